Source: an optimization exercise on an open RTL-to-GDS flow (aim: small area, a short achievable clock period and few clock cycles). Production flows keep margins and buffers that such runs may drop. Where RTL was checked, it was by simulation tests only, not by an equivalence proof against the original. The runs stand in the order in which they began. Some may have run side by side, so a run need not build on the results above it, and the first need not be the original design. The series may have gaps, and a smaller design here may also do less where the tests do not look. Only the layout flow was run in runs 4 to 9, 11 to 13, 15, 16, 18, 20 to 30, 32 to 34, 39, 50 to 52, 54, 55, 57, 59 and 60; the RTL was not checked for function there. Power figures rest on the tool's default switching activity, not on a simulated workload.

[design/flow/run.sh]
#!/bin/bash
# synth_recipe.tcl (not shown) runs the flow's synth.tcl, then flattens the netlist and writes it again
# the make line also repeats each setting of config.mk as NAME=value (left out here)
make -C /OpenROAD-flow-scripts/flow DESIGN_CONFIG=/design/flow/config.mk WORK_HOME=/design/flow/orfs CLKGATE_MAP_FILE= SYNTH_SCRIPT=/design/flow/synth_recipe.tcl finish
[design/flow/config.mk]
export PLATFORM = sky130hd
export DESIGN_NAME = text_char_scanner_core
export DESIGN_NICKNAME = text_char_scanner_core
export VERILOG_FILES = /design/flow/design.v
export SDC_FILE = /design/flow/constraint.sdc
export NUM_CORES = 4
export LEC_CHECK = 0
export CAP_MARGIN = 20
export CORE_MARGIN = 2
export CORE_UTILIZATION = 40
export SLEW_MARGIN = 20
[design/flow/constraint.sdc]
create_clock -name core_clock -period 4.0 [get_ports {i_clk}]
set_input_delay 0.8000 -clock core_clock [delete_from_list [all_inputs] [get_ports {i_clk}]]
set_output_delay 0.8000 -clock core_clock [all_outputs]
set_load 0.01 [all_outputs]
[design/flow/design.v]
package tcs_pkg;
    localparam int BYTE_W      = 8;
    localparam int LINE_W      = 20;
    localparam int COL_W       = 16;
    localparam int QUEUE_DEPTH = 4;
    localparam int QP_W        = 2;
    localparam int QC_W        = 3;
    localparam int RES_W       = 2 + BYTE_W + LINE_W + COL_W + 3 + 1;
    localparam int PAIR_W      = 2 * RES_W + 1;
    localparam logic [BYTE_W-1:0] C_NUL    = 8'h00;
    localparam logic [BYTE_W-1:0] C_TAB    = 8'h09;
    localparam logic [BYTE_W-1:0] C_LF     = 8'h0A;
    localparam logic [BYTE_W-1:0] C_CR     = 8'h0D;
    localparam logic [BYTE_W-1:0] C_SPACE  = 8'h20;
    localparam logic [BYTE_W-1:0] C_STAR   = 8'h2A;
    localparam logic [BYTE_W-1:0] C_SLASH  = 8'h2F;
    localparam logic [BYTE_W-1:0] C_DEL    = 8'h7F;
    localparam logic [BYTE_W-1:0] C_LEAD   = 8'hE2;
    localparam logic [BYTE_W-1:0] C_CONT80 = 8'h80;
    localparam logic [BYTE_W-1:0] C_EN     = 8'h93;
    localparam logic [BYTE_W-1:0] C_EM     = 8'h94;
    localparam logic [BYTE_W-1:0] C_APOS   = 8'h99;
    localparam logic [BYTE_W-1:0] C_LSQ    = 8'h98;
    localparam logic [BYTE_W-1:0] C_LDQ    = 8'h9C;
    localparam logic [BYTE_W-1:0] C_RDQ    = 8'h9D;
    typedef enum logic [1:0] {
        KIND_CHAR = 2'd0,
        KIND_END  = 2'd1,
        KIND_ERR  = 2'd2
    } t_kind;
    typedef enum logic [2:0] {
        ERR_NONE      = 3'd0,
        ERR_EN_DASH   = 3'd1,
        ERR_EM_DASH   = 3'd2,
        ERR_APOS      = 3'd3,
        ERR_QUOTE     = 3'd4,
        ERR_CONTROL   = 3'd5,
        ERR_OPEN_CMNT = 3'd6
    } t_err;
    typedef struct packed {
        t_kind             kind;
        logic [BYTE_W-1:0] char_out;
        logic [LINE_W-1:0] line_no;
        logic [COL_W-1:0]  column_no;
        t_err              error_code;
        logic              last;
    } t_result;
    typedef struct packed {
        logic    two;
        t_result first;
        t_result second;
    } t_pair;
    typedef struct packed {
        logic empty;
        logic full;
    } t_q_status;
endpackage
module tcs_front #(
    parameter int LINE_BITS   = 20,
    parameter int COLUMN_BITS = 16,
    parameter int TAB_STOP    = 4
) (
    input  logic                       i_clk,
    input  logic                       i_rst_n,
    input  logic                       i_valid,
    input  logic [tcs_pkg::BYTE_W-1:0] i_byte,
    output logic                       o_ready,
    input  tcs_pkg::t_q_status         i_status,
    output logic                       o_push,
    output tcs_pkg::t_pair             o_pair
);
    localparam int PW  = (TAB_STOP > 1) ? $clog2(TAB_STOP) : 1;
    localparam int AW  = $clog2(TAB_STOP + 1);
    localparam int CW1 = COLUMN_BITS + 1;
    localparam int RES_W = tcs_pkg::RES_W;
    localparam int CST_W = 3 + LINE_BITS + COLUMN_BITS;
    localparam int LX  = (LINE_BITS > tcs_pkg::LINE_W) ? LINE_BITS : tcs_pkg::LINE_W;
    localparam int CX  = (COLUMN_BITS > tcs_pkg::COL_W) ? COLUMN_BITS : tcs_pkg::COL_W;
    localparam longint unsigned COL_MAX_L = (64'd1 << COLUMN_BITS) - 64'd1;
    localparam logic [PW-1:0] SAT_PHASE = PW'((COL_MAX_L - 64'd1) % TAB_STOP);
    localparam logic [PW-1:0] LAST_PHASE = PW'(TAB_STOP - 1);
    localparam logic [AW-1:0] TAB_AMT = AW'(TAB_STOP);
    localparam logic [LINE_BITS-1:0]   LINE_MAX = {LINE_BITS{1'b1}};
    localparam logic [COLUMN_BITS-1:0] COL_MAX  = {COLUMN_BITS{1'b1}};
    localparam logic [LINE_BITS-1:0]   LINE_ONE = LINE_BITS'(1);
    localparam logic [COLUMN_BITS-1:0] COL_ONE  = COLUMN_BITS'(1);
    typedef enum logic [1:0] {
        U_IDLE   = 2'd0,
        U_LEAD   = 2'd1,
        U_LEAD80 = 2'd2
    } t_utf8;
    typedef struct packed {
        logic                   in_comment;
        logic                   star_seen;
        logic                   slash_pend;
        logic [LINE_BITS-1:0]   slash_line;
        logic [COLUMN_BITS-1:0] slash_col;
    } t_cstate;
    typedef struct packed {
        t_cstate st;
        logic    emit;
    } t_feed;
    logic [LINE_BITS-1:0]   r_line, n_line;
    logic [COLUMN_BITS-1:0] r_col, n_col;
    logic [PW-1:0]          r_phase, n_phase;
    t_cstate                r_cst;
    t_cstate                n_cst;
    logic                   r_cr_pend, n_cr_pend;
    logic [LINE_BITS-1:0]   r_cr_line, n_cr_line;
    logic [COLUMN_BITS-1:0] r_cr_col, n_cr_col;
    t_utf8                  r_utf8;
    t_utf8                  n_utf8;
    logic [LINE_BITS-1:0]   r_lead_line, n_lead_line;
    logic [COLUMN_BITS-1:0] r_lead_col, n_lead_col;
    logic                   r_failed, n_failed;
    logic                   accept;
    logic                   pre_v, main_v, have, do_reset;
    tcs_pkg::t_result                pre;
    tcs_pkg::t_result                main;
    tcs_pkg::t_err                   code;
    t_feed                  fd;
    logic [CW1-1:0]         col_sum;
    logic [AW-1:0]          tab_add;
    function automatic logic [tcs_pkg::LINE_W-1:0] f_line(input logic [LINE_BITS-1:0] v);
        logic [LX-1:0] t;
        t = LX'(v);
        f_line = t[tcs_pkg::LINE_W-1:0];
    endfunction
    function automatic logic [tcs_pkg::COL_W-1:0] f_col(input logic [COLUMN_BITS-1:0] v);
        logic [CX-1:0] t;
        t = CX'(v);
        f_col = t[tcs_pkg::COL_W-1:0];
    endfunction
    function automatic logic [RES_W-1:0] f_res(
                                      input logic [1:0] k, input logic [tcs_pkg::BYTE_W-1:0] ch,
                                      input logic [LINE_BITS-1:0] ln,
                                      input logic [COLUMN_BITS-1:0] cl,
                                      input logic [2:0] ec);
        f_res = {k, ch, f_line(ln), f_col(cl), ec, 1'b0};
    endfunction
    function automatic logic [CST_W:0] f_feed(input logic [CST_W-1:0] s,
                                     input logic [tcs_pkg::BYTE_W-1:0] ch,
                                     input logic [LINE_BITS-1:0] ln,
                                     input logic [COLUMN_BITS-1:0] cl);
        logic                   in_comment, star_seen, slash_pend, emit;
        logic [LINE_BITS-1:0]   slash_line;
        logic [COLUMN_BITS-1:0] slash_col;
        {in_comment, star_seen, slash_pend, slash_line, slash_col} = s;
        emit = 1'b0;
        if (in_comment) begin
            if (star_seen && ch == tcs_pkg::C_SLASH) begin
                in_comment = 1'b0;
                star_seen  = 1'b0;
            end else begin
                star_seen = (ch == tcs_pkg::C_STAR);
            end
        end else if (slash_pend && ch == tcs_pkg::C_STAR) begin
            slash_pend = 1'b0;
            in_comment = 1'b1;
            star_seen  = 1'b0;
        end else if (ch == tcs_pkg::C_SLASH) begin
            slash_pend = 1'b1;
            slash_line = ln;
            slash_col  = cl;
        end else begin
            emit = 1'b1;
        end
        f_feed = {in_comment, star_seen, slash_pend, slash_line, slash_col, emit};
    endfunction
    assign o_ready = !i_status.full;
    assign accept  = i_valid && o_ready;
    always_comb begin
        n_line      = r_line;
        n_col       = r_col;
        n_phase     = r_phase;
        n_cst       = r_cst;
        n_cr_pend   = r_cr_pend;
        n_cr_line   = r_cr_line;
        n_cr_col    = r_cr_col;
        n_utf8      = r_utf8;
        n_lead_line = r_lead_line;
        n_lead_col  = r_lead_col;
        n_failed    = r_failed;
        pre_v       = 1'b0;
        main_v      = 1'b0;
        have        = 1'b0;
        do_reset    = 1'b0;
        pre         = f_res(tcs_pkg::KIND_CHAR, tcs_pkg::C_SLASH, r_cst.slash_line, r_cst.slash_col, tcs_pkg::ERR_NONE);
        main        = f_res(tcs_pkg::KIND_CHAR, i_byte, r_line, r_col, tcs_pkg::ERR_NONE);
        code        = tcs_pkg::ERR_NONE;
        fd          = f_feed(r_cst, tcs_pkg::C_LF, r_cr_line, r_cr_col);
        tab_add     = TAB_AMT - AW'(r_phase);
        col_sum     = CW1'(r_col) + CW1'(tab_add);
        if (r_failed) begin
            if (i_byte == tcs_pkg::C_NUL) begin
                do_reset = 1'b1;
            end
        end else if (r_cr_pend) begin
            n_cr_pend = 1'b0;
            if (i_byte == tcs_pkg::C_LF) begin
                if (r_line != LINE_MAX) begin
                    n_line = r_line + LINE_ONE;
                end
                n_col   = COL_ONE;
                n_phase = '0;
                n_utf8  = U_IDLE;
                n_cst   = fd.st;
                main_v  = fd.emit;
                main    = f_res(tcs_pkg::KIND_CHAR, tcs_pkg::C_LF, r_cr_line, r_cr_col, tcs_pkg::ERR_NONE);
            end else begin
                main_v   = 1'b1;
                main     = f_res(tcs_pkg::KIND_ERR, tcs_pkg::C_NUL, r_cr_line, r_cr_col, tcs_pkg::ERR_CONTROL);
                n_failed = 1'b1;
                if (i_byte == tcs_pkg::C_NUL) begin
                    do_reset = 1'b1;
                end
            end
        end else begin
            if (r_cst.slash_pend && i_byte != tcs_pkg::C_STAR) begin
                pre_v            = 1'b1;
                n_cst.slash_pend = 1'b0;
            end
            if (i_byte == tcs_pkg::C_NUL) begin
                main_v   = 1'b1;
                do_reset = 1'b1;
                if (r_cst.in_comment) begin
                    main = f_res(tcs_pkg::KIND_ERR, tcs_pkg::C_NUL, r_line, r_col, tcs_pkg::ERR_OPEN_CMNT);
                end else begin
                    main = f_res(tcs_pkg::KIND_END, tcs_pkg::C_NUL, r_line, r_col, tcs_pkg::ERR_NONE);
                end
            end else if (i_byte[7]) begin
                if (i_byte[6] && r_col != COL_MAX) begin
                    n_col   = r_col + COL_ONE;
                    n_phase = (r_phase == LAST_PHASE) ? '0 : r_phase + PW'(1);
                end
                if (r_utf8 == U_LEAD80) begin
                    case (i_byte)
                        tcs_pkg::C_EN:               code = tcs_pkg::ERR_EN_DASH;
                        tcs_pkg::C_EM:               code = tcs_pkg::ERR_EM_DASH;
                        tcs_pkg::C_APOS:             code = tcs_pkg::ERR_APOS;
                        tcs_pkg::C_LSQ, tcs_pkg::C_LDQ, tcs_pkg::C_RDQ: code = tcs_pkg::ERR_QUOTE;
                        default:            code = tcs_pkg::ERR_NONE;
                    endcase
                end
                if (code != tcs_pkg::ERR_NONE) begin
                    main_v   = 1'b1;
                    main     = f_res(tcs_pkg::KIND_ERR, tcs_pkg::C_NUL, r_lead_line, r_lead_col, code);
                    n_failed = 1'b1;
                end else begin
                    have = 1'b1;
                    if (i_byte == tcs_pkg::C_LEAD) begin
                        n_utf8      = U_LEAD;
                        n_lead_line = r_line;
                        n_lead_col  = r_col;
                    end else if (r_utf8 == U_LEAD && i_byte == tcs_pkg::C_CONT80) begin
                        n_utf8 = U_LEAD80;
                    end else begin
                        n_utf8 = U_IDLE;
                    end
                end
            end else begin
                n_utf8 = U_IDLE;
                if (i_byte < tcs_pkg::C_SPACE) begin
                    case (i_byte)
                        tcs_pkg::C_TAB: begin
                            have = 1'b1;
                            if (col_sum > CW1'(COL_MAX)) begin
                                n_col   = COL_MAX;
                                n_phase = SAT_PHASE;
                            end else begin
                                n_col   = col_sum[COLUMN_BITS-1:0];
                                n_phase = '0;
                            end
                        end
                        tcs_pkg::C_CR: begin
                            n_cr_pend = 1'b1;
                            n_cr_line = r_line;
                            n_cr_col  = r_col;
                        end
                        tcs_pkg::C_LF: begin
                            have = 1'b1;
                            if (r_line != LINE_MAX) begin
                                n_line = r_line + LINE_ONE;
                            end
                            n_col   = COL_ONE;
                            n_phase = '0;
                        end
                        default: begin
                            main_v   = 1'b1;
                            main     = f_res(tcs_pkg::KIND_ERR, tcs_pkg::C_NUL, r_line, r_col, tcs_pkg::ERR_CONTROL);
                            n_failed = 1'b1;
                        end
                    endcase
                end else if (i_byte == tcs_pkg::C_DEL) begin
                    main_v   = 1'b1;
                    main     = f_res(tcs_pkg::KIND_ERR, tcs_pkg::C_NUL, r_line, r_col, tcs_pkg::ERR_CONTROL);
                    n_failed = 1'b1;
                end else begin
                    have = 1'b1;
                    if (r_col != COL_MAX) begin
                        n_col   = r_col + COL_ONE;
                        n_phase = (r_phase == LAST_PHASE) ? '0 : r_phase + PW'(1);
                    end
                end
            end
            if (have) begin
                fd     = f_feed(n_cst, i_byte, r_line, r_col);
                n_cst  = fd.st;
                main_v = fd.emit;
                main   = f_res(tcs_pkg::KIND_CHAR, i_byte, r_line, r_col, tcs_pkg::ERR_NONE);
            end
        end
        if (do_reset) begin
            n_line      = LINE_ONE;
            n_col       = COL_ONE;
            n_phase     = '0;
            n_cst       = '0;
            n_cr_pend   = 1'b0;
            n_cr_line   = '0;
            n_cr_col    = '0;
            n_utf8      = U_IDLE;
            n_lead_line = '0;
            n_lead_col  = '0;
            n_failed    = 1'b0;
        end
    end
    always_comb begin
        o_pair.two         = pre_v && main_v;
        o_pair.first       = pre_v ? pre : main;
        o_pair.first.last  = !(pre_v && main_v);
        o_pair.second      = main;
        o_pair.second.last = 1'b1;
        o_push             = accept && (pre_v || main_v);
    end
    always_ff @(posedge i_clk) begin
        if (!i_rst_n) begin
            r_line      <= LINE_ONE;
            r_col       <= COL_ONE;
            r_phase     <= '0;
            r_cst       <= '0;
            r_cr_pend   <= 1'b0;
            r_cr_line   <= '0;
            r_cr_col    <= '0;
            r_utf8      <= U_IDLE;
            r_lead_line <= '0;
            r_lead_col  <= '0;
            r_failed    <= 1'b0;
        end else if (accept) begin
            r_line      <= n_line;
            r_col       <= n_col;
            r_phase     <= n_phase;
            r_cst       <= n_cst;
            r_cr_pend   <= n_cr_pend;
            r_cr_line   <= n_cr_line;
            r_cr_col    <= n_cr_col;
            r_utf8      <= n_utf8;
            r_lead_line <= n_lead_line;
            r_lead_col  <= n_lead_col;
            r_failed    <= n_failed;
        end
    end
endmodule
module tcs_queue (
    input  logic               i_clk,
    input  logic               i_rst_n,
    input  logic               i_push,
    input  tcs_pkg::t_pair     i_pair,
    input  logic               i_pop,
    output tcs_pkg::t_pair     o_pair,
    output tcs_pkg::t_q_status o_status
);
    logic [tcs_pkg::PAIR_W-1:0] r_mem [tcs_pkg::QUEUE_DEPTH];
    logic [tcs_pkg::QP_W-1:0]  r_wr_ptr, r_rd_ptr;
    logic [tcs_pkg::QC_W-1:0]  r_count, n_count;
    assign o_pair          = r_mem[r_rd_ptr];
    assign o_status.empty  = (r_count == '0);
    assign o_status.full   = (r_count == tcs_pkg::QC_W'(tcs_pkg::QUEUE_DEPTH));
    always_comb begin
        case ({i_push, i_pop})
            2'b10:   n_count = r_count + tcs_pkg::QC_W'(1);
            2'b01:   n_count = r_count - tcs_pkg::QC_W'(1);
            default: n_count = r_count;
        endcase
    end
    always_ff @(posedge i_clk) begin
        if (i_push) begin
            r_mem[r_wr_ptr] <= i_pair;
        end
    end
    always_ff @(posedge i_clk) begin
        if (!i_rst_n) begin
            r_wr_ptr <= '0;
            r_rd_ptr <= '0;
            r_count  <= '0;
        end else begin
            if (i_push) begin
                r_wr_ptr <= r_wr_ptr + tcs_pkg::QP_W'(1);
            end
            if (i_pop) begin
                r_rd_ptr <= r_rd_ptr + tcs_pkg::QP_W'(1);
            end
            r_count <= n_count;
        end
    end
endmodule
module tcs_back (
    input  logic               i_clk,
    input  logic               i_rst_n,
    input  tcs_pkg::t_pair     i_pair,
    input  tcs_pkg::t_q_status i_status,
    output logic               o_pop,
    output logic               o_valid,
    input  logic               i_ready,
    output tcs_pkg::t_result   o_res
);
    logic    r_out_valid;
    tcs_pkg::t_result r_out;
    logic    r_sec_valid;
    tcs_pkg::t_result r_sec;
    logic    load;
    assign load    = !r_out_valid || i_ready;
    assign o_pop   = load && !r_sec_valid && !i_status.empty;
    assign o_valid = r_out_valid;
    assign o_res   = r_out;
    always_ff @(posedge i_clk) begin
        if (!i_rst_n) begin
            r_out_valid <= 1'b0;
            r_sec_valid <= 1'b0;
        end else if (load) begin
            if (r_sec_valid) begin
                r_out_valid <= 1'b1;
                r_sec_valid <= 1'b0;
            end else if (!i_status.empty) begin
                r_out_valid <= 1'b1;
                r_sec_valid <= i_pair.two;
            end else begin
                r_out_valid <= 1'b0;
            end
        end
    end
    always_ff @(posedge i_clk) begin
        if (load) begin
            if (r_sec_valid) begin
                r_out <= r_sec;
            end else if (!i_status.empty) begin
                r_out <= i_pair.first;
                r_sec <= i_pair.second;
            end
        end
    end
endmodule
module text_char_scanner_core #(
    parameter int LINE_BITS   = 20,
    parameter int COLUMN_BITS = 16,
    parameter int TAB_STOP    = 4
) (
    input  logic                       i_clk,
    input  logic                       i_rst_n,
    input  logic                       i_valid,
    input  logic [tcs_pkg::BYTE_W-1:0] i_byte,
    output logic                       o_ready,
    output logic                       o_valid,
    input  logic                       i_ready,
    output logic [1:0]                 o_kind,
    output logic [tcs_pkg::BYTE_W-1:0] o_char,
    output logic [tcs_pkg::LINE_W-1:0] o_line,
    output logic [tcs_pkg::COL_W-1:0]  o_col,
    output logic [2:0]                 o_code,
    output logic                       o_last
);
    tcs_pkg::t_q_status q_status;
    tcs_pkg::t_pair     push_pair;
    tcs_pkg::t_pair     head_pair;
    logic      push;
    logic      pop;
    tcs_pkg::t_result   res;
    tcs_front #(
        .LINE_BITS   (LINE_BITS),
        .COLUMN_BITS (COLUMN_BITS),
        .TAB_STOP    (TAB_STOP)
    ) u_front (
        .i_clk    (i_clk),
        .i_rst_n  (i_rst_n),
        .i_valid  (i_valid),
        .i_byte   (i_byte),
        .o_ready  (o_ready),
        .i_status (q_status),
        .o_push   (push),
        .o_pair   (push_pair)
    );
    tcs_queue u_queue (
        .i_clk    (i_clk),
        .i_rst_n  (i_rst_n),
        .i_push   (push),
        .i_pair   (push_pair),
        .i_pop    (pop),
        .o_pair   (head_pair),
        .o_status (q_status)
    );
    tcs_back u_back (
        .i_clk    (i_clk),
        .i_rst_n  (i_rst_n),
        .i_pair   (head_pair),
        .i_status (q_status),
        .o_pop    (pop),
        .o_valid  (o_valid),
        .i_ready  (i_ready),
        .o_res    (res)
    );
    assign o_kind = res.kind;
    assign o_char = res.char_out;
    assign o_line = res.line_no;
    assign o_col  = res.column_no;
    assign o_code = res.error_code;
    assign o_last = res.last;
endmodule
==> results of run 1 <==
-- flip-flops by register name (all words and copies together) (netlist names), named ones only --
name and cells:
u_front.r_utf8 2, u_front.r_col 16, u_queue.r_rd_ptr 2, u_front.r_cr_line 20, u_front.r_cst 39, u_front.r_line 20
u_queue.r_count 3, u_queue.r_wr_ptr 2, u_queue.r_mem 400, u_front.r_cr_col 16, u_front.r_phase 2, u_back.r_out_valid 1
u_back.r_sec 49, u_back.r_sec_valid 1, u_front.r_lead_col 16, u_front.r_cr_pend 1, u_front.r_failed 1, u_front.r_lead_line 20
u_back.r_out 50
-- cell type report --
| class | instances | area share |
|---|---|---|
| clock inverter | 32 | 0.0101 |
| sequential | 663 | 0.570 |
| tap | 882 | 0.0344 |
| timing repair buffer | 189 | 0.0548 |
| inverter | 19 | 0.00222 |
| antenna | 1 | 0.0000780 |
| multi-input combinational | 1016 | 0.265 |
| clock buffer | 101 | 0.0638 |
-- power by group --
part	internal, mW	switching, mW	leakage (nW)
registers	8.67	0.355	5.91
logic	1.91	1.95	3.28
clock network	3.97	2.66	1.16
total	14.6	4.96	10.4
-- cells by family after synthesis --
family | synth area share
AOI/OAI and AO/OA | 0.0960
xor gates and xnor gates | 0.00894
adders and majority gates | 0.00693
buffers and inverters | 0.0262
DFF | 0.666
muxes | 0.119
and+or+nand+nor | 0.0775
-- per-layer routing --
| layer | track usage | vias to the layer above | share of wire |
|---|---|---|---|
| li1 | - | 7407 | - |
| met1 | 0.255 | 8213 | 0.45 |
| met2 | 0.289 | 481 | 0.48 |
| met3 | 0.0275 | 93 | 0.056 |
| met4 | 0.0497 | 0 | 0.018 |
| met5 | 0 | - | 0 |
-- path summary, 6_finish.rpt --
kind / from / to / slack [ns] / cells past startpoint
worst max register to register: u_front.r_col[0] / u_front.r_phase[1] / 0.99 / 8
worst min-delay path: u_front.r_cr_line[1] / u_front.r_cr_line[1] / 0.45 / 2
worst max-delay path: i_byte[3] / u_queue.r_count[2] / 0.52 / 14
worst min register to register: u_front.r_cr_line[1] / u_front.r_cr_line[1] / 0.45 / 2
-- placed cells by master, fill, tap and decap left out, types with 62 or more instances in the layout --
master | Yosys | routed
edfxtp_1 | 499 | 499
clkdlybuf4s50_1 | 0 | 62
nand2_1 | 128 | 128
mux2_2 | 85 | 85
buf_4 | 10 | 111
dfxtp_1 | 164 | 160
clkbuf_16 | 0 | 76
mux4_2 | 100 | 100
nand3_1 | 104 | 103
-- critical path: stages --
cell and delay [ns]:
clkdlybuf4s50_1 0.56, buf_4 0.24, nor3b_1 0.34, a21oi_1 0.13
or3_1 0.34, nor3_1 0.32, o31a_1 0.22, inv_1 0.05
ha_1 0.21, inv_1 0.08, fa_1 0.18, xor2_1 0.07
or3_1 0.30, a21boi_0 0.17
-- per-stage QoR --
stage | util | area, um^2
after floorplan | - | 27500
after global placement | 0.436 | 29700
after detailed placement | 0.436 | 29700
after CTS | 0.470 | 32100
after global routing | 0.470 | 32100
final | 0.470 | 32100
==> key figures, run 1 <==
Global routing
  • Initial antenna violation count: 1
  • First-pass GRT wire length: slightly below 100000 um
  • Largest net degree at the start of global routing: between 80 and 90
  • Vias in the first global route: roughly 17000
  • Gr ovfl total: 0
  • Total GRT Usage: 0.180

Finish
  • Layout fillers: 5799
  • Multi-input gate area: between 8000 and 9000 um^2
  • FF+latch area: between 15000 and 20000 um^2
  • Share of cells above drive strength 1: 0.227
  • Finished Layout Cells: roughly 2900
  • Final net count: between 1500 and 2000
  • Layout area overhead: 16.9%

Job
  • Maxcap violations: 0

Synth
  • Post-synth top area share: 0.546
  • Syn Area/Cell: 14.9 um^2
  • Post-Synthesis Net Count: between 1500 and 2000
  • Mapped cell area: roughly 27000 um^2
  • EDFF count, synth: 499
  • Cells after Synth: between 1500 and 2000
  • Top-count cell post-synth: edfxtp_1
  • Register area share after synthesis: 0.666
  • Commonest cells in the netlist: edfxtp_1 (499), dfxtp_1 (164), nand2_1 (128), nand3_1 (104), mux4_2 (100)
  • Synthesis Warnings: 3
  • Primary FF master, synth: edfxtp_1
  • FF+latch count, synth: 663
  • Async SR Flop Fraction: 0
  • Synth top area cells: edfxtp_1 (55%), dfxtp_1 (12%), mux4_2 (8.2%)
  • Area leader, netlist: edfxtp_1
  • Post-synthesis cell type count: between 70 and 80

STA
  • Max Slew Vio Count: 0
  • TNS Setup: 0 ns
  • Post-route minimum period: between 3 and 4 ns
  • Worst Clk Skew: roughly 0.025 ns
  • RSZ-0062 raised after global routing: false
  • Maximum operating frequency: about 290 MHz
  • Setup violators final: 0
  • Hold Worst Slack: 0.448 ns
  • Min setup slack post-route: roughly 0.52 ns
  • Rel. slew slack: 0.287
  • Worst-margin pin slew: between 1 and 1.5 ns
  • Final Hold Fails: 0
  • Final period util: 0.870

CTS
  • H-tree levels: 3
  • Total CTS buffers: slightly above 70
  • Post-CTS setup buffers: 0
  • CTS tree: done
  • Clock Sinks: roughly 660
  • Max Root-Sink Buffers: 3
  • Clk slew on worst S/H paths: approximately 0.06 ns
  • Hold buffers post-CTS: 0
  • CTS Root Cell: clkbuf_16
  • Worst-skew pair later-pin latency: approximately 0.6 ns
  • CTS resizes: 0

Placement
  • Gpl congestion: 0.883
  • Dpl hpwl: about 40000 um
  • Placed cell count: between 2000 and 3000
  • IO Port Bufs: 63
  • Pre-CTS setup slack: -0.0557 ns

Routing
  • DRT Wirelength: roughly 63000 um
  • WL per Instance: about 22 um
  • Number of routed nets with antenna violations: 0
  • Average via count per standard cell: 5.58
  • Pre-Repair DR Iteration Count: 5
  • DR iter-0 viols: 1487
  • Remaining DRCs: 0
  • Vias: roughly 16000

Setup path
  • Setup crit start kind: primary input
  • WP data required: around 4.5 ns
  • Critical path peak fanout: 13
  • Critical Path End Type: flop
  • CP arrival: about 4 ns
  • CP Class: primary input to flop

Outcome
  • Status: timing/DRC/antenna clean

Floorplanning
  • Die X: 266 um
  • Die ar.: just over 70000 um^2
  • Total core area: 68200 um^2
  • Die H: about 270 um
  • Starting Density: 0.402
  • Rows: 96
  • Io pins: 64

Power and ir drop
  • P_leak: between 10 and 15 nW
  • P per Cell Area: just over 600 nW/um^2
  • VDD IR max: between 0.4 and 0.5 mV
  • Total power: between 15 and 20 mW

Hold path
  • Worst min path class: flop to flop
Testbench counts, summed over its fixed seeds: cycles 33,906.
==> run 2, diff against run 1 <==
==> design/flow/design.v (replaced) <==
package tcs_pkg;
    localparam int BYTE_W      = 8;
    localparam int LINE_W      = 20;
    localparam int COL_W       = 16;
    localparam int QUEUE_DEPTH = 4;
    localparam int QP_W        = 2;
    localparam int QC_W        = 3;
    localparam int RES_W       = 2 + BYTE_W + LINE_W + COL_W + 3 + 1;
    localparam int PAIR_W      = 2 * RES_W + 1;
    localparam logic [BYTE_W-1:0] C_NUL    = 8'h00;
    localparam logic [BYTE_W-1:0] C_TAB    = 8'h09;
    localparam logic [BYTE_W-1:0] C_LF     = 8'h0A;
    localparam logic [BYTE_W-1:0] C_CR     = 8'h0D;
    localparam logic [BYTE_W-1:0] C_SPACE  = 8'h20;
    localparam logic [BYTE_W-1:0] C_STAR   = 8'h2A;
    localparam logic [BYTE_W-1:0] C_SLASH  = 8'h2F;
    localparam logic [BYTE_W-1:0] C_DEL    = 8'h7F;
    localparam logic [BYTE_W-1:0] C_LEAD   = 8'hE2;
    localparam logic [BYTE_W-1:0] C_CONT80 = 8'h80;
    localparam logic [BYTE_W-1:0] C_EN     = 8'h93;
    localparam logic [BYTE_W-1:0] C_EM     = 8'h94;
    localparam logic [BYTE_W-1:0] C_APOS   = 8'h99;
    localparam logic [BYTE_W-1:0] C_LSQ    = 8'h98;
    localparam logic [BYTE_W-1:0] C_LDQ    = 8'h9C;
    localparam logic [BYTE_W-1:0] C_RDQ    = 8'h9D;
    typedef enum logic [1:0] {
        KIND_CHAR = 2'd0,
        KIND_END  = 2'd1,
        KIND_ERR  = 2'd2
    } t_kind;
    typedef enum logic [2:0] {
        ERR_NONE      = 3'd0,
        ERR_EN_DASH   = 3'd1,
        ERR_EM_DASH   = 3'd2,
        ERR_APOS      = 3'd3,
        ERR_QUOTE     = 3'd4,
        ERR_CONTROL   = 3'd5,
        ERR_OPEN_CMNT = 3'd6
    } t_err;
    typedef struct packed {
        t_kind             kind;
        logic [BYTE_W-1:0] char_out;
        logic [LINE_W-1:0] line_no;
        logic [COL_W-1:0]  column_no;
        t_err              error_code;
        logic              last;
    } t_result;
    typedef struct packed {
        logic    two;
        t_result first;
        t_result second;
    } t_pair;
    typedef struct packed {
        logic empty;
        logic full;
    } t_q_status;
endpackage
module text_char_scanner_core #(
    parameter int LINE_BITS   = 20,    
    parameter int COLUMN_BITS = 16,
    parameter int TAB_STOP    = 4
) (
    input  logic                       i_clk,
    input  logic                       i_rst_n,
    input  logic                       i_valid,
    input  logic [tcs_pkg::BYTE_W-1:0] i_byte,
    output logic                       o_ready,
    output logic                       o_valid,
    input  logic                       i_ready,
    output logic [1:0]                 o_kind,
    output logic [tcs_pkg::BYTE_W-1:0] o_char,
    output logic [tcs_pkg::LINE_W-1:0] o_line,
    output logic [tcs_pkg::COL_W-1:0]  o_col,
    output logic [2:0]                 o_code,
    output logic                       o_last
);
    logic        r_iv;
    logic [7:0]  r_ib;
    logic        r_ov;
    logic [7:0]  r_ch;
    logic [19:0] r_line;
    logic [15:0] r_col;
    logic        r_end;
    logic [2:0]  r_code;
    logic        r_last;
    logic        r_mv_rst;    
    logic        r_mv_nl;     
    logic        r_mv_inc;    
    logic        r_mv_tab;    
    logic        r_cmt, r_star, r_slash, r_cr, r_lead, r_lead80, r_failed;
    logic        r_e2sat;     
    logic        line_max, hi_max, cin, col_sat;
    logic [13:0] hi_sum;
    logic [19:0] cur_line;
    logic [15:0] cur_col, lead_col;
    assign line_max = &r_line;
    assign hi_max   = &r_col[15:2];
    assign cin      = r_mv_inc ? (&r_col[1:0]) : (|r_col[1:0]);
    assign hi_sum   = r_col[15:2] + {13'd0, cin};
    assign col_sat  = hi_max & cin;
    always_comb begin
        if (r_mv_rst)
            cur_line = 20'd1;
        else if (r_mv_nl && !line_max)
            cur_line = r_line + 20'd1;
        else
            cur_line = r_line;
        if (r_mv_rst || r_mv_nl)
            cur_col = 16'd1;
        else if (r_mv_inc || r_mv_tab)
            cur_col = col_sat ? 16'hFFFF
                              : {hi_sum, (r_mv_inc ? r_col[1:0] + 2'd1 : 2'd1)};
        else
            cur_col = r_col;
    end
    assign lead_col = r_e2sat ? r_col : r_col - 16'd1;
    logic [7:0] b;
    logic b_nul, b_tab, b_lf, b_cr, b_star, b_slash, b_lead, b_cont80;
    logic b_ctl, b_inc;
    logic [2:0] ucode;
    assign b        = r_ib;
    assign b_nul    = (b == 8'h00);
    assign b_tab    = (b == 8'h09);
    assign b_lf     = (b == 8'h0A);
    assign b_cr     = (b == 8'h0D);
    assign b_star   = (b == 8'h2A);
    assign b_slash  = (b == 8'h2F);
    assign b_lead   = (b == 8'hE2);
    assign b_cont80 = (b == 8'h80);
    assign b_ctl    = ((b[7:5] == 3'b000) && !b_nul && !b_tab && !b_lf && !b_cr) || (b == 8'h7F);
    assign b_inc    = (b[7] ? b[6] : (b[6] | b[5])) && (b != 8'h7F);
    always_comb begin
        case (b)
            8'h93:                ucode = 3'd1;
            8'h94:                ucode = 3'd2;
            8'h99:                ucode = 3'd3;
            8'h98, 8'h9C, 8'h9D:  ucode = 3'd4;
            default:              ucode = 3'd0;
        endcase
    end
    logic rel, out_v, consume;
    assign rel     = r_iv && r_slash && !b_star;
    assign out_v   = r_ov || rel;
    assign consume = r_iv && (!out_v || i_ready);
    assign o_ready = !r_iv || consume;
    logic       n_ov, n_end, n_err, n_utf_err;
    logic [2:0] n_code;
    logic       n_cmt, n_star, n_slash, n_cr, n_lead, n_lead80, n_failed;
    always_comb begin
        n_ov      = 1'b0;
        n_end     = 1'b0;
        n_err     = 1'b0;
        n_utf_err = 1'b0;
        n_code    = 3'd0;
        n_cmt     = r_cmt;
        n_star    = r_star;
        n_slash   = r_slash;
        n_cr      = r_cr;
        n_lead    = r_lead;
        n_lead80  = r_lead80;
        n_failed  = r_failed;
        if (r_failed) begin
        end else if (r_cr) begin
            n_cr = 1'b0;
            if (b_lf) begin
                n_lead   = 1'b0;
                n_lead80 = 1'b0;
                if (r_cmt)
                    n_star = 1'b0;
                else
                    n_ov = 1'b1;
            end else begin
                n_ov     = 1'b1;
                n_err    = 1'b1;
                n_code   = 3'd5;
                n_failed = 1'b1;
            end
        end else if (b_nul) begin
            n_slash = 1'b0;
            n_ov   = 1'b1;
            n_end  = !r_cmt;
            n_err  = r_cmt;
            n_code = r_cmt ? 3'd6 : 3'd0;
        end else if (b_cr) begin
            n_slash  = 1'b0;
            n_cr     = 1'b1;
            n_lead   = 1'b0;
            n_lead80 = 1'b0;
        end else if (r_lead80 && ucode != 3'd0) begin
            n_slash   = 1'b0;
            n_ov      = 1'b1;
            n_err     = 1'b1;
            n_utf_err = 1'b1;
            n_code    = ucode;
            n_failed  = 1'b1;
        end else if (b_ctl) begin
            n_slash  = 1'b0;
            n_ov     = 1'b1;
            n_err    = 1'b1;
            n_code   = 3'd5;
            n_failed = 1'b1;
            n_lead   = 1'b0;
            n_lead80 = 1'b0;
        end else begin
            n_lead   = b_lead;
            n_lead80 = r_lead && b_cont80;
            n_slash  = 1'b0;
            if (r_cmt) begin
                if (r_star && b_slash) begin
                    n_cmt  = 1'b0;
                    n_star = 1'b0;
                end else begin
                    n_star = b_star;
                end
            end else if (r_slash && b_star) begin
                n_slash = 1'b0;
                n_cmt   = 1'b1;
                n_star  = 1'b0;
            end else if (b_slash) begin
                n_slash = 1'b1;
            end else begin
                n_ov = 1'b1;
            end
        end
        if (b_nul) begin
            n_cmt    = 1'b0;
            n_star   = 1'b0;
            n_slash  = 1'b0;
            n_cr     = 1'b0;
            n_lead   = 1'b0;
            n_lead80 = 1'b0;
            n_failed = 1'b0;
        end
    end
    always_ff @(posedge i_clk) begin
        if (!i_rst_n) begin
            r_iv     <= 1'b0;
            r_ov     <= 1'b0;
            r_mv_rst <= 1'b1;
            r_mv_nl  <= 1'b0;
            r_mv_inc <= 1'b0;
            r_mv_tab <= 1'b0;
            r_cmt    <= 1'b0;
            r_star   <= 1'b0;
            r_slash  <= 1'b0;
            r_cr     <= 1'b0;
            r_lead   <= 1'b0;
            r_lead80 <= 1'b0;
            r_failed <= 1'b0;
        end else begin
            if (o_ready)
                r_iv <= i_valid;
            if (consume) begin
                r_ov     <= n_ov;
                r_mv_rst <= b_nul;
                r_mv_nl  <= b_lf;
                r_mv_inc <= b_inc;
                r_mv_tab <= b_tab;
                r_cmt    <= n_cmt;
                r_star   <= n_star;
                r_slash  <= n_slash;
                r_cr     <= n_cr;
                r_lead   <= n_lead;
                r_lead80 <= n_lead80;
                r_failed <= n_failed;
            end else if (i_ready) begin
                r_ov <= 1'b0;
            end
        end
    end
    always_ff @(posedge i_clk) begin
        if (o_ready)
            r_ib <= i_byte;
        if (consume) begin
            r_ch    <= n_err ? 8'h00 : b;
            r_line  <= cur_line;
            r_col   <= n_utf_err ? lead_col : cur_col;
            r_end   <= n_end;
            r_code  <= n_code;
            r_last  <= 1'b1;
            r_e2sat <= &r_col;
        end
    end
    assign o_valid = out_v;
    assign o_kind  = {r_code != 3'd0, r_end};
    assign o_char  = r_ch;
    assign o_line  = r_line;
    assign o_col   = r_col;
    assign o_code  = r_code;
    assign o_last  = rel ? (b_slash || b_cr) : r_last;
endmodule
==> run 2 against run 1 <==
Still clean. Highest routed layer unchanged. Clock skew down 0.011 ns. Critical path type is now flop to primary output. Setup slack improved by 0.053 ns. Sequential power shrank about 90%. Count of clock-buffer cells in the layout decreased by 91. Final cell count down 78%. Clock power shrank 91%. Maximum frequency grew 1.6%. Via count fell by 79%. Core utilization rose by 2.9 points. Synthesized area fell by 85%. Critical endpoint is now o_ready.
==> key figures, run 2 <==
Power and ir drop
  • P_int: 1.27 mW (-91%)
  • Switching share of power: 0.247 (-0.00679)
  • Clk pwr share: 0.370 (+0.030)
  • Total power: 1.69 mW (-91%)
  • VDD IR max: 0.212 mV (-48%)
  • Top pwr grp: registers
  • P_leak: 1.69 nW (-84%)
  • Clk pwr: 625 uW (-91%)
  • Comb pwr share: 0.114 (-0.084)

Routing
  • DR iter-0 viols: 208 (-86%)
  • Remaining DRCs: 0 (unchanged)
  • Number of routed nets with antenna violations: 0 (unchanged)
  • WL per Instance: 15.9 um (-27%)
  • DRT Wirelength: 9940 um (-84%)

STA
  • Hold Worst Slack: 0.477 ns (+0.0292 ns)
  • Worst-margin pin slew: 0.857 ns (-0.212 ns)
  • Max Slew Vio Count: 0 (unchanged)
  • Final period util: 0.857 (-0.0134)
  • Rel. slew slack: 0.424 (+0.137)
  • TNS Setup: 0 ns (unchanged)
  • Final Hold Fails: 0 (unchanged)
  • RSZ-0062 raised after global routing: false
  • Post-route minimum period: 3.43 ns (-0.0535 ns)

Synth
  • Primary FF master, synth: edfxtp_1
  • Post-synthesis cell type count: 61 (-22%)
  • Synth top area cells: edfxtp_1 (41%), dfxtp_1 (6.3%), xor2_1 (4.4%)
  • Syn Area/Cell: 9.63 um^2 (-35%)
  • Cells after Synth: 431 (-77%)
  • FF+latch count, synth: 70 (-89%)
  • EDFF count, synth: 57 (-89%)
  • Register area share after synthesis: 0.475 (-0.190)
  • Mapped cell area: 4150 um^2 (-85%)
  • Area leader, netlist: edfxtp_1
  • Top-count cell post-synth: edfxtp_1
  • Synthesis Warnings: 1 (-2)
  • Async SR Flop Fraction: 0 (unchanged)

CTS
  • Clk slew on worst S/H paths: 0.08 ns (+0.02 ns)
  • Total CTS buffers: 9 (-88%)
  • CTS Root Cell: clkbuf_8
  • Worst-skew pair later-pin latency: 0.35 ns (-0.25 ns)

Placement
  • Dpl hpwl: 7220 um (-82%)
  • IO Port Bufs: 63 (unchanged)
  • Gpl congestion: 0.865 (-2.0%)
  • Pre-CTS setup slack: 0.774 ns (+0.830 ns)

Setup path
  • CP Class: flop to primary output
  • Crit Reg-Reg Endpoint: r_col[14]
  • CP Launch Point: r_ib[4]
  • Worst reg2reg setup slack: 1.28 ns (+0.29 ns)
  • CP arrival: 2.63 ns (-1.38 ns)
  • Critical Path End Type: primary output

Global routing
  • Total GRT Usage: 0.185 (+0.00472)
  • Vias in the first global route: 3176 (-81%)
  • First-pass GRT wire length: 16400 um (-83%)

Finish
  • Max FFs per register: 20 (-95%)
  • Most frequent cells in the layout: clkdlybuf4s50_1 (63), edfxtp_1 (57), nor2_1 (42)
  • Finished Layout Cells: 626 (-78%)
  • Layout area overhead: 22.6%
  • Final net count: 502 (-75%)
  • Top reg by flops: r_line
  • Ant diodes: 0 (-1)
  • Share of cells above drive strength 1: 0.0653 (-0.161)
  • Layout fillers: 983 (-83%)

Floorplanning
  • Die H: 106 um (-60%)
  • Total core area: 10200 um^2 (-85%)
  • Die X: 106 um (-60%)
  • Rows: 37 (-61%)
  • Starting Density: 0.407 (+0.00514)
  • Die ar.: 11200 um^2 (-84%)

Hold path
  • Worst min path class: flop to flop
  • Hold Path Depth: 2 (unchanged)

Outcome
  • Status: timing/DRC/antenna clean
-- run 2: changes by cell type in the layout (fill, tap and decap cells not counted), moves of 76 or more --
cell / change
clkbuf_16: -76
dfxtp_1: -147
nand3_1: -79
mux4_2: -100
nand2_1: -94
edfxtp_1: -442
mux2_2: -85
buf_4: -105
-- run 2: cell type report --
class	count	area [um^2]	area share
Clock inverter	6	86.3	0.0170
Inverter	15	56.3	0.0111
Sequential cell	70	1970	0.388
Clock buffer	10	128	0.0251
Multi-Input combinational cell	320	2000	0.393
Timing Repair Buffer	69	676	0.133
Tap cell	136	170	0.0335
-- run 2: cell families (layout without fill, tap and decap cells) --
| kind of cell | Yosys count | in the layout | share of synthesized area |
|---|---|---|---|
| buf+inv | 41 | 100 | 0.0446 |
| simple gates | 192 | 192 | 0.247 |
| mux | 1 | 1 | 0.00241 |
| fa+ha+maj | 5 | 5 | 0.0151 |
| compound gates | 87 | 87 | 0.141 |
| xor+xnor | 35 | 35 | 0.0739 |
| flops | 70 | 70 | 0.475 |
-- run 2: worst max-delay path by stage --
stage                     slack (ns)  cells after the start  endpoint
after floorplan                 0.91                      6  r_col[0]
after global placement          0.79                      3   o_ready
after detailed placement        0.77                      3   o_ready
after CTS                       0.57                      5   o_ready
after global routing            0.35                      5   o_ready
final                           0.57                      5   o_ready
-- run 2: worst max-delay path, stage by stage, from the launching register on --
cell and delay, ns:
edfxtp_1 0.53, nor3_1 0.48, nand3_1 0.25, a21oi_1 0.18, or3b_2 0.26, clkdlybuf4s50_1 0.59
-- run 2: layer usage --
metal	wire length [um]	vias to the layer above	GRT usage	part of all wire
met3	489	10	0.0328	0.049
met1	4950	1627	0.273	0.50
met4	116	0	0.0592	0.012
met5	0	-	0	0
li1	-	1706	-	-
met2	4390	106	0.274	0.44
Testbench counts for the RTL of run 2, summed over its fixed seeds: cycles 33,905.
==> run 3, diff against run 2 <==
--- a/design/flow/config.mk
+++ b/design/flow/config.mk
@@ -10,2 +10,3 @@
 export CORE_UTILIZATION = 40
+export SETUP_SLACK_MARGIN = 1.5
 export SLEW_MARGIN = 20
==> run 3 against run 2 <==
Flip-flop and latch count unchanged. Still clean. Highest routed layer unchanged. Register-to-register slack better by 0.25 ns. Cell area increased by 7.1%. Global-route usage up 0.81 points. Count of clock-buffer cells in the layout decreased by 1. Critical path type unchanged. Synthesized cell count is the same. Clock power up 13%.
==> key figures, run 3 <==
Synth
  • Syn Area/Cell: 9.63 um^2 (unchanged)
  • Register area share after synthesis: 0.475 (unchanged)
  • Synth top area cells: edfxtp_1 (41%), dfxtp_1 (6.3%), xor2_1 (4.4%)
  • Mapped cell area: 4150 um^2 (unchanged)
  • Area leader, netlist: edfxtp_1
  • Top-count cell post-synth: edfxtp_1
  • Post-synthesis cell type count: 61 (unchanged)
  • Synthesis Warnings: 1 (unchanged)
  • Cells after Synth: 431 (unchanged)
  • FF+latch count, synth: 70 (unchanged)
  • Primary FF master, synth: edfxtp_1
  • Async SR Flop Fraction: 0 (unchanged)

Placement
  • IO Port Bufs: 63 (unchanged)
  • Gpl congestion: 0.890 (+3.0%)
  • Pre-CTS setup slack: 0.779 ns (+0.00459 ns)
  • Dpl hpwl: 6890 um (-4.7%)

CTS
  • CTS tree: done
  • Worst-skew pair later-pin latency: 0.35 ns (about the same)
  • Total CTS buffers: 9 (unchanged)
  • Clk slew on worst S/H paths: 0.08 ns (about the same)
  • CTS Root Cell: clkbuf_8

Power and ir drop
  • Switching share of power: 0.248 (about the same)
  • P_leak: 1.87 nW (+11%)
  • VDD IR max: 0.187 mV (-12%)
  • P_int: 1.35 mW (+6.5%)
  • Clk pwr: 709 uW (+13%)
  • Clk pwr share: 0.395 (+0.025)
  • Top pwr grp: registers
  • Seq group: 863 uW

Setup path
  • Crit path largest cell delay: 0.39 ns (-0.20 ns)
  • CP cell instances: and4bb_2 -> nand3_4 -> a21oi_2 -> or3b_4 -> buf_6
  • Critical Path End Type: primary output
  • CP Launch Point: r_ib[3]
  • Worst reg2reg setup slack: 1.53 ns (+0.25 ns)
  • Slowest-stage cell, CP: edfxtp_1
  • CP arrival: 1.70 ns (-0.93 ns)
  • CP Class: flop to primary output
  • Crit Reg-Reg Endpoint: r_col[14]
  • Top cell family by delay on the critical path: simple AND/OR/NAND/NOR gates
  • CP Buf/Inv Count: 1 (unchanged)

Routing
  • Number of routed nets with antenna violations: 0 (unchanged)
  • WL per Instance: 16.1 um (+1.4%)
  • DR iter-0 viols: 286 (+38%)
  • Remaining DRCs: 0 (unchanged)
  • DRT Wirelength: 10500 um (+5.8%)

Global routing
  • First-pass GRT wire length: 17300 um (+5.8%)
  • Total GRT Usage: 0.193 (+0.00808)

Finish
  • Most frequent cells in the layout: clkdlybuf4s50_1 (59), edfxtp_1 (57), nor2_1 (41)
  • Share of cells above drive strength 1: 0.162 (+0.0972)
  • Max FFs per register: 20 (unchanged)
  • Layout area overhead: 31.3%
  • Top reg by flops: r_line
  • Layout fillers: 968 (-1.5%)
  • Final net count: 529 (+5.4%)
  • Ant diodes: 0 (unchanged)

Floorplanning
  • Total core area: 10200 um^2 (unchanged)
  • Die H: 106 um (unchanged)
  • Rows: 37 (unchanged)
  • Die X: 106 um (unchanged)
  • Starting Density: 0.407 (unchanged)
  • Die ar.: 11200 um^2 (unchanged)

Outcome
  • Status: timing/DRC/antenna clean

Hold path
  • Worst min path class: flop to flop
  • Hold Path Depth: 2 (unchanged)

STA
  • Post-route minimum period: 2.50 ns (-0.932 ns)
  • Rel. slew slack: 0.560 (+0.136)
  • Max Slew Vio Count: 0 (unchanged)
  • Final Hold Fails: 0 (unchanged)
  • TNS Setup: 0 ns (unchanged)
  • RSZ-0062 raised after global routing: true
  • Worst-margin pin slew: 0.652 ns (-0.205 ns)
-- run 3: how the worst max path moves through the flow --
stage | to | cells after the start
2_1_floorplan | r_col[14] | 12
3_3_place_gp | o_ready | 3
3_5_place_dp | o_ready | 3
4_1_cts | o_ready | 4
5_1_grt | o_ready | 5
6_report | o_ready | 5
-- run 3: logic make-up after synthesis --
family,Yosys count,synth area share
buffers and inverters,41,0.0446
xor gates and xnor gates,35,0.0739
adders and majority gates,5,0.0151
muxes,1,0.00241
AOI/OAI and AO/OA,87,0.141
DFF,70,0.475
and+or+nand+nor,192,0.247
-- run 3: worst reg2reg max path, delay by kind of cell, from the launching register on --
kind / cells / cell delay [ns]
AND/OR/NAND/NOR: 2 / 0.84
buffers and inverters: 1 / 0.23
AO/OA/AOI/OAI: 3 / 0.63
flip-flops: 1 / 0.50
-- run 3: metal layers --
layer | GRT usage | vias up | wire length [um]
met3 | 0.0421 | 11 | 709
li1 | - | 1759 | -
met5 | 0 | - | 0
met4 | 0.0611 | 0 | 140
met2 | 0.280 | 141 | 4780
met1 | 0.285 | 1710 | 4880
-- run 3: metrics by stage --
step | hold WS (ns) | std cells | power [mW] | util | cell area, um^2
after detailed placement | 0.474 | 608 | 1.08 | 0.478 | 4870
after floorplan | 0.444 | 431 | 0.989 | - | 4160
after global placement | 0.466 | 608 | 1.07 | 0.478 | 4870
after global routing | 0.532 | 653 | 1.87 | 0.535 | 5450
after CTS | 0.490 | 640 | 1.80 | 0.518 | 5270
final | 0.496 | 653 | 1.80 | 0.535 | 5450
-- run 3: cell type report --
class	instances	area, um^2	area share
inverter	15	56.3	0.0103
tap	136	170	0.0312
multi-input combinational	320	2120	0.389
clock buffer	9	124	0.0227
sequential	70	1970	0.362
clock inverter	7	121	0.0223
timing repair buffer	96	882	0.162
==> run 4, diff against run 3 <==
--- a/design/flow/design.v
+++ b/design/flow/design.v
@@ -78,3 +78,8 @@
     logic [7:0]  r_ib;
-    logic        r_ov;
+    logic        r_sv;        
+    logic [7:0]  r_sb;
+    logic        r_ov;        
+    logic        r_outv;      
+    logic        r_olast;     
+    logic        r_kerr;      
     logic [7:0]  r_ch;
@@ -84,3 +89,2 @@
     logic [2:0]  r_code;
-    logic        r_last;
     logic        r_mv_rst;    
@@ -140,7 +144,6 @@
     end
-    logic rel, out_v, consume;
-    assign rel     = r_iv && r_slash && !b_star;
-    assign out_v   = r_ov || rel;
-    assign consume = r_iv && (!out_v || i_ready);
-    assign o_ready = !r_iv || consume;
+    logic consume, main_free;
+    assign consume   = r_iv && (!r_outv || i_ready);
+    assign main_free = !r_iv || consume;
+    assign o_ready   = !r_sv;
     logic       n_ov, n_end, n_err, n_utf_err;
@@ -234,2 +237,9 @@
     end
+    logic       iv_n, slash_n, ov_n, rel_n;
+    logic [7:0] ib_n;
+    assign iv_n    = main_free ? (r_sv || i_valid) : r_iv;
+    assign ib_n    = main_free ? (r_sv ? r_sb : i_byte) : r_ib;
+    assign slash_n = consume ? n_slash : r_slash;
+    assign ov_n    = consume ? n_ov : (r_ov && !i_ready);
+    assign rel_n   = iv_n && slash_n && (ib_n != 8'h2A);
     always_ff @(posedge i_clk) begin
@@ -237,3 +247,5 @@
             r_iv     <= 1'b0;
+            r_sv     <= 1'b0;
             r_ov     <= 1'b0;
+            r_outv   <= 1'b0;
             r_mv_rst <= 1'b1;
@@ -250,6 +262,7 @@
         end else begin
-            if (o_ready)
-                r_iv <= i_valid;
+            r_iv   <= iv_n;
+            r_sv   <= !main_free && (r_sv || i_valid);
+            r_ov   <= ov_n;
+            r_outv <= ov_n || rel_n;
             if (consume) begin
-                r_ov     <= n_ov;
                 r_mv_rst <= b_nul;
@@ -265,4 +278,2 @@
                 r_failed <= n_failed;
-            end else if (i_ready) begin
-                r_ov <= 1'b0;
             end
@@ -271,4 +282,6 @@
     always_ff @(posedge i_clk) begin
-        if (o_ready)
-            r_ib <= i_byte;
+        r_ib    <= ib_n;
+        if (!r_sv)
+            r_sb <= i_byte;
+        r_olast <= !rel_n || (ib_n == 8'h2F) || (ib_n == 8'h0D);
         if (consume) begin
@@ -278,4 +291,4 @@
             r_end   <= n_end;
+            r_kerr  <= n_err;
             r_code  <= n_code;
-            r_last  <= 1'b1;
             r_e2sat <= &r_col;
@@ -283,4 +296,4 @@
     end
-    assign o_valid = out_v;
-    assign o_kind  = {r_code != 3'd0, r_end};
+    assign o_valid = r_outv;
+    assign o_kind  = {r_kerr, r_end};
     assign o_char  = r_ch;
@@ -289,3 +302,3 @@
     assign o_code  = r_code;
-    assign o_last  = rel ? (b_slash || b_cr) : r_last;
+    assign o_last  = r_olast;
 endmodule
==> design/flow/flow/run.sh (new file) <==
#!/bin/bash
# Standard layout, with plain buf_1 cells as the port buffers.
set -euo pipefail
bash standard.sh BUFFER_PORTS_ARGS="-buffer_cell sky130_fd_sc_hd__buf_1" finish > make_finish.log 2>&1
==> design/flow/standard.sh (new file) <==
#!/bin/bash
# synth_recipe.tcl (not shown) runs the flow's synth.tcl, then flattens the netlist and writes it again
# the make line also repeats each setting of config.mk as NAME=value (left out here)
make -C /OpenROAD-flow-scripts/flow DESIGN_CONFIG=/design/flow/config.mk WORK_HOME=/design/flow/orfs CLKGATE_MAP_FILE= SYNTH_SCRIPT=/design/flow/synth_recipe.tcl "${@:-finish}"
--- a/design/flow/config.mk
+++ b/design/flow/config.mk
@@ -10,3 +10,3 @@
 export CORE_UTILIZATION = 40
-export SETUP_SLACK_MARGIN = 1.5
+export SETUP_SLACK_MARGIN = 2.0
 export SLEW_MARGIN = 20
removed: design/flow/run.sh
==> run 4 against run 3 <==
Non-clock buffer count up 37. Combinational power up about 10%. Still clean on timing, DRC and antenna. Clock power rose by about 20%. Total power up 15%.
==> key figures, run 4 <==
Global routing
  • First-pass GRT wire length: 19000 um (+9.8%)
  • Initial antenna violation count: 0
  • Total GRT Usage: 0.201 (+0.00822)

Floorplanning
  • Total core area: 10900 um^2 (+7.4%)
  • Die X: 110 um (+4.2%)
  • Rows: 38 (+2.7%)
  • Io pins: 64
  • Starting Density: 0.413 (+0.00579)
  • Die H: 110 um (+4.2%)
  • Die ar.: 12200 um^2 (+8.6%)

Setup path
  • Crit path largest cell delay: 0.58 ns (+0.19 ns)
  • Critical Path End Type: flop
  • CP Class: flop to flop
  • Slowest-stage cell, CP: or4b_4
  • CP arrival: 2.52 ns (+0.82 ns)
  • CP cell instances: or4b_4 -> buf_12 -> a2111o_2 -> nor3_2 -> nor3_1 -> a221oi_2

STA
  • TNS Setup: 0 ns (unchanged)
  • Post-route minimum period: 2.35 ns (-0.150 ns)
  • Max Slew Vio Count: 0 (unchanged)
  • Hold Worst Slack: 0.476 ns (-0.0199 ns)
  • RSZ-0062 raised after global routing: true
  • Worst-margin pin slew: 0.938 ns (+0.286 ns)
  • Rel. slew slack: 0.373 (-0.187)
  • Final Hold Fails: 0 (unchanged)

CTS
  • Clk slew on worst S/H paths: 0.06 ns (-0.02 ns)
  • CTS Root Cell: clkbuf_16
  • Clock Sinks: slightly above 80
  • H-tree levels: 3
  • Total CTS buffers: 9 (unchanged)
  • Worst-skew pair later-pin latency: 0.34 ns (about the same)

Finish
  • Final instance area: 6190 um^2 (+14%)
  • Max FFs per register: 20 (unchanged)
  • Ant diodes: 0 (unchanged)
  • Finished Layout Cells: 725 (+11%)
  • FF+latch area: 2170 um^2 (+10%)
  • Layout fillers: 934 (-3.5%)
  • Most frequent cells in the layout: buf_1 (63), buf_4 (55), edfxtp_1 (50)
  • Multi-input gate area: 2610 um^2 (+23%)
  • Share of cells above drive strength 1: 0.306 (+0.144)
  • Final net count: 597 (+13%)
  • Top reg by flops: r_line
  • Finished Core Util: 0.566 (+0.0317)
  • Layout area overhead: 37.1%

Placement
  • Gpl congestion: 0.925 (+3.9%)
  • Dpl hpwl: 7150 um (+3.8%)
  • Dpl cell area: 4950 um^2 (+1.7%)
  • Placed cell count: 638 (+4.9%)
  • IO Port Bufs: 63 (unchanged)
  • Pre-CTS setup slack: 1.13 ns (+0.351 ns)

Synth
  • Syn Area/Cell: 9.82 um^2 (+2.0%)
  • Mapped cell area: 4520 um^2 (+8.9%)
  • Async SR Flop Fraction: 0 (unchanged)
  • Area leader, netlist: edfxtp_1
  • Primary FF master, synth: edfxtp_1
  • Register area share after synthesis: 0.474 (-0.00116)
  • Synthesis Warnings: 1 (unchanged)
  • Post-Synthesis Net Count: between 400 and 500
  • Top-count cell post-synth: nor2_1
  • FF+latch count, synth: 82 (+17%)
  • Post-synthesis cell type count: 70 (+15%)
  • Cells after Synth: 460 (+6.7%)

Routing
  • Average via count per standard cell: approximately 5.6
  • Remaining DRCs: 0 (unchanged)
  • Number of routed nets with antenna violations: 0 (unchanged)
  • DRT Wirelength: 12100 um (+15%)
  • WL per Instance: 16.7 um (+3.6%)

Hold path
  • Worst min path class: flop to flop

Power and ir drop
  • Total power: 2.07 mW (+15%)
  • P_leak: 2.13 nW (+14%)
  • VDD IR max: 0.175 mV (-6.8%)

Outcome
  • Status: timing/DRC/antenna clean
[run 4: logic make-up (layout without fill, tap and decap cells)]
kind of cell / Yosys count / after routing / share of synthesized area
muxes: 19 / 19 / 0.0457
AOI/OAI and AO/OA: 87 / 90 / 0.137
xor gates and xnor gates: 30 / 30 / 0.0582
adders and majority gates: 6 / 6 / 0.0161
and+or+nand+nor: 192 / 192 / 0.227
buffers and inverters: 44 / 166 / 0.0418
DFF: 82 / 82 / 0.474
[run 4: final timing paths]
path	startpoint	to	slack [ns]	depth (start not counted)
worst min-delay path	r_sb[5]	r_sb[5]	0.48	2
worst max-delay path	r_ib[3]	r_col[14]	1.65	6
worst min register to register	r_sb[5]	r_sb[5]	0.48	2
worst max register to register	r_ib[3]	r_col[14]	1.65	6
[run 4: final cells by class]
cell class              count  share of cell area
clock buffers              13              0.0473
clock inverters             3             0.00263
inverters                  17              0.0113
multi-input cells         337               0.422
flip-flops and latches     82               0.350
well taps                 140              0.0283
repair buffers            133               0.139
[run 4: worst max-delay path: cells and delay by family (launching register included)]
family	cells	cell delay, ns
AOI/OAI and AO/OA	2	0.72
buffers and inverters	1	0.16
DFF	1	0.36
and+or+nand+nor	3	0.94
[run 4: power breakdown]
part / switching (mW) / internal, mW / total, mW
clock network: 0.338 / 0.512 / 0.850
logic: 0.137 / 0.111 / 0.248
registers: 0.0383 / 0.938 / 0.977
[run 4: what timing repair did]
item | in CTS | in global routing
endpoints found under the hold margin | 0 | 0
pin swaps | 30 | 21
cloned | 5 | 0
resized for setup | 55 | 28
setup buffers | 51 | 15
endpoints found under the setup margin | 73 | 76
[run 4: per-layer routing]
layer | up-vias | track usage | share of wire | wire length, um
met4 | 0 | 0.0643 | 0.014 | 174
li1 | 1960 | - | - | -
met5 | - | 0 | 0 | 0
met3 | 14 | 0.0423 | 0.047 | 573
met1 | 1988 | 0.277 | 0.46 | 5550
met2 | 134 | 0.316 | 0.48 | 5800
==> run 5, diff against run 4 <==
--- a/design/flow/design.v
+++ b/design/flow/design.v
@@ -78,4 +78,2 @@
     logic [7:0]  r_ib;
-    logic        r_sv;        
-    logic [7:0]  r_sb;
     logic        r_ov;        
@@ -144,6 +142,5 @@
     end
-    logic consume, main_free;
-    assign consume   = r_iv && (!r_outv || i_ready);
-    assign main_free = !r_iv || consume;
-    assign o_ready   = !r_sv;
+    logic consume;
+    assign consume = r_iv && (!r_outv || i_ready);
+    assign o_ready = !r_iv || consume;
     logic       n_ov, n_end, n_err, n_utf_err;
@@ -239,4 +236,4 @@
     logic [7:0] ib_n;
-    assign iv_n    = main_free ? (r_sv || i_valid) : r_iv;
-    assign ib_n    = main_free ? (r_sv ? r_sb : i_byte) : r_ib;
+    assign iv_n    = o_ready ? i_valid : r_iv;
+    assign ib_n    = o_ready ? i_byte : r_ib;
     assign slash_n = consume ? n_slash : r_slash;
@@ -247,3 +244,2 @@
             r_iv     <= 1'b0;
-            r_sv     <= 1'b0;
             r_ov     <= 1'b0;
@@ -263,3 +259,2 @@
             r_iv   <= iv_n;
-            r_sv   <= !main_free && (r_sv || i_valid);
             r_ov   <= ov_n;
@@ -283,4 +278,2 @@
         r_ib    <= ib_n;
-        if (!r_sv)
-            r_sb <= i_byte;
         r_olast <= !rel_n || (ib_n == 8'h2F) || (ib_n == 8'h0D);
==> run 5 against run 4 <==
Sequential share of layout area down 3.9 points. Cell area up 3.5%. Hold slack better by 0.0018 ns. Critical path depth unchanged.
==> key figures, run 5 <==
Routing
  • Pre-Repair DR Iteration Count: 5
  • Number of routed nets with antenna violations: 0 (unchanged)
  • M1 WL: 6070 um (+9.2%)
  • Average via count per standard cell: 5.92 (+4.8%)
  • Wire length on met3: 849 um (+48%)
  • Remaining DRCs: 0 (unchanged)
  • Top routing layer in use: met4
  • DRT Wirelength: 14100 um (+17%)
  • WL per Instance: 18.8 um (+13%)

Finish
  • Ant diodes: 0 (unchanged)
  • Final net count: 628 (+5.2%)
  • Most frequent cells in the layout: buf_4 (77), buf_1 (62), edfxtp_1 (50)
  • Max FFs per register: 20 (unchanged)
  • Top reg by flops: r_line
  • Layout area overhead: 49.5%
  • Finished Core Util: 0.618 (+0.0516)

Power and ir drop
  • Switching share of power: 0.275 (+0.0280)
  • Seq pwr share: 0.484 (+0.013)
  • P_int: 1.32 mW (-15%)
  • Comb pwr share: 0.153 (+0.033)
  • VDD IR max: 0.165 mV (-5.4%)
  • P_leak: 2.28 nW (+7.3%)
  • Total power: 1.83 mW (-12%)
  • Clk pwr share: 0.363 (-0.047)
  • Switching pwr: 503 uW (-2.0%)

STA
  • Rel. slew slack: 0.524 (+0.151)
  • Max Slew Vio Count: 0 (unchanged)
  • Hold Worst Slack: 0.478 ns (+0.00181 ns)
  • TNS Setup: 0 ns (unchanged)
  • RSZ-0062 raised after global routing: true
  • Final Hold Fails: 0 (unchanged)
  • Worst-margin pin slew: 0.714 ns (-0.224 ns)

Floorplanning
  • Die ar.: 11600 um^2 (-4.9%)
  • Starting Density: 0.413 (about the same)
  • Die H: 108 um (-2.5%)
  • Die X: 108 um (-2.5%)
  • Io pins: 64 (unchanged)
  • Total core area: 10400 um^2 (-5.2%)
  • Rows: 37 (-2.6%)

CTS
  • Clk slew on worst S/H paths: 0.09 ns (+0.03 ns)
  • CTS Root Cell: clkbuf_8
  • Worst-skew pair later-pin latency: 0.38 ns (+0.04 ns)
  • Total CTS buffers: 9 (unchanged)
  • Clock Sinks: 73 (-11%)
  • H-tree levels: 3 (unchanged)
  • Max Root-Sink Buffers: 2

Synth
  • FF+latch count, synth: 73 (-11%)
  • Area leader, netlist: edfxtp_1
  • Top-count cell post-synth: edfxtp_1
  • Post-synthesis cell type count: 67 (-4.3%)
  • Register area share after synthesis: 0.458 (-0.0166)
  • Syn Area/Cell: 9.34 um^2 (-4.9%)
  • Post-Synthesis Net Count: 476 (-0.21%)
  • Mapped cell area: 4290 um^2 (-5.1%)
  • Synthesis Warnings: 1 (unchanged)
  • Cells after Synth: 459 (-0.22%)
  • Async SR Flop Fraction: 0 (unchanged)

Global routing
  • Initial antenna violation count: 0 (unchanged)
  • Grt peak-use layer: met2
  • First-pass GRT wire length: 20300 um (+6.9%)
  • GR Util met2: 0.349 (+0.0335)
  • Total GRT Usage: 0.224 (+0.0230)
  • Grt met3 use: 0.0418 (-0.000560)

Setup path
  • CP arrival: 2.47 ns (-0.05 ns)
  • Critical Path End Type: flop
  • CP Class: flop to flop

Placement
  • Gpl congestion: 0.911 (-1.4%)
  • Pre-CTS setup slack: 1.03 ns (-0.104 ns)
  • IO Port Bufs: 63 (unchanged)

Hold path
  • Worst min path class: flop to flop

Outcome
  • Status: timing/DRC/antenna clean
==> run 5: metrics by stage <==
stage	instance area [um^2]	instances
floorplan	4430	459
global route	6410	752
detailed placement	4690	634
global placement	4690	634
CTS	5820	718
finish	6410	752
==> run 5: final timing paths <==
check                              start        end  slack (ns)  depth (start not counted)
worst max-delay path            r_col[7]  r_col[15]        1.66                          6
worst min-delay path            r_lead80   r_lead80        0.48                          2
worst max register to register  r_col[7]  r_col[15]        1.66                          6
worst min register to register  r_lead80   r_lead80        0.48                          2
==> run 5: logic make-up (layout without fill, tap and decap cells) <==
family | Yosys count | after routing | synth area share
simple gates | 206 | 207 | 0.262
buf+inv | 44 | 199 | 0.0432
fa+ha+maj | 5 | 5 | 0.0146
mux | 9 | 9 | 0.0225
compound gates | 105 | 106 | 0.165
xor+xnor | 17 | 17 | 0.0347
flops | 73 | 73 | 0.458
==> run 5: power by group through the flow <==
stage | Sequential, mW | Clock, mW | Combinational, mW
floorplan | 0.902 | 0 | 0.120
global placement | 0.908 | 0 | 0.166
detailed placement | 0.910 | 0 | 0.167
CTS | 0.883 | 0.669 | 0.234
global route | 0.888 | 0.697 | 0.302
finish | 0.884 | 0.663 | 0.280
==> run 5: cell type report <==
| type | instances | area, um^2 |
|---|---|---|
| Fill cell | 837 | 3960 |
| Inverter | 18 | 75.1 |
| Sequential cell | 73 | 1990 |
| Multi-Input combinational cell | 344 | 2760 |
| Timing Repair Buffer | 165 | 1190 |
| Clock inverter | 6 | 91.3 |
| Tap cell | 136 | 170 |
| Clock buffer | 10 | 128 |
==> run 5: critical path: stages (launching register included) <==
cell and delay [ns]:
edfxtp_1 0.45, or3_4 0.41, or3_4 0.35, or4b_4 0.53, nor2_4 0.11, and3_1 0.18, nor3_1 0.05
==> run 5: timing repair <==
action / 4_1_cts / 5_1_grt
setup endpoints to repair: 80 / 78
pin swaps: 32 / 41
cloned: 3 / 2
setup buffers: 65 / 32
resized for setup: 87 / 70
==> run 6, diff against run 5 <==
--- a/design/flow/design.v
+++ b/design/flow/design.v
@@ -76,4 +76,19 @@
 );
-    logic        r_iv;
-    logic [7:0]  r_ib;
+    localparam int K_NUL   = 0;    
+    localparam int K_TAB   = 1;    
+    localparam int K_LF    = 2;    
+    localparam int K_CR    = 3;    
+    localparam int K_STAR  = 4;    
+    localparam int K_SLASH = 5;    
+    localparam int K_LEAD  = 6;    
+    localparam int K_C80   = 7;    
+    localparam int K_CTL   = 8;    
+    localparam int K_INC   = 9;    
+    localparam int K_UERR  = 10;   
+    localparam int NK      = 11;
+    logic          r_iv;
+    logic [7:0]    r_ib;
+    logic [NK-1:0] r_k;
+    logic          r_sv;
+    logic [7:0]    r_sb;
     logic        r_ov;        
@@ -82,2 +97,3 @@
     logic        r_kerr;      
+    logic        r_end;       
     logic [7:0]  r_ch;
@@ -85,3 +101,2 @@
     logic [15:0] r_col;
-    logic        r_end;
     logic [2:0]  r_code;
@@ -118,19 +133,12 @@
     assign lead_col = r_e2sat ? r_col : r_col - 16'd1;
-    logic [7:0] b;
-    logic b_nul, b_tab, b_lf, b_cr, b_star, b_slash, b_lead, b_cont80;
-    logic b_ctl, b_inc;
+    logic consume, main_free;
+    assign consume   = r_iv && (!r_outv || i_ready);
+    assign main_free = !r_iv || consume;
+    assign o_ready   = !r_sv;
     logic [2:0] ucode;
-    assign b        = r_ib;
-    assign b_nul    = (b == 8'h00);
-    assign b_tab    = (b == 8'h09);
-    assign b_lf     = (b == 8'h0A);
-    assign b_cr     = (b == 8'h0D);
-    assign b_star   = (b == 8'h2A);
-    assign b_slash  = (b == 8'h2F);
-    assign b_lead   = (b == 8'hE2);
-    assign b_cont80 = (b == 8'h80);
-    assign b_ctl    = ((b[7:5] == 3'b000) && !b_nul && !b_tab && !b_lf && !b_cr) || (b == 8'h7F);
-    assign b_inc    = (b[7] ? b[6] : (b[6] | b[5])) && (b != 8'h7F);
+    logic       n_ov, n_end, n_err, n_uerr;
+    logic [2:0] n_code;
+    logic       n_cmt, n_star, n_slash, n_cr, n_lead, n_lead80, n_failed;
     always_comb begin
-        case (b)
+        case (r_ib)
             8'h93:                ucode = 3'd1;
@@ -138,35 +146,23 @@
             8'h99:                ucode = 3'd3;
-            8'h98, 8'h9C, 8'h9D:  ucode = 3'd4;
-            default:              ucode = 3'd0;
+            default:              ucode = 3'd4;
         endcase
     end
-    logic consume;
-    assign consume = r_iv && (!r_outv || i_ready);
-    assign o_ready = !r_iv || consume;
-    logic       n_ov, n_end, n_err, n_utf_err;
-    logic [2:0] n_code;
-    logic       n_cmt, n_star, n_slash, n_cr, n_lead, n_lead80, n_failed;
     always_comb begin
-        n_ov      = 1'b0;
-        n_end     = 1'b0;
-        n_err     = 1'b0;
-        n_utf_err = 1'b0;
-        n_code    = 3'd0;
-        n_cmt     = r_cmt;
-        n_star    = r_star;
-        n_slash   = r_slash;
-        n_cr      = r_cr;
-        n_lead    = r_lead;
-        n_lead80  = r_lead80;
-        n_failed  = r_failed;
+        n_ov     = 1'b0;
+        n_end    = 1'b0;
+        n_err    = 1'b0;
+        n_uerr   = r_lead80 && r_k[K_UERR];
+        n_code   = 3'd0;
+        n_cmt    = r_cmt;
+        n_star   = r_star;
+        n_slash  = 1'b0;
+        n_cr     = 1'b0;
+        n_lead   = 1'b0;
+        n_lead80 = 1'b0;
+        n_failed = r_failed;
         if (r_failed) begin
         end else if (r_cr) begin
-            n_cr = 1'b0;
-            if (b_lf) begin
-                n_lead   = 1'b0;
-                n_lead80 = 1'b0;
-                if (r_cmt)
-                    n_star = 1'b0;
-                else
-                    n_ov = 1'b1;
+            if (r_k[K_LF]) begin
+                n_star = 1'b0;
+                n_ov   = !r_cmt;
             end else begin
@@ -177,4 +173,3 @@
             end
-        end else if (b_nul) begin
-            n_slash = 1'b0;
+        end else if (r_k[K_NUL]) begin
             n_ov   = 1'b1;
@@ -183,16 +178,10 @@
             n_code = r_cmt ? 3'd6 : 3'd0;
-        end else if (b_cr) begin
-            n_slash  = 1'b0;
-            n_cr     = 1'b1;
-            n_lead   = 1'b0;
-            n_lead80 = 1'b0;
-        end else if (r_lead80 && ucode != 3'd0) begin
-            n_slash   = 1'b0;
-            n_ov      = 1'b1;
-            n_err     = 1'b1;
-            n_utf_err = 1'b1;
-            n_code    = ucode;
-            n_failed  = 1'b1;
-        end else if (b_ctl) begin
-            n_slash  = 1'b0;
+        end else if (r_k[K_CR]) begin
+            n_cr = 1'b1;
+        end else if (n_uerr) begin
+            n_ov     = 1'b1;
+            n_err    = 1'b1;
+            n_code   = ucode;
+            n_failed = 1'b1;
+        end else if (r_k[K_CTL]) begin
             n_ov     = 1'b1;
@@ -201,10 +190,7 @@
             n_failed = 1'b1;
-            n_lead   = 1'b0;
-            n_lead80 = 1'b0;
         end else begin
-            n_lead   = b_lead;
-            n_lead80 = r_lead && b_cont80;
-            n_slash  = 1'b0;
+            n_lead   = r_k[K_LEAD];
+            n_lead80 = r_lead && r_k[K_C80];
             if (r_cmt) begin
-                if (r_star && b_slash) begin
+                if (r_star && r_k[K_SLASH]) begin
                     n_cmt  = 1'b0;
@@ -212,9 +198,8 @@
                 end else begin
-                    n_star = b_star;
+                    n_star = r_k[K_STAR];
                 end
-            end else if (r_slash && b_star) begin
-                n_slash = 1'b0;
-                n_cmt   = 1'b1;
-                n_star  = 1'b0;
-            end else if (b_slash) begin
+            end else if (r_slash && r_k[K_STAR]) begin
+                n_cmt  = 1'b1;
+                n_star = 1'b0;
+            end else if (r_k[K_SLASH]) begin
                 n_slash = 1'b1;
@@ -224,9 +209,5 @@
         end
-        if (b_nul) begin
+        if (r_k[K_NUL]) begin
             n_cmt    = 1'b0;
             n_star   = 1'b0;
-            n_slash  = 1'b0;
-            n_cr     = 1'b0;
-            n_lead   = 1'b0;
-            n_lead80 = 1'b0;
             n_failed = 1'b0;
@@ -234,9 +215,30 @@
     end
-    logic       iv_n, slash_n, ov_n, rel_n;
-    logic [7:0] ib_n;
-    assign iv_n    = o_ready ? i_valid : r_iv;
-    assign ib_n    = o_ready ? i_byte : r_ib;
+    logic          iv_n, slash_n, ov_n, rel_n;
+    logic [7:0]    in_b, ib_n;
+    logic [NK-1:0] in_k, k_n;
+    assign in_b = r_sv ? r_sb : i_byte;
+    always_comb begin
+        in_k          = '0;
+        in_k[K_NUL]   = (in_b == 8'h00);
+        in_k[K_TAB]   = (in_b == 8'h09);
+        in_k[K_LF]    = (in_b == 8'h0A);
+        in_k[K_CR]    = (in_b == 8'h0D);
+        in_k[K_STAR]  = (in_b == 8'h2A);
+        in_k[K_SLASH] = (in_b == 8'h2F);
+        in_k[K_LEAD]  = (in_b == 8'hE2);
+        in_k[K_C80]   = (in_b == 8'h80);
+        in_k[K_CTL]   = ((in_b[7:5] == 3'b000) && !in_k[K_NUL] && !in_k[K_TAB]
+                         && !in_k[K_LF] && !in_k[K_CR]) || (in_b == 8'h7F);
+        in_k[K_INC]   = (in_b[7] ? in_b[6] : (in_b[6] | in_b[5])) && (in_b != 8'h7F);
+        case (in_b)
+            8'h93, 8'h94, 8'h98, 8'h99, 8'h9C, 8'h9D: in_k[K_UERR] = 1'b1;
+            default:                                  in_k[K_UERR] = 1'b0;
+        endcase
+    end
+    assign iv_n    = main_free ? (r_sv || i_valid) : r_iv;
+    assign ib_n    = main_free ? in_b : r_ib;
+    assign k_n     = main_free ? in_k : r_k;
     assign slash_n = consume ? n_slash : r_slash;
     assign ov_n    = consume ? n_ov : (r_ov && !i_ready);
-    assign rel_n   = iv_n && slash_n && (ib_n != 8'h2A);
+    assign rel_n   = iv_n && slash_n && !k_n[K_STAR];
     always_ff @(posedge i_clk) begin
@@ -244,2 +246,3 @@
             r_iv     <= 1'b0;
+            r_sv     <= 1'b0;
             r_ov     <= 1'b0;
@@ -259,12 +262,13 @@
             r_iv   <= iv_n;
+            r_sv   <= !main_free && (r_sv || i_valid);
             r_ov   <= ov_n;
             r_outv <= ov_n || rel_n;
+            r_slash <= slash_n;
             if (consume) begin
-                r_mv_rst <= b_nul;
-                r_mv_nl  <= b_lf;
-                r_mv_inc <= b_inc;
-                r_mv_tab <= b_tab;
+                r_mv_rst <= r_k[K_NUL];
+                r_mv_nl  <= r_k[K_LF];
+                r_mv_inc <= r_k[K_INC];
+                r_mv_tab <= r_k[K_TAB];
                 r_cmt    <= n_cmt;
                 r_star   <= n_star;
-                r_slash  <= n_slash;
                 r_cr     <= n_cr;
@@ -278,7 +282,10 @@
         r_ib    <= ib_n;
-        r_olast <= !rel_n || (ib_n == 8'h2F) || (ib_n == 8'h0D);
+        r_k     <= k_n;
+        if (!r_sv)
+            r_sb <= i_byte;
+        r_olast <= !rel_n || k_n[K_SLASH] || k_n[K_CR];
         if (consume) begin
-            r_ch    <= n_err ? 8'h00 : b;
+            r_ch    <= n_err ? 8'h00 : r_ib;
             r_line  <= cur_line;
-            r_col   <= n_utf_err ? lead_col : cur_col;
+            r_col   <= n_uerr ? lead_col : cur_col;
             r_end   <= n_end;
==> run 6 against run 5 <==
Critical endpoint is now r_col[11]. Hold slack lost 0.011 ns. Count of clock-buffer cells in the layout fell by 1. Via count shrank 8.5%. Setup slack better by 0.13 ns. Global-route usage fell by 4.5 points. Critical path depth down 1. Critical path type unchanged. Maximum frequency up 5.8%. First-iteration DRC count is 34% lower. Core utilization down 11 points. Total power rose by 21%. Sequential share of layout area grew 10 points.
==> key figures, run 6 <==
Placement
  • Pre-CTS setup slack: 1.48 ns (+0.455 ns)
  • Dpl cell area: 5360 um^2 (+14%)
  • IO Port Bufs: 63 (unchanged)
  • Gpl congestion: 0.841 (-7.7%)

Finish
  • Ant diodes: 0 (unchanged)
  • Multi-input combinational area share: 0.406 (-0.0249)
  • Most frequent cells in the layout: edfxtp_1 (66), buf_1 (62), nand2_1 (46)
  • Register share of the cell area: 0.415 (+0.104)
  • Top reg by flops: r_line
  • ClkCell Share: 0.0501 (+0.0160)
  • Clock buf count: 9 (-1)
  • Non-Clock Buffer Count: 95 (-42%)
  • Non-clk buf share: 0.0871 (-0.0982)
  • Multi-input gates: 348 (+1.2%)
  • FF+latch area: 2530 um^2 (+27%)
  • Max FFs per register: 20 (unchanged)
  • Layout area overhead: 23.4%
  • Inverters: 19 (+1)
  • Final net count: 583 (-7.2%)
  • Multi-input gate area: 2470 um^2 (-10%)
  • Layout fillers: 1092 (+30%)

Setup path
  • Critical path depth: 5 (-1)
  • Number of cells on the worst reg-to-reg path: 5 (-1)
  • Setup crit end: r_col[11]
  • Crit path largest cell delay: 0.54 ns (about the same)
  • CP arrival: 2.30 ns (-0.17 ns)
  • CP cell instances: or3_1 -> or2_2 -> nor4_4 -> o221a_2 -> o21ai_1
  • Crit Reg-Reg Endpoint: r_col[11]
  • Slowest-stage cell, CP: edfxtp_1
  • CP Launch Point: r_col[8]
  • Worst reg2reg setup slack: 1.79 ns (+0.13 ns)
  • CP Class: flop to flop
  • Worst R2R Start: r_col[8]

CTS
  • Clk slew on worst S/H paths: 0.07 ns (-0.02 ns)
  • Clock Sinks: 93 (+27%)
  • Worst-skew pair later-pin latency: 0.35 ns (-0.03 ns)
  • Total CTS buffers: 9 (unchanged)
  • CTS Root Cell: clkbuf_16
  • H-tree levels: 3 (unchanged)

Floorplanning
  • Starting Density: 0.411 (-0.00255)
  • Die X: 115 um (+7.0%)
  • Io pins: 64 (unchanged)
  • Die H: 115 um (+7.0%)

Global routing
  • Initial antenna violation count: 0 (unchanged)
  • First-pass GRT wire length: 18800 um (-7.6%)
  • Total GRT Usage: 0.179 (-0.0453)

Synth
  • Mapped cell area: 4940 um^2 (+15%)
  • Post-Synthesis Net Count: 502 (+5.5%)
  • Syn Area/Cell: 10.2 um^2 (+8.9%)
  • Area leader, netlist: edfxtp_1
  • Register area share after synthesis: 0.511 (+0.0535)
  • Async SR Flop Fraction: 0 (unchanged)
  • FF+latch count, synth: 93 (+27%)
  • Synthesis Warnings: 1 (unchanged)
  • Top-count cell post-synth: edfxtp_1
  • Post-synthesis cell type count: 68 (+1.5%)

Routing
  • DRT Wirelength: 11600 um (-18%)
  • Pre-Repair DR Iteration Count: 4 (-1)
  • Remaining DRCs: 0 (unchanged)
  • Average via count per standard cell: 5.67 (-4.2%)
  • Number of routed nets with antenna violations: 0 (unchanged)

STA
  • Worst-margin pin slew: 0.709 ns (-0.00488 ns)
  • RSZ-0062 raised after global routing: true
  • Final Hold Fails: 0 (unchanged)

Power and ir drop
  • VDD IR max: 0.214 mV (+29%)
  • P_leak: 2.11 nW (-7.7%)

Hold path
  • WHS Endpoint: r_mv_tab
  • Worst min path class: flop to flop
  • Hold Path Depth: 2 (unchanged)
  • Min-delay src: r_mv_tab

Outcome
  • Status: timing/DRC/antenna clean
run 6: cell count changes after synthesis, sizes merged, moves of 7 or more:
cell    before  now
a21oi       28   18
nor4         5   13
nand2       33   47
o311a        7    0
xor2         7   15
edfxtp      50   66
run 6: tightest hold or removal path, delay by kind of cell (launching register included):
| kind | cells | cell delay [ns] |
|---|---|---|
| DFF | 1 | 0.31 |
| AOI/OAI and AO/OA | 1 | 0.06 |
| and+or+nand+nor | 1 | 0.05 |
run 6: per-layer routing:
metal | up-vias | share of wire | GRT usage
met4 | 0 | 0.026 | 0.0980
met2 | 107 | 0.48 | 0.283
met3 | 28 | 0.040 | 0.0337
met1 | 1961 | 0.46 | 0.232
li1 | 1978 | - | -
met5 | - | 0 | 0
run 6: stage by stage:
step / hold WS, ns / utilization / total power [mW] / cells
6_report: 0.467 / 0.507 / 2.21 / 718
5_1_grt: 0.495 / 0.507 / 2.31 / 718
4_1_cts: 0.474 / 0.495 / 2.23 / 707
3_5_place_dp: 0.465 / 0.446 / 1.33 / 672
3_3_place_gp: 0.452 / 0.446 / 1.32 / 672
2_1_floorplan: 0.441 / - / 1.26 / 485
run 6: repair_timing:
action	CTS	global route
resized for setup	22	14
gates cloned	1	0
setup buffers	18	11
pin swaps	13	14
setup endpoints to repair	64	27
run 6: report_power, final:
part | total (mW) | leakage (nW) | internal (mW) | switching [mW]
Clock | 0.876 | 0.148 | 0.493 | 0.382
Sequential | 1.12 | 0.876 | 1.08 | 0.0445
Combinational | 0.218 | 1.08 | 0.0916 | 0.126
run 6: cell families after synthesis:
logic type / after synthesis / synth area share
mux: 6 / 0.0127
buf+inv: 45 / 0.0385
simple gates: 209 / 0.233
fa+ha+maj: 5 / 0.0127
compound gates: 101 / 0.146
xor+xnor: 26 / 0.0461
flops: 93 / 0.511
==> run 7, diff against run 6 <==
--- a/design/flow/config.mk
+++ b/design/flow/config.mk
@@ -10,3 +10,3 @@
 export CORE_UTILIZATION = 40
-export SETUP_SLACK_MARGIN = 2.0
+export SETUP_SLACK_MARGIN = 2.4
 export SLEW_MARGIN = 20
==> run 7 against run 6 <==
Die area is the same. Critical endpoint is now r_col[12]. Count of clock-buffer cells in the layout grew 2. Non-clock buffer count grew 109. Synthesized area is the same. Final cell count grew 15%. Largest cell class is now multi-input gates. Core utilization grew 12 points.
==> key figures, run 7 <==
Placement
  • Gpl congestion: 0.818 (-2.7%)
  • IO Port Bufs: 63 (unchanged)
  • Dpl cell area: 5450 um^2 (+1.7%)
  • Placed cell count: 671 (-0.15%)
  • Pre-CTS setup slack: 1.54 ns (+0.0564 ns)

Routing
  • Average via count per standard cell: 5.71 (+0.66%)
  • Remaining DRCs: 0 (unchanged)
  • Number of routed nets with antenna violations: 0 (unchanged)

Global routing
  • Initial antenna violation count: 0 (unchanged)
  • First-pass GRT wire length: 22100 um (+17%)
  • Total GRT Usage: 0.211 (+0.0322)

Synth
  • Post-Synthesis Net Count: 502 (unchanged)
  • Largest family of logic cells by synthesized area: simple AND/OR/NAND/NOR gates
  • Area fraction in compound gates after synthesis: 0.146 (unchanged)
  • Area leader, netlist: edfxtp_1
  • Mux share of post-synthesis cell area: 0.0127 (unchanged)
  • Top-count cell post-synth: edfxtp_1
  • Synthesis Warnings: 1 (unchanged)
  • Mapped cell area: 4940 um^2 (unchanged)
  • XOR/XNOR Fraction of Synth Area: 0.0461 (unchanged)
  • Syn Area/Cell: 10.2 um^2 (unchanged)
  • Async SR Flop Fraction: 0 (unchanged)
  • FF+latch count, synth: 93 (unchanged)
  • Simple-Gate Fraction of Synth Area: 0.233 (unchanged)
  • Post-synthesis cell type count: 68 (unchanged)
  • Register area share after synthesis: 0.511 (unchanged)
  • Adder-Cell Fraction of Synth Area: 0.0127 (unchanged)

CTS
  • CTS resizes: 111 (+400%)
  • Total CTS buffers: 9 (unchanged)
  • Clk slew on worst S/H paths: 0.07 ns (about the same)
  • Worst-skew pair later-pin latency: 0.35 ns (about the same)
  • Post-CTS setup buffers: 114 (+96)
  • H-tree levels: 3 (unchanged)
  • Clock Sinks: 93 (unchanged)
  • CTS Root Cell: clkbuf_16

Setup path
  • Number of cells on the worst reg-to-reg path: 12 (+7)
  • Crit Reg-Reg Endpoint: r_col[12]
  • Critical path depth: 12 (+7)
  • Slowest-stage cell, CP: edfxtp_1
  • Worst reg2reg setup slack: 1.79 ns (about the same)
  • CP Launch Point: r_col[0]
  • CP arrival: 2.32 ns (+0.02 ns)
  • Critical Path End Type: flop
  • Crit path largest cell delay: 0.42 ns (-0.12 ns)
  • CP Class: flop to flop
  • Worst R2R Start: r_col[0]
  • Setup crit end: r_col[12]
  • CP cell instances: inv_2 -> ha_4 -> nor2_2 -> a21oi_2 -> inv_2 -> ha_4 -> ha_4 -> and4_4 -> a31oi_1 -> a21oi_1 -> o2bb2ai_2 -> nand2_1

Finish
  • Final net count: 693 (+19%)
  • Top reg by flops: r_line
  • Layout fillers: 940 (-14%)
  • Ant diodes: 0 (unchanged)
  • Max FFs per register: 20 (unchanged)
  • FF+latch area: 2530 um^2 (+0.35%)
  • Most frequent cells in the layout: buf_4 (102), edfxtp_1 (66), buf_6 (49)
  • Finished Core Util: 0.626 (+0.119)
  • Layout area overhead: 52.4%
  • Multi-input gate area: 2810 um^2 (+13%)

Hold path
  • Hold Path Depth: 2 (unchanged)
  • Worst min path class: flop to flop

Floorplanning
  • Starting Density: 0.411 (unchanged)
  • Io pins: 64 (unchanged)
  • Die X: 115 um (unchanged)
  • Die H: 115 um (unchanged)
  • Total core area: around 12000 um^2

Outcome
  • Status: timing/DRC/antenna clean

Power and ir drop
  • Total power: 2.26 mW (+2.0%)
  • P_leak: 2.96 nW (+40%)
  • VDD IR max: 0.192 mV (-10%)

STA
  • Hold Worst Slack: 0.471 ns (+0.00455 ns)
  • Worst-margin pin slew: 0.575 ns (-0.134 ns)
run 7: cell types whose count changed in the layout (fill, tap and decap cells not counted), moves of 4 or more:
| cell | previous run | this run |
|---|---|---|
| buf_2 | 0 | 5 |
| o21ai_0 | 19 | 11 |
| nand2_1 | 46 | 39 |
| inv_1 | 17 | 12 |
| nor3_1 | 14 | 9 |
| nor4_1 | 8 | 4 |
| clkbuf_2 | 1 | 28 |
| buf_4 | 25 | 102 |
| dfxtp_2 | 0 | 4 |
| dfxtp_1 | 26 | 21 |
| o21ai_1 | 5 | 11 |
| buf_6 | 4 | 49 |
| buf_1 | 62 | 14 |
run 7: kinds of logic after synthesis:
family                     Yosys count
and+or+nand+nor                    209
AOI/OAI and AO/OA                  101
DFF                                 93
buffers and inverters               45
xor gates and xnor gates            26
muxes                                6
adders and majority gates            5
run 7: routing by layer:
metal | global-route usage | share of wire | routed length [um]
met1 | 0.264 | 0.43 | 6190
met2 | 0.364 | 0.51 | 7380
met3 | 0.0369 | 0.042 | 605
met4 | 0.0811 | 0.022 | 315
met5 | 0 | 0 | 0
run 7: worst min path at each step:
stage                          end  startpoint  slack, ns
after global placement      r_lead      r_lead       0.45
final                       r_lead      r_lead       0.47
after detailed placement  r_mv_tab    r_mv_tab       0.47
after floorplan             r_lead      r_lead       0.44
after CTS                   r_lead      r_lead       0.48
after global routing      r_mv_tab    r_mv_tab       0.52
run 7: layout make-up:
type,count,share of cell area
Multi-Input combinational cell,349,0.373
Sequential cell,93,0.337
Timing Repair Buffer,204,0.218
Clock buffer,11,0.0309
Tap cell,147,0.0244
Inverter,19,0.0110
Clock inverter,5,0.00499
run 7: report_power, final:
group	leakage [nW]	internal (mW)	total (mW)	switching [mW]
sequential	0.877	1.08	1.11	0.0382
clock	0.126	0.423	0.799	0.376
combinational	1.95	0.173	0.345	0.173
total	2.96	1.67	2.26	0.587
==> run 8, diff against run 7 <==
--- a/design/flow/design.v
+++ b/design/flow/design.v
@@ -108,2 +108,26 @@
     logic        r_e2sat;     
+    function automatic logic [19:0] f_inc20(input logic [19:0] v);
+        logic c;
+        c = 1'b1;
+        for (int i = 0; i < 20; i++) begin
+            f_inc20[i] = v[i] ^ c;
+            c = c & v[i];
+        end
+    endfunction
+    function automatic logic [13:0] f_inc14(input logic [13:0] v, input logic ci);
+        logic c;
+        c = ci;
+        for (int i = 0; i < 14; i++) begin
+            f_inc14[i] = v[i] ^ c;
+            c = c & v[i];
+        end
+    endfunction
+    function automatic logic [15:0] f_dec16(input logic [15:0] v);
+        logic c;
+        c = 1'b1;
+        for (int i = 0; i < 16; i++) begin
+            f_dec16[i] = v[i] ^ c;
+            c = c & !v[i];
+        end
+    endfunction
     logic        line_max, hi_max, cin, col_sat;
@@ -115,3 +139,3 @@
     assign cin      = r_mv_inc ? (&r_col[1:0]) : (|r_col[1:0]);
-    assign hi_sum   = r_col[15:2] + {13'd0, cin};
+    assign hi_sum   = f_inc14(r_col[15:2], cin);
     assign col_sat  = hi_max & cin;
@@ -121,3 +145,3 @@
         else if (r_mv_nl && !line_max)
-            cur_line = r_line + 20'd1;
+            cur_line = f_inc20(r_line);
         else
@@ -132,3 +156,3 @@
     end
-    assign lead_col = r_e2sat ? r_col : r_col - 16'd1;
+    assign lead_col = r_e2sat ? r_col : f_dec16(r_col);
     logic consume, main_free;
--- a/design/flow/config.mk
+++ b/design/flow/config.mk
@@ -10,3 +10,3 @@
 export CORE_UTILIZATION = 40
-export SETUP_SLACK_MARGIN = 2.4
+export SETUP_SLACK_MARGIN = 2.0
 export SLEW_MARGIN = 20
==> run 8 against run 7 <==
Sequential share of layout area increased by 8.6 points. Setup slack got worse by 1.4 ns. Clock skew increased by 0.0053 ns. Die area decreased by 5.1%. Via count decreased by 29%. Largest cell class unchanged. Largest power group unchanged. Highest routed layer unchanged.
==> key figures, run 8 <==
Outcome
  • Status: timing/DRC/antenna clean

Finish
  • Ant diodes: 0 (unchanged)
  • Final net count: 541 (-22%)
  • Finished Core Util: 0.524 (-0.103)
  • Layout area overhead: 27.9%
  • Max FFs per register: 20 (unchanged)
  • Most frequent cells in the layout: edfxtp_1 (66), buf_1 (63), ha_4 (32)
  • Top reg by flops: r_line

Floorplanning
  • Starting Density: 0.409 (-0.00145)
  • Total core area: 11400 um^2 (-4.9%)
  • Rows: 39
  • Die H: 112 um (-2.6%)
  • Die X: 112 um (-2.6%)
  • Io pins: 64 (unchanged)

Synth
  • EDFF count, synth: 66
  • Syn Area/Cell: 11.2 um^2 (+9.9%)
  • Top-count cell post-synth: edfxtp_1
  • Synthesis Warnings: 1 (unchanged)
  • Mapped cell area: 4680 um^2 (-5.3%)
  • Post-synthesis cell type count: 60 (-12%)
  • Synth top area cells: edfxtp_1 (42%), ha_1 (12%), dfxtp_1 (12%)
  • Post-Synthesis Net Count: 476 (-5.2%)
  • Register area share after synthesis: 0.539 (+0.0284)
  • Area leader, netlist: edfxtp_1
  • Post-synth top area share: 0.424
  • FF+latch count, synth: 93 (unchanged)
  • Async SR Flop Fraction: 0 (unchanged)

Placement
  • Gpl congestion: 0.799 (-2.4%)
  • Dpl cell area: 5460 um^2 (+0.18%)
  • Pre-CTS setup slack: 0.333 ns (-1.20 ns)
  • Placed cell count: 608 (-9.4%)
  • IO Port Bufs: 63 (unchanged)

Routing
  • Wire length on met3: 416 um (-31%)
  • M1 WL: 4800 um (-23%)
  • Vias: ~3400
  • Number of routed nets with antenna violations: 0 (unchanged)
  • Remaining DRCs: 0 (unchanged)
  • Average via count per standard cell: 5.34 (-6.4%)
  • Top routing layer in use: met4
  • Met2 wire len: 4840 um (-34%)

CTS
  • CTS tree: done
  • Total CTS buffers: 9 (unchanged)
  • CTS Root Cell: clkbuf_16
  • Worst-skew pair later-pin latency: 0.35 ns (about the same)
  • H-tree levels: 3 (unchanged)
  • Clk slew on worst S/H paths: 0.07 ns (about the same)
  • Clock Sinks: 93 (unchanged)

Hold path
  • Min-delay src: r_mv_tab
  • Worst min path class: flop to flop

STA
  • Final Hold Fails: 0
  • Worst-margin pin slew: 0.797 ns (+0.222 ns)
  • Hold Worst Slack: 0.490 ns (+0.0190 ns)
  • Setup violators final: 0
  • Worst Clk Skew: about 0.014 ns

Power and ir drop
  • Total power: 2.23 mW (-1.5%)
  • VDD IR max: 0.221 mV (+15%)
  • P_leak: 2.08 nW (-30%)

Global routing
  • Grt met3 use: 0.0378 (+0.000897)
  • GR Util met2: 0.259 (-0.105)
  • Grt peak-use layer: met2
  • First-pass GRT wire length: 16600 um (-25%)
  • Total GRT Usage: 0.165 (-0.0457)
  • Initial antenna violation count: 0 (unchanged)
  • Met1 usage in global routing: 0.230 (-0.0339)

Setup path
  • Critical Path End Type: flop
  • Setup crit start kind: flop
  • CP Class: flop to flop
  • Worst reg2reg setup slack: 0.35 ns (-1.43 ns)
  • CP Launch Point: r_line[1]
  • Worst R2R Start: r_line[1]
  • CP arrival: 3.73 ns (+1.41 ns)
[run 8: changes by cell type after synthesis, sizes merged, moves of 9 or more]
cell   previous run  this run
and4             10         0
ha                5        46
nand2            47        32
nand3            16         7
nor2             40        23
nor2b             4        24
o21ai            24        38
xnor2            11         2
xor2             15         0
[run 8: logic make-up after synthesis]
kind of cell | synth area share
AND/OR/NAND/NOR | 0.166
flip-flops | 0.539
AO/OA/AOI/OAI | 0.112
adder cells (fa/ha/maj) | 0.123
buffers and inverters | 0.0417
multiplexers | 0.0144
XOR/XNOR | 0.00375
[run 8: worst max-delay path: stages (launching register included)]
cell and delay [ns]:
edfxtp_1 0.39, ha_2 0.22, ha_4 0.16, ha_4 0.15, ha_4 0.16, ha_4 0.15
ha_4 0.15, ha_4 0.15, ha_4 0.15, ha_4 0.15, ha_4 0.15, ha_4 0.15
ha_4 0.15, ha_4 0.16, ha_4 0.15, ha_4 0.15, ha_4 0.15, ha_4 0.15
ha_4 0.15, xnor2_2 0.11, nor2_1 0.05
[run 8: worst paths after layout]
kind	cells after the start	end
setup / recovery	20	r_line[19]
hold / removal	2	r_mv_tab
setup reg to reg	20	r_line[19]
hold reg to reg	2	r_mv_tab
[run 8: layout make-up]
type	count	area (um^2)
clock buffers	13	283
clock inverters	3	47.5
fillers	1028	5440
inverters	27	105
multi-input cells	281	2530
flip-flops and latches	93	2530
well taps	143	179
repair buffers	70	302
repair inverters	1	5.00
[run 8: what timing repair did]
action,CTS,global route
resized for setup,12,19
setup buffers,4,1
gates cloned,1,1
setup endpoints to repair,72,39
pin swaps,4,5
hold buffers,0,0
[run 8: power breakdown]
part	internal (mW)	switching, mW
Combinational	0.0742	0.107
Clock	0.566	0.362
Sequential	1.08	0.0394
Total	1.72	0.509
==> run 9, diff against run 8 <==
--- a/design/flow/config.mk
+++ b/design/flow/config.mk
@@ -10,2 +10,3 @@
 export CORE_UTILIZATION = 40
+export CTS_BUF_LIST = sky130_fd_sc_hd__clkbuf_4 sky130_fd_sc_hd__clkbuf_8
 export SETUP_SLACK_MARGIN = 2.0
==> run 9 against run 8 <==
Still clean. Hold slack got worse by 0.0047 ns. Die area unchanged. Flip-flop and latch count unchanged. Critical endpoint unchanged. Sequential power about the same. Largest cell class is now flip-flops and latches. Total power decreased by 7.4%.
==> key figures, run 9 <==
Outcome
  • Status: timing/DRC/antenna clean

Floorplanning
  • Die H: 112 um (unchanged)
  • Rows: 39 (unchanged)
  • Io pins: 64 (unchanged)
  • Starting Density: 0.409 (unchanged)
  • Die X: 112 um (unchanged)
  • Total core area: 11400 um^2 (unchanged)

Synth
  • FF+latch count, synth: 93 (unchanged)
  • Synth top area cells: edfxtp_1 (42%), ha_1 (12%), dfxtp_1 (12%)
  • Mux share of post-synthesis cell area: 0.0145 (unchanged)
  • Syn Area/Cell: 11.2 um^2 (unchanged)
  • EDFF count, synth: 66 (unchanged)
  • Async SR Flop Fraction: 0 (unchanged)
  • Top-count cell post-synth: edfxtp_1
  • Area fraction in compound gates after synthesis: 0.112 (unchanged)
  • Post-synth top area share: 0.424 (unchanged)
  • Synthesis Warnings: 1 (unchanged)
  • Post-synthesis cell type count: 60 (unchanged)
  • Register area share after synthesis: 0.539 (unchanged)
  • Mapped cell area: 4680 um^2 (unchanged)
  • Simple-Gate Fraction of Synth Area: 0.166 (unchanged)
  • XOR/XNOR Fraction of Synth Area: 0.00375 (unchanged)
  • Post-Synthesis Net Count: 476 (unchanged)

Placement
  • Gpl congestion: 0.799 (unchanged)
  • Dpl cell area: 5460 um^2 (unchanged)

Finish
  • Multi-input gate area: 2520 um^2 (-0.30%)
  • Layout area overhead: 25.9%
  • Top reg by flops: r_line
  • FF+latch area: 2530 um^2 (unchanged)
  • Max FFs per register: 20 (unchanged)
  • Most frequent cells in the layout: edfxtp_1 (66), buf_1 (63), ha_4 (32)
  • Ant diodes: 0 (unchanged)
  • Finished Core Util: 0.516 (-0.00800)
  • Commonest non-fill, non-tap cell in the layout: edfxtp_1

Setup path
  • Crit path largest cell delay: 0.40 ns (about the same)
  • CP Buf/Inv Count: 0 (unchanged)
  • Setup crit start kind: flop
  • Critical Path End Type: flop
  • CP cell instances: ha_2 -> ha_4 -> ha_4 -> ha_4 -> ha_4 -> ha_4 -> ha_4 -> ha_4 -> ha_4 -> ha_4 -> ha_4 -> ha_4 -> ha_4 -> ha_4 -> ha_4 -> ha_4 -> ha_4 -> ha_4 -> xnor2_2 -> nor2_1
  • CP arrival: 3.75 ns (+0.02 ns)
  • Slowest-stage cell, CP: edfxtp_1

Power and ir drop
  • Switching share of power: 0.231 (+0.00287)
  • Clk pwr: 765 uW (-17%)
  • Switching pwr: 477 uW (-6.2%)
  • Combinational logic power: 181 uW (about the same)
  • P_leak: 2.04 nW (-2.0%)
  • Seq pwr share: 0.541 (+0.039)
  • VDD IR max: 0.209 mV (-5.4%)
  • Seq group: 1.12 mW (about the same)
  • P_int: 1.58 mW (-7.7%)
  • Top pwr grp: registers

CTS
  • CTS Root Cell: clkbuf_8
  • Clock Sinks: 93 (unchanged)
  • Post-CTS setup buffers: 4 (unchanged)
  • CTS resizes: 12 (unchanged)
  • Hold buffers post-CTS: 0 (unchanged)
  • Total CTS buffers: 9 (unchanged)
  • Clk slew on worst S/H paths: 0.10 ns (+0.03 ns)
  • Worst-skew pair later-pin latency: 0.36 ns (about the same)

STA
  • Worst Clk Skew: 0.0175 ns (+0.00379 ns)
  • Setup violators final: 0 (unchanged)
  • Worst-margin pin slew: 0.813 ns (+0.0160 ns)
  • Final Hold Fails: 0 (unchanged)

Routing
  • Average via count per standard cell: 5.33 (-0.33%)
  • Remaining DRCs: 0 (unchanged)
  • Vias: 3361 (-0.33%)
  • Number of routed nets with antenna violations: 0 (unchanged)

Global routing
  • First-pass GRT wire length: 16700 um (+0.13%)
  • Total GRT Usage: 0.165 (+0.000211)
  • Initial antenna violation count: 0 (unchanged)

Hold path
  • Worst min path class: flop to flop
[run 9: cell counts after synthesis]
Identical to the previous run, type by type.
[run 9: kinds of logic (layout without fill, tap and decap cells)]
group / count (synthesis) / in the layout
muxes: 6 / 6
DFF: 93 / 93
xor gates and xnor gates: 2 / 2
AOI/OAI and AO/OA: 84 / 85
and+or+nand+nor: 142 / 142
adders and majority gates: 46 / 46
buffers and inverters: 45 / 114
[run 9: metal layers]
layer / global-route usage / share of wire / vias to the layer above
met5: 0 / 0 / -
met4: 0.0545 / 0.0079 / 0
met3: 0.0346 / 0.033 / 6
met2: 0.258 / 0.48 / 68
met1: 0.231 / 0.48 / 1617
li1: - / - / 1670
[run 9: path summary, 6_finish.rpt]
| kind | to | slack, ns | depth (start not counted) | startpoint |
|---|---|---|---|---|
| hold reg to reg | r_mv_tab | 0.49 | 2 | r_mv_tab |
| setup / recovery | r_line[19] | 0.35 | 20 | r_line[1] |
| setup reg to reg | r_line[19] | 0.35 | 20 | r_line[1] |
| hold / removal | r_mv_tab | 0.49 | 2 | r_mv_tab |
[run 9: metrics by stage]
step | total power, mW | hold slack (ns)
after floorplan | 1.24 | 0.443
after global placement | 1.30 | 0.458
after detailed placement | 1.31 | 0.465
after CTS | 2.08 | 0.492
after global routing | 2.16 | 0.535
final | 2.06 | 0.486
[run 9: worst reg2reg max path: cells and delay by family (launching register included)]
kind	cells	cell delay (ns)
and+or+nand+nor	1	0.05
xor gates and xnor gates	1	0.11
adders and majority gates	18	2.82
DFF	1	0.40
[run 9: area by class of cell]
class,instances,area share
clock inverters,5,0.0183
repair buffers,70,0.0512
inverters,27,0.0179
multi-input cells,281,0.429
clock buffers,11,0.0236
well taps,143,0.0304
flip-flops and latches,93,0.429
repair inverters,1,0.000850
==> run 10, diff against run 9 <==
==> design/flow/design.v: back to that of run 2 <==
--- a/design/flow/config.mk
+++ b/design/flow/config.mk
@@ -10,4 +10,3 @@
 export CORE_UTILIZATION = 40
-export CTS_BUF_LIST = sky130_fd_sc_hd__clkbuf_4 sky130_fd_sc_hd__clkbuf_8
-export SETUP_SLACK_MARGIN = 2.0
+export SETUP_SLACK_MARGIN = 1.5
 export SLEW_MARGIN = 20
==> run 10 against run 9 <==
Still clean. Count of clock-buffer cells in the layout is 1 lower. Highest routed layer unchanged. Core utilization is 1.9 points lower. Synthesized cell count is 3.1% higher.
==> key figures, run 10 <==
Outcome
  • Status: timing/DRC/antenna clean

Placement
  • Pre-CTS setup slack: roughly 1.1 ns
  • Placed cell count: ~600
  • Gpl congestion: 0.906 (+13%)
  • Dpl cell area: 4470 um^2 (-18%)

STA
  • Maximum operating frequency: slightly below 400 MHz
  • Final period util: 0.646
  • Final Hold Fails: 0 (unchanged)
  • Max Slew Vio Count: 0
  • Worst Clk Skew: 0.00728 ns (-0.0102 ns)
  • Worst-margin pin slew: 0.625 ns (-0.188 ns)
  • Hold Worst Slack: 0.484 ns (-0.00175 ns)
  • Setup violators final: 0 (unchanged)

Global routing
  • Total GRT Usage: 0.188 (+0.0225)
  • Vias in the first global route: about 3300
  • First-pass GRT wire length: 16700 um (+0.17%)
  • Initial antenna violation count: 0 (unchanged)

Synth
  • Mapped cell area: 4150 um^2 (-11%)
  • Synthesis Warnings: 1 (unchanged)
  • Async SR Flop Fraction: 0 (unchanged)
  • Register area share after synthesis: 0.475 (-0.0642)
  • Syn Area/Cell: 9.63 um^2 (-14%)
  • Post-Synthesis Net Count: 448 (-5.9%)
  • Synth top area cells: edfxtp_1 (41%), dfxtp_1 (6.3%), xor2_1 (4.4%)
  • Top-count cell post-synth: edfxtp_1
  • EDFF count, synth: 57 (-14%)
  • Area leader, netlist: edfxtp_1
  • Post-synth top area share: 0.413 (-0.0113)
  • Post-synthesis cell type count: 61 (+1.7%)
  • FF+latch count, synth: 70 (-25%)

Floorplanning
  • Io pins: 64 (unchanged)
  • Die ar.: approximately 11000 um^2
  • Starting Density: 0.407 (-0.00212)
  • Die H: 106 um (-5.6%)
  • Total core area: 10200 um^2 (-11%)
  • Die X: 106 um (-5.6%)
  • Rows: 37 (-5.1%)

Finish
  • Final net count: 533
  • Share of cells above drive strength 1: 0.159
  • Top reg by flops: r_line
  • Ant diodes: 0 (unchanged)
  • Layout area overhead: 21.8%
  • Max FFs per register: 20 (unchanged)
  • Most frequent cells in the layout: buf_1 (60), edfxtp_1 (57), nor2_1 (40)
  • Finished Layout Cells: 657
  • Commonest non-fill, non-tap cell in the layout: buf_1
  • Finished Core Util: 0.496 (-0.0194)

Setup path
  • Worst reg2reg setup slack: 1.56 ns (+1.21 ns)
  • Critical Path End Type: primary output
  • Number of cells on the worst reg-to-reg path: 8 (-60%)
  • CP arrival: 1.79 ns (-1.96 ns)
  • Setup crit start kind: flop
  • Critical path peak fanout: 5

Routing
  • Average via count per standard cell: 5.61 (+5.4%)
  • Remaining DRCs: 0 (unchanged)
  • Vias: 3689 (+9.8%)
  • DRT Wirelength: between 10000 and 15000 um
  • Number of routed nets with antenna violations: 0 (unchanged)

CTS
  • Worst-skew pair later-pin latency: 0.36 ns (about the same)
  • CTS Root Cell: clkbuf_8
  • Total CTS buffers: 9 (unchanged)
  • Clk slew on worst S/H paths: 0.07 ns (-0.03 ns)
  • Clock Sinks: 70 (-25%)
  • Hold buffers post-CTS: 0 (unchanged)

Hold path
  • Worst min path class: flop to flop
  • Hold Path Depth: 2 (unchanged)

Power and ir drop
  • Total power: 1.67 mW (-19%)
  • VDD IR max: 0.178 mV (-15%)
  • P_leak: 1.69 nW (-17%)
  • P per Cell Area: approximately 330 nW/um^2

Job
  • Maxcap violations: 0
-- run 10: cell families after synthesis --
family	synth area share
buffers and inverters	0.0446
AND/OR/NAND/NOR	0.247
flip-flops	0.475
adder cells (fa/ha/maj)	0.0151
XOR/XNOR	0.0739
AO/OA/AOI/OAI	0.141
multiplexers	0.00241
-- run 10: worst paths after layout --
path | from | to
worst min-delay path | r_lead | r_lead
worst max register to register | r_ib[0] | r_ov
worst min register to register | r_lead | r_lead
worst max-delay path | r_ib[1] | o_ready
-- run 10: critical path, cell delays in order, from the launching register on --
cell and delay [ns]:
edfxtp_1 0.39, and4bb_2 0.29, nand3_4 0.12, a21oi_2 0.06
or3b_4 0.43, buf_6 0.14
-- run 10: layout make-up --
| cell class | count | area, um^2 |
|---|---|---|
| sequential | 70 | 1970 |
| multi-input combinational | 320 | 2120 |
| clock buffer | 10 | 128 |
| tap | 136 | 170 |
| clock inverter | 6 | 76.3 |
| timing repair buffer | 100 | 528 |
| fill | 983 | 5130 |
| inverter | 15 | 56.3 |
-- run 10: where the power goes --
part | total, mW | internal (mW) | leakage [nW] | switching (mW)
Sequential | 0.863 | 0.825 | 0.653 | 0.0381
Combinational | 0.194 | 0.0775 | 0.932 | 0.117
Clock | 0.616 | 0.344 | 0.103 | 0.272
Total | 1.67 | 1.25 | 1.69 | 0.427
-- run 10: repair_timing --
item	4_1_cts	5_1_grt
pin swaps	4	8
setup buffers	16	17
setup endpoints to repair	31	20
cloned	0	0
gates resized for setup	8	25
-- run 10: routing by layer --
metal  routed length, um  share of wire  global-route usage
met1                4870           0.46               0.274
met2                4710           0.45               0.269
met3                 767          0.073              0.0470
met4                 193          0.018              0.0677
met5                   0              0                   0
Testbench counts for the RTL of run 10, summed over its fixed seeds: cycles 33,905.
==> run 11, diff against run 10 <==
--- a/design/flow/design.v
+++ b/design/flow/design.v
@@ -76,5 +76,24 @@
 );
-    logic        r_iv;
-    logic [7:0]  r_ib;
-    logic        r_ov;
+    localparam int K_NUL   = 0;    
+    localparam int K_TAB   = 1;    
+    localparam int K_LF    = 2;    
+    localparam int K_CR    = 3;    
+    localparam int K_STAR  = 4;    
+    localparam int K_SLASH = 5;    
+    localparam int K_LEAD  = 6;    
+    localparam int K_C80   = 7;    
+    localparam int K_CTL   = 8;    
+    localparam int K_INC   = 9;    
+    localparam int K_UERR  = 10;   
+    localparam int NK      = 11;
+    logic          r_iv;
+    logic [7:0]    r_ib;
+    logic [NK-1:0] r_k;
+    logic          r_sv;
+    logic [7:0]    r_sb;
+    logic        r_ov;        
+    logic        r_outv;      
+    logic        r_olast;     
+    logic        r_kerr;      
+    logic        r_end;       
     logic [7:0]  r_ch;
@@ -82,5 +101,3 @@
     logic [15:0] r_col;
-    logic        r_end;
     logic [2:0]  r_code;
-    logic        r_last;
     logic        r_mv_rst;    
@@ -91,2 +108,14 @@
     logic        r_e2sat;     
+    function automatic logic [19:0] f_inc20(input logic [19:0] v);
+        for (int i = 0; i < 20; i++)
+            f_inc20[i] = v[i] ^ ((i == 0) ? 1'b1 : &(v | ~((20'd1 << i) - 20'd1)));
+    endfunction
+    function automatic logic [13:0] f_inc14(input logic [13:0] v, input logic ci);
+        for (int i = 0; i < 14; i++)
+            f_inc14[i] = v[i] ^ (ci & ((i == 0) ? 1'b1 : &(v | ~((14'd1 << i) - 14'd1))));
+    endfunction
+    function automatic logic [15:0] f_dec16(input logic [15:0] v);
+        for (int i = 0; i < 16; i++)
+            f_dec16[i] = v[i] ^ ((i == 0) ? 1'b1 : ~|(v & ((16'd1 << i) - 16'd1)));
+    endfunction
     logic        line_max, hi_max, cin, col_sat;
@@ -98,3 +127,3 @@
     assign cin      = r_mv_inc ? (&r_col[1:0]) : (|r_col[1:0]);
-    assign hi_sum   = r_col[15:2] + {13'd0, cin};
+    assign hi_sum   = f_inc14(r_col[15:2], cin);
     assign col_sat  = hi_max & cin;
@@ -104,3 +133,3 @@
         else if (r_mv_nl && !line_max)
-            cur_line = r_line + 20'd1;
+            cur_line = f_inc20(r_line);
         else
@@ -115,20 +144,13 @@
     end
-    assign lead_col = r_e2sat ? r_col : r_col - 16'd1;
-    logic [7:0] b;
-    logic b_nul, b_tab, b_lf, b_cr, b_star, b_slash, b_lead, b_cont80;
-    logic b_ctl, b_inc;
+    assign lead_col = r_e2sat ? r_col : f_dec16(r_col);
+    logic consume, main_free;
+    assign consume   = r_iv && (!r_outv || i_ready);
+    assign main_free = !r_iv || consume;
+    assign o_ready   = !r_sv;
     logic [2:0] ucode;
-    assign b        = r_ib;
-    assign b_nul    = (b == 8'h00);
-    assign b_tab    = (b == 8'h09);
-    assign b_lf     = (b == 8'h0A);
-    assign b_cr     = (b == 8'h0D);
-    assign b_star   = (b == 8'h2A);
-    assign b_slash  = (b == 8'h2F);
-    assign b_lead   = (b == 8'hE2);
-    assign b_cont80 = (b == 8'h80);
-    assign b_ctl    = ((b[7:5] == 3'b000) && !b_nul && !b_tab && !b_lf && !b_cr) || (b == 8'h7F);
-    assign b_inc    = (b[7] ? b[6] : (b[6] | b[5])) && (b != 8'h7F);
+    logic       n_ov, n_end, n_err, n_uerr;
+    logic [2:0] n_code;
+    logic       n_cmt, n_star, n_slash, n_cr, n_lead, n_lead80, n_failed;
     always_comb begin
-        case (b)
+        case (r_ib)
             8'h93:                ucode = 3'd1;
@@ -136,37 +158,23 @@
             8'h99:                ucode = 3'd3;
-            8'h98, 8'h9C, 8'h9D:  ucode = 3'd4;
-            default:              ucode = 3'd0;
+            default:              ucode = 3'd4;
         endcase
     end
-    logic rel, out_v, consume;
-    assign rel     = r_iv && r_slash && !b_star;
-    assign out_v   = r_ov || rel;
-    assign consume = r_iv && (!out_v || i_ready);
-    assign o_ready = !r_iv || consume;
-    logic       n_ov, n_end, n_err, n_utf_err;
-    logic [2:0] n_code;
-    logic       n_cmt, n_star, n_slash, n_cr, n_lead, n_lead80, n_failed;
     always_comb begin
-        n_ov      = 1'b0;
-        n_end     = 1'b0;
-        n_err     = 1'b0;
-        n_utf_err = 1'b0;
-        n_code    = 3'd0;
-        n_cmt     = r_cmt;
-        n_star    = r_star;
-        n_slash   = r_slash;
-        n_cr      = r_cr;
-        n_lead    = r_lead;
-        n_lead80  = r_lead80;
-        n_failed  = r_failed;
+        n_ov     = 1'b0;
+        n_end    = 1'b0;
+        n_err    = 1'b0;
+        n_uerr   = r_lead80 && r_k[K_UERR];
+        n_code   = 3'd0;
+        n_cmt    = r_cmt;
+        n_star   = r_star;
+        n_slash  = 1'b0;
+        n_cr     = 1'b0;
+        n_lead   = 1'b0;
+        n_lead80 = 1'b0;
+        n_failed = r_failed;
         if (r_failed) begin
         end else if (r_cr) begin
-            n_cr = 1'b0;
-            if (b_lf) begin
-                n_lead   = 1'b0;
-                n_lead80 = 1'b0;
-                if (r_cmt)
-                    n_star = 1'b0;
-                else
-                    n_ov = 1'b1;
+            if (r_k[K_LF]) begin
+                n_star = 1'b0;
+                n_ov   = !r_cmt;
             end else begin
@@ -177,4 +185,3 @@
             end
-        end else if (b_nul) begin
-            n_slash = 1'b0;
+        end else if (r_k[K_NUL]) begin
             n_ov   = 1'b1;
@@ -183,16 +190,10 @@
             n_code = r_cmt ? 3'd6 : 3'd0;
-        end else if (b_cr) begin
-            n_slash  = 1'b0;
-            n_cr     = 1'b1;
-            n_lead   = 1'b0;
-            n_lead80 = 1'b0;
-        end else if (r_lead80 && ucode != 3'd0) begin
-            n_slash   = 1'b0;
-            n_ov      = 1'b1;
-            n_err     = 1'b1;
-            n_utf_err = 1'b1;
-            n_code    = ucode;
-            n_failed  = 1'b1;
-        end else if (b_ctl) begin
-            n_slash  = 1'b0;
+        end else if (r_k[K_CR]) begin
+            n_cr = 1'b1;
+        end else if (n_uerr) begin
+            n_ov     = 1'b1;
+            n_err    = 1'b1;
+            n_code   = ucode;
+            n_failed = 1'b1;
+        end else if (r_k[K_CTL]) begin
             n_ov     = 1'b1;
@@ -201,10 +202,7 @@
             n_failed = 1'b1;
-            n_lead   = 1'b0;
-            n_lead80 = 1'b0;
         end else begin
-            n_lead   = b_lead;
-            n_lead80 = r_lead && b_cont80;
-            n_slash  = 1'b0;
+            n_lead   = r_k[K_LEAD];
+            n_lead80 = r_lead && r_k[K_C80];
             if (r_cmt) begin
-                if (r_star && b_slash) begin
+                if (r_star && r_k[K_SLASH]) begin
                     n_cmt  = 1'b0;
@@ -212,9 +210,8 @@
                 end else begin
-                    n_star = b_star;
+                    n_star = r_k[K_STAR];
                 end
-            end else if (r_slash && b_star) begin
-                n_slash = 1'b0;
-                n_cmt   = 1'b1;
-                n_star  = 1'b0;
-            end else if (b_slash) begin
+            end else if (r_slash && r_k[K_STAR]) begin
+                n_cmt  = 1'b1;
+                n_star = 1'b0;
+            end else if (r_k[K_SLASH]) begin
                 n_slash = 1'b1;
@@ -224,9 +221,5 @@
         end
-        if (b_nul) begin
+        if (r_k[K_NUL]) begin
             n_cmt    = 1'b0;
             n_star   = 1'b0;
-            n_slash  = 1'b0;
-            n_cr     = 1'b0;
-            n_lead   = 1'b0;
-            n_lead80 = 1'b0;
             n_failed = 1'b0;
@@ -234,2 +227,30 @@
     end
+    logic          iv_n, slash_n, ov_n, rel_n;
+    logic [7:0]    in_b, ib_n;
+    logic [NK-1:0] in_k, k_n;
+    assign in_b = r_sv ? r_sb : i_byte;
+    always_comb begin
+        in_k          = '0;
+        in_k[K_NUL]   = (in_b == 8'h00);
+        in_k[K_TAB]   = (in_b == 8'h09);
+        in_k[K_LF]    = (in_b == 8'h0A);
+        in_k[K_CR]    = (in_b == 8'h0D);
+        in_k[K_STAR]  = (in_b == 8'h2A);
+        in_k[K_SLASH] = (in_b == 8'h2F);
+        in_k[K_LEAD]  = (in_b == 8'hE2);
+        in_k[K_C80]   = (in_b == 8'h80);
+        in_k[K_CTL]   = ((in_b[7:5] == 3'b000) && !in_k[K_NUL] && !in_k[K_TAB]
+                         && !in_k[K_LF] && !in_k[K_CR]) || (in_b == 8'h7F);
+        in_k[K_INC]   = (in_b[7] ? in_b[6] : (in_b[6] | in_b[5])) && (in_b != 8'h7F);
+        case (in_b)
+            8'h93, 8'h94, 8'h98, 8'h99, 8'h9C, 8'h9D: in_k[K_UERR] = 1'b1;
+            default:                                  in_k[K_UERR] = 1'b0;
+        endcase
+    end
+    assign iv_n    = main_free ? (r_sv || i_valid) : r_iv;
+    assign ib_n    = main_free ? in_b : r_ib;
+    assign k_n     = main_free ? in_k : r_k;
+    assign slash_n = consume ? n_slash : r_slash;
+    assign ov_n    = consume ? n_ov : (r_ov && !i_ready);
+    assign rel_n   = iv_n && slash_n && !k_n[K_STAR];
     always_ff @(posedge i_clk) begin
@@ -237,3 +258,5 @@
             r_iv     <= 1'b0;
+            r_sv     <= 1'b0;
             r_ov     <= 1'b0;
+            r_outv   <= 1'b0;
             r_mv_rst <= 1'b1;
@@ -250,13 +273,14 @@
         end else begin
-            if (o_ready)
-                r_iv <= i_valid;
+            r_iv   <= iv_n;
+            r_sv   <= !main_free && (r_sv || i_valid);
+            r_ov   <= ov_n;
+            r_outv <= ov_n || rel_n;
+            r_slash <= slash_n;
             if (consume) begin
-                r_ov     <= n_ov;
-                r_mv_rst <= b_nul;
-                r_mv_nl  <= b_lf;
-                r_mv_inc <= b_inc;
-                r_mv_tab <= b_tab;
+                r_mv_rst <= r_k[K_NUL];
+                r_mv_nl  <= r_k[K_LF];
+                r_mv_inc <= r_k[K_INC];
+                r_mv_tab <= r_k[K_TAB];
                 r_cmt    <= n_cmt;
                 r_star   <= n_star;
-                r_slash  <= n_slash;
                 r_cr     <= n_cr;
@@ -265,4 +289,2 @@
                 r_failed <= n_failed;
-            end else if (i_ready) begin
-                r_ov <= 1'b0;
             end
@@ -271,11 +293,14 @@
     always_ff @(posedge i_clk) begin
-        if (o_ready)
-            r_ib <= i_byte;
+        r_ib    <= ib_n;
+        r_k     <= k_n;
+        if (!r_sv)
+            r_sb <= i_byte;
+        r_olast <= !rel_n || k_n[K_SLASH] || k_n[K_CR];
         if (consume) begin
-            r_ch    <= n_err ? 8'h00 : b;
+            r_ch    <= n_err ? 8'h00 : r_ib;
             r_line  <= cur_line;
-            r_col   <= n_utf_err ? lead_col : cur_col;
+            r_col   <= n_uerr ? lead_col : cur_col;
             r_end   <= n_end;
+            r_kerr  <= n_err;
             r_code  <= n_code;
-            r_last  <= 1'b1;
             r_e2sat <= &r_col;
@@ -283,4 +308,4 @@
     end
-    assign o_valid = out_v;
-    assign o_kind  = {r_code != 3'd0, r_end};
+    assign o_valid = r_outv;
+    assign o_kind  = {r_kerr, r_end};
     assign o_char  = r_ch;
@@ -289,3 +314,3 @@
     assign o_code  = r_code;
-    assign o_last  = rel ? (b_slash || b_cr) : r_last;
+    assign o_last  = r_olast;
 endmodule
--- a/design/flow/config.mk
+++ b/design/flow/config.mk
@@ -10,3 +10,3 @@
 export CORE_UTILIZATION = 40
-export SETUP_SLACK_MARGIN = 1.5
+export SETUP_SLACK_MARGIN = 2.0
 export SLEW_MARGIN = 20
==> run 11 against run 10 <==
Largest cell class is now flip-flops and latches. Still clean on timing, DRC and antenna. Hold slack got worse by 0.0058 ns. Clock skew about the same. Final cell count increased by 4.6%. Combinational power increased by 3%. Sequential share of layout area increased by 3.5 points. Routed wire length increased by 4.0%. Core utilization increased by 0.54 points. Critical path depth increased by 3. Largest power group unchanged. Non-clock buffer count decreased by 4. Setup slack improved by 0.48 ns. Critical path type is now flop to flop. Die area increased by 15%. Sequential power increased by about 30%.
==> key figures, run 11 <==
Outcome
  • Status: timing/DRC/antenna clean

STA
  • Hold Worst Slack: 0.478 ns (-0.00583 ns)
  • Worst Clk Skew: 0.00757 ns (+0.000285 ns)
  • Final Hold Fails: 0 (unchanged)
  • Maximum operating frequency: 476 MHz (+23%)
  • Setup violators final: 0 (unchanged)
  • Max Slew Vio Count: 0 (unchanged)
  • Final period util: 0.525 (-0.121)

Setup path
  • Setup crit start kind: flop
  • Top cell family by delay on the critical path: simple AND/OR/NAND/NOR gates
  • Setup crit end: r_col[15]
  • CP cell instances: inv_2 -> ha_4 -> or3b_4 -> inv_4 -> nand4b_1 -> o21ai_1 -> nand2_1 -> a221o_1
  • Critical path peak fanout: 4 (-1)
  • CP arrival: 2.20 ns (+0.41 ns)
  • Number of cells on the worst reg-to-reg path: 8 (unchanged)
  • Slowest-stage cell, CP: edfxtp_1
  • Worst R2R Start: r_col[0]
  • Critical Path End Type: flop
  • Worst reg2reg setup slack: 1.90 ns (+0.34 ns)
  • Crit path largest cell delay: 0.40 ns (-0.03 ns)
  • CP Launch Point: r_col[0]

Synth
  • Post-synth top area share: 0.412 (-0.000689)
  • Simple-Gate Fraction of Synth Area: 0.208 (-0.0390)
  • Area fraction in compound gates after synthesis: 0.151 (+0.00911)
  • Top-count cell post-synth: edfxtp_1
  • Largest family of logic cells by synthesized area: simple AND/OR/NAND/NOR gates
  • Mapped cell area: 4810 um^2 (+16%)
  • EDFF count, synth: 66 (+16%)
  • Async SR Flop Fraction: 0 (unchanged)
  • FF+latch count, synth: 93 (+33%)
  • Synth top area cells: edfxtp_1 (41%), dfxtp_1 (11%), ha_1 (2.9%)
  • Post-synthesis cell type count: 78 (+28%)

Finish
  • Ant diodes: 0 (unchanged)
  • Layout fillers: 1091 (+11%)
  • FF+latch area: 2530 um^2 (+28%)
  • Final net count: 558 (+4.7%)
  • Finished Core Util: 0.502 (+0.00539)
  • Multi-input gate area: 2340 um^2 (+10%)
  • Top reg by flops: r_line
  • Most frequent cells in the layout: edfxtp_1 (66), buf_1 (63), nor2_1 (33)
  • Finished Layout Cells: 687 (+4.6%)

Routing
  • Remaining DRCs: 0 (unchanged)
  • DRT Wirelength: 11000 um (+4.0%)
  • Average via count per standard cell: 5.49 (-2.3%)

Global routing
  • First-pass GRT wire length: 17300 um (+3.7%)
  • Initial antenna violation count: 0 (unchanged)

Power and ir drop
  • P_leak: 2.11 nW (+25%)
  • Top pwr grp: registers
  • Seq group: 1.12 mW (+30%)
  • Switching share of power: 0.251 (-0.00461)
  • Clk pwr share: 0.375 (+0.007)
  • Clk pwr: 793 uW (+29%)
  • Seq pwr share: 0.531 (+0.015)
  • P_int: 1.59 mW (+27%)
  • P per Cell Area: 356 nW/um^2 (+7.4%)
  • Switching pwr: 530 uW (+24%)
  • Comb pwr share: 0.094 (-0.022)
  • VDD IR max: 0.239 mV (+34%)

Floorplanning
  • Starting Density: 0.406 (-0.00167)
  • Die ar.: 12900 um^2 (+15%)
  • Total core area: 11900 um^2 (+16%)
  • Io pins: 64 (unchanged)
  • Die X: 114 um (+7.4%)
  • Rows: 40 (+8.1%)

CTS
  • Total CTS buffers: 9 (unchanged)
  • Worst-skew pair later-pin latency: 0.34 ns (-0.02 ns)
  • Clock Sinks: 93 (+33%)
  • CTS Root Cell: clkbuf_16

Hold path
  • Min-delay src: r_mv_tab

Placement
  • Gpl congestion: 0.831 (-8.3%)
  • Pre-CTS setup slack: 1.43 ns (+0.375 ns)
run 11: changes by cell type after synthesis, moves of 7 or more:
| cell | delta |
|---|---|
| and3_1 | -7 |
| xnor2_1 | -8 |
| a21oi_1 | -7 |
| and2_1 | +13 |
| dfxtp_1 | +14 |
| nor2_1 | -7 |
| o211ai_1 | -10 |
| edfxtp_1 | +9 |
| nand3_1 | -10 |
| xor2_1 | -11 |
| buf_2 | -8 |
run 11: repair_timing:
| item | CTS | global route |
|---|---|---|
| setup buffers | 23 | 8 |
| endpoints found under the setup margin | 68 | 47 |
| hold buffers | 0 | 0 |
| endpoints found under the hold margin | 0 | 0 |
| gates resized for setup | 23 | 38 |
| pin swaps | 8 | 12 |
| gates cloned | 1 | 1 |
run 11: area by class of cell:
type                            instances  share of cell area
Clock inverter                          7             0.00820
Timing Repair Buffer                   96              0.0902
Tap cell                              147              0.0309
Clock buffer                            9              0.0379
Multi-Input combinational cell        315               0.394
Inverter                               20              0.0141
Sequential cell                        93               0.425
run 11: through the flow:
stage | instance area (um^2) | power (mW)
after detailed placement | 5190 | 1.32
final | 5950 | 2.12
after global routing | 5950 | 2.21
after CTS | 5730 | 2.13
after global placement | 5190 | 1.31
after floorplan | 4900 | 1.26
run 11: how the worst min path moves through the flow:
stage               cells after the start  endpoint  slack (ns)
finish                                  2  r_mv_tab        0.48
global placement                        2  r_mv_tab        0.46
detailed placement                      2  r_mv_tab        0.47
global route                            2    r_star        0.54
floorplan                               2  r_mv_tab        0.44
CTS                                     2  r_mv_tab        0.48
run 11: per-layer routing:
layer / vias up / part of all wire / GRT usage
li1: 1861 / - / -
met1: 1800 / 0.46 / 0.236
met2: 98 / 0.48 / 0.266
met3: 10 / 0.040 / 0.0399
met4: 0 / 0.011 / 0.0512
met5: - / 0 / 0
==> run 12, diff against run 11 <==
--- a/design/flow/config.mk
+++ b/design/flow/config.mk
@@ -10,2 +10,5 @@
 export CORE_UTILIZATION = 40
+export CTS_BUF_LIST = sky130_fd_sc_hd__clkbuf_8 sky130_fd_sc_hd__clkbuf_16
+export CTS_CLUSTER_DIAMETER = 500
+export CTS_CLUSTER_SIZE = 100
 export SETUP_SLACK_MARGIN = 2.0
==> run 12 against run 11 <==
Maximum frequency unchanged. Final cell count did not move. Synthesized cell count unchanged. Clock power barely moved. Count of clock-buffer cells in the layout unchanged. Routed wire length stayed put. First-iteration DRC count stayed put. Global-route usage unchanged. Critical path depth stayed put. Die area is the same. Combinational power is essentially flat.
==> key figures, run 12 <==
Outcome
  • Status: timing/DRC/antenna clean

Power and ir drop
  • Comb pwr share: 0.094 (about the same)
  • Clk pwr share: 0.375 (about the same)
  • P per Cell Area: 356 nW/um^2 (unchanged)
  • Clk pwr: 793 uW (about the same)
  • Switching pwr: 530 uW (unchanged)
  • VDD IR max: 0.239 mV (unchanged)
  • Seq pwr share: 0.531 (about the same)
  • Switching share of power: 0.251 (unchanged)
  • Top pwr grp: registers
  • P_leak: 2.11 nW (unchanged)
  • Seq group: 1.12 mW (about the same)
  • P_int: 1.59 mW (unchanged)
  • Total power: 2.12 mW (unchanged)

Routing
  • DR iter-0 viols: 326
  • DRT Wirelength: 11000 um (unchanged)
  • Remaining DRCs: 0 (unchanged)
  • Average via count per standard cell: 5.49 (unchanged)

STA
  • Final Hold Fails: 0 (unchanged)
  • Hold Worst Slack: 0.478 ns (unchanged)
  • Post-route minimum period: roughly 2.1 ns
  • Final period util: 0.525 (unchanged)
  • Maximum operating frequency: 476 MHz (unchanged)
  • Worst Clk Skew: 0.00757 ns (unchanged)
  • Max Slew Vio Count: 0 (unchanged)
  • Setup violators final: 0 (unchanged)

Placement
  • Gpl congestion: 0.831 (unchanged)
  • Pre-CTS setup slack: 1.43 ns (unchanged)
  • Dpl cell area: 5190 um^2 (unchanged)

Setup path
  • CP arrival: 2.20 ns (about the same)
  • Critical path peak fanout: 4 (unchanged)
  • Crit path largest cell delay: 0.40 ns (about the same)
  • CP Class: flop to flop
  • CP cell instances: inv_2 -> ha_4 -> or3b_4 -> inv_4 -> nand4b_1 -> o21ai_1 -> nand2_1 -> a221o_1
  • Critical Path End Type: flop
  • Slowest-stage cell, CP: edfxtp_1
  • Setup crit start kind: flop

Global routing
  • First-pass GRT wire length: 17300 um (unchanged)
  • Initial antenna violation count: 0 (unchanged)
  • Largest net degree at the start of global routing: 30
  • Vias in the first global route: 3468

Floorplanning
  • Die X: 114 um (unchanged)
  • Total core area: 11900 um^2 (unchanged)
  • Io pins: 64 (unchanged)
  • Rows: 40 (unchanged)
  • Die ar.: 12900 um^2 (unchanged)
  • Starting Density: 0.406 (unchanged)

Finish
  • Largest registers: r_line: 20 flops, r_col: 16 flops, r_k: 11 flops
  • Ant diodes: 0 (unchanged)
  • Final instance area: 5950 um^2 (unchanged)
  • Finished Core Util: 0.502 (unchanged)
  • Most frequent cells in the layout: edfxtp_1 (66), buf_1 (63), nor2_1 (33)
  • Finished Layout Cells: 687 (unchanged)
  • Final net count: 558 (unchanged)
  • Top reg by flops: r_line

CTS
  • CTS tree: done
  • CTS Root Cell: clkbuf_16
  • Worst-skew pair later-pin latency: 0.34 ns (about the same)
  • Clock Sinks: 93 (unchanged)
  • Total CTS buffers: 9 (unchanged)
  • Hold buffers post-CTS: 0 (unchanged)

Synth
  • Async SR Flop Fraction: 0 (unchanged)
  • Post-synthesis cell type count: 78 (unchanged)
  • Top-count cell post-synth: edfxtp_1
  • Post-synth top area share: 0.412 (unchanged)
  • Synth top area cells: edfxtp_1 (41%), dfxtp_1 (11%), ha_1 (2.9%)
  • Mapped cell area: 4810 um^2 (unchanged)
  • Register area share after synthesis: 0.524
  • FF+latch count, synth: 93 (unchanged)
  • EDFF count, synth: 66 (unchanged)
  • Post-Synthesis Net Count: 470
run 12: cell counts after synthesis:
Identical to the previous run, type by type.
run 12: path summary, 6_finish.rpt:
check        startpoint        end  slack, ns  cells past startpoint
max            r_col[0]  r_col[15]       1.90                      8
min            r_mv_tab   r_mv_tab       0.48                      2
max reg2reg    r_col[0]  r_col[15]       1.90                      8
min reg2reg    r_mv_tab   r_mv_tab       0.48                      2
run 12: layer usage:
layer	share of wire	track usage	routed length [um]	vias up
li1	-	-	-	1861
met1	0.46	0.236	5080	1800
met2	0.48	0.266	5310	98
met3	0.040	0.0399	441	10
met4	0.011	0.0512	123	0
met5	0	0	0	-
run 12: repair_timing:
item / 4_1_cts / 5_1_grt
setup buffers: 23 / 8
endpoints found under the setup margin: 68 / 47
resized for setup: 23 / 38
gates cloned: 1 / 1
pin swaps: 8 / 12
run 12: worst max-delay path, delay by kind of cell, from the launching register on:
kind | cells | cell delay [ns]
compound gates | 2 | 0.51
fa+ha+maj | 1 | 0.13
buf+inv | 2 | 0.17
flops | 1 | 0.40
simple gates | 3 | 0.63
run 12: area by class of cell:
cell class / instances / area, um^2
fillers: 1091 / 5910
well taps: 147 / 184
clock buffers: 9 / 225
repair buffers: 96 / 537
inverters: 20 / 83.8
multi-input cells: 315 / 2340
flip-flops and latches: 93 / 2530
clock inverters: 7 / 48.8
run 12: cell families (layout without fill, tap and decap cells):
| kind of cell | count (synthesis) | count (layout) | share of synthesized area |
|---|---|---|---|
| fa+ha+maj | 11 | 11 | 0.0286 |
| mux | 9 | 9 | 0.0213 |
| flops | 93 | 93 | 0.524 |
| buf+inv | 40 | 132 | 0.0380 |
| compound gates | 100 | 101 | 0.151 |
| xor+xnor | 16 | 16 | 0.0291 |
| simple gates | 178 | 178 | 0.208 |
==> run 13, diff against run 12 <==
--- a/design/flow/config.mk
+++ b/design/flow/config.mk
@@ -10,6 +10,4 @@
 export CORE_UTILIZATION = 40
-export CTS_BUF_LIST = sky130_fd_sc_hd__clkbuf_8 sky130_fd_sc_hd__clkbuf_16
-export CTS_CLUSTER_DIAMETER = 500
-export CTS_CLUSTER_SIZE = 100
-export SETUP_SLACK_MARGIN = 2.0
+export CTS_BUF_LIST = sky130_fd_sc_hd__clkbuf_4 sky130_fd_sc_hd__clkbuf_8
+export SETUP_SLACK_MARGIN = 1.7
 export SLEW_MARGIN = 20
==> run 13 against run 12 <==
Still clean on timing, DRC and antenna. Hold slack got worse by 0.0069 ns. Final cell count decreased by 3.1%. First-iteration DRC count down 24%. Cell area fell by 7.1%. Maximum frequency decreased by 4.6%.
==> key figures, run 13 <==
Outcome
  • Status: timing/DRC/antenna clean

Routing
  • Average via count per standard cell: 5.49 (about the same)
  • Remaining DRCs: 0 (unchanged)
  • DRT Wirelength: 10100 um (-7.7%)
  • Vias: about 3700
  • DR iter-0 viols: 247 (-24%)

Power and ir drop
  • Comb pwr share: 0.099 (+0.005)
  • Switching pwr: 490 uW (-7.6%)
  • VDD IR max: 0.216 mV (-9.8%)
  • P_int: 1.38 mW (-13%)
  • P_leak: 1.92 nW (-8.8%)
  • Switching share of power: 0.261 (+0.0109)
  • Clk pwr share: 0.303 (-0.072)
  • P per Cell Area: 339 nW/um^2 (-4.7%)
  • Total power: 1.87 mW (-11%)
  • Seq pwr share: 0.598 (+0.067)

Finish
  • Top reg by flops: r_line
  • Commonest non-fill, non-tap cell in the layout: edfxtp_1
  • Largest registers: r_line: 20 flops, r_col: 16 flops, r_k: 11 flops
  • Most frequent cells in the layout: edfxtp_1 (66), buf_1 (63), nor2_1 (35)
  • Final net count: 537 (-3.8%)
  • Ant diodes: 0 (unchanged)
  • Finished Core Util: 0.466 (-0.0358)
  • Final instance area: 5530 um^2 (-7.1%)
  • Finished Layout Cells: 666 (-3.1%)

Floorplanning
  • Total core area: 11900 um^2 (unchanged)
  • Rows: 40 (unchanged)
  • Die H: between 100 and 150 um
  • Starting Density: 0.406 (unchanged)
  • Io pins: 64 (unchanged)
  • Die ar.: 12900 um^2 (unchanged)
  • Die X: 114 um (unchanged)

CTS
  • CTS Root Cell: clkbuf_8
  • Hold buffers post-CTS: 0 (unchanged)
  • Total CTS buffers: 9 (unchanged)
  • CTS tree: done
  • Worst-skew pair later-pin latency: 0.36 ns (+0.02 ns)
  • Clock Sinks: 93 (unchanged)

Synth
  • Primary FF master, synth: edfxtp_1
  • Area leader, netlist: edfxtp_1
  • Post-synth top area share: 0.412 (unchanged)
  • Post-Synthesis Net Count: 470 (unchanged)
  • Async SR Flop Fraction: 0 (unchanged)
  • EDFF count, synth: 66 (unchanged)
  • Mapped cell area: 4810 um^2 (unchanged)
  • Synth top area cells: edfxtp_1 (41%), dfxtp_1 (11%), ha_1 (2.9%)
  • Register area share after synthesis: 0.524 (unchanged)
  • Top-count cell post-synth: edfxtp_1
  • Syn Area/Cell: ~11 um^2
  • Post-synthesis cell type count: 78 (unchanged)
  • FF+latch count, synth: 93 (unchanged)

Global routing
  • Largest net degree at the start of global routing: 30 (unchanged)
  • First-pass GRT wire length: 16600 um (-3.9%)
  • Vias in the first global route: 3407 (-1.8%)
  • Initial antenna violation count: 0 (unchanged)

Setup path
  • CP arrival: 2.31 ns (+0.11 ns)
  • Critical Path End Type: flop
  • Setup crit start kind: flop
  • CP Class: flop to flop
  • Critical path peak fanout: 8 (+4)

Placement
  • Gpl congestion: 0.812 (-2.3%)
  • Pre-CTS setup slack: 1.16 ns (-0.271 ns)
  • Dpl cell area: 5180 um^2 (-0.29%)

STA
  • Worst Clk Skew: 0.00985 ns (+0.00228 ns)
  • Post-route minimum period: 2.20 ns (+0.102 ns)
  • Hold Worst Slack: 0.471 ns (-0.00689 ns)
  • Final Hold Fails: 0 (unchanged)
  • Max Slew Vio Count: 0 (unchanged)
  • Final period util: 0.551 (+0.0256)
  • Maximum operating frequency: 454 MHz (-4.6%)
  • Setup violators final: 0 (unchanged)
-- run 13: cell counts after synthesis --
Identical to the previous run, type by type.
-- run 13: layout make-up --
type | instances | area [um^2]
clock buffer | 9 | 124
clock inverter | 7 | 50.0
fill | 1113 | 6340
inverter | 20 | 77.6
multi-input combinational | 315 | 2200
sequential | 93 | 2530
tap | 147 | 184
timing repair buffer | 75 | 364
-- run 13: cell families after synthesis --
family,after synthesis,share of synthesized area
fa+ha+maj,11,0.0286
flops,93,0.524
mux,9,0.0213
compound gates,100,0.151
buf+inv,40,0.0380
xor+xnor,16,0.0291
simple gates,178,0.208
-- run 13: timing repair --
item                                    in CTS  in global routing
resized for setup                            3                 10
gates cloned                                 1                  0
setup buffers                                1                  9
endpoints found under the setup margin      46                 34
pin swaps                                    2                  4
-- run 13: final timing paths --
check	from	to	slack [ns]	cells after the start
min reg2reg	r_mv_tab	r_mv_tab	0.47	2
min	r_mv_tab	r_mv_tab	0.47	2
max reg2reg	r_line[0]	r_line[19]	1.80	6
max	r_line[0]	r_line[19]	1.80	6
-- run 13: critical path: stages, from the launching register on --
cell	delay, ns
edfxtp_1	0.39
ha_2	0.20
and3_4	0.19
and4_2	0.35
nand3_4	0.13
nor4_4	0.34
mux2_1	0.36
-- run 13: power by group through the flow --
| stage | combinational [mW] | sequential (mW) | clock, mW |
|---|---|---|---|
| 2_1_floorplan | 0.116 | 1.14 | 0 |
| 6_report | 0.185 | 1.12 | 0.568 |
| 3_3_place_gp | 0.169 | 1.14 | 0 |
| 3_5_place_dp | 0.172 | 1.14 | 0 |
| 4_1_cts | 0.179 | 1.12 | 0.595 |
| 5_1_grt | 0.207 | 1.13 | 0.625 |
-- run 13: metal layers --
metal	GRT usage	routed length, um	up-vias
met5	0	0	-
met4	0.0740	176	0
met3	0.0324	386	16
met2	0.250	4730	77
met1	0.220	4820	1755
li1	-	-	1809
==> run 14, diff against run 13 <==
--- a/design/flow/design.v
+++ b/design/flow/design.v
@@ -93,3 +93,2 @@
     logic [7:0]    r_sb;
-    logic        r_ov;        
     logic        r_outv;      
@@ -253,3 +252,3 @@
     assign slash_n = consume ? n_slash : r_slash;
-    assign ov_n    = consume ? n_ov : (r_ov && !i_ready);
+    assign ov_n    = consume ? n_ov : (r_outv && !i_ready);
     assign rel_n   = iv_n && slash_n && !k_n[K_STAR];
@@ -259,3 +258,2 @@
             r_sv     <= 1'b0;
-            r_ov     <= 1'b0;
             r_outv   <= 1'b0;
@@ -275,3 +273,2 @@
             r_sv   <= !main_free && (r_sv || i_valid);
-            r_ov   <= ov_n;
             r_outv <= ov_n || rel_n;
==> run 14 against run 13 <==
Register-to-register slack got worse by 0.02 ns. Via count rose by 0.68%. Maximum frequency fell by 0.74%. Combinational power fell by 9%. Flip-flop and latch count fell by 1. Hold slack got worse by 0.0020 ns. Non-clock buffer count fell by 4. Synthesized cell count rose by 1.8%. Sequential power barely moved. Routed wire length rose by 4.0%. Clock skew barely moved. Critical path type unchanged. Critical endpoint is now r_col[14]. Largest power group unchanged.
==> key figures, run 14 <==
Outcome
  • Status: timing/DRC/antenna clean

CTS
  • Total CTS buffers: 9 (unchanged)
  • CTS resizes: 4 (+1)
  • CTS tree: done
  • Hold buffers post-CTS: 0 (unchanged)
  • Clock Sinks: 92 (-1.1%)
  • CTS Root Cell: clkbuf_8
  • Worst-skew pair later-pin latency: 0.37 ns (about the same)
  • Post-CTS setup buffers: 2 (+1)

STA
  • Final period util: 0.555 (+0.00409)
  • Post-route minimum period: 2.22 ns (+0.0164 ns)
  • Final Hold Fails: 0 (unchanged)
  • Hold Worst Slack: 0.469 ns (-0.00200 ns)
  • Worst Clk Skew: 0.00963 ns (-0.000223 ns)
  • Max Slew Vio Count: 0 (unchanged)

Setup path
  • Crit Reg-Reg Endpoint: r_col[14]
  • Worst R2R Start: r_col[0]
  • Critical Path End Type: flop
  • CP arrival: 2.32 ns (about the same)
  • Number of cells on the worst reg-to-reg path: 8 (+2)
  • Setup crit end: r_col[14]
  • Setup crit start kind: flop

Floorplanning
  • Die H: 114 um (-0.15%)
  • Die X: 114 um (-0.15%)
  • Total core area: 11600 um^2 (-2.5%)
  • Rows: 39 (-2.5%)
  • Io pins: 64 (unchanged)
  • Die ar.: 12900 um^2 (-0.30%)

Synth
  • Post-synth top area share: 0.413 (+0.00129)
  • EDFF count, synth: 66 (unchanged)
  • Area leader, netlist: edfxtp_1
  • Post-synthesis cell type count: 74 (-5.1%)
  • Async SR Flop Fraction: 0 (unchanged)
  • Primary FF master, synth: edfxtp_1
  • Synth top area cells: edfxtp_1 (41%), dfxtp_1 (11%), nor2_1 (3.3%)
  • Syn Area/Cell: 10.5 um^2 (-2.1%)
  • Post-Synthesis Net Count: 478 (+1.7%)
  • Register area share after synthesis: 0.522 (-0.00253)
  • FF+latch count, synth: 92 (-1.1%)
  • Mapped cell area: 4800 um^2 (-0.31%)
  • Top-count cell post-synth: edfxtp_1

Global routing
  • Grt met3 use: 0.0436 (+0.0112)
  • Largest net degree at the start of global routing: 27 (-10%)
  • Initial antenna violation count: 0 (unchanged)
  • Grt peak-use layer: met2
  • First-pass GRT wire length: 17000 um (+2.0%)
  • Vias in the first global route: 3462 (+1.6%)
  • Met1 usage in global routing: 0.210 (-0.00955)

Power and ir drop
  • P per Cell Area: 350 nW/um^2 (+3.3%)
  • VDD IR max: 0.185 mV (-14%)

Finish
  • Finished Core Util: 0.471 (+0.00534)
  • Most frequent cells in the layout: edfxtp_1 (66), buf_1 (63), nor2_1 (41)
  • Final instance area: 5450 um^2 (-1.4%)
  • Largest registers: r_line: 20 flops, r_col: 16 flops, r_k: 11 flops
  • Final net count: 539 (+0.37%)
  • Ant diodes: 0 (unchanged)
  • Top reg by flops: r_line
  • Commonest non-fill, non-tap cell in the layout: edfxtp_1

Routing
  • Met2 wire len: 5200 um (+10%)
  • Wire length on met3: 449 um (+16%)
  • DRT Wirelength: 10500 um (+4.0%)
  • DR iter-0 viols: 218 (-12%)
  • Remaining DRCs: 0 (unchanged)
  • Top routing layer in use: met4
  • Average via count per standard cell: 5.55 (+0.99%)
  • Vias: 3682 (+0.68%)
  • M1 WL: 4720 um (-2.2%)

Placement
  • Dpl cell area: 5150 um^2 (-0.60%)
  • Gpl congestion: 0.831 (+2.3%)

Hold path
  • WHS Endpoint: r_mv_tab
  • Min-delay src: r_mv_tab
## run 14: changes by cell type after synthesis, sizes merged, moves of 4 or more
cell | previous run | this run
and3 | 6 | 10
nand3 | 15 | 10
buf | 8 | 12
xnor2 | 6 | 10
nor4b | 0 | 4
nand2 | 31 | 35
a31oi | 3 | 8
o21ai | 22 | 17
nor2 | 35 | 42
## run 14: final cells by class
class / count / area [um^2]
clock buffer: 11 / 145
clock inverter: 5 / 51.3
fill: 1129 / 6120
inverter: 22 / 88.8
multi-input combinational: 320 / 2180
sequential: 92 / 2500
tap: 143 / 179
timing repair buffer: 71 / 297
## run 14: stage by stage
| step | total power [mW] | setup slack (ns) | cells |
|---|---|---|---|
| 2_1_floorplan | 1.24 | 1.72 | 455 |
| 3_3_place_gp | 1.29 | 1.28 | 641 |
| 3_5_place_dp | 1.29 | 1.23 | 641 |
| 4_1_cts | 1.93 | 1.72 | 660 |
| 6_report | 1.91 | 1.78 | 664 |
| 5_1_grt | 1.99 | 1.66 | 664 |
## run 14: worst max-delay path, stage by stage, from the launching register on
cell and delay (ns):
edfxtp_1 0.40, inv_1 0.08, ha_1 0.19, or3b_4 0.42, clkinv_2 0.09, nand4b_4 0.16, o41a_1 0.35, o21ai_0 0.17
o31ai_1 0.10
## run 14: cells by family (layout without fill, tap and decap cells)
group / after synthesis / after routing / share of synthesized area
and+or+nand+nor: 185 / 186 / 0.216
AOI/OAI and AO/OA: 101 / 101 / 0.150
DFF: 92 / 92 / 0.522
buffers and inverters: 44 / 109 / 0.0417
xor gates and xnor gates: 17 / 17 / 0.0310
adders and majority gates: 11 / 11 / 0.0287
muxes: 5 / 5 / 0.0107
## run 14: report_power, final
group          switching, mW  internal (mW)
clock network          0.322          0.310
registers             0.0412           1.07
logic                  0.104         0.0642
total                  0.468           1.44
Testbench counts for the RTL of run 14, summed over its fixed seeds: cycles 33,905.
==> run 15, diff against run 14 <==
--- a/design/flow/design.v
+++ b/design/flow/design.v
@@ -88,5 +88,23 @@
     localparam int NK      = 11;
+    function automatic logic [NK-1:0] f_class(input logic [7:0] v);
+        f_class          = '0;
+        f_class[K_NUL]   = (v == 8'h00);
+        f_class[K_TAB]   = (v == 8'h09);
+        f_class[K_LF]    = (v == 8'h0A);
+        f_class[K_CR]    = (v == 8'h0D);
+        f_class[K_STAR]  = (v == 8'h2A);
+        f_class[K_SLASH] = (v == 8'h2F);
+        f_class[K_LEAD]  = (v == 8'hE2);
+        f_class[K_C80]   = (v == 8'h80);
+        f_class[K_CTL]   = ((v[7:5] == 3'b000) && v != 8'h00 && v != 8'h09
+                            && v != 8'h0A && v != 8'h0D) || (v == 8'h7F);
+        f_class[K_INC]   = (v[7] ? v[6] : (v[6] | v[5])) && (v != 8'h7F);
+        case (v)
+            8'h93, 8'h94, 8'h98, 8'h99, 8'h9C, 8'h9D: f_class[K_UERR] = 1'b1;
+            default:                                  f_class[K_UERR] = 1'b0;
+        endcase
+    endfunction
     logic          r_iv;
     logic [7:0]    r_ib;
-    logic [NK-1:0] r_k;
+    logic [NK-1:0] r_k;       
     logic          r_sv;
@@ -107,2 +125,3 @@
     logic        r_e2sat;     
+    assign r_k = f_class(r_ib);
     function automatic logic [19:0] f_inc20(input logic [19:0] v);
@@ -228,25 +247,7 @@
     logic [7:0]    in_b, ib_n;
-    logic [NK-1:0] in_k, k_n;
+    logic [NK-1:0] k_n;
     assign in_b = r_sv ? r_sb : i_byte;
-    always_comb begin
-        in_k          = '0;
-        in_k[K_NUL]   = (in_b == 8'h00);
-        in_k[K_TAB]   = (in_b == 8'h09);
-        in_k[K_LF]    = (in_b == 8'h0A);
-        in_k[K_CR]    = (in_b == 8'h0D);
-        in_k[K_STAR]  = (in_b == 8'h2A);
-        in_k[K_SLASH] = (in_b == 8'h2F);
-        in_k[K_LEAD]  = (in_b == 8'hE2);
-        in_k[K_C80]   = (in_b == 8'h80);
-        in_k[K_CTL]   = ((in_b[7:5] == 3'b000) && !in_k[K_NUL] && !in_k[K_TAB]
-                         && !in_k[K_LF] && !in_k[K_CR]) || (in_b == 8'h7F);
-        in_k[K_INC]   = (in_b[7] ? in_b[6] : (in_b[6] | in_b[5])) && (in_b != 8'h7F);
-        case (in_b)
-            8'h93, 8'h94, 8'h98, 8'h99, 8'h9C, 8'h9D: in_k[K_UERR] = 1'b1;
-            default:                                  in_k[K_UERR] = 1'b0;
-        endcase
-    end
     assign iv_n    = main_free ? (r_sv || i_valid) : r_iv;
     assign ib_n    = main_free ? in_b : r_ib;
-    assign k_n     = main_free ? in_k : r_k;
+    assign k_n     = f_class(ib_n);
     assign slash_n = consume ? n_slash : r_slash;
@@ -291,3 +292,2 @@
         r_ib    <= ib_n;
-        r_k     <= k_n;
         if (!r_sv)
==> run 15 against run 14 <==
Critical endpoint is now r_col[15]. Clock power is 16% higher. Synthesized area is 8.5% lower. First-iteration DRC count is 0.92% higher. Still clean on timing, DRC and antenna. Final cell count is 2.3% lower.
==> key figures, run 15 <==
Synth
  • EDFF count, synth: 50 (-24%)
  • Synth top area cells: edfxtp_1 (34%), dfxtp_1 (14%), mux2_2 (4.1%)
  • Post-Synthesis Net Count: 452 (-5.4%)
  • Synthesis Warnings: 1
  • Register area share after synthesis: 0.483 (-0.0385)
  • Primary FF master, synth: edfxtp_1
  • FF+latch count, synth: 81 (-12%)
  • Area leader, netlist: edfxtp_1
  • Top-count cell post-synth: edfxtp_1
  • Syn Area/Cell: 10.2 um^2 (-2.9%)
  • Post-synth top area share: 0.342 (-0.0713)
  • Post-synthesis cell type count: 66 (-11%)
  • Async SR Flop Fraction: 0 (unchanged)
  • Mapped cell area: 4390 um^2 (-8.5%)

CTS
  • CTS tree: done
  • Total CTS buffers: 9 (unchanged)
  • Clk slew on worst S/H paths: about 0.090 ns
  • Clock Sinks: 81 (-12%)
  • Hold buffers post-CTS: 0 (unchanged)
  • Worst-skew pair later-pin latency: 0.36 ns (about the same)
  • CTS Root Cell: clkbuf_8

Finish
  • Multi-input gate area: 2290 um^2 (+4.7%)
  • Ant diodes: 0 (unchanged)
  • Layout fillers: 1036 (-8.2%)
  • FF+latch area: 2130 um^2 (-15%)
  • Top reg by flops: r_line
  • Final net count: 527 (-2.2%)
  • Most frequent cells in the layout: buf_1 (63), edfxtp_1 (50), nor2_1 (34)
  • Final instance area: 5310 um^2 (-2.6%)
  • Commonest non-fill, non-tap cell in the layout: buf_1
  • Largest registers: r_line: 20 flops, r_col: 16 flops

Global routing
  • Initial antenna violation count: 0 (unchanged)
  • Largest net degree at the start of global routing: 25 (-7.4%)
  • Vias in the first global route: 3328 (-3.9%)
  • First-pass GRT wire length: 16600 um (-2.4%)

Routing
  • Vias: 3599 (-2.3%)
  • Average via count per standard cell: 5.55 (about the same)
  • DR iter-0 viols: 220 (+0.92%)
  • DRT Wirelength: 10700 um (+1.6%)
  • Remaining DRCs: 0 (unchanged)

Setup path
  • WP data required: 4.10 ns
  • Crit path largest cell delay: 0.43 ns (about the same)
  • Slowest-stage cell, CP: or4_4
  • Setup crit start kind: flop
  • CP cell instances: inv_2 -> ha_4 -> nor3b_4 -> nand4_4 -> or4_4 -> or3_4 -> xor2_1 -> o22ai_1
  • CP Buf/Inv Count: 1 (-1)
  • Critical Path End Type: flop
  • CP arrival: 2.38 ns (+0.06 ns)
  • Top cell family by delay on the critical path: simple AND/OR/NAND/NOR gates

STA
  • Max Slew Vio Count: 0 (unchanged)
  • Final Hold Fails: 0 (unchanged)
  • Min setup slack post-route: 1.71 ns (-0.0663 ns)
  • Hold Worst Slack: 0.474 ns (+0.00471 ns)
  • Post-route minimum period: 2.29 ns (+0.0663 ns)
  • Worst Clk Skew: 0.0121 ns (+0.00248 ns)
  • Setup violators final: 0
  • Final period util: 0.572 (+0.0166)

Placement
  • Pre-CTS setup slack: 1.17 ns (-0.0621 ns)
  • Gpl congestion: 0.881 (+6.0%)
  • Dpl cell area: 4740 um^2 (-7.8%)

Power and ir drop
  • VDD IR max: 0.151 mV (-19%)
  • Total power: 1.89 mW (-0.79%)
  • P per Cell Area: 357 nW/um^2 (+1.9%)

Floorplanning
  • Die X: 109 um (-4.2%)
  • Io pins: 64 (unchanged)
  • Die H: 109 um (-4.2%)
  • Rows: 38 (-2.6%)
  • Starting Density: 0.407
  • Die ar.: 11800 um^2 (-8.2%)
  • Total core area: 10800 um^2 (-6.7%)

Outcome
  • Status: timing/DRC/antenna clean
==> run 15: layout make-up <==
type                    count  share of cell area
multi-input cells         314               0.431
flip-flops and latches     81               0.402
repair buffers             84              0.0787
well taps                 140              0.0330
clock buffers               9              0.0233
clock inverters             7              0.0219
inverters                  14              0.0101
==> run 15: per-stage QoR <==
stage               cells   util
global placement      613  0.440
finish                649  0.492
detailed placement    613  0.440
global route          649  0.492
floorplan             429      -
CTS                   638  0.473
==> run 15: report_power, final <==
| group | switching (mW) | internal [mW] | total, mW |
|---|---|---|---|
| sequential | 0.0452 | 0.928 | 0.973 |
| clock | 0.320 | 0.416 | 0.736 |
| combinational | 0.107 | 0.0763 | 0.183 |
| total | 0.472 | 1.42 | 1.89 |
==> run 15: logic make-up (layout without fill, tap and decap cells) <==
logic type / Yosys count / count (layout) / share of synthesized area
DFF: 81 / 81 / 0.483
xor gates and xnor gates: 18 / 18 / 0.0359
muxes: 21 / 21 / 0.0524
AOI/OAI and AO/OA: 95 / 98 / 0.149
adders and majority gates: 11 / 11 / 0.0313
buffers and inverters: 37 / 114 / 0.0368
and+or+nand+nor: 166 / 166 / 0.211
==> run 15: layer usage <==
| layer | part of all wire | up-vias | track usage |
|---|---|---|---|
| li1 | - | 1749 | - |
| met1 | 0.46 | 1729 | 0.251 |
| met2 | 0.48 | 111 | 0.280 |
| met3 | 0.048 | 10 | 0.0418 |
| met4 | 0.011 | 0 | 0.0449 |
| met5 | 0 | - | 0 |
==> run 15: repair_timing <==
item | CTS | global route
pin swaps | 2 | 7
gates cloned | 1 | 2
gates resized for setup | 11 | 31
endpoints found under the setup margin | 60 | 52
setup buffers | 8 | 9
==> run 15: worst paths after layout <==
check / from / to / slack (ns) / cells after the start
max: r_col[0] / r_col[15] / 1.71 / 8
min: r_mv_tab / r_mv_tab / 0.47 / 2
max reg2reg: r_col[0] / r_col[15] / 1.71 / 8
min reg2reg: r_mv_tab / r_mv_tab / 0.47 / 2
==> run 16, diff against run 15 <==
--- a/design/flow/config.mk
+++ b/design/flow/config.mk
@@ -11,3 +11,3 @@
 export CTS_BUF_LIST = sky130_fd_sc_hd__clkbuf_4 sky130_fd_sc_hd__clkbuf_8
-export SETUP_SLACK_MARGIN = 1.7
+export SETUP_SLACK_MARGIN = 1.9
 export SLEW_MARGIN = 20
==> run 16 against run 15 <==
Synthesized area is the same. Critical path type unchanged. Setup slack better by 0.0033 ns. Clock skew is 0.0034 ns lower. First-iteration DRC count rose by 56%. Non-clock buffer count up 8. Maximum frequency grew 0.15%. Critical endpoint unchanged. Largest cell class unchanged. Register-to-register slack is essentially flat. Flip-flop and latch count is the same. Cell area is 3.3% higher.
==> key figures, run 16 <==
Synth
  • FF+latch count, synth: 81 (unchanged)
  • Syn Area/Cell: 10.2 um^2 (unchanged)
  • Register area share after synthesis: 0.483 (unchanged)
  • Post-synth top area share: 0.342 (unchanged)
  • Area leader, netlist: edfxtp_1
  • Post-synthesis cell type count: 66 (unchanged)
  • Post-Synthesis Net Count: 452 (unchanged)
  • Primary FF master, synth: edfxtp_1
  • Top-count cell post-synth: edfxtp_1
  • Synthesis Warnings: 1 (unchanged)
  • Synth top area cells: edfxtp_1 (34%), dfxtp_1 (14%), mux2_2 (4.1%)
  • Async SR Flop Fraction: 0 (unchanged)
  • EDFF count, synth: 50 (unchanged)

Global routing
  • Initial antenna violation count: 0 (unchanged)
  • First-pass GRT wire length: 17200 um (+3.9%)
  • Met1 usage in global routing: 0.256 (+0.00520)
  • Vias in the first global route: 3422 (+2.8%)
  • Largest net degree at the start of global routing: 25 (unchanged)
  • Grt peak-use layer: met2

Setup path
  • CP Class: flop to flop
  • Setup crit start kind: flop
  • Top cell family by delay on the critical path: simple AND/OR/NAND/NOR gates
  • Slowest-stage cell, CP: or4_4
  • Critical Path End Type: flop
  • CP Buf/Inv Count: 1 (unchanged)
  • Crit path largest cell delay: 0.43 ns (about the same)
  • WP data required: 4.09 ns (about the same)
  • CP cell instances: inv_2 -> ha_4 -> nor3b_4 -> nand4_4 -> or4_4 -> or3_4 -> xor2_1 -> o22ai_1
  • CP arrival: 2.38 ns (about the same)

Finish
  • Final instance area: 5480 um^2 (+3.3%)
  • Top reg by flops: r_line
  • Final net count: 536 (+1.7%)
  • Most frequent cells in the layout: buf_1 (63), edfxtp_1 (50), nor2_1 (33)
  • Share of cells above drive strength 1: 0.251
  • Commonest non-fill, non-tap cell in the layout: buf_1
  • Ant diodes: 0 (unchanged)
  • Largest registers: r_line: 20 flops, r_col: 16 flops

STA
  • Max Slew Vio Count: 0 (unchanged)
  • Final period util: 0.571 (-0.000833)
  • Final Hold Fails: 0 (unchanged)
  • Setup violators final: 0 (unchanged)
  • Worst Clk Skew: 0.00867 ns (-0.00345 ns)
  • Post-route minimum period: 2.28 ns (-0.00333 ns)
  • Min setup slack post-route: 1.72 ns (+0.00333 ns)
  • Rel. slew slack: 0.596

Routing
  • Vias: 3686 (+2.4%)
  • Average via count per standard cell: 5.60 (+1.0%)
  • Met2 wire len: 5090 um (about the same)
  • Wire length on met3: 562 um (+11%)
  • M1 WL: 5100 um (+2.6%)
  • Remaining DRCs: 0 (unchanged)
  • DR iter-0 viols: 343 (+56%)
  • Top routing layer in use: met4
  • DRT Wirelength: 10900 um (+2.0%)

Floorplanning
  • Die ar.: 11800 um^2 (unchanged)
  • Die H: 109 um (unchanged)
  • Starting Density: 0.407 (unchanged)
  • Die X: 109 um (unchanged)
  • Total core area: 10800 um^2 (unchanged)
  • Rows: 38 (unchanged)

CTS
  • Worst-skew pair later-pin latency: 0.35 ns (about the same)
  • CTS Root Cell: clkbuf_8
  • Clock Sinks: 81 (unchanged)
  • CTS tree: done
  • Total CTS buffers: 9 (unchanged)
  • Clk slew on worst S/H paths: 0.09 ns (about the same)

Placement
  • Dpl cell area: 4770 um^2 (+0.63%)
  • Gpl congestion: 0.848 (-3.8%)

Power and ir drop
  • VDD IR max: 0.194 mV (+29%)
  • P per Cell Area: 315 nW/um^2 (-12%)

Outcome
  • Status: timing/DRC/antenna clean
## run 16: cells by family (layout without fill, tap and decap cells)
kind of cell               after synthesis  in the layout  synth area share
xor gates and xnor gates                18             18            0.0359
DFF                                     81             81             0.483
and+or+nand+nor                        166            166             0.211
buffers and inverters                   37            122            0.0368
adders and majority gates               11             11            0.0313
muxes                                   21             21            0.0524
AOI/OAI and AO/OA                       95             99             0.149
## run 16: cell type report
cell class	count	area (um^2)
timing repair buffer	92	487
clock buffer	11	145
fill	994	5310
inverter	14	55.1
sequential	81	2140
clock inverter	5	31.3
tap	140	175
multi-input combinational	315	2450
## run 16: report_power, final
group | leakage [nW] | switching [mW] | total (mW) | internal [mW]
sequential | 0.733 | 0.0483 | 0.977 | 0.928
combinational | 1.04 | 0.112 | 0.196 | 0.0839
clock | 0.0925 | 0.306 | 0.553 | 0.248
total | 1.86 | 0.466 | 1.73 | 1.26
## run 16: what timing repair did
| item | CTS | global route |
|---|---|---|
| gates cloned | 2 | 2 |
| gates resized for setup | 30 | 34 |
| pin swaps | 12 | 15 |
| setup buffers | 19 | 9 |
| setup endpoints to repair | 67 | 67 |
## run 16: through the flow
stage / cells / util / total power [mW] / hold WS [ns]
floorplan: 429 / - / 1.11 / 0.432
global placement: 610 / 0.442 / 1.15 / 0.458
detailed placement: 610 / 0.442 / 1.16 / 0.476
CTS: 647 / 0.486 / 1.72 / 0.487
global route: 658 / 0.508 / 1.80 / 0.501
finish: 658 / 0.508 / 1.73 / 0.482
## run 16: path summary, 6_finish.rpt
kind / start / endpoint / slack (ns) / cells past startpoint
setup / recovery: r_col[0] / r_col[15] / 1.72 / 8
hold / removal: r_mv_tab / r_mv_tab / 0.48 / 2
setup reg to reg: r_col[0] / r_col[15] / 1.72 / 8
hold reg to reg: r_mv_tab / r_mv_tab / 0.48 / 2
==> run 17, diff against run 16 <==
==> design/flow/design.v: back to that of run 14 <==
--- a/design/flow/config.mk
+++ b/design/flow/config.mk
@@ -11,3 +11,3 @@
 export CTS_BUF_LIST = sky130_fd_sc_hd__clkbuf_4 sky130_fd_sc_hd__clkbuf_8
-export SETUP_SLACK_MARGIN = 1.9
+export SETUP_SLACK_MARGIN = 1.5
 export SLEW_MARGIN = 20
==> run 17 against run 16 <==
Cell area decreased by 1.6%. Register-to-register slack got worse by 0.04 ns. Sequential power increased by 14%. Clock power increased by about 10%. Critical path depth decreased by 1. Combinational power decreased by 15%. Largest power group unchanged.
==> key figures, run 17 <==
Floorplanning
  • Die ar.: 12900 um^2 (+8.9%)
  • Total core area: 11600 um^2 (+7.2%)
  • Starting Density: 0.415 (+0.00789)
  • Rows: 39 (+2.6%)
  • Die X: 114 um (+4.3%)

Finish
  • Inverters: 22 (+8)
  • Commonest non-fill, non-tap cell in the layout: edfxtp_1
  • Multi-input gate area: 2140 um^2 (-12%)
  • Final instance area: 5390 um^2 (-1.6%)
  • Register share of the cell area: 0.464 (+0.0738)
  • Share of cells above drive strength 1: 0.0886 (-0.162)
  • Multi-input gates: 320 (+1.6%)
  • Non-clk buf share: 0.0545 (-0.0343)
  • Non-Clock Buffer Count: 69 (-25%)
  • Top reg by flops: r_line
  • Layout fillers: 1111 (+12%)
  • Clock buf count: 10 (-1)
  • FF+latch area: 2500 um^2 (+17%)
  • Largest cell class: flip-flops and latches
  • Largest registers: r_line: 20 flops, r_col: 16 flops, r_k: 11 flops
  • Multi-input combinational area share: 0.398 (-0.0491)

STA
  • Final Hold Fails: 0 (unchanged)
  • Final period util: 0.581 (+0.00984)
  • Post-route minimum period: 2.32 ns (+0.0394 ns)
  • Worst Clk Skew: 0.0191 ns (+0.0105 ns)
  • Rel. slew slack: 0.422 (-0.174)

CTS
  • Clk slew on worst S/H paths: 0.09 ns (about the same)
  • CTS tree: done
  • Clock Sinks: 92 (+14%)
  • Total CTS buffers: 9 (unchanged)
  • Worst-skew pair later-pin latency: 0.35 ns (about the same)
  • CTS Root Cell: clkbuf_8

Global routing
  • Grt peak-use layer: met2
  • Largest net degree at the start of global routing: 27 (+8.0%)
  • Vias in the first global route: 3507 (+2.5%)

Synth
  • Post-synthesis cell type count: 74 (+12%)
  • EDFF count, synth: 66 (+32%)
  • Top-count cell post-synth: edfxtp_1
  • Synth top area cells: edfxtp_1 (41%), dfxtp_1 (11%), nor2_1 (3.3%)
  • Area leader, netlist: edfxtp_1
  • Post-Synthesis Net Count: 478 (+5.8%)
  • FF+latch count, synth: 92 (+14%)
  • Syn Area/Cell: 10.5 um^2 (+3.0%)
  • Post-synth top area share: 0.413 (+0.0713)
  • Register area share after synthesis: 0.522 (+0.0385)
  • Synthesis Warnings: 1 (unchanged)

Power and ir drop
  • Switching share of power: 0.246 (-0.0240)
  • Seq pwr share: 0.589 (+0.023)
  • P_int: 1.42 mW (+13%)
  • Switching pwr: 464 uW (-0.36%)
  • Clk pwr share: 0.323 (+0.002)
  • Total power: 1.89 mW (+9.4%)

Setup path
  • Worst reg2reg setup slack: 1.68 ns (-0.04 ns)
  • CP Buf/Inv Count: 1 (unchanged)
  • WP data required: 4.13 ns (+0.04 ns)
  • Number of cells on the worst reg-to-reg path: 7 (-1)
  • Crit path largest cell delay: 0.43 ns (about the same)
  • Top cell family by delay on the critical path: simple AND/OR/NAND/NOR gates
  • CP cell instances: ha_1 -> nand3_1 -> nor4_4 -> nand3_1 -> nor3b_2 -> nor2_4 -> buf_4
  • Crit Reg-Reg Endpoint: r_line[18]
  • Critical Path End Type: flop

Hold path
  • Min-delay src: r_mv_tab
  • WHS Endpoint: r_mv_tab
  • Hold Path Depth: 2 (unchanged)

Routing
  • DRT Wirelength: 10500 um (-3.8%)
  • M1 WL: 4950 um (-2.9%)
  • Remaining DRCs: 0 (unchanged)
  • Wire length on met3: 373 um (-34%)
  • Met2 wire len: 5060 um (-0.65%)

Placement
  • Dpl cell area: 5130 um^2 (+7.4%)

Outcome
  • Status: timing/DRC/antenna clean
run 17: changes by cell type in the layout (fill, tap and decap cells not counted), sizes merged, moves of 6 or more:
| cell | delta |
|---|---|
| buf | -23 |
| mux2 | -15 |
| inv | +7 |
| nor2 | +7 |
| and2 | +8 |
| edfxtp | +16 |
| o21a | -6 |
run 17: cell families after synthesis:
family | share of synthesized area
compound gates | 0.150
simple gates | 0.216
xor+xnor | 0.0310
fa+ha+maj | 0.0287
flops | 0.522
buf+inv | 0.0417
mux | 0.0107
run 17: how the worst max path moves through the flow:
stage,start,to,cells past startpoint
after floorplan,i_ready,r_col[0],4
after global placement,i_ready,r_line[8],6
after detailed placement,i_ready,r_line[6],6
after CTS,i_ready,r_line[5],6
after global routing,r_line[0],r_line[18],7
final,r_line[0],r_line[18],7
run 17: stage by stage:
step | worst slack [ns] | utilization | std cells | hold WS [ns]
after floorplan | 1.56 | - | 455 | 0.443
after global routing | 1.47 | 0.466 | 662 | 0.496
final | 1.68 | 0.466 | 662 | 0.473
after CTS | 1.50 | 0.464 | 660 | 0.481
after detailed placement | 1.08 | 0.443 | 641 | 0.469
after global placement | 1.15 | 0.443 | 641 | 0.457
run 17: repair_timing:
| action | in CTS | in global routing |
|---|---|---|
| endpoints found under the setup margin | 20 | 26 |
| setup buffers | 2 | 2 |
| gates cloned | 1 | 0 |
| pin swaps | 1 | 1 |
| gates resized for setup | 3 | 5 |
run 17: power by group through the flow:
| stage | logic (mW) | clock network (mW) | registers, mW |
|---|---|---|---|
| floorplan | 0.110 | 0 | 1.12 |
| global placement | 0.156 | 0 | 1.13 |
| detailed placement | 0.159 | 0 | 1.13 |
| CTS | 0.165 | 0.626 | 1.11 |
| global route | 0.186 | 0.664 | 1.12 |
| finish | 0.166 | 0.609 | 1.11 |
Testbench counts for the RTL of run 17, summed over its fixed seeds: cycles 33,905.
==> run 18, diff against run 17 <==
==> design/flow/design.v: back to that of run 15 <==
==> run 18 against run 17 <==
Still clean. Synthesized cell count decreased by 5.7%. Combinational power up 5%. Clock skew fell by 0.011 ns. Register-to-register slack worse by 0.09 ns. Via count is 4.4% lower. Non-clock buffer count is 7 higher. Critical path depth grew 1. Highest routed layer unchanged.
==> key figures, run 18 <==
Outcome
  • Status: timing/DRC/antenna clean

Finish
  • Share of cells above drive strength 1: 0.135 (+0.0459)
  • Largest registers: r_line: 20 flops, r_col: 16 flops
  • Layout fillers: 1048 (-5.7%)
  • Layout area overhead: 15.9%
  • Finished Core Util: 0.471 (+0.00507)
  • Final instance area: 5090 um^2 (-5.7%)
  • Finished Layout Cells: 638 (-3.6%)
  • Commonest non-fill, non-tap cell in the layout: buf_1
  • Top reg by flops: r_line
  • Ant diodes: 0
  • Max FFs per register: 20

Routing
  • WL per Instance: approximately 16 um
  • DRT Wirelength: 10000 um (-4.5%)
  • Vias: 3488
  • Remaining DRCs: 0 (unchanged)
  • Average via count per standard cell: 5.47

Synth
  • Synth top area cells: edfxtp_1 (34%), dfxtp_1 (14%), mux2_2 (4.1%)
  • Top-count cell post-synth: edfxtp_1
  • Syn Area/Cell: 10.2 um^2 (-2.9%)
  • FF+latch count, synth: 81 (-12%)
  • Post-synth top area share: 0.342 (-0.0713)
  • Register area share after synthesis: 0.483 (-0.0385)
  • EDFF count, synth: 50 (-24%)
  • Async SR Flop Fraction: 0
  • Post-Synthesis Net Count: 452 (-5.4%)
  • Area leader, netlist: edfxtp_1
  • Mapped cell area: between 4000 and 5000 um^2
  • Primary FF master, synth: edfxtp_1
  • Post-synthesis cell type count: 66 (-11%)
  • Synthesis Warnings: 1 (unchanged)

Placement
  • Placed cell count: 614 (-4.2%)
  • Dpl cell area: 4750 um^2 (-7.3%)
  • Pre-CTS setup slack: 1.30 ns (+0.222 ns)

STA
  • Final period util: 0.604 (+0.0229)
  • Max Slew Vio Count: 0
  • Min setup slack post-route: 1.59 ns (-0.0917 ns)
  • Worst-margin pin slew: 0.750 ns
  • Worst Clk Skew: 0.00836 ns (-0.0108 ns)
  • Post-route minimum period: 2.41 ns (+0.0917 ns)
  • Rel. slew slack: 0.497 (+0.0751)
  • Maximum operating frequency: between 400 and 500 MHz
  • Hold Worst Slack: 0.492 ns (+0.0183 ns)
  • Final Hold Fails: 0 (unchanged)

Setup path
  • WP data required: 4.10 ns (-0.03 ns)
  • Setup crit start kind: flop
  • Critical path peak fanout: 4
  • Critical Path End Type: flop

CTS
  • Clk slew on worst S/H paths: 0.09 ns (about the same)
  • Total CTS buffers: 9 (unchanged)
  • CTS tree: done
  • Worst-skew pair later-pin latency: 0.36 ns (about the same)
  • Post-CTS setup buffers: 2 (unchanged)
  • CTS Root Cell: clkbuf_8
  • CTS resizes: 1 (-2)
  • Clock Sinks: 81 (-12%)
  • H-tree levels: 3
  • Max Root-Sink Buffers: 2

Floorplanning
  • Rows: 38 (-2.6%)
  • Io pins: 64
  • Die ar.: 11800 um^2 (-8.2%)
  • Die H: between 100 and 150 um
  • Starting Density: 0.407 (-0.00789)
  • Total core area: 10800 um^2 (-6.7%)
  • Die X: 109 um (-4.2%)

Power and ir drop
  • P per Cell Area: 354 nW/um^2
  • Total power: 1.80 mW (-4.5%)

Global routing
  • First-pass GRT wire length: 16300 um
  • Vias in the first global route: 3255 (-7.2%)
  • Gr ovfl total: 0
  • Largest net degree at the start of global routing: 24 (-11%)
-- run 18: changes by cell type after synthesis, moves of 5 or more --
cell | before | now
nor2_1 | 42 | 35
and2_1 | 15 | 7
or3_1 | 2 | 7
edfxtp_1 | 66 | 50
mux2_2 | 1 | 16
inv_1 | 20 | 13
nand2_1 | 35 | 30
dfxtp_1 | 26 | 31
-- run 18: worst paths after layout --
check	end	from	cells after the start	slack, ns
min	r_mv_tab	r_mv_tab	2	0.49
max	r_col[15]	r_col[0]	8	1.59
max reg2reg	r_col[15]	r_col[0]	8	1.59
min reg2reg	r_mv_tab	r_mv_tab	2	0.49
-- run 18: per-layer routing --
metal  track usage  wire length, um  vias to the layer above
li1              -                -                     1720
met1         0.248             4880                     1679
met2         0.266             4580                       79
met3        0.0472              431                       10
met4        0.0568              124                        0
met5             0                0                        -
-- run 18: report_power, final --
part | switching (mW) | internal, mW
registers | 0.0405 | 0.928
clock network | 0.304 | 0.356
logic | 0.104 | 0.0704
total | 0.449 | 1.35
-- run 18: worst max-delay path: stages (launching register included) --
cell	delay [ns]
edfxtp_1	0.44
inv_1	0.08
ha_2	0.18
nor3b_4	0.27
nand4_4	0.15
or4_4	0.44
or3_4	0.35
xor2_1	0.14
o22ai_1	0.09
-- run 18: final cells by class --
type | instances | area [um^2] | share of cell area
clock buffers | 10 | 131 | 0.0258
clock inverters | 6 | 82.6 | 0.0162
inverters | 14 | 53.8 | 0.0106
multi-input cells | 311 | 2180 | 0.428
flip-flops and latches | 81 | 2120 | 0.417
well taps | 140 | 175 | 0.0344
repair buffers | 76 | 347 | 0.0681
-- run 18: cell families (layout without fill, tap and decap cells) --
kind of cell | after synthesis | after routing | synth area share
simple gates | 166 | 166 | 0.211
compound gates | 95 | 95 | 0.149
flops | 81 | 81 | 0.483
buf+inv | 37 | 106 | 0.0368
mux | 21 | 21 | 0.0524
xor+xnor | 18 | 18 | 0.0359
fa+ha+maj | 11 | 11 | 0.0313
==> run 19, diff against run 18 <==
==> design/flow/design.v: back to that of run 14 <==
--- a/design/flow/config.mk
+++ b/design/flow/config.mk
@@ -11,3 +11,3 @@
 export CTS_BUF_LIST = sky130_fd_sc_hd__clkbuf_4 sky130_fd_sc_hd__clkbuf_8
-export SETUP_SLACK_MARGIN = 1.5
+export SETUP_SLACK_MARGIN = 1.9
 export SLEW_MARGIN = 20
==> run 19 against run 18 <==
Cell area is 10% higher. Highest routed layer unchanged. Still clean on timing, DRC and antenna. Via count rose by 7.3%. Critical endpoint unchanged. Sequential power rose by 15%. Synthesized cell count grew 6.1%. Critical path type unchanged.
==> key figures, run 19 <==
Outcome
  • Status: timing/DRC/antenna clean

Routing
  • DRT Wirelength: 10700 um (+7.2%)
  • Average via count per standard cell: 5.58 (+2.1%)
  • Remaining DRCs: 0 (unchanged)
  • WL per Instance: 16.0 um (+2.1%)
  • Vias: 3741 (+7.3%)

Synth
  • Primary FF master, synth: edfxtp_1
  • FF+latch count, synth: 92 (+14%)
  • Synth top area cells: edfxtp_1 (41%), dfxtp_1 (11%), nor2_1 (3.3%)
  • Top-count cell post-synth: edfxtp_1
  • Area leader, netlist: edfxtp_1
  • Async SR Flop Fraction: 0 (unchanged)
  • Mapped cell area: 4800 um^2 (+9.2%)
  • Register area share after synthesis: 0.522 (+0.0385)
  • Post-Synthesis Net Count: 478 (+5.8%)
  • Syn Area/Cell: 10.5 um^2 (+3.0%)
  • Post-synth top area share: 0.413 (+0.0713)

STA
  • Final period util: 0.520 (-0.0839)
  • Max Slew Vio Count: 0 (unchanged)
  • Maximum operating frequency: 481 MHz (+16%)
  • Worst-margin pin slew: 0.619 ns (-0.131 ns)
  • Post-route minimum period: 2.08 ns (-0.335 ns)
  • Min setup slack post-route: 1.92 ns (+0.335 ns)
  • Final Hold Fails: 0 (unchanged)
  • Rel. slew slack: 0.586 (+0.0896)

Floorplanning
  • Io pins: 64 (unchanged)
  • Die H: 114 um (+4.3%)
  • Rows: 39 (+2.6%)
  • Die X: 114 um (+4.3%)
  • Starting Density: 0.415 (+0.00789)
  • Total core area: 11600 um^2 (+7.2%)
  • Die ar.: 12900 um^2 (+8.9%)

Global routing
  • Vias in the first global route: 3459 (+6.3%)
  • Grt met3 use: 0.0361 (-0.0111)
  • Largest net degree at the start of global routing: 27 (+13%)
  • Met1 usage in global routing: 0.211 (-0.0373)
  • Grt peak-use layer: met2
  • Gr ovfl total: 0 (unchanged)
  • First-pass GRT wire length: 17000 um (+4.2%)
  • GR Util met2: 0.285 (+0.0194)

Setup path
  • Top cell family by delay on the critical path: simple AND/OR/NAND/NOR gates
  • Crit path largest cell delay: 0.41 ns (-0.03 ns)
  • Critical path peak fanout: 4 (unchanged)
  • Critical Path End Type: flop
  • CP Buf/Inv Count: 2 (+1)
  • CP cell instances: inv_2 -> ha_4 -> or3b_4 -> clkinv_4 -> nand4b_4 -> nor4b_4 -> xnor2_1 -> o22ai_1
  • Slowest-stage cell, CP: edfxtp_1

Finish
  • Top reg by flops: r_line
  • Layout area overhead: 16.7%
  • Largest registers: r_line: 20 flops, r_col: 16 flops, r_k: 11 flops
  • Commonest non-fill, non-tap cell in the layout: edfxtp_1
  • Ant diodes: 0 (unchanged)
  • Max FFs per register: 20 (unchanged)
  • Most frequent cells in the layout: edfxtp_1 (66), buf_1 (63), nor2_1 (41)
  • Share of cells above drive strength 1: 0.146 (+0.0116)

CTS
  • H-tree levels: 3 (unchanged)
  • Clock Sinks: 92 (+14%)
  • CTS tree: done
  • Total CTS buffers: 9 (unchanged)
  • Max Root-Sink Buffers: 2 (unchanged)
  • CTS Root Cell: clkbuf_8
  • Worst-skew pair later-pin latency: 0.36 ns (about the same)

Power and ir drop
  • Switching share of power: 0.254 (+0.00504)
  • Total power: 1.86 mW (+3.4%)
  • Clk pwr share: 0.309 (-0.057)
  • P per Cell Area: 333 nW/um^2 (-6.0%)
  • P_int: 1.39 mW (+2.7%)
  • Comb pwr share: 0.097 (about the same)
  • Switching pwr: 473 uW (+5.5%)

Hold path
  • Worst min path class: flop to flop

Placement
  • Pre-CTS setup slack: 1.52 ns (+0.214 ns)
run 19: cell families after synthesis:
logic type | count (synthesis) | share of synthesized area
mux | 5 | 0.0107
simple gates | 185 | 0.216
compound gates | 101 | 0.150
xor+xnor | 17 | 0.0310
buf+inv | 44 | 0.0417
fa+ha+maj | 11 | 0.0287
flops | 92 | 0.522
run 19: final cells by class:
class	count	area, um^2
Clock buffer	12	153
Clock inverter	4	25.0
Fill cell	1091	5970
Inverter	22	100
Multi-Input combinational cell	320	2280
Sequential cell	92	2510
Tap cell	143	179
Timing Repair Buffer	77	354
run 19: per-layer routing:
metal	vias up	routed length (um)
met5	-	0
met4	0	144
met3	13	453
met2	97	5230
met1	1794	4910
li1	1837	-
run 19: final timing paths:
check / depth (start not counted) / from / slack [ns] / end
hold / removal: 2 / r_mv_tab / 0.48 / r_mv_tab
setup reg to reg: 8 / r_col[1] / 1.92 / r_col[15]
setup / recovery: 8 / r_col[1] / 1.92 / r_col[15]
hold reg to reg: 2 / r_mv_tab / 0.48 / r_mv_tab
run 19: per-stage QoR:
stage          hold WS [ns]  std cells  area [um^2]
2_1_floorplan         0.443        455         4870
3_3_place_gp          0.462        641         5180
3_5_place_dp          0.471        641         5180
4_1_cts               0.483        663         5460
5_1_grt               0.501        670         5600
6_report              0.480        670         5600
run 19: timing repair:
action                                  in CTS  in global routing
gates resized for setup                      8                 22
pin swaps                                    5                  9
setup buffers                                6                  6
gates cloned                                 0                  1
endpoints found under the setup margin      52                 51
hold buffers                                 0                  0
run 19: power by group through the flow:
stage / Sequential, mW / Combinational, mW / Clock (mW)
6_report: 1.11 / 0.180 / 0.576
5_1_grt: 1.11 / 0.200 / 0.629
4_1_cts: 1.11 / 0.176 / 0.595
3_5_place_dp: 1.13 / 0.168 / 0
3_3_place_gp: 1.13 / 0.166 / 0
2_1_floorplan: 1.13 / 0.115 / 0
Testbench counts for the RTL of run 19, summed over its fixed seeds: cycles 33,905.
==> run 20, diff against run 19 <==
--- a/design/flow/design.v
+++ b/design/flow/design.v
@@ -88,7 +88,25 @@
     localparam int NK      = 11;
-    logic          r_iv;
-    logic [7:0]    r_ib;
-    logic [NK-1:0] r_k;
+    function automatic logic [NK-1:0] f_class(input logic [7:0] v);
+        f_class          = '0;
+        f_class[K_NUL]   = (v == 8'h00);
+        f_class[K_TAB]   = (v == 8'h09);
+        f_class[K_LF]    = (v == 8'h0A);
+        f_class[K_CR]    = (v == 8'h0D);
+        f_class[K_STAR]  = (v == 8'h2A);
+        f_class[K_SLASH] = (v == 8'h2F);
+        f_class[K_LEAD]  = (v == 8'hE2);
+        f_class[K_C80]   = (v == 8'h80);
+        f_class[K_CTL]   = ((v[7:5] == 3'b000) && v != 8'h00 && v != 8'h09
+                            && v != 8'h0A && v != 8'h0D) || (v == 8'h7F);
+        f_class[K_INC]   = (v[7] ? v[6] : (v[6] | v[5])) && (v != 8'h7F);
+        case (v)
+            8'h93, 8'h94, 8'h98, 8'h99, 8'h9C, 8'h9D: f_class[K_UERR] = 1'b1;
+            default:                                  f_class[K_UERR] = 1'b0;
+        endcase
+    endfunction
     logic          r_sv;
     logic [7:0]    r_sb;
+    logic          in_v;
+    logic [7:0]    r_ib;
+    logic [NK-1:0] r_k;
     logic        r_outv;      
@@ -107,2 +125,5 @@
     logic        r_e2sat;     
+    assign in_v = r_sv || i_valid;
+    assign r_ib = r_sv ? r_sb : i_byte;
+    assign r_k  = f_class(r_ib);
     function automatic logic [19:0] f_inc20(input logic [19:0] v);
@@ -144,6 +165,8 @@
     assign lead_col = r_e2sat ? r_col : f_dec16(r_col);
-    logic consume, main_free;
-    assign consume   = r_iv && (!r_outv || i_ready);
-    assign main_free = !r_iv || consume;
-    assign o_ready   = !r_sv;
+    logic go, rel, consume, do_rel;
+    assign go      = in_v && (!r_outv || i_ready);
+    assign rel     = r_slash && !r_k[K_STAR];
+    assign consume = go && !rel;
+    assign do_rel  = go && rel;
+    assign o_ready = !r_sv;
     logic [2:0] ucode;
@@ -226,33 +249,4 @@
     end
-    logic          iv_n, slash_n, ov_n, rel_n;
-    logic [7:0]    in_b, ib_n;
-    logic [NK-1:0] in_k, k_n;
-    assign in_b = r_sv ? r_sb : i_byte;
-    always_comb begin
-        in_k          = '0;
-        in_k[K_NUL]   = (in_b == 8'h00);
-        in_k[K_TAB]   = (in_b == 8'h09);
-        in_k[K_LF]    = (in_b == 8'h0A);
-        in_k[K_CR]    = (in_b == 8'h0D);
-        in_k[K_STAR]  = (in_b == 8'h2A);
-        in_k[K_SLASH] = (in_b == 8'h2F);
-        in_k[K_LEAD]  = (in_b == 8'hE2);
-        in_k[K_C80]   = (in_b == 8'h80);
-        in_k[K_CTL]   = ((in_b[7:5] == 3'b000) && !in_k[K_NUL] && !in_k[K_TAB]
-                         && !in_k[K_LF] && !in_k[K_CR]) || (in_b == 8'h7F);
-        in_k[K_INC]   = (in_b[7] ? in_b[6] : (in_b[6] | in_b[5])) && (in_b != 8'h7F);
-        case (in_b)
-            8'h93, 8'h94, 8'h98, 8'h99, 8'h9C, 8'h9D: in_k[K_UERR] = 1'b1;
-            default:                                  in_k[K_UERR] = 1'b0;
-        endcase
-    end
-    assign iv_n    = main_free ? (r_sv || i_valid) : r_iv;
-    assign ib_n    = main_free ? in_b : r_ib;
-    assign k_n     = main_free ? in_k : r_k;
-    assign slash_n = consume ? n_slash : r_slash;
-    assign ov_n    = consume ? n_ov : (r_outv && !i_ready);
-    assign rel_n   = iv_n && slash_n && !k_n[K_STAR];
     always_ff @(posedge i_clk) begin
         if (!i_rst_n) begin
-            r_iv     <= 1'b0;
             r_sv     <= 1'b0;
@@ -271,7 +265,9 @@
         end else begin
-            r_iv   <= iv_n;
-            r_sv   <= !main_free && (r_sv || i_valid);
-            r_outv <= ov_n || rel_n;
-            r_slash <= slash_n;
-            if (consume) begin
+            r_sv <= in_v && !consume;
+            if (do_rel) begin
+                r_outv  <= 1'b1;
+                r_slash <= 1'b0;
+            end else if (consume) begin
+                r_outv   <= n_ov;
+                r_slash  <= n_slash;
                 r_mv_rst <= r_k[K_NUL];
@@ -286,2 +282,4 @@
                 r_failed <= n_failed;
+            end else if (i_ready) begin
+                r_outv <= 1'b0;
             end
@@ -290,7 +288,8 @@
     always_ff @(posedge i_clk) begin
-        r_ib    <= ib_n;
-        r_k     <= k_n;
         if (!r_sv)
             r_sb <= i_byte;
-        r_olast <= !rel_n || k_n[K_SLASH] || k_n[K_CR];
+        if (do_rel)
+            r_olast <= r_k[K_SLASH] || r_k[K_CR];
+        else if (consume)
+            r_olast <= 1'b1;
         if (consume) begin
==> run 20 against run 19 <==
Still clean on timing, DRC and antenna. Clock skew is 0.0099 ns higher. Total power is 9.9% higher. Die area is 10% lower. Final cell count is 9.4% higher. Register-to-register slack worse by 0.32 ns. Count of clock-buffer cells in the layout stayed put. Synthesized area is 11% lower. Maximum frequency is 14% lower. Cell area is 14% higher. Combinational power is 140% higher. Largest cell class is now multi-input gates.
==> key figures, run 20 <==
Routing
  • Met2 wire len: 6520 um (+25%)
  • WL per Instance: 18.1 um (+13%)
  • Wire length on met3: 790 um (+74%)
  • Vias: 4339 (+16%)
  • Top routing layer in use: met4
  • Average via count per standard cell: 5.92 (+6.0%)
  • M1 WL: 5700 um (+16%)
  • DRT Wirelength: 13300 um (+24%)

Finish
  • Layout fillers: 856 (-22%)
  • Largest registers: r_line: 20 flops, r_col: 16 flops
  • Max FFs per register: 20 (unchanged)
  • Layout area overhead: 49.5%
  • Multi-input gate area: 2920 um^2 (+28%)
  • Most frequent cells in the layout: buf_1 (56), buf_4 (56), edfxtp_1 (51)
  • Top reg by flops: r_line
  • Ant diodes: 0 (unchanged)
  • Share of cells above drive strength 1: 0.367 (+0.221)

Outcome
  • Status: timing/DRC/antenna clean

STA
  • Rel. slew slack: 0.321 (-0.266)
  • Maximum operating frequency: 414 MHz (-14%)
  • Min setup slack post-route: 1.59 ns (-0.334 ns)
  • Worst-margin pin slew: 1.02 ns (+0.399 ns)
  • Post-route minimum period: 2.41 ns (+0.334 ns)
  • Max Slew Vio Count: 0 (unchanged)
  • Final period util: 0.603 (+0.0835)
  • Final Hold Fails: 0 (unchanged)

Setup path
  • Critical path peak fanout: 5 (+1)
  • Crit path largest cell delay: 0.37 ns (-0.04 ns)
  • Critical Path End Type: flop
  • CP cell instances: buf_8 -> nor2b_4 -> a21oi_4 -> inv_2 -> a311o_1 -> o32a_1 -> buf_6 -> a31oi_4 -> nor2_2
  • Slowest-stage cell, CP: a311o_1

Hold path
  • Worst min path class: flop to flop

Global routing
  • Vias in the first global route: 3954 (+14%)
  • First-pass GRT wire length: 20700 um (+21%)
  • Largest net degree at the start of global routing: 28 (+3.7%)
  • Met1 usage in global routing: 0.305 (+0.0941)
  • Grt peak-use layer: met2
  • Grt met3 use: 0.0448 (+0.00866)
  • Gr ovfl total: 0 (unchanged)
  • GR Util met2: 0.365 (+0.0799)

Synth
  • XOR/XNOR Fraction of Synth Area: 0.0266 (-0.00444)
  • Largest family of logic cells by synthesized area: simple AND/OR/NAND/NOR gates
  • Post-Synthesis Net Count: 479 (+0.21%)
  • Post-synthesis cell type count: 67
  • Top-count cell post-synth: edfxtp_1
  • Mux share of post-synthesis cell area: 0.0167 (+0.00597)
  • Area fraction in compound gates after synthesis: 0.172 (+0.0216)
  • Mapped cell area: 4280 um^2 (-11%)
  • Adder-Cell Fraction of Synth Area: 0.0322 (+0.00346)
  • Primary FF master, synth: edfxtp_1
  • Simple-Gate Fraction of Synth Area: 0.248 (+0.0316)
  • FF+latch count, synth: 72 (-22%)
  • Async SR Flop Fraction: 0 (unchanged)
  • Synth top area cells: edfxtp_1 (36%), dfxtp_1 (9.8%), nor2_1 (3.9%)

Floorplanning
  • Rows: 37 (-5.1%)
  • Total core area: 10400 um^2 (-10%)
  • Die H: 107 um (-5.3%)
  • Starting Density: 0.413 (-0.00203)
  • Die X: 107 um (-5.3%)
  • Io pins: 64 (unchanged)
  • Die ar.: 11500 um^2 (-10%)

Placement
  • Dpl cell area: 4800 um^2 (-7.4%)
  • Pre-CTS setup slack: 0.694 ns (-0.825 ns)

CTS
  • Total CTS buffers: 9 (unchanged)
  • CTS tree: done
  • H-tree levels: 3 (unchanged)
  • Worst-skew pair later-pin latency: 0.37 ns (about the same)
  • Clock Sinks: 72 (-22%)
  • CTS Root Cell: clkbuf_8
  • Max Root-Sink Buffers: 2 (unchanged)

Power and ir drop
  • P per Cell Area: 320 nW/um^2 (-3.9%)
[run 20: area by class of cell]
class / instances / area share
well taps: 136 / 0.0266
multi-input cells: 339 / 0.456
clock buffers: 12 / 0.0229
inverters: 28 / 0.0170
clock inverters: 4 / 0.0108
repair buffers: 142 / 0.161
flip-flops and latches: 72 / 0.306
[run 20: power breakdown]
group / switching (mW) / leakage, nW / internal [mW]
combinational: 0.240 / 1.56 / 0.196
sequential: 0.0836 / 0.674 / 0.878
clock: 0.282 / 0.112 / 0.370
total: 0.605 / 2.35 / 1.44
[run 20: repair_timing]
item | in CTS | in global routing
gates resized for setup | 122 | 50
gates cloned | 4 | 0
pin swaps | 33 | 18
setup buffers | 53 | 20
endpoints found under the setup margin | 96 | 97
hold buffers | 0 | 0
[run 20: final timing paths]
path,start,endpoint,slack (ns),depth (start not counted)
max,i_byte[7],r_ch[4],1.59,9
min reg2reg,r_mv_nl,r_mv_nl,0.48,2
min,r_mv_nl,r_mv_nl,0.48,2
max reg2reg,r_sv,r_ch[4],1.60,8
[run 20: through the flow]
| stage | utilization | hold slack [ns] | power, mW | instances |
|---|---|---|---|---|
| after floorplan | - | 0.443 | 1.16 | 456 |
| after global placement | 0.463 | 0.464 | 1.26 | 640 |
| after detailed placement | 0.463 | 0.464 | 1.27 | 640 |
| after CTS | 0.580 | 0.474 | 2.02 | 713 |
| after global routing | 0.617 | 0.515 | 2.13 | 733 |
| final | 0.617 | 0.475 | 2.05 | 733 |
[run 20: critical path: cells and delay by family]
family | cells | cell delay, ns
AOI/OAI and AO/OA | 4 | 1.20
buffers and inverters | 3 | 0.31
and+or+nand+nor | 2 | 0.20
[run 20: cell families after synthesis]
logic type                 Yosys count
muxes                                7
AOI/OAI and AO/OA                  104
DFF                                 72
adders and majority gates           11
buffers and inverters               49
and+or+nand+nor                    200
xor gates and xnor gates            13
==> run 21, diff against run 20 <==
--- a/design/flow/config.mk
+++ b/design/flow/config.mk
@@ -11,3 +11,3 @@
 export CTS_BUF_LIST = sky130_fd_sc_hd__clkbuf_4 sky130_fd_sc_hd__clkbuf_8
-export SETUP_SLACK_MARGIN = 1.9
+export SETUP_SLACK_MARGIN = 1.7
 export SLEW_MARGIN = 20
==> run 21 against run 20 <==
Sequential share of layout area grew 1.7 points. Maximum frequency shrank 2.7%. Largest cell class unchanged. Clock power shrank 4.5%. Via count shrank 3.2%. Sequential power is essentially flat. Flip-flop and latch count is the same. Highest routed layer unchanged. Core utilization shrank 3.2 points. First-iteration DRC count grew 25%.
==> key figures, run 21 <==
Power and ir drop
  • Clk pwr share: 0.309 (-0.009)
  • Total power: 2.01 mW (-1.6%)
  • Switching pwr: 612 uW (+1.2%)
  • P_int: 1.40 mW (-2.8%)
  • Switching share of power: 0.304 (+0.00850)
  • Seq group: 959 uW (about the same)
  • P per Cell Area: 332 nW/um^2 (+3.7%)
  • Clk pwr: 622 uW (-4.5%)
  • Seq pwr share: 0.476 (+0.007)
  • Comb pwr share: 0.215 (+0.002)
  • Combinational logic power: 434 uW (about the same)
  • Top pwr grp: registers

CTS
  • Worst-skew pair later-pin latency: 0.37 ns (about the same)
  • Clock Sinks: 72 (unchanged)
  • Total CTS buffers: 9 (unchanged)
  • H-tree levels: 3 (unchanged)
  • Max Root-Sink Buffers: 2 (unchanged)
  • Hold buffers post-CTS: 0 (unchanged)
  • CTS Root Cell: clkbuf_8
  • CTS tree: done

Placement
  • Placed cell count: 641 (+0.16%)
  • Pre-CTS setup slack: 0.636 ns (-0.0576 ns)
  • Dpl cell area: 4790 um^2 (-0.10%)

Synth
  • Top-count cell post-synth: edfxtp_1
  • Post-synthesis cell type count: 67 (unchanged)
  • Async SR Flop Fraction: 0 (unchanged)
  • Mapped cell area: 4280 um^2 (unchanged)
  • Area leader, netlist: edfxtp_1
  • Primary FF master, synth: edfxtp_1
  • Post-Synthesis Net Count: 479 (unchanged)
  • Synth top area cells: edfxtp_1 (36%), dfxtp_1 (9.8%), nor2_1 (3.9%)

STA
  • Final period util: 0.620 (+0.0165)
  • Hold Worst Slack: 0.472 ns (-0.00341 ns)
  • TNS Setup: 0 ns
  • Maximum operating frequency: 403 MHz (-2.7%)
  • Final Hold Fails: 0 (unchanged)
  • Setup violators final: 0
  • Min setup slack post-route: 1.52 ns (-0.0659 ns)
  • Worst-margin pin slew: 0.982 ns (-0.0358 ns)
  • Rel. slew slack: 0.345 (+0.0239)
  • Max Slew Vio Count: 0 (unchanged)

Finish
  • Finished Layout Cells: 719 (-1.9%)
  • Max FFs per register: 20 (unchanged)
  • Largest registers: r_line: 20 flops, r_col: 16 flops
  • Finished Core Util: 0.585 (-0.0320)
  • Share of cells above drive strength 1: 0.286 (-0.0804)
  • Multi-input gate area: 2670 um^2 (-8.4%)
  • Ant diodes: 0 (unchanged)
  • Most frequent cells in the layout: buf_1 (56), edfxtp_1 (51), buf_4 (46)
  • Layout area overhead: 41.7%
  • Layout fillers: 909 (+6.2%)
  • Top reg by flops: r_line

Floorplanning
  • Die X: 107 um (unchanged)
  • Total core area: 10400 um^2 (unchanged)
  • Die ar.: 11500 um^2 (unchanged)
  • Starting Density: 0.413 (unchanged)
  • Io pins: 64 (unchanged)
  • Die H: 107 um (unchanged)
  • Rows: 37 (unchanged)

Global routing
  • Vias in the first global route: 3918 (-0.91%)
  • Gr ovfl total: 0 (unchanged)
  • Largest net degree at the start of global routing: 28 (unchanged)
  • First-pass GRT wire length: 19900 um (-3.6%)

Routing
  • DRT Wirelength: 13000 um (-2.3%)
  • WL per Instance: 18.0 um (-0.41%)
  • Vias: 4199 (-3.2%)
  • Average via count per standard cell: 5.84 (-1.3%)

Hold path
  • Worst min path class: flop to flop

Setup path
  • Critical path peak fanout: 9 (+4)
  • Critical Path End Type: flop

Outcome
  • Status: timing/DRC/antenna clean
==> run 21: cell counts after synthesis <==
Identical to the previous run, type by type.
==> run 21: per-layer routing <==
metal	global-route usage	up-vias	wire length, um
li1	-	1989	-
met1	0.295	2045	5620
met2	0.361	141	6310
met3	0.0466	24	782
met4	0.0769	0	245
met5	0	-	0
==> run 21: worst paths after layout <==
kind | start | endpoint | slack [ns] | depth (start not counted)
min | r_mv_nl | r_mv_nl | 0.47 | 2
max reg2reg | r_sv | r_ch[4] | 1.52 | 11
min reg2reg | r_mv_nl | r_mv_nl | 0.47 | 2
max | r_sv | r_ch[4] | 1.52 | 11
==> run 21: critical path, cell delays in order, from the launching register on <==
cell,delay (ns)
dfxtp_4,0.37
buf_4,0.15
buf_4,0.14
mux2i_2,0.16
inv_1,0.18
nand3_2,0.14
o22a_4,0.27
buf_4,0.16
o32a_1,0.23
a31oi_4,0.22
buf_12,0.15
nor2_1,0.05
==> run 21: area by class of cell <==
| class | count | share of cell area |
|---|---|---|
| multi-input cells | 339 | 0.441 |
| flip-flops and latches | 72 | 0.322 |
| repair buffers | 128 | 0.157 |
| well taps | 136 | 0.0280 |
| clock buffers | 11 | 0.0250 |
| inverters | 28 | 0.0179 |
| clock inverters | 5 | 0.00907 |
==> run 21: logic make-up (layout without fill, tap and decap cells) <==
family                   count (synthesis)  in the layout  share of synthesized area
AND/OR/NAND/NOR                        200            200                      0.248
AO/OA/AOI/OAI                          104            108                      0.172
flip-flops                              72             72                      0.456
buffers and inverters                   49            172                     0.0491
XOR/XNOR                                13             13                     0.0266
adder cells (fa/ha/maj)                 11             11                     0.0322
multiplexers                             7              7                     0.0167
==> run 21: repair_timing <==
action | 4_1_cts | 5_1_grt
gates resized for setup | 68 | 41
endpoints found under the setup margin | 96 | 81
cloned | 6 | 2
pin swaps | 14 | 16
setup buffers | 32 | 22
==> run 22, diff against run 21 <==
--- a/design/flow/config.mk
+++ b/design/flow/config.mk
@@ -11,3 +11,3 @@
 export CTS_BUF_LIST = sky130_fd_sc_hd__clkbuf_4 sky130_fd_sc_hd__clkbuf_8
-export SETUP_SLACK_MARGIN = 1.7
+export SETUP_SLACK_MARGIN = 2.1
 export SLEW_MARGIN = 20
==> run 22 against run 21 <==
Die area unchanged. Setup slack improved by 0.082 ns. Largest cell class unchanged. Global-route usage increased by 0.48 points. Cell area increased by 8.2%. Core utilization increased by 4.8 points. Clock power increased by 16%. Still clean on timing, DRC and antenna. Sequential power increased by 0.6%. Register-to-register slack improved by 0.09 ns. First-iteration DRC count decreased by 32%. Synthesized cell count unchanged.
==> key figures, run 22 <==
CTS
  • Max Root-Sink Buffers: 2 (unchanged)
  • CTS Root Cell: clkbuf_8
  • H-tree levels: 3 (unchanged)
  • Hold buffers post-CTS: 0 (unchanged)
  • CTS tree: done
  • Worst-skew pair later-pin latency: 0.37 ns (about the same)

Routing
  • WL per Instance: 18.5 um (+2.6%)
  • DRT Wirelength: 13700 um (+5.5%)
  • Average via count per standard cell: 5.82 (-0.32%)
  • Pre-Repair DR Iteration Count: 5
  • Vias: 4302 (+2.5%)

Finish
  • Final net count: between 600 and 700
  • Finished Layout Cells: 739 (+2.8%)
  • Multi-input gate area: 2950 um^2 (+10%)
  • Layout fillers: 805 (-11%)
  • Max FFs per register: 20 (unchanged)
  • Layout area overhead: 53.3%
  • Ant diodes: 0 (unchanged)
  • Share of cells above drive strength 1: 0.390 (+0.103)
  • Most frequent cells in the layout: buf_4 (56), buf_1 (52), edfxtp_1 (51)
  • Finished Core Util: 0.633 (+0.0478)
  • Top reg by flops: r_line

Floorplanning
  • Rows: 37 (unchanged)
  • Die X: 107 um (unchanged)
  • Starting Density: 0.413 (unchanged)
  • Total core area: 10400 um^2 (unchanged)
  • Die H: 107 um (unchanged)
  • Io pins: 64 (unchanged)

Global routing
  • Gr ovfl total: 0 (unchanged)
  • Largest net degree at the start of global routing: 28 (unchanged)
  • Vias in the first global route: 4020 (+2.6%)
  • First-pass GRT wire length: 20400 um (+2.3%)

STA
  • Setup violators final: 0 (unchanged)
  • Rel. slew slack: 0.530 (+0.185)
  • Max Slew Vio Count: 0 (unchanged)
  • Final Hold Fails: 0 (unchanged)
  • TNS Setup: 0 ns (unchanged)
  • Worst-margin pin slew: 0.705 ns (-0.277 ns)
  • Min setup slack post-route: 1.60 ns (+0.0825 ns)
  • Final period util: 0.599 (-0.0206)
  • Hold Worst Slack: 0.472 ns (+0.000370 ns)

Placement
  • Dpl cell area: 4820 um^2 (+0.47%)
  • Pre-CTS setup slack: 0.716 ns (+0.0796 ns)
  • Placed cell count: 642 (+0.16%)

Synth
  • Top-count cell post-synth: edfxtp_1
  • Mapped cell area: 4280 um^2 (unchanged)
  • Synth top area cells: edfxtp_1 (36%), dfxtp_1 (9.8%), nor2_1 (3.9%)
  • Largest family of logic cells by synthesized area: simple AND/OR/NAND/NOR gates
  • EDFF count, synth: around 50
  • Simple-Gate Fraction of Synth Area: 0.248 (unchanged)
  • Area leader, netlist: edfxtp_1
  • Post-synthesis cell type count: 67 (unchanged)
  • Mux share of post-synthesis cell area: 0.0167 (unchanged)
  • Area fraction in compound gates after synthesis: 0.172 (unchanged)
  • Primary FF master, synth: edfxtp_1
  • Post-Synthesis Net Count: 479 (unchanged)
  • Adder-Cell Fraction of Synth Area: 0.0322 (unchanged)
  • XOR/XNOR Fraction of Synth Area: 0.0266 (unchanged)
  • Async SR Flop Fraction: 0 (unchanged)
  • Syn Area/Cell: between 9 and 10 um^2

Setup path
  • Top cell family by delay on the critical path: simple AND/OR/NAND/NOR gates
  • CP cell instances: buf_4 -> or3_4 -> a222oi_1 -> buf_4 -> buf_6 -> a31oi_4 -> or3_1 -> a211o_1
  • Cell mode on critical path: buf_4
  • Slowest-stage cell, CP: or3_4
  • Critical path peak fanout: 5 (-4)
  • CP Buf/Inv Count: 3 (-2)
  • Crit path largest cell delay: 0.38 ns (about the same)

Outcome
  • Status: timing/DRC/antenna clean

Power and ir drop
  • P per Cell Area: 330 nW/um^2 (-0.70%)
  • Total power: 2.16 mW (+7.4%)

Hold path
  • Worst min path class: flop to flop
run 22: cell counts after synthesis:
Identical to the previous run, type by type.
run 22: path summary, 6_finish.rpt:
check                  from       to  slack [ns]  cells past startpoint
setup / recovery  i_byte[4]   r_star        1.60                      8
hold reg to reg     r_mv_nl  r_mv_nl        0.47                      2
hold / removal      r_mv_nl  r_mv_nl        0.47                      2
setup reg to reg       r_sv  r_ch[1]        1.61                      8
run 22: kinds of logic (layout without fill, tap and decap cells):
logic type / after synthesis / count (layout)
compound gates: 104 / 107
xor+xnor: 13 / 13
fa+ha+maj: 11 / 11
buf+inv: 49 / 193
flops: 72 / 72
mux: 7 / 7
simple gates: 200 / 200
run 22: where the power goes:
group,switching [mW],total (mW),leakage (nW),internal [mW]
clock,0.294,0.723,0.117,0.428
combinational,0.252,0.476,1.61,0.224
sequential,0.0870,0.965,0.674,0.878
run 22: final cells by class:
type                       count  area share
inverter                      28      0.0173
clock inverter                 5      0.0160
clock buffer                  11      0.0212
tap                          136      0.0259
multi-input combinational    338       0.450
timing repair buffer         149       0.171
sequential                    72       0.298
run 22: worst min-delay path, stage by stage (launching register included):
cell and delay, ns:
dfxtp_1 0.33, nand2_1 0.05, a21boi_1 0.05
run 22: timing repair:
item,CTS,global route
gates resized for setup,134,69
pin swaps,45,28
cloned,5,0
setup buffers,58,18
setup endpoints to repair,101,110
run 22: layer usage:
layer  vias to the layer above  GRT usage  wire length, um
li1                       2018          -                -
met2                       155      0.370             6760
met4                         0     0.0742              219
met1                      2106      0.301             5950
met3                        23     0.0478              739
met5                         -          0                0
==> run 23, diff against run 22 <==
--- a/design/flow/config.mk
+++ b/design/flow/config.mk
@@ -11,3 +11,3 @@
 export CTS_BUF_LIST = sky130_fd_sc_hd__clkbuf_4 sky130_fd_sc_hd__clkbuf_8
-export SETUP_SLACK_MARGIN = 2.1
+export SETUP_SLACK_MARGIN = 1.5
 export SLEW_MARGIN = 20
==> run 23 against run 22 <==
Still clean. Die area unchanged. Maximum frequency decreased by 2.2%. Hold slack improved by 0.0081 ns. Register-to-register slack got worse by 0.06 ns. Synthesized cell count unchanged. Highest routed layer unchanged.
==> key figures, run 23 <==
Setup path
  • Worst R2R Start: r_sb[7]
  • CP Launch Point: i_byte[7]
  • Number of cells on the worst reg-to-reg path: 7 (-1)
  • Setup crit end: r_ch[4]
  • Critical path depth: 8 (unchanged)
  • CP Buf/Inv Count: 2 (-1)
  • WP data required: 4.09 ns
  • Worst reg2reg setup slack: 1.55 ns (-0.06 ns)
  • CP cell instances: buf_2 -> nor2b_1 -> a21oi_2 -> inv_1 -> a311o_1 -> o32a_1 -> a31oi_4 -> nor2_1
  • Critical path peak fanout: 5 (unchanged)
  • Top cell family by delay on the critical path: compound AO/OA/AOI/OAI gates
  • Crit Reg-Reg Endpoint: r_col[13]
  • Setup crit start kind: primary input
  • Crit path largest cell delay: 0.45 ns (+0.07 ns)
  • Slowest-stage cell, CP: o32a_1

CTS
  • H-tree levels: 3 (unchanged)
  • Worst-skew pair later-pin latency: 0.37 ns (about the same)
  • CTS Root Cell: clkbuf_8
  • Post-CTS setup buffers: 6 (-90%)
  • Hold buffers post-CTS: 0 (unchanged)
  • Max Root-Sink Buffers: 2 (unchanged)
  • CTS tree: done

Routing
  • DRT Wirelength: 12200 um (-11%)
  • Average via count per standard cell: 5.87 (+0.90%)
  • WL per Instance: 17.9 um (-3.3%)
  • Vias: 3994 (-7.2%)
  • Pre-Repair DR Iteration Count: 4 (-1)

Floorplanning
  • Io pins: 64 (unchanged)
  • Die ar.: roughly 12000 um^2
  • Starting Density: 0.413 (unchanged)
  • Die X: 107 um (unchanged)
  • Die H: 107 um (unchanged)
  • Total core area: 10400 um^2 (unchanged)
  • Rows: 37 (unchanged)

Finish
  • Top reg by flops: r_line
  • Finished Layout Cells: 680 (-8.0%)
  • Final net count: 562 (-9.5%)
  • Most frequent cells in the layout: buf_1 (57), edfxtp_1 (51), nor2_1 (43)
  • Ant diodes: 0 (unchanged)
  • Max FFs per register: 20 (unchanged)
  • Layout area overhead: 26.4%
  • Share of cells above drive strength 1: 0.197 (-0.193)
  • Finished Core Util: 0.522 (-0.111)

Synth
  • Syn Area/Cell: 9.39 um^2 (unchanged)
  • Post-synthesis cell type count: 67 (unchanged)
  • Post-Synthesis Net Count: 479 (unchanged)
  • Primary FF master, synth: edfxtp_1
  • Async SR Flop Fraction: 0 (unchanged)
  • Area leader, netlist: edfxtp_1
  • Mapped cell area: 4280 um^2 (unchanged)
  • Top-count cell post-synth: edfxtp_1
  • EDFF count, synth: 51 (unchanged)
  • Synth top area cells: edfxtp_1 (36%), dfxtp_1 (9.8%), nor2_1 (3.9%)

STA
  • Final Hold Fails: 0 (unchanged)
  • TNS Setup: 0 ns (unchanged)
  • RSZ-0062 raised after global routing: true
  • Setup violators final: 0 (unchanged)
  • Rel. slew slack: 0.426 (-0.104)

Placement
  • Placed cell count: 640 (-0.31%)
  • Dpl cell area: 4780 um^2 (-0.83%)

Global routing
  • First-pass GRT wire length: 18700 um (-8.5%)
  • Gr ovfl total: 0 (unchanged)
  • Vias in the first global route: 3611 (-10%)
  • Total GRT Usage: 0.206
  • Largest net degree at the start of global routing: 26 (-7.1%)

Power and ir drop
  • P per Cell Area: 354 nW/um^2 (+7.4%)

Hold path
  • Hold Path Depth: 2 (unchanged)
  • WHS Endpoint: r_mv_nl
  • Worst min path class: flop to flop
  • Min-delay src: r_mv_nl

Outcome
  • Status: timing/DRC/antenna clean
-- run 23: changes by cell type in the layout (fill, tap and decap cells not counted), moves of 6 or more --
cell,before,now
buf_4,56,22
buf_6,32,3
inv_1,19,25
nor2_1,34,43
nor2_2,8,0
o21ai_0,8,14
-- run 23: power breakdown --
| part | switching, mW | total (mW) | internal (mW) | leakage [nW] |
|---|---|---|---|---|
| registers | 0.0761 | 0.954 | 0.878 | 0.674 |
| logic | 0.208 | 0.345 | 0.137 | 1.19 |
| clock network | 0.292 | 0.617 | 0.326 | 0.104 |
| total | 0.576 | 1.92 | 1.34 | 1.96 |
-- run 23: metrics by stage --
step | hold WS (ns) | worst slack, ns | power, mW
after global placement | 0.465 | 0.604 | 1.26
final | 0.481 | 1.55 | 1.92
after global routing | 0.520 | 1.45 | 1.99
after floorplan | 0.446 | 1.24 | 1.16
after CTS | 0.484 | 1.47 | 1.89
after detailed placement | 0.473 | 0.595 | 1.26
-- run 23: per-layer routing --
metal | share of wire | GRT usage
met5 | 0 | 0
met1 | 0.47 | 0.294
met2 | 0.47 | 0.318
met4 | 0.020 | 0.0879
met3 | 0.044 | 0.0236
-- run 23: cell type report --
| cell class | instances | area, um^2 |
|---|---|---|
| clock buffer | 13 | 160 |
| clock inverter | 3 | 42.5 |
| fill | 974 | 4960 |
| inverter | 28 | 109 |
| multi-input combinational | 338 | 2490 |
| sequential | 72 | 1960 |
| tap | 136 | 170 |
| timing repair buffer | 90 | 483 |
-- run 23: cells by family after synthesis --
family / Yosys count / share of synthesized area
AO/OA/AOI/OAI: 104 / 0.172
XOR/XNOR: 13 / 0.0266
adder cells (fa/ha/maj): 11 / 0.0322
buffers and inverters: 49 / 0.0491
flip-flops: 72 / 0.456
multiplexers: 7 / 0.0167
AND/OR/NAND/NOR: 200 / 0.248
==> run 24, diff against run 23 <==
--- a/design/flow/design.v
+++ b/design/flow/design.v
@@ -88,25 +88,7 @@
     localparam int NK      = 11;
-    function automatic logic [NK-1:0] f_class(input logic [7:0] v);
-        f_class          = '0;
-        f_class[K_NUL]   = (v == 8'h00);
-        f_class[K_TAB]   = (v == 8'h09);
-        f_class[K_LF]    = (v == 8'h0A);
-        f_class[K_CR]    = (v == 8'h0D);
-        f_class[K_STAR]  = (v == 8'h2A);
-        f_class[K_SLASH] = (v == 8'h2F);
-        f_class[K_LEAD]  = (v == 8'hE2);
-        f_class[K_C80]   = (v == 8'h80);
-        f_class[K_CTL]   = ((v[7:5] == 3'b000) && v != 8'h00 && v != 8'h09
-                            && v != 8'h0A && v != 8'h0D) || (v == 8'h7F);
-        f_class[K_INC]   = (v[7] ? v[6] : (v[6] | v[5])) && (v != 8'h7F);
-        case (v)
-            8'h93, 8'h94, 8'h98, 8'h99, 8'h9C, 8'h9D: f_class[K_UERR] = 1'b1;
-            default:                                  f_class[K_UERR] = 1'b0;
-        endcase
-    endfunction
-    logic          r_sv;
-    logic [7:0]    r_sb;
-    logic          in_v;
+    logic          r_iv;
     logic [7:0]    r_ib;
     logic [NK-1:0] r_k;
+    logic          r_sv;
+    logic [7:0]    r_sb;
     logic        r_outv;      
@@ -125,8 +107,5 @@
     logic        r_e2sat;     
-    assign in_v = r_sv || i_valid;
-    assign r_ib = r_sv ? r_sb : i_byte;
-    assign r_k  = f_class(r_ib);
-    function automatic logic [19:0] f_inc20(input logic [19:0] v);
+    function automatic logic [19:0] f_sinc20(input logic [19:0] v);
         for (int i = 0; i < 20; i++)
-            f_inc20[i] = v[i] ^ ((i == 0) ? 1'b1 : &(v | ~((20'd1 << i) - 20'd1)));
+            f_sinc20[i] = (v[i] ^ ((i == 0) ? 1'b1 : &(v | ~((20'd1 << i) - 20'd1)))) | (&v);
     endfunction
@@ -140,3 +119,3 @@
     endfunction
-    logic        line_max, hi_max, cin, col_sat;
+    logic        hi_max, cin, col_sat;
     logic [13:0] hi_sum;
@@ -144,3 +123,2 @@
     logic [15:0] cur_col, lead_col;
-    assign line_max = &r_line;
     assign hi_max   = &r_col[15:2];
@@ -152,4 +130,4 @@
             cur_line = 20'd1;
-        else if (r_mv_nl && !line_max)
-            cur_line = f_inc20(r_line);
+        else if (r_mv_nl)
+            cur_line = f_sinc20(r_line);
         else
@@ -160,3 +138,3 @@
             cur_col = col_sat ? 16'hFFFF
-                              : {hi_sum, (r_mv_inc ? r_col[1:0] + 2'd1 : 2'd1)};
+                              : {hi_sum, (r_mv_inc ? {r_col[1] ^ r_col[0], !r_col[0]} : 2'd1)};
         else
@@ -165,8 +143,6 @@
     assign lead_col = r_e2sat ? r_col : f_dec16(r_col);
-    logic go, rel, consume, do_rel;
-    assign go      = in_v && (!r_outv || i_ready);
-    assign rel     = r_slash && !r_k[K_STAR];
-    assign consume = go && !rel;
-    assign do_rel  = go && rel;
-    assign o_ready = !r_sv;
+    logic consume, main_free;
+    assign consume   = r_iv && (!r_outv || i_ready);
+    assign main_free = !r_iv || consume;
+    assign o_ready   = !r_sv;
     logic [2:0] ucode;
@@ -249,4 +225,33 @@
     end
+    logic          iv_n, slash_n, ov_n, rel_n;
+    logic [7:0]    in_b, ib_n;
+    logic [NK-1:0] in_k, k_n;
+    assign in_b = r_sv ? r_sb : i_byte;
+    always_comb begin
+        in_k          = '0;
+        in_k[K_NUL]   = (in_b == 8'h00);
+        in_k[K_TAB]   = (in_b == 8'h09);
+        in_k[K_LF]    = (in_b == 8'h0A);
+        in_k[K_CR]    = (in_b == 8'h0D);
+        in_k[K_STAR]  = (in_b == 8'h2A);
+        in_k[K_SLASH] = (in_b == 8'h2F);
+        in_k[K_LEAD]  = (in_b == 8'hE2);
+        in_k[K_C80]   = (in_b == 8'h80);
+        in_k[K_CTL]   = ((in_b[7:5] == 3'b000) && !in_k[K_NUL] && !in_k[K_TAB]
+                         && !in_k[K_LF] && !in_k[K_CR]) || (in_b == 8'h7F);
+        in_k[K_INC]   = (in_b[7] ? in_b[6] : (in_b[6] | in_b[5])) && (in_b != 8'h7F);
+        case (in_b)
+            8'h93, 8'h94, 8'h98, 8'h99, 8'h9C, 8'h9D: in_k[K_UERR] = 1'b1;
+            default:                                  in_k[K_UERR] = 1'b0;
+        endcase
+    end
+    assign iv_n    = main_free ? (r_sv || i_valid) : r_iv;
+    assign ib_n    = main_free ? in_b : r_ib;
+    assign k_n     = main_free ? in_k : r_k;
+    assign slash_n = consume ? n_slash : r_slash;
+    assign ov_n    = consume ? n_ov : (r_outv && !i_ready);
+    assign rel_n   = iv_n && slash_n && !k_n[K_STAR];
     always_ff @(posedge i_clk) begin
         if (!i_rst_n) begin
+            r_iv     <= 1'b0;
             r_sv     <= 1'b0;
@@ -265,9 +270,7 @@
         end else begin
-            r_sv <= in_v && !consume;
-            if (do_rel) begin
-                r_outv  <= 1'b1;
-                r_slash <= 1'b0;
-            end else if (consume) begin
-                r_outv   <= n_ov;
-                r_slash  <= n_slash;
+            r_iv   <= iv_n;
+            r_sv   <= !main_free && (r_sv || i_valid);
+            r_outv <= ov_n || rel_n;
+            r_slash <= slash_n;
+            if (consume) begin
                 r_mv_rst <= r_k[K_NUL];
@@ -282,4 +285,2 @@
                 r_failed <= n_failed;
-            end else if (i_ready) begin
-                r_outv <= 1'b0;
             end
@@ -288,8 +289,7 @@
     always_ff @(posedge i_clk) begin
+        r_ib    <= ib_n;
+        r_k     <= k_n;
         if (!r_sv)
             r_sb <= i_byte;
-        if (do_rel)
-            r_olast <= r_k[K_SLASH] || r_k[K_CR];
-        else if (consume)
-            r_olast <= 1'b1;
+        r_olast <= !rel_n || k_n[K_SLASH] || k_n[K_CR];
         if (consume) begin
==> design/flow/flow/run.sh (replaced) <==
#!/bin/bash
# Standard layout, with plain buf_1 cells as the port buffers and the
# synthesis adder-cell step left out (abc maps the incrementers as gates).
set -euo pipefail
bash standard.sh BUFFER_PORTS_ARGS="-buffer_cell sky130_fd_sc_hd__buf_1" ADDER_MAP_FILE= finish > make_finish.log 2>&1
--- a/design/flow/config.mk
+++ b/design/flow/config.mk
@@ -11,3 +11,3 @@
 export CTS_BUF_LIST = sky130_fd_sc_hd__clkbuf_4 sky130_fd_sc_hd__clkbuf_8
-export SETUP_SLACK_MARGIN = 1.5
+export SETUP_SLACK_MARGIN = 1.9
 export SLEW_MARGIN = 20
==> run 24 against run 23 <==
Still clean. Synthesized area up 12%. Die area up 12%. Sequential share of layout area up 8.9 points. Register-to-register slack better by 0.39 ns. Critical endpoint is now r_col[15].
==> key figures, run 24 <==
Synth
  • XOR/XNOR Fraction of Synth Area: 0.0237 (-0.00290)
  • Async SR Flop Fraction: 0 (unchanged)
  • Area leader, netlist: edfxtp_1
  • EDFF count, synth: 66 (+29%)
  • Post-Synthesis Net Count: 473 (-1.3%)
  • Mux share of post-synthesis cell area: 0.0159 (-0.000772)
  • Area fraction in compound gates after synthesis: 0.183 (+0.0110)
  • Syn Area/Cell: 10.4 um^2 (+11%)
  • Top-count cell post-synth: edfxtp_1
  • Simple-Gate Fraction of Synth Area: 0.224 (-0.0233)
  • Adder-Cell Fraction of Synth Area: 0 (-0.0322)
  • Synth top area cells: edfxtp_1 (41%), dfxtp_1 (11%), nand2_1 (3.0%)
  • Mapped cell area: 4800 um^2 (+12%)
  • Post-synthesis cell type count: 73 (+9.0%)

Routing
  • Average via count per standard cell: 5.74 (-2.2%)
  • WL per Instance: 16.0 um (-10%)
  • DRT Wirelength: 11000 um (-10%)
  • Vias: 3922 (-1.8%)
  • Pre-Repair DR Iteration Count: 6 (+2)

Power and ir drop
  • Combinational logic power: 188 uW (-46%)
  • Switching pwr: 499 uW (-13%)
  • Seq pwr share: 0.587 (+0.089)
  • P per Cell Area: 341 nW/um^2 (-3.7%)
  • Top pwr grp: registers
  • Clk pwr: 594 uW (-3.7%)
  • Switching share of power: 0.263 (-0.0373)
  • Comb pwr share: 0.099 (-0.081)
  • Seq group: 1.11 mW (+16%)
  • Total power: 1.90 mW (-1.1%)

Setup path
  • Crit path largest cell delay: 0.55 ns (+0.10 ns)
  • Slowest-stage cell, CP: edfxtp_1
  • Top cell family by delay on the critical path: compound AO/OA/AOI/OAI gates
  • WP data required: 4.13 ns (+0.04 ns)
  • Setup crit start kind: flop
  • CP Buf/Inv Count: 3 (+1)
  • CP cell instances: buf_12 -> a21boi_4 -> nor4_4 -> buf_4 -> buf_4 -> a22o_1 -> a22oi_1 -> nand2b_1

Global routing
  • Total GRT Usage: 0.171 (-0.0354)
  • Largest net degree at the start of global routing: 25 (-3.8%)
  • Vias in the first global route: 3581 (-0.83%)
  • Gr ovfl total: 0 (unchanged)

Finish
  • Layout area overhead: 15.8%
  • Ant diodes: 0 (unchanged)
  • Finished Layout Cells: 683 (+0.44%)
  • Max FFs per register: 20 (unchanged)
  • Final net count: 543 (-3.4%)
  • Most frequent cells in the layout: edfxtp_1 (66), buf_1 (63), nand2_1 (38)
  • Share of cells above drive strength 1: 0.157 (-0.0400)
  • Layout fillers: 1137 (+17%)
  • Top reg by flops: r_line

STA
  • Setup violators final: 0 (unchanged)
  • TNS Setup: 0 ns (unchanged)
  • RSZ-0062 raised after global routing: true
  • Final Hold Fails: 0 (unchanged)
  • Rel. slew slack: 0.463 (+0.0374)
  • Min setup slack post-route: 1.94 ns (+0.389 ns)

CTS
  • Worst-skew pair later-pin latency: 0.38 ns (about the same)
  • Hold buffers post-CTS: 0 (unchanged)
  • Max Root-Sink Buffers: 2 (unchanged)
  • CTS Root Cell: clkbuf_8
  • H-tree levels: 3 (unchanged)

Floorplanning
  • Io pins: 64 (unchanged)
  • Total core area: 11900 um^2 (+14%)
  • Starting Density: 0.405 (-0.00781)
  • Die ar.: 12900 um^2 (+12%)
  • Die X: 114 um (+5.7%)
  • Die H: 114 um (+5.7%)

Outcome
  • Status: timing/DRC/antenna clean

Placement
  • Pre-CTS setup slack: 1.44 ns (+0.849 ns)
  • Placed cell count: 647 (+1.1%)
  • Dpl cell area: 5140 um^2 (+7.6%)

Job
  • Maxcap violations: 0
==> run 24: metal layers <==
layer / GRT usage / vias to the layer above / part of all wire
met5: 0 / - / 0
met4: 0.0829 / 0 / 0.021
met3: 0.0335 / 18 / 0.041
met2: 0.277 / 105 / 0.48
met1: 0.221 / 1894 / 0.46
li1: - / 1905 / -
==> run 24: logic make-up after synthesis <==
group | Yosys count
AOI/OAI and AO/OA | 126
xor gates and xnor gates | 13
buffers and inverters | 35
DFF | 92
muxes | 7
and+or+nand+nor | 188
==> run 24: worst paths after layout <==
check | startpoint | to | slack (ns) | cells after the start
worst max-delay path | r_col[1] | r_col[15] | 1.94 | 8
worst min-delay path | r_mv_tab | r_mv_tab | 0.48 | 2
worst max register to register | r_col[1] | r_col[15] | 1.94 | 8
worst min register to register | r_mv_tab | r_mv_tab | 0.48 | 2
==> run 24: stage by stage <==
stage	hold WS, ns	util
final	0.476	0.469
after global placement	0.459	0.433
after CTS	0.479	0.457
after detailed placement	0.467	0.433
after floorplan	0.444	-
after global routing	0.501	0.469
==> run 24: layout make-up <==
| cell class | count | area, um^2 | share of cell area |
|---|---|---|---|
| sequential | 92 | 2510 | 0.451 |
| multi-input combinational | 334 | 2240 | 0.402 |
| timing repair buffer | 86 | 427 | 0.0767 |
| tap | 147 | 184 | 0.0331 |
| clock buffer | 13 | 154 | 0.0277 |
| inverter | 8 | 30.0 | 0.00540 |
| clock inverter | 3 | 23.8 | 0.00428 |
==> run 24: timing repair <==
action / CTS / global route
resized for setup: 10 / 6
endpoints found under the hold margin: 0 / 0
pin swaps: 2 / 5
setup endpoints to repair: 50 / 29
setup buffers: 6 / 14
==> run 24: worst reg2reg max path: cells and delay by family, from the launching register on <==
kind            cells  cell delay [ns]
buf+inv             3             0.49
compound gates      3             0.62
simple gates        2             0.17
flops               1             0.55
==> run 25, diff against run 24 <==
==> design/flow/flow/run.sh (replaced) <==
#!/bin/bash
# Standard layout, with plain buf_1 cells as the port buffers.
set -euo pipefail
bash standard.sh BUFFER_PORTS_ARGS="-buffer_cell sky130_fd_sc_hd__buf_1" finish > make_finish.log 2>&1
==> run 25 against run 24 <==
Still clean. Critical endpoint is now r_col[13]. First-iteration DRC count decreased by 20%. Core utilization increased by 1.1 points. Critical path depth down 1. Sequential share of layout area up 0.28 points. Clock power is 19% higher. Largest power group unchanged. Sequential power about the same.
==> key figures, run 25 <==
Outcome
  • Status: timing/DRC/antenna clean

Synth
  • Mapped cell area: 4780 um^2 (-0.55%)
  • Async SR Flop Fraction: 0 (unchanged)
  • Syn Area/Cell: 10.2 um^2 (-2.2%)
  • Post-synth top area share: 0.415
  • EDFF count, synth: 66 (unchanged)
  • Top-count cell post-synth: edfxtp_1
  • Area leader, netlist: edfxtp_1
  • Post-Synthesis Net Count: 492 (+4.0%)
  • Post-synthesis cell type count: 68 (-6.8%)
  • Synth top area cells: edfxtp_1 (41%), dfxtp_1 (11%), nand2_1 (3.6%)

Finish
  • Layout fillers: 1076 (-5.4%)
  • FF+latch area: 2510 um^2 (about the same)
  • Multi-input gate area: 2190 um^2 (-2.1%)
  • Final net count: 561 (+3.3%)
  • Layout area overhead: 15.7% (about the same)
  • Max FFs per register: 20 (unchanged)
  • Most frequent cells in the layout: edfxtp_1 (66), buf_1 (63), nand2_1 (43)
  • Ant diodes: 0 (unchanged)
  • Top reg by flops: r_line
  • Share of cells above drive strength 1: 0.133 (-0.0241)

Floorplanning
  • Io pins: 64 (unchanged)
  • Die H: 113 um (-0.26%)
  • Rows: 39
  • Die ar.: 12800 um^2 (-0.53%)
  • Total core area: 11500 um^2 (-2.9%)
  • Starting Density: 0.415 (+0.00986)
  • Die X: 113 um (-0.26%)

STA
  • TNS Setup: 0 ns (unchanged)
  • Rel. slew slack: 0.592 (+0.129)
  • Hold Worst Slack: 0.486 ns (+0.00964 ns)
  • RSZ-0062 raised after global routing: true
  • Setup violators final: 0 (unchanged)
  • Final Hold Fails: 0 (unchanged)
  • Max Slew Vio Count: 0

CTS
  • Max Root-Sink Buffers: 2 (unchanged)
  • CTS resizes: 7 (-3)
  • Hold buffers post-CTS: 0 (unchanged)
  • CTS Root Cell: clkbuf_8
  • Total CTS buffers: 9
  • H-tree levels: 3 (unchanged)
  • Post-CTS setup buffers: 4 (-2)
  • Worst-skew pair later-pin latency: 0.38 ns (about the same)
  • CTS tree: done

Global routing
  • Total GRT Usage: 0.172 (+0.00130)
  • Largest net degree at the start of global routing: 26 (+4.0%)
  • Initial antenna violation count: 0
  • Gr ovfl total: 0 (unchanged)
  • Vias in the first global route: 3592 (+0.31%)

Power and ir drop
  • Switching share of power: 0.253 (-0.0105)
  • P per Cell Area: 361 nW/um^2 (+5.9%)
  • Comb pwr share: 0.091 (-0.008)
  • Seq pwr share: 0.556 (-0.031)
  • Switching pwr: 504 uW (+1.1%)

Setup path
  • Top cell family by delay on the critical path: simple AND/OR/NAND/NOR gates
  • WP data required: 4.11 ns (-0.02 ns)
  • Slowest-stage cell, CP: edfxtp_1
  • Critical path peak fanout: 5
  • CP cell instances: inv_2 -> ha_4 -> nor3b_4 -> nand3_2 -> or4_4 -> xor2_1 -> o22ai_1
  • Setup crit start kind: flop
  • Crit path largest cell delay: 0.44 ns (-0.11 ns)
  • CP Buf/Inv Count: 1 (-2)

Job
  • Maxcap violations: 0 (unchanged)

Placement
  • Dpl hpwl: about 7500 um
  • Dpl cell area: 5140 um^2 (unchanged)

Routing
  • Vias: 3847 (-1.9%)
  • Pre-Repair DR Iteration Count: 5 (-1)
  • DRT Wirelength: 10700 um (-2.1%)
  • WL per Instance: 15.6 um (-2.6%)
  • Average via count per standard cell: 5.61 (-2.3%)

Hold path
  • Worst min path class: flop to flop
run 25: worst paths after layout:
path | startpoint | end | slack, ns | cells after the start
worst min register to register | r_lead | r_lead | 0.49 | 2
worst max-delay path | r_col[0] | r_col[13] | 1.94 | 7
worst min-delay path | r_lead | r_lead | 0.49 | 2
worst max register to register | r_col[0] | r_col[13] | 1.94 | 7
run 25: power by group through the flow:
| stage | combinational, mW | clock [mW] | sequential, mW |
|---|---|---|---|
| finish | 0.183 | 0.705 | 1.11 |
| global route | 0.205 | 0.758 | 1.12 |
| CTS | 0.178 | 0.719 | 1.11 |
| detailed placement | 0.174 | 0 | 1.13 |
| global placement | 0.172 | 0 | 1.13 |
| floorplan | 0.115 | 0 | 1.13 |
run 25: logic make-up after synthesis:
family          count (synthesis)  synth area share
fa+ha+maj                      11            0.0288
flops                          92             0.524
simple gates                  189             0.212
xor+xnor                       15            0.0275
buf+inv                        43            0.0390
mux                             7            0.0157
compound gates                112             0.153
run 25: per-stage QoR:
| stage | instances | util | total power, mW | setup slack, ns |
|---|---|---|---|---|
| 6_report | 686 | 0.480 | 2.00 | 1.94 |
| 3_5_place_dp | 658 | 0.446 | 1.31 | 1.53 |
| 3_3_place_gp | 658 | 0.446 | 1.30 | 1.60 |
| 2_1_floorplan | 469 | - | 1.24 | 1.91 |
| 5_1_grt | 686 | 0.480 | 2.08 | 1.81 |
| 4_1_cts | 678 | 0.471 | 2.01 | 1.91 |
run 25: final cells by class:
cell class,count,share of cell area
flip-flops and latches,92,0.453
multi-input cells,334,0.396
inverters,24,0.0163
well taps,143,0.0324
clock buffers,9,0.0224
repair buffers,77,0.0618
clock inverters,7,0.0177
run 25: routing by layer:
metal / routed length, um / GRT usage / share of wire
met1: 4950 / 0.225 / 0.46
met2: 5020 / 0.272 / 0.47
met3: 533 / 0.0514 / 0.050
met4: 216 / 0.0626 / 0.020
met5: 0 / 0 / 0
==> run 26, diff against run 25 <==
--- a/design/flow/config.mk
+++ b/design/flow/config.mk
@@ -11,3 +11,3 @@
 export CTS_BUF_LIST = sky130_fd_sc_hd__clkbuf_4 sky130_fd_sc_hd__clkbuf_8
-export SETUP_SLACK_MARGIN = 1.9
+export SETUP_SLACK_MARGIN = 2.05
 export SLEW_MARGIN = 20
==> run 26 against run 25 <==
Still clean on timing, DRC and antenna. Synthesized area did not move. Clock power fell by 18%. Hold slack got worse by 0.0084 ns. Final cell count rose by 2.6%. Critical path type unchanged. Largest cell class unchanged.
==> key figures, run 26 <==
Outcome
  • Status: timing/DRC/antenna clean

Setup path
  • Top cell family by delay on the critical path: simple AND/OR/NAND/NOR gates
  • CP Buf/Inv Count: 1 (unchanged)
  • Crit path largest cell delay: 0.43 ns (about the same)
  • WP data required: 4.11 ns (about the same)
  • Slowest-stage cell, CP: or4_4
  • Setup crit start kind: flop
  • Crit Reg-Reg Endpoint: r_col[13]
  • Worst reg2reg setup slack: 1.98 ns (+0.05 ns)
  • Critical path peak fanout: 4 (-1)

Synth
  • Async SR Flop Fraction: 0 (unchanged)
  • Syn Area/Cell: 10.2 um^2 (unchanged)
  • Area leader, netlist: edfxtp_1
  • Top-count cell post-synth: edfxtp_1
  • Post-synthesis cell type count: 68 (unchanged)
  • EDFF count, synth: 66 (unchanged)
  • Mapped cell area: 4780 um^2 (unchanged)
  • Post-synth top area share: 0.415 (unchanged)
  • Post-Synthesis Net Count: 492 (unchanged)

Finish
  • Final net count: 579 (+3.2%)
  • Most frequent cells in the layout: edfxtp_1 (66), buf_1 (62), nand2_1 (41)
  • Largest cell class: flip-flops and latches
  • Finished Layout Cells: 704 (+2.6%)
  • Ant diodes: 0 (unchanged)
  • Layout fillers: 1054 (-2.0%)
  • Max FFs per register: 20 (unchanged)
  • ClkCell Share: 0.0301 (-0.00992)
  • Register share of the cell area: 0.439 (-0.0146)
  • Multi-input combinational area share: 0.399 (+0.00311)
  • Inverters: 24 (unchanged)
  • Layout area overhead: 20.0%
  • Share of cells above drive strength 1: 0.189 (+0.0564)
  • Clock buf count: 12 (+3)
  • Finished Core Util: 0.498 (+0.0175)
  • FF+latch area: 2510 um^2 (+0.30%)
  • Non-clk buf share: 0.0841 (+0.0223)

Power and ir drop
  • P per Cell Area: 328 nW/um^2 (-9.1%)
  • Total power: 1.88 mW (-5.8%)

Floorplanning
  • Tap cells: 143 (unchanged)
  • Die H: 113 um (unchanged)
  • Total core area: 11500 um^2 (unchanged)
  • Rows: 39 (unchanged)
  • Starting Density: 0.415 (unchanged)
  • Io pins: 64 (unchanged)

STA
  • Rel. slew slack: 0.607 (+0.0149)
  • Final Hold Fails: 0 (unchanged)
  • TNS Setup: 0 ns (unchanged)
  • Min setup slack post-route: 1.98 ns (+0.0483 ns)
  • Hold Worst Slack: 0.477 ns (-0.00844 ns)
  • RSZ-0062 raised after global routing: true
  • Setup violators final: 0 (unchanged)

Placement
  • Pre-CTS setup slack: 1.38 ns (-0.145 ns)

CTS
  • Max Root-Sink Buffers: 2 (unchanged)
  • CTS Root Cell: clkbuf_8
  • Hold buffers post-CTS: 0 (unchanged)
  • H-tree levels: 3 (unchanged)
  • Worst-skew pair later-pin latency: 0.37 ns (about the same)

Hold path
  • Worst min path class: flop to flop
  • WHS Endpoint: r_lead

Global routing
  • Met1 usage in global routing: 0.239 (+0.0142)
  • Total GRT Usage: 0.176 (+0.00398)
  • GR Util met2: 0.281 (+0.00918)
  • Grt peak-use layer: met2
  • Initial antenna violation count: 0 (unchanged)
  • Grt met3 use: 0.0284 (-0.0230)

Routing
  • WL per Instance: 16.0 um (+2.5%)
  • Vias: 3933 (+2.2%)
  • DRT Wirelength: 11300 um (+5.1%)
  • Pre-Repair DR Iteration Count: 5 (unchanged)
  • Average via count per standard cell: 5.59 (-0.38%)

Job
  • Maxcap violations: 0 (unchanged)
-- run 26: cell families (layout without fill, tap and decap cells) --
logic type               after synthesis  after routing  share of synthesized area
AND/OR/NAND/NOR                      189            189                      0.212
AO/OA/AOI/OAI                        112            112                      0.153
flip-flops                            92             92                      0.524
buffers and inverters                 43            135                     0.0390
XOR/XNOR                              15             15                     0.0275
adder cells (fa/ha/maj)               11             11                     0.0288
multiplexers                           7              7                     0.0157
-- run 26: what timing repair did --
| action | 4_1_cts | 5_1_grt |
|---|---|---|
| hold endpoints to repair | 0 | 0 |
| endpoints found under the setup margin | 45 | 53 |
| cloned | 0 | 0 |
| pin swaps | 8 | 10 |
| gates resized for setup | 20 | 24 |
| setup buffers | 14 | 17 |
-- run 26: report_power, final --
| part | internal, mW | switching [mW] | total (mW) | leakage (nW) |
|---|---|---|---|---|
| Combinational | 0.0782 | 0.114 | 0.192 | 1.11 |
| Sequential | 1.07 | 0.0456 | 1.11 | 0.868 |
| Clock | 0.246 | 0.331 | 0.577 | 0.0906 |
| Total | 1.39 | 0.491 | 1.88 | 2.07 |
-- run 26: worst max-delay path by stage --
stage / from / to / slack [ns] / cells past startpoint
final: r_col[0] / r_col[13] / 1.98 / 7
after global routing: r_col[0] / r_col[13] / 1.88 / 7
after CTS: r_col[0] / r_col[13] / 1.97 / 7
after detailed placement: r_mv_rst / r_col[4] / 1.38 / 4
after global placement: r_mv_rst / r_col[5] / 1.43 / 4
after floorplan: i_ready / r_col[0] / 1.91 / 4
-- run 26: tightest hold or removal path, cell delays in order, from the launching register on --
cell and delay [ns]:
dfxtp_1 0.32, nand2_1 0.05, a21boi_0 0.06
-- run 26: layer usage --
metal	part of all wire	vias to the layer above	wire length, um
met1	0.46	1916	5190
met2	0.48	83	5440
met4	0.019	0	219
met5	0	-	0
li1	-	1921	-
met3	0.037	13	419
==> run 27, diff against run 26 <==
--- a/design/flow/config.mk
+++ b/design/flow/config.mk
@@ -9,5 +9,5 @@
 export CORE_MARGIN = 2
-export CORE_UTILIZATION = 40
+export CORE_UTILIZATION = 60
 export CTS_BUF_LIST = sky130_fd_sc_hd__clkbuf_4 sky130_fd_sc_hd__clkbuf_8
-export SETUP_SLACK_MARGIN = 2.05
+export SETUP_SLACK_MARGIN = 1.9
 export SLEW_MARGIN = 20
==> run 27 against run 26 <==
Via count fell by 1.2%. Setup slack got worse by 0.050 ns. Global-route usage rose by 7.0 points. Final cell count is 8.1% lower. Highest routed layer unchanged. Flip-flop and latch count unchanged. Synthesized area unchanged. Non-clock buffer count decreased by 16. Count of clock-buffer cells in the layout is 3 lower. Largest power group unchanged. Routed wire length is 8.4% lower. Total power is 3.8% higher.
==> key figures, run 27 <==
Floorplanning
  • Rows: 32 (-18%)
  • Starting Density: 0.618 (+0.203)
  • Die ar.: roughly 8700 um^2
  • Die H: 93.2 um (-18%)
  • Io pins: 64 (unchanged)
  • Total core area: 7730 um^2 (-33%)

STA
  • Hold Worst Slack: 0.472 ns (-0.00506 ns)
  • TNS Setup: 0 ns (unchanged)
  • Max Slew Vio Count: 0
  • RSZ-0062 raised after global routing: false
  • Rel. slew slack: 0.615 (+0.00757)
  • Setup violators final: 0 (unchanged)
  • Final Hold Fails: 0 (unchanged)
  • Worst-margin pin slew: between 0.5 and 0.6 ns

CTS
  • CTS tree: done
  • Worst-skew pair later-pin latency: 0.36 ns (about the same)
  • Hold buffers post-CTS: 0 (unchanged)
  • H-tree levels: 3 (unchanged)
  • Max Root-Sink Buffers: 2 (unchanged)
  • CTS Root Cell: clkbuf_8

Setup path
  • CP Buf/Inv Count: 2 (+1)
  • Crit Reg-Reg Endpoint: r_col[13]
  • CP cell instances: inv_1 -> ha_4 -> nor3b_4 -> buf_6 -> nand3_2 -> or4_1 -> xor2_1 -> o22ai_1
  • Slowest-stage cell, CP: or4_1
  • WP data required: 4.10 ns (about the same)
  • Worst reg2reg setup slack: 1.93 ns (-0.05 ns)
  • Top cell family by delay on the critical path: simple AND/OR/NAND/NOR gates
  • Critical path depth: 8 (+1)
  • CP Launch Point: r_col[0]
  • Setup crit end: r_col[13]
  • Setup crit start kind: flop
  • Crit path largest cell delay: 0.43 ns (about the same)
  • Critical path peak fanout: 3 (-1)

Synth
  • Mapped cell area: 4780 um^2 (unchanged)
  • EDFF count, synth: 66 (unchanged)
  • Syn Area/Cell: 10.2 um^2 (unchanged)
  • Synthesis Warnings: 1
  • Post-synthesis cell type count: 68 (unchanged)
  • Area leader, netlist: edfxtp_1
  • Async SR Flop Fraction: 0 (unchanged)
  • Synth top area cells: edfxtp_1 (41%), dfxtp_1 (11%), nand2_1 (3.6%)
  • Cells after Synth: 469
  • Post-synth top area share: 0.415 (unchanged)
  • Top-count cell post-synth: edfxtp_1
  • Post-Synthesis Net Count: 492 (unchanged)

Power and ir drop
  • Total power: 1.95 mW (+3.8%)
  • VDD IR max: ~0.23 mV
  • P per Cell Area: 356 nW/um^2 (+8.3%)

Routing
  • Pre-Repair DR Iteration Count: 5 (unchanged)
  • Average via count per standard cell: 6.01 (+7.5%)
  • WL per Instance: 16.0 um (-0.29%)
  • DRT Wirelength: 10300 um (-8.4%)
  • Number of routed nets with antenna violations: 0
  • Vias: 3886 (-1.2%)

Finish
  • Max FFs per register: 20 (unchanged)
  • Share of cells above drive strength 1: 0.128 (-0.0605)
  • Top reg by flops: r_line
  • Layout area overhead: 14.9%
  • Final net count: 563 (-2.8%)
  • Most frequent cells in the layout: edfxtp_1 (66), buf_1 (63), nand2_1 (44)
  • Ant diodes: 0 (unchanged)

Placement
  • Gpl congestion: roughly 0.9
  • IO Port Bufs: 63

Job
  • Maxcap violations: 0 (unchanged)

Hold path
  • WHS Endpoint: r_lead
  • Worst min path class: flop to flop
  • Min-delay src: r_lead

Global routing
  • Initial antenna violation count: 0 (unchanged)
  • Total GRT Usage: 0.246 (+0.0698)
  • Gr ovfl total: 0

Outcome
  • Status: timing/DRC/antenna clean
==> run 27: cell counts after synthesis <==
Identical to the previous run, type by type.
==> run 27: repair_timing <==
item	in CTS	in global routing
resized for setup	5	14
setup endpoints to repair	28	21
setup buffers	4	11
pin swaps	1	2
endpoints found under the hold margin	0	0
==> run 27: layout make-up <==
class                           instances  area, um^2
Timing Repair Buffer                   79         373
Clock inverter                          7        82.6
Clock buffer                            9         124
Tap cell                              102         128
Fill cell                             605        2240
Sequential cell                        92        2510
Inverter                               24        92.6
Multi-Input combinational cell        334        2180
==> run 27: worst reg2reg max path: cells and delay by family, from the launching register on <==
family | cells | cell delay (ns)
xor gates and xnor gates | 1 | 0.15
adders and majority gates | 1 | 0.15
and+or+nand+nor | 3 | 0.74
buffers and inverters | 2 | 0.27
AOI/OAI and AO/OA | 1 | 0.09
DFF | 1 | 0.42
==> run 27: cell families after synthesis <==
group                      share of synthesized area
DFF                                            0.524
muxes                                         0.0157
xor gates and xnor gates                      0.0275
AOI/OAI and AO/OA                              0.153
and+or+nand+nor                                0.212
buffers and inverters                         0.0390
adders and majority gates                     0.0288
==> run 27: through the flow <==
step / area (um^2) / utilization / worst slack [ns] / instances
floorplan: 4820 / - / 1.91 / 469
global placement: 5080 / 0.658 / 1.45 / 616
detailed placement: 5080 / 0.658 / 1.41 / 616
CTS: 5350 / 0.692 / 1.91 / 636
global route: 5490 / 0.710 / 1.88 / 647
finish: 5490 / 0.710 / 1.93 / 647
==> run 27: metal layers <==
metal | vias up | global-route usage | wire length [um]
li1 | 1903 | - | -
met1 | 1833 | 0.314 | 4220
met2 | 131 | 0.425 | 5370
met3 | 19 | 0.0387 | 534
met4 | 0 | 0.0870 | 205
met5 | - | 0 | 0
==> run 27: report_power, final <==
group | switching, mW | internal [mW]
Sequential | 0.0454 | 1.07
Clock | 0.362 | 0.301
Combinational | 0.106 | 0.0705
Total | 0.514 | 1.44
==> run 28, diff against run 27 <==
--- a/design/flow/design.v
+++ b/design/flow/design.v
@@ -91,4 +91,2 @@
     logic [NK-1:0] r_k;
-    logic          r_sv;
-    logic [7:0]    r_sb;
     logic        r_outv;      
@@ -146,3 +144,3 @@
     assign main_free = !r_iv || consume;
-    assign o_ready   = !r_sv;
+    assign o_ready   = main_free;
     logic [2:0] ucode;
@@ -228,3 +226,3 @@
     logic [NK-1:0] in_k, k_n;
-    assign in_b = r_sv ? r_sb : i_byte;
+    assign in_b = i_byte;
     always_comb begin
@@ -247,3 +245,3 @@
     end
-    assign iv_n    = main_free ? (r_sv || i_valid) : r_iv;
+    assign iv_n    = main_free ? i_valid : r_iv;
     assign ib_n    = main_free ? in_b : r_ib;
@@ -256,3 +254,2 @@
             r_iv     <= 1'b0;
-            r_sv     <= 1'b0;
             r_outv   <= 1'b0;
@@ -271,3 +268,2 @@
             r_iv   <= iv_n;
-            r_sv   <= !main_free && (r_sv || i_valid);
             r_outv <= ov_n || rel_n;
@@ -291,4 +287,2 @@
         r_k     <= k_n;
-        if (!r_sv)
-            r_sb <= i_byte;
         r_olast <= !rel_n || k_n[K_SLASH] || k_n[K_CR];
--- a/design/flow/config.mk
+++ b/design/flow/config.mk
@@ -9,3 +9,3 @@
 export CORE_MARGIN = 2
-export CORE_UTILIZATION = 60
+export CORE_UTILIZATION = 40
 export CTS_BUF_LIST = sky130_fd_sc_hd__clkbuf_4 sky130_fd_sc_hd__clkbuf_8
==> run 28 against run 27 <==
Sequential share of layout area shrank 0.49 points. Highest routed layer unchanged. Maximum frequency shrank 8.8%. Largest cell class unchanged. Clock power fell by 18%. Cell area down 6.3%.
==> key figures, run 28 <==
Outcome
  • Status: timing/DRC/antenna clean

Finish
  • Top reg by flops: r_line
  • Share of cells above drive strength 1: 0.157 (+0.0281)
  • Most frequent cells in the layout: edfxtp_1 (66), buf_1 (62), nand2_1 (42)
  • Layout fillers: 1053 (+74%)
  • Ant diodes: 0 (unchanged)
  • Final net count: 510 (-9.4%)
  • Max FFs per register: 20 (unchanged)

Power and ir drop
  • P per Cell Area: 334 nW/um^2 (-6.0%)
  • VDD IR max: 0.148 mV (-35%)
  • Total power: 1.72 mW (-12%)
  • P_int: 1.27 mW (-11%)
  • Switching pwr: 446 uW (-13%)
  • Switching share of power: 0.259 (-0.00394)
  • Seq pwr share: 0.589 (+0.019)

Synth
  • Mapped cell area: 4370 um^2 (-8.6%)
  • Mux share of post-synthesis cell area: 0.00458 (-0.0111)
  • Async SR Flop Fraction: 0 (unchanged)
  • Area leader, netlist: edfxtp_1
  • Synth top area cells: edfxtp_1 (45%), dfxtp_1 (7.8%), a21oi_1 (4.2%)
  • Post-Synthesis Net Count: 438 (-11%)
  • Syn Area/Cell: 10.5 um^2 (+3.3%)
  • Adder-Cell Fraction of Synth Area: 0.0315 (+0.00271)
  • Area fraction in compound gates after synthesis: 0.157 (+0.00382)
  • Post-synth top area share: 0.454 (+0.0390)
  • Largest family of logic cells by synthesized area: simple AND/OR/NAND/NOR gates
  • Post-synthesis cell type count: 72 (+5.9%)
  • Synthesis Warnings: 1 (unchanged)
  • Cells after Synth: 415 (-12%)
  • Top-count cell post-synth: edfxtp_1
  • EDFF count, synth: 66 (unchanged)
  • XOR/XNOR Fraction of Synth Area: 0.0281 (+0.000579)

Routing
  • Average via count per standard cell: 5.51 (-8.3%)
  • M1 WL: 4450 um (+5.4%)
  • Vias: 3480 (-10%)
  • Top routing layer in use: met4
  • Pre-Repair DR Iteration Count: 5 (unchanged)
  • DRT Wirelength: 9780 um (-5.3%)
  • Wire length on met3: 478 um (-10%)
  • Number of routed nets with antenna violations: 0 (unchanged)
  • WL per Instance: 15.5 um (-3.1%)

Setup path
  • Setup crit start kind: primary input
  • Critical path peak fanout: 5 (+2)
  • Top cell family by delay on the critical path: simple AND/OR/NAND/NOR gates
  • CP cell instances: buf_1 -> nand2b_4 -> nor2_4 -> clkinvlp_4 -> clkbuf_2
  • WP data required: 3.20 ns (-0.90 ns)
  • CP Class: primary input to primary output
  • CP Buf/Inv Count: 3 (+1)
  • Slowest-stage cell, CP: nor2_4

Global routing
  • Grt met3 use: 0.0295 (-0.00914)
  • GR Util met2: 0.269 (-0.156)
  • Met1 usage in global routing: 0.220 (-0.0944)
  • Total GRT Usage: 0.168 (-0.0781)
  • Initial antenna violation count: 0 (unchanged)
  • Gr ovfl total: 0 (unchanged)

Floorplanning
  • Starting Density: 0.406 (-0.212)
  • Total core area: 10700 um^2 (+39%)
  • Io pins: 64 (unchanged)
  • Rows: 38 (+19%)
  • Die H: 108 um (+16%)

CTS
  • Max Root-Sink Buffers: 2 (unchanged)
  • H-tree levels: 3 (unchanged)
  • Worst-skew pair later-pin latency: 0.35 ns (about the same)

STA
  • Rel. slew slack: 0.610 (-0.00451)
  • Final Hold Fails: 0 (unchanged)
  • Max Slew Vio Count: 0 (unchanged)
  • RSZ-0062 raised after global routing: true
  • Worst-margin pin slew: 0.583 ns (+0.00538 ns)
  • Hold Worst Slack: 0.461 ns (-0.0115 ns)
  • TNS Setup: 0 ns (unchanged)

Placement
  • Gpl congestion: 0.823 (-6.4%)
[run 28: metrics by stage]
stage,area (um^2),std cells,setup slack [ns]
2_1_floorplan,4410,415,1.78
3_3_place_gp,4730,600,1.37
3_5_place_dp,4730,600,1.33
4_1_cts,4990,624,1.68
5_1_grt,5140,632,1.69
6_report,5140,632,1.74
[run 28: worst reg2reg max path: cells and delay by family, from the launching register on]
family	cells	cell delay (ns)
flip-flops	1	0.50
AND/OR/NAND/NOR	2	0.62
AO/OA/AOI/OAI	3	0.66
[run 28: power groups by stage]
stage          Clock, mW  Combinational [mW]  Sequential (mW)
6_report           0.544               0.163             1.01
5_1_grt            0.592               0.181             1.02
4_1_cts            0.560               0.157             1.01
3_5_place_dp           0               0.150             1.03
3_3_place_gp           0               0.148             1.03
2_1_floorplan          0               0.100             1.03
[run 28: worst paths after layout]
kind / startpoint / to / slack [ns] / cells after the start
hold reg to reg: r_mv_tab / r_mv_tab / 0.46 / 2
setup reg to reg: r_col[6] / r_col[15] / 1.97 / 5
hold / removal: r_mv_tab / r_mv_tab / 0.46 / 2
setup / recovery: i_ready / o_ready / 1.74 / 5
[run 28: layout make-up]
| class | count | area [um^2] | area share |
|---|---|---|---|
| Clock buffer | 11 | 139 | 0.0270 |
| Clock inverter | 5 | 31.3 | 0.00608 |
| Inverter | 22 | 90.1 | 0.0175 |
| Multi-Input combinational cell | 290 | 1990 | 0.387 |
| Sequential cell | 83 | 2320 | 0.452 |
| Tap cell | 140 | 175 | 0.0341 |
| Timing Repair Buffer | 79 | 378 | 0.0735 |
| Timing Repair inverter | 2 | 12.5 | 0.00243 |
[run 28: timing repair]
item                                    4_1_cts  5_1_grt
pin swaps                                     2        7
setup buffers                                 6        8
gates resized for setup                       7       25
endpoints found under the setup margin       30       78
gates cloned                                  2        0
==> run 29, diff against run 28 <==
--- a/design/flow/design.v
+++ b/design/flow/design.v
@@ -88,5 +88,25 @@
     localparam int NK      = 11;
+    function automatic logic [NK-1:0] f_class(input logic [7:0] v);
+        f_class          = '0;
+        f_class[K_NUL]   = (v == 8'h00);
+        f_class[K_TAB]   = (v == 8'h09);
+        f_class[K_LF]    = (v == 8'h0A);
+        f_class[K_CR]    = (v == 8'h0D);
+        f_class[K_STAR]  = (v == 8'h2A);
+        f_class[K_SLASH] = (v == 8'h2F);
+        f_class[K_LEAD]  = (v == 8'hE2);
+        f_class[K_C80]   = (v == 8'h80);
+        f_class[K_CTL]   = ((v[7:5] == 3'b000) && v != 8'h00 && v != 8'h09
+                            && v != 8'h0A && v != 8'h0D) || (v == 8'h7F);
+        f_class[K_INC]   = (v[7] ? v[6] : (v[6] | v[5])) && (v != 8'h7F);
+        case (v)
+            8'h93, 8'h94, 8'h98, 8'h99, 8'h9C, 8'h9D: f_class[K_UERR] = 1'b1;
+            default:                                  f_class[K_UERR] = 1'b0;
+        endcase
+    endfunction
     logic          r_iv;
     logic [7:0]    r_ib;
-    logic [NK-1:0] r_k;
+    logic [NK-1:0] r_k;       
+    logic          r_sv;
+    logic [7:0]    r_sb;
     logic        r_outv;      
@@ -105,2 +125,3 @@
     logic        r_e2sat;     
+    assign r_k = f_class(r_ib);
     function automatic logic [19:0] f_sinc20(input logic [19:0] v);
@@ -144,3 +165,3 @@
     assign main_free = !r_iv || consume;
-    assign o_ready   = main_free;
+    assign o_ready   = !r_sv;
     logic [2:0] ucode;
@@ -225,25 +246,7 @@
     logic [7:0]    in_b, ib_n;
-    logic [NK-1:0] in_k, k_n;
-    assign in_b = i_byte;
-    always_comb begin
-        in_k          = '0;
-        in_k[K_NUL]   = (in_b == 8'h00);
-        in_k[K_TAB]   = (in_b == 8'h09);
-        in_k[K_LF]    = (in_b == 8'h0A);
-        in_k[K_CR]    = (in_b == 8'h0D);
-        in_k[K_STAR]  = (in_b == 8'h2A);
-        in_k[K_SLASH] = (in_b == 8'h2F);
-        in_k[K_LEAD]  = (in_b == 8'hE2);
-        in_k[K_C80]   = (in_b == 8'h80);
-        in_k[K_CTL]   = ((in_b[7:5] == 3'b000) && !in_k[K_NUL] && !in_k[K_TAB]
-                         && !in_k[K_LF] && !in_k[K_CR]) || (in_b == 8'h7F);
-        in_k[K_INC]   = (in_b[7] ? in_b[6] : (in_b[6] | in_b[5])) && (in_b != 8'h7F);
-        case (in_b)
-            8'h93, 8'h94, 8'h98, 8'h99, 8'h9C, 8'h9D: in_k[K_UERR] = 1'b1;
-            default:                                  in_k[K_UERR] = 1'b0;
-        endcase
-    end
-    assign iv_n    = main_free ? i_valid : r_iv;
+    logic [NK-1:0] k_n;
+    assign in_b = r_sv ? r_sb : i_byte;
+    assign iv_n    = main_free ? (r_sv || i_valid) : r_iv;
     assign ib_n    = main_free ? in_b : r_ib;
-    assign k_n     = main_free ? in_k : r_k;
+    assign k_n     = f_class(ib_n);
     assign slash_n = consume ? n_slash : r_slash;
@@ -254,2 +257,3 @@
             r_iv     <= 1'b0;
+            r_sv     <= 1'b0;
             r_outv   <= 1'b0;
@@ -268,2 +272,3 @@
             r_iv   <= iv_n;
+            r_sv   <= !main_free && (r_sv || i_valid);
             r_outv <= ov_n || rel_n;
@@ -286,3 +291,4 @@
         r_ib    <= ib_n;
-        r_k     <= k_n;
+        if (!r_sv)
+            r_sb <= i_byte;
         r_olast <= !rel_n || k_n[K_SLASH] || k_n[K_CR];
==> run 29 against run 28 <==
Flip-flop and latch count decreased by 2. Clock power increased by about 30%. Global-route usage increased by 0.77 points. Combinational power increased by 19%. Synthesized area increased by 3.2%. Core utilization increased by 2.7 points. Final cell count increased by 6.0%. Total power increased by 9.2%. Synthesized cell count increased by 7.2%. Critical path depth increased by 3. Die area increased by 3.0%. Register-to-register slack got worse by 0.04 ns. Critical path type is now flop to flop. Critical endpoint is now r_line[6]. Highest routed layer unchanged.
==> key figures, run 29 <==
CTS
  • Worst-skew pair later-pin latency: 0.36 ns (about the same)
  • Max Root-Sink Buffers: 2 (unchanged)
  • Hold buffers post-CTS: 0

Floorplanning
  • Die H: 110 um (+1.5%)
  • Rows: 38 (unchanged)
  • Starting Density: 0.412 (+0.00552)
  • Total core area: 10900 um^2 (+1.8%)
  • Io pins: 64 (unchanged)

Finish
  • Share of cells above drive strength 1: 0.240 (+0.0831)
  • Layout fillers: 1057 (+0.38%)
  • Finished Layout Cells: 670 (+6.0%)
  • Commonest non-fill, non-tap cell in the layout: buf_1
  • Top reg by flops: r_line
  • Multi-input gate area: 2370 um^2 (+19%)
  • FF+latch area: 2140 um^2 (-8.1%)
  • Final net count: 548 (+7.5%)
  • Most frequent cells in the layout: buf_1 (63), edfxtp_1 (50), nor2_1 (37)
  • Max FFs per register: 20 (unchanged)
  • Ant diodes: 0 (unchanged)
  • Final instance area: 5530 um^2 (+7.6%)

Synth
  • Async SR Flop Fraction: 0 (unchanged)
  • Mapped cell area: 4500 um^2 (+3.2%)
  • Post-Synthesis Net Count: 468 (+6.8%)
  • FF+latch count, synth: 81
  • Synthesis Warnings: 1 (unchanged)
  • Post-synth top area share: 0.333 (-0.121)
  • EDFF count, synth: 50 (-24%)
  • Cells after Synth: 445 (+7.2%)
  • Syn Area/Cell: 10.1 um^2 (-3.8%)
  • Area leader, netlist: edfxtp_1
  • Post-synthesis cell type count: 80 (+11%)
  • Top-count cell post-synth: edfxtp_1

Routing
  • DRT Wirelength: 10400 um (+5.8%)
  • Average via count per standard cell: 5.51 (about the same)
  • Wire length on met3: 582 um (+22%)
  • M1 WL: 4790 um (+7.5%)
  • Number of routed nets with antenna violations: 0 (unchanged)
  • Pre-Repair DR Iteration Count: 5 (unchanged)
  • DR iter-0 viols: between 200 and 250
  • Top routing layer in use: met4
  • Vias: 3691 (+6.1%)

Placement
  • Placed cell count: 624 (+4.0%)
  • Gpl congestion: 0.852 (+3.5%)
  • Pre-CTS setup slack: 1.09 ns (-0.248 ns)

Setup path
  • Critical path peak fanout: 6 (+1)
  • Slowest-stage cell, CP: edfxtp_1
  • CP Class: flop to flop
  • CP arrival: 2.30 ns
  • Setup crit start kind: flop
  • Top cell family by delay on the critical path: simple AND/OR/NAND/NOR gates
  • CP Buf/Inv Count: 1 (-2)
  • CP cell instances: ha_2 -> and3_4 -> nand4_4 -> nor3_4 -> and3_4 -> nand4_4 -> clkbuf_16 -> a21oi_4

Power and ir drop
  • Total power: 1.88 mW (+9.2%)
  • P_int: 1.40 mW (+9.9%)
  • Switching share of power: 0.254 (-0.00486)
  • VDD IR max: 0.148 mV (-0.23%)
  • Clk pwr share: 0.376
  • Seq pwr share: 0.521 (-0.068)
  • P per Cell Area: 339 nW/um^2 (+1.5%)

STA
  • Hold Worst Slack: 0.477 ns (+0.0161 ns)
  • Max Slew Vio Count: 0 (unchanged)
  • TNS Setup: 0 ns (unchanged)
  • Min setup slack post-route: 1.93 ns (+0.194 ns)
  • Final Hold Fails: 0 (unchanged)
  • RSZ-0062 raised after global routing: true
  • Rel. slew slack: 0.589 (-0.0211)
  • Worst-margin pin slew: 0.616 ns (+0.0331 ns)

Outcome
  • Status: timing/DRC/antenna clean

Global routing
  • Total GRT Usage: 0.176 (+0.00775)
  • Initial antenna violation count: 0 (unchanged)
  • Gr ovfl total: 0 (unchanged)
## run 29: power groups by stage
stage / Combinational, mW / Clock [mW] / Sequential (mW)
6_report: 0.194 / 0.706 / 0.978
5_1_grt: 0.217 / 0.762 / 0.985
4_1_cts: 0.184 / 0.723 / 0.977
3_5_place_dp: 0.174 / 0 / 0.995
3_3_place_gp: 0.171 / 0 / 0.993
2_1_floorplan: 0.129 / 0 / 0.989
## run 29: repair_timing
| action | in CTS | in global routing |
|---|---|---|
| gates resized for setup | 15 | 31 |
| cloned | 0 | 1 |
| setup endpoints to repair | 64 | 51 |
| pin swaps | 7 | 7 |
| setup buffers | 18 | 11 |
## run 29: layout make-up
cell class,count,area share
clock buffer,11,0.0274
clock inverter,5,0.0152
inverter,21,0.0149
multi-input combinational,318,0.429
sequential,81,0.386
tap,140,0.0317
timing repair buffer,94,0.0961
## run 29: worst paths after layout
kind,start,cells after the start,to,slack [ns]
setup / recovery,r_line[0],8,r_line[6],1.93
hold / removal,r_sb[3],2,r_sb[3],0.48
setup reg to reg,r_line[0],8,r_line[6],1.93
hold reg to reg,r_sb[3],2,r_sb[3],0.48
## run 29: logic make-up after synthesis
kind of cell | share of synthesized area
buffers and inverters | 0.0467
muxes | 0.0269
and+or+nand+nor | 0.221
DFF | 0.471
adders and majority gates | 0.0306
AOI/OAI and AO/OA | 0.176
xor gates and xnor gates | 0.0272
## run 29: routing by layer
layer | GRT usage | vias up
met1 | 0.243 | 1765
met5 | 0 | -
met4 | 0.0563 | 0
met2 | 0.268 | 103
met3 | 0.0476 | 9
li1 | - | 1814
## run 29: tightest hold or removal path, stage by stage, from the launching register on
cell and delay (ns):
dfxtp_1 0.31, nand2_1 0.08, nand2_1 0.06
==> run 30, diff against run 29 <==
==> design/flow/design.v: back to that of run 28 <==
--- a/design/flow/config.mk
+++ b/design/flow/config.mk
@@ -11,3 +11,3 @@
 export CTS_BUF_LIST = sky130_fd_sc_hd__clkbuf_4 sky130_fd_sc_hd__clkbuf_8
-export SETUP_SLACK_MARGIN = 1.9
+export SETUP_SLACK_MARGIN = 1.7
 export SLEW_MARGIN = 20
==> run 30 against run 29 <==
Flip-flop and latch count is 2 higher. Clock power down 15%. Critical path depth fell by 3. Synthesized area decreased by 3.1%. Critical endpoint is now o_ready. Core utilization decreased by 3.9 points. Non-clock buffer count fell by 23. Setup slack worse by 0.19 ns. Sequential share of layout area increased by 7.8 points. Synthesized cell count shrank 6.7%.
==> key figures, run 30 <==
Global routing
  • Gr ovfl total: 0 (unchanged)
  • Initial antenna violation count: 0 (unchanged)
  • Total GRT Usage: 0.163 (-0.0132)

CTS
  • Worst-skew pair later-pin latency: 0.36 ns (about the same)
  • Max Root-Sink Buffers: 2 (unchanged)

Power and ir drop
  • Clk pwr share: 0.341 (-0.035)
  • Switching pwr: approximately 450 uW
  • Switching share of power: 0.255 (+0.000873)
  • P_int: 1.32 mW (-5.9%)
  • Total power: 1.77 mW (-5.8%)
  • P per Cell Area: 353 nW/um^2 (+3.9%)
  • Seq pwr share: 0.571 (+0.050)
  • VDD IR max: 0.171 mV (+16%)

Synth
  • Cells after Synth: 415 (-6.7%)
  • Top-count cell post-synth: edfxtp_1
  • Area leader, netlist: edfxtp_1
  • EDFF count, synth: 66 (+32%)
  • Synthesis Warnings: 1 (unchanged)
  • Post-synth top area share: 0.454 (+0.121)
  • Syn Area/Cell: 10.5 um^2 (+4.0%)
  • FF+latch count, synth: 83 (+2.5%)
  • Mapped cell area: 4370 um^2 (-3.1%)
  • Post-synthesis cell type count: 72 (-10%)
  • Post-Synthesis Net Count: 438 (-6.4%)
  • Async SR Flop Fraction: 0 (unchanged)

Routing
  • M1 WL: 4540 um (-5.2%)
  • DRT Wirelength: 9260 um (-11%)
  • Wire length on met3: 398 um (-32%)
  • Met2 wire len: approximately 4200 um
  • Number of routed nets with antenna violations: 0 (unchanged)
  • DR iter-0 viols: 186 (-24%)
  • Top routing layer in use: met4
  • Vias: 3365 (-8.8%)
  • Average via count per standard cell: 5.39 (-2.1%)
  • Pre-Repair DR Iteration Count: 4 (-1)

Placement
  • Placed cell count: 600 (-3.8%)
  • Pre-CTS setup slack: 1.20 ns (+0.110 ns)
  • Gpl congestion: 0.829 (-2.7%)

Finish
  • Max FFs per register: 20 (unchanged)
  • Ant diodes: 0 (unchanged)
  • Finished Layout Cells: 624 (-6.9%)
  • Final instance area: 5010 um^2 (-9.4%)
  • Top reg by flops: r_line
  • Most frequent cells in the layout: edfxtp_1 (66), buf_1 (63), nand2_1 (44)
  • Share of cells above drive strength 1: 0.112 (-0.128)
  • Commonest non-fill, non-tap cell in the layout: edfxtp_1
  • Layout fillers: 1055 (-0.19%)
  • Final net count: 502 (-8.4%)

STA
  • Worst-margin pin slew: 0.733 ns (+0.117 ns)
  • Final Hold Fails: 0 (unchanged)
  • RSZ-0062 raised after global routing: false
  • Hold Worst Slack: 0.461 ns (-0.0155 ns)
  • Max Slew Vio Count: 0 (unchanged)
  • Min setup slack post-route: 1.74 ns (-0.187 ns)
  • Rel. slew slack: 0.510 (-0.0792)
  • TNS Setup: 0 ns (unchanged)

Floorplanning
  • Rows: 38 (unchanged)
  • Die H: 108 um (-1.5%)
  • Total core area: 10700 um^2 (-1.7%)
  • Io pins: 64 (unchanged)
  • Starting Density: 0.406 (-0.00552)

Setup path
  • CP Launch Point: i_ready
  • CP Class: primary input to primary output
  • CP arrival: 1.46 ns (-0.84 ns)
  • Critical path peak fanout: 4 (-2)
  • Worst R2R Start: r_col[0]
  • Setup crit start kind: primary input
  • Number of cells on the worst reg-to-reg path: 8 (unchanged)

Outcome
  • Status: timing/DRC/antenna clean

Hold path
  • Min-delay src: r_lead
  • Hold Path Depth: 2 (unchanged)
run 30: changes by cell type after synthesis, sizes merged, moves of 4 or more:
cell    delta
nor3b      +5
nand2     +15
o21ai      -9
edfxtp    +16
nand3      -4
mux2       -9
nor4       +4
dfxtp     -14
nor2b      -7
a21oi     +11
buf        -8
nor2      -13
and3       -6
nand4      -4
run 30: final timing paths:
check / endpoint / slack [ns]
max reg2reg: r_col[14] / 1.79
min reg2reg: r_lead / 0.46
max: o_ready / 1.74
min: r_lead / 0.46
run 30: power by group through the flow:
stage / clock network [mW] / registers [mW] / logic (mW)
floorplan: 0 / 1.03 / 0.0980
global placement: 0 / 1.03 / 0.146
detailed placement: 0 / 1.03 / 0.148
CTS: 0.616 / 1.01 / 0.154
global route: 0.651 / 1.02 / 0.175
finish: 0.603 / 1.01 / 0.155
run 30: critical path, stage by stage:
cell        delay [ns]
buf_1             0.06
nand2b_2          0.22
nor2_4            0.13
clkinvlp_4        0.11
buf_1             0.13
run 30: kinds of logic (layout without fill, tap and decap cells):
family,count (synthesis),after routing,share of synthesized area
AOI/OAI and AO/OA,101,101,0.157
muxes,2,2,0.00458
and+or+nand+nor,162,162,0.204
xor gates and xnor gates,14,14,0.0281
DFF,83,83,0.532
adders and majority gates,11,11,0.0315
buffers and inverters,42,111,0.0427
run 30: layout make-up:
class                      count  area, um^2  share of cell area
clock buffer                   9         124              0.0247
clock inverter                 7        66.3              0.0132
inverter                      22        90.1              0.0180
multi-input combinational    290        1910               0.382
sequential                    83        2320               0.464
tap                          140         175              0.0350
timing repair buffer          71         309              0.0617
timing repair inverter         2        10.0             0.00200
run 30: per-layer routing:
metal	GRT usage	vias up
met5	0	-
li1	-	1681
met1	0.229	1593
met4	0.0687	0
met3	0.0325	12
met2	0.244	79
run 30: repair_timing:
action,in CTS,in global routing
resized for setup,3,9
setup buffers,3,3
setup endpoints to repair,18,55
hold buffers,0,0
pin swaps,2,2
cloned,1,1
==> run 31, diff against run 30 <==
--- a/design/flow/design.v
+++ b/design/flow/design.v
@@ -88,5 +88,23 @@
     localparam int NK      = 11;
+    function automatic logic [NK-1:0] f_class(input logic [7:0] v);
+        f_class          = '0;
+        f_class[K_NUL]   = (v == 8'h00);
+        f_class[K_TAB]   = (v == 8'h09);
+        f_class[K_LF]    = (v == 8'h0A);
+        f_class[K_CR]    = (v == 8'h0D);
+        f_class[K_STAR]  = (v == 8'h2A);
+        f_class[K_SLASH] = (v == 8'h2F);
+        f_class[K_LEAD]  = (v == 8'hE2);
+        f_class[K_C80]   = (v == 8'h80);
+        f_class[K_CTL]   = ((v[7:5] == 3'b000) && v != 8'h00 && v != 8'h09
+                            && v != 8'h0A && v != 8'h0D) || (v == 8'h7F);
+        f_class[K_INC]   = (v[7] ? v[6] : (v[6] | v[5])) && (v != 8'h7F);
+        case (v)
+            8'h93, 8'h94, 8'h98, 8'h99, 8'h9C, 8'h9D: f_class[K_UERR] = 1'b1;
+            default:                                  f_class[K_UERR] = 1'b0;
+        endcase
+    endfunction
     logic          r_iv;
     logic [7:0]    r_ib;
-    logic [NK-1:0] r_k;
+    logic [NK-1:0] r_k;       
     logic        r_outv;      
@@ -105,2 +123,3 @@
     logic        r_e2sat;     
+    assign r_k = f_class(r_ib);
     function automatic logic [19:0] f_sinc20(input logic [19:0] v);
@@ -225,25 +244,7 @@
     logic [7:0]    in_b, ib_n;
-    logic [NK-1:0] in_k, k_n;
+    logic [NK-1:0] k_n;
     assign in_b = i_byte;
-    always_comb begin
-        in_k          = '0;
-        in_k[K_NUL]   = (in_b == 8'h00);
-        in_k[K_TAB]   = (in_b == 8'h09);
-        in_k[K_LF]    = (in_b == 8'h0A);
-        in_k[K_CR]    = (in_b == 8'h0D);
-        in_k[K_STAR]  = (in_b == 8'h2A);
-        in_k[K_SLASH] = (in_b == 8'h2F);
-        in_k[K_LEAD]  = (in_b == 8'hE2);
-        in_k[K_C80]   = (in_b == 8'h80);
-        in_k[K_CTL]   = ((in_b[7:5] == 3'b000) && !in_k[K_NUL] && !in_k[K_TAB]
-                         && !in_k[K_LF] && !in_k[K_CR]) || (in_b == 8'h7F);
-        in_k[K_INC]   = (in_b[7] ? in_b[6] : (in_b[6] | in_b[5])) && (in_b != 8'h7F);
-        case (in_b)
-            8'h93, 8'h94, 8'h98, 8'h99, 8'h9C, 8'h9D: in_k[K_UERR] = 1'b1;
-            default:                                  in_k[K_UERR] = 1'b0;
-        endcase
-    end
     assign iv_n    = main_free ? i_valid : r_iv;
     assign ib_n    = main_free ? in_b : r_ib;
-    assign k_n     = main_free ? in_k : r_k;
+    assign k_n     = f_class(ib_n);
     assign slash_n = consume ? n_slash : r_slash;
@@ -286,3 +287,2 @@
         r_ib    <= ib_n;
-        r_k     <= k_n;
         r_olast <= !rel_n || k_n[K_SLASH] || k_n[K_CR];
--- a/design/flow/config.mk
+++ b/design/flow/config.mk
@@ -11,3 +11,3 @@
 export CTS_BUF_LIST = sky130_fd_sc_hd__clkbuf_4 sky130_fd_sc_hd__clkbuf_8
-export SETUP_SLACK_MARGIN = 1.7
+export SETUP_SLACK_MARGIN = 1.8
 export SLEW_MARGIN = 20
==> run 31 against run 30 <==
Still clean. Die area is 6.6% lower. Synthesized area is 6.8% lower. Maximum frequency is 1.7% higher. Count of clock-buffer cells in the layout stayed put. Global-route usage is 1.1 points higher. Total power is 2.2% higher.
==> key figures, run 31 <==
Placement
  • Gpl congestion: 0.846 (+2.1%)
  • Placed cell count: 599 (-0.17%)

STA
  • Rel. slew slack: 0.418 (-0.0925)
  • Final Hold Fails: 0 (unchanged)
  • Max Slew Vio Count: 0 (unchanged)
  • Worst-margin pin slew: 0.870 ns (+0.137 ns)
  • Hold Worst Slack: 0.487 ns (+0.0260 ns)
  • TNS Setup: 0 ns (unchanged)
  • Maximum operating frequency: roughly 450 MHz

Power and ir drop
  • VDD IR max: 0.189 mV (+10%)
  • Seq pwr share: 0.481 (-0.090)
  • P_int: 1.38 mW (+4.8%)
  • P per Cell Area: 361 nW/um^2 (+2.2%)
  • Clk pwr share: 0.424 (+0.083)
  • Combinational logic power: 171 uW (+10%)
  • Switching share of power: 0.237 (-0.0186)
  • Switching pwr: 428 uW (-5.2%)
  • Clk pwr: 767 uW (+27%)
  • Top pwr grp: registers
  • Seq group: 870 uW (-14%)

CTS
  • Max Root-Sink Buffers: 2 (unchanged)
  • Worst-skew pair later-pin latency: 0.35 ns (about the same)
  • Hold buffers post-CTS: 0 (unchanged)

Synth
  • EDFF count, synth: 50 (-24%)
  • Mapped cell area: 4070 um^2 (-6.8%)
  • XOR/XNOR Fraction of Synth Area: 0.0388 (+0.0107)
  • Post-synth top area share: 0.369 (-0.0848)
  • Post-Synthesis Net Count: 444 (+1.4%)
  • Synthesis Warnings: 1 (unchanged)
  • Cells after Synth: 421 (+1.4%)
  • Area leader, netlist: edfxtp_1
  • Top-count cell post-synth: edfxtp_1
  • Adder-Cell Fraction of Synth Area: 0.0338 (+0.00232)
  • FF+latch count, synth: 72 (-13%)
  • Post-synthesis cell type count: 61 (-15%)
  • Area fraction in compound gates after synthesis: 0.159 (+0.00141)
  • Largest family of logic cells by synthesized area: simple AND/OR/NAND/NOR gates
  • Simple-Gate Fraction of Synth Area: 0.231 (+0.0270)
  • Mux share of post-synthesis cell area: 0.0188 (+0.0142)

Routing
  • Average via count per standard cell: 5.42 (+0.47%)
  • DRT Wirelength: 9640 um (+4.0%)
  • Number of routed nets with antenna violations: 0 (unchanged)
  • Pre-Repair DR Iteration Count: 5 (+1)
  • DR iter-0 viols: 167 (-10%)
  • Remaining DRCs: 0
  • Vias: 3462 (+2.9%)

Global routing
  • Total GRT Usage: 0.173 (+0.0108)
  • Gr ovfl total: 0 (unchanged)

Finish
  • Top reg by flops: r_line
  • Layout fillers: 976 (-7.5%)
  • Finished Layout Cells: 639 (+2.4%)
  • Ant diodes: 0 (unchanged)
  • Final instance area: 5010 um^2 (unchanged)
  • Final net count: 524 (+4.4%)
  • Most frequent cells in the layout: buf_1 (63), edfxtp_1 (50), nand2_1 (38)
  • Max FFs per register: 20 (unchanged)

Floorplanning
  • Starting Density: 0.414 (+0.00786)
  • Rows: 36 (-5.3%)
  • Die H: 105 um (-3.4%)
  • Io pins: 64 (unchanged)
  • Total core area: 9820 um^2 (-8.6%)

Setup path
  • CP cell instances: inv_1 -> ha_2 -> nor3b_4 -> nand4_1 -> or3_4 -> nor4_4 -> nand3b_1 -> o311ai_0
  • CP Buf/Inv Count: 1 (-2)
  • WP data required: around 4.1 ns
  • Setup crit start kind: flop
  • CP arrival: 2.31 ns (+0.85 ns)
  • Slowest-stage cell, CP: or3_4
  • Number of cells on the worst reg-to-reg path: 8 (unchanged)
  • Crit Reg-Reg Endpoint: r_col[15]
  • Crit path largest cell delay: 0.40 ns (+0.18 ns)

Outcome
  • Status: timing/DRC/antenna clean
## run 31: changes by cell type after synthesis, sizes merged, moves of 4 or more
cell / before / now
mux2: 0 / 5
a21oi: 37 / 33
nor3b: 8 / 4
o21a: 0 / 6
xor2: 3 / 7
nand2: 47 / 39
o211ai: 0 / 5
and3: 6 / 14
and2: 10 / 15
o21ai: 13 / 21
edfxtp: 66 / 50
nor3: 10 / 16
dfxtp: 17 / 22
## run 31: worst max path at each step
stage	cells past startpoint	from	endpoint	slack, ns
3_3_place_gp	4	i_ready	r_col[8]	1.28
5_1_grt	8	r_col[0]	r_col[15]	1.63
2_1_floorplan	7	r_col[6]	r_col[14]	1.80
6_report	8	r_col[1]	r_col[15]	1.78
3_5_place_dp	4	i_ready	r_col[11]	1.26
4_1_cts	8	r_col[1]	r_col[15]	1.75
## run 31: routing by layer
layer,wire length (um),up-vias,track usage
met2,4420,85,0.262
met1,4620,1645,0.244
met4,148,0,0.0648
met3,444,12,0.0374
met5,0,-,0
li1,-,1720,-
## run 31: per-stage QoR
step	power [mW]	setup slack, ns
3_3_place_gp	1.04	1.28
6_report	1.81	1.78
3_5_place_dp	1.04	1.26
4_1_cts	1.81	1.75
2_1_floorplan	0.989	1.80
5_1_grt	1.88	1.63
## run 31: cell type report
class / instances / area, um^2 / share of cell area
Multi-Input combinational cell: 310 / 2120 / 0.422
Sequential cell: 72 / 1950 / 0.389
Timing Repair Buffer: 88 / 437 / 0.0871
Tap cell: 133 / 166 / 0.0332
Clock inverter: 7 / 144 / 0.0287
Clock buffer: 9 / 124 / 0.0247
Inverter: 20 / 75.1 / 0.0150
## run 31: tightest hold or removal path, cell delays in order (launching register included)
cell and delay (ns):
dfxtp_1 0.32, nand2_1 0.05, a21boi_0 0.07
## run 31: timing repair
action,in CTS,in global routing
endpoints found under the setup margin,60,56
setup buffers,13,10
gates resized for setup,14,19
cloned,0,1
endpoints found under the hold margin,0,0
pin swaps,4,9
Testbench counts for the RTL of run 31, summed over its fixed seeds: cycles 33,905.
==> run 32, diff against run 31 <==
--- a/design/flow/design.v
+++ b/design/flow/design.v
@@ -88,23 +88,6 @@
     localparam int NK      = 11;
-    function automatic logic [NK-1:0] f_class(input logic [7:0] v);
-        f_class          = '0;
-        f_class[K_NUL]   = (v == 8'h00);
-        f_class[K_TAB]   = (v == 8'h09);
-        f_class[K_LF]    = (v == 8'h0A);
-        f_class[K_CR]    = (v == 8'h0D);
-        f_class[K_STAR]  = (v == 8'h2A);
-        f_class[K_SLASH] = (v == 8'h2F);
-        f_class[K_LEAD]  = (v == 8'hE2);
-        f_class[K_C80]   = (v == 8'h80);
-        f_class[K_CTL]   = ((v[7:5] == 3'b000) && v != 8'h00 && v != 8'h09
-                            && v != 8'h0A && v != 8'h0D) || (v == 8'h7F);
-        f_class[K_INC]   = (v[7] ? v[6] : (v[6] | v[5])) && (v != 8'h7F);
-        case (v)
-            8'h93, 8'h94, 8'h98, 8'h99, 8'h9C, 8'h9D: f_class[K_UERR] = 1'b1;
-            default:                                  f_class[K_UERR] = 1'b0;
-        endcase
-    endfunction
     logic          r_iv;
     logic [7:0]    r_ib;
-    logic [NK-1:0] r_k;       
+    logic [NK-1:0] r_k;
+    logic        r_busy;      
     logic        r_outv;      
@@ -123,3 +106,2 @@
     logic        r_e2sat;     
-    assign r_k = f_class(r_ib);
     function automatic logic [19:0] f_sinc20(input logic [19:0] v);
@@ -163,3 +145,3 @@
     assign main_free = !r_iv || consume;
-    assign o_ready   = main_free;
+    assign o_ready   = !r_busy || i_ready;
     logic [2:0] ucode;
@@ -244,7 +226,25 @@
     logic [7:0]    in_b, ib_n;
-    logic [NK-1:0] k_n;
+    logic [NK-1:0] in_k, k_n;
     assign in_b = i_byte;
+    always_comb begin
+        in_k          = '0;
+        in_k[K_NUL]   = (in_b == 8'h00);
+        in_k[K_TAB]   = (in_b == 8'h09);
+        in_k[K_LF]    = (in_b == 8'h0A);
+        in_k[K_CR]    = (in_b == 8'h0D);
+        in_k[K_STAR]  = (in_b == 8'h2A);
+        in_k[K_SLASH] = (in_b == 8'h2F);
+        in_k[K_LEAD]  = (in_b == 8'hE2);
+        in_k[K_C80]   = (in_b == 8'h80);
+        in_k[K_CTL]   = ((in_b[7:5] == 3'b000) && !in_k[K_NUL] && !in_k[K_TAB]
+                         && !in_k[K_LF] && !in_k[K_CR]) || (in_b == 8'h7F);
+        in_k[K_INC]   = (in_b[7] ? in_b[6] : (in_b[6] | in_b[5])) && (in_b != 8'h7F);
+        case (in_b)
+            8'h93, 8'h94, 8'h98, 8'h99, 8'h9C, 8'h9D: in_k[K_UERR] = 1'b1;
+            default:                                  in_k[K_UERR] = 1'b0;
+        endcase
+    end
     assign iv_n    = main_free ? i_valid : r_iv;
     assign ib_n    = main_free ? in_b : r_ib;
-    assign k_n     = f_class(ib_n);
+    assign k_n     = main_free ? in_k : r_k;
     assign slash_n = consume ? n_slash : r_slash;
@@ -256,2 +256,3 @@
             r_outv   <= 1'b0;
+            r_busy   <= 1'b0;
             r_mv_rst <= 1'b1;
@@ -270,2 +271,3 @@
             r_outv <= ov_n || rel_n;
+            r_busy <= iv_n && (ov_n || rel_n);
             r_slash <= slash_n;
@@ -287,2 +289,3 @@
         r_ib    <= ib_n;
+        r_k     <= k_n;
         r_olast <= !rel_n || k_n[K_SLASH] || k_n[K_CR];
--- a/design/flow/config.mk
+++ b/design/flow/config.mk
@@ -11,3 +11,3 @@
 export CTS_BUF_LIST = sky130_fd_sc_hd__clkbuf_4 sky130_fd_sc_hd__clkbuf_8
-export SETUP_SLACK_MARGIN = 1.8
+export SETUP_SLACK_MARGIN = 1.9
 export SLEW_MARGIN = 20
==> run 32 against run 31 <==
Sequential power is 17% higher. Clock power is 5.3% lower. Synthesized area is 7.3% higher. Final cell count is 0.78% lower. Synthesized cell count is 1.7% lower. Count of clock-buffer cells in the layout stayed put. Global-route usage is 0.22 points lower. Via count is 2.5% higher. First-iteration DRC count is 22% lower. Setup slack better by 0.037 ns. Die area is 7.0% higher. Clock skew hardly changed. Critical path type unchanged. Critical endpoint is now r_col[13].
==> key figures, run 32 <==
Outcome
  • Status: timing/DRC/antenna clean

Synth
  • Post-synth top area share: 0.454 (+0.0850)
  • Post-synthesis cell type count: 59 (-3.3%)
  • Synthesis Warnings: 1 (unchanged)
  • Cells after Synth: 414 (-1.7%)
  • Area leader, netlist: edfxtp_1
  • Mapped cell area: 4360 um^2 (+7.3%)
  • FF+latch count, synth: 84 (+17%)
  • EDFF count, synth: 66 (+32%)

Setup path
  • Setup crit start kind: flop
  • Number of cells on the worst reg-to-reg path: 7 (-1)
  • CP arrival: 2.29 ns (-0.02 ns)
  • Crit Reg-Reg Endpoint: r_col[13]
  • Slowest-stage cell, CP: or4_4
  • Crit path largest cell delay: 0.43 ns (+0.03 ns)
  • CP cell instances: inv_2 -> ha_4 -> or3b_4 -> or2_4 -> or4_4 -> a22oi_2 -> o22ai_1
  • CP Buf/Inv Count: 1 (unchanged)
  • WP data required: 4.10 ns (about the same)

Routing
  • Pre-Repair DR Iteration Count: 4 (-1)
  • DR iter-0 viols: 131 (-22%)
  • Number of routed nets with antenna violations: 0 (unchanged)
  • Remaining DRCs: 0 (unchanged)
  • Vias: 3547 (+2.5%)
  • DRT Wirelength: 9940 um (+3.2%)

CTS
  • Worst-skew pair later-pin latency: 0.35 ns (about the same)
  • Post-CTS setup buffers: 11 (-2)
  • Max Root-Sink Buffers: 2 (unchanged)
  • CTS resizes: 16 (+2)

Global routing
  • Gr ovfl total: 0 (unchanged)
  • Total GRT Usage: 0.171 (-0.00217)

STA
  • TNS Setup: 0 ns (unchanged)
  • Max Slew Vio Count: 0 (unchanged)
  • Final Hold Fails: 0 (unchanged)
  • Maximum operating frequency: 458 MHz (+1.7%)
  • Setup violators final: 0
  • Worst-margin pin slew: 0.595 ns (-0.276 ns)
  • Min setup slack post-route: 1.82 ns (+0.0369 ns)

Finish
  • Ant diodes: 0 (unchanged)
  • Most frequent cells in the layout: edfxtp_1 (66), buf_1 (63), nand2_1 (34)
  • Final net count: 512 (-2.3%)
  • Top reg by flops: r_line
  • Max FFs per register: 20 (unchanged)

Power and ir drop
  • P per Cell Area: 361 nW/um^2 (+0.14%)

Placement
  • Pre-CTS setup slack: 1.32 ns (+0.0612 ns)
  • Gpl congestion: 0.866 (+2.3%)
  • Placed cell count: 603 (+0.67%)

Floorplanning
  • Starting Density: 0.406 (-0.00810)
  • Io pins: 64 (unchanged)
  • Total core area: 10700 um^2 (+9.4%)
## run 32: cell count changes after synthesis, sizes merged, moves of 5 or more
cell    delta
buf        -6
and3       -9
a211oi     -5
and4       +5
edfxtp    +16
nor3       -6
## run 32: final cells by class
| cell class | count | area [um^2] |
|---|---|---|
| Multi-Input combinational cell | 295 | 2070 |
| Clock inverter | 7 | 115 |
| Sequential cell | 84 | 2340 |
| Inverter | 18 | 71.3 |
| Tap cell | 140 | 175 |
| Fill cell | 997 | 5470 |
| Clock buffer | 9 | 124 |
| Timing Repair Buffer | 81 | 379 |
## run 32: logic make-up (layout without fill, tap and decap cells)
family,Yosys count,after routing,share of synthesized area
and+or+nand+nor,162,162,0.206
buffers and inverters,35,115,0.0321
AOI/OAI and AO/OA,107,107,0.162
xor gates and xnor gates,12,12,0.0241
muxes,3,3,0.00745
adders and majority gates,11,11,0.0315
DFF,84,84,0.537
## run 32: how the worst max path moves through the flow
| stage | start | endpoint | slack, ns | depth (start not counted) |
|---|---|---|---|---|
| floorplan | i_ready | r_olast | 1.70 | 3 |
| global placement | i_ready | r_col[8] | 1.37 | 4 |
| detailed placement | i_ready | r_col[8] | 1.32 | 4 |
| CTS | r_col[1] | r_col[13] | 1.81 | 7 |
| global route | r_col[1] | r_col[13] | 1.76 | 7 |
| finish | r_col[1] | r_col[13] | 1.82 | 7 |
## run 32: per-layer routing
metal,GRT usage,share of wire,wire (um)
met5,0,0,0
met4,0.0623,0.013,128
met3,0.0362,0.044,439
met2,0.295,0.50,4980
met1,0.211,0.44,4390
## run 32: stage by stage
stage	area, um^2	hold WS, ns
4_1_cts	5150	0.484
6_report	5280	0.479
3_3_place_gp	4770	0.464
3_5_place_dp	4770	0.471
5_1_grt	5280	0.503
2_1_floorplan	4420	0.444
## run 32: report_power, final
group          internal, mW  total (mW)  switching, mW
sequential            0.981        1.02         0.0367
combinational        0.0633       0.163          0.100
clock                 0.413       0.726          0.313
total                  1.46        1.91          0.450
==> run 33, diff against run 32 <==
--- a/design/flow/design.v
+++ b/design/flow/design.v
@@ -88,5 +88,23 @@
     localparam int NK      = 11;
+    function automatic logic [NK-1:0] f_class(input logic [7:0] v);
+        f_class          = '0;
+        f_class[K_NUL]   = (v == 8'h00);
+        f_class[K_TAB]   = (v == 8'h09);
+        f_class[K_LF]    = (v == 8'h0A);
+        f_class[K_CR]    = (v == 8'h0D);
+        f_class[K_STAR]  = (v == 8'h2A);
+        f_class[K_SLASH] = (v == 8'h2F);
+        f_class[K_LEAD]  = (v == 8'hE2);
+        f_class[K_C80]   = (v == 8'h80);
+        f_class[K_CTL]   = ((v[7:5] == 3'b000) && v != 8'h00 && v != 8'h09
+                            && v != 8'h0A && v != 8'h0D) || (v == 8'h7F);
+        f_class[K_INC]   = (v[7] ? v[6] : (v[6] | v[5])) && (v != 8'h7F);
+        case (v)
+            8'h93, 8'h94, 8'h98, 8'h99, 8'h9C, 8'h9D: f_class[K_UERR] = 1'b1;
+            default:                                  f_class[K_UERR] = 1'b0;
+        endcase
+    endfunction
     logic          r_iv;
     logic [7:0]    r_ib;
-    logic [NK-1:0] r_k;
+    logic [NK-1:0] r_k;       
     logic        r_busy;      
@@ -106,2 +124,3 @@
     logic        r_e2sat;     
+    assign r_k = f_class(r_ib);
     function automatic logic [19:0] f_sinc20(input logic [19:0] v);
@@ -226,25 +245,7 @@
     logic [7:0]    in_b, ib_n;
-    logic [NK-1:0] in_k, k_n;
+    logic [NK-1:0] k_n;
     assign in_b = i_byte;
-    always_comb begin
-        in_k          = '0;
-        in_k[K_NUL]   = (in_b == 8'h00);
-        in_k[K_TAB]   = (in_b == 8'h09);
-        in_k[K_LF]    = (in_b == 8'h0A);
-        in_k[K_CR]    = (in_b == 8'h0D);
-        in_k[K_STAR]  = (in_b == 8'h2A);
-        in_k[K_SLASH] = (in_b == 8'h2F);
-        in_k[K_LEAD]  = (in_b == 8'hE2);
-        in_k[K_C80]   = (in_b == 8'h80);
-        in_k[K_CTL]   = ((in_b[7:5] == 3'b000) && !in_k[K_NUL] && !in_k[K_TAB]
-                         && !in_k[K_LF] && !in_k[K_CR]) || (in_b == 8'h7F);
-        in_k[K_INC]   = (in_b[7] ? in_b[6] : (in_b[6] | in_b[5])) && (in_b != 8'h7F);
-        case (in_b)
-            8'h93, 8'h94, 8'h98, 8'h99, 8'h9C, 8'h9D: in_k[K_UERR] = 1'b1;
-            default:                                  in_k[K_UERR] = 1'b0;
-        endcase
-    end
     assign iv_n    = main_free ? i_valid : r_iv;
     assign ib_n    = main_free ? in_b : r_ib;
-    assign k_n     = main_free ? in_k : r_k;
+    assign k_n     = f_class(ib_n);
     assign slash_n = consume ? n_slash : r_slash;
@@ -289,3 +290,2 @@
         r_ib    <= ib_n;
-        r_k     <= k_n;
         r_olast <= !rel_n || k_n[K_SLASH] || k_n[K_CR];
==> run 33 against run 32 <==
Cell area is essentially flat. Via count grew 4.4%. Flip-flop and latch count shrank 11. Final cell count grew 5.5%. Combinational power grew 12%. Clock skew is essentially flat. Critical endpoint is now r_col[15]. Largest cell class is now multi-input gates. Largest power group unchanged. Highest routed layer unchanged.
==> key figures, run 33 <==
Outcome
  • Status: timing/DRC/antenna clean

Routing
  • DRT Wirelength: 10700 um (+7.2%)
  • M1 WL: 4780 um (+8.9%)
  • WL per Instance: between 15 and 20 um
  • Wire length on met3: 479 um (+9.1%)
  • Vias: 3704 (+4.4%)
  • Met2 wire len: 5230 um (+5.1%)
  • Number of routed nets with antenna violations: 0 (unchanged)
  • Pre-Repair DR Iteration Count: 5 (+1)
  • Top routing layer in use: met4
  • Remaining DRCs: 0 (unchanged)
  • DR iter-0 viols: 193 (+47%)

Finish
  • Ant diodes: 0 (unchanged)
  • Most frequent cells in the layout: buf_1 (63), nand2_1 (58), edfxtp_1 (50)
  • Final net count: 551 (+7.6%)
  • Commonest non-fill, non-tap cell in the layout: buf_1
  • Layout fillers: 972 (-2.5%)
  • Max FFs per register: 20 (unchanged)
  • Top reg by flops: r_line
  • Largest registers: r_line: 20 flops, r_col: 16 flops
  • Share of cells above drive strength 1: 0.212
  • Final instance area: 5280 um^2 (about the same)
  • Layout area overhead: 24.2%

Floorplanning
  • Rows: 37
  • Total core area: 10300 um^2 (-3.9%)
  • Io pins: 64 (unchanged)
  • Starting Density: 0.411 (+0.00532)

Setup path
  • Critical path peak fanout: 3
  • Crit path largest cell delay: 0.45 ns (+0.02 ns)
  • WP data required: 4.10 ns (about the same)
  • CP arrival: 2.38 ns (+0.09 ns)
  • Setup crit start kind: flop
  • Slowest-stage cell, CP: or4_4
  • CP cell instances: inv_1 -> ha_2 -> nor3b_4 -> nand4_4 -> or4_4 -> or3_4 -> nand3_2 -> o311ai_2

Placement
  • Gpl congestion: 0.838 (-3.2%)
  • IO Port Bufs: 63
  • Dpl cell area: 4580 um^2 (-4.0%)

Global routing
  • Grt met3 use: 0.0371 (+0.000916)
  • Grt peak-use layer: met2
  • Met1 usage in global routing: 0.246 (+0.0347)
  • Total GRT Usage: 0.189 (+0.0182)
  • GR Util met2: 0.316 (+0.0214)
  • First-pass GRT wire length: 17500 um
  • Gr ovfl total: 0 (unchanged)
  • Largest net degree at the start of global routing: 25

Synth
  • Commonest cells in the netlist: nand2_1 (59), edfxtp_1 (50), nor2_1 (34), a21oi_1 (29), dfxtp_1 (23)
  • Mapped cell area: 4250 um^2 (-2.7%)
  • FF+latch count, synth: 73 (-13%)
  • Post-synth top area share: 0.353 (-0.101)
  • Post-synthesis cell type count: 68 (+15%)
  • Area leader, netlist: edfxtp_1
  • Register area share after synthesis: 0.462
  • Async SR Flop Fraction: 0
  • EDFF count, synth: 50 (-24%)
  • Top-count cell post-synth: nand2_1
  • Synthesis Warnings: 1 (unchanged)
  • Cells after Synth: 444 (+7.2%)

CTS
  • CTS Root Cell: clkbuf_8
  • CTS tree: done
  • Clk slew on worst S/H paths: 0.08 ns
  • Max Root-Sink Buffers: 2 (unchanged)
  • Worst-skew pair later-pin latency: 0.36 ns (about the same)

STA
  • Maximum operating frequency: 439 MHz (-4.1%)
  • TNS Setup: 0 ns (unchanged)
  • Final Hold Fails: 0 (unchanged)
  • Worst-margin pin slew: 0.603 ns (+0.00842 ns)
  • Max Slew Vio Count: 0 (unchanged)
  • Hold Worst Slack: 0.493 ns (+0.0139 ns)
  • Setup violators final: 0 (unchanged)
  • RSZ-0062 raised after global routing: true

Power and ir drop
  • P per Cell Area: 337 nW/um^2 (-6.6%)
==> run 33: cell type report <==
| type | instances | area, um^2 | share of cell area |
|---|---|---|---|
| Multi-Input combinational cell | 327 | 2290 | 0.434 |
| Clock inverter | 6 | 106 | 0.0202 |
| Inverter | 19 | 75.1 | 0.0142 |
| Tap cell | 136 | 170 | 0.0323 |
| Sequential cell | 73 | 1970 | 0.374 |
| Timing Repair Buffer | 98 | 532 | 0.101 |
| Clock buffer | 10 | 131 | 0.0249 |
==> run 33: what timing repair did <==
action,in CTS,in global routing
setup endpoints to repair,83,74
setup buffers,22,13
hold endpoints to repair,0,0
resized for setup,28,15
pin swaps,9,7
hold buffers,0,0
==> run 33: final timing paths <==
path | from | end | slack [ns] | depth (start not counted)
setup / recovery | r_col[1] | r_col[15] | 1.72 | 8
hold / removal | r_mv_nl | r_mv_nl | 0.49 | 2
setup reg to reg | r_col[1] | r_col[15] | 1.72 | 8
hold reg to reg | r_mv_nl | r_mv_nl | 0.49 | 2
==> run 33: cells by family (layout without fill, tap and decap cells) <==
logic type,after synthesis,after routing,synth area share
simple gates,190,190,0.246
fa+ha+maj,11,11,0.0324
buf+inv,44,133,0.0474
compound gates,106,106,0.170
mux,3,3,0.00707
xor+xnor,17,17,0.0351
flops,73,73,0.462
==> run 33: stage by stage <==
stage	power, mW	std cells	util	worst slack (ns)
detailed placement	1.07	618	0.443	1.27
floorplan	1.02	444	-	1.72
CTS	1.78	656	0.496	1.65
global placement	1.07	618	0.443	1.29
finish	1.78	669	0.511	1.72
global route	1.85	669	0.511	1.63
==> run 33: critical path: cells and delay by family (launching register included) <==
kind,cells,cell delay [ns]
flops,1,0.41
fa+ha+maj,1,0.17
compound gates,1,0.09
simple gates,5,1.27
buf+inv,1,0.08
==> run 33: power breakdown <==
part / switching [mW] / internal, mW
clock: 0.282 / 0.418
sequential: 0.0509 / 0.847
combinational: 0.109 / 0.0734
total: 0.442 / 1.34
==> run 34, diff against run 33 <==
--- a/design/flow/design.v
+++ b/design/flow/design.v
@@ -143,3 +143,3 @@
     assign cin      = r_mv_inc ? (&r_col[1:0]) : (|r_col[1:0]);
-    assign hi_sum   = f_inc14(r_col[15:2], cin);
+    assign hi_sum   = cin ? f_inc14(r_col[15:2], 1'b1) : r_col[15:2];
     assign col_sat  = hi_max & cin;
==> design/flow/flow/run.sh (replaced) <==
#!/bin/bash
# Standard layout, with plain buf_1 cells as the port buffers and the
# synthesis adder-cell step left out (abc maps the incrementers as gates).
set -euo pipefail
bash standard.sh BUFFER_PORTS_ARGS="-buffer_cell sky130_fd_sc_hd__buf_1" ADDER_MAP_FILE= finish > make_finish.log 2>&1
==> run 34 against run 33 <==
Via count increased by 4.2%. Hold slack got worse by 0.0093 ns. Setup slack improved by 0.063 ns. First-iteration DRC count grew 85%. Maximum frequency grew 2.8%. Global-route usage is 0.27 points higher. Synthesized cell count rose by 5.2%. Synthesized area is 0.24% higher. Non-clock buffer count shrank 5.
==> key figures, run 34 <==
Outcome
  • Status: timing/DRC/antenna clean

Global routing
  • Total GRT Usage: 0.192 (+0.00273)
  • Grt peak-use layer: met1
  • GR Util met2: 0.277 (-0.0389)
  • Largest net degree at the start of global routing: 23 (-8.0%)
  • First-pass GRT wire length: 17400 um (-0.27%)
  • Gr ovfl total: 0 (unchanged)
  • Grt met3 use: 0.0322 (-0.00486)

Setup path
  • Worst reg2reg setup slack: 1.78 ns (+0.06 ns)
  • Crit Reg-Reg Endpoint: r_col[15]
  • Setup crit start kind: flop
  • Worst R2R Start: r_col[1]
  • Number of cells on the worst reg-to-reg path: 6 (-2)
  • Critical path peak fanout: 5 (+2)
  • CP arrival: 2.32 ns (-0.06 ns)

Finish
  • Finished Core Util: 0.503 (-0.00788)
  • Top reg by flops: r_line
  • Final net count: 558 (+1.3%)
  • Final instance area: 5190 um^2 (-1.5%)
  • Layout area overhead: 22.0%
  • Largest registers: r_line: 20 flops, r_col: 16 flops
  • Commonest non-fill, non-tap cell in the layout: buf_1
  • Most frequent cells in the layout: buf_1 (63), nand2_1 (60), edfxtp_1 (50)
  • Ant diodes: 0 (unchanged)
  • Finished Layout Cells: 687 (+2.7%)

Floorplanning
  • Starting Density: 0.412 (+0.000970)
  • Rows: 37 (unchanged)
  • Total core area: 10300 um^2 (unchanged)

Placement
  • Placed cell count: 641 (+3.7%)
  • Dpl cell area: 4630 um^2 (+1.2%)
  • IO Port Bufs: 63 (unchanged)
  • Gpl congestion: 0.906 (+8.0%)
  • Pre-CTS setup slack: 1.43 ns (+0.156 ns)

Synth
  • EDFF count, synth: 50 (unchanged)
  • Cells after Synth: 467 (+5.2%)
  • FF+latch count, synth: 73 (unchanged)
  • Async SR Flop Fraction: 0 (unchanged)
  • Top-count cell post-synth: nand2_1
  • Area leader, netlist: edfxtp_1
  • Post-synthesis cell type count: 71 (+4.4%)
  • Post-synth top area share: 0.353 (-0.000831)
  • Commonest cells in the netlist: nand2_1 (64), edfxtp_1 (50), nor2_1 (48), a21oi_1 (38), dfxtp_1 (23)

STA
  • Setup violators final: 0 (unchanged)
  • Worst-margin pin slew: 0.560 ns (-0.0436 ns)
  • Hold Worst Slack: 0.483 ns (-0.00925 ns)
  • Min setup slack post-route: 1.78 ns (+0.0627 ns)
  • Max Slew Vio Count: 0 (unchanged)
  • Maximum operating frequency: 451 MHz (+2.8%)
  • TNS Setup: 0 ns (unchanged)
  • RSZ-0062 raised after global routing: true
  • Final Hold Fails: 0 (unchanged)

Routing
  • WL per Instance: 16.0 um (+0.19%)
  • Top routing layer in use: met4
  • M1 WL: 5260 um (+9.9%)
  • Number of routed nets with antenna violations: 0 (unchanged)
  • DR iter-0 viols: 357 (+85%)
  • Pre-Repair DR Iteration Count: 5 (unchanged)
  • Remaining DRCs: 0 (unchanged)
  • Wire length on met3: 517 um (+7.9%)
  • Vias: 3861 (+4.2%)
  • Met2 wire len: 4990 um (-4.7%)
  • DRT Wirelength: 11000 um (+2.9%)

Hold path
  • Min-delay src: r_lead
  • Hold Path Depth: 2 (unchanged)
  • WHS Endpoint: r_lead

CTS
  • Max Root-Sink Buffers: 2 (unchanged)
  • Worst-skew pair later-pin latency: 0.35 ns (about the same)
  • CTS resizes: 16 (-43%)
  • Hold buffers post-CTS: 0 (unchanged)
  • CTS Root Cell: clkbuf_8

Power and ir drop
  • Total power: 1.68 mW (-5.9%)
run 34: cell count changes in the layout (fill, tap and decap cells not counted), moves of 4 or more:
cell     previous run  this run
nor2_1             30        46
nand4_1             5        11
a21oi_1            29        34
xnor2_1            10         6
ha_1                8         0
a31oi_1             3         8
and3_1              9         3
a21oi_2             0         4
nand3_1             6        12
inv_1              18        10
dfxtp_2             8         3
run 34: cell type report:
| type | count | area (um^2) |
|---|---|---|
| fillers | 988 | 5130 |
| multi-input cells | 357 | 2330 |
| flip-flops and latches | 73 | 1970 |
| repair buffers | 93 | 478 |
| clock buffers | 14 | 180 |
| well taps | 136 | 170 |
| inverters | 11 | 45.0 |
| clock inverters | 2 | 11.3 |
| repair inverters | 1 | 5.00 |
run 34: worst max-delay path: stages (launching register included):
cell      delay, ns
edfxtp_1       0.49
nor4_4         0.41
nand3_2        0.12
or3_4          0.38
or3_4          0.35
a21oi_1        0.15
mux2i_1        0.08
run 34: power by group:
part           internal, mW  leakage [nW]  switching, mW
combinational        0.0874          1.01          0.131
sequential            0.847         0.662         0.0505
clock                 0.289        0.0972          0.271
total                  1.22          1.77          0.452
run 34: worst max-delay path by stage:
| stage | to | startpoint | slack (ns) | cells past startpoint |
|---|---|---|---|---|
| after global placement | r_outv | i_ready | 1.46 | 8 |
| after detailed placement | r_busy | i_ready | 1.43 | 8 |
| after global routing | r_col[15] | r_col[1] | 1.71 | 6 |
| after CTS | r_col[15] | r_col[1] | 1.79 | 6 |
| final | r_col[15] | r_col[1] | 1.78 | 6 |
| after floorplan | r_col[15] | r_col[0] | 1.84 | 6 |
run 34: logic make-up (layout without fill, tap and decap cells):
family	Yosys count	in the layout	share of synthesized area
AO/OA/AOI/OAI	122	122	0.186
buffers and inverters	38	121	0.0406
flip-flops	73	73	0.461
XOR/XNOR	13	13	0.0267
AND/OR/NAND/NOR	219	220	0.281
multiplexers	2	2	0.00470
==> run 35, diff against run 34 <==
--- a/design/flow/design.v
+++ b/design/flow/design.v
@@ -109,3 +109,2 @@
     logic [NK-1:0] r_k;       
-    logic        r_busy;      
     logic        r_outv;      
@@ -143,3 +142,3 @@
     assign cin      = r_mv_inc ? (&r_col[1:0]) : (|r_col[1:0]);
-    assign hi_sum   = cin ? f_inc14(r_col[15:2], 1'b1) : r_col[15:2];
+    assign hi_sum   = f_inc14(r_col[15:2], cin);
     assign col_sat  = hi_max & cin;
@@ -164,3 +163,3 @@
     assign main_free = !r_iv || consume;
-    assign o_ready   = !r_busy || i_ready;
+    assign o_ready   = main_free;
     logic [2:0] ucode;
@@ -257,3 +256,2 @@
             r_outv   <= 1'b0;
-            r_busy   <= 1'b0;
             r_mv_rst <= 1'b1;
@@ -272,3 +270,2 @@
             r_outv <= ov_n || rel_n;
-            r_busy <= iv_n && (ov_n || rel_n);
             r_slash <= slash_n;
--- a/design/flow/config.mk
+++ b/design/flow/config.mk
@@ -11,3 +11,3 @@
 export CTS_BUF_LIST = sky130_fd_sc_hd__clkbuf_4 sky130_fd_sc_hd__clkbuf_8
-export SETUP_SLACK_MARGIN = 1.9
+export SETUP_SLACK_MARGIN = 1.8
 export SLEW_MARGIN = 20
==> run 35 against run 34 <==
Die area shrank 2.6%. Synthesized area shrank 2.7%. Clock power up 27%. Via count decreased by 7.0%. Highest routed layer unchanged. Flip-flop and latch count fell by 1. Maximum frequency increased by 2.6%.
==> key figures, run 35 <==
Finish
  • Layout area overhead: 21.9% (about the same)
  • Final net count: 512 (-8.2%)
  • Commonest non-fill, non-tap cell in the layout: buf_1
  • Finished Layout Cells: 641 (-6.7%)
  • Top reg by flops: r_line
  • Largest registers: r_line: 20 flops, r_col: 16 flops
  • Most frequent cells in the layout: buf_1 (63), edfxtp_1 (50), nand2_1 (40)
  • Ant diodes: 0 (unchanged)
  • Finished Core Util: 0.496 (-0.00739)

CTS
  • Worst-skew pair later-pin latency: 0.36 ns (about the same)
  • Max Root-Sink Buffers: 2 (unchanged)
  • Hold buffers post-CTS: 0 (unchanged)
  • CTS Root Cell: clkbuf_8
  • H-tree levels: 3

Power and ir drop
  • Switching share of power: 0.254 (-0.0161)
  • Switching pwr: 451 uW (-0.33%)
  • P_int: 1.33 mW (+8.3%)
  • Top pwr grp: registers
  • Seq pwr share: 0.498 (-0.038)
  • Seq group: 885 uW (-1%)
  • Clk pwr share: 0.399 (+0.065)
  • Total power: 1.78 mW (+6.0%)
  • Comb pwr share: 0.102 (-0.028)
  • Combinational logic power: 182 uW (-17%)
  • Clk pwr: 709 uW (+27%)

STA
  • Final Hold Fails: 0 (unchanged)
  • Maximum operating frequency: 463 MHz (+2.6%)
  • Min setup slack post-route: 1.84 ns (+0.0567 ns)
  • Max Slew Vio Count: 0 (unchanged)
  • TNS Setup: 0 ns (unchanged)
  • RSZ-0062 raised after global routing: true
  • Setup violators final: 0 (unchanged)
  • Worst-margin pin slew: 0.569 ns (+0.00979 ns)
  • Post-route minimum period: roughly 2.2 ns

Synth
  • Async SR Flop Fraction: 0 (unchanged)
  • FF+latch count, synth: 72 (-1.4%)
  • Post-synth top area share: 0.363 (+0.00991)
  • Post-synthesis cell type count: 73 (+2.8%)
  • Commonest cells in the netlist: edfxtp_1 (50), nand2_1 (44), a21oi_1 (32), nor2_1 (28)
  • Cells after Synth: 425 (-9.0%)
  • Area leader, netlist: edfxtp_1
  • EDFF count, synth: 50 (unchanged)
  • Top-count cell post-synth: edfxtp_1

Outcome
  • Status: timing/DRC/antenna clean

Floorplanning
  • Rows: 37 (unchanged)
  • Starting Density: 0.407 (-0.00580)
  • Die ar.: 11200 um^2
  • Total core area: 10200 um^2 (-1.3%)
  • Die X: roughly 110 um

Setup path
  • CP Buf/Inv Count: 1 (+1)
  • Setup crit start kind: flop
  • Critical path peak fanout: 9 (+4)
  • CP cell instances: inv_2 -> o41ai_4 -> nand2_2 -> or3b_1 -> a2111oi_2 -> mux2i_1
  • Crit path largest cell delay: 0.43 ns (-0.06 ns)
  • CP arrival: 2.44 ns (+0.12 ns)
  • Slowest-stage cell, CP: dfxtp_2
  • Top cell family by delay on the critical path: compound AO/OA/AOI/OAI gates

Placement
  • Pre-CTS setup slack: 0.956 ns (-0.469 ns)
  • IO Port Bufs: 63 (unchanged)
  • Gpl congestion: 0.906 (unchanged)
  • Placed cell count: 598 (-6.7%)

Global routing
  • Total GRT Usage: 0.182 (-0.00966)
  • Largest net degree at the start of global routing: 24 (+4.3%)
  • Gr ovfl total: 0 (unchanged)

Routing
  • Vias: 3591 (-7.0%)
  • Pre-Repair DR Iteration Count: 5 (unchanged)
  • WL per Instance: 16.0 um (+0.36%)
  • Remaining DRCs: 0 (unchanged)
  • Number of routed nets with antenna violations: 0 (unchanged)
  • DRT Wirelength: 10300 um (-6.4%)
  • DR iter-0 viols: 265 (-26%)
==> run 35: cell count changes after synthesis, moves of 4 or more <==
cell      delta
a221oi_1     +5
a21oi_1      -6
a211oi_1     -4
and4_1       +4
nand2_1     -20
mux2_2       +5
xor2_1       +4
nor2_1      -20
a21boi_0     -5
nand4_1      -6
and2_1       +8
==> run 35: cell families (layout without fill, tap and decap cells) <==
kind of cell    after synthesis  after routing  share of synthesized area
xor+xnor                     19             19                     0.0402
buf+inv                      36            115                     0.0456
flops                        72             72                      0.469
simple gates                173            173                      0.232
mux                           8              8                     0.0208
compound gates              117            118                      0.192
==> run 35: worst paths after layout <==
kind           start  slack, ns  endpoint  cells past startpoint
min reg2reg   r_lead       0.47    r_lead                      2
max          r_ib[3]       1.84    r_star                      6
min           r_lead       0.47    r_lead                      2
max reg2reg  r_ib[3]       1.84    r_star                      6
==> run 35: through the flow <==
stage,instance area (um^2),hold slack [ns]
floorplan,4230,0.444
global placement,4440,0.455
detailed placement,4440,0.462
CTS,4880,0.473
global route,5050,0.509
finish,5050,0.470
==> run 35: worst register-to-register path, cell delays in order, from the launching register on <==
cell	delay (ns)
dfxtp_2	0.43
inv_2	0.13
o41ai_4	0.41
nand2_2	0.12
or3b_1	0.38
a2111oi_2	0.40
mux2i_1	0.22
==> run 35: layout make-up <==
cell class                      count  area (um^2)
Multi-Input combinational cell    318         2180
Timing Repair Buffer               90          450
Clock inverter                      7          120
Inverter                            9         33.8
Tap cell                          136          170
Sequential cell                    72         1970
Clock buffer                        9          124
Fill cell                         986         5140
==> run 35: what timing repair did <==
item,in CTS,in global routing
gates cloned,1,0
pin swaps,8,10
resized for setup,19,22
setup buffers,16,10
setup endpoints to repair,63,63
==> run 35: per-layer routing <==
metal,wire [um],global-route usage,vias up,part of all wire
li1,-,-,1751,-
met1,4790,0.255,1701,0.47
met2,4710,0.273,120,0.46
met3,591,0.0451,19,0.058
met4,174,0.0686,0,0.017
met5,0,0,-,0
Testbench counts for the RTL of run 35, summed over its fixed seeds: cycles 33,905.
==> run 36, diff against run 35 <==
--- a/design/flow/config.mk
+++ b/design/flow/config.mk
@@ -7,2 +7,3 @@
 export LEC_CHECK = 0
+export ABC_AREA = 1
 export CAP_MARGIN = 20
==> run 36 against run 35 <==
Critical endpoint is now o_ready. Still clean on timing, DRC and antenna. Total power shrank 2.4%. Final cell count grew 18%. Die area grew 0.31%.
==> key figures, run 36 <==
Synth
  • Async SR Flop Fraction: 0 (unchanged)
  • Post-Synthesis Net Count: 540
  • Post-synthesis cell type count: 43 (-41%)
  • Commonest cells in the netlist: nand2_1 (128), inv_1 (69), nor2_1 (59), edfxtp_1 (50), a21oi_1 (42)
  • Synth top area cells: edfxtp_1 (36%), nand2_1 (12%), dfxtp_1 (11%)
  • Cells after Synth: 528 (+24%)
  • EDFF count, synth: 50 (unchanged)
  • Area leader, netlist: edfxtp_1
  • Top-count cell post-synth: nand2_1
  • Post-synth top area share: 0.361 (-0.00120)
  • FF+latch count, synth: 72 (unchanged)

Power and ir drop
  • P_leak: ~2.1 nW
  • Total power: 1.73 mW (-2.4%)

Setup path
  • Top cell family by delay on the critical path: buffers and inverters
  • Critical path peak fanout: 12 (+3)
  • CP cell instances: buf_1 -> inv_1 -> nand3_4 -> buf_1
  • CP arrival: 1.32 ns (-1.12 ns)
  • CP Buf/Inv Count: 3 (+2)
  • Setup crit start kind: primary input
  • Slowest-stage cell, CP: nand3_4
  • Crit path largest cell delay: 0.16 ns (-0.27 ns)

STA
  • Maximum operating frequency: 472 MHz (+2.0%)
  • Max Slew Vio Count: 0 (unchanged)
  • Worst-margin pin slew: 0.614 ns (+0.0442 ns)
  • RSZ-0062 raised after global routing: true
  • Post-route minimum period: 2.12 ns (-0.0419 ns)
  • Final Hold Fails: 0 (unchanged)
  • Setup violators final: 0 (unchanged)
  • Hold Worst Slack: 0.472 ns (+0.00220 ns)
  • TNS Setup: 0 ns (unchanged)

Placement
  • IO Port Bufs: 63 (unchanged)
  • Placed cell count: 719 (+20%)
  • Dpl hpwl: a little under 7000 um
  • Gpl congestion: 0.944 (+4.2%)

Floorplanning
  • Die X: 106 um (+0.16%)
  • Starting Density: 0.408 (+0.00135)
  • Total core area: 10200 um^2 (unchanged)
  • Rows: 37 (unchanged)
  • Die ar.: 11200 um^2 (+0.31%)

Hold path
  • Worst min path class: flop to flop

Finish
  • Ant diodes: 0 (unchanged)
  • Most frequent cells in the layout: nand2_1 (122), inv_1 (66), buf_1 (63)
  • Layout fillers: 1011 (+2.5%)
  • Finished Core Util: 0.496 (about the same)
  • Commonest non-fill, non-tap cell in the layout: nand2_1
  • Final net count: 628 (+23%)
  • Largest registers: r_line: 20 flops, r_col: 16 flops
  • Layout area overhead: 21.6%
  • Finished Layout Cells: 757 (+18%)
  • Top reg by flops: r_line

Routing
  • Top routing layer in use: met4
  • DR iter-0 viols: 222 (-16%)
  • Vias: 3869 (+7.7%)
  • M1 WL: 4630 um (-3.2%)
  • Pre-Repair DR Iteration Count: 6 (+1)
  • Number of routed nets with antenna violations: 0 (unchanged)
  • WL per Instance: 13.0 um (-19%)
  • DRT Wirelength: 9850 um (-4.0%)
  • Wire length on met3: 602 um (+1.9%)
  • Remaining DRCs: 0 (unchanged)
  • Met2 wire len: 4470 um (-5.2%)
  • Average via count per standard cell: about 5

CTS
  • Max Root-Sink Buffers: 2 (unchanged)
  • CTS Root Cell: clkbuf_8
  • Worst-skew pair later-pin latency: 0.35 ns (about the same)
  • H-tree levels: 3 (unchanged)

Global routing
  • Gr ovfl total: 0 (unchanged)
  • Largest net degree at the start of global routing: 30 (+25%)
  • Total GRT Usage: 0.178 (-0.00443)
  • Initial antenna violation count: 0

Outcome
  • Status: timing/DRC/antenna clean
## run 36: final cells by class
cell class,count,area (um^2),area share
clock buffer,12,146,0.0290
clock inverter,4,68.8,0.0136
inverter,71,273,0.0540
multi-input combinational,375,2000,0.396
sequential,72,1940,0.385
tap,136,170,0.0337
timing repair buffer,87,447,0.0884
## run 36: worst register-to-register path, delay by kind of cell, from the launching register on
kind / cells / cell delay [ns]
simple gates: 12 / 1.37
flops: 1 / 0.48
## run 36: routing by layer
layer  GRT usage  up-vias
met5           0        -
met4      0.0695        0
met3      0.0349       12
met2       0.271      128
met1       0.250     1788
li1            -     1941
## run 36: worst paths after layout
kind | startpoint | to | slack, ns | cells past startpoint
setup / recovery | i_ready | o_ready | 1.88 | 4
setup reg to reg | r_col[0] | r_col[11] | 1.92 | 12
hold reg to reg | r_lead | r_lead | 0.47 | 2
hold / removal | r_lead | r_lead | 0.47 | 2
## run 36: where the power goes
group	internal [mW]	switching, mW	total [mW]
sequential	0.843	0.0448	0.888
clock	0.370	0.274	0.643
combinational	0.0716	0.131	0.203
## run 36: repair_timing
| item | CTS | global route |
|---|---|---|
| gates resized for setup | 6 | 22 |
| pin swaps | 1 | 8 |
| hold buffers | 0 | 0 |
| setup endpoints to repair | 35 | 44 |
| setup buffers | 2 | 19 |
| gates cloned | 0 | 1 |
## run 36: metrics by stage
| stage | area, um^2 | worst slack [ns] |
|---|---|---|
| 2_1_floorplan | 4180 | 1.82 |
| 3_3_place_gp | 4540 | 1.26 |
| 3_5_place_dp | 4540 | 1.19 |
| 4_1_cts | 4810 | 1.83 |
| 5_1_grt | 5050 | 1.74 |
| 6_report | 5050 | 1.88 |
## run 36: cell families after synthesis
kind of cell              count (synthesis)  synth area share
AOI/OAI and AO/OA                        94             0.124
buffers and inverters                    81            0.0795
and+or+nand+nor                         266             0.297
xor gates and xnor gates                 15            0.0316
DFF                                      72             0.467
==> run 37, diff against run 36 <==
--- a/design/flow/config.mk
+++ b/design/flow/config.mk
@@ -12,3 +12,3 @@
 export CTS_BUF_LIST = sky130_fd_sc_hd__clkbuf_4 sky130_fd_sc_hd__clkbuf_8
-export SETUP_SLACK_MARGIN = 1.8
+export SETUP_SLACK_MARGIN = 1.9
 export SLEW_MARGIN = 20
==> run 37 against run 36 <==
Clock power down 9.8%. Clock skew grew 0.0042 ns. Total power is 3.0% lower. Still clean. Setup slack worse by 0.0029 ns. Synthesized cell count is the same. Combinational power increased by 4%. Routed wire length is 3.6% higher. Sequential power hardly changed. Sequential share of layout area down 0.51 points. Critical path depth rose by 8. Maximum frequency fell by 0.14%. Count of clock-buffer cells in the layout stayed put.
==> key figures, run 37 <==
STA
  • Hold Worst Slack: 0.479 ns (+0.00693 ns)
  • Post-route minimum period: 2.12 ns (+0.00293 ns)
  • Setup violators final: 0 (unchanged)
  • RSZ-0062 raised after global routing: true
  • Final Hold Fails: 0 (unchanged)
  • Maximum operating frequency: 472 MHz (-0.14%)
  • TNS Setup: 0 ns (unchanged)
  • Max Slew Vio Count: 0 (unchanged)
  • Min setup slack post-route: 1.88 ns (-0.00293 ns)

Power and ir drop
  • P_leak: 2.18 nW (+1.9%)
  • Clk pwr share: 0.345 (-0.026)
  • Switching share of power: 0.271 (+0.0118)
  • Seq pwr share: 0.529 (+0.017)
  • P_int: 1.23 mW (-4.5%)
  • Total power: 1.68 mW (-3.0%)
  • Comb pwr share: 0.126 (+0.009)
  • Switching pwr: 456 uW (+1.4%)

CTS
  • Max Root-Sink Buffers: 2 (unchanged)
  • Worst-skew pair later-pin latency: 0.35 ns (about the same)
  • Hold buffers post-CTS: 0 (unchanged)
  • Post-CTS setup buffers: 4 (+2)
  • CTS Root Cell: clkbuf_8

Placement
  • Placed cell count: 718 (-0.14%)
  • IO Port Bufs: 63 (unchanged)
  • Pre-CTS setup slack: 1.13 ns (-0.0523 ns)
  • Dpl hpwl: 6910 um (+0.84%)
  • Gpl congestion: 0.941 (-0.37%)

Outcome
  • Status: timing/DRC/antenna clean

Setup path
  • Number of cells on the worst reg-to-reg path: 12 (unchanged)
  • Critical path peak fanout: 5 (-7)
  • Crit Reg-Reg Endpoint: r_col[11]
  • Worst reg2reg setup slack: 1.88 ns (-0.04 ns)
  • Setup crit end: r_col[11]
  • Setup crit start kind: flop
  • CP arrival: 2.23 ns (+0.91 ns)
  • Worst R2R Start: r_col[0]

Synth
  • Cells after Synth: 528 (unchanged)
  • Post-synth top area share: 0.361 (unchanged)
  • Top-count cell post-synth: nand2_1
  • EDFF count, synth: 50 (unchanged)
  • Mapped cell area: a little over 4000 um^2
  • FF+latch count, synth: 72 (unchanged)
  • Commonest cells in the netlist: nand2_1 (128), inv_1 (69), nor2_1 (59), edfxtp_1 (50), a21oi_1 (42)
  • Post-Synthesis Net Count: 540 (unchanged)
  • Area leader, netlist: edfxtp_1
  • Async SR Flop Fraction: 0 (unchanged)
  • Synth top area cells: edfxtp_1 (36%), nand2_1 (12%), dfxtp_1 (11%)

Finish
  • Most frequent cells in the layout: nand2_1 (120), inv_1 (66), buf_1 (63)
  • Finished Layout Cells: 761 (+0.53%)
  • Largest registers: r_line: 20 flops, r_col: 16 flops
  • Layout area overhead: 23.5%
  • Top reg by flops: r_line
  • Commonest non-fill, non-tap cell in the layout: nand2_1
  • Ant diodes: 0 (unchanged)
  • Final instance area: 5130 um^2 (+1.6%)
  • Final net count: 632 (+0.64%)

Routing
  • DR iter-0 viols: 253 (+14%)
  • Number of routed nets with antenna violations: 0 (unchanged)
  • DRT Wirelength: 10200 um (+3.6%)
  • WL per Instance: 13.4 um (+3.1%)
  • Average via count per standard cell: 5.07 (-0.73%)
  • Pre-Repair DR Iteration Count: 5 (-1)
  • Vias: 3861 (-0.21%)

Floorplanning
  • Rows: 37 (unchanged)
  • Starting Density: 0.408 (unchanged)
  • Total core area: 10200 um^2 (unchanged)
  • Die X: 106 um (unchanged)
  • Die ar.: 11200 um^2 (unchanged)

Global routing
  • Initial antenna violation count: 0 (unchanged)
  • Largest net degree at the start of global routing: 30 (unchanged)

Hold path
  • Worst min path class: flop to flop
==> run 37: cell counts after synthesis <==
Identical to the previous run, type by type.
==> run 37: cell families after synthesis <==
group | count (synthesis) | share of synthesized area
simple gates | 266 | 0.297
xor+xnor | 15 | 0.0316
compound gates | 94 | 0.124
buf+inv | 81 | 0.0795
flops | 72 | 0.467
==> run 37: worst min-delay path by stage <==
stage / startpoint / end / slack [ns] / depth (start not counted)
after global placement: r_lead / r_lead / 0.46 / 2
final: r_lead / r_lead / 0.48 / 2
after detailed placement: r_lead / r_lead / 0.47 / 2
after floorplan: r_lead / r_lead / 0.45 / 2
after CTS: r_lead / r_lead / 0.48 / 2
after global routing: r_lead / r_lead / 0.53 / 2
==> run 37: area by class of cell <==
type | instances | area [um^2]
Multi-Input combinational cell | 375 | 2060
Inverter | 71 | 275
Clock buffer | 12 | 146
Timing Repair Buffer | 91 | 489
Clock inverter | 4 | 45.0
Tap cell | 136 | 170
Fill cell | 1033 | 5050
Sequential cell | 72 | 1950
==> run 37: worst max-delay path, cell delays in order (launching register included) <==
cell      delay (ns)
edfxtp_1        0.47
nor2_4          0.20
nand4_1         0.21
nor2_2          0.21
nand2_2         0.10
nor2_4          0.17
nand2_1         0.11
nor2_1          0.13
nand2_1         0.09
nand2_1         0.07
nand2_1         0.05
nand2_1         0.05
nand2_1         0.04
==> run 37: metal layers <==
layer  share of wire  up-vias  track usage
li1                -     1956            -
met1            0.49     1798        0.260
met2            0.46       97        0.272
met3           0.041       10       0.0392
met4           0.013        0       0.0583
met5               0        -            0
==> run 37: power groups by stage <==
stage	Clock, mW	Combinational (mW)	Sequential, mW
floorplan	0	0.127	0.905
global placement	0	0.189	0.901
detailed placement	0	0.189	0.903
CTS	0.598	0.196	0.888
global route	0.622	0.238	0.896
finish	0.580	0.212	0.889
==> run 38, diff against run 37 <==
--- a/design/flow/config.mk
+++ b/design/flow/config.mk
@@ -12,3 +12,3 @@
 export CTS_BUF_LIST = sky130_fd_sc_hd__clkbuf_4 sky130_fd_sc_hd__clkbuf_8
-export SETUP_SLACK_MARGIN = 1.9
+export SETUP_SLACK_MARGIN = 2.0
 export SLEW_MARGIN = 20
==> run 38 against run 37 <==
Still clean. Maximum frequency rose by 4.2%. Final cell count rose by 1.4%. Routed wire length rose by 0.11%. Global-route usage fell by 0.50 points. Cell area rose by 2.4%. Hold slack got worse by 0.0016 ns. First-iteration DRC count fell by 0.40%. Synthesized area did not move. Core utilization rose by 1.2 points. Count of clock-buffer cells in the layout fell by 3. Critical endpoint is now o_col[1]. Largest cell class unchanged. Largest power group unchanged.
==> key figures, run 38 <==
Outcome
  • Status: timing/DRC/antenna clean

Finish
  • Layout area overhead: 26.5%
  • Most frequent cells in the layout: nand2_1 (119), buf_1 (63), inv_1 (62)
  • Final instance area: 5260 um^2 (+2.4%)
  • Top reg by flops: r_line
  • Commonest non-fill, non-tap cell in the layout: nand2_1
  • Largest registers: r_line: 20 flops, r_col: 16 flops
  • Ant diodes: 0 (unchanged)
  • Final net count: 643 (+1.7%)

STA
  • Post-route minimum period: 2.03 ns (-0.0859 ns)
  • Min setup slack post-route: 1.97 ns (+0.0859 ns)
  • Final period util: 0.508
  • Max Slew Vio Count: 0 (unchanged)
  • Setup violators final: 0 (unchanged)
  • TNS Setup: 0 ns (unchanged)
  • RSZ-0062 raised after global routing: true
  • Maximum operating frequency: 492 MHz (+4.2%)

CTS
  • Max Root-Sink Buffers: 2 (unchanged)
  • Hold buffers post-CTS: 0 (unchanged)
  • Worst-skew pair later-pin latency: 0.35 ns (about the same)
  • CTS Root Cell: clkbuf_8

Placement
  • Dpl cell area: roughly 4600 um^2
  • Pre-CTS setup slack: 1.11 ns (-0.0219 ns)
  • Gpl congestion: 0.944 (+0.39%)
  • IO Port Bufs: 63 (unchanged)

Synth
  • Area leader, netlist: edfxtp_1
  • Synth top area cells: edfxtp_1 (36%), nand2_1 (12%), dfxtp_1 (11%)
  • Post-synth top area share: 0.361 (unchanged)
  • Async SR Flop Fraction: 0 (unchanged)
  • EDFF count, synth: 50 (unchanged)
  • Commonest cells in the netlist: nand2_1 (128), inv_1 (69), nor2_1 (59), edfxtp_1 (50), a21oi_1 (42)
  • Top-count cell post-synth: nand2_1
  • FF+latch count, synth: 72 (unchanged)
  • Mapped cell area: 4160 um^2 (unchanged)
  • Cells after Synth: 528 (unchanged)
  • Post-Synthesis Net Count: 540 (unchanged)

Floorplanning
  • Total core area: 10200 um^2 (unchanged)
  • Die X: 106 um (unchanged)
  • Starting Density: 0.408 (unchanged)
  • Rows: 37 (unchanged)
  • Die ar.: 11200 um^2 (unchanged)

Routing
  • DR iter-0 viols: 252 (-0.40%)
  • Average via count per standard cell: 5.07 (about the same)
  • Number of routed nets with antenna violations: 0 (unchanged)
  • Pre-Repair DR Iteration Count: 6 (+1)
  • Vias: 3914 (+1.4%)
  • DRT Wirelength: 10200 um (+0.11%)

Global routing
  • GR Util met2: 0.284 (+0.0120)
  • Met1 usage in global routing: 0.242 (-0.0184)
  • Grt peak-use layer: met2
  • Initial antenna violation count: 0 (unchanged)
  • Largest net degree at the start of global routing: 30 (unchanged)
  • Grt met3 use: 0.0349 (-0.00429)

Setup path
  • CP Class: flop to primary output
  • Worst R2R Start: r_col[0]
  • Slowest-stage cell, CP: edfxtp_1
  • Cell mode on critical path: buf_4
  • CP cell instances: buf_4 -> buf_4 -> buf_1
  • Critical path peak fanout: 3 (-2)
  • Number of cells on the worst reg-to-reg path: 12 (unchanged)
  • Crit Reg-Reg Endpoint: r_col[11]
  • Setup crit start kind: flop
  • Worst reg2reg setup slack: 2.03 ns (+0.15 ns)
  • Critical Path End Type: primary output
  • CP arrival: 1.23 ns (-1.00 ns)

Power and ir drop
  • P_leak: 2.24 nW (+2.6%)
  • VDD IR max: roughly 0.16 mV

Hold path
  • Worst min path class: flop to flop
  • WHS Endpoint: r_lead
  • Min-delay src: r_lead
  • Hold Path Depth: 2 (unchanged)
-- run 38: cell families after synthesis --
logic type / Yosys count / synth area share
and+or+nand+nor: 266 / 0.297
DFF: 72 / 0.467
AOI/OAI and AO/OA: 94 / 0.124
xor gates and xnor gates: 15 / 0.0316
buffers and inverters: 81 / 0.0795
-- run 38: where the power goes --
part	switching (mW)	internal [mW]
registers	0.0455	0.843
logic	0.138	0.0765
clock network	0.291	0.415
total	0.474	1.33
-- run 38: worst max path at each step --
| stage | to | start | cells after the start |
|---|---|---|---|
| finish | o_col[1] | r_col[1] | 3 |
| global route | r_col[11] | r_col[0] | 12 |
| CTS | r_col[2] | r_col[7] | 8 |
| detailed placement | r_col[9] | r_ib[3] | 8 |
| global placement | r_col[7] | r_ib[3] | 8 |
| floorplan | r_col[0] | r_ib[6] | 10 |
-- run 38: through the flow --
stage / hold WS [ns] / total power, mW / utilization / cells
after floorplan: 0.445 / 1.03 / - / 528
after global placement: 0.458 / 1.09 / 0.448 / 718
after detailed placement: 0.473 / 1.09 / 0.448 / 718
after CTS: 0.484 / 1.81 / 0.491 / 751
after global routing: 0.507 / 1.89 / 0.516 / 772
final: 0.477 / 1.81 / 0.516 / 772
-- run 38: final cells by class --
class | instances | area (um^2)
Tap cell | 136 | 170
Fill cell | 991 | 4930
Clock buffer | 9 | 124
Sequential cell | 72 | 1950
Clock inverter | 7 | 120
Timing Repair Buffer | 102 | 541
Inverter | 71 | 275
Multi-Input combinational cell | 375 | 2070
-- run 38: worst max-delay path, delay by kind of cell, from the launching register on --
| family | cells | cell delay, ns |
|---|---|---|
| flip-flops | 1 | 0.46 |
| buffers and inverters | 3 | 0.42 |
-- run 38: repair_timing --
action                     CTS  global route
setup endpoints to repair   49            61
resized for setup           19            36
setup buffers               17            21
pin swaps                    6            14
-- run 38: per-layer routing --
layer  up-vias  share of wire
li1       1979              -
met1      1814           0.47
met2       116           0.48
met3         5          0.048
met4         0         0.0067
met5         -              0
==> run 39, diff against run 38 <==
==> design/flow/design.v: back to that of run 28 <==
--- a/design/flow/config.mk
+++ b/design/flow/config.mk
@@ -12,3 +12,3 @@
 export CTS_BUF_LIST = sky130_fd_sc_hd__clkbuf_4 sky130_fd_sc_hd__clkbuf_8
-export SETUP_SLACK_MARGIN = 2.0
+export SETUP_SLACK_MARGIN = 1.8
 export SLEW_MARGIN = 20
==> run 39 against run 38 <==
Still clean. Sequential share of layout area is 7.6 points higher. Cell area is 1.3% lower. Global-route usage is 0.80 points lower. Setup slack worse by 0.097 ns. Largest cell class is now flip-flops and latches.
==> key figures, run 39 <==
Outcome
  • Status: timing/DRC/antenna clean

Synth
  • Synth top area cells: edfxtp_1 (44%), nand2_1 (13%), dfxtp_1 (7.5%)
  • Area leader, netlist: edfxtp_1
  • Cells after Synth: 558 (+5.7%)
  • Async SR Flop Fraction: 0 (unchanged)
  • Top-count cell post-synth: nand2_1
  • Post-synth top area share: 0.436 (+0.0749)
  • Post-Synthesis Net Count: 570 (+5.6%)
  • Mapped cell area: 4540 um^2 (+9.3%)
  • FF+latch count, synth: 83 (+15%)

Finish
  • Final instance area: 5190 um^2 (-1.3%)
  • Largest registers: r_line: 20 flops, r_col: 16 flops, r_k: 11 flops
  • Commonest non-fill, non-tap cell in the layout: nand2_1
  • Layout area overhead: 14.2%
  • Share of cells above drive strength 1: 0.0759
  • Ant diodes: 0 (unchanged)
  • Layout fillers: 1093 (+10%)
  • Finished Layout Cells: 772 (unchanged)
  • Finished Core Util: 0.472 (-0.0435)
  • FF+latch area: 2320 um^2 (+19%)
  • Final net count: 639 (-0.62%)

Power and ir drop
  • Combinational logic power: 168 uW (-21%)
  • Switching pwr: 462 uW (-2.7%)
  • P_leak: 2.25 nW (+0.59%)
  • Switching share of power: 0.255 (-0.00762)
  • P_int: 1.35 mW (+1.3%)
  • Top pwr grp: registers
  • Clk pwr share: 0.350 (-0.040)
  • Comb pwr share: 0.093 (-0.026)
  • Clk pwr: 634 uW (-10%)
  • Seq pwr share: 0.557 (+0.066)
  • Seq group: 1.01 mW (+14%)
  • Total power: 1.81 mW (+0.25%)
  • VDD IR max: 0.146 mV (-9.3%)

STA
  • Hold Worst Slack: 0.470 ns (-0.00774 ns)
  • Setup violators final: 0 (unchanged)
  • Maximum operating frequency: 469 MHz (-4.5%)
  • Final period util: 0.533 (+0.0241)
  • RSZ-0062 raised after global routing: true
  • Max Slew Vio Count: 0 (unchanged)
  • TNS Setup: 0 ns (unchanged)
  • Post-route minimum period: 2.13 ns (+0.0966 ns)
  • Final Hold Fails: 0

CTS
  • CTS Root Cell: clkbuf_8
  • Hold buffers post-CTS: 0 (unchanged)

Floorplanning
  • Starting Density: 0.414 (+0.00566)
  • Rows: 38 (+2.7%)
  • Die X: 111 um (+4.4%)
  • Total core area: 11000 um^2 (+7.8%)
  • Die ar.: 12200 um^2 (+9.0%)

Routing
  • Number of routed nets with antenna violations: 0 (unchanged)
  • Vias: 3858 (-1.4%)
  • Pre-Repair DR Iteration Count: 4 (-2)
  • Average via count per standard cell: 5.00 (-1.4%)
  • DR iter-0 viols: 232 (-7.9%)
  • DRT Wirelength: 10000 um (-1.8%)

Global routing
  • Vias in the first global route: about 3700
  • Initial antenna violation count: 0 (unchanged)
  • Largest net degree at the start of global routing: 24 (-20%)
  • First-pass GRT wire length: between 15000 and 20000 um

Placement
  • Placed cell count: 755 (+5.2%)
  • Gpl congestion: 0.872 (-7.7%)
  • IO Port Bufs: 63 (unchanged)
  • Dpl cell area: 4920 um^2 (+7.8%)

Setup path
  • Setup crit start kind: primary input
  • Critical Path End Type: primary output
  • Crit path largest cell delay: 0.16 ns
  • CP cell instances: buf_1 -> inv_2 -> nand3_4 -> buf_12 -> clkbuf_2
  • Critical path peak fanout: 12 (+9)
  • Slowest-stage cell, CP: buf_12
  • CP Class: primary input to primary output
## run 39: cell count changes in the layout (fill, tap and decap cells not counted), moves of 6 or more
cell | before | now
a21oi_2 | 1 | 7
nor2_4 | 9 | 3
nand3_1 | 27 | 43
nor3_1 | 8 | 15
inv_1 | 62 | 71
nand2_1 | 119 | 152
buf_4 | 36 | 1
nor2_1 | 47 | 68
a21oi_1 | 40 | 22
edfxtp_1 | 50 | 66
## run 39: final timing paths
path / from / endpoint / slack (ns) / cells past startpoint
setup / recovery: i_ready / o_ready / 1.87 / 5
hold / removal: r_lead / r_lead / 0.47 / 2
setup reg to reg: r_mv_rst / r_col[11] / 1.99 / 5
hold reg to reg: r_lead / r_lead / 0.47 / 2
## run 39: critical path, delay by kind of cell
kind / cells / cell delay (ns)
buffers and inverters: 4 / 0.43
AND/OR/NAND/NOR: 1 / 0.09
## run 39: routing by layer
layer | global-route usage | up-vias | part of all wire
li1 | - | 1973 | -
met1 | 0.226 | 1765 | 0.48
met2 | 0.263 | 95 | 0.45
met3 | 0.0252 | 25 | 0.043
met4 | 0.0875 | 0 | 0.032
met5 | 0 | - | 0
## run 39: cell families (layout without fill, tap and decap cells)
group                  count (synthesis)  after routing  share of synthesized area
AND/OR/NAND/NOR                      310            310                      0.301
buffers and inverters                 82            156                     0.0735
AO/OA/AOI/OAI                         69             69                     0.0876
flip-flops                            83             83                      0.511
XOR/XNOR                              14             14                     0.0270
## run 39: final cells by class
cell class / instances / share of cell area
clock buffers: 11 / 0.0292
clock inverters: 5 / 0.0113
inverters: 74 / 0.0538
multi-input cells: 393 / 0.368
flip-flops and latches: 83 / 0.448
well taps: 140 / 0.0338
repair buffers: 66 / 0.0559
## run 39: timing repair
item                                    in CTS  in global routing
cloned                                       0                  1
endpoints found under the setup margin       2                 21
pin swaps                                    0                  0
resized for setup                            2                  7
endpoints found under the hold margin        0                  0
setup buffers                                0                  0
==> run 40, diff against run 39 <==
==> design/flow/design.v: back to that of run 31 <==
--- a/design/flow/config.mk
+++ b/design/flow/config.mk
@@ -12,3 +12,3 @@
 export CTS_BUF_LIST = sky130_fd_sc_hd__clkbuf_4 sky130_fd_sc_hd__clkbuf_8
-export SETUP_SLACK_MARGIN = 1.8
+export SETUP_SLACK_MARGIN = 1.7
 export SLEW_MARGIN = 20
==> run 40 against run 39 <==
Final cell count is 4.1% lower. First-iteration DRC count is 2.6% lower. Sequential share of layout area is 4.7 points lower. Critical endpoint unchanged. Largest cell class is now multi-input gates.
==> key figures, run 40 <==
Outcome
  • Status: timing/DRC/antenna clean

Synth
  • FF+latch count, synth: 72 (-13%)
  • Area leader, netlist: edfxtp_1
  • Mapped cell area: 4160 um^2 (-8.5%)
  • Async SR Flop Fraction: 0 (unchanged)
  • Cells after Synth: 528 (-5.4%)
  • Post-synth top area share: 0.361 (-0.0749)
  • Post-Synthesis Net Count: 540 (-5.3%)
  • Synth top area cells: edfxtp_1 (36%), nand2_1 (12%), dfxtp_1 (11%)

Global routing
  • Vias in the first global route: 3319 (-11%)
  • Grt peak-use layer: met2
  • Met1 usage in global routing: 0.250 (+0.0238)
  • First-pass GRT wire length: 15700 um (-8.2%)
  • Initial antenna violation count: 0 (unchanged)
  • Grt met3 use: 0.0362 (+0.0109)
  • GR Util met2: 0.260 (-0.00308)

Power and ir drop
  • Total power: 1.69 mW (-7.0%)
  • Switching pwr: 443 uW (-4.1%)
  • P_int: 1.24 mW (-8.1%)
  • Clk pwr share: 0.360 (+0.010)
  • P_leak: 2.07 nW (-8.1%)

STA
  • Setup violators final: 0 (unchanged)
  • Maximum operating frequency: 458 MHz (-2.3%)
  • Post-route minimum period: 2.18 ns (+0.0511 ns)
  • Final period util: 0.545 (+0.0128)
  • Max Slew Vio Count: 0 (unchanged)
  • TNS Setup: 0 ns (unchanged)
  • Min setup slack post-route: 1.82 ns
  • Final Hold Fails: 0 (unchanged)
  • RSZ-0062 raised after global routing: true

Floorplanning
  • Die ar.: 11200 um^2 (-8.2%)
  • Die X: 106 um (-4.2%)
  • Total core area: 10200 um^2 (-7.3%)
  • Starting Density: 0.408 (-0.00566)

Routing
  • Pre-Repair DR Iteration Count: 6 (+2)
  • Remaining DRCs: 0
  • Average via count per standard cell: 5.04 (+0.84%)
  • Top routing layer in use: met4
  • Vias: 3729 (-3.3%)
  • DRT Wirelength: 9460 um (-5.7%)
  • M1 WL: 4670 um (-2.6%)
  • Wire length on met3: 441 um (+2.3%)
  • DR iter-0 viols: 226 (-2.6%)
  • Number of routed nets with antenna violations: 0 (unchanged)
  • Met2 wire len: 4220 um (-5.9%)

Setup path
  • CP cell instances: buf_1 -> inv_1 -> nand3_4 -> buf_1
  • Critical path peak fanout: 19 (+7)
  • Slowest-stage cell, CP: nand3_4
  • CP Class: primary input to primary output
  • Worst reg2reg setup slack: 1.88 ns (-0.11 ns)
  • Top cell family by delay on the critical path: buffers and inverters
  • Crit path largest cell delay: 0.19 ns (+0.03 ns)
  • Critical Path End Type: primary output
  • Setup crit start kind: primary input
  • CP Buf/Inv Count: 3 (-1)

Finish
  • Largest registers: r_line: 20 flops, r_col: 16 flops
  • Finished Core Util: 0.476 (+0.00349)
  • Ant diodes: 0 (unchanged)
  • Final instance area: 4850 um^2 (-6.6%)
  • Layout area overhead: 16.7%
  • Final net count: 611 (-4.4%)
  • Commonest non-fill, non-tap cell in the layout: nand2_1
  • Share of cells above drive strength 1: 0.0894 (+0.0135)

CTS
  • Max Root-Sink Buffers: 2
  • Clk slew on worst S/H paths: ~0.07 ns
  • Worst-skew pair later-pin latency: between 0.3 and 0.4 ns
  • CTS Root Cell: clkbuf_8

Placement
  • Dpl cell area: 4530 um^2 (-7.9%)
  • Gpl congestion: 0.948 (+8.7%)
  • IO Port Bufs: 63 (unchanged)

Job
  • Maxcap violations: 0
## run 40: cell count changes after synthesis, sizes merged, moves of 5 or more
cell,change
nand2,-27
edfxtp,-16
nand3,-14
a21oi,+13
nor2,-11
dfxtp,+5
## run 40: tightest hold or removal path, cell delays in order (launching register included)
cell	delay, ns
dfxtp_1	0.32
nand2_1	0.06
a21oi_1	0.06
## run 40: kinds of logic after synthesis
| group | count (synthesis) | synth area share |
|---|---|---|
| buffers and inverters | 81 | 0.0795 |
| AO/OA/AOI/OAI | 94 | 0.124 |
| XOR/XNOR | 15 | 0.0316 |
| AND/OR/NAND/NOR | 266 | 0.297 |
| flip-flops | 72 | 0.467 |
## run 40: through the flow
stage               hold slack, ns  cells
detailed placement           0.476    719
global route                 0.493    740
CTS                          0.488    736
global placement             0.465    719
finish                       0.485    740
floorplan                    0.445    528
## run 40: power groups by stage
stage               Combinational, mW  Sequential, mW  Clock [mW]
floorplan                       0.123           0.903           0
global placement                0.185           0.900           0
detailed placement              0.186           0.901           0
CTS                             0.191           0.885       0.623
global route                    0.219           0.893       0.646
finish                          0.193           0.886       0.606
## run 40: timing repair
| item | in CTS | in global routing |
|---|---|---|
| resized for setup | 3 | 9 |
| hold buffers | 0 | 0 |
| setup buffers | 1 | 4 |
| setup endpoints to repair | 23 | 36 |
| pin swaps | 1 | 1 |
## run 40: layout make-up
| class | count | area (um^2) |
|---|---|---|
| Inverter | 71 | 273 |
| Fill cell | 1033 | 5340 |
| Multi-Input combinational cell | 375 | 1950 |
| Timing Repair Buffer | 70 | 302 |
| Tap cell | 136 | 170 |
| Sequential cell | 72 | 1940 |
| Clock inverter | 3 | 40.0 |
| Clock buffer | 13 | 166 |
## run 40: worst paths after layout
path / startpoint / end / cells past startpoint
setup reg to reg: r_ib[4] / r_col[11] / 9
setup / recovery: i_ready / o_ready / 4
hold reg to reg: r_lead / r_lead / 2
hold / removal: r_lead / r_lead / 2
Testbench counts for the RTL of run 40, summed over its fixed seeds: cycles 33,905.
==> run 41, diff against run 40 <==
--- a/design/flow/design.v
+++ b/design/flow/design.v
@@ -109,2 +109,4 @@
     logic [NK-1:0] r_k;       
+    logic          r_uerr;    
+    logic        r_busy;      
     logic        r_outv;      
@@ -163,3 +165,3 @@
     assign main_free = !r_iv || consume;
-    assign o_ready   = main_free;
+    assign o_ready   = !r_busy || i_ready;
     logic [2:0] ucode;
@@ -180,3 +182,3 @@
         n_err    = 1'b0;
-        n_uerr   = r_lead80 && r_k[K_UERR];
+        n_uerr   = r_lead80 && r_uerr;
         n_code   = 3'd0;
@@ -256,2 +258,3 @@
             r_outv   <= 1'b0;
+            r_busy   <= 1'b0;
             r_mv_rst <= 1'b1;
@@ -270,2 +273,3 @@
             r_outv <= ov_n || rel_n;
+            r_busy <= iv_n && (ov_n || rel_n);
             r_slash <= slash_n;
@@ -287,2 +291,3 @@
         r_ib    <= ib_n;
+        r_uerr  <= k_n[K_UERR];
         r_olast <= !rel_n || k_n[K_SLASH] || k_n[K_CR];
--- a/design/flow/config.mk
+++ b/design/flow/config.mk
@@ -12,3 +12,3 @@
 export CTS_BUF_LIST = sky130_fd_sc_hd__clkbuf_4 sky130_fd_sc_hd__clkbuf_8
-export SETUP_SLACK_MARGIN = 1.7
+export SETUP_SLACK_MARGIN = 2.0
 export SLEW_MARGIN = 20
==> run 41 against run 40 <==
Clock skew about the same. Total power shrank 4.2%. Count of clock-buffer cells in the layout shrank 3.
==> key figures, run 41 <==
Setup path
  • Top cell family by delay on the critical path: flip-flops
  • Critical Path End Type: primary output
  • CP Class: flop to primary output
  • Critical path depth: 3 (-1)
  • Slowest-stage cell, CP: edfxtp_1
  • Critical path peak fanout: 2 (-17)
  • CP cell instances: buf_6 -> buf_4 -> buf_1
  • Setup crit start kind: flop
  • Number of cells on the worst reg-to-reg path: 13 (+4)
  • Crit path largest cell delay: 0.46 ns (+0.27 ns)
  • CP Buf/Inv Count: 3 (unchanged)

STA
  • TNS Setup: 0 ns (unchanged)
  • RSZ-0062 raised after global routing: true
  • Maximum operating frequency: 495 MHz (+7.9%)
  • Post-route minimum period: 2.02 ns (-0.160 ns)
  • Final period util: 0.505 (-0.0400)
  • Max Slew Vio Count: 0 (unchanged)

Synth
  • Commonest cells in the netlist: nand2_1 (113), inv_1 (77), edfxtp_1 (50), nor2_1 (46), a21oi_1 (43)
  • FF+latch count, synth: 74 (+2.8%)
  • Mapped cell area: 4250 um^2 (+2.2%)
  • Synth top area cells: edfxtp_1 (35%), dfxtp_1 (11%), nand2_1 (10%)
  • Post-synth top area share: 0.354 (-0.00777)
  • Async SR Flop Fraction: 0 (unchanged)
  • Area leader, netlist: edfxtp_1
  • Cells after Synth: 523 (-0.95%)

Global routing
  • Grt peak-use layer: met2
  • Met1 usage in global routing: 0.245 (-0.00434)
  • GR Util met2: 0.275 (+0.0150)
  • First-pass GRT wire length: 16100 um (+2.5%)
  • Grt met3 use: 0.0237 (-0.0125)

Finish
  • Max FFs per register: 20
  • Layout area overhead: 25.4%
  • Layout fillers: 1007 (-2.5%)
  • Final net count: 637 (+4.3%)
  • Ant diodes: 0 (unchanged)
  • Top reg by flops: r_line
  • Share of cells above drive strength 1: 0.214 (+0.125)
  • Commonest non-fill, non-tap cell in the layout: nand2_1
  • Finished Layout Cells: 766 (+3.5%)

Routing
  • Pre-Repair DR Iteration Count: 4 (-2)
  • Met2 wire len: 4830 um (+14%)
  • Number of routed nets with antenna violations: 0 (unchanged)
  • Remaining DRCs: 0 (unchanged)
  • Vias: 3832 (+2.8%)
  • M1 WL: 4960 um (+6.1%)
  • DRT Wirelength: 10300 um (+9.1%)
  • Wire length on met3: 355 um (-20%)
  • Average via count per standard cell: 5.00 (-0.73%)
  • DR iter-0 viols: 210 (-7.1%)
  • Top routing layer in use: met4

CTS
  • Clk slew on worst S/H paths: 0.08 ns (about the same)
  • Post-CTS setup buffers: 17 (+16)
  • CTS Root Cell: clkbuf_8
  • Worst-skew pair later-pin latency: 0.36 ns (about the same)
  • Hold buffers post-CTS: 0 (unchanged)
  • Total CTS buffers: 9
  • Max Root-Sink Buffers: 2 (unchanged)
  • CTS resizes: 8 (+5)

Floorplanning
  • Rows: 37
  • Total core area: 10300 um^2 (+1.4%)
  • Die X: 107 um (+1.1%)
  • Starting Density: 0.411 (+0.00336)

Placement
  • IO Port Bufs: 63 (unchanged)
  • Placed cell count: 712 (-0.97%)
  • Gpl congestion: 0.892 (-5.9%)

Power and ir drop
  • P_leak: 2.25 nW (+8.7%)
  • VDD IR max: 0.133 mV
  • Total power: 1.61 mW (-4.2%)

Job
  • Maxcap violations: 0 (unchanged)

Hold path
  • Hold Path Depth: 2 (unchanged)

Outcome
  • Status: timing/DRC/antenna clean
==> run 41: cell types whose count changed in the layout (fill, tap and decap cells not counted), moves of 5 or more <==
cell     previous run  this run
buf_4               6        29
a21oi_1            40        33
buf_6               0         8
nor2_1             57        43
a21oi_2             2        12
nand2_2             1        13
nand3_1            28        23
nor2_4              4         9
nand2_1           127       102
inv_2               1         6
o21ai_1             0        11
o21ai_2             0         9
o21ai_0            33        22
or2_2               6         0
==> run 41: cells by family (layout without fill, tap and decap cells) <==
kind of cell,count (synthesis),in the layout,synth area share
compound gates,103,104,0.136
flops,74,74,0.467
simple gates,238,238,0.278
xor+xnor,17,17,0.0351
buf+inv,91,197,0.0849
==> run 41: path summary, 6_finish.rpt <==
kind,from,to,slack [ns]
max reg2reg,r_col[0],r_col[7],2.05
min reg2reg,r_lead,r_lead,0.47
min,r_lead,r_lead,0.47
max,r_col[0],o_col[0],1.98
==> run 41: stage by stage <==
step	cell area, um^2	util	hold WS [ns]
after floorplan	4270	-	0.441
after global placement	4630	0.448	0.455
after detailed placement	4630	0.448	0.462
after CTS	4940	0.478	0.474
after global routing	5320	0.516	0.510
final	5320	0.516	0.473
==> run 41: power by group <==
group / switching, mW / leakage [nW] / total (mW) / internal [mW]
combinational: 0.131 / 1.49 / 0.201 / 0.0704
sequential: 0.0430 / 0.672 / 0.902 / 0.859
clock: 0.283 / 0.0939 / 0.511 / 0.228
==> run 41: tightest hold or removal path, stage by stage, from the launching register on <==
cell and delay [ns]:
dfxtp_1 0.32, nand2_1 0.06, a21oi_1 0.05
==> run 41: cell type report <==
class,count,area [um^2],share of cell area
Multi-Input combinational cell,359,2120,0.399
Timing Repair Buffer,101,564,0.106
Tap cell,136,170,0.0320
Clock inverter,6,32.5,0.00611
Inverter,80,307,0.0576
Sequential cell,74,2000,0.375
Clock buffer,10,131,0.0247
Testbench counts for the RTL of run 41, summed over its fixed seeds: cycles 33,905.
==> run 42, diff against run 41 <==
--- a/design/flow/config.mk
+++ b/design/flow/config.mk
@@ -12,3 +12,3 @@
 export CTS_BUF_LIST = sky130_fd_sc_hd__clkbuf_4 sky130_fd_sc_hd__clkbuf_8
-export SETUP_SLACK_MARGIN = 2.0
+export SETUP_SLACK_MARGIN = 1.8
 export SLEW_MARGIN = 20
==> run 42 against run 41 <==
Non-clock buffer count decreased by 29. Clock skew shrank 0.0048 ns. Combinational power shrank 9%. Synthesized area unchanged. Critical endpoint is now r_line[4].
==> key figures, run 42 <==
Outcome
  • Status: timing/DRC/antenna clean

CTS
  • Worst-skew pair later-pin latency: 0.36 ns (about the same)
  • Total CTS buffers: 9 (unchanged)
  • Max Root-Sink Buffers: 2 (unchanged)
  • Hold buffers post-CTS: 0 (unchanged)
  • CTS Root Cell: clkbuf_8
  • Clk slew on worst S/H paths: 0.07 ns (about the same)

Finish
  • Finished Core Util: 0.478 (-0.0376)
  • Ant diodes: 0 (unchanged)
  • Multi-input gate area: 1950 um^2 (-8.1%)
  • Max FFs per register: 20 (unchanged)
  • FF+latch area: 1980 um^2 (-0.69%)
  • Layout fillers: 1039 (+3.2%)
  • Final instance area: 4940 um^2 (-7.3%)
  • Commonest non-fill, non-tap cell in the layout: nand2_1
  • Share of cells above drive strength 1: 0.103 (-0.111)
  • Layout area overhead: 16.2%

Synth
  • Post-synth top area share: 0.354 (unchanged)
  • Register area share after synthesis: 0.467
  • Commonest cells in the netlist: nand2_1 (113), inv_1 (77), edfxtp_1 (50), nor2_1 (46), a21oi_1 (43)
  • Synthesis Warnings: 1
  • Cells after Synth: 523 (unchanged)
  • FF+latch count, synth: 74 (unchanged)
  • Mapped cell area: 4250 um^2 (unchanged)
  • Area leader, netlist: edfxtp_1
  • Async SR Flop Fraction: 0 (unchanged)
  • Synth top area cells: edfxtp_1 (35%), dfxtp_1 (11%), nand2_1 (10%)

Routing
  • Pre-Repair DR Iteration Count: 5 (+1)
  • Number of routed nets with antenna violations: 0 (unchanged)
  • Vias: 3698 (-3.5%)
  • Average via count per standard cell: 5.02 (+0.44%)
  • DR iter-0 viols: 255 (+21%)
  • DRT Wirelength: 9500 um (-8.0%)
  • Remaining DRCs: 0 (unchanged)

Global routing
  • First-pass GRT wire length: 15600 um (-2.7%)
  • Total GRT Usage: 0.171

Power and ir drop
  • P_int: 1.27 mW (+10%)
  • Switching pwr: 437 uW (-4.4%)
  • Seq pwr share: 0.525 (-0.033)
  • P_leak: 2.10 nW (-6.8%)
  • VDD IR max: 0.176 mV (+32%)
  • Comb pwr share: 0.106 (-0.019)
  • Switching share of power: 0.255 (-0.0278)

Setup path
  • CP cell instances: buf_1 -> inv_1 -> nand2_1 -> nand2_1 -> nor2_2
  • Critical Path End Type: flop
  • CP Class: primary input to flop
  • Top cell family by delay on the critical path: simple AND/OR/NAND/NOR gates
  • CP Launch Point: i_ready
  • Setup crit start kind: primary input
  • Critical path peak fanout: 20 (+18)
  • CP arrival: between 2 and 2.5 ns
  • CP Buf/Inv Count: 2 (-1)
  • Slowest-stage cell, CP: nor2_2
  • Worst reg2reg setup slack: 2.01 ns (-0.04 ns)
  • Crit path largest cell delay: 0.81 ns (+0.35 ns)

STA
  • TNS Setup: 0 ns (unchanged)
  • Maximum operating frequency: 476 MHz (-3.7%)
  • RSZ-0062 raised after global routing: true
  • Final period util: 0.525 (+0.0192)
  • Post-route minimum period: 2.10 ns (+0.0769 ns)
  • Max Slew Vio Count: 0 (unchanged)

Floorplanning
  • Die ar.: 11500 um^2
  • Total core area: 10300 um^2 (unchanged)
  • Starting Density: 0.411 (unchanged)
  • Die X: 107 um (unchanged)
  • Rows: 37 (unchanged)

Placement
  • Gpl congestion: 0.858 (-3.8%)
  • IO Port Bufs: 63 (unchanged)
  • Dpl cell area: 4620 um^2 (-0.16%)

Hold path
  • Min-delay src: r_lead

Job
  • Maxcap violations: 0 (unchanged)
[run 42: cell counts after synthesis]
No cell type changed its count.
[run 42: per-layer routing]
layer,up-vias,global-route usage,part of all wire
li1,1888,-,-
met1,1702,0.229,0.47
met2,91,0.268,0.46
met3,17,0.0322,0.049
met4,0,0.0798,0.018
met5,-,0,0
[run 42: kinds of logic after synthesis]
group,Yosys count,share of synthesized area
AND/OR/NAND/NOR,238,0.278
XOR/XNOR,17,0.0351
flip-flops,74,0.467
buffers and inverters,91,0.0849
AO/OA/AOI/OAI,103,0.136
[run 42: final cells by class]
type,count,area share
clock buffers,10,0.0266
flip-flops and latches,74,0.402
inverters,80,0.0613
clock inverters,6,0.0165
multi-input cells,358,0.395
well taps,136,0.0345
repair buffers,72,0.0641
[run 42: worst min-delay path: stages (launching register included)]
cell and delay (ns):
dfxtp_1 0.32, nand2_1 0.06, a21oi_1 0.06
[run 42: power by group through the flow]
stage / logic (mW) / clock network, mW / registers [mW]
floorplan: 0.117 / 0 / 0.918
CTS: 0.179 / 0.653 / 0.898
global placement: 0.172 / 0 / 0.914
detailed placement: 0.174 / 0 / 0.916
global route: 0.207 / 0.680 / 0.904
finish: 0.182 / 0.632 / 0.899
[run 42: what timing repair did]
action	CTS	global route
setup buffers	1	7
pin swaps	1	2
setup endpoints to repair	16	53
resized for setup	0	12
[run 42: final timing paths]
path,cells after the start,to
min,2,r_lead
max,5,r_line[4]
max reg2reg,11,r_col[6]
min reg2reg,2,r_lead
[run 42: through the flow]
stage	hold slack, ns	total power [mW]	setup slack (ns)	cells
floorplan	0.441	1.04	1.77	523
global placement	0.468	1.09	1.51	712
detailed placement	0.466	1.09	1.49	712
CTS	0.486	1.73	1.84	729
global route	0.501	1.79	1.72	736
finish	0.482	1.71	1.90	736
==> run 43, diff against run 42 <==
--- a/design/flow/config.mk
+++ b/design/flow/config.mk
@@ -11,3 +11,3 @@
 export CORE_UTILIZATION = 40
-export CTS_BUF_LIST = sky130_fd_sc_hd__clkbuf_4 sky130_fd_sc_hd__clkbuf_8
+export CTS_BUF_LIST = sky130_fd_sc_hd__clkbuf_2 sky130_fd_sc_hd__clkbuf_4
 export SETUP_SLACK_MARGIN = 1.8
==> run 43 against run 42 <==
Hold slack improved by 0.0063 ns. Register-to-register slack got worse by 0.12 ns. Synthesized area did not move. Non-clock buffer count is 7 higher. Highest routed layer unchanged.
==> key figures, run 43 <==
Power and ir drop
  • Switching share of power: 0.265 (+0.00996)
  • Total power: 1.61 mW (-6.2%)
  • Switching pwr: 426 uW (-2.6%)
  • Seq pwr share: 0.560 (+0.035)
  • P_int: 1.18 mW (-7.5%)
  • VDD IR max: 0.166 mV (-5.4%)
  • P_leak: 2.10 nW (+0.31%)

Placement
  • Dpl cell area: 4620 um^2 (unchanged)
  • Pre-CTS setup slack: 1.49 ns (unchanged)
  • IO Port Bufs: 63 (unchanged)
  • Placed cell count: 712 (unchanged)
  • Gpl congestion: 0.858 (unchanged)

Synth
  • Post-synth top area share: 0.354 (unchanged)
  • Synth top area cells: edfxtp_1 (35%), dfxtp_1 (11%), nand2_1 (10%)
  • Synthesis Warnings: 1 (unchanged)
  • Cells after Synth: 523 (unchanged)
  • Async SR Flop Fraction: 0 (unchanged)
  • Syn Area/Cell: between 8 and 9 um^2
  • FF+latch count, synth: 74 (unchanged)
  • Area leader, netlist: edfxtp_1
  • Register area share after synthesis: 0.467 (unchanged)
  • Mapped cell area: 4250 um^2 (unchanged)
  • Commonest cells in the netlist: nand2_1 (113), inv_1 (77), edfxtp_1 (50), nor2_1 (46), a21oi_1 (43)

Setup path
  • CP cell instances: buf_4 -> buf_4 -> nand2_4 -> a21oi_4 -> inv_2 -> nor2_4 -> nand2_2 -> nor2_4 -> nand3b_1 -> nor2_4 -> a21oi_1 -> o21ai_1
  • Top cell family by delay on the critical path: simple AND/OR/NAND/NOR gates
  • Critical path peak fanout: 6 (-70%)
  • CP Class: flop to flop
  • Setup crit start kind: flop
  • Slowest-stage cell, CP: edfxtp_1
  • Critical Path End Type: flop
  • Crit path largest cell delay: 0.46 ns (-0.35 ns)
  • CP arrival: 2.39 ns (+0.31 ns)

STA
  • Hold Worst Slack: 0.489 ns (+0.00629 ns)
  • Min setup slack post-route: 1.89 ns (-0.0131 ns)
  • Final period util: 0.528 (+0.00327)
  • Setup violators final: 0
  • TNS Setup: 0 ns (unchanged)
  • RSZ-0062 raised after global routing: true
  • Max Slew Vio Count: 0 (unchanged)
  • Post-route minimum period: 2.11 ns (+0.0131 ns)

CTS
  • Post-CTS setup buffers: 1 (unchanged)
  • Worst-skew pair later-pin latency: 0.43 ns (+0.07 ns)
  • CTS resizes: 0 (unchanged)
  • Clk slew on worst S/H paths: 0.11 ns (+0.04 ns)
  • H-tree levels: 3
  • Total CTS buffers: 9 (unchanged)
  • CTS Root Cell: clkbuf_4
  • Max Root-Sink Buffers: 2 (unchanged)

Finish
  • Final instance area: 4970 um^2 (+0.68%)
  • Finished Core Util: 0.481 (+0.00327)
  • Max FFs per register: 20 (unchanged)
  • Finished Layout Cells: 743 (+0.95%)
  • Commonest non-fill, non-tap cell in the layout: nand2_1
  • Share of cells above drive strength 1: 0.127 (+0.0235)
  • Ant diodes: 0 (unchanged)

Global routing
  • First-pass GRT wire length: 15500 um (-0.62%)
  • Gr ovfl total: 0
  • Total GRT Usage: 0.171 (-0.000388)

Routing
  • Remaining DRCs: 0 (unchanged)
  • DRT Wirelength: 9520 um (+0.16%)
  • Vias: 3707 (+0.24%)
  • Average via count per standard cell: 4.99 (-0.70%)
  • Pre-Repair DR Iteration Count: 5 (unchanged)
  • DR iter-0 viols: 280 (+9.8%)
  • Number of routed nets with antenna violations: 0 (unchanged)

Floorplanning
  • Starting Density: 0.411 (unchanged)
  • Rows: 37 (unchanged)
  • Die X: 107 um (unchanged)
  • Total core area: 10300 um^2 (unchanged)

Outcome
  • Status: timing/DRC/antenna clean

Hold path
  • Min-delay src: r_lead
-- run 43: power by group through the flow --
stage                     Sequential [mW]  Clock, mW  Combinational (mW)
final                               0.899      0.522               0.184
after global routing                0.905      0.571               0.210
after CTS                           0.898      0.541               0.179
after detailed placement            0.916          0               0.174
after global placement              0.914          0               0.172
after floorplan                     0.918          0               0.117
-- run 43: layout make-up --
class | instances | area, um^2
inverters | 80 | 307
flip-flops and latches | 74 | 1980
clock buffers | 10 | 75.1
repair buffers | 79 | 369
fillers | 1029 | 5350
well taps | 136 | 170
clock inverters | 6 | 81.3
multi-input cells | 358 | 1980
-- run 43: logic make-up (layout without fill, tap and decap cells) --
family / after synthesis / after routing / share of synthesized area
flip-flops: 74 / 74 / 0.467
AND/OR/NAND/NOR: 238 / 238 / 0.278
AO/OA/AOI/OAI: 103 / 103 / 0.136
XOR/XNOR: 17 / 17 / 0.0351
buffers and inverters: 91 / 175 / 0.0849
-- run 43: worst paths after layout --
| check | end | slack, ns | depth (start not counted) |
|---|---|---|---|
| max | r_col[6] | 1.89 | 12 |
| min | r_lead | 0.49 | 2 |
| max reg2reg | r_col[6] | 1.89 | 12 |
| min reg2reg | r_lead | 0.49 | 2 |
-- run 43: worst reg2reg max path: stages (launching register included) --
cell and delay (ns):
edfxtp_1 0.46, buf_4 0.14, buf_4 0.10, nand2_4 0.06
a21oi_4 0.20, inv_2 0.07, nor2_4 0.14, nand2_2 0.09
nor2_4 0.13, nand3b_1 0.13, nor2_4 0.22, a21oi_1 0.07
o21ai_1 0.14
-- run 43: per-layer routing --
metal  routed length [um]  GRT usage  share of wire  vias up
met5                    0          0              0        -
met4                  111     0.0594          0.012        0
met3                  441     0.0444          0.046        9
met2                 4380      0.265           0.46       90
met1                 4590      0.231           0.48     1707
li1                     -          -              -     1901
==> run 44, diff against run 43 <==
==> design/flow/flow/run.sh (replaced) <==
#!/bin/bash
# Standard layout, with plain buf_1 cells as the port buffers, the synthesis
# adder-cell step left out, and timing repair limited to resizing and swaps.
set -euo pipefail
bash standard.sh BUFFER_PORTS_ARGS="-buffer_cell sky130_fd_sc_hd__buf_1" ADDER_MAP_FILE= SETUP_MOVE_SEQUENCE="unbuffer,sizeup,swap,clone" finish > make_finish.log 2>&1
--- a/design/flow/config.mk
+++ b/design/flow/config.mk
@@ -11,3 +11,3 @@
 export CORE_UTILIZATION = 40
-export CTS_BUF_LIST = sky130_fd_sc_hd__clkbuf_2 sky130_fd_sc_hd__clkbuf_4
+export CTS_BUF_LIST = sky130_fd_sc_hd__clkbuf_4 sky130_fd_sc_hd__clkbuf_8
 export SETUP_SLACK_MARGIN = 1.8
==> run 44 against run 43 <==
Core utilization shrank 0.24 points. Routed wire length grew 4.2%. Maximum frequency grew 0.36%. Critical endpoint is now r_col[11]. Final cell count shrank 1.5%. Synthesized cell count is the same. First-iteration DRC count grew 7.1%. Non-clock buffer count shrank 15. Sequential power is essentially flat. Flip-flop and latch count is the same. Hold slack lost 0.0085 ns.
==> key figures, run 44 <==
Routing
  • DRT Wirelength: 9920 um (+4.2%)
  • Number of routed nets with antenna violations: 0 (unchanged)
  • Vias: 3744 (+1.0%)
  • DR iter-0 viols: 300 (+7.1%)
  • Pre-Repair DR Iteration Count: 5 (unchanged)
  • Remaining DRCs: 0 (unchanged)

Synth
  • Area fraction in compound gates after synthesis: 0.136 (unchanged)
  • Syn Area/Cell: 8.12 um^2 (unchanged)
  • Largest family of logic cells by synthesized area: simple AND/OR/NAND/NOR gates
  • Commonest cells in the netlist: nand2_1 (113), inv_1 (77), edfxtp_1 (50), nor2_1 (46), a21oi_1 (43)
  • Mapped cell area: 4250 um^2 (unchanged)
  • Synthesis Warnings: 1 (unchanged)
  • Register area share after synthesis: 0.467 (unchanged)
  • XOR/XNOR Fraction of Synth Area: 0.0351 (unchanged)
  • Async SR Flop Fraction: 0 (unchanged)

CTS
  • CTS resizes: 3 (+3)
  • Clk slew on worst S/H paths: 0.08 ns (-0.03 ns)
  • Worst-skew pair later-pin latency: 0.36 ns (-0.07 ns)
  • Post-CTS setup buffers: 0 (-1)

Global routing
  • Total GRT Usage: 0.175 (+0.00468)
  • First-pass GRT wire length: 15900 um (+2.4%)
  • Gr ovfl total: 0 (unchanged)

STA
  • Post-route minimum period: 2.10 ns (-0.00764 ns)
  • Max Slew Vio Count: 0 (unchanged)
  • RSZ-0062 raised after global routing: true
  • Hold Worst Slack: 0.480 ns (-0.00854 ns)

Floorplanning
  • Rows: 37 (unchanged)
  • Total core area: 10300 um^2 (unchanged)
  • Starting Density: 0.411 (unchanged)

Setup path
  • CP arrival: 2.22 ns (-0.17 ns)
  • Critical path peak fanout: 7 (+1)
  • CP cell instances: nor2_4 -> nand2_2 -> inv_2 -> nand3_4 -> nor2_4 -> nand2_2 -> nor2_4 -> nand3_4 -> o21ai_1 -> nand2_1 -> nand2_1 -> nand2_1
  • Crit path largest cell delay: 0.51 ns (+0.05 ns)
  • Setup crit start kind: flop
  • CP Class: flop to flop
  • Slowest-stage cell, CP: edfxtp_1

Placement
  • IO Port Bufs: 63 (unchanged)
  • Pre-CTS setup slack: 1.49 ns (unchanged)
  • Gpl congestion: 0.858 (unchanged)

Finish
  • Finished Core Util: 0.479 (-0.00242)
  • Commonest non-fill, non-tap cell in the layout: nand2_1
  • Multi-input gate area: 2010 um^2 (+1.6%)
  • FF+latch area: 1980 um^2 (about the same)
  • Max FFs per register: 20 (unchanged)
  • Share of cells above drive strength 1: 0.119 (-0.00773)
  • Layout fillers: 1020 (-0.87%)

Power and ir drop
  • VDD IR max: 0.176 mV (+5.9%)
  • P_leak: 2.05 nW (-2.6%)

Outcome
  • Status: timing/DRC/antenna clean
run 44: cell count changes in the layout (fill, tap and decap cells not counted), sizes merged:
cell and delta:
nand4 +1, buf -15, clkinvlp +3, a211oi +1
inv -1
run 44: area by class of cell:
cell class,instances,area share
Tap cell,136,0.0344
Timing Repair inverter,2,0.00202
Clock buffer,10,0.0266
Multi-Input combinational cell,360,0.407
Inverter,80,0.0628
Clock inverter,6,0.0164
Timing Repair Buffer,64,0.0493
Sequential cell,74,0.401
run 44: worst reg2reg max path, delay by kind of cell (launching register included):
kind | cells | cell delay (ns)
compound gates | 1 | 0.14
flops | 1 | 0.51
simple gates | 10 | 1.13
buf+inv | 1 | 0.09
run 44: through the flow:
stage | cells | total power, mW | instance area (um^2)
final | 732 | 1.72 | 4940
after global routing | 732 | 1.79 | 4940
after CTS | 729 | 1.73 | 4860
after detailed placement | 712 | 1.09 | 4620
after global placement | 712 | 1.09 | 4620
after floorplan | 523 | 1.04 | 4260
run 44: where the power goes:
group | switching (mW) | internal [mW]
clock network | 0.278 | 0.355
registers | 0.0410 | 0.859
logic | 0.125 | 0.0583
total | 0.444 | 1.27
run 44: final timing paths:
check | start | endpoint | slack [ns] | cells past startpoint
worst max-delay path | r_col[0] | r_col[11] | 1.90 | 12
worst min-delay path | r_lead | r_lead | 0.48 | 2
worst max register to register | r_col[0] | r_col[11] | 1.90 | 12
worst min register to register | r_lead | r_lead | 0.48 | 2
run 44: cell families (layout without fill, tap and decap cells):
logic type      count (synthesis)  in the layout
compound gates                103            104
xor+xnor                       17             17
buf+inv                        91            162
flops                          74             74
simple gates                  238            239
run 44: metal layers:
layer	vias to the layer above	share of wire	track usage
met4	0	0.022	0.0798
met3	20	0.049	0.0316
met5	-	0	0
met1	1724	0.46	0.235
met2	115	0.46	0.276
li1	1885	-	-
==> run 45, diff against run 44 <==
==> design/flow/flow/run.sh (replaced) <==
#!/bin/bash
# Standard layout, with plain buf_1 cells as the port buffers and the
# synthesis adder-cell step left out (abc maps the incrementers as gates).
set -euo pipefail
bash standard.sh BUFFER_PORTS_ARGS="-buffer_cell sky130_fd_sc_hd__buf_1" ADDER_MAP_FILE= finish > make_finish.log 2>&1
--- a/design/flow/config.mk
+++ b/design/flow/config.mk
@@ -12,2 +12,3 @@
 export CTS_BUF_LIST = sky130_fd_sc_hd__clkbuf_4 sky130_fd_sc_hd__clkbuf_8
+export PLACE_DENSITY = 0.7
 export SETUP_SLACK_MARGIN = 1.8
==> run 45 against run 44 <==
Sequential share of layout area down 0.82 points. Die area unchanged. Combinational power about the same. Via count up 2.8%. Critical endpoint is now r_col[13]. Largest cell class is now flip-flops and latches.
==> key figures, run 45 <==
Outcome
  • Status: timing/DRC/antenna clean

Synth
  • EDFF count, synth: 50
  • Mapped cell area: 4250 um^2 (unchanged)
  • Register area share after synthesis: 0.467 (unchanged)
  • Post-Synthesis Net Count: 535
  • Primary FF master, synth: edfxtp_1
  • Synthesis Warnings: 1 (unchanged)
  • Async SR Flop Fraction: 0 (unchanged)
  • FF+latch count, synth: 74
  • Cells after Synth: approximately 520
  • Syn Area/Cell: 8.12 um^2 (unchanged)
  • Top-count cell post-synth: nand2_1
  • Post-synth top area share: 0.354
  • Commonest cells in the netlist: nand2_1 (113), inv_1 (77), edfxtp_1 (50), nor2_1 (46), a21oi_1 (43)

Power and ir drop
  • VDD IR max: 0.192 mV (+8.9%)
  • Comb pwr share: 0.100 (-0.007)
  • Clk pwr share: 0.412 (+0.043)
  • Switching share of power: 0.242 (-0.0173)
  • Seq pwr share: 0.488 (-0.036)
  • P_int: 1.40 mW (+9.8%)
  • P_leak: 2.15 nW (+4.9%)
  • Switching pwr: 445 uW (+0.16%)

STA
  • Post-route minimum period: 2.10 ns (-0.00786 ns)
  • TNS Setup: 0 ns
  • RSZ-0062 raised after global routing: true
  • Max Slew Vio Count: 0 (unchanged)

Finish
  • Max FFs per register: 20 (unchanged)
  • Layout area overhead: 18.9%
  • Share of cells above drive strength 1: 0.119 (-0.000511)
  • Commonest non-fill, non-tap cell in the layout: nand2_1
  • Finished Layout Cells: 743 (+1.5%)
  • Largest registers: r_line: 20 flops, r_col: 16 flops

Setup path
  • Setup crit start kind: flop
  • CP Class: flop to flop
  • CP arrival: 2.21 ns (about the same)
  • Worst R2R Start: r_col[0]
  • Critical path peak fanout: 7 (unchanged)
  • Critical Path End Type: flop
  • Number of cells on the worst reg-to-reg path: 12 (unchanged)
  • CP Launch Point: r_col[0]

Global routing
  • Total GRT Usage: 0.175 (-0.000540)
  • Met1 usage in global routing: 0.233 (-0.00202)
  • GR Util met2: 0.280 (+0.00407)
  • Grt peak-use layer: met2
  • Gr ovfl total: 0 (unchanged)
  • Grt met3 use: 0.0316 (unchanged)
  • First-pass GRT wire length: 16200 um (+2.1%)

Routing
  • M1 WL: 4450 um (-3.3%)
  • Pre-Repair DR Iteration Count: 5 (unchanged)
  • Met2 wire len: 4580 um (-0.76%)
  • Remaining DRCs: 0 (unchanged)
  • Number of routed nets with antenna violations: 0 (unchanged)
  • DR iter-0 viols: 345 (+15%)
  • Wire length on met3: 612 um (+27%)
  • DRT Wirelength: 9770 um (-1.5%)
  • Top routing layer in use: met4
  • Vias: 3850 (+2.8%)
  • Average via count per standard cell: around 5.2

Hold path
  • Min-delay src: r_lead
  • Hold Path Depth: 2 (unchanged)

Placement
  • IO Port Bufs: 63 (unchanged)
  • Placed cell count: 712 (unchanged)
  • Gpl congestion: 0.911 (+6.2%)

CTS
  • Worst-skew pair later-pin latency: 0.35 ns (about the same)
  • Clk slew on worst S/H paths: 0.08 ns (about the same)

Floorplanning
  • Rows: 37 (unchanged)
  • Starting Density: 0.411 (unchanged)
  • Die ar.: 11500 um^2
  • Total core area: 10300 um^2 (unchanged)
  • Die X: between 100 and 150 um

Job
  • Maxcap violations: 0
[run 45: layout make-up]
class / instances / area (um^2)
clock inverters: 7 / 140
fillers: 1003 / 5280
well taps: 136 / 170
flip-flops and latches: 74 / 1980
repair buffers: 79 / 382
multi-input cells: 358 / 1940
clock buffers: 9 / 124
inverters: 80 / 307
[run 45: what timing repair did]
action                                  CTS  global route
setup buffers                             1            14
pin swaps                                 1             3
gates resized for setup                   0            14
gates cloned                              0             0
endpoints found under the setup margin   16            61
hold buffers                              0             0
[run 45: power by group through the flow]
stage	clock network, mW	registers (mW)	logic (mW)
final	0.759	0.899	0.184
after global routing	0.812	0.904	0.209
after CTS	0.774	0.899	0.179
after detailed placement	0	0.917	0.174
after global placement	0	0.914	0.170
after floorplan	0	0.918	0.117
[run 45: cell families after synthesis]
kind of cell,count (synthesis),share of synthesized area
simple gates,238,0.278
compound gates,103,0.136
buf+inv,91,0.0849
flops,74,0.467
xor+xnor,17,0.0351
[run 45: worst paths after layout]
path | endpoint | slack (ns)
min | r_lead | 0.47
max reg2reg | r_col[13] | 1.90
min reg2reg | r_lead | 0.47
max | r_col[13] | 1.90
[run 45: worst max-delay path, stage by stage, from the launching register on]
cell and delay (ns):
edfxtp_1 0.46, nor2_4 0.17, nand2_1 0.10, inv_2 0.09, nand3_2 0.11, nor2_2 0.14
nand2_2 0.09, nor2_4 0.20, nand2_1 0.15, o21ai_1 0.19, nand2_1 0.07, nand2_1 0.06
nand2_1 0.04
[run 45: through the flow]
step	hold slack, ns	total power, mW	setup WS [ns]	area (um^2)	utilization
after floorplan	0.441	1.04	1.77	4260	-
after global placement	0.456	1.08	1.50	4620	0.447
after detailed placement	0.461	1.09	1.47	4620	0.447
after CTS	0.473	1.85	1.80	4900	0.475
after global routing	0.490	1.92	1.74	5050	0.489
final	0.474	1.84	1.90	5050	0.489
==> run 46, diff against run 45 <==
--- a/design/flow/config.mk
+++ b/design/flow/config.mk
@@ -10,5 +10,4 @@
 export CORE_MARGIN = 2
-export CORE_UTILIZATION = 40
+export CORE_UTILIZATION = 55
 export CTS_BUF_LIST = sky130_fd_sc_hd__clkbuf_4 sky130_fd_sc_hd__clkbuf_8
-export PLACE_DENSITY = 0.7
 export SETUP_SLACK_MARGIN = 1.8
==> run 46 against run 45 <==
Combinational power is essentially flat. Still clean. Synthesized cell count unchanged. Flip-flop and latch count did not move. Hold slack better by 0.020 ns. Via count decreased by 3.7%. Highest routed layer unchanged. Core utilization increased by 17 points.
==> key figures, run 46 <==
Outcome
  • Status: timing/DRC/antenna clean

Setup path
  • Crit Reg-Reg Endpoint: r_col[14]
  • Worst reg2reg setup slack: 1.83 ns (-0.08 ns)
  • Setup crit start kind: flop
  • CP Class: flop to flop
  • Critical path peak fanout: 5 (-2)
  • Worst R2R Start: r_col[0]
  • Critical Path End Type: flop
  • CP arrival: 2.28 ns (+0.07 ns)
  • Setup crit end: r_col[14]
  • CP Launch Point: r_col[0]
  • Number of cells on the worst reg-to-reg path: 13 (+1)

Placement
  • Placed cell count: 678 (-4.8%)
  • Gpl congestion: 0.900 (-1.3%)
  • IO Port Bufs: 63 (unchanged)

Finish
  • Layout area overhead: 17.3%
  • Finished Core Util: 0.655 (+0.166)
  • Ant diodes: 0
  • Commonest non-fill, non-tap cell in the layout: nand2_1
  • Largest registers: r_line: 20 flops, r_col: 16 flops
  • Max FFs per register: 20 (unchanged)
  • Share of cells above drive strength 1: 0.125 (+0.00680)
  • Finished Layout Cells: 708 (-4.7%)

Job
  • Maxcap violations: 0 (unchanged)

Synth
  • Synthesis Warnings: 1 (unchanged)
  • Post-Synthesis Net Count: 535 (unchanged)
  • Commonest cells in the netlist: nand2_1 (113), inv_1 (77), edfxtp_1 (50), nor2_1 (46), a21oi_1 (43)
  • Mapped cell area: 4250 um^2 (unchanged)
  • Cells after Synth: 523 (unchanged)
  • FF+latch count, synth: 74 (unchanged)
  • EDFF count, synth: 50 (unchanged)
  • Syn Area/Cell: 8.12 um^2 (unchanged)
  • Primary FF master, synth: edfxtp_1
  • Register area share after synthesis: 0.467 (unchanged)
  • Async SR Flop Fraction: 0 (unchanged)
  • Post-synth top area share: 0.354 (unchanged)
  • Top-count cell post-synth: nand2_1

Floorplanning
  • Die X: 91.9 um (-14%)
  • Starting Density: 0.558 (+0.147)
  • Rows: 32 (-14%)
  • Total core area: 7610 um^2 (-26%)
  • Io pins: 64
  • Die ar.: 8440 um^2 (-26%)

Power and ir drop
  • P_leak: 2.12 nW (-1.7%)
  • VDD IR max: 0.194 mV (+0.94%)

STA
  • Setup violators final: 0
  • RSZ-0062 raised after global routing: true
  • Worst Clk Skew: ~0.012 ns
  • TNS Setup: 0 ns (unchanged)
  • Max Slew Vio Count: 0 (unchanged)
  • Post-route minimum period: 2.17 ns (+0.0777 ns)
  • Maximum operating frequency: ~460 MHz

Routing
  • DRT Wirelength: 9430 um (-3.5%)
  • Number of routed nets with antenna violations: 0 (unchanged)
  • Vias: 3706 (-3.7%)
  • Remaining DRCs: 0 (unchanged)
  • DR iter-0 viols: 215 (-38%)
  • Average via count per standard cell: 5.23 (+1.0%)
  • Pre-Repair DR Iteration Count: 5 (unchanged)

Hold path
  • Min-delay src: r_lead
  • Hold Path Depth: 2 (unchanged)
  • Worst min path class: flop to flop
  • WHS Endpoint: r_lead

CTS
  • Clk slew on worst S/H paths: 0.08 ns (about the same)
  • Clock Sinks: 74
  • Total CTS buffers: 9
  • Worst-skew pair later-pin latency: 0.35 ns (about the same)
  • Hold buffers post-CTS: 0 (unchanged)

Global routing
  • First-pass GRT wire length: 15200 um (-6.1%)
  • Gr ovfl total: 0 (unchanged)
  • Total GRT Usage: 0.224 (+0.0487)
==> run 46: cell counts after synthesis <==
Identical to the previous run, type by type.
==> run 46: through the flow <==
stage / instance area [um^2] / total power, mW / worst slack (ns) / hold slack (ns)
finish: 4980 / 1.73 / 1.83 / 0.494
global route: 4980 / 1.80 / 1.66 / 0.506
CTS: 4820 / 1.73 / 1.84 / 0.494
detailed placement: 4580 / 1.09 / 1.49 / 0.475
global placement: 4580 / 1.09 / 1.51 / 0.471
floorplan: 4260 / 1.04 / 1.77 / 0.441
==> run 46: what timing repair did <==
action / in CTS / in global routing
setup endpoints to repair: 16 / 56
setup buffers: 1 / 13
pin swaps: 1 / 8
gates resized for setup: 0 / 22
==> run 46: layer usage <==
layer | wire [um] | vias to the layer above | GRT usage
met5 | 0 | - | 0
met4 | 135 | 0 | 0.0771
met3 | 475 | 11 | 0.0279
met2 | 4310 | 106 | 0.356
met1 | 4510 | 1698 | 0.318
li1 | - | 1891 | -
==> run 46: cells by family after synthesis <==
| family | Yosys count | synth area share |
|---|---|---|
| xor+xnor | 17 | 0.0351 |
| compound gates | 103 | 0.136 |
| simple gates | 238 | 0.278 |
| buf+inv | 91 | 0.0849 |
| flops | 74 | 0.467 |
==> run 46: area by class of cell <==
cell class                 count  area [um^2]
clock buffer                  11          145
clock inverter                 5         77.6
fill                         691         2630
inverter                      80          307
multi-input combinational    358         1970
sequential                    74         1980
tap                          102          128
timing repair buffer          78          369
==> run 46: critical path: stages (launching register included) <==
cell      delay, ns
edfxtp_1       0.48
nor2_4         0.21
nand2_2        0.09
inv_2          0.09
nand3_4        0.09
nor2_4         0.13
nand2_2        0.09
nor2_4         0.22
buf_6          0.13
nand4_1        0.11
nand2_1        0.11
nand2_1        0.05
nand2_1        0.06
nand2_1        0.05
==> run 46: power breakdown <==
part           switching [mW]  internal [mW]  leakage, nW
Clock                   0.279          0.373        0.113
Combinational           0.122         0.0605         1.33
Sequential             0.0381          0.859        0.671
==> run 47, diff against run 46 <==
--- a/design/flow/config.mk
+++ b/design/flow/config.mk
@@ -10,5 +10,5 @@
 export CORE_MARGIN = 2
-export CORE_UTILIZATION = 55
+export CORE_UTILIZATION = 40
 export CTS_BUF_LIST = sky130_fd_sc_hd__clkbuf_4 sky130_fd_sc_hd__clkbuf_8
-export SETUP_SLACK_MARGIN = 1.8
+export SETUP_SLACK_MARGIN = 1.9
 export SLEW_MARGIN = 20
==> run 47 against run 46 <==
Still clean on timing, DRC and antenna. Clock skew shrank 0.00079 ns. Routed wire length is 6.8% higher. First-iteration DRC count up 18%. Hold slack got worse by 0.017 ns. Synthesized area unchanged.
==> key figures, run 47 <==
Routing
  • Pre-Repair DR Iteration Count: 5 (unchanged)
  • Remaining DRCs: 0 (unchanged)
  • Average via count per standard cell: 5.05 (-3.5%)
  • Vias: 3799 (+2.5%)
  • DRT Wirelength: 10100 um (+6.8%)
  • Number of routed nets with antenna violations: 0 (unchanged)

Finish
  • Multi-input gate area: 2040 um^2 (+3.5%)
  • Top reg by flops: r_line
  • Largest registers: r_line: 20 flops, r_col: 16 flops
  • Ant diodes: 0 (unchanged)
  • Finished Core Util: 0.502 (-0.153)
  • Layout area overhead: 21.9%
  • Commonest non-fill, non-tap cell in the layout: nand2_1
  • Share of cells above drive strength 1: 0.157 (+0.0321)
  • Max FFs per register: 20 (unchanged)
  • FF+latch area: 1990 um^2 (+0.19%)

STA
  • Max Slew Vio Count: 0 (unchanged)
  • Min setup slack post-route: 1.90 ns (+0.0727 ns)
  • Maximum operating frequency: 476 MHz (+3.5%)
  • Final period util: 0.525
  • Final Hold Fails: 0
  • RSZ-0062 raised after global routing: true
  • Setup violators final: 0 (unchanged)
  • Post-route minimum period: 2.10 ns (-0.0727 ns)
  • TNS Setup: 0 ns (unchanged)
  • Worst Clk Skew: 0.0112 ns (-0.000786 ns)

Setup path
  • Worst R2R Start: r_col[1]
  • Slowest-stage cell, CP: edfxtp_1
  • CP Buf/Inv Count: 3 (+1)
  • CP Launch Point: r_col[1]
  • CP cell instances: buf_6 -> buf_6 -> nand2_4 -> a21oi_4 -> inv_2 -> nor2_4 -> nand2_2 -> nor2_4 -> nand3b_1 -> nor2_4 -> a21oi_2 -> o21ai_1
  • CP Class: flop to flop
  • Cell mode on critical path: nor2_4
  • Top cell family by delay on the critical path: simple AND/OR/NAND/NOR gates
  • Critical Path End Type: flop
  • Crit path largest cell delay: 0.41 ns (-0.07 ns)
  • CP arrival: 2.30 ns (+0.02 ns)

CTS
  • Clock Sinks: 74 (unchanged)
  • Clk slew on worst S/H paths: 0.08 ns (about the same)
  • Total CTS buffers: 9 (unchanged)
  • Hold buffers post-CTS: 0 (unchanged)
  • Worst-skew pair later-pin latency: 0.36 ns (about the same)

Floorplanning
  • Starting Density: 0.411 (-0.147)
  • Rows: 37 (+16%)
  • Die X: 107 um (+17%)
  • Die ar.: 11500 um^2 (+36%)
  • Io pins: 64 (unchanged)
  • Total core area: 10300 um^2 (+36%)

Synth
  • Async SR Flop Fraction: 0 (unchanged)
  • EDFF count, synth: 50 (unchanged)
  • Post-synth top area share: 0.354 (unchanged)
  • Post-Synthesis Net Count: 535 (unchanged)
  • Mapped cell area: 4250 um^2 (unchanged)
  • Syn Area/Cell: 8.12 um^2 (unchanged)
  • Cells after Synth: 523 (unchanged)
  • FF+latch count, synth: 74 (unchanged)
  • Commonest cells in the netlist: nand2_1 (113), inv_1 (77), edfxtp_1 (50), nor2_1 (46), a21oi_1 (43)
  • Register area share after synthesis: 0.467 (unchanged)
  • Primary FF master, synth: edfxtp_1
  • Synthesis Warnings: 1 (unchanged)

Hold path
  • Worst min path class: flop to flop
  • Min-delay src: r_lead

Power and ir drop
  • Total power: 1.74 mW (+0.72%)
  • P_leak: 2.18 nW (+2.9%)

Job
  • Maxcap violations: 0 (unchanged)

Placement
  • Gpl congestion: 0.904 (+0.50%)
  • Pre-CTS setup slack: 1.39 ns (-0.0971 ns)

Global routing
  • Total GRT Usage: 0.174 (-0.0494)
  • First-pass GRT wire length: 16000 um (+4.8%)
  • Gr ovfl total: 0 (unchanged)

Outcome
  • Status: timing/DRC/antenna clean
[run 47: cell counts after synthesis]
Identical to the previous run, type by type.
[run 47: path summary, 6_finish.rpt]
path / cells past startpoint / to / slack, ns
setup / recovery: 12 / r_col[12] / 1.90
hold / removal: 2 / r_lead / 0.48
setup reg to reg: 12 / r_col[12] / 1.90
hold reg to reg: 2 / r_lead / 0.48
[run 47: report_power, final]
| part | internal [mW] | leakage (nW) | switching [mW] |
|---|---|---|---|
| clock | 0.361 | 0.115 | 0.288 |
| sequential | 0.859 | 0.671 | 0.0400 |
| combinational | 0.0685 | 1.39 | 0.128 |
[run 47: cells by family after synthesis]
| logic type | after synthesis | share of synthesized area |
|---|---|---|
| compound gates | 103 | 0.136 |
| xor+xnor | 17 | 0.0351 |
| flops | 74 | 0.467 |
| buf+inv | 91 | 0.0849 |
| simple gates | 238 | 0.278 |
[run 47: metal layers]
layer | routed length, um | track usage
met5 | 0 | 0
met4 | 110 | 0.0557
met1 | 4780 | 0.240
met3 | 409 | 0.0413
met2 | 4770 | 0.271
[run 47: per-stage QoR]
stage	cells	hold slack, ns	area, um^2
6_report	752	0.477	5180
5_1_grt	752	0.509	5180
4_1_cts	732	0.481	4890
3_5_place_dp	712	0.470	4620
3_3_place_gp	712	0.465	4620
2_1_floorplan	523	0.441	4260
[run 47: final cells by class]
cell class / count / share of cell area
sequential: 74 / 0.384
tap: 136 / 0.0329
timing repair buffer: 87 / 0.0868
multi-input combinational: 359 / 0.394
clock inverter: 6 / 0.0172
clock buffer: 10 / 0.0254
inverter: 80 / 0.0599
[run 47: repair_timing]
item,in CTS,in global routing
cloned,0,1
resized for setup,4,38
hold endpoints to repair,0,0
setup buffers,4,19
pin swaps,1,13
endpoints found under the setup margin,48,71
[run 47: worst min-delay path: stages, from the launching register on]
cell and delay (ns):
dfxtp_1 0.32, nand2_1 0.06, a21oi_1 0.06
==> run 48, diff against run 47 <==
--- a/design/flow/config.mk
+++ b/design/flow/config.mk
@@ -12,3 +12,3 @@
 export CTS_BUF_LIST = sky130_fd_sc_hd__clkbuf_4 sky130_fd_sc_hd__clkbuf_8
-export SETUP_SLACK_MARGIN = 1.9
+export SETUP_SLACK_MARGIN = 1.7
 export SLEW_MARGIN = 20
==> run 48 against run 47 <==
Maximum frequency decreased by 0.75%. Count of clock-buffer cells in the layout rose by 1. Flip-flop and latch count did not move. Register-to-register slack about the same. Die area did not move. First-iteration DRC count shrank 16%. Sequential share of layout area rose by 1.9 points. Highest routed layer unchanged.
==> key figures, run 48 <==
Hold path
  • Worst min path class: flop to flop
  • Min-delay src: r_lead
  • WHS Endpoint: r_lead

Placement
  • Dpl cell area: 4620 um^2 (unchanged)
  • Gpl congestion: 0.923 (+2.1%)
  • Placed cell count: 713 (+0.14%)
  • Pre-CTS setup slack: 1.43 ns (+0.0437 ns)

Synth
  • Cells after Synth: 523 (unchanged)
  • Commonest cells in the netlist: nand2_1 (113), inv_1 (77), edfxtp_1 (50), nor2_1 (46), a21oi_1 (43)
  • Mapped cell area: 4250 um^2 (unchanged)
  • EDFF count, synth: 50 (unchanged)
  • Synthesis Warnings: 1 (unchanged)
  • FF+latch count, synth: 74 (unchanged)
  • Primary FF master, synth: edfxtp_1
  • Async SR Flop Fraction: 0 (unchanged)
  • Syn Area/Cell: 8.12 um^2 (unchanged)
  • Area leader, netlist: edfxtp_1
  • Post-Synthesis Net Count: 535 (unchanged)
  • Post-synth top area share: 0.354 (unchanged)

STA
  • Maximum operating frequency: 472 MHz (-0.75%)
  • Final period util: 0.529 (+0.00399)
  • RSZ-0062 raised after global routing: true
  • Final Hold Fails: 0 (unchanged)
  • Post-route minimum period: 2.12 ns (+0.0160 ns)
  • Min setup slack post-route: 1.88 ns (-0.0160 ns)
  • Max Slew Vio Count: 0 (unchanged)
  • TNS Setup: 0 ns (unchanged)
  • Hold Worst Slack: 0.484 ns (+0.00697 ns)
  • Worst Clk Skew: 0.00931 ns (-0.00184 ns)
  • Setup violators final: 0 (unchanged)

Routing
  • Number of routed nets with antenna violations: 0 (unchanged)
  • Vias: 3679 (-3.2%)
  • Remaining DRCs: 0 (unchanged)
  • DRT Wirelength: 9710 um (-3.6%)
  • Pre-Repair DR Iteration Count: 4 (-1)
  • Average via count per standard cell: 5.00 (-1.1%)

CTS
  • Hold buffers post-CTS: 0 (unchanged)
  • Total CTS buffers: 9 (unchanged)
  • Worst-skew pair later-pin latency: 0.36 ns (about the same)
  • Clock Sinks: 74 (unchanged)
  • Clk slew on worst S/H paths: 0.07 ns (about the same)

Floorplanning
  • Rows: 37 (unchanged)
  • Die ar.: 11500 um^2 (unchanged)
  • Io pins: 64 (unchanged)
  • Die X: 107 um (unchanged)
  • Starting Density: 0.411 (unchanged)
  • Total core area: 10300 um^2 (unchanged)

Finish
  • Top reg by flops: r_line
  • Finished Layout Cells: 736 (-2.1%)
  • Share of cells above drive strength 1: 0.103 (-0.0541)
  • Ant diodes: 0 (unchanged)
  • Final instance area: 4920 um^2 (-4.9%)
  • Layout area overhead: 16.0%
  • Commonest non-fill, non-tap cell in the layout: nand2_1
  • Final net count: ~610
  • Largest registers: r_line: 20 flops, r_col: 16 flops
  • Max FFs per register: 20 (unchanged)

Setup path
  • CP Class: primary input to flop
  • Worst reg2reg setup slack: 1.91 ns (about the same)
  • Worst R2R Start: r_col[1]
  • Critical Path End Type: flop
  • Crit Reg-Reg Endpoint: r_col[13]
  • Number of cells on the worst reg-to-reg path: 12 (unchanged)
  • CP arrival: 2.09 ns (-0.21 ns)

Outcome
  • Status: timing/DRC/antenna clean

Global routing
  • First-pass GRT wire length: 16100 um (+0.52%)
  • Total GRT Usage: 0.177 (+0.00260)
  • Largest net degree at the start of global routing: 21
  • Gr ovfl total: 0 (unchanged)

Job
  • Maxcap violations: 0 (unchanged)

Power and ir drop
  • P_leak: 2.10 nW (-3.8%)
run 48: layer usage:
metal,track usage,vias up,share of wire,wire length (um)
met3,0.0426,14,0.049,475
met5,0,-,0,0
met1,0.250,1687,0.49,4750
met2,0.263,90,0.45,4350
met4,0.0649,0,0.014,132
li1,-,1888,-,-
run 48: how the worst max path moves through the flow:
| stage | cells after the start | slack (ns) | end | startpoint |
|---|---|---|---|---|
| after floorplan | 4 | 1.72 | r_col[0] | i_ready |
| after global placement | 10 | 1.49 | r_olast | i_ready |
| after detailed placement | 10 | 1.43 | r_olast | i_ready |
| after CTS | 12 | 1.81 | r_busy | i_ready |
| after global routing | 12 | 1.65 | r_col[13] | r_col[0] |
| final | 5 | 1.88 | r_line[8] | i_ready |
run 48: critical path: stages:
cell     delay (ns)
buf_1          0.07
inv_1          0.06
nand2_1        0.09
nand2_1        0.24
nor2_2         0.83
run 48: area by class of cell:
type	instances	area, um^2
clock inverters	5	101
well taps	136	170
flip-flops and latches	74	1980
repair buffers	72	304
clock buffers	11	145
fillers	999	5400
multi-input cells	358	1910
inverters	80	307
run 48: logic make-up after synthesis:
kind of cell,after synthesis,synth area share
buffers and inverters,91,0.0849
AOI/OAI and AO/OA,103,0.136
and+or+nand+nor,238,0.278
DFF,74,0.467
xor gates and xnor gates,17,0.0351
run 48: power breakdown:
group	internal (mW)	total [mW]	switching (mW)
Combinational	0.0595	0.179	0.119
Sequential	0.859	0.899	0.0396
Clock	0.438	0.723	0.285
Total	1.36	1.80	0.444
run 48: what timing repair did:
item | 4_1_cts | 5_1_grt
gates resized for setup | 0 | 4
setup buffers | 0 | 7
setup endpoints to repair | 0 | 25
run 48: through the flow:
stage | utilization | total power, mW
finish | 0.477 | 1.80
global route | 0.477 | 1.88
CTS | 0.471 | 1.81
detailed placement | 0.447 | 1.09
global placement | 0.447 | 1.09
floorplan | - | 1.03
==> run 49, diff against run 48 <==
--- a/design/flow/config.mk
+++ b/design/flow/config.mk
@@ -12,3 +12,4 @@
 export CTS_BUF_LIST = sky130_fd_sc_hd__clkbuf_4 sky130_fd_sc_hd__clkbuf_8
-export SETUP_SLACK_MARGIN = 1.7
+export GPL_TIMING_DRIVEN = 0
+export SETUP_SLACK_MARGIN = 1.8
 export SLEW_MARGIN = 20
==> run 49 against run 48 <==
Maximum frequency up 3.0%. Flip-flop and latch count unchanged. Cell area up 0.84%. Sequential power about the same. Register-to-register slack better by 0.04 ns. Hold slack worse by 0.016 ns. Clock skew down 0.0035 ns. Clock power down 13%. Non-clock buffer count up 6. First-iteration DRC count up 22%. Setup slack better by 0.063 ns. Global-route usage down 0.29 points. Highest routed layer unchanged.
==> key figures, run 49 <==
Outcome
  • Status: timing/DRC/antenna clean

Global routing
  • Gr ovfl total: 0 (unchanged)
  • Largest net degree at the start of global routing: 24 (+14%)
  • Grt met3 use: 0.0340 (-0.00851)
  • Vias in the first global route: 3446
  • Met1 usage in global routing: 0.234 (-0.0161)
  • GR Util met2: 0.277 (+0.0140)
  • Total GRT Usage: 0.174 (-0.00295)
  • First-pass GRT wire length: 15900 um (-0.73%)
  • Grt peak-use layer: met2
  • Initial antenna violation count: 0

Synth
  • EDFF count, synth: 50 (unchanged)
  • Synthesis Warnings: 1 (unchanged)
  • Post-Synthesis Net Count: 535 (unchanged)
  • Async SR Flop Fraction: 0 (unchanged)
  • Simple-Gate Fraction of Synth Area: 0.278 (unchanged)
  • Post-synthesis cell type count: 44
  • Mux share of post-synthesis cell area: 0 (unchanged)
  • Largest family of logic cells by synthesized area: simple AND/OR/NAND/NOR gates
  • Post-synth top area share: 0.354 (unchanged)
  • Syn Area/Cell: 8.12 um^2 (unchanged)
  • Cells after Synth: 523 (unchanged)
  • Commonest cells in the netlist: nand2_1 (113), inv_1 (77), edfxtp_1 (50), nor2_1 (46), a21oi_1 (43)
  • XOR/XNOR Fraction of Synth Area: 0.0351 (unchanged)
  • Area leader, netlist: edfxtp_1
  • Area fraction in compound gates after synthesis: 0.136 (unchanged)
  • Mapped cell area: 4250 um^2 (unchanged)

Finish
  • Ant diodes: 0 (unchanged)
  • Final net count: 613 (+0.99%)
  • Layout area overhead: 16.9%
  • Max FFs per register: 20 (unchanged)
  • Share of cells above drive strength 1: 0.109 (+0.00558)
  • Largest registers: r_line: 20 flops, r_col: 16 flops
  • Top reg by flops: r_line
  • Finished Layout Cells: 742 (+0.82%)
  • Commonest non-fill, non-tap cell in the layout: nand2_1

CTS
  • Worst-skew pair later-pin latency: 0.36 ns (about the same)
  • Clk slew on worst S/H paths: 0.08 ns (about the same)
  • Total CTS buffers: 9 (unchanged)
  • Clock Sinks: 74 (unchanged)
  • Hold buffers post-CTS: 0 (unchanged)

STA
  • Maximum operating frequency: 487 MHz (+3.0%)
  • Final period util: 0.514 (-0.0157)
  • Min setup slack post-route: 1.95 ns (+0.0627 ns)
  • RSZ-0062 raised after global routing: true
  • Final Hold Fails: 0 (unchanged)
  • Setup violators final: 0 (unchanged)
  • Worst Clk Skew: 0.00581 ns (-0.00351 ns)
  • Post-route minimum period: 2.05 ns (-0.0627 ns)
  • Max Slew Vio Count: 0 (unchanged)

Routing
  • Pre-Repair DR Iteration Count: 4 (unchanged)
  • WL per Instance: roughly 13 um
  • Number of routed nets with antenna violations: 0 (unchanged)
  • Average via count per standard cell: 4.96 (-0.73%)
  • DRT Wirelength: 9550 um (-1.6%)

Setup path
  • CP arrival: 1.25 ns (-0.84 ns)
  • CP Class: flop to primary output
  • Number of cells on the worst reg-to-reg path: 12 (unchanged)

Placement
  • Pre-CTS setup slack: 1.13 ns (-0.308 ns)
  • Gpl congestion: 0.857 (-7.2%)
  • Placed cell count: 721 (+1.1%)

Job
  • Maxcap violations: 0 (unchanged)

Floorplanning
  • Starting Density: 0.411 (unchanged)
  • Die ar.: 11500 um^2 (unchanged)
  • Die X: 107 um (unchanged)
  • Total core area: 10300 um^2 (unchanged)
  • Io pins: 64 (unchanged)
  • Rows: 37 (unchanged)

Hold path
  • Worst min path class: flop to flop

Power and ir drop
  • P_leak: 2.11 nW (+0.72%)
  • Total power: 1.71 mW (-4.9%)
## run 49: cell counts after synthesis
No cell type changed its count.
## run 49: cell families after synthesis
| kind of cell | count (synthesis) |
|---|---|
| and+or+nand+nor | 238 |
| AOI/OAI and AO/OA | 103 |
| buffers and inverters | 91 |
| DFF | 74 |
| xor gates and xnor gates | 17 |
## run 49: repair_timing
| action | in CTS | in global routing |
|---|---|---|
| endpoints found under the setup margin | 57 | 10 |
| hold endpoints to repair | 0 | 0 |
| setup buffers | 1 | 4 |
| pin swaps | 1 | 2 |
| resized for setup | 4 | 9 |
## run 49: report_power, final
| group | internal, mW | switching, mW |
|---|---|---|
| clock network | 0.353 | 0.277 |
| logic | 0.0620 | 0.123 |
| registers | 0.859 | 0.0372 |
| total | 1.27 | 0.437 |
## run 49: layout make-up
cell class	count	area, um^2
fillers	1007	5360
clock buffers	14	180
plain buffers	11	61.3
flip-flops and latches	74	1980
well taps	136	170
multi-input cells	358	1950
inverters	80	303
clock inverters	2	35.0
repair buffers	67	283
## run 49: metal layers
layer	share of wire	vias to the layer above
li1	-	1899
met1	0.49	1695
met2	0.45	78
met3	0.043	10
met4	0.013	0
met5	0	-
## run 49: worst paths after layout
check | from | to | slack [ns]
setup / recovery | r_col[0] | o_col[0] | 1.95
hold / removal | r_lead | r_lead | 0.47
setup reg to reg | r_col[0] | r_col[11] | 1.95
hold reg to reg | r_lead | r_lead | 0.47
## run 49: metrics by stage
stage,hold WS (ns),instance area [um^2]
floorplan,0.441,4260
global placement,0.453,4660
detailed placement,0.457,4660
CTS,0.469,4910
global route,0.517,4970
finish,0.468,4970
## run 49: worst max-delay path: stages, from the launching register on
cell	delay [ns]
edfxtp_1	0.48
buf_4	0.18
buf_4	0.12
buf_1	0.12
==> run 50, diff against run 49 <==
--- a/design/flow/design.v
+++ b/design/flow/design.v
@@ -143,2 +143,5 @@
     assign hi_max   = &r_col[15:2];
+    assign r_mv_nl  = (r_ch == 8'h0A);
+    assign r_mv_tab = (r_ch == 8'h09);
+    assign r_mv_inc = (r_ch[7] ? r_ch[6] : (r_ch[6] | r_ch[5])) && (r_ch != 8'h7F);
     assign cin      = r_mv_inc ? (&r_col[1:0]) : (|r_col[1:0]);
@@ -260,5 +263,2 @@
             r_mv_rst <= 1'b1;
-            r_mv_nl  <= 1'b0;
-            r_mv_inc <= 1'b0;
-            r_mv_tab <= 1'b0;
             r_cmt    <= 1'b0;
@@ -277,5 +277,2 @@
                 r_mv_rst <= r_k[K_NUL];
-                r_mv_nl  <= r_k[K_LF];
-                r_mv_inc <= r_k[K_INC];
-                r_mv_tab <= r_k[K_TAB];
                 r_cmt    <= n_cmt;
==> run 50 against run 49 <==
Synthesized cell count rose by 9.0%. Sequential share of layout area decreased by 2.0 points. Setup slack worse by 0.040 ns. Highest routed layer unchanged. Core utilization rose by 0.58 points. Sequential power shrank 4.2%. Total power fell by 7.0%. Still clean on timing, DRC and antenna.
==> key figures, run 50 <==
Synth
  • Post-synthesis cell type count: 37 (-16%)
  • Mapped cell area: 4320 um^2 (+1.7%)
  • Area leader, netlist: edfxtp_1
  • Async SR Flop Fraction: 0 (unchanged)
  • Cells after Synth: 570 (+9.0%)
  • Syn Area/Cell: 7.58 um^2 (-6.7%)
  • Post-synth top area share: 0.348 (-0.00594)
  • EDFF count, synth: 50 (unchanged)
  • Commonest cells in the netlist: nand2_1 (164), inv_1 (77), nor2_1 (53), nand3_1 (51), edfxtp_1 (50)
  • Synthesis Warnings: 1 (unchanged)

Setup path
  • CP Class: flop to flop
  • Crit Reg-Reg Endpoint: r_col[14]
  • Slowest-stage cell, CP: edfxtp_1
  • CP cell instances: nor2_2 -> nand2_2 -> nor2_4 -> nand2_2 -> nor2_4 -> nand2_2 -> nor2_4 -> nand3_2 -> o21ai_2 -> nand2_1 -> nand2_1 -> nand2_1
  • Critical path depth: 12 (+9)
  • CP Buf/Inv Count: 0 (-3)
  • Top cell family by delay on the critical path: simple AND/OR/NAND/NOR gates
  • Worst reg2reg setup slack: 1.91 ns (-0.04 ns)
  • Number of cells on the worst reg-to-reg path: 12 (unchanged)
  • CP Launch Point: r_col[0]
  • Crit path largest cell delay: 0.42 ns (-0.06 ns)
  • Setup crit end: r_col[14]

Finish
  • Commonest non-fill, non-tap cell in the layout: nand2_1
  • Ant diodes: 0 (unchanged)
  • Layout area overhead: 17.4%
  • Top reg by flops: r_line
  • Final instance area: 5070 um^2 (+2.1%)
  • Largest registers: r_line: 20 flops, r_col: 16 flops
  • Final net count: 669 (+9.1%)
  • Share of cells above drive strength 1: 0.118 (+0.00891)

Routing
  • DRT Wirelength: 10400 um (+8.5%)
  • Average via count per standard cell: 5.02 (+1.1%)
  • Number of routed nets with antenna violations: 0 (unchanged)
  • Pre-Repair DR Iteration Count: 5 (+1)
  • WL per Instance: 13.0 um (+0.85%)

STA
  • RSZ-0062 raised after global routing: false
  • Min setup slack post-route: 1.91 ns (-0.0395 ns)
  • Max Slew Vio Count: 0 (unchanged)
  • Post-route minimum period: 2.09 ns (+0.0395 ns)
  • Setup violators final: 0 (unchanged)
  • Maximum operating frequency: 478 MHz (-1.9%)
  • Final period util: 0.524 (+0.00988)
  • Worst Clk Skew: 0.00993 ns (+0.00413 ns)

CTS
  • Clock Sinks: 71 (-4.1%)
  • Hold buffers post-CTS: 0 (unchanged)
  • Worst-skew pair later-pin latency: 0.35 ns (about the same)
  • Clk slew on worst S/H paths: 0.08 ns (about the same)
  • H-tree levels: 3
  • Max Root-Sink Buffers: 2
  • Total CTS buffers: 9 (unchanged)

Power and ir drop
  • Total power: 1.59 mW (-7.0%)
  • VDD IR max: between 0.15 and 0.2 mV
  • P_leak: 2.30 nW (+9.1%)

Floorplanning
  • Die X: 108 um (+0.82%)
  • Die ar.: 11600 um^2 (+1.6%)
  • Starting Density: 0.415 (+0.00331)
  • Total core area: 10400 um^2 (+0.90%)
  • Rows: 37 (unchanged)
  • Io pins: 64 (unchanged)

Hold path
  • Worst min path class: flop to flop

Global routing
  • Total GRT Usage: 0.186 (+0.0122)
  • Initial antenna violation count: 0 (unchanged)
  • First-pass GRT wire length: 17100 um (+7.1%)
  • Vias in the first global route: 3594 (+4.3%)
  • Largest net degree at the start of global routing: 24 (unchanged)
  • Gr ovfl total: 0 (unchanged)

Placement
  • Pre-CTS setup slack: 1.31 ns (+0.186 ns)
  • Dpl cell area: 4740 um^2 (+1.7%)
  • Gpl congestion: 0.939 (+9.5%)

Job
  • Maxcap violations: 0 (unchanged)

Outcome
  • Status: timing/DRC/antenna clean
## run 50: logic make-up after synthesis
| logic type | count (synthesis) | synth area share |
|---|---|---|
| and+or+nand+nor | 325 | 0.351 |
| buffers and inverters | 93 | 0.0884 |
| DFF | 71 | 0.445 |
| xor gates and xnor gates | 16 | 0.0324 |
| AOI/OAI and AO/OA | 65 | 0.0831 |
## run 50: stage by stage
stage,hold slack [ns],instances
global route,0.519,798
finish,0.477,798
CTS,0.474,788
detailed placement,0.463,769
floorplan,0.446,570
global placement,0.458,769
## run 50: routing by layer
metal | global-route usage | wire length [um]
met2 | 0.310 | 5030
met3 | 0.0339 | 492
met1 | 0.236 | 4710
met4 | 0.0833 | 131
met5 | 0 | 0
## run 50: cell type report
type | instances | area [um^2]
clock inverter | 4 | 20.0
buffer | 12 | 77.6
clock buffer | 12 | 159
timing repair buffer | 76 | 334
fill | 1024 | 5350
sequential | 71 | 1920
inverter | 81 | 312
multi-input combinational | 406 | 2080
tap | 136 | 170
## run 50: how the worst min path moves through the flow
stage,start,end,cells past startpoint
final,r_lead,r_lead,2
after global routing,r_lead,r_lead,2
after CTS,r_lead,r_lead,2
after detailed placement,r_lead,r_lead,2
after floorplan,r_lead80,r_lead80,2
after global placement,r_lead,r_lead,2
## run 50: power breakdown
group / internal (mW) / total, mW / switching [mW]
registers: 0.824 / 0.858 / 0.0337
logic: 0.0621 / 0.193 / 0.131
clock network: 0.262 / 0.541 / 0.279
## run 50: repair_timing
action                                 4_1_cts  5_1_grt
gates cloned                                 0        0
endpoints found under the hold margin        0        0
setup buffers                                3       10
pin swaps                                    0        6
setup endpoints to repair                   41       36
gates resized for setup                      2       15
==> run 51, diff against run 50 <==
--- a/design/flow/design.v
+++ b/design/flow/design.v
@@ -143,7 +143,4 @@
     assign hi_max   = &r_col[15:2];
-    assign r_mv_nl  = (r_ch == 8'h0A);
-    assign r_mv_tab = (r_ch == 8'h09);
-    assign r_mv_inc = (r_ch[7] ? r_ch[6] : (r_ch[6] | r_ch[5])) && (r_ch != 8'h7F);
     assign cin      = r_mv_inc ? (&r_col[1:0]) : (|r_col[1:0]);
-    assign hi_sum   = f_inc14(r_col[15:2], cin);
+    assign hi_sum   = cin ? f_inc14(r_col[15:2], 1'b1) : r_col[15:2];
     assign col_sat  = hi_max & cin;
@@ -263,2 +260,5 @@
             r_mv_rst <= 1'b1;
+            r_mv_nl  <= 1'b0;
+            r_mv_inc <= 1'b0;
+            r_mv_tab <= 1'b0;
             r_cmt    <= 1'b0;
@@ -277,2 +277,5 @@
                 r_mv_rst <= r_k[K_NUL];
+                r_mv_nl  <= r_k[K_LF];
+                r_mv_inc <= r_k[K_INC];
+                r_mv_tab <= r_k[K_TAB];
                 r_cmt    <= n_cmt;
==> run 51 against run 50 <==
Sequential power is 4.4% higher. Cell area is 0.15% higher. Non-clock buffer count is 11 lower. Clock skew is 0.0046 ns higher. Total power is 12% higher. Critical path depth is 6 lower. Largest cell class unchanged. Maximum frequency is 1.6% higher. Still clean. Via count is 2.9% lower. Clock power is 28% higher. Sequential share of layout area is 1.1 points higher. Highest routed layer unchanged.
==> key figures, run 51 <==
CTS
  • Worst-skew pair later-pin latency: 0.36 ns (about the same)
  • Max Root-Sink Buffers: 2 (unchanged)
  • Post-CTS setup buffers: 0 (-3)
  • Total CTS buffers: 9 (unchanged)
  • Clock Sinks: 74 (+4.2%)
  • CTS resizes: 3 (+1)
  • Hold buffers post-CTS: 0 (unchanged)
  • H-tree levels: 3 (unchanged)

Synth
  • Async SR Flop Fraction: 0 (unchanged)
  • Commonest cells in the netlist: nand2_1 (158), inv_1 (75), nor2_1 (64), edfxtp_1 (50), nand3_1 (42)
  • Post-synth top area share: 0.343 (-0.00487)
  • Post-Synthesis Net Count: between 500 and 600
  • Syn Area/Cell: 7.70 um^2 (+1.6%)
  • Post-synthesis cell type count: 46 (+24%)
  • Primary FF master, synth: edfxtp_1
  • Area leader, netlist: edfxtp_1
  • Top-count cell post-synth: nand2_1
  • Synthesis Warnings: 1 (unchanged)
  • EDFF count, synth: 50 (unchanged)

Finish
  • Largest registers: r_line: 20 flops, r_col: 16 flops
  • Commonest non-fill, non-tap cell in the layout: nand2_1
  • Ant diodes: 0 (unchanged)
  • Share of cells above drive strength 1: 0.106 (-0.0115)
  • Top reg by flops: r_line
  • Layout area overhead: 15.9%
  • Final net count: 656 (-1.9%)
  • FF+latch area: 1980 um^2 (+3.1%)
  • Layout fillers: 1104 (+7.8%)
  • Finished Layout Cells: 789 (-1.1%)
  • Multi-input gate area: 2060 um^2 (-0.96%)

STA
  • Maximum operating frequency: 485 MHz (+1.6%)
  • RSZ-0062 raised after global routing: true
  • Max Slew Vio Count: 0 (unchanged)
  • Setup violators final: 0 (unchanged)
  • Min setup slack post-route: 1.94 ns (+0.0334 ns)
  • Worst Clk Skew: 0.0146 ns (+0.00465 ns)

Global routing
  • Grt met3 use: 0.0269 (-0.00700)
  • Total GRT Usage: 0.176 (-0.0100)
  • Vias in the first global route: 3590 (-0.11%)
  • First-pass GRT wire length: 16500 um (-3.5%)
  • GR Util met2: 0.279 (-0.0305)
  • Initial antenna violation count: 0 (unchanged)
  • Largest net degree at the start of global routing: 24 (unchanged)
  • Met1 usage in global routing: 0.240 (+0.00376)
  • Gr ovfl total: 0 (unchanged)

Floorplanning
  • Starting Density: 0.408 (-0.00699)
  • Io pins: 64 (unchanged)
  • Rows: 38 (+2.7%)
  • Die H: roughly 110 um
  • Total core area: 10700 um^2 (+3.2%)

Placement
  • Pre-CTS setup slack: 1.14 ns (-0.168 ns)
  • Placed cell count: 771 (+0.26%)

Power and ir drop
  • VDD IR max: 0.159 mV (+5.6%)
  • Total power: 1.78 mW (+12%)
  • P_leak: 2.24 nW (-2.8%)

Setup path
  • Top cell family by delay on the critical path: compound AO/OA/AOI/OAI gates
  • CP Class: primary input to flop
  • CP Launch Point: i_ready
  • CP Buf/Inv Count: 2 (+2)
  • Crit path largest cell delay: 0.41 ns (about the same)
  • CP cell instances: buf_1 -> inv_1 -> nand2_1 -> nand2_1 -> a211oi_2 -> o21a_4
  • Slowest-stage cell, CP: a211oi_2

Job
  • Maxcap violations: 0 (unchanged)

Routing
  • Number of routed nets with antenna violations: 0 (unchanged)
  • Pre-Repair DR Iteration Count: 5 (unchanged)
  • Average via count per standard cell: 4.93 (-1.8%)
  • Vias: a little under 4000
  • DRT Wirelength: 10100 um (-2.9%)

Hold path
  • Worst min path class: flop to flop
  • Min-delay src: r_lead80

Outcome
  • Status: timing/DRC/antenna clean
run 51: cell types whose count changed after synthesis, moves of 3 or more:
cell,delta
inv_2,+3
nand3_1,-9
a21oi_2,+3
o21ai_0,-9
nor2_1,+11
nand2_1,-6
xnor2_1,-3
dfxtp_1,+3
o21ai_1,+5
nand4_1,-5
nor3_1,-6
run 51: cells by family after synthesis:
family,count (synthesis),share of synthesized area
AO/OA/AOI/OAI,74,0.102
XOR/XNOR,11,0.0220
buffers and inverters,93,0.0860
flip-flops,74,0.452
AND/OR/NAND/NOR,317,0.338
run 51: where the power goes:
part	internal [mW]	total (mW)	switching [mW]	leakage, nW
clock	0.417	0.693	0.276	0.115
combinational	0.0601	0.188	0.128	1.45
sequential	0.858	0.896	0.0379	0.673
run 51: final cells by class:
| type | count | share of cell area |
|---|---|---|
| Buffer | 13 | 0.0158 |
| Clock buffer | 10 | 0.0259 |
| Clock inverter | 6 | 0.0207 |
| Inverter | 80 | 0.0591 |
| Multi-Input combinational cell | 402 | 0.405 |
| Sequential cell | 74 | 0.390 |
| Tap cell | 140 | 0.0345 |
| Timing Repair Buffer | 64 | 0.0488 |
run 51: tightest hold or removal path, cell delays in order (launching register included):
cell and delay [ns]:
dfxtp_1 0.31, nand2_1 0.06, a21oi_1 0.06
run 51: per-layer routing:
layer,vias to the layer above,share of wire
li1,2016,-
met1,1767,0.49
met2,93,0.45
met3,12,0.044
met4,0,0.019
met5,-,0
run 51: metrics by stage:
stage	hold slack (ns)	area (um^2)
2_1_floorplan	0.443	4380
3_3_place_gp	0.456	4790
3_5_place_dp	0.466	4790
4_1_cts	0.477	5040
5_1_grt	0.509	5080
6_report	0.475	5080
run 51: final timing paths:
| kind | slack (ns) | to | depth (start not counted) |
|---|---|---|---|
| max | 1.94 | r_col[13] | 6 |
| min | 0.47 | r_lead80 | 2 |
| max reg2reg | 2.01 | r_col[13] | 5 |
| min reg2reg | 0.47 | r_lead80 | 2 |
==> run 52, diff against run 51 <==
--- a/design/flow/design.v
+++ b/design/flow/design.v
@@ -113,4 +113,3 @@
     logic        r_olast;     
-    logic        r_kerr;      
-    logic        r_end;       
+    logic [2:0]  r_st;        
     logic [7:0]  r_ch;
@@ -118,3 +117,2 @@
     logic [15:0] r_col;
-    logic [2:0]  r_code;
     logic        r_mv_rst;    
@@ -144,3 +142,3 @@
     assign cin      = r_mv_inc ? (&r_col[1:0]) : (|r_col[1:0]);
-    assign hi_sum   = cin ? f_inc14(r_col[15:2], 1'b1) : r_col[15:2];
+    assign hi_sum   = f_inc14(r_col[15:2], cin);
     assign col_sat  = hi_max & cin;
@@ -297,5 +295,3 @@
             r_col   <= n_uerr ? lead_col : cur_col;
-            r_end   <= n_end;
-            r_kerr  <= n_err;
-            r_code  <= n_code;
+            r_st    <= n_end ? 3'd7 : n_code;
             r_e2sat <= &r_col;
@@ -304,3 +300,3 @@
     assign o_valid = r_outv;
-    assign o_kind  = {r_kerr, r_end};
+    assign o_kind  = {(r_st != 3'd0) && (r_st != 3'd7), r_st == 3'd7};
     assign o_char  = r_ch;
@@ -308,3 +304,3 @@
     assign o_col   = r_col;
-    assign o_code  = r_code;
+    assign o_code  = (r_st == 3'd7) ? 3'd0 : r_st;
     assign o_last  = r_olast;
==> run 52 against run 51 <==
Global-route usage grew 0.43 points. Clock power is 9.7% lower. Total power down 5.7%. Hold slack got worse by 0.0090 ns. Combinational power down 5%. Synthesized area down 5.0%. Non-clock buffer count is 4 lower. Register-to-register slack worse by 0.03 ns. Critical path type is now flop to primary output. Highest routed layer unchanged.
==> key figures, run 52 <==
Floorplanning
  • Io pins: 64 (unchanged)
  • Rows: 37 (-2.6%)
  • Die H: 106 um (-2.4%)
  • Starting Density: 0.407 (-0.000789)
  • Total core area: 10200 um^2 (-4.8%)

Synth
  • Adder-Cell Fraction of Synth Area: 0 (unchanged)
  • EDFF count, synth: 48 (-4.0%)
  • Area fraction in compound gates after synthesis: 0.114 (+0.0125)
  • Post-Synthesis Net Count: 556 (-4.3%)
  • Synthesis Warnings: 1 (unchanged)
  • Simple-Gate Fraction of Synth Area: 0.317 (-0.0211)
  • Post-synth top area share: 0.346 (+0.00350)
  • Area leader, netlist: edfxtp_1
  • XOR/XNOR Fraction of Synth Area: 0.0252 (+0.00325)
  • Largest family of logic cells by synthesized area: simple AND/OR/NAND/NOR gates
  • Async SR Flop Fraction: 0 (unchanged)
  • Mux share of post-synthesis cell area: 0 (unchanged)
  • Primary FF master, synth: edfxtp_1
  • Post-synthesis cell type count: 41 (-11%)
  • Syn Area/Cell: 7.65 um^2 (-0.60%)
  • Top-count cell post-synth: nand2_1
  • Commonest cells in the netlist: nand2_1 (137), inv_1 (77), nor2_1 (65), edfxtp_1 (48), nand3_1 (36)

Global routing
  • First-pass GRT wire length: 16100 um (-2.3%)
  • Vias in the first global route: 3482 (-3.0%)
  • Met1 usage in global routing: 0.253 (+0.0136)
  • Total GRT Usage: 0.180 (+0.00429)
  • Grt peak-use layer: met2
  • GR Util met2: 0.276 (-0.00344)
  • Gr ovfl total: 0 (unchanged)
  • Initial antenna violation count: 0 (unchanged)
  • Grt met3 use: 0.0325 (+0.00560)
  • Largest net degree at the start of global routing: 21 (-13%)

Finish
  • Layout fillers: 1013 (-8.2%)
  • Layout area overhead: 17.5%
  • Share of cells above drive strength 1: 0.0829 (-0.0234)
  • Multi-input gate area: 1950 um^2 (-5.2%)
  • Max FFs per register: 20
  • Finished Layout Cells: 763 (-3.3%)
  • Largest registers: r_line: 20 flops, r_col: 16 flops
  • Final net count: 634 (-3.4%)
  • Ant diodes: 0 (unchanged)

CTS
  • Max Root-Sink Buffers: 2 (unchanged)
  • H-tree levels: 3 (unchanged)
  • Worst-skew pair later-pin latency: 0.35 ns (about the same)
  • Total CTS buffers: 9 (unchanged)
  • Clock Sinks: 72 (-2.7%)

STA
  • Setup violators final: 0 (unchanged)
  • Final period util: 0.521
  • Worst Clk Skew: 0.00497 ns (-0.00961 ns)
  • Min setup slack post-route: 1.92 ns (-0.0230 ns)
  • RSZ-0062 raised after global routing: true
  • Maximum operating frequency: 480 MHz (-1.1%)
  • Max Slew Vio Count: 0 (unchanged)

Setup path
  • Worst reg2reg setup slack: 1.98 ns (-0.03 ns)
  • CP Launch Point: r_st[0]
  • Number of cells on the worst reg-to-reg path: 10 (+5)
  • CP Class: flop to primary output

Placement
  • Pre-CTS setup slack: 1.37 ns (+0.224 ns)
  • Placed cell count: 743 (-3.6%)

Power and ir drop
  • P_leak: 2.10 nW (-6.3%)
  • P per Cell Area: between 300 and 400 nW/um^2
  • VDD IR max: 0.182 mV (+14%)

Hold path
  • Min-delay src: r_lead
  • Hold Path Depth: 2 (unchanged)
  • Worst min path class: flop to flop

Routing
  • DRT Wirelength: 9780 um (-2.8%)
  • Vias: 3811 (-2.0%)
  • Number of routed nets with antenna violations: 0 (unchanged)
  • Pre-Repair DR Iteration Count: 4 (-1)

Outcome
  • Status: timing/DRC/antenna clean

Job
  • Maxcap violations: 0 (unchanged)
[run 52: path summary, 6_finish.rpt]
kind,end
worst min register to register,r_lead
worst min-delay path,r_lead
worst max-delay path,o_kind[1]
worst max register to register,r_col[1]
[run 52: metal layers]
layer | up-vias | routed length [um]
li1 | 1966 | -
met1 | 1753 | 4780
met2 | 83 | 4460
met3 | 9 | 424
met4 | 0 | 112
met5 | - | 0
[run 52: kinds of logic (layout without fill, tap and decap cells)]
group	Yosys count	after routing
xor+xnor	12	12
compound gates	81	81
buf+inv	87	170
simple gates	292	292
flops	72	72
[run 52: cell type report]
type | instances | area share
clock inverter | 2 | 0.00716
inverter | 81 | 0.0629
buffer | 6 | 0.00793
timing repair buffer | 67 | 0.0571
clock buffer | 14 | 0.0381
sequential | 72 | 0.393
tap | 136 | 0.0348
multi-input combinational | 385 | 0.399
[run 52: timing repair]
action / in CTS / in global routing
endpoints found under the setup margin: 40 / 16
pin swaps: 1 / 2
hold buffers: 0 / 0
gates resized for setup: 2 / 11
setup buffers: 1 / 3
[run 52: power breakdown]
group	internal [mW]	switching [mW]
clock	0.363	0.263
sequential	0.834	0.0369
combinational	0.0585	0.120
[run 52: worst max-delay path: stages (launching register included)]
cell	delay (ns)
edfxtp_1	0.41
inv_1	0.10
nor3_4	0.23
nor2_1	0.07
buf_1	0.12
[run 52: metrics by stage]
stage          area [um^2]   util  hold slack [ns]  total power, mW
2_1_floorplan         4180      -            0.441             1.00
3_3_place_gp          4580  0.448            0.450             1.06
3_5_place_dp          4580  0.448            0.455             1.06
4_1_cts               4840  0.473            0.467             1.70
5_1_grt               4890  0.478            0.489             1.76
6_report              4890  0.478            0.466             1.68
==> run 53, diff against run 52 <==
--- a/design/flow/design.v
+++ b/design/flow/design.v
@@ -113,3 +113,4 @@
     logic        r_olast;     
-    logic [2:0]  r_st;        
+    logic        r_kerr;      
+    logic        r_end;       
     logic [7:0]  r_ch;
@@ -117,2 +118,3 @@
     logic [15:0] r_col;
+    logic [2:0]  r_code;
     logic        r_mv_rst;    
@@ -295,3 +297,5 @@
             r_col   <= n_uerr ? lead_col : cur_col;
-            r_st    <= n_end ? 3'd7 : n_code;
+            r_end   <= n_end;
+            r_kerr  <= n_err;
+            r_code  <= n_code;
             r_e2sat <= &r_col;
@@ -300,3 +304,3 @@
     assign o_valid = r_outv;
-    assign o_kind  = {(r_st != 3'd0) && (r_st != 3'd7), r_st == 3'd7};
+    assign o_kind  = {r_kerr, r_end};
     assign o_char  = r_ch;
@@ -304,3 +308,3 @@
     assign o_col   = r_col;
-    assign o_code  = (r_st == 3'd7) ? 3'd0 : r_st;
+    assign o_code  = r_code;
     assign o_last  = r_olast;
--- a/design/flow/config.mk
+++ b/design/flow/config.mk
@@ -13,3 +13,3 @@
 export GPL_TIMING_DRIVEN = 0
-export SETUP_SLACK_MARGIN = 1.8
+export SETUP_SLACK_MARGIN = 1.75
 export SLEW_MARGIN = 20
==> run 53 against run 52 <==
Still clean. First-iteration DRC count shrank 14%. Critical path depth increased by 6. Total power is 2.0% higher. Non-clock buffer count is 6 higher. Hold slack better by 0.0034 ns. Routed wire length decreased by 2.2%. Final cell count down 2.6%. Sequential power is 2.9% higher. Register-to-register slack worse by 0.10 ns. Clock power about the same. Clock skew increased by 0.00075 ns. Synthesized cell count decreased by 3.9%. Critical path type is now flop to flop. Largest cell class is now flip-flops and latches. Largest power group unchanged. Highest routed layer unchanged.
==> key figures, run 53 <==
CTS
  • Clk slew on worst S/H paths: 0.08 ns
  • Hold buffers post-CTS: 0 (unchanged)
  • CTS Root Cell: clkbuf_8
  • Max Root-Sink Buffers: 2 (unchanged)
  • Worst-skew pair later-pin latency: 0.36 ns (about the same)
  • H-tree levels: 3 (unchanged)

Routing
  • Number of routed nets with antenna violations: 0 (unchanged)
  • DRT Wirelength: 9570 um (-2.2%)
  • Pre-Repair DR Iteration Count: 4 (unchanged)
  • Vias: 3699 (-2.9%)

Synth
  • Synthesis Warnings: 1 (unchanged)
  • Async SR Flop Fraction: 0 (unchanged)
  • Primary FF master, synth: edfxtp_1
  • Area leader, netlist: edfxtp_1
  • Cells after Synth: roughly 520
  • EDFF count, synth: 50 (+4.2%)
  • Post-synthesis cell type count: 44 (+7.3%)
  • Post-synth top area share: 0.354 (+0.00731)
  • Top-count cell post-synth: nand2_1

Finish
  • Largest registers: r_line: 20 flops, r_col: 16 flops
  • Final net count: 614 (-3.2%)
  • Finished Layout Cells: 743 (-2.6%)
  • Layout area overhead: 17.0%
  • Final instance area: 4970 um^2 (+1.6%)
  • Ant diodes: 0 (unchanged)
  • Share of cells above drive strength 1: 0.107 (+0.0241)
  • Commonest non-fill, non-tap cell in the layout: nand2_1
  • Max FFs per register: 20 (unchanged)

Power and ir drop
  • Switching share of power: 0.255 (+0.00403)
  • Clk pwr share: 0.368 (-0.006)
  • P per Cell Area: 344 nW/um^2 (+0.41%)
  • Clk pwr: 629 uW (about the same)
  • P_leak: 2.12 nW (+0.80%)
  • P_int: 1.27 mW (+1.5%)
  • Combinational logic power: 185 uW (+3%)
  • Top pwr grp: registers
  • VDD IR max: 0.162 mV (-11%)
  • Seq group: 896 uW (+2.9%)
  • Comb pwr share: 0.108 (about the same)

Global routing
  • Initial antenna violation count: 0 (unchanged)
  • Largest net degree at the start of global routing: 24 (+14%)
  • Total GRT Usage: 0.174 (-0.00648)
  • First-pass GRT wire length: 15900 um (-1.1%)
  • Vias in the first global route: 3446 (-1.0%)
  • Gr ovfl total: 0 (unchanged)

STA
  • Max Slew Vio Count: 0 (unchanged)
  • Final period util: 0.530 (+0.00904)
  • Maximum operating frequency: 472 MHz (-1.7%)
  • Setup violators final: 0 (unchanged)
  • RSZ-0062 raised after global routing: false

Hold path
  • Worst min path class: flop to flop
  • Min-delay src: r_lead

Setup path
  • Worst reg2reg setup slack: 1.88 ns (-0.10 ns)
  • CP Buf/Inv Count: 1 (-1)
  • CP Launch Point: r_col[0]
  • Crit path largest cell delay: 0.48 ns (+0.07 ns)
  • Slowest-stage cell, CP: edfxtp_1
  • CP cell instances: nor2_4 -> nand2_1 -> inv_1 -> nand3_4 -> nor2_2 -> nand2_1 -> nor2_4 -> nand3_1 -> o21ai_0 -> nand2_1
  • CP Class: flop to flop
  • Top cell family by delay on the critical path: simple AND/OR/NAND/NOR gates
  • Critical Path End Type: flop
  • Cell mode on critical path: nand2_1

Floorplanning
  • Die X: 107 um
  • Total core area: 10300 um^2 (+0.91%)
  • Io pins: 64 (unchanged)
  • Rows: 37 (unchanged)
  • Die H: 107 um (+0.96%)
  • Starting Density: 0.411 (+0.00447)

Placement
  • Dpl cell area: 4660 um^2 (+1.7%)
  • Placed cell count: 721 (-3.0%)

Outcome
  • Status: timing/DRC/antenna clean
run 53: changes by cell type after synthesis, sizes merged, moves of 7 or more:
cell | before | now
nand2 | 139 | 116
a21oi | 29 | 47
nor2 | 71 | 57
o21ai | 32 | 42
nand3 | 37 | 29
nor3 | 18 | 11
run 53: timing repair:
| action | in CTS | in global routing |
|---|---|---|
| pin swaps | 1 | 3 |
| endpoints found under the setup margin | 37 | 42 |
| setup buffers | 1 | 5 |
| gates resized for setup | 2 | 10 |
run 53: kinds of logic (layout without fill, tap and decap cells):
logic type      Yosys count  count (layout)  share of synthesized area
compound gates          103             103                      0.136
xor+xnor                 17              17                     0.0351
buf+inv                  91             175                     0.0849
flops                    74              74                      0.467
simple gates            238             238                      0.278
run 53: layer usage:
metal,up-vias,GRT usage,share of wire
met5,-,0,0
met1,1702,0.234,0.49
met3,12,0.0340,0.044
li1,1899,-,-
met2,86,0.277,0.45
met4,0,0.0668,0.014
run 53: worst paths after layout:
path,endpoint,depth (start not counted)
max,r_col[15],10
min,r_lead,2
max reg2reg,r_col[15],10
min reg2reg,r_lead,2
run 53: cell type report:
| cell class | count | area (um^2) |
|---|---|---|
| well taps | 136 | 170 |
| repair buffers | 68 | 290 |
| plain buffers | 11 | 61.3 |
| fillers | 1004 | 5360 |
| flip-flops and latches | 74 | 1980 |
| clock buffers | 14 | 180 |
| multi-input cells | 358 | 1950 |
| clock inverters | 2 | 35.0 |
| inverters | 80 | 303 |
run 53: metrics by stage:
stage	hold WS, ns	power, mW	setup WS, ns	util
after floorplan	0.441	1.04	1.77	-
after global placement	0.453	1.09	1.21	0.452
after detailed placement	0.457	1.09	1.13	0.452
after CTS	0.469	1.73	1.78	0.475
after global routing	0.517	1.78	1.69	0.481
final	0.469	1.71	1.88	0.481
run 53: tightest hold or removal path, delay by kind of cell (launching register included):
kind,cells,cell delay (ns)
and+or+nand+nor,1,0.06
DFF,1,0.31
AOI/OAI and AO/OA,1,0.06
Testbench counts for the RTL of run 53, summed over its fixed seeds: cycles 33,905.
==> run 54, diff against run 53 <==
--- a/design/flow/design.v
+++ b/design/flow/design.v
@@ -113,4 +113,3 @@
     logic        r_olast;     
-    logic        r_kerr;      
-    logic        r_end;       
+    logic [2:0]  r_st;        
     logic [7:0]  r_ch;
@@ -118,3 +117,2 @@
     logic [15:0] r_col;
-    logic [2:0]  r_code;
     logic        r_mv_rst;    
@@ -297,5 +295,3 @@
             r_col   <= n_uerr ? lead_col : cur_col;
-            r_end   <= n_end;
-            r_kerr  <= n_err;
-            r_code  <= n_code;
+            r_st    <= n_end ? 3'd7 : n_code;
             r_e2sat <= &r_col;
@@ -304,3 +300,3 @@
     assign o_valid = r_outv;
-    assign o_kind  = {r_kerr, r_end};
+    assign o_kind  = {(r_st != 3'd0) && (r_st != 3'd7), r_st == 3'd7};
     assign o_char  = r_ch;
@@ -308,3 +304,3 @@
     assign o_col   = r_col;
-    assign o_code  = r_code;
+    assign o_code  = (r_st == 3'd7) ? 3'd0 : r_st;
     assign o_last  = r_olast;
==> run 54 against run 53 <==
Setup slack about the same. Count of clock-buffer cells in the layout is the same. Via count grew 2.9%. Critical path type is now flop to primary output. Largest cell class is now multi-input gates. Largest power group unchanged. Highest routed layer unchanged.
==> key figures, run 54 <==
Outcome
  • Status: timing/DRC/antenna clean

Finish
  • Layout fillers: 1014 (+1.0%)
  • Clock buf count: 14 (unchanged)
  • Non-Clock Buffer Count: 73 (-7.6%)
  • Largest cell class: multi-input gates
  • Ant diodes: 0 (unchanged)
  • Non-clk buf share: 0.0651 (-0.00562)
  • Commonest non-fill, non-tap cell in the layout: nand2_1
  • Multi-input combinational area share: 0.398 (+0.00570)
  • Register share of the cell area: 0.394 (-0.00495)
  • Inverters: 81 (+1.3%)
  • Layout area overhead: 17.2%
  • Max FFs per register: 20 (unchanged)
  • FF+latch area: 1920 um^2 (-3.0%)
  • ClkCell Share: 0.0454 (+0.00208)
  • Share of cells above drive strength 1: 0.0797 (-0.0273)

Setup path
  • Number of cells on the worst reg-to-reg path: 12 (+2)
  • Crit Reg-Reg Endpoint: r_col[11]
  • Crit path largest cell delay: 0.42 ns (-0.06 ns)
  • Worst reg2reg setup slack: 1.94 ns (+0.06 ns)
  • Critical Path End Type: primary output
  • CP Class: flop to primary output
  • CP cell instances: inv_1 -> nor3_2 -> nor2_1 -> buf_1
  • Slowest-stage cell, CP: edfxtp_1

Global routing
  • Grt peak-use layer: met2
  • GR Util met2: 0.275 (-0.00202)
  • Met1 usage in global routing: 0.253 (+0.0193)
  • Vias in the first global route: 3471 (+0.73%)
  • Gr ovfl total: 0 (unchanged)
  • Total GRT Usage: 0.180 (+0.00608)
  • Initial antenna violation count: 0 (unchanged)
  • Grt met3 use: 0.0325 (-0.00155)
  • First-pass GRT wire length: 16100 um (+0.78%)

Synth
  • Post-synth top area share: 0.346 (-0.00731)
  • Synthesis Warnings: 1 (unchanged)
  • Top-count cell post-synth: nand2_1
  • EDFF count, synth: 48 (-4.0%)
  • Cells after Synth: 544 (+4.0%)
  • Async SR Flop Fraction: 0 (unchanged)
  • Post-synthesis cell type count: 41 (-6.8%)
  • Area leader, netlist: edfxtp_1

Hold path
  • WHS Endpoint: r_lead
  • Min-delay src: r_lead
  • Hold Path Depth: 2 (unchanged)
  • Worst min path class: flop to flop

CTS
  • H-tree levels: 3 (unchanged)
  • CTS Root Cell: clkbuf_8
  • Hold buffers post-CTS: 0 (unchanged)
  • CTS resizes: 0 (-2)
  • Worst-skew pair later-pin latency: 0.35 ns (about the same)
  • Clk slew on worst S/H paths: 0.07 ns (about the same)
  • Max Root-Sink Buffers: 2 (unchanged)
  • Post-CTS setup buffers: 1 (unchanged)

Power and ir drop
  • Total power: 1.68 mW (-2.0%)
  • VDD IR max: 0.181 mV (+12%)
  • P per Cell Area: 343 nW/um^2 (-0.19%)

Floorplanning
  • Die H: 106 um (-0.95%)
  • Tap cells: 136 (unchanged)
  • Die X: 106 um (-0.95%)
  • Rows: 37 (unchanged)

STA
  • Hold Worst Slack: 0.465 ns (-0.00425 ns)
  • Maximum operating frequency: 472 MHz (about the same)
  • Final period util: 0.530 (about the same)
  • Max Slew Vio Count: 0 (unchanged)
  • Setup violators final: 0 (unchanged)
  • RSZ-0062 raised after global routing: false

Routing
  • Pre-Repair DR Iteration Count: 4 (unchanged)
  • Top routing layer in use: met4
  • M1 WL: 4730 um (+0.64%)
  • Wire length on met3: 513 um (+23%)
  • Number of routed nets with antenna violations: 0 (unchanged)
==> run 54: cell count changes after synthesis, moves of 4 or more <==
cell	before	now
nor3_1	10	17
nand3_1	25	36
o21ai_0	36	29
o311ai_0	0	5
xnor2_1	7	3
a21oi_1	43	27
nor2_1	46	65
nand2_1	113	137
==> run 54: report_power, final <==
group / leakage (nW) / internal, mW / total (mW) / switching [mW]
combinational: 1.33 / 0.0583 / 0.178 / 0.120
clock: 0.116 / 0.363 / 0.627 / 0.264
sequential: 0.652 / 0.834 / 0.871 / 0.0368
total: 2.10 / 1.25 / 1.68 / 0.421
==> run 54: worst max-delay path by stage <==
stage / from / to / slack (ns) / depth (start not counted)
global placement: i_ready / r_line[3] / 1.37 / 6
finish: r_st[1] / o_kind[1] / 1.88 / 4
CTS: r_st[1] / o_kind[1] / 1.75 / 4
floorplan: i_ready / r_line[0] / 1.84 / 5
global route: r_col[0] / r_col[11] / 1.75 / 12
detailed placement: i_ready / r_col[14] / 1.37 / 6
==> run 54: through the flow <==
stage / setup WS [ns] / std cells / area (um^2) / utilization
floorplan: 1.84 / 544 / 4180 / -
global placement: 1.37 / 743 / 4580 / 0.448
detailed placement: 1.37 / 743 / 4580 / 0.448
CTS: 1.75 / 760 / 4830 / 0.472
global route: 1.75 / 763 / 4880 / 0.477
finish: 1.88 / 763 / 4880 / 0.477
==> run 54: cells by family (layout without fill, tap and decap cells) <==
| family | after synthesis | after routing | share of synthesized area |
|---|---|---|---|
| XOR/XNOR | 12 | 12 | 0.0253 |
| flip-flops | 72 | 72 | 0.462 |
| buffers and inverters | 87 | 170 | 0.0821 |
| AO/OA/AOI/OAI | 81 | 81 | 0.114 |
| AND/OR/NAND/NOR | 292 | 292 | 0.317 |
==> run 54: worst max-delay path: cells and delay by family, from the launching register on <==
family | cells | cell delay, ns
AND/OR/NAND/NOR | 2 | 0.32
flip-flops | 1 | 0.42
buffers and inverters | 2 | 0.22
==> run 55, diff against run 54 <==
--- a/design/flow/config.mk
+++ b/design/flow/config.mk
@@ -13,3 +13,3 @@
 export GPL_TIMING_DRIVEN = 0
-export SETUP_SLACK_MARGIN = 1.75
+export SETUP_SLACK_MARGIN = 1.85
 export SLEW_MARGIN = 20
==> run 55 against run 54 <==
Sequential share of layout area fell by 0.53 points. Setup slack improved by 0.025 ns. Clock power fell by 12%. Routed wire length rose by 4.3%. Sequential power barely moved. Cell area rose by 1.6%. Flip-flop and latch count did not move. Die area did not move. Core utilization rose by 0.77 points. Critical endpoint is now r_col[14]. Largest cell class unchanged. Largest power group unchanged.
==> key figures, run 55 <==
Finish
  • Clock buf count: 12 (-2)
  • Non-Clock Buffer Count: 77 (+5.5%)
  • Ant diodes: 0 (unchanged)
  • ClkCell Share: 0.0376 (-0.00779)
  • Finished Layout Cells: 767 (+0.52%)
  • Non-clk buf share: 0.0702 (+0.00502)
  • Register share of the cell area: 0.389 (-0.00525)
  • Layout area overhead: 19.1%
  • Max FFs per register: 20 (unchanged)
  • FF+latch area: 1930 um^2 (+0.26%)
  • Commonest non-fill, non-tap cell in the layout: nand2_1
  • Inverters: 81 (unchanged)
  • Share of cells above drive strength 1: 0.116 (+0.0359)
  • Layout fillers: 1064 (+4.9%)
  • Largest cell class: multi-input gates

Power and ir drop
  • Switching share of power: 0.277 (+0.0256)
  • Switching pwr: 444 uW (+5.6%)
  • P_int: 1.16 mW (-7.4%)
  • Seq pwr share: 0.542 (+0.022)
  • Combinational logic power: 185 uW (+4%)
  • Seq group: 871 uW (about the same)
  • P per Cell Area: 324 nW/um^2 (-5.7%)
  • Clk pwr share: 0.342 (-0.032)
  • Top pwr grp: registers
  • Comb pwr share: 0.116 (+0.010)

Placement
  • Gpl congestion: ~0.9
  • Placed cell count: 743 (unchanged)
  • Pre-CTS setup slack: 1.40 ns (+0.0328 ns)

CTS
  • H-tree levels: 3 (unchanged)
  • CTS Root Cell: clkbuf_8
  • Worst-skew pair later-pin latency: 0.35 ns (about the same)
  • Clk slew on worst S/H paths: 0.08 ns (about the same)
  • Hold buffers post-CTS: 0 (unchanged)

Synth
  • Post-synthesis cell type count: 41 (unchanged)
  • Area leader, netlist: edfxtp_1
  • EDFF count, synth: 48 (unchanged)
  • Synthesis Warnings: 1 (unchanged)
  • Cells after Synth: 544 (unchanged)
  • Post-synth top area share: 0.346 (unchanged)

Global routing
  • Total GRT Usage: 0.181 (+0.000775)
  • Gr ovfl total: 0 (unchanged)
  • First-pass GRT wire length: 16500 um (+2.6%)
  • Initial antenna violation count: 0 (unchanged)

STA
  • RSZ-0062 raised after global routing: true
  • Min setup slack post-route: 1.91 ns (+0.0250 ns)
  • Maximum operating frequency: 477 MHz (+1.2%)
  • Final period util: 0.524 (-0.00624)
  • Max Slew Vio Count: 0 (unchanged)

Setup path
  • Critical path depth: 12 (+8)
  • Top cell family by delay on the critical path: simple AND/OR/NAND/NOR gates
  • CP cell instances: nor2_4 -> nand2_2 -> nor2_4 -> nand2_4 -> nor2_4 -> nand2_2 -> nor2_4 -> nand4_1 -> nand2_1 -> nand2_1 -> nand2_1 -> nand2_1
  • Number of cells on the worst reg-to-reg path: 12 (unchanged)
  • Worst reg2reg setup slack: 1.91 ns (-0.03 ns)
  • Crit Reg-Reg Endpoint: r_col[14]
  • CP Class: flop to flop
  • Crit path largest cell delay: 0.47 ns (+0.05 ns)
  • Critical Path End Type: flop
  • Slowest-stage cell, CP: edfxtp_1
  • CP Buf/Inv Count: 0 (-2)

Outcome
  • Status: timing/DRC/antenna clean

Hold path
  • Min-delay src: r_lead
  • Hold Path Depth: 2 (unchanged)
  • WHS Endpoint: r_lead
  • Worst min path class: flop to flop

Floorplanning
  • Tap cells: 136 (unchanged)
  • Rows: 37 (unchanged)

Routing
  • Number of routed nets with antenna violations: 0 (unchanged)
  • Top routing layer in use: met4
  • M1 WL: 4870 um (+2.9%)
  • Pre-Repair DR Iteration Count: 6 (+2)
  • WL per Instance: 13.3 um
## run 55: cell count changes in the layout (fill, tap and decap cells not counted), moves of 3 or more
cell / change
dfxtp_1: -4
buf_4: +4
dfxtp_2: +4
nor2_1: -3
o21ai_2: +3
nand2_1: -5
nand2_4: +3
## run 55: how the worst max path moves through the flow
| stage | from | to | slack [ns] |
|---|---|---|---|
| 2_1_floorplan | i_ready | r_col[0] | 1.87 |
| 3_3_place_gp | i_ready | r_col[13] | 1.40 |
| 3_5_place_dp | i_ready | r_col[11] | 1.40 |
| 4_1_cts | r_col[0] | r_col[11] | 1.86 |
| 5_1_grt | r_col[0] | r_col[13] | 1.75 |
| 6_report | r_col[0] | r_col[14] | 1.91 |
## run 55: cells by family (layout without fill, tap and decap cells)
group | after synthesis | count (layout) | synth area share
flip-flops | 72 | 72 | 0.462
AND/OR/NAND/NOR | 292 | 292 | 0.317
buffers and inverters | 87 | 174 | 0.0821
XOR/XNOR | 12 | 12 | 0.0253
AO/OA/AOI/OAI | 81 | 81 | 0.114
## run 55: timing repair
item                                    in CTS  in global routing
setup buffers                                2                  6
gates resized for setup                      3                 33
endpoints found under the setup margin      26                 34
pin swaps                                    1                  9
cloned                                       0                  0
## run 55: per-layer routing
| metal | track usage | vias up |
|---|---|---|
| li1 | - | 1980 |
| met5 | 0 | - |
| met2 | 0.290 | 77 |
| met3 | 0.0405 | 14 |
| met1 | 0.241 | 1784 |
| met4 | 0.0630 | 0 |
## run 55: per-stage QoR
step	area, um^2	hold WS, ns	power [mW]
CTS	4810	0.465	1.61
global route	4960	0.494	1.69
detailed placement	4590	0.454	1.06
global placement	4590	0.449	1.06
floorplan	4180	0.441	1.00
finish	4960	0.468	1.61
==> run 56, diff against run 55 <==
--- a/design/flow/design.v
+++ b/design/flow/design.v
@@ -113,3 +113,4 @@
     logic        r_olast;     
-    logic [2:0]  r_st;        
+    logic        r_kerr;      
+    logic        r_end;       
     logic [7:0]  r_ch;
@@ -117,2 +118,3 @@
     logic [15:0] r_col;
+    logic [2:0]  r_code;
     logic        r_mv_rst;    
@@ -295,3 +297,5 @@
             r_col   <= n_uerr ? lead_col : cur_col;
-            r_st    <= n_end ? 3'd7 : n_code;
+            r_end   <= n_end;
+            r_kerr  <= n_err;
+            r_code  <= n_code;
             r_e2sat <= &r_col;
@@ -300,3 +304,3 @@
     assign o_valid = r_outv;
-    assign o_kind  = {(r_st != 3'd0) && (r_st != 3'd7), r_st == 3'd7};
+    assign o_kind  = {r_kerr, r_end};
     assign o_char  = r_ch;
@@ -304,3 +308,3 @@
     assign o_col   = r_col;
-    assign o_code  = (r_st == 3'd7) ? 3'd0 : r_st;
+    assign o_code  = r_code;
     assign o_last  = r_olast;
--- a/design/flow/config.mk
+++ b/design/flow/config.mk
@@ -8,3 +8,3 @@
 export ABC_AREA = 1
-export CAP_MARGIN = 20
+export CAP_MARGIN = 0
 export CORE_MARGIN = 2
@@ -13,3 +13,3 @@
 export GPL_TIMING_DRIVEN = 0
-export SETUP_SLACK_MARGIN = 1.85
-export SLEW_MARGIN = 20
+export SETUP_SLACK_MARGIN = 1.8
+export SLEW_MARGIN = 0
==> run 56 against run 55 <==
Still clean. Hold slack barely moved. Core utilization fell by 0.35 points. Cell area rose by 0.18%. Via count fell by 4.5%. Total power rose by 6.6%. Critical path type is now flop to primary output. Critical endpoint is now o_col[0].
==> key figures, run 56 <==
STA
  • Maximum operating frequency: 487 MHz (+2.0%)
  • Post-route minimum period: just over 2 ns
  • Final period util: 0.514 (-0.0100)
  • Setup violators final: 0
  • Worst Clk Skew: between 0.005 and 0.006 ns
  • Max Slew Vio Count: 0 (unchanged)
  • RSZ-0062 raised after global routing: true

Power and ir drop
  • Switching share of power: 0.255 (-0.0213)
  • P_int: 1.27 mW (+9.7%)
  • VDD IR max: roughly 0.16 mV
  • Switching pwr: 437 uW (-1.6%)
  • P per Cell Area: 345 nW/um^2 (+6.4%)
  • Comb pwr share: 0.108 (-0.008)
  • Clk pwr share: 0.368 (+0.026)
  • Seq pwr share: 0.524 (-0.018)

CTS
  • CTS tree: done
  • CTS resizes: 4 (+1)
  • Hold buffers post-CTS: 0 (unchanged)
  • CTS Root Cell: clkbuf_8
  • Max Root-Sink Buffers: 2
  • Post-CTS setup buffers: 1 (-1)
  • H-tree levels: 3 (unchanged)
  • Worst-skew pair later-pin latency: 0.36 ns (about the same)
  • Clock Sinks: 74
  • Clk slew on worst S/H paths: 0.08 ns (about the same)

Finish
  • Layout area overhead: 16.9%
  • Most frequent cells in the layout: nand2_1 (111), inv_1 (76), buf_1 (62)
  • Commonest non-fill, non-tap cell in the layout: nand2_1
  • Max FFs per register: 20 (unchanged)
  • Ant diodes: 0 (unchanged)
  • Share of cells above drive strength 1: 0.109 (-0.00678)
  • Finished Layout Cells: 742 (-3.3%)
  • Top reg by flops: r_line
  • Final net count: 613
  • Layout fillers: 1007 (-5.4%)

Floorplanning
  • Rows: 37 (unchanged)
  • Die H: ~110 um
  • Die ar.: between 10000 and 15000 um^2
  • Die X: between 100 and 150 um

Hold path
  • Worst min path class: flop to flop

Placement
  • Gpl congestion: 0.857 (-7.6%)
  • IO Port Bufs: 62
  • Dpl hpwl: 6920 um
  • Placed cell count: 721 (-3.0%)

Synth
  • Cells after Synth: 523 (-3.9%)
  • Post-synth top area share: 0.354 (+0.00731)
  • EDFF count, synth: 50 (+4.2%)
  • FF+latch count, synth: 74
  • Synth top area cells: edfxtp_1 (35%), dfxtp_1 (11%), nand2_1 (10%)
  • Area leader, netlist: edfxtp_1
  • Mapped cell area: 4250 um^2
  • Post-synthesis cell type count: 44 (+7.3%)
  • Register area share after synthesis: 0.467
  • Synthesis Warnings: 1 (unchanged)
  • Syn Area/Cell: about 8 um^2
  • Async SR Flop Fraction: 0

Routing
  • WL per Instance: 12.9 um (-3.0%)
  • Pre-Repair DR Iteration Count: 4 (-2)
  • Vias: between 3000 and 4000
  • Number of routed nets with antenna violations: 0 (unchanged)
  • DR iter-0 viols: roughly 260
  • Remaining DRCs: 0

Setup path
  • CP Class: flop to primary output
  • Worst reg2reg setup slack: 1.95 ns (+0.04 ns)
  • Setup crit start kind: flop
  • Critical Path End Type: primary output

Global routing
  • Gr ovfl total: 0 (unchanged)
  • Initial antenna violation count: 0 (unchanged)
  • Total GRT Usage: 0.174 (-0.00686)
  • First-pass GRT wire length: 15900 um (-3.3%)

Outcome
  • Status: timing/DRC/antenna clean
run 56: metal layers:
metal	global-route usage	vias up	part of all wire
li1	-	1899	-
met1	0.234	1695	0.49
met2	0.277	78	0.45
met3	0.0340	10	0.043
met4	0.0668	0	0.013
met5	0	-	0
run 56: path summary, 6_finish.rpt:
path | from | endpoint | cells past startpoint
max | r_col[0] | o_col[0] | 3
min | r_lead | r_lead | 2
max reg2reg | r_col[0] | r_col[11] | 12
min reg2reg | r_lead | r_lead | 2
run 56: power groups by stage:
stage	Sequential [mW]	Clock, mW	Combinational, mW
finish	0.896	0.630	0.185
CTS	0.896	0.648	0.184
global route	0.903	0.672	0.211
floorplan	0.918	0	0.117
global placement	0.912	0	0.176
detailed placement	0.914	0	0.178
run 56: final cells by class:
type,count,area (um^2),share of cell area
Sequential cell,74,1980,0.399
Tap cell,136,170,0.0343
Clock inverter,2,35.0,0.00705
Inverter,80,303,0.0610
Buffer,11,61.3,0.0123
Multi-Input combinational cell,358,1950,0.393
Timing Repair Buffer,67,283,0.0569
Clock buffer,14,180,0.0363
run 56: kinds of logic (layout without fill, tap and decap cells):
group	after synthesis	count (layout)	synth area share
AOI/OAI and AO/OA	103	103	0.136
and+or+nand+nor	238	238	0.278
xor gates and xnor gates	17	17	0.0351
buffers and inverters	91	174	0.0849
DFF	74	74	0.467
run 56: metrics by stage:
step	power (mW)	utilization	hold WS, ns	cell area, um^2	worst slack [ns]
2_1_floorplan	1.04	-	0.441	4260	1.77
3_3_place_gp	1.09	0.452	0.453	4660	1.21
3_5_place_dp	1.09	0.452	0.457	4660	1.13
4_1_cts	1.73	0.475	0.469	4910	1.85
5_1_grt	1.79	0.481	0.517	4970	1.77
6_report	1.71	0.481	0.468	4970	1.95
run 56: critical path, cell delays in order, from the launching register on:
cell	delay, ns
edfxtp_1	0.48
buf_4	0.18
buf_4	0.12
buf_1	0.12
Testbench counts for the RTL of run 56, summed over its fixed seeds: cycles 33,905.
==> run 57, diff against run 56 <==
--- a/design/flow/design.v
+++ b/design/flow/design.v
@@ -113,4 +113,3 @@
     logic        r_olast;     
-    logic        r_kerr;      
-    logic        r_end;       
+    logic [2:0]  r_st;        
     logic [7:0]  r_ch;
@@ -118,3 +117,2 @@
     logic [15:0] r_col;
-    logic [2:0]  r_code;
     logic        r_mv_rst;    
@@ -297,5 +295,3 @@
             r_col   <= n_uerr ? lead_col : cur_col;
-            r_end   <= n_end;
-            r_kerr  <= n_err;
-            r_code  <= n_code;
+            r_st    <= n_end ? 3'd7 : n_code;
             r_e2sat <= &r_col;
@@ -304,3 +300,3 @@
     assign o_valid = r_outv;
-    assign o_kind  = {r_kerr, r_end};
+    assign o_kind  = {(r_st != 3'd0) && (r_st != 3'd7), r_st == 3'd7};
     assign o_char  = r_ch;
@@ -308,3 +304,3 @@
     assign o_col   = r_col;
-    assign o_code  = r_code;
+    assign o_code  = (r_st == 3'd7) ? 3'd0 : r_st;
     assign o_last  = r_olast;
==> run 57 against run 56 <==
Total power down 2.1%. Clock skew down 0.00084 ns. Routed wire length up 2.3%. Highest routed layer unchanged.
==> key figures, run 57 <==
Hold path
  • Hold Path Depth: 2 (unchanged)
  • Min-delay src: r_lead
  • WHS Endpoint: r_lead

Placement
  • Gpl congestion: 0.866 (+1.0%)
  • Dpl hpwl: 7300 um (+5.5%)
  • IO Port Bufs: 63 (+1.6%)

STA
  • Final period util: 0.521 (+0.00728)
  • Hold Worst Slack: 0.466 ns (-0.00252 ns)
  • Worst Clk Skew: 0.00497 ns (-0.000837 ns)
  • Maximum operating frequency: 480 MHz (-1.4%)
  • RSZ-0062 raised after global routing: true
  • Max Slew Vio Count: 0 (unchanged)
  • Post-route minimum period: 2.08 ns (+0.0291 ns)

CTS
  • Clk slew on worst S/H paths: 0.07 ns (about the same)
  • CTS Root Cell: clkbuf_8
  • Worst-skew pair later-pin latency: 0.35 ns (about the same)
  • Clock Sinks: 72 (-2.7%)
  • H-tree levels: 3 (unchanged)
  • CTS tree: done

Setup path
  • Crit Reg-Reg Endpoint: r_col[1]
  • WP data required: 3.20 ns
  • Number of cells on the worst reg-to-reg path: 10 (-2)
  • Setup crit start kind: flop
  • Slowest-stage cell, CP: edfxtp_1
  • Crit path largest cell delay: 0.41 ns (-0.07 ns)
  • CP arrival: around 1.3 ns
  • Worst R2R Start: r_col[0]
  • CP cell instances: inv_1 -> nor3_4 -> nor2_1 -> buf_1
  • Worst reg2reg setup slack: 1.98 ns (+0.03 ns)
  • Setup crit end: o_kind[1]
  • CP Class: flop to primary output

Finish
  • Top reg by flops: r_line
  • Share of cells above drive strength 1: 0.0829 (-0.0260)
  • Final net count: 634 (+3.4%)
  • Layout area overhead: 17.5%
  • Ant diodes: 0 (unchanged)
  • Most frequent cells in the layout: nand2_1 (134), inv_1 (77), nor2_1 (63), buf_1 (63), edfxtp_1 (48)
  • Finished Core Util: 0.478 (-0.00311)
  • Max FFs per register: 20 (unchanged)
  • Commonest non-fill, non-tap cell in the layout: nand2_1
  • Layout fillers: 1013 (+0.60%)

Synth
  • Cells after Synth: 544 (+4.0%)
  • Synth top area cells: edfxtp_1 (35%), nand2_1 (12%), dfxtp_1 (12%)
  • Mapped cell area: 4160 um^2 (-2.0%)
  • Synthesis Warnings: 1 (unchanged)
  • Async SR Flop Fraction: 0 (unchanged)
  • FF+latch count, synth: 72 (-2.7%)
  • Post-synth top area share: 0.346 (-0.00731)
  • Register area share after synthesis: 0.462 (-0.00503)
  • Post-synthesis cell type count: 41 (-6.8%)
  • Syn Area/Cell: 7.65 um^2 (-5.8%)
  • Area leader, netlist: edfxtp_1
  • EDFF count, synth: 48 (-4.0%)

Routing
  • DR iter-0 viols: 271 (+4.6%)
  • Pre-Repair DR Iteration Count: 4 (unchanged)
  • Vias: 3811 (+3.5%)
  • Number of routed nets with antenna violations: 0 (unchanged)
  • Remaining DRCs: 0 (unchanged)
  • WL per Instance: 12.8 um (-0.48%)

Floorplanning
  • Die X: 106 um (-0.95%)
  • Io pins: 64
  • Rows: 37 (unchanged)
  • Die ar.: 11200 um^2 (-1.9%)
  • Die H: 106 um (-0.95%)

Global routing
  • Gr ovfl total: 0 (unchanged)
  • First-pass GRT wire length: 16100 um (+1.1%)
  • Initial antenna violation count: 0 (unchanged)
  • Total GRT Usage: 0.180 (+0.00648)

Outcome
  • Status: timing/DRC/antenna clean

Power and ir drop
  • P per Cell Area: 343 nW/um^2 (-0.55%)
  • VDD IR max: 0.182 mV (+12%)
run 57: per-stage QoR:
stage                     cells  cell area, um^2  worst slack (ns)
final                       763             4890              1.92
after global routing        763             4890              1.78
after CTS                   760             4840              1.83
after detailed placement    743             4580              1.37
after global placement      743             4580              1.37
after floorplan             544             4180              1.84
run 57: worst max-delay path, delay by kind of cell (launching register included):
family                 cells  cell delay (ns)
buffers and inverters      2             0.22
flip-flops                 1             0.41
AND/OR/NAND/NOR            2             0.30
run 57: what timing repair did:
item                                   4_1_cts  5_1_grt
resized for setup                            2       11
endpoints found under the hold margin        0        0
pin swaps                                    1        2
gates cloned                                 0        0
setup buffers                                1        3
setup endpoints to repair                   40       16
hold buffers                                 0        0
run 57: logic make-up (layout without fill, tap and decap cells):
family | Yosys count | count (layout) | synth area share
XOR/XNOR | 12 | 12 | 0.0253
AND/OR/NAND/NOR | 292 | 292 | 0.317
flip-flops | 72 | 72 | 0.462
AO/OA/AOI/OAI | 81 | 81 | 0.114
buffers and inverters | 87 | 170 | 0.0821
run 57: metal layers:
layer | GRT usage | part of all wire | wire, um | vias to the layer above
met1 | 0.253 | 0.49 | 4780 | 1753
li1 | - | - | - | 1966
met3 | 0.0325 | 0.043 | 424 | 9
met2 | 0.276 | 0.46 | 4460 | 83
met4 | 0.0733 | 0.011 | 112 | 0
met5 | 0 | 0 | 0 | -
run 57: area by class of cell:
class | count | area (um^2) | area share
clock buffers | 14 | 186 | 0.0381
flip-flops and latches | 72 | 1920 | 0.393
plain buffers | 6 | 38.8 | 0.00793
well taps | 136 | 170 | 0.0348
inverters | 81 | 308 | 0.0629
multi-input cells | 385 | 1950 | 0.399
clock inverters | 2 | 35.0 | 0.00716
repair buffers | 67 | 279 | 0.0571
run 57: report_power, final:
part / internal (mW) / leakage (nW) / switching (mW)
Clock: 0.363 / 0.116 / 0.263
Combinational: 0.0585 / 1.33 / 0.120
Sequential: 0.834 / 0.652 / 0.0369
==> run 58, diff against run 57 <==
--- a/design/flow/design.v
+++ b/design/flow/design.v
@@ -113,3 +113,4 @@
     logic        r_olast;     
-    logic [2:0]  r_st;        
+    logic        r_kerr;      
+    logic        r_end;       
     logic [7:0]  r_ch;
@@ -117,2 +118,3 @@
     logic [15:0] r_col;
+    logic [2:0]  r_code;
     logic        r_mv_rst;    
@@ -295,3 +297,5 @@
             r_col   <= n_uerr ? lead_col : cur_col;
-            r_st    <= n_end ? 3'd7 : n_code;
+            r_end   <= n_end;
+            r_kerr  <= n_err;
+            r_code  <= n_code;
             r_e2sat <= &r_col;
@@ -300,3 +304,3 @@
     assign o_valid = r_outv;
-    assign o_kind  = {(r_st != 3'd0) && (r_st != 3'd7), r_st == 3'd7};
+    assign o_kind  = {r_kerr, r_end};
     assign o_char  = r_ch;
@@ -304,3 +308,3 @@
     assign o_col   = r_col;
-    assign o_code  = (r_st == 3'd7) ? 3'd0 : r_st;
+    assign o_code  = r_code;
     assign o_last  = r_olast;
--- a/design/flow/config.mk
+++ b/design/flow/config.mk
@@ -8,3 +8,3 @@
 export ABC_AREA = 1
-export CAP_MARGIN = 0
+export CAP_MARGIN = 20
 export CORE_MARGIN = 2
@@ -13,3 +13,3 @@
 export GPL_TIMING_DRIVEN = 0
-export SETUP_SLACK_MARGIN = 1.8
-export SLEW_MARGIN = 0
+export SETUP_SLACK_MARGIN = 1.85
+export SLEW_MARGIN = 20
==> run 58 against run 57 <==
Combinational power up 6%. Sequential share of layout area rose by 0.65 points. Clock power decreased by 9.9%. Maximum frequency up 3.9%. Count of clock-buffer cells in the layout shrank 5. Non-clock buffer count rose by 6. Hold slack gained 0.014 ns. First-iteration DRC count grew 1.1%. Largest cell class is now flip-flops and latches. Highest routed layer unchanged.
==> key figures, run 58 <==
Placement
  • Gpl congestion: 0.880 (+1.6%)
  • IO Port Bufs: 62 (-1.6%)
  • Pre-CTS setup slack: 1.35 ns (-0.0216 ns)
  • Dpl hpwl: 7260 um (-0.56%)
  • Dpl cell area: 4670 um^2 (+1.8%)

Setup path
  • Number of cells on the worst reg-to-reg path: 12 (+2)
  • Setup crit end: r_col[14]
  • Setup crit start kind: flop
  • Worst reg2reg setup slack: 1.99 ns (about the same)
  • CP arrival: 2.11 ns (+0.83 ns)
  • Worst R2R Start: r_col[0]
  • Crit Reg-Reg Endpoint: r_col[14]
  • WP data required: 4.11 ns (+0.91 ns)

CTS
  • Post-CTS setup buffers: 4 (+3)
  • Clk slew on worst S/H paths: 0.08 ns (about the same)
  • CTS tree: done
  • Clock Sinks: 74 (+2.8%)
  • H-tree levels: 3 (unchanged)
  • CTS resizes: 3 (+1)
  • Hold buffers post-CTS: 0 (unchanged)
  • CTS Root Cell: clkbuf_8

Finish
  • Most frequent cells in the layout: nand2_1 (111), inv_1 (76), buf_1 (62)
  • Final instance area: 4960 um^2 (+1.5%)
  • Finished Core Util: 0.481 (+0.00286)
  • Ant diodes: 0 (unchanged)
  • Final net count: 614 (-3.2%)
  • Share of cells above drive strength 1: 0.109 (+0.0258)
  • Layout area overhead: 16.9%
  • Commonest non-fill, non-tap cell in the layout: nand2_1
  • Finished Layout Cells: 743 (-2.6%)
  • Top reg by flops: r_line

Routing
  • DR iter-0 viols: 274 (+1.1%)
  • Vias: 3727 (-2.2%)
  • Remaining DRCs: 0 (unchanged)
  • Number of routed nets with antenna violations: 0 (unchanged)
  • Pre-Repair DR Iteration Count: 5 (+1)
  • WL per Instance: 13.4 um (+4.7%)

Global routing
  • Gr ovfl total: 0 (unchanged)
  • Total GRT Usage: 0.181 (+0.000431)
  • First-pass GRT wire length: 16500 um (+2.6%)
  • Initial antenna violation count: 0 (unchanged)

Synth
  • Async SR Flop Fraction: 0 (unchanged)
  • Area leader, netlist: edfxtp_1
  • FF+latch count, synth: 74 (+2.8%)
  • EDFF count, synth: 50 (+4.2%)
  • Mapped cell area: 4250 um^2 (+2.0%)
  • Register area share after synthesis: 0.467 (+0.00503)
  • Cells after Synth: 523 (-3.9%)
  • Post-synth top area share: 0.354 (+0.00731)

Power and ir drop
  • Seq pwr share: 0.543 (+0.023)
  • Switching pwr: 447 uW (+6.2%)
  • P per Cell Area: 333 nW/um^2 (-3.0%)
  • VDD IR max: 0.147 mV (-19%)
  • Clk pwr share: 0.342 (-0.032)
  • Seq group: 897 uW (+3.0%)
  • Comb pwr share: 0.115 (+0.008)
  • P_int: 1.20 mW (-4.1%)
  • Combinational logic power: 190 uW (+6%)

STA
  • RSZ-0062 raised after global routing: false
  • Post-route minimum period: 2.01 ns (-0.0774 ns)
  • TNS Setup: 0 ns
  • Min setup slack post-route: 1.99 ns (+0.0774 ns)
  • Worst Clk Skew: 0.00826 ns (+0.00329 ns)
  • Final period util: 0.502 (-0.0193)
  • Maximum operating frequency: 498 MHz (+3.9%)
  • Max Slew Vio Count: 0 (unchanged)
  • Hold Worst Slack: 0.480 ns (+0.0142 ns)

Floorplanning
  • Rows: 37 (unchanged)
  • Io pins: 64 (unchanged)
  • Die X: 107 um (+0.96%)

Outcome
  • Status: timing/DRC/antenna clean
==> run 58: cell types whose count changed after synthesis, sizes merged, moves of 5 or more <==
cell,previous run,this run
o311ai,5,0
a21oi,29,47
nand3,37,29
nor3,18,11
nand2,139,116
nor2,71,57
o21ai,32,42
==> run 58: cell type report <==
cell class / count / area [um^2]
fillers: 1048 / 5360
flip-flops and latches: 74 / 1980
multi-input cells: 358 / 1970
inverters: 80 / 303
repair buffers: 68 / 290
well taps: 136 / 170
clock buffers: 9 / 124
plain buffers: 11 / 66.3
clock inverters: 7 / 60.1
==> run 58: cell families (layout without fill, tap and decap cells) <==
| family | after synthesis | after routing | synth area share |
|---|---|---|---|
| and+or+nand+nor | 238 | 238 | 0.278 |
| AOI/OAI and AO/OA | 103 | 103 | 0.136 |
| buffers and inverters | 91 | 175 | 0.0849 |
| DFF | 74 | 74 | 0.467 |
| xor gates and xnor gates | 17 | 17 | 0.0351 |
==> run 58: metal layers <==
metal / share of wire / GRT usage / vias to the layer above
met1: 0.48 / 0.242 / 1736
li1: - / - / 1892
met5: 0 / 0 / -
met3: 0.046 / 0.0413 / 12
met2: 0.46 / 0.284 / 87
met4: 0.014 / 0.0677 / 0
==> run 58: how the worst min path moves through the flow <==
stage,startpoint,end,slack (ns),cells past startpoint
2_1_floorplan,r_lead,r_lead,0.44,2
3_3_place_gp,r_lead,r_lead,0.46,2
3_5_place_dp,r_lead,r_lead,0.47,2
4_1_cts,r_lead,r_lead,0.48,2
5_1_grt,r_lead,r_lead,0.52,2
6_report,r_lead,r_lead,0.48,2
==> run 58: critical path: stages (launching register included) <==
cell	delay [ns]
edfxtp_1	0.44
nor2_4	0.14
nand2_1	0.09
inv_2	0.10
nand3_4	0.09
nor2_2	0.11
nand2_1	0.11
nor2_4	0.24
nand4_1	0.17
nand2_1	0.10
nand2_1	0.05
nand2_1	0.05
nand2_1	0.06
Testbench counts for the RTL of run 58, summed over its fixed seeds: cycles 33,905.
==> run 59, diff against run 58 <==
--- a/design/flow/design.v
+++ b/design/flow/design.v
@@ -113,4 +113,3 @@
     logic        r_olast;     
-    logic        r_kerr;      
-    logic        r_end;       
+    logic [2:0]  r_st;        
     logic [7:0]  r_ch;
@@ -118,3 +117,2 @@
     logic [15:0] r_col;
-    logic [2:0]  r_code;
     logic        r_mv_rst;    
@@ -145,2 +143,5 @@
     assign hi_sum   = f_inc14(r_col[15:2], cin);
+    assign r_mv_nl  = (r_ch == 8'h0A);
+    assign r_mv_tab = (r_ch == 8'h09);
+    assign r_mv_inc = (r_ch[7] ? r_ch[6] : (r_ch[6] | r_ch[5])) && (r_ch != 8'h7F);
     assign col_sat  = hi_max & cin;
@@ -260,5 +261,2 @@
             r_mv_rst <= 1'b1;
-            r_mv_nl  <= 1'b0;
-            r_mv_inc <= 1'b0;
-            r_mv_tab <= 1'b0;
             r_cmt    <= 1'b0;
@@ -277,5 +275,2 @@
                 r_mv_rst <= r_k[K_NUL];
-                r_mv_nl  <= r_k[K_LF];
-                r_mv_inc <= r_k[K_INC];
-                r_mv_tab <= r_k[K_TAB];
                 r_cmt    <= n_cmt;
@@ -297,5 +292,3 @@
             r_col   <= n_uerr ? lead_col : cur_col;
-            r_end   <= n_end;
-            r_kerr  <= n_err;
-            r_code  <= n_code;
+            r_st    <= n_end ? 3'd7 : n_code;
             r_e2sat <= &r_col;
@@ -304,3 +297,3 @@
     assign o_valid = r_outv;
-    assign o_kind  = {r_kerr, r_end};
+    assign o_kind  = {(r_st != 3'd0) && (r_st != 3'd7), r_st == 3'd7};
     assign o_char  = r_ch;
@@ -308,3 +301,3 @@
     assign o_col   = r_col;
-    assign o_code  = r_code;
+    assign o_code  = (r_st == 3'd7) ? 3'd0 : r_st;
     assign o_last  = r_olast;
--- a/design/flow/config.mk
+++ b/design/flow/config.mk
@@ -13,3 +13,3 @@
 export GPL_TIMING_DRIVEN = 0
-export SETUP_SLACK_MARGIN = 1.85
+export SETUP_SLACK_MARGIN = 1.8
 export SLEW_MARGIN = 20
==> run 59 against run 58 <==
Still clean. Global-route usage grew 0.95 points. Count of clock-buffer cells in the layout grew 3. Register-to-register slack lost 0.05 ns. Synthesized area grew 0.88%. First-iteration DRC count shrank 35%. Clock skew grew 0.011 ns. Clock power grew 17%. Core utilization grew 2.4 points. Via count grew 12%. Non-clock buffer count grew 12. Critical path depth shrank 8. Critical endpoint is now o_code[0]. Largest power group unchanged.
==> key figures, run 59 <==
Power and ir drop
  • Combinational logic power: 214 uW (+13%)
  • VDD IR max: 0.192 mV (+30%)
  • P_int: 1.26 mW (+4.4%)
  • Comb pwr share: 0.125 (+0.010)
  • Seq pwr share: 0.490 (-0.053)
  • Switching pwr: 455 uW (+1.8%)
  • Seq group: 839 uW (-6.5%)
  • P per Cell Area: 327 nW/um^2 (-1.6%)

STA
  • Max Slew Vio Count: 0 (unchanged)
  • Maximum operating frequency: 483 MHz (-3.1%)
  • Worst Clk Skew: 0.0189 ns (+0.0106 ns)
  • Hold Worst Slack: 0.468 ns (-0.0119 ns)
  • Post-route minimum period: 2.07 ns (+0.0650 ns)
  • RSZ-0062 raised after global routing: false
  • TNS Setup: 0 ns (unchanged)
  • Final period util: 0.518 (+0.0162)

Synth
  • Cells after Synth: 587 (+12%)
  • Register area share after synthesis: 0.435 (-0.0321)
  • Mapped cell area: 4280 um^2 (+0.88%)
  • Post-synth top area share: 0.336 (-0.0171)
  • Area fraction in compound gates after synthesis: 0.0900 (-0.0459)
  • Top-count cell post-synth: nand2_1
  • Adder-Cell Fraction of Synth Area: 0 (unchanged)
  • Post-synthesis cell type count: 39
  • Simple-Gate Fraction of Synth Area: 0.361 (+0.0837)
  • Mux share of post-synthesis cell area: 0 (unchanged)
  • FF+latch count, synth: 69 (-6.8%)
  • Area leader, netlist: edfxtp_1
  • Async SR Flop Fraction: 0 (unchanged)
  • Largest family of logic cells by synthesized area: simple AND/OR/NAND/NOR gates
  • XOR/XNOR Fraction of Synth Area: 0.0307 (-0.00440)
  • EDFF count, synth: 48 (-4.0%)

CTS
  • Clk slew on worst S/H paths: 0.07 ns (about the same)
  • CTS Root Cell: clkbuf_8
  • Clock Sinks: 69 (-6.8%)
  • CTS tree: done
  • Post-CTS setup buffers: 1 (-3)
  • CTS resizes: 5 (+2)
  • Hold buffers post-CTS: 0 (unchanged)

Global routing
  • Initial antenna violation count: 0 (unchanged)
  • Total GRT Usage: 0.190 (+0.00947)
  • Gr ovfl total: 0 (unchanged)

Hold path
  • Min-delay src: r_lead80
  • WHS Endpoint: r_lead80

Routing
  • WL per Instance: 13.3 um (-0.93%)
  • Remaining DRCs: 0 (unchanged)
  • DR iter-0 viols: 178 (-35%)
  • Pre-Repair DR Iteration Count: 5 (unchanged)
  • Number of routed nets with antenna violations: 0 (unchanged)
  • Vias: 4169 (+12%)

Floorplanning
  • Rows: 37 (unchanged)
  • Die X: 107 um (+0.43%)
  • Io pins: 64 (unchanged)

Setup path
  • Crit Reg-Reg Endpoint: r_col[15]
  • Number of cells on the worst reg-to-reg path: 9 (-3)
  • Worst reg2reg setup slack: 1.94 ns (-0.05 ns)
  • Worst R2R Start: r_ch[5]
  • Setup crit start kind: flop
  • WP data required: 3.20 ns (-0.91 ns)
  • CP arrival: 1.27 ns (-0.84 ns)

Finish
  • Ant diodes: 0 (unchanged)
  • Commonest non-fill, non-tap cell in the layout: nand2_1
  • Top reg by flops: r_line
  • Final net count: 692 (+13%)
  • Share of cells above drive strength 1: 0.127 (+0.0183)
  • Layout area overhead: 22.2%
  • Most frequent cells in the layout: nand2_1 (168), inv_1 (65), buf_1 (63)

Placement
  • IO Port Bufs: 63 (+1.6%)
  • Dpl hpwl: 7700 um (+6.0%)
  • Gpl congestion: 0.913 (+3.8%)

Outcome
  • Status: timing/DRC/antenna clean
[run 59: changes by cell type after synthesis, moves of 11 or more]
cell	previous run	this run
nand2_1	113	172
inv_1	77	66
a21oi_1	43	31
nor2_1	46	61
o21ai_0	36	9
nand4_1	9	21
inv_2	2	13
nand3_1	25	56
[run 59: worst max-delay path, stage by stage (launching register included)]
cell and delay [ns]:
edfxtp_1 0.36, inv_1 0.08, nor3_2 0.28, nor2_1 0.07
buf_1 0.13
[run 59: kinds of logic (layout without fill, tap and decap cells)]
logic type	count (synthesis)	in the layout
compound gates	70	70
xor+xnor	15	15
buf+inv	92	188
flops	69	69
simple gates	341	343
[run 59: cell type report]
class,count,area [um^2]
buffer,11,62.6
clock buffer,12,153
clock inverter,4,73.8
fill,1036,5140
inverter,81,308
multi-input combinational,428,2200
sequential,69,1860
tap,136,170
timing repair buffer,80,407
[run 59: per-layer routing]
metal / global-route usage / wire length [um]
met1: 0.233 / 4900
met2: 0.328 / 5360
met3: 0.0345 / 452
met4: 0.0797 / 198
met5: 0 / 0
[run 59: through the flow]
step / utilization / setup slack, ns / std cells / instance area [um^2]
6_report: 0.505 / 1.93 / 821 / 5230
5_1_grt: 0.505 / 1.81 / 821 / 5230
4_1_cts: 0.482 / 1.79 / 804 / 4990
3_5_place_dp: 0.455 / 1.36 / 786 / 4710
3_3_place_gp: 0.455 / 1.37 / 786 / 4710
2_1_floorplan: - / 1.91 / 587 / 4310
[run 59: worst max-delay path by stage]
stage | from | end | slack (ns) | cells after the start
2_1_floorplan | i_ready | r_line[0] | 1.91 | 4
3_3_place_gp | i_ready | r_line[7] | 1.37 | 5
3_5_place_dp | i_ready | r_line[10] | 1.36 | 5
4_1_cts | i_ready | r_line[17] | 1.79 | 5
5_1_grt | r_st[0] | o_code[0] | 1.81 | 4
6_report | r_st[0] | o_code[0] | 1.93 | 4
==> run 60, diff against run 59 <==
--- a/design/flow/config.mk
+++ b/design/flow/config.mk
@@ -13,3 +13,3 @@
 export GPL_TIMING_DRIVEN = 0
-export SETUP_SLACK_MARGIN = 1.8
+export SETUP_SLACK_MARGIN = 1.85
 export SLEW_MARGIN = 20
==> run 60 against run 59 <==
Still clean. First-iteration DRC count shrank 2.2%. Flip-flop and latch count did not move. Global-route usage is 0.29 points higher. Routed wire length is 2.8% higher. Combinational power increased by 5%. Non-clock buffer count grew 11. Die area stayed put. Total power is 0.72% higher. Critical path depth grew 7. Critical endpoint is now r_col[15]. Highest routed layer unchanged.
==> key figures, run 60 <==
Outcome
  • Status: timing/DRC/antenna clean

Placement
  • Pre-CTS setup slack: 1.36 ns (unchanged)
  • Placed cell count: 786 (unchanged)
  • IO Port Bufs: 63 (unchanged)
  • Gpl congestion: 0.913 (unchanged)
  • Dpl cell area: 4710 um^2 (unchanged)
  • Dpl hpwl: 7700 um (unchanged)

Floorplanning
  • Die X: 107 um (unchanged)
  • Rows: 37 (unchanged)
  • Io pins: 64 (unchanged)

Setup path
  • Cell mode on critical path: buf_6
  • Top cell family by delay on the critical path: buffers and inverters
  • CP arrival: 2.30 ns (+1.03 ns)
  • Slowest-stage cell, CP: edfxtp_1
  • Setup crit start kind: flop
  • CP cell instances: nor2_2 -> nand3_2 -> nor3b_4 -> buf_4 -> buf_6 -> buf_6 -> buf_6 -> buf_6 -> a31oi_4 -> a21oi_4 -> clkbuf_16
  • Crit path largest cell delay: 0.41 ns (+0.05 ns)
  • WP data required: 4.08 ns (+0.88 ns)
  • Number of cells on the worst reg-to-reg path: 11 (+2)
  • CP Launch Point: r_ch[4]
  • Worst reg2reg setup slack: 1.78 ns (-0.16 ns)
  • Worst R2R Start: r_ch[4]

CTS
  • CTS tree: done
  • CTS Root Cell: clkbuf_8
  • Clock Sinks: 69 (unchanged)
  • Clk slew on worst S/H paths: 0.08 ns (about the same)

Routing
  • Remaining DRCs: 0 (unchanged)
  • Vias: 4242 (+1.8%)
  • WL per Instance: 13.5 um (+1.5%)
  • Number of routed nets with antenna violations: 0 (unchanged)
  • Pre-Repair DR Iteration Count: 6 (+1)
  • DR iter-0 viols: 174 (-2.2%)

STA
  • Min setup slack post-route: 1.78 ns (-0.144 ns)
  • TNS Setup: 0 ns (unchanged)
  • Post-route minimum period: 2.22 ns (+0.144 ns)
  • Worst Clk Skew: 0.0178 ns (-0.00108 ns)
  • RSZ-0062 raised after global routing: true
  • Maximum operating frequency: 451 MHz (-6.5%)
  • Worst-margin pin slew: between 0.4 and 0.5 ns
  • Final period util: 0.554 (+0.0361)
  • Max Slew Vio Count: 0 (unchanged)
  • Hold Worst Slack: 0.467 ns (-0.00103 ns)

Finish
  • Finished Core Util: 0.517 (+0.0125)
  • Commonest non-fill, non-tap cell in the layout: nand2_1
  • Layout fillers: 1023 (-1.3%)
  • Layout area overhead: 25.2%
  • Final instance area: 5360 um^2 (+2.5%)
  • Most frequent cells in the layout: nand2_1 (168), inv_1 (65), buf_1 (63)
  • Finished Layout Cells: 832 (+1.3%)
  • Top reg by flops: r_line
  • Share of cells above drive strength 1: 0.147 (+0.0195)
  • Ant diodes: 0 (unchanged)
  • Final net count: 703 (+1.6%)

Synth
  • Post-synth top area share: 0.336 (unchanged)
  • Commonest cells in the netlist: nand2_1 (172), inv_1 (66), nor2_1 (61), nand3_1 (56), edfxtp_1 (48)
  • Register area share after synthesis: 0.435 (unchanged)
  • Cells after Synth: 587 (unchanged)
  • Area leader, netlist: edfxtp_1
  • Async SR Flop Fraction: 0 (unchanged)
  • Mapped cell area: 4280 um^2 (unchanged)
  • FF+latch count, synth: 69 (unchanged)
  • Post-synthesis cell type count: 39 (unchanged)
  • EDFF count, synth: 48 (unchanged)

Hold path
  • WHS Endpoint: r_lead80
  • Min-delay src: r_lead80

Power and ir drop
  • P per Cell Area: 321 nW/um^2 (-1.7%)
  • VDD IR max: 0.192 mV (about the same)

Global routing
  • Initial antenna violation count: 0 (unchanged)
  • Gr ovfl total: 0 (unchanged)
  • Total GRT Usage: 0.193 (+0.00295)
  • First-pass GRT wire length: 17700 um
-- run 60: how the worst max path moves through the flow --
stage / to / slack, ns / cells past startpoint
6_report: r_col[15] / 1.78 / 11
5_1_grt: r_col[15] / 1.68 / 11
4_1_cts: r_col[12] / 1.84 / 9
3_5_place_dp: r_line[10] / 1.36 / 5
3_3_place_gp: r_line[7] / 1.37 / 5
2_1_floorplan: r_line[0] / 1.91 / 4
-- run 60: tightest hold or removal path, delay by kind of cell, from the launching register on --
family | cells | cell delay (ns)
DFF | 1 | 0.31
and+or+nand+nor | 1 | 0.06
AOI/OAI and AO/OA | 1 | 0.05
-- run 60: repair_timing --
action,CTS,global route
gates resized for setup,10,35
pin swaps,5,9
hold buffers,0,0
cloned,1,3
setup buffers,9,17
endpoints found under the setup margin,47,68
-- run 60: layout make-up --
cell class	count	area, um^2	share of cell area
buffer	11	63.8	0.0119
inverter	81	308	0.0574
clock inverter	4	73.8	0.0138
clock buffer	12	153	0.0285
tap	136	170	0.0317
sequential	69	1860	0.348
multi-input combinational	428	2240	0.417
timing repair buffer	91	495	0.0924
-- run 60: kinds of logic (layout without fill, tap and decap cells) --
kind of cell	Yosys count	after routing	share of synthesized area
buffers and inverters	92	199	0.0835
and+or+nand+nor	341	343	0.361
DFF	69	69	0.435
xor gates and xnor gates	15	15	0.0307
AOI/OAI and AO/OA	70	70	0.0900
-- run 60: routing by layer --
layer,track usage,vias to the layer above,routed length (um)
li1,-,2171,-
met4,0.0806,0,209
met2,0.335,97,5660
met5,0,-,0
met3,0.0345,16,470
met1,0.235,1958,4890
-- run 60: report_power, final --
part / internal (mW) / switching (mW) / leakage, nW / total, mW
clock: 0.382 / 0.278 / 0.117 / 0.661
sequential: 0.801 / 0.0383 / 0.630 / 0.839
combinational: 0.0790 / 0.145 / 1.66 / 0.224
total: 1.26 / 0.462 / 2.40 / 1.72
==> run 61, diff against run 60 <==
--- a/design/flow/design.v
+++ b/design/flow/design.v
@@ -113,3 +113,4 @@
     logic        r_olast;     
-    logic [2:0]  r_st;        
+    logic        r_kerr;      
+    logic        r_end;       
     logic [7:0]  r_ch;
@@ -117,2 +118,3 @@
     logic [15:0] r_col;
+    logic [2:0]  r_code;
     logic        r_mv_rst;    
@@ -143,5 +145,2 @@
     assign hi_sum   = f_inc14(r_col[15:2], cin);
-    assign r_mv_nl  = (r_ch == 8'h0A);
-    assign r_mv_tab = (r_ch == 8'h09);
-    assign r_mv_inc = (r_ch[7] ? r_ch[6] : (r_ch[6] | r_ch[5])) && (r_ch != 8'h7F);
     assign col_sat  = hi_max & cin;
@@ -261,2 +260,5 @@
             r_mv_rst <= 1'b1;
+            r_mv_nl  <= 1'b0;
+            r_mv_inc <= 1'b0;
+            r_mv_tab <= 1'b0;
             r_cmt    <= 1'b0;
@@ -275,2 +277,5 @@
                 r_mv_rst <= r_k[K_NUL];
+                r_mv_nl  <= r_k[K_LF];
+                r_mv_inc <= r_k[K_INC];
+                r_mv_tab <= r_k[K_TAB];
                 r_cmt    <= n_cmt;
@@ -292,3 +297,5 @@
             r_col   <= n_uerr ? lead_col : cur_col;
-            r_st    <= n_end ? 3'd7 : n_code;
+            r_end   <= n_end;
+            r_kerr  <= n_err;
+            r_code  <= n_code;
             r_e2sat <= &r_col;
@@ -297,3 +304,3 @@
     assign o_valid = r_outv;
-    assign o_kind  = {(r_st != 3'd0) && (r_st != 3'd7), r_st == 3'd7};
+    assign o_kind  = {r_kerr, r_end};
     assign o_char  = r_ch;
@@ -301,3 +308,3 @@
     assign o_col   = r_col;
-    assign o_code  = (r_st == 3'd7) ? 3'd0 : r_st;
+    assign o_code  = r_code;
     assign o_last  = r_olast;
--- a/design/flow/config.mk
+++ b/design/flow/config.mk
@@ -7,3 +7,3 @@
 export LEC_CHECK = 0
-export ABC_AREA = 1
+export ABC_CLOCK_PERIOD_IN_PS = 2000
 export CAP_MARGIN = 20
==> run 61 against run 60 <==
Via count fell by 4.4%. Sequential share of layout area rose by 1.9 points. Global-route usage rose by 0.63 points. Highest routed layer unchanged.
==> key figures, run 61 <==
Synth
  • Mapped cell area: 4320 um^2 (+0.88%)
  • Post-synth top area share: 0.347 (+0.0110)
  • FF+latch count, synth: 74 (+7.2%)
  • EDFF count, synth: 50 (+4.2%)
  • Simple-Gate Fraction of Synth Area: 0.243 (-0.118)
  • Async SR Flop Fraction: 0 (unchanged)
  • Area fraction in compound gates after synthesis: 0.191 (+0.101)
  • Post-synthesis cell type count: 70 (+79%)
  • XOR/XNOR Fraction of Synth Area: 0.0405 (+0.00987)
  • Adder-Cell Fraction of Synth Area: 0 (unchanged)
  • Area leader, netlist: edfxtp_1
  • Mux share of post-synthesis cell area: 0.0142 (+0.0142)
  • Commonest cells in the netlist: nand2_1 (53), edfxtp_1 (50), a21oi_1 (34), nor2_1 (30), dfxtp_1 (24)
  • Cells after Synth: 470 (-20%)
  • Register area share after synthesis: 0.459 (+0.0240)

Outcome
  • Status: timing/DRC/antenna clean

Setup path
  • Top cell family by delay on the critical path: simple AND/OR/NAND/NOR gates
  • Number of cells on the worst reg-to-reg path: 6 (-5)
  • CP arrival: 2.39 ns (+0.09 ns)
  • Cell mode on critical path: or4_4
  • Worst R2R Start: r_col[10]
  • Crit path largest cell delay: 0.56 ns (+0.15 ns)
  • Slowest-stage cell, CP: or4_4
  • Setup crit start kind: flop
  • WP data required: 4.19 ns (+0.11 ns)
  • Worst reg2reg setup slack: 1.81 ns (+0.02 ns)
  • CP cell instances: buf_6 -> or4_4 -> or4_4 -> o21bai_4 -> a21oi_1 -> a211oi_2

Finish
  • Finished Core Util: 0.520 (+0.00239)
  • Layout area overhead: 25.2% (about the same)
  • Finished Layout Cells: 704 (-15%)
  • Layout fillers: 1009 (-1.4%)
  • Ant diodes: 0 (unchanged)
  • Final instance area: 5410 um^2 (+0.91%)
  • Share of cells above drive strength 1: 0.187 (+0.0401)
  • Commonest non-fill, non-tap cell in the layout: buf_1
  • Max FFs per register: 20
  • Most frequent cells in the layout: buf_1 (64), nand2_1 (52), edfxtp_1 (50)

Global routing
  • First-pass GRT wire length: 18600 um (+4.6%)
  • Initial antenna violation count: 0 (unchanged)
  • Gr ovfl total: 0 (unchanged)
  • Total GRT Usage: 0.200 (+0.00631)

STA
  • Worst Clk Skew: 0.0114 ns (-0.00637 ns)
  • TNS Setup: 0 ns (unchanged)
  • Maximum operating frequency: 456 MHz (+1.1%)
  • RSZ-0062 raised after global routing: true
  • Post-route minimum period: 2.19 ns (-0.0239 ns)
  • Max Slew Vio Count: 0 (unchanged)
  • Worst-margin pin slew: 0.649 ns (+0.173 ns)
  • Final period util: 0.548 (-0.00597)

Floorplanning
  • Rows: 37 (unchanged)
  • Die X: 108 um (+0.42%)

Placement
  • IO Port Bufs: 63 (unchanged)
  • Dpl hpwl: 7750 um (+0.73%)
  • Placed cell count: 669 (-15%)
  • Gpl congestion: 0.836 (-8.4%)
  • Dpl cell area: 4830 um^2 (+2.5%)

CTS
  • Clock Sinks: 74 (+7.2%)
  • CTS tree: done
  • CTS Root Cell: clkbuf_8
  • Hold buffers post-CTS: 0 (unchanged)
  • Clk slew on worst S/H paths: 0.08 ns (about the same)

Hold path
  • Min-delay src: r_lead
  • WHS Endpoint: r_lead

Routing
  • WL per Instance: 16.1 um (+19%)
  • Number of routed nets with antenna violations: 0 (unchanged)
  • Remaining DRCs: 0 (unchanged)
  • Pre-Repair DR Iteration Count: 5 (-1)
  • DR iter-0 viols: 298 (+71%)
  • Vias: 4056 (-4.4%)

Power and ir drop
  • P per Cell Area: 317 nW/um^2 (-1.3%)
  • VDD IR max: 0.151 mV (-21%)
## run 61: logic make-up after synthesis
family	Yosys count
compound gates	118
xor+xnor	20
buf+inv	51
flops	74
mux	6
simple gates	201
## run 61: power by group
part | switching, mW | internal, mW | leakage (nW)
Sequential | 0.0301 | 0.857 | 0.669
Combinational | 0.150 | 0.0958 | 1.10
Clock | 0.298 | 0.286 | 0.0889
Total | 0.478 | 1.24 | 1.86
## run 61: cell type report
type | count | area [um^2] | area share
Tap cell | 136 | 170 | 0.0314
Multi-Input combinational cell | 345 | 2370 | 0.438
Clock buffer | 9 | 124 | 0.0229
Clock inverter | 7 | 70.1 | 0.0129
Buffer | 37 | 256 | 0.0474
Sequential cell | 74 | 1980 | 0.366
Timing Repair Buffer | 82 | 383 | 0.0707
Inverter | 14 | 56.3 | 0.0104
## run 61: worst min-delay path, delay by kind of cell (launching register included)
| kind | cells | cell delay (ns) |
|---|---|---|
| simple gates | 1 | 0.05 |
| compound gates | 1 | 0.06 |
| flops | 1 | 0.32 |
## run 61: worst max path at each step
stage	from	to	slack, ns	cells past startpoint
floorplan	r_col[10]	r_col[12]	1.84	6
global placement	r_lead80	r_col[13]	1.40	5
detailed placement	r_lead80	r_col[15]	1.37	5
CTS	r_col[0]	r_col[13]	1.78	6
global route	r_col[0]	r_col[13]	1.75	6
finish	r_col[10]	r_col[12]	1.81	6
## run 61: per-layer routing
layer | routed length [um] | track usage
met2 | 5140 | 0.304
met1 | 5180 | 0.285
met5 | 0 | 0
met4 | 274 | 0.0797
met3 | 731 | 0.0307
## run 61: per-stage QoR
step	setup WS, ns	hold WS (ns)
finish	1.81	0.471
global route	1.75	0.495
CTS	1.78	0.470
detailed placement	1.37	0.459
global placement	1.40	0.452
floorplan	1.84	0.441
## run 61: what timing repair did
action,4_1_cts,5_1_grt
pin swaps,7,8
setup endpoints to repair,54,39
setup buffers,13,6
gates resized for setup,18,40
Testbench counts for the RTL of run 61, summed over its fixed seeds: cycles 33,905.
==> run 62, diff against run 61 <==
--- a/design/flow/config.mk
+++ b/design/flow/config.mk
@@ -7,3 +7,3 @@
 export LEC_CHECK = 0
-export ABC_CLOCK_PERIOD_IN_PS = 2000
+export ABC_CLOCK_PERIOD_IN_PS = 1200
 export CAP_MARGIN = 20
==> run 62 against run 61 <==
Still clean on timing, DRC and antenna. Routed wire length stayed put. Maximum frequency unchanged. Via count is the same. Die area stayed put. Largest power group unchanged. Highest routed layer unchanged.
==> key figures, run 62 <==
Floorplanning
  • Rows: 37 (unchanged)
  • Die X: 108 um (unchanged)

Placement
  • Placed cell count: 669 (unchanged)
  • Dpl hpwl: 7750 um (unchanged)
  • IO Port Bufs: 63 (unchanged)
  • Dpl cell area: 4830 um^2 (unchanged)
  • Gpl congestion: 0.836 (unchanged)
  • Pre-CTS setup slack: 1.37 ns (unchanged)

Synth
  • Post-synth top area share: 0.347 (unchanged)
  • Cells after Synth: 470 (unchanged)
  • Commonest cells in the netlist: nand2_1 (53), edfxtp_1 (50), a21oi_1 (34), nor2_1 (30), dfxtp_1 (24)
  • Area leader, netlist: edfxtp_1
  • EDFF count, synth: 50 (unchanged)
  • Area fraction in compound gates after synthesis: 0.191 (unchanged)
  • Post-synthesis cell type count: 70 (unchanged)
  • Adder-Cell Fraction of Synth Area: 0 (unchanged)
  • Register area share after synthesis: 0.459 (unchanged)
  • Mux share of post-synthesis cell area: 0.0142 (unchanged)
  • Mapped cell area: 4320 um^2 (unchanged)
  • Async SR Flop Fraction: 0 (unchanged)
  • XOR/XNOR Fraction of Synth Area: 0.0405 (unchanged)
  • FF+latch count, synth: 74 (unchanged)
  • Simple-Gate Fraction of Synth Area: 0.243 (unchanged)

Setup path
  • CP arrival: 2.39 ns (about the same)
  • Worst R2R Start: r_col[10]
  • Worst reg2reg setup slack: 1.81 ns (about the same)
  • Number of cells on the worst reg-to-reg path: 6 (unchanged)
  • WP data required: 4.19 ns (about the same)
  • Setup crit start kind: flop

Routing
  • Vias: 4056 (unchanged)
  • Number of routed nets with antenna violations: 0 (unchanged)
  • Remaining DRCs: 0 (unchanged)
  • WL per Instance: 16.1 um (unchanged)
  • Pre-Repair DR Iteration Count: 5 (unchanged)
  • DR iter-0 viols: 298 (unchanged)

STA
  • Post-route minimum period: 2.19 ns (unchanged)
  • Rel. slew slack: 0.567
  • Worst Clk Skew: 0.0114 ns (unchanged)
  • Worst-margin pin slew: 0.649 ns (unchanged)
  • Max Slew Vio Count: 0 (unchanged)
  • Hold Worst Slack: 0.471 ns (unchanged)
  • RSZ-0062 raised after global routing: true
  • TNS Setup: 0 ns (unchanged)
  • Final period util: 0.548 (unchanged)
  • Maximum operating frequency: 456 MHz (unchanged)
  • Min setup slack post-route: 1.81 ns (unchanged)

Finish
  • Most frequent cells in the layout: buf_1 (64), nand2_1 (52), edfxtp_1 (50)
  • Commonest non-fill, non-tap cell in the layout: buf_1
  • Final instance area: 5410 um^2 (unchanged)
  • Layout fillers: 1009 (unchanged)
  • Share of cells above drive strength 1: 0.187 (unchanged)
  • Ant diodes: 0 (unchanged)
  • Finished Core Util: 0.520 (unchanged)
  • Finished Layout Cells: 704 (unchanged)
  • Layout area overhead: 25.2% (unchanged)
  • Max FFs per register: 20 (unchanged)

Global routing
  • Gr ovfl total: 0 (unchanged)
  • Initial antenna violation count: 0 (unchanged)
  • First-pass GRT wire length: 18600 um (unchanged)
  • Total GRT Usage: 0.200 (unchanged)
  • Vias in the first global route: between 3000 and 4000

CTS
  • CTS Root Cell: clkbuf_8
  • CTS tree: done
  • Hold buffers post-CTS: 0 (unchanged)
  • Clk slew on worst S/H paths: 0.08 ns (about the same)
  • Clock Sinks: 74 (unchanged)

Power and ir drop
  • P per Cell Area: 317 nW/um^2 (unchanged)
  • VDD IR max: 0.151 mV (unchanged)

Hold path
  • Min-delay src: r_lead
  • WHS Endpoint: r_lead

Outcome
  • Status: timing/DRC/antenna clean
==> run 62: cell counts after synthesis <==
Identical to the previous run, type by type.
==> run 62: final cells by class <==
class / count / area [um^2] / area share
multi-input cells: 345 / 2370 / 0.438
flip-flops and latches: 74 / 1980 / 0.366
repair buffers: 82 / 383 / 0.0707
plain buffers: 37 / 256 / 0.0474
well taps: 136 / 170 / 0.0314
clock buffers: 9 / 124 / 0.0229
clock inverters: 7 / 70.1 / 0.0129
inverters: 14 / 56.3 / 0.0104
==> run 62: critical path, stage by stage, from the launching register on <==
cell and delay (ns):
edfxtp_1 0.41, buf_6 0.16, or4_4 0.50, or4_4 0.56, o21bai_4 0.13, a21oi_1 0.09
a211oi_2 0.19
==> run 62: what timing repair did <==
| action | CTS | global route |
|---|---|---|
| endpoints found under the setup margin | 54 | 39 |
| setup buffers | 13 | 6 |
| resized for setup | 18 | 40 |
| pin swaps | 7 | 8 |
==> run 62: per-layer routing <==
| metal | global-route usage | up-vias | share of wire |
|---|---|---|---|
| li1 | - | 1960 | - |
| met1 | 0.285 | 1905 | 0.46 |
| met2 | 0.304 | 167 | 0.45 |
| met3 | 0.0307 | 24 | 0.065 |
| met4 | 0.0797 | 0 | 0.024 |
| met5 | 0 | - | 0 |
==> run 62: power by group <==
group	internal (mW)	switching (mW)
sequential	0.857	0.0301
clock	0.286	0.298
combinational	0.0958	0.150
==> run 62: worst max path at each step <==
stage	startpoint	endpoint	slack [ns]	depth (start not counted)
floorplan	r_col[10]	r_col[12]	1.84	6
global placement	r_lead80	r_col[13]	1.40	5
finish	r_col[10]	r_col[12]	1.81	6
detailed placement	r_lead80	r_col[15]	1.37	5
global route	r_col[0]	r_col[13]	1.75	6
CTS	r_col[0]	r_col[13]	1.78	6

static timing again, ports no longer ideal:
The flow's constraints put no driver on any port. The routed layouts listed below were extracted and timed again, unchanged, in two steps. Step 1: set_driving_cell puts a clkbuf_16 on i_clk and a buf_2 on each other input, an assumption about the parent block. Step 2 also shifts input and output timing later by t, the mid clock arrival at the registers, as if the neighbouring blocks saw the same clock. a / b / c = no drivers / after step 1 / after step 2; a / b = the first two.
run	shift t [ns]	setup slack, ns	hold slack, ns	worst setup path at the end	cell pins on the clock port's net
run 1	0.657	0.519 / 0.549 / -0.108	0.448 / 0.448 / 0.448	input to register	1
run 2	0.375	0.572 / 0.537 / 0.759	0.477 / 0.477 / 0.477	input to output	1
run 3	0.376	1.504 / 1.472 / 1.471	0.496 / 0.496 / 0.496	input to register	1
run 4	0.377	1.654 / 1.654 / 1.654	0.476 / 0.476 / 0.476	register to register	1
run 5	0.405	1.664 / 1.664 / 1.467	0.478 / 0.478 / 0.478	input to register	1
run 6	0.379	1.792 / 1.792 / 1.730	0.467 / 0.467 / 0.467	input to register	1
run 7	0.381	1.786 / 1.786 / 1.786	0.471 / 0.471 / 0.471	register to register	1
run 8	0.381	0.354 / 0.354 / 0.354	0.490 / 0.490 / 0.490	register to register	1
run 9	0.386	0.350 / 0.350 / 0.350	0.486 / 0.486 / 0.486	register to register	1
run 10	0.387	1.415 / 1.381 / 1.556	0.484 / 0.484 / 0.484	register to register	1
run 11	0.376	1.898 / 1.898 / 1.758	0.478 / 0.478 / 0.478	input to register	1
run 12	0.376	1.898 / 1.898 / 1.758	0.478 / 0.478 / 0.478	input to register	1
run 13	0.387	1.796 / 1.796 / 1.560	0.471 / 0.471 / 0.471	input to register	1
run 14	0.401	1.780 / 1.780 / 1.468	0.469 / 0.469 / 0.469	input to register	1
run 15	0.388	1.713 / 1.713 / 1.442	0.474 / 0.474 / 0.474	input to register	1
run 16	0.381	1.717 / 1.717 / 1.692	0.482 / 0.482 / 0.482	input to register	1
run 17	0.378	1.677 / 1.677 / 1.352	0.473 / 0.473 / 0.473	input to register	1
run 18	0.391	1.586 / 1.586 / 1.305	0.492 / 0.492 / 0.492	input to register	1
run 19	0.385	1.921 / 1.921 / 1.700	0.480 / 0.480 / 0.480	input to register	1
run 20	0.398	1.587 / 1.584 / 1.185	0.475 / 0.475 / 0.475	input to register	1
run 21	0.401	1.521 / 1.521 / 1.197	0.472 / 0.472 / 0.472	input to register	1
run 22	0.396	1.604 / 1.607 / 1.215	0.472 / 0.472 / 0.472	input to register	1
run 23	0.392	1.549 / 1.550 / 1.175	0.481 / 0.480 / 0.480	input to register	1
run 24	0.403	1.938 / 1.915 / 1.669	0.476 / 0.476 / 0.476	input to register	1
run 25	0.407	1.935 / 1.935 / 1.664	0.486 / 0.486 / 0.486	input to register	1
run 26	0.402	1.984 / 1.984 / 1.751	0.477 / 0.477 / 0.477	input to register	1
run 27	0.392	1.934 / 1.934 / 1.691	0.472 / 0.472 / 0.472	input to register	1
run 28	0.380	1.735 / 1.714 / 1.714	0.461 / 0.461 / 0.461	input to output	1
run 29	0.394	1.929 / 1.929 / 1.642	0.477 / 0.477 / 0.477	input to register	1
run 30	0.391	1.741 / 1.720 / 1.612	0.461 / 0.461 / 0.461	input to register	1
run 31	0.375	1.778 / 1.778 / 1.639	0.487 / 0.487 / 0.487	input to register	1
run 32	0.378	1.815 / 1.815 / 1.622	0.479 / 0.479 / 0.479	input to register	1
run 33	0.383	1.722 / 1.722 / 1.607	0.493 / 0.493 / 0.493	input to register	1
run 34	0.383	1.785 / 1.785 / 1.771	0.483 / 0.483 / 0.483	input to register	1
run 35	0.389	1.841 / 1.841 / 1.498	0.470 / 0.470 / 0.470	input to register	1
run 36	0.385	1.883 / 1.863 / 1.714	0.472 / 0.472 / 0.472	input to register	1
run 37	0.380	1.880 / 1.880 / 1.731	0.479 / 0.479 / 0.479	input to register	1
run 38	0.379	1.966 / 1.933 / 1.800	0.477 / 0.477 / 0.477	input to register	1
run 39	0.388	1.869 / 1.850 / 1.698	0.470 / 0.470 / 0.470	input to register	1
run 40	0.386	1.818 / 1.799 / 1.732	0.485 / 0.485 / 0.485	input to register	1
run 41	0.385	1.978 / 1.942 / 1.836	0.473 / 0.473 / 0.473	input to register	1
run 42	0.385	1.901 / 1.911 / 1.526	0.482 / 0.482 / 0.482	input to register	1
run 43	0.460	1.888 / 1.888 / 1.544	0.489 / 0.489 / 0.489	input to register	1
run 44	0.386	1.896 / 1.896 / 1.660	0.480 / 0.480 / 0.480	input to register	1
run 45	0.378	1.904 / 1.904 / 1.686	0.474 / 0.474 / 0.474	input to register	1
run 46	0.372	1.826 / 1.826 / 1.520	0.494 / 0.494 / 0.494	input to register	1
run 47	0.388	1.899 / 1.867 / 1.616	0.477 / 0.477 / 0.477	input to register	1
run 48	0.387	1.883 / 1.895 / 1.508	0.484 / 0.484 / 0.484	input to register	1
run 49	0.384	1.945 / 1.914 / 1.649	0.468 / 0.468 / 0.468	input to register	1
run 50	0.382	1.906 / 1.906 / 1.617	0.477 / 0.477 / 0.477	input to register	1
run 51	0.384	1.939 / 1.920 / 1.569	0.475 / 0.475 / 0.475	input to register	1
run 52	0.378	1.916 / 1.882 / 1.598	0.466 / 0.466 / 0.466	input to register	1
run 53	0.384	1.880 / 1.880 / 1.630	0.469 / 0.469 / 0.469	input to register	1
run 54	0.382	1.880 / 1.846 / 1.597	0.465 / 0.465 / 0.465	input to register	1
run 55	0.375	1.905 / 1.905 / 1.675	0.468 / 0.468 / 0.468	input to register	1
run 56	0.384	1.945 / 1.914 / 1.649	0.468 / 0.468 / 0.468	input to register	1
run 57	0.378	1.916 / 1.882 / 1.598	0.466 / 0.466 / 0.466	input to register	1
run 58	0.388	1.994 / 1.993 / 1.683	0.480 / 0.480 / 0.480	input to register	1
run 59	0.389	1.929 / 1.896 / 1.624	0.468 / 0.468 / 0.468	input to register	1
run 60	0.390	1.784 / 1.784 / 1.686	0.467 / 0.467 / 0.467	input to register	1
run 61	0.382	1.808 / 1.808 / 1.616	0.471 / 0.471 / 0.471	input to register	1
run 62	0.382	1.808 / 1.808 / 1.616	0.471 / 0.471 / 0.471	input to register	1
With both steps, setup timing fails in run 1, where it was met with ideal ports. The setup slack of run 1, which loses most, moves by +0.030 ns with the drivers and by -0.627 ns with both steps.
